This is an optimization exercise on Yosys and OpenROAD, whose aim is small area, a short achievable clock period and few clock cycles per item, not a production implementation.
Where RTL was checked, it was by simulation tests only, not by an equivalence proof against the original.
Runs are listed by start time; runs that overlapped did not see each other's results, and the first one shown may already differ from the original design.
The series may have gaps, and a smaller design here may also do less where the tests do not look.
For runs 7 to 11 and 16 to 19, only the layout was checked, not whether the RTL still works.
The clock port is modelled as an ideal driver; clocking choices that lean on that would not hold on a real chip.

## config.mk

```make
export PLATFORM = sky130hd
export DESIGN_NAME = overlap_split
export DESIGN_NICKNAME = overlap_split
export VERILOG_FILES = /design/flow/design.v
export SDC_FILE = /design/flow/constraint.sdc
export NUM_CORES = 4
export LEC_CHECK = 0
export CAP_MARGIN = 20
export CORE_MARGIN = 2
export CORE_UTILIZATION = 20
export PLACE_DENSITY = 0.3
export SLEW_MARGIN = 20
```

## constraint.sdc

```tcl
create_clock -name core_clock -period 7.0 [get_ports {clk}]
set_input_delay 1.4000 -clock core_clock [delete_from_list [all_inputs] [get_ports {clk}]]
set_output_delay 1.4000 -clock core_clock [all_outputs]
set_load 0.01 [all_outputs]
```

## design.v

```verilog
`default_nettype none
package overlap_split_pkg;
  localparam int SAMPLE_W_DEF = 64;
  localparam int HOP_DEF      = 18;
  localparam int WR_CNT_W_DEF = (HOP_DEF > 1) ? $clog2(HOP_DEF) : 1;
  localparam int RD_CNT_W_DEF = (2 * HOP_DEF > 1) ? $clog2(2 * HOP_DEF) : 1;
  typedef enum logic [1:0] {
    FILL     = 2'd0,
    EMIT_OLD = 2'd1,
    EMIT_NEW = 2'd2
  } split_state_e;
endpackage
`default_nettype wire
`default_nettype none
module split_bank_ram #(
  parameter int SAMPLE_W = 64,
  parameter int DEPTH    = 18,
  parameter int ADDR_W   = 5
) (
  input  logic                clk,
  input  logic                clr,
  input  logic                wr_en,
  input  logic                wr_bank,
  input  logic [ADDR_W-1:0]   wr_addr,
  input  logic [SAMPLE_W-1:0] wr_data,
  input  logic                rd_bank,
  input  logic [ADDR_W-1:0]   rd_addr,
  output logic [SAMPLE_W-1:0] rd_data
);
  logic [SAMPLE_W-1:0] mem_q [2*DEPTH];
  always_ff @(posedge clk) begin
    for (int b = 0; b < 2; b++) begin
      for (int a = 0; a < DEPTH; a++) begin
        if (clr) begin
          mem_q[b*DEPTH + a] <= '0;
        end else if (wr_en && (wr_bank == b[0]) && (wr_addr == ADDR_W'(a))) begin
          mem_q[b*DEPTH + a] <= wr_data;
        end
      end
    end
  end
  assign rd_data = mem_q[(rd_bank ? DEPTH : 0) + int'(rd_addr)];
endmodule
`default_nettype wire
`default_nettype none
import overlap_split_pkg::*;
module overlap_split #(
  parameter int SAMPLE_W = overlap_split_pkg::SAMPLE_W_DEF,
  parameter int HOP      = overlap_split_pkg::HOP_DEF
) (
  input  logic                clk,
  input  logic                reset,
  input  logic [SAMPLE_W-1:0] in_split_pcmSample,
  input  logic                in_split_valid,
  output logic                in_split_ready,
  output logic [SAMPLE_W-1:0] out_split_pcmSample,
  output logic                out_split_valid,
  input  logic                out_split_ready,
  output logic                out_split_last
);
  localparam int WR_W = (HOP > 1) ? $clog2(HOP) : 1;
  localparam int RD_W = (2 * HOP > 1) ? $clog2(2 * HOP) : 1;
  localparam logic [WR_W-1:0] WR_LAST = WR_W'(HOP - 1);
  localparam logic [RD_W-1:0] RD_LAST = RD_W'(2 * HOP - 1);
  localparam logic [RD_W-1:0] RD_HOP  = RD_W'(HOP);
  overlap_split_pkg::split_state_e state_q, state_d;
  logic [WR_W-1:0]     wr_cnt_q, wr_cnt_d;
  logic [RD_W-1:0]     rd_cnt_q, rd_cnt_d;
  logic                cur_q, cur_d;
  logic [SAMPLE_W-1:0] out_data_q, out_data_d;
  logic                out_valid_q, out_valid_d;
  logic                out_last_q, out_last_d;
  logic                wr_en;
  logic [RD_W-1:0]     rd_nxt;
  logic                rd_bank;
  logic [WR_W-1:0]     rd_addr;
  logic [SAMPLE_W-1:0] rd_data;
  assign in_split_ready = reset && (state_q == FILL);
  assign wr_en          = in_split_valid && in_split_ready;
  split_bank_ram #(
    .SAMPLE_W (SAMPLE_W),
    .DEPTH    (HOP),
    .ADDR_W   (WR_W)
  ) u_bank_ram (
    .clk     (clk),
    .clr     (!reset),
    .wr_en   (wr_en),
    .wr_bank (cur_q),
    .wr_addr (wr_cnt_q),
    .wr_data (in_split_pcmSample),
    .rd_bank (rd_bank),
    .rd_addr (rd_addr),
    .rd_data (rd_data)
  );
  always_comb begin
    state_d     = state_q;
    wr_cnt_d    = wr_cnt_q;
    rd_cnt_d    = rd_cnt_q;
    cur_d       = cur_q;
    out_data_d  = out_data_q;
    out_valid_d = out_valid_q;
    out_last_d  = out_last_q;
    rd_nxt      = rd_cnt_q + RD_W'(1);
    rd_bank     = ~cur_q;
    rd_addr     = '0;
    case (state_q)
      FILL: begin
        if (wr_en) begin
          if (wr_cnt_q == WR_LAST) begin
            wr_cnt_d    = '0;
            rd_cnt_d    = '0;
            state_d     = EMIT_OLD;
            out_data_d  = rd_data;
            out_valid_d = 1'b1;
            out_last_d  = 1'b0;
          end else begin
            wr_cnt_d = wr_cnt_q + WR_W'(1);
          end
        end
      end
      default: begin
        if (rd_nxt < RD_HOP) begin
          rd_bank = ~cur_q;
          rd_addr = WR_W'(rd_nxt);
        end else begin
          rd_bank = cur_q;
          rd_addr = WR_W'(rd_nxt - RD_HOP);
        end
        if (out_valid_q && out_split_ready) begin
          if (rd_cnt_q == RD_LAST) begin
            state_d     = FILL;
            cur_d       = ~cur_q;
            rd_cnt_d    = '0;
            out_valid_d = 1'b0;
            out_last_d  = 1'b0;
          end else begin
            rd_cnt_d   = rd_nxt;
            out_data_d = rd_data;
            out_last_d = (rd_nxt == RD_LAST);
            state_d    = (rd_nxt < RD_HOP) ? EMIT_OLD : EMIT_NEW;
          end
        end
      end
    endcase
  end
  always_ff @(posedge clk) begin
    if (!reset) begin
      state_q     <= FILL;
      wr_cnt_q    <= '0;
      rd_cnt_q    <= '0;
      cur_q       <= 1'b0;
      out_data_q  <= '0;
      out_valid_q <= 1'b0;
      out_last_q  <= 1'b0;
    end else begin
      state_q     <= state_d;
      wr_cnt_q    <= wr_cnt_d;
      rd_cnt_q    <= rd_cnt_d;
      cur_q       <= cur_d;
      out_data_q  <= out_data_d;
      out_valid_q <= out_valid_d;
      out_last_q  <= out_last_d;
    end
  end
  assign out_split_pcmSample = out_data_q;
  assign out_split_valid     = out_valid_q;
  assign out_split_last      = out_last_q;
endmodule
`default_nettype wire
```

## run.sh

```bash
#!/bin/bash
# synth_recipe.tcl (not shown) runs the flow's synth.tcl, then flattens the netlist and writes it again
# the make line also repeats each setting of config.mk as NAME=value (left out here)
make -C /OpenROAD-flow-scripts/flow DESIGN_CONFIG=/design/flow/config.mk WORK_HOME=/design/flow/orfs CLKGATE_MAP_FILE= SYNTH_SCRIPT=/design/flow/synth_recipe.tcl finish
```

==> results of run 1 <==
-- synth_stat cells (9+ instances only) --
cell type and count:
a21oi_1 176, a211o_1 10, a221oi_1 198, o31ai_1 10, buf_1 59, nand4_1 108
xnor2_1 10, mux2_2 14, o211ai_1 20, a31oi_1 33, a32o_1 24, a32oi_1 54
a211oi_1 21, a221o_1 33, or2_2 9, o22ai_1 40, ha_1 11, clkbuf_1 1219
dfxtp_1 2384, a22o_1 162, o21ai_0 131, nor2b_1 13, buf_2 14, and2_1 13
o21ai_1 23, a2111oi_0 22, and3_1 45, nor2_1 227, nand3_1 146, nand2_1 5089
a21boi_0 2320, and4_1 21, nor4_1 53, a22oi_1 472, mux2i_1 71, nor3_1 98
a222oi_1 87, o221ai_1 10, inv_1 22, o31a_1 11, o2bb2ai_1 21
-- worst min-delay path: cells and delay by family, from the launching register on --
kind	cells	cell delay (ns)
flip-flops	1	0.30
AO/OA/AOI/OAI	1	0.06
AND/OR/NAND/NOR	1	0.05
-- kinds of logic after synthesis --
family | count (synthesis) | share of synthesized area (%)
buffers and inverters | 1323 | 4.68
adder cells (fa/ha/maj) | 11 | 0.129
XOR/XNOR | 14 | 0.115
AO/OA/AOI/OAI | 3954 | 28.0
multiplexers | 89 | 0.895
AND/OR/NAND/NOR | 5860 | 21.6
flip-flops | 2384 | 44.6
-- state kept, by name, summed over array words and instances (netlist names) --
signal	count
out_data_q	64
out_valid_q	1
out_last_q	1
wr_cnt_q	5
u_bank_ram.mem_q	2304
cur_q	1
state_q	2
rd_cnt_q	6
-- per-layer routing --
layer | global-route usage (%) | wire length [um]
met1 | 42.9 | 390000
met2 | 48.1 | 384000
met3 | 5.19 | 65300
met4 | 13.8 | 43600
met5 | 0 | 303
-- through the flow --
stage                     cell area (sq um)  setup WS, ns
after detailed placement             121000      -0.00141
after global routing                 130000         0.120
final                                131000         0.175
after floorplan                      107000          1.45
after CTS                            130000         0.118
after global placement               121000        -0.317
-- final timing paths --
kind                                           endpoint  slack (ns)  cells past startpoint
setup / recovery            out_data_q[55]$_SDFFE_PN0P_        0.18                     20
hold / removal    u_bank_ram.mem_q[12][20]$_SDFFE_PN0P_        0.46                      2
setup reg to reg            out_data_q[55]$_SDFFE_PN0P_        0.18                     20
hold reg to reg   u_bank_ram.mem_q[12][20]$_SDFFE_PN0P_        0.46                      2
-- timing repair --
item	in CTS	in global routing
resized for setup	1	3
endpoints found under the setup margin	1	2
hold buffers	0	0
-- layout make-up --
class | instances | area, sq um | area share [%]
multi-input combinational | 9928 | 55900 | 42.8
sequential | 2384 | 47700 | 36.5
clock buffer | 485 | 9140 | 6.99
tap | 7020 | 8780 | 6.72
timing repair buffer | 851 | 8180 | 6.26
clock inverter | 53 | 657 | 0.503
antenna | 60 | 150 | 0.115
inverter | 27 | 101 | 0.0776
==> results.sh, run 1 <==
export IMPL_status="timing/DRC/antenna clean"
export IMPL_tritoncts="done"
export IMPL_hold_viol_final=0
export IMPL_grt_pass1_vias=103000
export IMPL_die_y_um=736
export IMPL_detail_route_antenna_nets=0
export IMPL_layout_commonest_cell="nand2_1"
export IMPL_drc=0
export IMPL_worst_pin_slew_ns=1.24
export IMPL_r2r_start="rd_cnt_q[0]$_SDFFE_PN0P_"
export IMPL_root_buffer="clkbuf_16"
export IMPL_post_cts_repair_setup_buffers=0
export IMPL_start_kind="flop"
export IMPL_dp_cells=20200
export IMPL_period_share_pct=97.5
export IMPL_vias=113000
export IMPL_routed_wl_um=883000
export IMPL_grt_usage_pct=31.3
export IMPL_synthArstFlopShare_pct=0
export IMPL_portBuffers=134
export IMPL_ys_seq_area_share_pct=44.6
export IMPL_cap_violations=0
export IMPL_critPathCaptureType="flop"
export IMPL_die_width_um=736
export IMPL_synth_top_area_share_pct=44.6
export IMPL_ioPinCount=135
export IMPL_max_clock_freq_mhz=147
export IMPL_synth_largest_area_cell="dfxtp_1"
export IMPL_clkSinkCount=2384
export IMPL_clkLatencyLatePin_ns=1.03
export IMPL_grt_pass1_wl_um=1130000
export IMPL_clkTransAtPathRegs_ns=0.06
export IMPL_drive_gt1_share_pct=10.6
export IMPL_fin_setup_tns_ns=0
export IMPL_grt_max_degree=196
export IMPL_avgSynthCellArea_sq_um=7.85
export IMPL_stdcell_count=20800
export IMPL_yosysWarnings=3
export IMPL_vias_per_cell=5.42
export IMPL_synth_edff_count=0
export IMPL_layout_common_cells="5057 x nand2_1, 2384 x dfxtp_1, 2319 x a21boi_0"
export IMPL_cp_required_ns=7.88
export IMPL_post_route_util_pct=24.5
export IMPL_cts_buffer_depth=4
export IMPL_htreeDepth=5
export IMPL_crit_path_start="rd_cnt_q[0]$_SDFFE_PN0P_"
export IMPL_synthTopCellsByArea="dfxtp_1 45%, nand2_1 18%, a21boi_0 16%, clkbuf_1 4.3%, a22oi_1 3.3%"
export IMPL_dp_hpwl_um=565000
export IMPL_dr_first_iter_drc_count=16000
export IMPL_finalSetupViolations=0
export IMPL_max_stage_delay_ns=0.64
export IMPL_antenna_found_initial=165
export IMPL_fillers=57800
export IMPL_cp_max_fo=19
export IMPL_cts_buffers_inserted=310
export IMPL_routabilityCongestion=1.02
export IMPL_post_drt_wl_per_cell_um=42.5
export IMPL_slowest_stage="a2111oi_2"
export IMPL_rsz0062_at_grt="false"
export IMPL_grt_remaining_overflow=0
export IMPL_nets=13600
export IMPL_critPathBufInv=3
export IMPL_syn_inst=13600
export IMPL_slew_limit_headroom_pct=16.3
export IMPL_firstDrtPassIters=9
export IMPL_crit_family="simple AND/OR/NAND/NOR gates"
export IMPL_drv_slew=0
export IMPL_min_path_type="reg2reg"
export IMPL_ys_ff_latch=2384
export IMPL_initial_core_util_pct=20.1
export IMPL_crit_type="reg2reg"
export IMPL_path_cells="inv_1 > ha_1 > or3b_1 > a21o_1 > a311oi_4 > nor2_1 > xnor2_1 > ha_4 > ha_4 > nor2_1 > o221a_2 > nand2_2 > buf_4 > nor3_1 > a2111oi_2 > buf_4 > nand4_1 > nor4_2 > a31oi_1 > a221o_1"
export IMPL_skew_ns=0.0767
export IMPL_hold_path_startpoint="u_bank_ram.mem_q[12][20]$_SDFFE_PN0P_"
export IMPL_min_period_ns=6.82
export IMPL_synth_area_sq_um=107000
export IMPL_dieArea_sq_um=541000
export IMPL_whs_ns=0.465
export IMPL_coreArea_sq_um=533000
export IMPL_area_growth_syn_to_layout_pct=22.0
export IMPL_synth_nets=13700
export IMPL_rows=268
export IMPL_ys_types=89
export IMPL_worstPathArrival_ns=7.70
export IMPL_synth_ff_type="dfxtp_1"
Testbench counts, summed over its fixed seeds: cycles 17,280, blocks 320.
Power of run 1 is not shown: the default activity estimate is doubtful for this run.
==> run 2, diff against run 1 <==
==> design.v (replaced) <==
`default_nettype none
package overlap_split_pkg;
  localparam int SAMPLE_W_DEF = 64;
  localparam int HOP_DEF      = 18;
endpackage
`default_nettype wire
`default_nettype none
module split_bank_ram #(
  parameter int SAMPLE_W = 64,
  parameter int DEPTH    = 18
) (
  input  logic                clk,
  input  logic                shift,
  input  logic [SAMPLE_W-1:0] wr_data,
  output logic [SAMPLE_W-1:0] rd_data
);
  logic [SAMPLE_W-1:0] sr_q [DEPTH];
  always_ff @(posedge clk) begin
    if (shift) begin
      sr_q[0] <= wr_data;
      for (int i = 1; i < DEPTH; i++) begin
        sr_q[i] <= sr_q[i-1];
      end
    end
  end
  assign rd_data = sr_q[DEPTH-1];
endmodule
`default_nettype wire
`default_nettype none
import overlap_split_pkg::*;
module overlap_split #(
  parameter int SAMPLE_W = overlap_split_pkg::SAMPLE_W_DEF,
  parameter int HOP      = overlap_split_pkg::HOP_DEF
) (
  input  logic                clk,
  input  logic                reset,
  input  logic [SAMPLE_W-1:0] in_split_pcmSample,
  input  logic                in_split_valid,
  output logic                in_split_ready,
  output logic [SAMPLE_W-1:0] out_split_pcmSample,
  output logic                out_split_valid,
  input  logic                out_split_ready,
  output logic                out_split_last
);
  localparam int POS_W = (2 * HOP > 1) ? $clog2(2 * HOP) : 1;
  localparam logic [POS_W-1:0] POS_LAST = POS_W'(2 * HOP - 1);
  localparam logic [POS_W-1:0] POS_HOP  = POS_W'(HOP);
  logic [POS_W-1:0]    nxt_q;       
  logic                src_in_q;    
  logic                first_q;     
  logic [SAMPLE_W-1:0] out_data_q;
  logic                out_valid_q;
  logic                out_last_q;
  logic                can_load;
  logic                load;
  logic [SAMPLE_W-1:0] old_data;
  logic [SAMPLE_W-1:0] sel_data;
  assign can_load       = !out_valid_q || out_split_ready;
  assign in_split_ready = src_in_q && can_load;
  assign load           = can_load && (!src_in_q || in_split_valid);
  split_bank_ram #(
    .SAMPLE_W (SAMPLE_W),
    .DEPTH    (HOP)
  ) u_bank_ram (
    .clk     (clk),
    .shift   (load),
    .wr_data (in_split_pcmSample),
    .rd_data (old_data)
  );
  assign sel_data = ({SAMPLE_W{src_in_q}} & in_split_pcmSample)
                  | ({SAMPLE_W{!src_in_q && !first_q}} & old_data);
  always_ff @(posedge clk) begin
    if (!reset) begin
      nxt_q       <= POS_W'(1);
      src_in_q    <= 1'b0;
      first_q     <= 1'b1;
      out_data_q  <= '0;
      out_valid_q <= 1'b1;
      out_last_q  <= 1'b0;
    end else begin
      if (load) begin
        out_data_q  <= sel_data;
        out_valid_q <= 1'b1;
        out_last_q  <= (nxt_q == POS_LAST);
        if (nxt_q == POS_LAST) begin
          nxt_q    <= '0;
          src_in_q <= 1'b0;
        end else begin
          nxt_q    <= nxt_q + POS_W'(1);
          src_in_q <= (nxt_q + POS_W'(1)) >= POS_HOP;
        end
        if (nxt_q == POS_HOP - POS_W'(1)) first_q <= 1'b0;
      end else if (out_split_ready) begin
        out_valid_q <= 1'b0;
      end
    end
  end
  assign out_split_pcmSample = out_data_q;
  assign out_split_valid     = out_valid_q;
  assign out_split_last      = out_last_q;
endmodule
`default_nettype wire
--- a/config.mk
+++ b/config.mk
@@ -7,6 +7,6 @@
 export LEC_CHECK = 0
 export CAP_MARGIN = 20
 export CORE_MARGIN = 2
-export CORE_UTILIZATION = 20
-export PLACE_DENSITY = 0.3
+export CORE_UTILIZATION = 50
+export PLACE_DENSITY = 0.65
 export SLEW_MARGIN = 20
==> run 2 against run 1 <==
Via count fell by 87%. Utilization rose by 35 points. Cell count fell by 86%. Critical path depth fell by 13. Worst hold slack got worse by 0.056 ns. Design area fell by 66%. Register-to-register slack improved by 3.4 ns. Die area fell by 86%. Non-clock buffer count fell by 701. Sequential share of layout area rose by 45 points. Fmax rose by 61%. Setup slack improved by 2.6 ns. Largest cell class is now registers.
==> results.sh, run 2 <==
export IMPL_synth_edff_count=1152
export IMPL_synthMuxAreaShare_pct=0
export IMPL_detail_route_antenna_nets=0
export IMPL_grt_max_degree=175
export IMPL_die_width_um=279
export IMPL_synth_compound_area_share_pct=1.63
export IMPL_largest_reg_flops=1152
export IMPL_synth_comb_area_leader="simple AND/OR/NAND/NOR gates"
export IMPL_critPathCaptureType="flop"
export IMPL_cap_violations=0
export IMPL_portBuffers=134
export IMPL_synth_most_common_cell="edfxtp_1"
export IMPL_r2r_start="src_in_q$_SDFFE_PN0P_"
export IMPL_routed_wl_um=53500
export IMPL_synth_ff_type="edfxtp_1"
export IMPL_firstDrtPassIters=4
export IMPL_die_y_um=279
export IMPL_cts_buffers_inserted=116
export IMPL_area_growth_syn_to_layout_pct=16.8
export IMPL_nets=1807
export IMPL_reg_top3="u_bank_ram.sr_q x1152, out_data_q x64, nxt_q x6"
export IMPL_cts_hold_buffers=0
export IMPL_routabilityCongestion=0.717
export IMPL_worst_pin_slew_ns=1.12
export IMPL_fin_setup_tns_ns=0
export IMPL_max_clock_freq_mhz=235
export IMPL_period_share_pct=60.7
export IMPL_grt_usage_pct=13.4
export IMPL_root_buffer="clkbuf_16"
export IMPL_min_period_ns=4.25
export IMPL_vias_per_cell=5.13
export IMPL_regMostFlops="u_bank_ram.sr_q"
export IMPL_start_kind="primary input"
export IMPL_vias=14400
export IMPL_dr_first_iter_drc_count=1338
export IMPL_synthTopCellsByCount="1152 x edfxtp_1, 74 x dfxtp_1, 66 x nor2_1"
export IMPL_crit_type="in2reg"
export IMPL_grt_remaining_overflow=0
export IMPL_min_path_type="reg2reg"
export IMPL_layout_commonest_cell="edfxtp_1"
export IMPL_tritoncts="done"
export IMPL_layout_common_cells="1152 x edfxtp_1, 133 x clkdlybuf4s50_1, 117 x clkbuf_16"
export IMPL_regArea_sq_um=36100
export IMPL_grt_pass1_wl_um=80600
export IMPL_drv_slew=0
export IMPL_fillers=5135
export IMPL_clkLatencyLatePin_ns=0.67
export IMPL_synthTopCellsByArea="edfxtp_1 91%, dfxtp_1 3.9%, a221oi_1 1.5%, nor3b_1 1.3%, nor2_1 0.65%"
export IMPL_synth_area_sq_um=37900
export IMPL_ctsResizeCount=0
export IMPL_syn_inst=1508
export IMPL_multi_input_area_sq_um=1620
export IMPL_synth_top_area_share_pct=91.3
export IMPL_cp_required_ns=7.57
export IMPL_antenna_found_initial=1
export IMPL_reg2reg_depth=6
export IMPL_htreeDepth=3
export IMPL_clkSinkCount=1226
export IMPL_post_drt_wl_per_cell_um=19.0
export IMPL_ys_types=36
export IMPL_slew_limit_headroom_pct=25.0
export IMPL_synth_largest_area_cell="edfxtp_1"
export IMPL_hold_path_startpoint="u_bank_ram.sr_q[12][61]$_DFFE_PP_"
export IMPL_clkTransAtPathRegs_ns=0.06
export IMPL_drive_gt1_share_pct=10.5
export IMPL_finalSetupViolations=0
export IMPL_synthArstFlopShare_pct=0
export IMPL_crit_path_start="out_split_ready"
export IMPL_cp_max_fo=122
export IMPL_hold_viol_final=0
export IMPL_synth_nets=1578
export IMPL_whs_path_depth=0
export IMPL_skew_ns=0.0219
export IMPL_dieArea_sq_um=78000
export IMPL_dp_hpwl_um=26000
export IMPL_synth_xor_area_share_pct=0.139
export IMPL_status="timing/DRC/antenna clean"
export IMPL_coreArea_sq_um=74700
export IMPL_ioPinCount=135
export IMPL_avgSynthCellArea_sq_um=25.1
export IMPL_ys_ff_latch=1226
export IMPL_yosys_area_share_adder_pct=0.0660
export IMPL_yosys_area_share_simple_pct=2.43
export IMPL_drc=0
export IMPL_worstPathArrival_ns=4.82
export IMPL_grt_pass1_vias=14100
export IMPL_post_cts_repair_setup_buffers=0
export IMPL_rows=100
export IMPL_initial_core_util_pct=50.7
export IMPL_ys_seq_area_share_pct=95.2
export IMPL_rsz0062_at_grt="false"
export IMPL_cts_buffer_depth=3
export IMPL_yosysWarnings=3
## run 2: cell types whose count changed after synthesis, moves of 95 or more
cell | previous run | this run
o21ai_0 | 131 | 2
a221oi_1 | 198 | 64
nand3_1 | 146 | 2
nor3_1 | 98 | 3
dfxtp_1 | 2384 | 74
a21oi_1 | 176 | 2
clkbuf_1 | 1219 | 18
a21boi_0 | 2320 | 1
nand4_1 | 108 | 2
a22o_1 | 162 | 0
nor2_1 | 227 | 66
a22oi_1 | 472 | 0
nand2_1 | 5089 | 7
edfxtp_1 | 0 | 1152
## run 2: worst paths after layout
check	endpoint	slack [ns]
max	out_data_q[36]$_SDFFE_PN0P_	2.75
min	u_bank_ram.sr_q[13][61]$_DFFE_PP_	0.41
max reg2reg	out_data_q[36]$_SDFFE_PN0P_	3.56
min reg2reg	u_bank_ram.sr_q[13][61]$_DFFE_PP_	0.41
## run 2: cell families (layout without fill, tap and decap cells)
group | count (synthesis) | after routing
flip-flops | 1226 | 1226
AO/OA/AOI/OAI | 73 | 73
adder cells (fa/ha/maj) | 2 | 2
other | 0 | 1
XOR/XNOR | 6 | 6
buffers and inverters | 41 | 373
AND/OR/NAND/NOR | 160 | 160
## run 2: cell type report
type                       count  share of cell area (%)
sequential                  1226                    81.5
clock buffer                 151                    7.04
multi-input combinational    241                    3.66
timing repair buffer         150                    3.46
tap                          969                    2.74
clock inverter                70                    1.56
inverter                       2                  0.0339
antenna                        1                 0.00565
## run 2: worst max-delay path, cell delays in order
cell and delay, ns:
clkdlybuf4s50_1 0.44, nand2b_1 0.18, nand2b_4 0.57, inv_8 0.94, buf_4 0.80, nor2_1 0.08, nor3b_1 0.24
## run 2: per-layer routing
metal	share of wire [%]	GRT usage [%]
met1	50	21.4
met3	5.1	2.86
met4	2.5	5.47
met5	0	0
met2	42	17.9
## run 2: stage by stage
stage / cell area, sq um / hold WS (ns) / setup WS (ns) / cells / utilization [%]
2_1_floorplan: 37900 / 0.400 / 0.115 / 1508 / -
3_3_place_gp: 40500 / 0.400 / 2.16 / 2588 / 54.2
3_5_place_dp: 40500 / 0.405 / 2.03 / 2588 / 54.2
4_1_cts: 44300 / 0.407 / 2.74 / 2809 / 59.3
5_1_grt: 44300 / 0.413 / 2.42 / 2809 / 59.3
6_report: 44300 / 0.409 / 2.75 / 2810 / 59.3
Testbench counts for the RTL of run 2, summed over its fixed seeds: cycles 11,520, blocks 320.
Power of run 2 is not shown: the default activity estimate is doubtful for this run.
==> run 3, diff against run 2 <==
==> design.v (replaced) <==
`default_nettype none
package overlap_split_pkg;
  localparam int SAMPLE_W_DEF = 64;
  localparam int HOP_DEF      = 18;
endpackage
`default_nettype wire
`default_nettype none
module split_bank_ram #(
  parameter int SAMPLE_W = 64,
  parameter int DEPTH    = 18
) (
  input  logic                clk,
  input  logic                wr_en,
  input  logic [SAMPLE_W-1:0] wr_data,
  output logic [SAMPLE_W-1:0] ring_in,
  output logic [SAMPLE_W-1:0] rd_data
);
  logic [SAMPLE_W-1:0] ring_q [DEPTH];
  assign rd_data = ring_q[DEPTH-1];
  assign ring_in = wr_en ? wr_data : rd_data;
  always_ff @(posedge clk) begin
    ring_q[0] <= ring_in;
    for (int i = 1; i < DEPTH; i++) begin
      ring_q[i] <= ring_q[i-1];
    end
  end
endmodule
`default_nettype wire
`default_nettype none
import overlap_split_pkg::*;
module overlap_split #(
  parameter int SAMPLE_W = overlap_split_pkg::SAMPLE_W_DEF,
  parameter int HOP      = overlap_split_pkg::HOP_DEF
) (
  input  logic                clk,
  input  logic                reset,
  input  logic [SAMPLE_W-1:0] in_split_pcmSample,
  input  logic                in_split_valid,
  output logic                in_split_ready,
  output logic [SAMPLE_W-1:0] out_split_pcmSample,
  output logic                out_split_valid,
  input  logic                out_split_ready,
  output logic                out_split_last
);
  localparam int PH_W = (HOP > 1) ? $clog2(HOP) : 1;
  localparam logic [PH_W-1:0] PH_LAST = PH_W'(HOP - 1);
  logic [PH_W-1:0]     phase_q;     
  logic [PH_W-1:0]     nxt_q;       
  logic                half_q;      
  logic                first_q;     
  logic [SAMPLE_W-1:0] out_data_q;
  logic                out_valid_q;
  logic                out_last_q;
  logic                in_sync;
  logic                can_load;
  logic                load;
  logic                wr_en;
  logic [SAMPLE_W-1:0] ring_in;
  logic [SAMPLE_W-1:0] old_data;
  assign in_sync        = (phase_q == nxt_q);
  assign can_load       = !out_valid_q || out_split_ready;
  assign in_split_ready = half_q && in_sync && can_load;
  assign wr_en          = in_split_ready && in_split_valid;
  assign load           = in_sync && can_load && (!half_q || in_split_valid);
  split_bank_ram #(
    .SAMPLE_W (SAMPLE_W),
    .DEPTH    (HOP)
  ) u_bank_ram (
    .clk     (clk),
    .wr_en   (wr_en),
    .wr_data (in_split_pcmSample),
    .ring_in (ring_in),
    .rd_data (old_data)
  );
  always_ff @(posedge clk) begin
    if (!reset) begin
      phase_q     <= PH_W'(1);
      nxt_q       <= PH_W'(1);
      half_q      <= 1'b0;
      first_q     <= 1'b1;
      out_data_q  <= '0;
      out_valid_q <= 1'b1;
      out_last_q  <= 1'b0;
    end else begin
      phase_q <= (phase_q == PH_LAST) ? '0 : phase_q + PH_W'(1);
      if (load) begin
        out_data_q  <= (first_q && !half_q) ? '0 : ring_in;
        out_valid_q <= 1'b1;
        out_last_q  <= half_q && (nxt_q == PH_LAST);
        if (nxt_q == PH_LAST) begin
          nxt_q   <= '0;
          half_q  <= !half_q;
          first_q <= 1'b0;
        end else begin
          nxt_q   <= nxt_q + PH_W'(1);
        end
      end else if (out_split_ready) begin
        out_valid_q <= 1'b0;
      end
    end
  end
  assign out_split_pcmSample = out_data_q;
  assign out_split_valid     = out_valid_q;
  assign out_split_last      = out_last_q;
endmodule
`default_nettype wire
==> run 3 against run 2 <==
Still clean on timing, DRC and antenna. Critical path depth shrank 3. Die area shrank 27%. Cell count shrank 5.0%. Via count shrank 15%. Clock-buffer cell count shrank 6. Global-route usage grew 1.5 points. Synthesized cell count grew 11%. Synthesized area shrank 27%. Register-to-register slack gained 0.36 ns. Setup slack lost 0.031 ns. Critical endpoint is now in_split_ready.
==> results.sh, run 3 <==
export IMPL_period_share_pct=61.2
export IMPL_worstReg2RegEnd="half_q$_SDFFE_PN0P_"
export IMPL_detail_route_antenna_nets=0
export IMPL_grt_remaining_overflow=0
export IMPL_crit_path_start="out_split_ready"
export IMPL_worst_pin_slew_ns=0.982
export IMPL_rows=86
export IMPL_regMostFlops="u_bank_ram.ring_q"
export IMPL_cts_buffers_inserted=109
export IMPL_area_growth_syn_to_layout_pct=21.2
export IMPL_portBuffers=134
export IMPL_post_cts_repair_setup_buffers=0
export IMPL_reg2reg_depth=5
export IMPL_r2r_start="phase_q[3]$_SDFF_PP0_"
export IMPL_synth_nets=1751
export IMPL_clkTransAtPathRegs_ns=0.06
export IMPL_syn_inst=1679
export IMPL_drive_gt1_share_pct=10.5
export IMPL_cap_violations=0
export IMPL_cp_required_ns=5.60
export IMPL_vias_per_cell=4.60
export IMPL_pre_cts_ws_ns=2.64
export IMPL_crit_type="in2out"
export IMPL_grt_usage_pct=14.8
export IMPL_firstDrtPassIters=5
export IMPL_reg_top3="u_bank_ram.ring_q x1152, out_data_q x64"
export IMPL_status="timing/DRC/antenna clean"
export IMPL_synth_ff_type="dfxtp_1"
export IMPL_max_clock_freq_mhz=234
export IMPL_slew_limit_headroom_pct=34.5
export IMPL_synthArstFlopShare_pct=0
export IMPL_drv_slew=0
export IMPL_grt_pass1_vias=12600
export IMPL_dieArea_sq_um=57000
export IMPL_initial_core_util_pct=50.3
export IMPL_min_period_ns=4.28
export IMPL_avgSynthCellArea_sq_um=16.4
export IMPL_crit_path_end="in_split_ready"
export IMPL_hold_viol_final=0
export IMPL_ys_types=42
export IMPL_min_path_type="reg2reg"
export IMPL_clkSinkCount=1230
export IMPL_cts_hold_buffers=0
export IMPL_largest_reg_flops=1152
export IMPL_dr_first_iter_drc_count=705
export IMPL_layout_commonest_cell="dfxtp_1"
export IMPL_die_y_um=239
export IMPL_coreArea_sq_um=54800
export IMPL_vias=12300
export IMPL_ioPinCount=135
export IMPL_grt_pass1_wl_um=66200
export IMPL_ys_ff_latch=1230
export IMPL_grt_max_degree=81
export IMPL_synthTopCellsByArea="dfxtp_1 89%, a221o_1 2.3%, a21o_1 1.7%, and3_1 1.5%, a21oi_1 1.2%"
export IMPL_nets=1944
export IMPL_drc=0
export IMPL_skew_ns=0.0224
export IMPL_synth_edff_count=0
export IMPL_synth_area_sq_um=27500
export IMPL_synth_most_common_cell="dfxtp_1"
export IMPL_htreeDepth=3
export IMPL_synth_top_area_share_pct=89.4
export IMPL_cts_buffer_depth=3
export IMPL_start_kind="primary input"
export IMPL_critPathCaptureType="primary output"
export IMPL_tritoncts="done"
export IMPL_fin_setup_tns_ns=0
export IMPL_ctsResizeCount=0
export IMPL_finalSetupViolations=0
export IMPL_yosysWarnings=3
export IMPL_post_drt_wl_per_cell_um=15.7
export IMPL_routed_wl_um=41800
export IMPL_rsz0062_at_grt="false"
export IMPL_worstPathArrival_ns=2.88
export IMPL_routabilityCongestion=0.750
export IMPL_cp_max_fo=6
export IMPL_layout_common_cells="1230 x dfxtp_1, 133 x clkdlybuf4s50_1, 109 x clkbuf_16"
export IMPL_ys_seq_area_share_pct=89.4
export IMPL_synthTopCellsByCount="1230 x dfxtp_1, 71 x nand2_1, 67 x a21oi_1"
export IMPL_ff2ff_setup_slack_ns=3.92
export IMPL_whs_ns=0.305
export IMPL_clkLatencyLatePin_ns=0.66
export IMPL_root_buffer="clkbuf_16"
export IMPL_antenna_found_initial=1
export IMPL_die_width_um=239
export IMPL_dp_hpwl_um=22700
export IMPL_synth_largest_area_cell="dfxtp_1"
export IMPL_n_antenna_cell=0
export IMPL_fin_ws_ns=2.72
-- run 3: cell count changes after synthesis, sizes merged, moves of 7 or more --
| cell | before | now |
|---|---|---|
| a21o | 0 | 64 |
| nor2 | 67 | 3 |
| and3 | 0 | 65 |
| edfxtp | 1152 | 0 |
| buf | 20 | 33 |
| a21oi | 2 | 67 |
| nor3b | 64 | 1 |
| clkbuf | 19 | 26 |
| dfxtp | 74 | 1230 |
| a221o | 0 | 64 |
| nand2 | 7 | 71 |
| a221oi | 64 | 0 |
-- run 3: area by class of cell --
type,count,area (sq um)
Sequential cell,1230,24600
Fill cell,3973,21400
Clock buffer,145,3080
Multi-Input combinational cell,386,2570
Timing Repair Buffer,141,1390
Tap cell,704,881
Clock inverter,60,808
Inverter,4,15.0
-- run 3: worst min-delay path by stage --
stage                                        endpoint                               from  slack [ns]  depth (start not counted)
floorplan            u_bank_ram.ring_q[10][0]$_DFF_P_    u_bank_ram.ring_q[9][0]$_DFF_P_        0.31                          0
global placement     u_bank_ram.ring_q[3][48]$_DFF_P_   u_bank_ram.ring_q[2][48]$_DFF_P_        0.31                          0
detailed placement  u_bank_ram.ring_q[17][46]$_DFF_P_  u_bank_ram.ring_q[16][46]$_DFF_P_        0.31                          0
CTS                  u_bank_ram.ring_q[3][42]$_DFF_P_   u_bank_ram.ring_q[2][42]$_DFF_P_        0.32                          0
global route          u_bank_ram.ring_q[4][5]$_DFF_P_    u_bank_ram.ring_q[3][5]$_DFF_P_        0.32                          0
finish               u_bank_ram.ring_q[9][29]$_DFF_P_   u_bank_ram.ring_q[8][29]$_DFF_P_        0.31                          0
-- run 3: routing by layer --
layer  track usage [%]  routed length [um]
met1              20.9               20700
met2              21.3               17500
met3              3.53                2070
met4              7.84                1500
met5                 0                  13
-- run 3: worst max-delay path: stages --
cell and delay, ns:
clkdlybuf4s50_1 0.46, nor2b_1 0.11, nor4b_1 0.32, clkdlybuf4s50_1 0.59
-- run 3: cell families (layout without fill, tap and decap cells) --
logic type / Yosys count / count (layout) / synth area share [%]
multiplexers: 2 / 2 / 0.0772
flip-flops: 1230 / 1230 / 89.4
AND/OR/NAND/NOR: 166 / 166 / 3.13
adder cells (fa/ha/maj): 4 / 4 / 0.182
XOR/XNOR: 6 / 6 / 0.218
AO/OA/AOI/OAI: 208 / 208 / 5.63
buffers and inverters: 63 / 350 / 1.35
-- run 3: metrics by stage --
| stage | utilization (%) | instances | instance area [sq um] |
|---|---|---|---|
| floorplan | - | 1679 | 27500 |
| global placement | 53.8 | 2465 | 29500 |
| detailed placement | 53.8 | 2465 | 29500 |
| CTS | 60.9 | 2670 | 33400 |
| global route | 60.9 | 2670 | 33400 |
| finish | 60.9 | 2670 | 33400 |
Testbench counts for the RTL of run 3, summed over its fixed seeds: cycles 11,520, blocks 320.
Power of run 3 is not shown: the default activity estimate is doubtful for this run.
==> run 4, diff against run 3 <==
--- a/config.mk
+++ b/config.mk
@@ -9,4 +9,5 @@
 export CORE_MARGIN = 2
 export CORE_UTILIZATION = 50
 export PLACE_DENSITY = 0.65
+export SETUP_SLACK_MARGIN = 4.3
 export SLEW_MARGIN = 20
==> run 4 against run 3 <==
Non-clock buffer count up 13. Register-to-register slack better by 0.58 ns. Cell count increased by 0.56%. Critical path depth unchanged. Via count shrank 0.39%. Setup slack better by 0.98 ns. Synthesized cell count stayed put. Synthesized area unchanged. Fmax up 29%. Global-route usage rose by 0.25 points. Sequential share of layout area is 0.12 points lower. Design area increased by 0.30%.
==> results.sh, run 4 <==
export IMPL_drc=0
export IMPL_dr_first_iter_drc_count=638
export IMPL_drv_slew=0
export IMPL_routed_wl_um=43600
export IMPL_area_growth_syn_to_layout_pct=21.5
export IMPL_synth_ff_type="dfxtp_1"
export IMPL_hold_viol_final=0
export IMPL_synthTopCellsByCount="1230 x dfxtp_1, 71 x nand2_1, 67 x a21oi_1"
export IMPL_die_y_um=239
export IMPL_clkSinkCount=1230
export IMPL_wl_met3_um=1960
export IMPL_synth_nets=1751
export IMPL_ys_seq_area_share_pct=89.4
export IMPL_crit_type="in2out"
export IMPL_cts_buffers_inserted=108
export IMPL_slew_limit_headroom_pct=33.4
export IMPL_fin_setup_tns_ns=0
export IMPL_drive_gt1_share_pct=13.8
export IMPL_start_kind="primary input"
export IMPL_die_width_um=239
export IMPL_worstPathArrival_ns=1.91
export IMPL_reg2reg_depth=6
export IMPL_synth_top_area_share_pct=89.4
export IMPL_finalSetupViolations=0
export IMPL_cts_hold_buffers=0
export IMPL_dp_hpwl_um=22400
export IMPL_grt_pass1_wl_um=66700
export IMPL_cp_max_fo=2
export IMPL_drt_met1_wl_um=21200
export IMPL_min_path_type="reg2reg"
export IMPL_cp_required_ns=5.60
export IMPL_worst_path_stages=4
export IMPL_detail_route_antenna_nets=0
export IMPL_avgSynthCellArea_sq_um=16.4
export IMPL_rsz0062_at_grt="true"
export IMPL_synthTopCellsByArea="dfxtp_1 89%, a221o_1 2.3%, a21o_1 1.7%, and3_1 1.5%, a21oi_1 1.2%"
export IMPL_worst_pin_slew_ns=0.999
export IMPL_fillers=3947
export IMPL_nets=1958
export IMPL_multi_input_area_sq_um=2660
export IMPL_dr_wl_met2_um=19200
export IMPL_syn_inst=1679
export IMPL_grt_remaining_overflow=0
export IMPL_synthArstFlopShare_pct=0
export IMPL_tritoncts="done"
export IMPL_dieArea_sq_um=57000
export IMPL_min_period_ns=3.31
export IMPL_post_drt_wl_per_cell_um=16.2
export IMPL_firstDrtPassIters=4
export IMPL_clkTransAtPathRegs_ns=0.06
export IMPL_cts_buffer_depth=3
export IMPL_ioPinCount=135
export IMPL_top_layer="met4"
export IMPL_coreArea_sq_um=54800
export IMPL_skew_ns=0.0266
export IMPL_critPathBufInv=2
export IMPL_regMostFlops="u_bank_ram.ring_q"
export IMPL_ys_types=42
export IMPL_cap_violations=0
export IMPL_synth_most_common_cell="dfxtp_1"
export IMPL_ys_ff_latch=1230
export IMPL_grt_usage_pct=15.1
export IMPL_largest_reg_flops=1152
export IMPL_synth_area_sq_um=27500
export IMPL_layout_commonest_cell="dfxtp_1"
export IMPL_path_cells="buf_6 > nor2b_4 > nor4b_4 > buf_2"
export IMPL_layout_common_cells="1202 x dfxtp_1, 111 x clkbuf_16, 70 x nand2_1"
export IMPL_antenna_found_initial=0
export IMPL_clkLatencyLatePin_ns=0.65
export IMPL_slowest_stage="nor4b_4"
export IMPL_yosysWarnings=3
export IMPL_whs_path_depth=0
export IMPL_max_clock_freq_mhz=302
export IMPL_status="timing/DRC/antenna clean"
export IMPL_reg_top3="u_bank_ram.ring_q x1152, out_data_q x64"
export IMPL_vias=12200
export IMPL_max_stage_delay_ns=0.23
export IMPL_grt_max_degree=91
export IMPL_critPathCaptureType="primary output"
export IMPL_rows=86
export IMPL_crit_family="simple AND/OR/NAND/NOR gates"
export IMPL_routabilityCongestion=0.720
export IMPL_n_antenna_cell=0
export IMPL_synth_edff_count=0
export IMPL_portBuffers=134
export IMPL_period_share_pct=47.2
export IMPL_regArea_sq_um=24700
export IMPL_initial_core_util_pct=50.3
export IMPL_vias_per_cell=4.55
export IMPL_root_buffer="clkbuf_16"
export IMPL_synth_largest_area_cell="dfxtp_1"
export IMPL_grt_pass1_vias=12500
export IMPL_htreeDepth=3
## run 4: layer usage
metal	global-route usage [%]	vias to the layer above
li1	-	5960
met1	20.8	5955
met2	22.8	233
met3	3.24	82
met4	7.29	0
met5	0	-
## run 4: area by class of cell
class                   instances  share of cell area (%)
clock inverters                41                    1.40
flip-flops and latches       1230                    73.7
inverters                       4                  0.0449
clock buffers                 164                    9.66
repair buffers                154                    4.63
multi-input cells             388                    7.95
well taps                     704                    2.63
## run 4: worst paths after layout
path | start | slack [ns] | to
setup / recovery | out_split_ready | 3.69 | in_split_ready
hold / removal | u_bank_ram.ring_q[14][61]$_DFF_P_ | 0.30 | u_bank_ram.ring_q[15][61]$_DFF_P_
setup reg to reg | phase_q[1]$_SDFF_PP0_ | 4.50 | out_data_q[40]$_SDFFE_PN0P_
hold reg to reg | u_bank_ram.ring_q[14][61]$_DFF_P_ | 0.30 | u_bank_ram.ring_q[15][61]$_DFF_P_
## run 4: metrics by stage
step	setup WS, ns	util [%]	cells	area (sq um)	hold slack, ns
2_1_floorplan	3.91	-	1679	27600	0.310
3_3_place_gp	2.82	53.9	2467	29500	0.310
3_5_place_dp	2.82	53.9	2467	29500	0.312
4_1_cts	3.68	61.0	2680	33400	0.306
5_1_grt	3.65	61.1	2685	33500	0.321
6_report	3.69	61.1	2685	33500	0.301
## run 4: kinds of logic (layout without fill, tap and decap cells)
logic type	count (synthesis)	after routing	synth area share, %
AOI/OAI and AO/OA	208	208	5.63
xor gates and xnor gates	6	6	0.218
adders and majority gates	4	4	0.182
buffers and inverters	63	363	1.35
DFF	1230	1230	89.4
muxes	2	2	0.0772
and+or+nand+nor	166	168	3.13
## run 4: repair_timing
action,CTS,global route
setup buffers,6,3
gates resized for setup,193,26
pin swaps,4,3
gates cloned,2,2
endpoints found under the setup margin,199,86
Power of run 4 is not shown: the default activity estimate is doubtful for this run.
==> run 5, diff against run 4 <==
--- a/design.v
+++ b/design.v
@@ -43,25 +43,32 @@
   output logic                out_split_last
 );
   localparam int PH_W = (HOP > 1) ? $clog2(HOP) : 1;
+  localparam int IN_W = $clog2(HOP + 1);
   localparam logic [PH_W-1:0] PH_LAST = PH_W'(HOP - 1);
   logic [PH_W-1:0]     phase_q;     
-  logic [PH_W-1:0]     nxt_q;       
+  logic [PH_W-1:0]     jo_q;        
   logic                half_q;      
+  logic [IN_W-1:0]     ji_q;        
   logic                first_q;     
+  logic                in_rdy_q;
   logic [SAMPLE_W-1:0] out_data_q;
   logic                out_valid_q;
   logic                out_last_q;
-  logic                in_sync;
-  logic                can_load;
+  logic [PH_W-1:0]     phase_d;
+  logic [PH_W-1:0]     jo_d;
+  logic                half_d;
+  logic [IN_W-1:0]     ji_d;
+  logic                in_rdy_d;
+  logic                wr_en;
+  logic                avail;
   logic                load;
-  logic                wr_en;
   logic [SAMPLE_W-1:0] ring_in;
   logic [SAMPLE_W-1:0] old_data;
-  assign in_sync        = (phase_q == nxt_q);
-  assign can_load       = !out_valid_q || out_split_ready;
-  assign in_split_ready = half_q && in_sync && can_load;
-  assign wr_en          = in_split_ready && in_split_valid;
-  assign load           = in_sync && can_load && (!half_q || in_split_valid);
+  assign in_split_ready = in_rdy_q;
+  assign wr_en          = in_split_valid && in_rdy_q;
+  assign avail          = !half_q || (ji_q > IN_W'(jo_q)) || wr_en;
+  assign load           = (phase_q == jo_q) && avail
+                       && (!out_valid_q || out_split_ready);
   split_bank_ram #(
     .SAMPLE_W (SAMPLE_W),
     .DEPTH    (HOP)
@@ -72,28 +79,44 @@
     .ring_in (ring_in),
     .rd_data (old_data)
   );
+  always_comb begin
+    phase_d = (phase_q == PH_LAST) ? '0 : phase_q + PH_W'(1);
+    jo_d    = jo_q;
+    half_d  = half_q;
+    ji_d    = wr_en ? ji_q + IN_W'(1) : ji_q;
+    if (load) begin
+      if (jo_q == PH_LAST) begin
+        jo_d   = '0;
+        half_d = !half_q;
+        if (half_q) ji_d = '0;
+      end else begin
+        jo_d   = jo_q + PH_W'(1);
+      end
+    end
+    in_rdy_d = (IN_W'(phase_d) == ji_d) && (half_d || (IN_W'(jo_d) > ji_d));
+  end
   always_ff @(posedge clk) begin
     if (!reset) begin
       phase_q     <= PH_W'(1);
-      nxt_q       <= PH_W'(1);
+      jo_q        <= PH_W'(1);
       half_q      <= 1'b0;
+      ji_q        <= '0;
       first_q     <= 1'b1;
+      in_rdy_q    <= 1'b0;
       out_data_q  <= '0;
       out_valid_q <= 1'b1;
       out_last_q  <= 1'b0;
     end else begin
-      phase_q <= (phase_q == PH_LAST) ? '0 : phase_q + PH_W'(1);
+      phase_q  <= phase_d;
+      jo_q     <= jo_d;
+      half_q   <= half_d;
+      ji_q     <= ji_d;
+      in_rdy_q <= in_rdy_d;
       if (load) begin
         out_data_q  <= (first_q && !half_q) ? '0 : ring_in;
         out_valid_q <= 1'b1;
-        out_last_q  <= half_q && (nxt_q == PH_LAST);
-        if (nxt_q == PH_LAST) begin
-          nxt_q   <= '0;
-          half_q  <= !half_q;
-          first_q <= 1'b0;
-        end else begin
-          nxt_q   <= nxt_q + PH_W'(1);
-        end
+        out_last_q  <= half_q && (jo_q == PH_LAST);
+        if (half_q && (jo_q == PH_LAST)) first_q <= 1'b0;
       end else if (out_split_ready) begin
         out_valid_q <= 1'b0;
       end
==> run 5 against run 4 <==
Clock-buffer cell count is 16 lower. Synthesized cell count is 0.24% higher. Design area is 3.3% higher.
==> results.sh, run 5 <==
export IMPL_status="timing/DRC/antenna clean"
export IMPL_grtUsageMet3_pct=3.32
export IMPL_rows=86
export IMPL_layout_common_cells="1219 x dfxtp_1, 117 x clkbuf_16, 69 x nor2b_1"
export IMPL_fin_setup_tns_ns=0
export IMPL_layout_commonest_cell="dfxtp_1"
export IMPL_hold_viol_final=0
export IMPL_grt_busiest_layer="met2"
export IMPL_crit_type="in2reg"
export IMPL_vias=12000
export IMPL_finalSetupViolations=0
export IMPL_htreeDepth=3
export IMPL_worstPathArrival_ns=3.82
export IMPL_routabilityCongestion=0.840
export IMPL_nets=2010
export IMPL_post_drt_wl_per_cell_um=15.4
export IMPL_cp_required_ns=7.52
export IMPL_min_period_ns=3.30
export IMPL_synth_largest_area_cell="dfxtp_1"
export IMPL_synth_top_area_share_pct=88.8
export IMPL_post_route_util_pct=62.7
export IMPL_cts_hold_buffers=0
export IMPL_root_buffer="clkbuf_16"
export IMPL_ioPinCount=135
export IMPL_dieArea_sq_um=57600
export IMPL_rsz0062_at_grt="true"
export IMPL_cts_buffers_inserted=108
export IMPL_max_clock_freq_mhz=303
export IMPL_start_kind="primary input"
export IMPL_dr_first_iter_drc_count=499
export IMPL_whs_ns=0.307
export IMPL_grt_pass1_vias=12000
export IMPL_die_y_um=240
export IMPL_worst_pin_slew_ns=0.947
export IMPL_reg_top3="u_bank_ram.ring_q x1152, out_data_q x64"
export IMPL_synth_most_common_cell="dfxtp_1"
export IMPL_cp_max_fo=4
export IMPL_antenna_found_initial=4
export IMPL_tritoncts="done"
export IMPL_regMostFlops="u_bank_ram.ring_q"
export IMPL_yosysWarnings=3
export IMPL_vias_per_cell=4.33
export IMPL_cap_violations=0
export IMPL_critPathCaptureType="flop"
export IMPL_ys_types=46
export IMPL_ff2ff_setup_slack_ns=3.80
export IMPL_synthTopCellsByCount="1236 x dfxtp_1, 72 x a21oi_1, 70 x nor2b_1"
export IMPL_grt_pass1_wl_um=63300
export IMPL_drive_gt1_share_pct=18.7
export IMPL_initial_core_util_pct=50.6
export IMPL_synth_ff_type="dfxtp_1"
export IMPL_slew_limit_headroom_pct=36.8
export IMPL_clkTransAtPathRegs_ns=0.06
export IMPL_drc=0
export IMPL_synth_nets=1767
export IMPL_grt_max_degree=84
export IMPL_synthArstFlopShare_pct=0
export IMPL_area_growth_syn_to_layout_pct=24.1
export IMPL_detail_route_antenna_nets=0
export IMPL_min_path_type="reg2reg"
export IMPL_clkSinkCount=1236
export IMPL_drv_slew=0
export IMPL_ys_seq_area_share_pct=88.8
export IMPL_use_met1_pct=19.7
export IMPL_skew_ns=0.0258
export IMPL_avgSynthCellArea_sq_um=16.6
export IMPL_synth_edff_count=0
export IMPL_largest_reg_flops=1152
export IMPL_dp_hpwl_um=20800
export IMPL_firstDrtPassIters=5
export IMPL_portBuffers=134
export IMPL_synth_area_sq_um=27900
export IMPL_routed_wl_um=42600
export IMPL_cts_buffer_depth=3
export IMPL_grt_usage_pct=14.2
export IMPL_ys_ff_latch=1236
export IMPL_grtUsageMet2_pct=21.1
export IMPL_synthTopCellsByArea="dfxtp_1 89%, mux2_2 2.6%, nor3b_1 1.8%, nor2b_1 1.6%, a21oi_1 1.3%"
export IMPL_syn_inst=1683
export IMPL_coreArea_sq_um=55100
export IMPL_grt_remaining_overflow=0
export IMPL_clkLatencyLatePin_ns=0.65
export IMPL_die_width_um=240
export IMPL_period_share_pct=47.1
==> run 5: what timing repair did <==
item	in CTS	in global routing
cloned	5	12
setup buffers	13	9
resized for setup	171	65
setup endpoints to repair	190	88
pin swaps	16	17
==> run 5: worst max-delay path, cell delays in order <==
cell,delay (ns)
buf_12,0.10
and2_4,0.17
or3_4,0.35
o22ai_4,0.24
a21o_4,0.17
or3_1,0.11
o21ai_2,0.06
ha_1,0.29
nor2b_1,0.14
o21ai_1,0.12
nand2b_1,0.08
a211oi_2,0.19
nor2_1,0.08
o211ai_1,0.24
a211oi_2,0.07
==> run 5: logic make-up (layout without fill, tap and decap cells) <==
logic type                 Yosys count  in the layout  share of synthesized area, %
AOI/OAI and AO/OA                   98            100                          1.95
xor gates and xnor gates            15             15                         0.472
adders and majority gates           16             16                         0.719
buffers and inverters               53            382                         0.831
DFF                               1236           1236                          88.8
muxes                               67             67                          2.69
other                                0              1                             0
and+or+nand+nor                    198            199                          4.51
==> run 5: area by class of cell <==
type | instances | area [sq um]
sequential | 1236 | 24800
tap | 748 | 936
clock inverter | 51 | 732
timing repair buffer | 174 | 1910
clock buffer | 148 | 3070
antenna | 1 | 2.50
multi-input combinational | 397 | 3110
inverter | 9 | 33.8
fill | 3991 | 20500
==> run 5: per-layer routing <==
| layer | up-vias | part of all wire (%) |
|---|---|---|
| li1 | 5921 | - |
| met1 | 5732 | 50 |
| met2 | 254 | 43 |
| met3 | 68 | 4.8 |
| met4 | 0 | 2.3 |
| met5 | - | 0 |
==> run 5: worst paths after layout <==
check / start / to / depth (start not counted)
worst max-delay path: in_split_valid / in_rdy_q$_SDFF_PN0_ / 15
worst min-delay path: u_bank_ram.ring_q[15][5]$_DFF_P_ / u_bank_ram.ring_q[16][5]$_DFF_P_ / 0
worst max register to register: jo_q[1]$_SDFF_PN0_ / in_rdy_q$_SDFF_PN0_ / 14
worst min register to register: u_bank_ram.ring_q[15][5]$_DFF_P_ / u_bank_ram.ring_q[16][5]$_DFF_P_ / 0
==> run 5: through the flow <==
step                      area (sq um)  setup slack [ns]  std cells
after floorplan                  27900              3.09       1683
after global placement           30000              2.13       2525
after detailed placement         30000              2.04       2525
after CTS                        34100              3.76       2742
after global routing             34600              3.65       2763
final                            34600              3.70       2764
Testbench counts for the RTL of run 5, summed over its fixed seeds: cycles 11,520, blocks 320.
Power of run 5 is not shown: the default activity estimate is doubtful for this run.
==> run 6, diff against run 5 <==
--- a/config.mk
+++ b/config.mk
@@ -9,5 +9,5 @@
 export CORE_MARGIN = 2
 export CORE_UTILIZATION = 50
 export PLACE_DENSITY = 0.65
-export SETUP_SLACK_MARGIN = 4.3
+export SETUP_SLACK_MARGIN = 4.8
 export SLEW_MARGIN = 20
==> run 6 against run 5 <==
Design area is 1.7% higher. Register-to-register slack better by 0.08 ns. Cell count is 1.3% higher. Die area stayed put. Global-route usage is 0.70 points higher. Clock skew is 0.014 ns lower. Via count is 1.8% higher. Critical path depth stayed put.
==> results.sh, run 6 <==
export IMPL_status="timing/DRC/antenna clean"
export IMPL_layout_common_cells="1161 x dfxtp_1, 110 x clkbuf_16, 77 x buf_6"
export IMPL_cts_buffer_depth=3
export IMPL_dieArea_sq_um=57600
export IMPL_stdcell_count=2799
export IMPL_r2r_start="jo_q[3]$_SDFF_PN0_"
export IMPL_grt_max_degree=84
export IMPL_rsz0062_at_grt="true"
export IMPL_vias=12200
export IMPL_detail_route_antenna_nets=0
export IMPL_initial_core_util_pct=50.6
export IMPL_hold_viol_final=0
export IMPL_min_path_type="reg2reg"
export IMPL_start_kind="primary input"
export IMPL_drive_gt1_share_pct=25.2
export IMPL_synthTopCellsByArea="dfxtp_1 89%, mux2_2 2.6%, nor3b_1 1.8%, nor2b_1 1.6%, a21oi_1 1.3%"
export IMPL_synthArstFlopShare_pct=0
export IMPL_critPathCaptureType="flop"
export IMPL_routed_wl_um=43200
export IMPL_dp_hpwl_um=20900
export IMPL_htreeDepth=3
export IMPL_layout_commonest_cell="dfxtp_1"
export IMPL_drv_slew=0
export IMPL_die_y_um=240
export IMPL_avgSynthCellArea_sq_um=16.6
export IMPL_hold_path_startpoint="u_bank_ram.ring_q[12][61]$_DFF_P_"
export IMPL_synth_edff_count=0
export IMPL_synth_most_common_cell="dfxtp_1"
export IMPL_fin_setup_tns_ns=0
export IMPL_cts_buffers_inserted=109
export IMPL_min_period_ns=3.33
export IMPL_cp_required_ns=7.55
export IMPL_area_growth_syn_to_layout_pct=26.2
export IMPL_routabilityCongestion=0.848
export IMPL_antenna_found_initial=5
export IMPL_dr_first_iter_drc_count=487
export IMPL_crit_type="in2reg"
export IMPL_clkLatencyLatePin_ns=0.64
export IMPL_fin_ws_ns=3.67
export IMPL_synth_nets=1767
export IMPL_design_area_sq_um=35200
export IMPL_syn_inst=1683
export IMPL_nets=2045
export IMPL_reg2reg_depth=15
export IMPL_root_buffer="clkbuf_16"
export IMPL_pre_cts_ws_ns=2.06
export IMPL_post_drt_wl_per_cell_um=15.4
export IMPL_largest_reg_flops=1152
export IMPL_yosysWarnings=3
export IMPL_dp_cells=2525
export IMPL_grt_remaining_overflow=0
export IMPL_clkSinkCount=1236
export IMPL_worst_pin_slew_ns=0.924
export IMPL_synthTopCellsByCount="1236 x dfxtp_1, 72 x a21oi_1, 70 x nor2b_1"
export IMPL_regMostFlops="u_bank_ram.ring_q"
export IMPL_synth_top_area_share_pct=88.8
export IMPL_portBuffers=134
export IMPL_whs_endpoint="u_bank_ram.ring_q[13][61]$_DFF_P_"
export IMPL_ioPinCount=135
export IMPL_die_width_um=240
export IMPL_max_clock_freq_mhz=300
export IMPL_slew_limit_headroom_pct=38.4
export IMPL_cap_violations=0
export IMPL_grt_pass1_wl_um=65700
export IMPL_synth_ff_type="dfxtp_1"
export IMPL_dpl_cell_area_sq_um=30000
export IMPL_ff2ff_setup_slack_ns=3.88
export IMPL_ys_types=46
export IMPL_finalSetupViolations=0
export IMPL_cp_max_fo=4
export IMPL_drc=0
export IMPL_grt_usage_pct=14.9
export IMPL_coreArea_sq_um=55100
export IMPL_grt_pass1_vias=12200
export IMPL_worstPathArrival_ns=3.88
export IMPL_tritoncts="done"
export IMPL_reg_top3="u_bank_ram.ring_q x1152, out_data_q x64"
export IMPL_skew_ns=0.0119
export IMPL_worstReg2RegEnd="in_rdy_q$_SDFF_PN0_"
export IMPL_ys_ff_latch=1236
export IMPL_synth_largest_area_cell="dfxtp_1"
export IMPL_vias_per_cell=4.36
export IMPL_cts_hold_buffers=0
export IMPL_synth_area_sq_um=27900
export IMPL_clkTransAtPathRegs_ns=0.07
export IMPL_whs_path_depth=0
export IMPL_rows=86
export IMPL_firstDrtPassIters=4
export IMPL_ys_seq_area_share_pct=88.8
export IMPL_period_share_pct=47.6
-- run 6: cell counts after synthesis --
Identical to the previous run, type by type.
-- run 6: worst max path at each step --
stage	endpoint	startpoint	slack, ns
final	in_rdy_q$_SDFF_PN0_	in_split_valid	3.67
after CTS	in_rdy_q$_SDFF_PN0_	in_split_valid	3.79
after floorplan	in_rdy_q$_SDFF_PN0_	in_split_valid	3.11
after detailed placement	in_rdy_q$_SDFF_PN0_	in_split_valid	2.06
after global placement	in_rdy_q$_SDFF_PN0_	in_split_valid	2.07
after global routing	in_rdy_q$_SDFF_PN0_	in_split_valid	3.55
-- run 6: layout make-up --
type | instances | area, sq um
Tap cell | 748 | 936
Fill cell | 3977 | 19900
Antenna cell | 2 | 5.00
Multi-Input combinational cell | 397 | 3190
Sequential cell | 1236 | 24800
Clock inverter | 45 | 689
Clock buffer | 154 | 3140
Timing Repair Buffer | 208 | 2330
Inverter | 9 | 36.3
-- run 6: per-layer routing --
layer,GRT usage [%],up-vias,wire length (um)
li1,-,5981,-
met4,6.57,0,1290
met1,20.6,5860,20800
met3,4.03,97,2160
met2,21.9,253,18900
met5,0,-,0
-- run 6: worst max-delay path, cell delays in order --
cell and delay [ns]:
buf_6 0.09, and2_4 0.15, or3_4 0.34, o22ai_4 0.26, a21o_4 0.19, buf_6 0.14
buf_12 0.11, o21ai_0 0.10, a21boi_2 0.20, ha_1 0.30, nand2_1 0.08, o22ai_1 0.07
nor2_1 0.09, o211ai_1 0.11, a211oi_2 0.27
-- run 6: kinds of logic after synthesis --
group	Yosys count	share of synthesized area [%]
simple gates	198	4.51
xor+xnor	15	0.472
flops	1236	88.8
fa+ha+maj	16	0.719
mux	67	2.69
buf+inv	53	0.831
compound gates	98	1.95
-- run 6: what timing repair did --
action / in CTS / in global routing
setup buffers: 41 / 21
resized for setup: 455 / 49
setup endpoints to repair: 210 / 145
pin swaps: 16 / 21
cloned: 10 / 1
-- run 6: per-stage QoR --
| stage | hold slack [ns] | utilization (%) |
|---|---|---|
| global route | 0.316 | 63.8 |
| floorplan | 0.310 | - |
| CTS | 0.312 | 63.0 |
| global placement | 0.310 | 54.5 |
| detailed placement | 0.312 | 54.5 |
| finish | 0.315 | 63.8 |
Power of run 6 is not shown: the default activity estimate is doubtful for this run.
==> run 7, diff against run 6 <==
--- a/design.v
+++ b/design.v
@@ -45,30 +45,38 @@
   localparam int PH_W = (HOP > 1) ? $clog2(HOP) : 1;
   localparam int IN_W = $clog2(HOP + 1);
   localparam logic [PH_W-1:0] PH_LAST = PH_W'(HOP - 1);
+  localparam logic [IN_W-1:0] IN_FULL = IN_W'(HOP);
   logic [PH_W-1:0]     phase_q;     
   logic [PH_W-1:0]     jo_q;        
   logic                half_q;      
   logic [IN_W-1:0]     ji_q;        
   logic                first_q;     
-  logic                in_rdy_q;
+  logic                sync_q;      
+  logic                gt_q;        
+  logic                in_rdy_q;    
   logic [SAMPLE_W-1:0] out_data_q;
   logic                out_valid_q;
   logic                out_last_q;
-  logic [PH_W-1:0]     phase_d;
-  logic [PH_W-1:0]     jo_d;
-  logic                half_d;
-  logic [IN_W-1:0]     ji_d;
-  logic                in_rdy_d;
   logic                wr_en;
-  logic                avail;
   logic                load;
   logic [SAMPLE_W-1:0] ring_in;
   logic [SAMPLE_W-1:0] old_data;
+  logic [PH_W-1:0]     phase_n;
+  logic [PH_W-1:0]     jo_n;
+  logic                half_n;
+  logic                eoh;         
+  logic [PH_W-1:0]     c_jo   [4];
+  logic                c_half [4];
+  logic [IN_W-1:0]     c_ji   [4];
+  logic                c_gt   [4];
+  logic                c_rdy  [4];
+  logic                sync_n;
+  logic [1:0]          sel;
   assign in_split_ready = in_rdy_q;
   assign wr_en          = in_split_valid && in_rdy_q;
-  assign avail          = !half_q || (ji_q > IN_W'(jo_q)) || wr_en;
-  assign load           = (phase_q == jo_q) && avail
+  assign load           = sync_q && (gt_q || wr_en)
                        && (!out_valid_q || out_split_ready);
+  assign sel            = {load, wr_en};
   split_bank_ram #(
     .SAMPLE_W (SAMPLE_W),
     .DEPTH    (HOP)
@@ -80,20 +88,20 @@
     .rd_data (old_data)
   );
   always_comb begin
-    phase_d = (phase_q == PH_LAST) ? '0 : phase_q + PH_W'(1);
-    jo_d    = jo_q;
-    half_d  = half_q;
-    ji_d    = wr_en ? ji_q + IN_W'(1) : ji_q;
-    if (load) begin
-      if (jo_q == PH_LAST) begin
-        jo_d   = '0;
-        half_d = !half_q;
-        if (half_q) ji_d = '0;
-      end else begin
-        jo_d   = jo_q + PH_W'(1);
-      end
+    phase_n = (phase_q == PH_LAST) ? '0 : phase_q + PH_W'(1);
+    eoh     = (jo_q == PH_LAST);
+    jo_n    = eoh ? '0 : jo_q + PH_W'(1);
+    half_n  = eoh ? !half_q : half_q;
+    sync_n  = (phase_n == jo_q);
+    for (int c = 0; c < 4; c++) begin
+      c_jo[c]   = c[1] ? jo_n : jo_q;
+      c_half[c] = c[1] ? half_n : half_q;
+      c_ji[c]   = c[0] ? ji_q + IN_W'(1) : ji_q;
+      if (c[1] && half_q && eoh) c_ji[c] = '0;
+      c_gt[c]   = !c_half[c] || (c_ji[c] > IN_W'(c_jo[c]));
+      c_rdy[c]  = (IN_W'(phase_n) == c_ji[c]) && (c_ji[c] != IN_FULL)
+               && (c_half[c] || (IN_W'(c_jo[c]) > c_ji[c]));
     end
-    in_rdy_d = (IN_W'(phase_d) == ji_d) && (half_d || (IN_W'(jo_d) > ji_d));
   end
   always_ff @(posedge clk) begin
     if (!reset) begin
@@ -102,21 +110,25 @@
       half_q      <= 1'b0;
       ji_q        <= '0;
       first_q     <= 1'b1;
+      sync_q      <= 1'b1;
+      gt_q        <= 1'b1;
       in_rdy_q    <= 1'b0;
       out_data_q  <= '0;
       out_valid_q <= 1'b1;
       out_last_q  <= 1'b0;
     end else begin
-      phase_q  <= phase_d;
-      jo_q     <= jo_d;
-      half_q   <= half_d;
-      ji_q     <= ji_d;
-      in_rdy_q <= in_rdy_d;
+      phase_q  <= phase_n;
+      jo_q     <= c_jo[sel];
+      half_q   <= c_half[sel];
+      ji_q     <= c_ji[sel];
+      gt_q     <= c_gt[sel];
+      in_rdy_q <= c_rdy[sel];
+      sync_q   <= load || sync_n;
       if (load) begin
-        out_data_q  <= (first_q && !half_q) ? '0 : ring_in;
+        out_data_q  <= first_q ? '0 : ring_in;
         out_valid_q <= 1'b1;
-        out_last_q  <= half_q && (jo_q == PH_LAST);
-        if (half_q && (jo_q == PH_LAST)) first_q <= 1'b0;
+        out_last_q  <= half_q && eoh;
+        if (eoh) first_q <= 1'b0;
       end else if (out_split_ready) begin
         out_valid_q <= 1'b0;
       end
--- a/config.mk
+++ b/config.mk
@@ -9,5 +9,5 @@
 export CORE_MARGIN = 2
 export CORE_UTILIZATION = 50
 export PLACE_DENSITY = 0.65
-export SETUP_SLACK_MARGIN = 4.8
+export SETUP_SLACK_MARGIN = 4.5
 export SLEW_MARGIN = 20
==> run 7 against run 6 <==
Still clean on timing, DRC and antenna. Worst hold slack lost 0.0011 ns. Clock-buffer cell count shrank 1. First-iteration DRC count grew 19%. Utilization shrank 1.1 points. Register-to-register slack gained 0.49 ns. Via count grew 3.4%. Sequential cell count grew 2. Fmax grew 27%. Wire length grew 1.7%. Global-route usage grew 0.63 points. Die area grew 0.39%.
==> results.sh, run 7 <==
export IMPL_synth_most_common_cell="dfxtp_1"
export IMPL_clkSinkCount=1238
export IMPL_max_clock_freq_mhz=381
export IMPL_min_path_type="reg2reg"
export IMPL_path_cells="inv_4 > ha_4 > nand2b_4 > nor3b_4 > buf_4 > ha_4 > or2_4 > ha_4 > and3_4 > o21ai_1 > a32oi_1 > o2111ai_1 > nor4_1 > o31a_1"
export IMPL_critPathCaptureType="flop"
export IMPL_status="timing/DRC/antenna clean"
export IMPL_drv_slew=0
export IMPL_grt_pass1_wl_um=68600
export IMPL_vias_per_cell=4.44
export IMPL_clkTransAtPathRegs_ns=0.06
export IMPL_worstPathArrival_ns=3.21
export IMPL_synthArstFlopShare_pct=0
export IMPL_drive_gt1_share_pct=19.9
export IMPL_hold_viol_final=0
export IMPL_layout_commonest_cell="dfxtp_1"
export IMPL_drc=0
export IMPL_regArea_sq_um=24900
export IMPL_initial_core_util_pct=50.7
export IMPL_largest_reg_flops=1152
export IMPL_post_drt_wl_per_cell_um=15.5
export IMPL_yosysWarnings=8
export IMPL_clkLatencyLatePin_ns=0.66
export IMPL_synth_edff_count=0
export IMPL_grt_remaining_overflow=0
export IMPL_ys_ff_latch=1238
export IMPL_synth_xor_area_share_pct=0.926
export IMPL_ff2ff_setup_slack_ns=4.37
export IMPL_synth_ff_type="dfxtp_1"
export IMPL_portBuffers=134
export IMPL_die_width_um=241
export IMPL_synthMuxAreaShare_pct=0
export IMPL_slew_limit_headroom_pct=61.7
export IMPL_skew_ns=0.0235
export IMPL_avgSynthCellArea_sq_um=15.9
export IMPL_grt_usage_pct=15.5
export IMPL_cap_violations=0
export IMPL_layout_common_cells="1163 x dfxtp_1, 210 x nand2_1, 109 x clkbuf_16"
export IMPL_yosys_area_share_adder_pct=1.30
export IMPL_grt_pass1_vias=12900
export IMPL_synth_compound_area_share_pct=3.75
export IMPL_yosys_area_share_simple_pct=4.51
export IMPL_fillers=3938
export IMPL_start_kind="flop"
export IMPL_synth_nets=1858
export IMPL_coreArea_sq_um=55200
export IMPL_nets=2098
export IMPL_dp_hpwl_um=24200
export IMPL_cp_required_ns=7.58
export IMPL_ys_seq_area_share_pct=88.6
export IMPL_crit_family="simple AND/OR/NAND/NOR gates"
export IMPL_slowest_stage="dfxtp_4"
export IMPL_firstDrtPassIters=5
export IMPL_synth_top_area_share_pct=88.6
export IMPL_max_stage_delay_ns=0.37
export IMPL_cp_max_fo=4
export IMPL_worst_pin_slew_ns=0.574
export IMPL_finalSetupViolations=0
export IMPL_critPathBufInv=2
export IMPL_stdcell_count=2841
export IMPL_synthTopCellsByArea="dfxtp_1 89%, nand2_1 2.8%, a32o_1 2.3%, ha_1 1.3%, xnor2_1 0.50%"
export IMPL_synth_comb_area_leader="simple AND/OR/NAND/NOR gates"
export IMPL_dp_cells=2600
export IMPL_fin_setup_tns_ns=0
export IMPL_root_buffer="clkbuf_16"
export IMPL_cts_hold_buffers=0
export IMPL_vias=12600
export IMPL_rsz0062_at_grt="true"
export IMPL_synthTopCellsByCount="1238 x dfxtp_1, 211 x nand2_1, 64 x a32o_1"
export IMPL_tritoncts="done"
export IMPL_regMostFlops="u_bank_ram.ring_q"
export IMPL_dieArea_sq_um=57800
export IMPL_cts_buffer_depth=3
export IMPL_antenna_found_initial=1
export IMPL_syn_inst=1761
export IMPL_ioPinCount=135
export IMPL_synth_largest_area_cell="dfxtp_1"
export IMPL_crit_type="reg2reg"
export IMPL_multi_input_area_sq_um=3270
export IMPL_dr_first_iter_drc_count=580
export IMPL_cp_common_cell="ha_4"
export IMPL_synth_area_sq_um=28000
export IMPL_routabilityCongestion=0.817
export IMPL_reg_top3="u_bank_ram.ring_q x1152, out_data_q x64"
export IMPL_rows=86
export IMPL_cts_buffers_inserted=108
export IMPL_routed_wl_um=43900
export IMPL_ys_types=53
export IMPL_min_period_ns=2.63
export IMPL_htreeDepth=3
export IMPL_detail_route_antenna_nets=0
export IMPL_grt_max_degree=62
export IMPL_die_y_um=241
export IMPL_area_growth_syn_to_layout_pct=23.9
export IMPL_period_share_pct=37.5
[run 7: cell count changes in the layout (fill, tap and decap cells not counted), sizes merged, moves of 6 or more]
cell,delta
nand2,+196
a32o,+64
mux2,-64
nor3b,-64
nor2b,-61
a21oi,-59
buf,-35
ha,+13
inv,+8
bufinv,-6
xnor2,+6
xor2,+6
[run 7: logic make-up (layout without fill, tap and decap cells)]
kind of cell    Yosys count  after routing
flops                  1238           1238
buf+inv                  58            384
compound gates          123            125
simple gates            286            289
xor+xnor                 27             27
other cells               0              1
fa+ha+maj                29             29
[run 7: final timing paths]
kind	end	cells after the start	from
setup / recovery	in_rdy_q$_SDFF_PN0_	14	jo_q[1]$_SDFFE_PN0N_
hold / removal	u_bank_ram.ring_q[2][6]$_DFF_P_	0	u_bank_ram.ring_q[1][6]$_DFF_P_
setup reg to reg	in_rdy_q$_SDFF_PN0_	14	jo_q[1]$_SDFFE_PN0N_
hold reg to reg	u_bank_ram.ring_q[2][6]$_DFF_P_	0	u_bank_ram.ring_q[1][6]$_DFF_P_
[run 7: repair_timing]
action | in CTS | in global routing
pin swaps | 16 | 13
gates cloned | 5 | 0
setup buffers | 24 | 10
hold endpoints to repair | 0 | 0
setup endpoints to repair | 208 | 101
resized for setup | 456 | 13
[run 7: stage by stage]
stage / util (%) / cell area, sq um / worst slack (ns) / hold WS (ns)
floorplan: - / 28100 / 4.45 / 0.310
global placement: 54.6 / 30200 / 2.81 / 0.310
detailed placement: 54.6 / 30200 / 2.70 / 0.312
CTS: 62.5 / 34500 / 4.40 / 0.305
global route: 62.7 / 34600 / 4.25 / 0.316
finish: 62.8 / 34600 / 4.37 / 0.314
[run 7: area by class of cell]
type / instances / share of cell area, %
Inverter: 10 / 0.116
Tap cell: 748 / 2.70
Multi-Input combinational cell: 470 / 9.43
Clock inverter: 48 / 1.68
Sequential cell: 1238 / 71.9
Timing Repair Buffer: 173 / 5.05
Antenna cell: 1 / 0.00722
Clock buffer: 153 / 9.13
[run 7: routing by layer]
metal  vias up  global-route usage, %  share of wire [%]
met5         -                      0                  0
met4         0                   7.72                3.3
met3        92                   3.48                4.6
met2       286                   23.8                 44
met1      6018                   20.9                 48
li1       6212                      -                  -
Power of run 7 is not shown: the default activity estimate is doubtful for this run.
==> run 8, diff against run 7 <==
--- a/config.mk
+++ b/config.mk
@@ -8,6 +8,9 @@
 export CAP_MARGIN = 20
 export CORE_MARGIN = 2
 export CORE_UTILIZATION = 50
+export CTS_BUF_LIST = sky130_fd_sc_hd__clkbuf_16
+export CTS_CLUSTER_DIAMETER = 60
+export CTS_CLUSTER_SIZE = 30
 export PLACE_DENSITY = 0.65
 export SETUP_SLACK_MARGIN = 4.5
 export SLEW_MARGIN = 20
==> run 8 against run 7 <==
Still clean. Register-to-register slack worse by 0.03 ns. Utilization down 3.6 points. Synthesized area is the same. Cell count is 4.2% lower. Wire length decreased by 4.6%. Global-route usage down 0.91 points. First-iteration DRC count rose by 2.6%. Sequential share of layout area increased by 4.4 points. Design area is 5.8% lower. Fmax is 1.0% lower. Sequential cell count unchanged. Synthesized cell count unchanged. Critical endpoint unchanged. Largest cell class unchanged.
==> results.sh, run 8 <==
export IMPL_ys_types=53
export IMPL_multi_input_area_sq_um=3230
export IMPL_r2r_start="jo_q[1]$_SDFFE_PN0N_"
export IMPL_ys_ff_latch=1238
export IMPL_nets=2044
export IMPL_crit_family="simple AND/OR/NAND/NOR gates"
export IMPL_min_path_type="reg2reg"
export IMPL_fin_setup_tns_ns=0
export IMPL_synth_nets=1858
export IMPL_synth_ff_type="dfxtp_1"
export IMPL_worstPathArrival_ns=3.20
export IMPL_fillers=4182
export IMPL_reg2reg_depth=14
export IMPL_cp_max_fo=4
export IMPL_clkLatencyLatePin_ns=0.64
export IMPL_min_period_ns=2.65
export IMPL_cp_common_cell="ha_4"
export IMPL_reg_top3="u_bank_ram.ring_q x1152, out_data_q x64"
export IMPL_initial_core_util_pct=50.7
export IMPL_synth_largest_area_cell="dfxtp_1"
export IMPL_hold_path_startpoint="u_bank_ram.ring_q[1][6]$_DFF_P_"
export IMPL_rows=86
export IMPL_worst_path_stages=14
export IMPL_synth_top_area_share_pct=88.6
export IMPL_ys_seq_area_share_pct=88.6
export IMPL_portBuffers=134
export IMPL_cap_violations=0
export IMPL_vias_per_cell=4.44
export IMPL_start_kind="flop"
export IMPL_design_area_sq_um=32600
export IMPL_grt_remaining_overflow=0
export IMPL_skew_ns=0.0355
export IMPL_crit_path_start="jo_q[1]$_SDFFE_PN0N_"
export IMPL_grt_pass1_vias=12100
export IMPL_antenna_found_initial=1
export IMPL_period_share_pct=37.9
export IMPL_coreArea_sq_um=55200
export IMPL_syn_inst=1761
export IMPL_vias=12100
export IMPL_die_y_um=241
export IMPL_htreeDepth=2
export IMPL_finalSetupViolations=0
export IMPL_path_cells="inv_2 > ha_4 > nand2b_4 > nor3b_4 > buf_4 > ha_4 > or2_4 > ha_4 > and3_4 > o21ai_1 > a32oi_1 > o2111ai_1 > nor4_1 > o31a_1"
export IMPL_avgSynthCellArea_sq_um=15.9
export IMPL_regArea_sq_um=24900
export IMPL_layout_common_cells="1162 x dfxtp_1, 210 x nand2_1, 69 x buf_6"
export IMPL_drive_gt1_share_pct=15.8
export IMPL_max_stage_delay_ns=0.38
export IMPL_routabilityCongestion=0.817
export IMPL_whs_path_depth=0
export IMPL_clkTransAtPathRegs_ns=0.10
export IMPL_synthTopCellsByArea="dfxtp_1 89%, nand2_1 2.8%, a32o_1 2.3%, ha_1 1.3%, xnor2_1 0.50%"
export IMPL_detail_route_antenna_nets=0
export IMPL_synth_most_common_cell="dfxtp_1"
export IMPL_ioPinCount=135
export IMPL_crit_type="reg2reg"
export IMPL_dr_first_iter_drc_count=595
export IMPL_area_growth_syn_to_layout_pct=16.7
export IMPL_synth_area_sq_um=28000
export IMPL_tritoncts="done"
export IMPL_firstDrtPassIters=4
export IMPL_layout_commonest_cell="dfxtp_1"
export IMPL_cts_hold_buffers=0
export IMPL_synthArstFlopShare_pct=0
export IMPL_cts_buffers_inserted=53
export IMPL_status="timing/DRC/antenna clean"
export IMPL_critPathBufInv=2
export IMPL_rsz0062_at_grt="true"
export IMPL_max_clock_freq_mhz=377
export IMPL_drv_slew=0
export IMPL_post_route_util_pct=59.1
export IMPL_regMostFlops="u_bank_ram.ring_q"
export IMPL_die_width_um=241
export IMPL_largest_reg_flops=1152
export IMPL_synthTopCellsByCount="1238 x dfxtp_1, 211 x nand2_1, 64 x a32o_1"
export IMPL_synth_edff_count=0
export IMPL_dp_hpwl_um=24200
export IMPL_routed_wl_um=41900
export IMPL_dieArea_sq_um=57800
export IMPL_clkSinkCount=1238
export IMPL_hold_viol_final=0
export IMPL_cts_buffer_depth=3
export IMPL_grt_usage_pct=14.6
export IMPL_post_drt_wl_per_cell_um=15.4
export IMPL_worst_pin_slew_ns=0.583
export IMPL_critPathCaptureType="flop"
export IMPL_dpl_cell_area_sq_um=30200
export IMPL_yosysWarnings=8
export IMPL_grt_pass1_wl_um=65100
export IMPL_root_buffer="clkbuf_16"
export IMPL_cp_required_ns=7.54
export IMPL_grt_max_degree=62
export IMPL_drc=0
export IMPL_slew_limit_headroom_pct=61.1
export IMPL_slowest_stage="dfxtp_4"
## run 8: cell counts after synthesis
No cell type changed its count.
## run 8: cells by family (layout without fill, tap and decap cells)
family	after synthesis	after routing	share of synthesized area, %
buffers and inverters	58	266	0.899
AO/OA/AOI/OAI	123	125	3.75
XOR/XNOR	27	27	0.926
adder cells (fa/ha/maj)	29	29	1.30
flip-flops	1238	1238	88.6
AND/OR/NAND/NOR	286	288	4.51
other	0	1	0
## run 8: through the flow
stage / worst slack [ns] / cells / hold slack (ns)
5_1_grt: 4.24 / 2721 / 0.297
3_5_place_dp: 2.70 / 2600 / 0.312
3_3_place_gp: 2.81 / 2600 / 0.310
4_1_cts: 4.36 / 2713 / 0.304
6_report: 4.35 / 2722 / 0.312
2_1_floorplan: 4.45 / 1761 / 0.310
## run 8: final cells by class
cell class / instances / share of cell area (%)
timing repair buffer: 175 / 5.55
multi-input combinational: 469 / 9.91
antenna: 1 / 0.00767
clock buffer: 53 / 4.06
inverter: 10 / 0.115
tap: 748 / 2.87
sequential: 1238 / 76.3
clock inverter: 28 / 1.20
## run 8: timing repair
action | 4_1_cts | 5_1_grt
setup buffers | 27 | 8
resized for setup | 458 | 9
pin swaps | 14 | 11
cloned | 5 | 0
setup endpoints to repair | 209 | 88
hold endpoints to repair | 0 | 0
## run 8: path summary, 6_finish.rpt
check | endpoint | slack, ns
setup reg to reg | in_rdy_q$_SDFF_PN0_ | 4.35
hold / removal | u_bank_ram.ring_q[2][6]$_DFF_P_ | 0.31
setup / recovery | in_rdy_q$_SDFF_PN0_ | 4.35
hold reg to reg | u_bank_ram.ring_q[2][6]$_DFF_P_ | 0.31
## run 8: per-layer routing
metal	vias up	routed length [um]	track usage (%)	part of all wire (%)
met5	-	0	0	0
met4	0	1210	5.23	2.9
met3	76	1740	2.68	4.2
met2	222	18200	22.5	43
met1	5763	20700	20.8	49
li1	6030	-	-	-
## run 8: worst reg2reg max path, stage by stage, from the launching register on
cell       delay, ns
dfxtp_4         0.38
inv_2           0.05
ha_4            0.15
nand2b_4        0.07
nor3b_4         0.05
buf_4           0.15
ha_4            0.16
or2_4           0.25
ha_4            0.27
and3_4          0.18
o21ai_1         0.08
a32oi_1         0.20
o2111ai_1       0.13
nor4_1          0.29
o31a_1          0.16
Power of run 8 is not shown: the default activity estimate is doubtful for this run.
==> run 9, diff against run 8 <==
--- a/config.mk
+++ b/config.mk
@@ -8,9 +8,9 @@
 export CAP_MARGIN = 20
 export CORE_MARGIN = 2
 export CORE_UTILIZATION = 50
-export CTS_BUF_LIST = sky130_fd_sc_hd__clkbuf_16
-export CTS_CLUSTER_DIAMETER = 60
-export CTS_CLUSTER_SIZE = 30
+export CTS_BUF_LIST = sky130_fd_sc_hd__clkbuf_8
+export CTS_CLUSTER_DIAMETER = 40
+export CTS_CLUSTER_SIZE = 20
 export PLACE_DENSITY = 0.65
 export SETUP_SLACK_MARGIN = 4.5
 export SLEW_MARGIN = 20
==> run 9 against run 8 <==
Still clean. Fmax is 1.7% higher. Clock skew up 0.0065 ns. Setup slack improved by 0.044 ns. Synthesized area unchanged. First-iteration DRC count fell by 17%.
==> results.sh, run 9 <==
export IMPL_slew_limit_headroom_pct=45.3
export IMPL_multi_input_area_sq_um=3200
export IMPL_dieArea_sq_um=57800
export IMPL_routabilityCongestion=0.817
export IMPL_synth_xor_area_share_pct=0.926
export IMPL_synth_nets=1858
export IMPL_max_stage_delay_ns=0.36
export IMPL_dr_first_iter_drc_count=496
export IMPL_cp_required_ns=7.61
export IMPL_synth_ff_type="dfxtp_1"
export IMPL_firstDrtPassIters=4
export IMPL_synth_top_area_share_pct=88.6
export IMPL_grt_usage_pct=15.0
export IMPL_dp_cells=2600
export IMPL_crit_type="reg2reg"
export IMPL_synthArstFlopShare_pct=0
export IMPL_drv_slew=0
export IMPL_start_kind="flop"
export IMPL_synthTopCellsByCount="1238 x dfxtp_1, 211 x nand2_1, 64 x a32o_1"
export IMPL_worst_pin_slew_ns=0.817
export IMPL_yosys_area_share_adder_pct=1.30
export IMPL_vias=12500
export IMPL_synth_largest_area_cell="dfxtp_1"
export IMPL_worstPathArrival_ns=3.22
export IMPL_die_width_um=241
export IMPL_root_buffer="clkbuf_8"
export IMPL_dp_hpwl_um=24200
export IMPL_clkLatencyLatePin_ns=0.73
export IMPL_skew_ns=0.0419
export IMPL_grtUsageMet3_pct=3.87
export IMPL_regArea_sq_um=24900
export IMPL_max_clock_freq_mhz=383
export IMPL_min_period_ns=2.61
export IMPL_period_share_pct=37.3
export IMPL_cap_violations=0
export IMPL_detail_route_antenna_nets=0
export IMPL_ys_ff_latch=1238
export IMPL_grt_max_degree=62
export IMPL_grtUsageMet2_pct=22.8
export IMPL_use_met1_pct=20.2
export IMPL_synthMuxAreaShare_pct=0
export IMPL_synth_most_common_cell="dfxtp_1"
export IMPL_stdcell_count=2845
export IMPL_synth_edff_count=0
export IMPL_cp_max_fo=8
export IMPL_coreArea_sq_um=55200
export IMPL_fin_setup_tns_ns=0
export IMPL_layout_commonest_cell="dfxtp_1"
export IMPL_yosysWarnings=8
export IMPL_nets=2096
export IMPL_rows=86
export IMPL_status="timing/DRC/antenna clean"
export IMPL_grt_pass1_wl_um=66700
export IMPL_die_y_um=241
export IMPL_area_growth_syn_to_layout_pct=19.9
export IMPL_ys_types=53
export IMPL_cts_buffers_inserted=112
export IMPL_cts_hold_buffers=0
export IMPL_portBuffers=134
export IMPL_slowest_stage="dfxtp_4"
export IMPL_ioPinCount=135
export IMPL_hold_viol_final=0
export IMPL_antenna_found_initial=1
export IMPL_synth_comb_area_leader="simple AND/OR/NAND/NOR gates"
export IMPL_ys_seq_area_share_pct=88.6
export IMPL_grt_pass1_vias=12700
export IMPL_grt_remaining_overflow=0
export IMPL_fillers=4150
export IMPL_rsz0062_at_grt="true"
export IMPL_reg_top3="u_bank_ram.ring_q x1152, out_data_q x64"
export IMPL_vias_per_cell=4.41
export IMPL_cts_buffer_depth=3
export IMPL_synthTopCellsByArea="dfxtp_1 89%, nand2_1 2.8%, a32o_1 2.3%, ha_1 1.3%, xnor2_1 0.50%"
export IMPL_layout_common_cells="1161 x dfxtp_1, 210 x nand2_1, 127 x clkbuf_8"
export IMPL_syn_inst=1761
export IMPL_finalSetupViolations=0
export IMPL_avgSynthCellArea_sq_um=15.9
export IMPL_initial_core_util_pct=50.7
export IMPL_tritoncts="done"
export IMPL_drive_gt1_share_pct=20.4
export IMPL_regMostFlops="u_bank_ram.ring_q"
export IMPL_path_cells="inv_2 > ha_4 > nand2b_4 > nor3b_4 > ha_4 > nand2b_4 > ha_1 > nor2b_1 > o21ai_2 > a32oi_2 > o211ai_1 > o22ai_1 > o31a_1"
export IMPL_post_drt_wl_per_cell_um=14.9
export IMPL_drc=0
export IMPL_clkTransAtPathRegs_ns=0.10
export IMPL_synth_area_sq_um=28000
export IMPL_clkSinkCount=1238
export IMPL_largest_reg_flops=1152
export IMPL_min_path_type="reg2reg"
export IMPL_routed_wl_um=42300
export IMPL_grt_busiest_layer="met2"
export IMPL_critPathCaptureType="flop"
export IMPL_htreeDepth=3
export IMPL_synth_compound_area_share_pct=3.75
export IMPL_yosys_area_share_simple_pct=4.51
==> run 9: cell count changes in the layout (fill, tap and decap cells not counted), moves of 7 or more <==
cell       previous run  this run
buf_4                35        28
bufinv_16             3        10
clkbuf_16            53         0
clkbuf_8              0       127
clkinv_4              2         9
inv_6                 4        18
inv_8                 1         9
==> run 9: worst max-delay path, delay by kind of cell (launching register included) <==
family	cells	cell delay, ns
buf+inv	1	0.06
fa+ha+maj	3	0.63
flops	1	0.36
compound gates	5	0.76
simple gates	4	0.71
==> run 9: cell families (layout without fill, tap and decap cells) <==
| group | count (synthesis) | in the layout |
|---|---|---|
| compound gates | 123 | 125 |
| xor+xnor | 27 | 27 |
| fa+ha+maj | 29 | 29 |
| buf+inv | 58 | 389 |
| flops | 1238 | 1238 |
| other cells | 0 | 1 |
| simple gates | 286 | 288 |
==> run 9: layout make-up <==
class / count / share of cell area [%]
Sequential cell: 1238 / 74.3
Multi-Input combinational cell: 469 / 9.54
Clock buffer: 127 / 5.21
Timing Repair Buffer: 168 / 5.13
Clock inverter: 84 / 2.94
Tap cell: 748 / 2.79
Inverter: 10 / 0.112
Antenna cell: 1 / 0.00746
==> run 9: path summary, 6_finish.rpt <==
kind	slack (ns)	end	startpoint	cells after the start
worst min register to register	0.30	u_bank_ram.ring_q[10][48]$_DFF_P_	u_bank_ram.ring_q[9][48]$_DFF_P_	0
worst max-delay path	4.39	in_rdy_q$_SDFF_PN0_	jo_q[1]$_SDFFE_PN0N_	13
worst max register to register	4.39	in_rdy_q$_SDFF_PN0_	jo_q[1]$_SDFFE_PN0N_	13
worst min-delay path	0.30	u_bank_ram.ring_q[10][48]$_DFF_P_	u_bank_ram.ring_q[9][48]$_DFF_P_	0
==> run 9: what timing repair did <==
action,CTS,global route
pin swaps,14,6
setup endpoints to repair,202,69
setup buffers,25,4
cloned,4,0
gates resized for setup,460,2
endpoints found under the hold margin,0,0
==> run 9: per-layer routing <==
layer / routed length, um / share of wire, % / vias to the layer above
li1: - / - / 6213
met1: 20600 / 49 / 5955
met2: 18300 / 43 / 272
met3: 1950 / 4.6 / 97
met4: 1440 / 3.4 / 0
met5: 0 / 0 / -
==> run 9: per-stage QoR <==
step           setup slack, ns  instance area, sq um  hold slack [ns]  utilization (%)
4_1_cts                   4.30                 33500            0.294             60.7
3_5_place_dp              2.70                 30200            0.312             54.6
5_1_grt                   4.26                 33500            0.291             60.7
6_report                  4.39                 33500            0.300             60.7
3_3_place_gp              2.81                 30200            0.310             54.6
2_1_floorplan             4.45                 28100            0.310                -
Power of run 9 is not shown: the default activity estimate is doubtful for this run.
==> run 10, diff against run 9 <==
==> flow/run.sh (new file) <==
#!/bin/bash
set -euo pipefail
bash standard.sh \
  "BUFFER_PORTS_ARGS=-buffer_cell sky130_fd_sc_hd__buf_2" \
  MATCH_CELL_FOOTPRINT=0 \
  finish > standard_flow.log 2>&1
==> standard.sh (new file) <==
#!/bin/bash
# synth_recipe.tcl (not shown) runs the flow's synth.tcl, then flattens the netlist and writes it again
# the make line also repeats each setting of config.mk as NAME=value (left out here)
make -C /OpenROAD-flow-scripts/flow DESIGN_CONFIG=/design/flow/config.mk WORK_HOME=/design/flow/orfs CLKGATE_MAP_FILE= SYNTH_SCRIPT=/design/flow/synth_recipe.tcl "${@:-finish}"
--- a/config.mk
+++ b/config.mk
@@ -8,9 +8,9 @@
 export CAP_MARGIN = 20
 export CORE_MARGIN = 2
 export CORE_UTILIZATION = 50
-export CTS_BUF_LIST = sky130_fd_sc_hd__clkbuf_8
-export CTS_CLUSTER_DIAMETER = 40
-export CTS_CLUSTER_SIZE = 20
+export CTS_BUF_LIST = sky130_fd_sc_hd__clkbuf_16
+export CTS_CLUSTER_DIAMETER = 60
+export CTS_CLUSTER_SIZE = 30
 export PLACE_DENSITY = 0.65
 export SETUP_SLACK_MARGIN = 4.5
 export SLEW_MARGIN = 20
removed: run.sh
==> run 10 against run 9 <==
First-iteration DRC count grew 5.6%. Synthesized area is the same. Design area shrank 3.9%. Via count shrank 3.7%. Global-route usage shrank 0.62 points. Synthesized cell count is the same. Utilization shrank 2.4 points. Register-to-register slack is essentially flat. Wire length shrank 2.7%. Critical endpoint unchanged.
==> results.sh, run 10 <==
export IMPL_rows=86
export IMPL_synth_top_area_share_pct=88.6
export IMPL_rsz0062_at_grt="true"
export IMPL_dp_cells=2599
export IMPL_routabilityCongestion=0.797
export IMPL_status="timing/DRC/antenna clean"
export IMPL_vias=12100
export IMPL_ioPinCount=135
export IMPL_avgSynthCellArea_sq_um=15.9
export IMPL_synthTopCellsByArea="dfxtp_1 89%, nand2_1 2.8%, a32o_1 2.3%, ha_1 1.3%, xnor2_1 0.50%"
export IMPL_coreArea_sq_um=55200
export IMPL_n_antenna_cell=0
export IMPL_stdcell_count=2725
export IMPL_antenna_found_initial=1
export IMPL_synthArstFlopShare_pct=0
export IMPL_clkSinkCount=1238
export IMPL_min_path_type="reg2reg"
export IMPL_hold_viol_final=0
export IMPL_period_share_pct=37.5
export IMPL_synth_nets=1858
export IMPL_grt_max_degree=65
export IMPL_yosysWarnings=8
export IMPL_largest_reg_flops=1152
export IMPL_dp_hpwl_um=22900
export IMPL_post_route_util_pct=58.4
export IMPL_grt_usage_pct=14.4
export IMPL_routed_wl_um=41100
export IMPL_area_growth_syn_to_layout_pct=15.2
export IMPL_synth_edff_count=0
export IMPL_post_drt_wl_per_cell_um=15.1
export IMPL_grt_pass1_vias=12100
export IMPL_cap_violations=0
export IMPL_dr_first_iter_drc_count=524
export IMPL_critPathCaptureType="flop"
export IMPL_synthTopCellsByCount="1238 x dfxtp_1, 211 x nand2_1, 64 x a32o_1"
export IMPL_portBuffers=134
export IMPL_drc=0
export IMPL_tritoncts="done"
export IMPL_synth_ff_type="dfxtp_1"
export IMPL_layout_commonest_cell="dfxtp_1"
export IMPL_cts_buffer_depth=3
export IMPL_die_width_um=241
export IMPL_skew_ns=0.0139
export IMPL_cp_max_fo=7
export IMPL_vias_per_cell=4.43
export IMPL_nets=2048
export IMPL_ys_seq_area_share_pct=88.6
export IMPL_dieArea_sq_um=57800
export IMPL_crit_type="reg2reg"
export IMPL_clkTransAtPathRegs_ns=0.10
export IMPL_detail_route_antenna_nets=0
export IMPL_synth_most_common_cell="dfxtp_1"
export IMPL_ys_types=53
export IMPL_root_buffer="clkbuf_16"
export IMPL_reg_top3="u_bank_ram.ring_q x1152, out_data_q x64"
export IMPL_worstPathArrival_ns=3.14
export IMPL_firstDrtPassIters=4
export IMPL_synth_largest_area_cell="dfxtp_1"
export IMPL_cp_required_ns=7.52
export IMPL_htreeDepth=2
export IMPL_clkLatencyLatePin_ns=0.63
export IMPL_synth_area_sq_um=28000
export IMPL_layout_common_cells="1162 x dfxtp_1, 210 x nand2_1, 71 x buf_6"
export IMPL_regMostFlops="u_bank_ram.ring_q"
export IMPL_fin_setup_tns_ns=0
export IMPL_finalSetupViolations=0
export IMPL_die_y_um=241
export IMPL_grt_remaining_overflow=0
export IMPL_worst_pin_slew_ns=0.745
export IMPL_slew_limit_headroom_pct=50.3
export IMPL_start_kind="flop"
export IMPL_drv_slew=0
export IMPL_min_period_ns=2.62
export IMPL_ys_ff_latch=1238
export IMPL_grt_pass1_wl_um=64400
export IMPL_cts_buffers_inserted=53
export IMPL_initial_core_util_pct=50.7
export IMPL_drive_gt1_share_pct=19.3
export IMPL_syn_inst=1761
export IMPL_max_clock_freq_mhz=381
==> run 10: cell count changes in the layout (fill, tap and decap cells not counted), moves of 5 or more <==
cell             before  now
bufinv_16            10    2
clkbuf_8            127    0
inv_8                 9    4
clkinvlp_4           10    2
buf_4                28   41
buf_2                 0   67
inv_1                17   12
inv_6                18    2
clkinv_4              9    1
clkdlybuf4s50_1      66    0
clkbuf_16             0   54
==> run 10: cells by family (layout without fill, tap and decap cells) <==
family	count (synthesis)	after routing	synth area share (%)
xor gates and xnor gates	27	27	0.926
AOI/OAI and AO/OA	123	125	3.75
buffers and inverters	58	271	0.899
DFF	1238	1238	88.6
and+or+nand+nor	286	287	4.51
adders and majority gates	29	29	1.30
==> run 10: final cells by class <==
class / count / area, sq um
Sequential cell: 1238 / 24900
Fill cell: 4220 / 23000
Multi-Input combinational cell: 468 / 3200
Timing Repair Buffer: 180 / 1460
Clock buffer: 54 / 1350
Tap cell: 748 / 936
Clock inverter: 27 / 325
Inverter: 10 / 40.0
==> run 10: worst paths after layout <==
kind	startpoint	endpoint	slack (ns)	depth (start not counted)
hold reg to reg	u_bank_ram.ring_q[11][20]$_DFF_P_	u_bank_ram.ring_q[12][20]$_DFF_P_	0.32	0
hold / removal	u_bank_ram.ring_q[11][20]$_DFF_P_	u_bank_ram.ring_q[12][20]$_DFF_P_	0.32	0
setup / recovery	jo_q[1]$_SDFFE_PN0N_	in_rdy_q$_SDFF_PN0_	4.38	13
setup reg to reg	jo_q[1]$_SDFFE_PN0N_	in_rdy_q$_SDFF_PN0_	4.38	13
==> run 10: through the flow <==
stage               instance area, sq um  hold slack [ns]  setup WS, ns
floorplan                          28100            0.310          4.45
global placement                   29500            0.310          3.03
detailed placement                 29500            0.312          2.94
CTS                                32100            0.327          4.38
global route                       32200            0.329          4.24
finish                             32200            0.322          4.38
==> run 10: what timing repair did <==
item | CTS | global route
hold buffers | 0 | 0
setup buffers | 33 | 9
pin swaps | 8 | 9
cloned | 3 | 0
setup endpoints to repair | 141 | 67
gates resized for setup | 180 | 12
==> run 10: worst max-delay path: stages (launching register included) <==
cell and delay, ns:
dfxtp_4 0.36, inv_4 0.05, ha_4 0.12, nand2b_4 0.06, nor3b_4 0.33, ha_4 0.26
nand2b_4 0.17, ha_4 0.20, a21o_1 0.18, a21oi_2 0.16, a32oi_1 0.10, o211ai_1 0.20
o22ai_1 0.09, o31a_1 0.23
==> run 10: layer usage <==
layer  GRT usage (%)  routed length, um  part of all wire (%)  up-vias
met1            20.4              20400                    50     5783
met5               0                  0                     0        -
li1                -                  -                     -     6048
met3            2.47               1440                   3.5       74
met2            22.1              18100                    44      170
met4            5.78               1260                   3.1        0
Power of run 10 is not shown: the default activity estimate is doubtful for this run.
==> run 11, diff against run 10 <==
==> flow/run.sh (replaced) <==
#!/bin/bash
set -euo pipefail
bash standard.sh \
  "BUFFER_PORTS_ARGS=-buffer_cell sky130_fd_sc_hd__buf_1" \
  MATCH_CELL_FOOTPRINT=0 \
  finish > standard_flow.log 2>&1
==> run 11 against run 10 <==
Setup slack better by 0.039 ns. Cell count is 0.18% lower. Critical path depth is 1 higher.
==> results.sh, run 11 <==
export IMPL_start_kind="flop"
export IMPL_n_antenna_cell=0
export IMPL_ys_seq_area_share_pct=88.6
export IMPL_worst_pin_slew_ns=0.933
export IMPL_dr_first_iter_drc_count=551
export IMPL_synthArstFlopShare_pct=0
export IMPL_skew_ns=0.0342
export IMPL_worstPathArrival_ns=3.15
export IMPL_vias=12200
export IMPL_synth_nets=1858
export IMPL_clkTransAtPathRegs_ns=0.10
export IMPL_critPathCaptureType="flop"
export IMPL_worst_path_stages=14
export IMPL_drv_slew=0
export IMPL_fin_setup_tns_ns=0
export IMPL_yosysWarnings=8
export IMPL_synth_area_sq_um=28000
export IMPL_syn_inst=1761
export IMPL_grt_remaining_overflow=0
export IMPL_grt_pass1_wl_um=65400
export IMPL_synth_ff_type="dfxtp_1"
export IMPL_coreArea_sq_um=55200
export IMPL_worstReg2RegEnd="in_rdy_q$_SDFF_PN0_"
export IMPL_grt_pass1_vias=12200
export IMPL_avgSynthCellArea_sq_um=15.9
export IMPL_layout_commonest_cell="dfxtp_1"
export IMPL_ys_types=53
export IMPL_post_drt_wl_per_cell_um=15.5
export IMPL_pre_cts_ws_ns=3.09
export IMPL_multi_input_area_sq_um=3220
export IMPL_cp_common_cell="ha_4"
export IMPL_r2r_start="jo_q[1]$_SDFFE_PN0N_"
export IMPL_crit_path_end="in_rdy_q$_SDFF_PN0_"
export IMPL_post_route_util_pct=58.5
export IMPL_firstDrtPassIters=5
export IMPL_rows=86
export IMPL_slowest_stage="dfxtp_4"
export IMPL_cp_required_ns=7.56
export IMPL_largest_reg_flops=1152
export IMPL_die_width_um=241
export IMPL_drive_gt1_share_pct=15.8
export IMPL_cap_violations=0
export IMPL_max_stage_delay_ns=0.37
export IMPL_cp_max_fo=3
export IMPL_reg_top3="u_bank_ram.ring_q x1152, out_data_q x64"
export IMPL_status="timing/DRC/antenna clean"
export IMPL_cts_buffer_depth=3
export IMPL_critPathBufInv=2
export IMPL_dieArea_sq_um=57800
export IMPL_rsz0062_at_grt="true"
export IMPL_cts_buffers_inserted=55
export IMPL_synthTopCellsByArea="dfxtp_1 89%, nand2_1 2.8%, a32o_1 2.3%, ha_1 1.3%, xnor2_1 0.50%"
export IMPL_max_clock_freq_mhz=387
export IMPL_tritoncts="done"
export IMPL_vias_per_cell=4.47
export IMPL_synth_most_common_cell="dfxtp_1"
export IMPL_area_growth_syn_to_layout_pct=15.4
export IMPL_grt_max_degree=70
export IMPL_htreeDepth=2
export IMPL_clkLatencyLatePin_ns=0.64
export IMPL_hold_viol_final=0
export IMPL_dp_hpwl_um=22600
export IMPL_ff2ff_setup_slack_ns=4.41
export IMPL_drc=0
export IMPL_fillers=4257
export IMPL_grt_usage_pct=14.6
export IMPL_reg2reg_depth=14
export IMPL_fin_ws_ns=4.41
export IMPL_antenna_found_initial=0
export IMPL_min_path_type="reg2reg"
export IMPL_clkSinkCount=1238
export IMPL_portBuffers=134
export IMPL_routabilityCongestion=0.763
export IMPL_period_share_pct=36.9
export IMPL_initial_core_util_pct=50.7
export IMPL_regMostFlops="u_bank_ram.ring_q"
export IMPL_detail_route_antenna_nets=0
export IMPL_whs_ns=0.315
export IMPL_crit_type="reg2reg"
export IMPL_layout_common_cells="1162 x dfxtp_1, 210 x nand2_1, 70 x buf_6"
export IMPL_synth_largest_area_cell="dfxtp_1"
export IMPL_slew_limit_headroom_pct=37.8
export IMPL_ys_ff_latch=1238
export IMPL_die_y_um=241
export IMPL_path_cells="inv_2 > ha_4 > nand2b_4 > nor3b_4 > buf_4 > ha_4 > or2_4 > ha_4 > and3_4 > o21ai_2 > a32oi_1 > o2111ai_1 > nor4_1 > o31a_1"
export IMPL_synth_top_area_share_pct=88.6
export IMPL_synthTopCellsByCount="1238 x dfxtp_1, 211 x nand2_1, 64 x a32o_1"
export IMPL_nets=2044
export IMPL_finalSetupViolations=0
export IMPL_root_buffer="clkbuf_16"
export IMPL_ioPinCount=135
export IMPL_crit_path_start="jo_q[1]$_SDFFE_PN0N_"
export IMPL_min_period_ns=2.59
export IMPL_routed_wl_um=42000
export IMPL_synth_edff_count=0
export IMPL_regArea_sq_um=24900
export IMPL_crit_family="simple AND/OR/NAND/NOR gates"
run 11: metal layers:
metal / up-vias / global-route usage (%) / part of all wire (%)
li1: 6037 / - / -
met1: 5883 / 21.1 / 51
met2: 169 / 22.2 / 43
met3: 75 / 2.69 / 3.6
met4: 0 / 5.04 / 2.4
met5: - / 0 / 0
run 11: kinds of logic after synthesis:
group / share of synthesized area, %
simple gates: 4.51
compound gates: 3.75
fa+ha+maj: 1.30
buf+inv: 0.899
flops: 88.6
xor+xnor: 0.926
run 11: worst register-to-register path: stages (launching register included):
cell       delay [ns]
dfxtp_4          0.37
inv_2            0.04
ha_4             0.15
nand2b_4         0.07
nor3b_4          0.06
buf_4            0.15
ha_4             0.16
or2_4            0.26
ha_4             0.27
and3_4           0.18
o21ai_2          0.06
a32oi_1          0.18
o2111ai_1        0.13
nor4_1           0.30
o31a_1           0.15
run 11: area by class of cell:
cell class,instances,share of cell area [%]
Sequential cell,1238,77.2
Inverter,10,0.128
Clock buffer,57,4.42
Clock inverter,25,1.23
Multi-Input combinational cell,468,9.97
Tap cell,748,2.90
Timing Repair Buffer,174,4.20
run 11: worst min path at each step:
| stage | startpoint | endpoint | slack (ns) | depth (start not counted) |
|---|---|---|---|---|
| after floorplan | u_bank_ram.ring_q[9][0]$_DFF_P_ | u_bank_ram.ring_q[10][0]$_DFF_P_ | 0.31 | 0 |
| after global placement | u_bank_ram.ring_q[16][13]$_DFF_P_ | u_bank_ram.ring_q[17][13]$_DFF_P_ | 0.31 | 0 |
| after detailed placement | u_bank_ram.ring_q[13][61]$_DFF_P_ | u_bank_ram.ring_q[14][61]$_DFF_P_ | 0.31 | 0 |
| after CTS | u_bank_ram.ring_q[12][27]$_DFF_P_ | u_bank_ram.ring_q[13][27]$_DFF_P_ | 0.32 | 0 |
| after global routing | u_bank_ram.ring_q[12][27]$_DFF_P_ | u_bank_ram.ring_q[13][27]$_DFF_P_ | 0.31 | 0 |
| final | u_bank_ram.ring_q[2][54]$_DFF_P_ | u_bank_ram.ring_q[3][54]$_DFF_P_ | 0.31 | 0 |
run 11: what timing repair did:
action / in CTS / in global routing
endpoints found under the setup margin: 126 / 105
pin swaps: 11 / 16
cloned: 2 / 1
hold buffers: 0 / 0
resized for setup: 314 / 8
setup buffers: 24 / 11
run 11: per-stage QoR:
stage | std cells | cell area (sq um)
finish | 2720 | 32300
global route | 2720 | 32300
CTS | 2708 | 32100
detailed placement | 2600 | 29300
global placement | 2600 | 29300
floorplan | 1761 | 28100
Power of run 11 is not shown: the default activity estimate is doubtful for this run.
==> run 12, diff against run 11 <==
--- a/design.v
+++ b/design.v
@@ -45,7 +45,6 @@
   localparam int PH_W = (HOP > 1) ? $clog2(HOP) : 1;
   localparam int IN_W = $clog2(HOP + 1);
   localparam logic [PH_W-1:0] PH_LAST = PH_W'(HOP - 1);
-  localparam logic [IN_W-1:0] IN_FULL = IN_W'(HOP);
   logic [PH_W-1:0]     phase_q;     
   logic [PH_W-1:0]     jo_q;        
   logic                half_q;      
@@ -62,27 +61,21 @@
   logic [SAMPLE_W-1:0] ring_in;
   logic [SAMPLE_W-1:0] old_data;
   logic [PH_W-1:0]     phase_n;
-  logic [PH_W-1:0]     jo_n;
-  logic                half_n;
   logic                eoh;         
-  logic [PH_W-1:0]     c_jo   [4];
-  logic                c_half [4];
-  logic [IN_W-1:0]     c_ji   [4];
-  logic                c_gt   [4];
-  logic                c_rdy  [4];
-  logic                sync_n;
-  logic [1:0]          sel;
+  logic                sync_n;      
+  logic                ge2;         
+  logic                rdy_w;       
+  logic                rdy_n;       
   assign in_split_ready = in_rdy_q;
   assign wr_en          = in_split_valid && in_rdy_q;
   assign load           = sync_q && (gt_q || wr_en)
                        && (!out_valid_q || out_split_ready);
-  assign sel            = {load, wr_en};
   split_bank_ram #(
     .SAMPLE_W (SAMPLE_W),
     .DEPTH    (HOP)
   ) u_bank_ram (
     .clk     (clk),
-    .wr_en   (wr_en),
+    .wr_en   (in_rdy_q),
     .wr_data (in_split_pcmSample),
     .ring_in (ring_in),
     .rd_data (old_data)
@@ -90,18 +83,10 @@
   always_comb begin
     phase_n = (phase_q == PH_LAST) ? '0 : phase_q + PH_W'(1);
     eoh     = (jo_q == PH_LAST);
-    jo_n    = eoh ? '0 : jo_q + PH_W'(1);
-    half_n  = eoh ? !half_q : half_q;
     sync_n  = (phase_n == jo_q);
-    for (int c = 0; c < 4; c++) begin
-      c_jo[c]   = c[1] ? jo_n : jo_q;
-      c_half[c] = c[1] ? half_n : half_q;
-      c_ji[c]   = c[0] ? ji_q + IN_W'(1) : ji_q;
-      if (c[1] && half_q && eoh) c_ji[c] = '0;
-      c_gt[c]   = !c_half[c] || (c_ji[c] > IN_W'(c_jo[c]));
-      c_rdy[c]  = (IN_W'(phase_n) == c_ji[c]) && (c_ji[c] != IN_FULL)
-               && (c_half[c] || (IN_W'(c_jo[c]) > c_ji[c]));
-    end
+    ge2     = (ji_q > IN_W'(jo_q) + IN_W'(1));
+    rdy_w   = (ji_q != IN_W'(HOP - 1));
+    rdy_n   = half_q && (ji_q != IN_W'(HOP)) && (IN_W'(phase_n) == ji_q);
   end
   always_ff @(posedge clk) begin
     if (!reset) begin
@@ -117,13 +102,24 @@
       out_valid_q <= 1'b1;
       out_last_q  <= 1'b0;
     end else begin
-      phase_q  <= phase_n;
-      jo_q     <= c_jo[sel];
-      half_q   <= c_half[sel];
-      ji_q     <= c_ji[sel];
-      gt_q     <= c_gt[sel];
-      in_rdy_q <= c_rdy[sel];
-      sync_q   <= load || sync_n;
+      phase_q <= phase_n;
+      sync_q  <= load || sync_n;
+      if (load) begin
+        jo_q <= eoh ? '0 : jo_q + PH_W'(1);
+      end
+      if (load && eoh) begin
+        half_q   <= !half_q;
+        ji_q     <= '0;
+        gt_q     <= half_q;
+        in_rdy_q <= !half_q;
+      end else begin
+        if (wr_en) ji_q <= ji_q + IN_W'(1);
+        if (half_q) begin
+          if (wr_en && !load)      gt_q <= 1'b1;
+          else if (!wr_en && load) gt_q <= ge2;
+        end
+        in_rdy_q <= wr_en ? rdy_w : rdy_n;
+      end
       if (load) begin
         out_data_q  <= first_q ? '0 : ring_in;
         out_valid_q <= 1'b1;
==> run.sh (new file) <==
#!/bin/bash
# synth_recipe.tcl (not shown) runs the flow's synth.tcl, then flattens the netlist and writes it again
# the make line also repeats each setting of config.mk as NAME=value (left out here)
make -C /OpenROAD-flow-scripts/flow DESIGN_CONFIG=/design/flow/config.mk WORK_HOME=/design/flow/orfs CLKGATE_MAP_FILE= SYNTH_SCRIPT=/design/flow/synth_recipe.tcl finish
removed: flow/run.sh
removed: standard.sh
==> run 12 against run 11 <==
Sequential cell count unchanged. First-iteration DRC count decreased by 6.9%. Worst hold slack improved by 0.0048 ns. Critical endpoint is now out_data_q[7]$_SDFFE_PN0P_. Synthesized area decreased by 2.9%. Highest routed layer unchanged. Clock skew increased by 0.0018 ns. Design area decreased by 2.0%. Critical path depth decreased by 6. Synthesized cell count decreased by 13%. Wire length decreased by 13%. Fmax increased by 1.7%. Utilization increased by 0.40 points. Non-clock buffer count increased by 5.
==> results.sh, run 12 <==
export IMPL_status="timing/DRC/antenna clean"
export IMPL_period_share_pct=36.3
export IMPL_slowest_stage="clkdlybuf4s50_1"
export IMPL_n_antenna_cell=0
export IMPL_cts_buffers_inserted=53
export IMPL_finalSetupViolations=0
export IMPL_ys_types=46
export IMPL_syn_inst=1524
export IMPL_path_cells="clkdlybuf4s50_1 > nand2b_2 > o211ai_4 > buf_4 > nor3_4 > buf_12 > buf_6 > a22o_1"
export IMPL_yosysWarnings=3
export IMPL_cp_required_ns=7.56
export IMPL_ys_seq_area_share_pct=91.3
export IMPL_grt_usage_pct=12.4
export IMPL_cap_violations=0
export IMPL_min_path_type="reg2reg"
export IMPL_coreArea_sq_um=53700
export IMPL_hold_viol_final=0
export IMPL_drive_gt1_share_pct=19.1
export IMPL_fin_setup_tns_ns=0
export IMPL_reg_top3="u_bank_ram.ring_q x1152, out_data_q x64"
export IMPL_regMostFlops="u_bank_ram.ring_q"
export IMPL_layout_common_cells="1171 x dfxtp_1, 68 x buf_6, 65 x clkdlybuf4s50_1, 65 x dfxtp_2"
export IMPL_clkLatencyLatePin_ns=0.62
export IMPL_dp_hpwl_um=18800
export IMPL_routabilityCongestion=0.737
export IMPL_die_width_um=237
export IMPL_largest_reg_flops=1152
export IMPL_fin_ws_ns=4.46
export IMPL_drc=0
export IMPL_worstPathArrival_ns=3.10
export IMPL_slew_limit_headroom_pct=61.7
export IMPL_vias_per_cell=4.30
export IMPL_rsz0062_at_grt="true"
export IMPL_area_growth_syn_to_layout_pct=16.4
export IMPL_root_buffer="clkbuf_16"
export IMPL_rows=85
export IMPL_synth_nets=1604
export IMPL_synth_top_area_share_pct=91.3
export IMPL_die_y_um=237
export IMPL_detail_route_antenna_nets=0
export IMPL_ioPinCount=135
export IMPL_synth_ff_type="dfxtp_1"
export IMPL_clkTransAtPathRegs_ns=0.10
export IMPL_firstDrtPassIters=4
export IMPL_max_clock_freq_mhz=394
export IMPL_dr_first_iter_drc_count=513
export IMPL_synth_area_sq_um=27200
export IMPL_initial_core_util_pct=50.6
export IMPL_routed_wl_um=36500
export IMPL_cts_buffer_depth=3
export IMPL_pre_cts_ws_ns=3.47
export IMPL_tritoncts="done"
export IMPL_crit_type="in2reg"
export IMPL_synthTopCellsByArea="dfxtp_1 91%, mux2_2 2.7%, a22o_1 2.1%, ha_1 0.55%, xor2_1 0.35%"
export IMPL_vias=10600
export IMPL_clkSinkCount=1238
export IMPL_grt_remaining_overflow=0
export IMPL_max_stage_delay_ns=0.45
export IMPL_dieArea_sq_um=56200
export IMPL_start_kind="primary input"
export IMPL_critPathCaptureType="flop"
export IMPL_min_period_ns=2.54
export IMPL_portBuffers=134
export IMPL_avgSynthCellArea_sq_um=17.8
export IMPL_post_drt_wl_per_cell_um=14.9
export IMPL_cp_max_fo=7
export IMPL_grt_pass1_wl_um=54800
export IMPL_skew_ns=0.0361
export IMPL_synth_edff_count=0
export IMPL_nets=1815
export IMPL_post_route_util_pct=58.9
export IMPL_synthTopCellsByCount="1238 x dfxtp_1, 64 x a22o_1, 64 x mux2_2"
export IMPL_synth_largest_area_cell="dfxtp_1"
export IMPL_synth_most_common_cell="dfxtp_1"
export IMPL_drv_slew=0
export IMPL_grt_pass1_vias=10400
export IMPL_layout_commonest_cell="dfxtp_1"
export IMPL_antenna_found_initial=0
export IMPL_synthArstFlopShare_pct=0
export IMPL_htreeDepth=2
export IMPL_ys_ff_latch=1238
export IMPL_worst_pin_slew_ns=0.575
export IMPL_grt_max_degree=36
run 12: changes by cell type after synthesis, sizes merged, moves of 5 or more:
| cell | previous run | this run |
|---|---|---|
| nand2b | 8 | 3 |
| a21boi | 6 | 0 |
| a32o | 64 | 0 |
| a22o | 0 | 64 |
| nor2b | 8 | 1 |
| mux2 | 0 | 64 |
| xnor2 | 19 | 7 |
| clkbuf | 29 | 4 |
| or2 | 5 | 0 |
| ha | 29 | 12 |
| and3 | 8 | 0 |
| nand2 | 211 | 15 |
run 12: final timing paths:
path                                     from                                 to  slack (ns)  depth (start not counted)
min          u_bank_ram.ring_q[9][28]$_DFF_P_  u_bank_ram.ring_q[10][28]$_DFF_P_        0.32                          0
min reg2reg  u_bank_ram.ring_q[9][28]$_DFF_P_  u_bank_ram.ring_q[10][28]$_DFF_P_        0.32                          0
max                           out_split_ready         out_data_q[7]$_SDFFE_PN0P_        4.46                          8
max reg2reg              jo_q[1]$_SDFFE_PN0P_                  gt_q$_SDFFE_PN1P_        4.80                          8
run 12: metrics by stage:
| step | hold slack (ns) | std cells | cell area, sq um |
|---|---|---|---|
| CTS | 0.319 | 2438 | 31300 |
| detailed placement | 0.312 | 2330 | 29200 |
| floorplan | 0.310 | 1524 | 27200 |
| global route | 0.322 | 2456 | 31600 |
| finish | 0.319 | 2456 | 31600 |
| global placement | 0.310 | 2330 | 29200 |
run 12: layout make-up:
class                      instances  area (sq um)
clock buffer                      55          1380
inverter                           7          26.3
tap                              696           871
timing repair buffer             179          1980
sequential                      1238         24900
multi-input combinational        256          2230
clock inverter                    25           262
fill                            4039         22100
run 12: critical path, delay by kind of cell:
kind                   cells  cell delay (ns)
buffers and inverters      4             1.02
and+or+nand+nor            2             0.42
AOI/OAI and AO/OA          2             0.26
run 12: layer usage:
metal,GRT usage (%),part of all wire [%],up-vias
li1,-,-,5314
met1,18.3,52,5033
met2,18.0,41,150
met3,2.76,4.1,66
met4,4.41,2.5,0
met5,0,0,-
run 12: what timing repair did:
action	4_1_cts	5_1_grt
gates cloned	3	8
setup buffers	25	10
setup endpoints to repair	137	136
resized for setup	410	12
pin swaps	0	2
hold buffers	0	0
run 12: kinds of logic (layout without fill, tap and decap cells):
| kind of cell | count (synthesis) | after routing | share of synthesized area, % |
|---|---|---|---|
| adders and majority gates | 12 | 12 | 0.553 |
| and+or+nand+nor | 61 | 65 | 1.23 |
| buffers and inverters | 34 | 266 | 0.677 |
| AOI/OAI and AO/OA | 96 | 96 | 2.97 |
| DFF | 1238 | 1238 | 91.3 |
| muxes | 65 | 65 | 2.69 |
| xor gates and xnor gates | 18 | 18 | 0.608 |
Testbench counts for the RTL of run 12, summed over its fixed seeds: cycles 11,520, blocks 320.
Power of run 12 is not shown: the default activity estimate is doubtful for this run.
==> run 13, diff against run 12 <==
==> flow/run.sh (new file) <==
#!/bin/bash
set -euo pipefail
bash standard.sh \
  "BUFFER_PORTS_ARGS=-buffer_cell sky130_fd_sc_hd__buf_1" \
  MATCH_CELL_FOOTPRINT=0 \
  finish > standard_flow.log 2>&1
==> standard.sh (new file) <==
#!/bin/bash
# synth_recipe.tcl (not shown) runs the flow's synth.tcl, then flattens the netlist and writes it again
# the make line also repeats each setting of config.mk as NAME=value (left out here)
make -C /OpenROAD-flow-scripts/flow DESIGN_CONFIG=/design/flow/config.mk WORK_HOME=/design/flow/orfs CLKGATE_MAP_FILE= SYNTH_SCRIPT=/design/flow/synth_recipe.tcl "${@:-finish}"
removed: run.sh
==> run 13 against run 12 <==
Still clean on timing, DRC and antenna. Non-clock buffer count down 7. Wire length down 4.9%. Via count up 0.19%. Utilization down 1.4 points. Critical path depth down 7.
==> results.sh, run 13 <==
export IMPL_min_path_type="reg2reg"
export IMPL_routabilityCongestion=0.785
export IMPL_synthTopCellsByArea="dfxtp_1 91%, mux2_2 2.7%, a22o_1 2.1%, ha_1 0.55%, xor2_1 0.35%"
export IMPL_detail_route_antenna_nets=0
export IMPL_vias=10600
export IMPL_skew_ns=0.0207
export IMPL_slew_limit_headroom_pct=53.2
export IMPL_whs_endpoint="u_bank_ram.ring_q[13][57]$_DFF_P_"
export IMPL_cp_max_fo=2
export IMPL_ff2ff_setup_slack_ns=4.64
export IMPL_tritoncts="done"
export IMPL_initial_core_util_pct=50.6
export IMPL_max_clock_freq_mhz=402
export IMPL_drv_slew=0
export IMPL_max_stage_delay_ns=0.37
export IMPL_worstPathArrival_ns=1.09
export IMPL_status="timing/DRC/antenna clean"
export IMPL_yosysWarnings=3
export IMPL_clkLatencyLatePin_ns=0.62
export IMPL_die_y_um=237
export IMPL_cp_required_ns=5.60
export IMPL_grt_pass1_vias=10500
export IMPL_crit_type="reg2out"
export IMPL_layout_commonest_cell="dfxtp_1"
export IMPL_ys_seq_area_share_pct=91.3
export IMPL_reg2reg_depth=7
export IMPL_cts_hold_buffers=0
export IMPL_dp_hpwl_um=18900
export IMPL_hold_viol_final=0
export IMPL_regMostFlops="u_bank_ram.ring_q"
export IMPL_design_area_sq_um=30800
export IMPL_hold_path_startpoint="u_bank_ram.ring_q[12][57]$_DFF_P_"
export IMPL_critPathCaptureType="primary output"
export IMPL_synthArstFlopShare_pct=0
export IMPL_r2r_start="in_rdy_q$_SDFF_PN0_"
export IMPL_grt_pass1_wl_um=54100
export IMPL_min_period_ns=2.49
export IMPL_largest_reg_flops=1152
export IMPL_vias_per_cell=4.34
export IMPL_worst_path_stages=1
export IMPL_synth_largest_area_cell="dfxtp_1"
export IMPL_ioPinCount=135
export IMPL_crit_family="flip-flops"
export IMPL_clkTransAtPathRegs_ns=0.10
export IMPL_dr_first_iter_drc_count=471
export IMPL_whs_path_depth=0
export IMPL_rsz0062_at_grt="true"
export IMPL_worst_pin_slew_ns=0.702
export IMPL_fillers=4077
export IMPL_period_share_pct=35.5
export IMPL_cts_buffer_depth=3
export IMPL_reg_top3="u_bank_ram.ring_q x1152, out_data_q x64"
export IMPL_die_width_um=237
export IMPL_avgSynthCellArea_sq_um=17.8
export IMPL_root_buffer="clkbuf_16"
export IMPL_start_kind="flop"
export IMPL_ys_ff_latch=1238
export IMPL_finalSetupViolations=0
export IMPL_grt_max_degree=71
export IMPL_cts_buffers_inserted=52
export IMPL_synthTopCellsByCount="1238 x dfxtp_1, 64 x a22o_1, 64 x mux2_2"
export IMPL_htreeDepth=2
export IMPL_critPathBufInv=1
export IMPL_path_cells="buf_6"
export IMPL_coreArea_sq_um=53700
export IMPL_synth_area_sq_um=27200
export IMPL_firstDrtPassIters=4
export IMPL_fin_setup_tns_ns=0
export IMPL_synth_ff_type="dfxtp_1"
export IMPL_ys_types=46
export IMPL_synth_edff_count=0
export IMPL_post_route_util_pct=57.4
export IMPL_grt_remaining_overflow=0
export IMPL_rows=85
export IMPL_drc=0
export IMPL_post_drt_wl_per_cell_um=14.2
export IMPL_routed_wl_um=34700
export IMPL_grt_usage_pct=12.1
export IMPL_syn_inst=1524
export IMPL_antenna_found_initial=2
export IMPL_synth_top_area_share_pct=91.3
export IMPL_worstReg2RegEnd="gt_q$_SDFFE_PN1P_"
export IMPL_area_growth_syn_to_layout_pct=13.6
export IMPL_nets=1804
export IMPL_dieArea_sq_um=56200
export IMPL_clkSinkCount=1238
export IMPL_slowest_stage="dfxtp_4"
export IMPL_synth_nets=1604
export IMPL_n_antenna_cell=0
export IMPL_layout_common_cells="1171 x dfxtp_1, 68 x buf_6, 67 x buf_1"
export IMPL_dpl_cell_area_sq_um=28400
export IMPL_synth_most_common_cell="dfxtp_1"
export IMPL_cap_violations=0
export IMPL_portBuffers=134
export IMPL_drive_gt1_share_pct=18.3
[run 13: cell types whose count changed in the layout (fill, tap and decap cells not counted), moves of 2 or more]
| cell | before | now |
|---|---|---|
| buf_1 | 0 | 67 |
| clkdlybuf4s50_1 | 65 | 0 |
| buf_12 | 8 | 0 |
| clkbuf_16 | 61 | 53 |
| buf_4 | 29 | 36 |
| and2_4 | 5 | 3 |
| clkinv_2 | 3 | 1 |
| clkinv_8 | 1 | 3 |
| inv_16 | 3 | 1 |
| inv_8 | 3 | 1 |
[run 13: layer usage]
metal,track usage (%),share of wire [%],vias up
li1,-,-,5273
met1,17.3,51,5111
met2,17.9,42,141
met3,3.26,4.2,58
met4,4.03,2.4,0
met5,0,0,-
[run 13: layout make-up]
type                            count  area (sq um)  share of cell area, %
Sequential cell                  1238         24900                   80.6
Multi-Input combinational cell    253          2200                   7.14
Clock buffer                       53          1330                   4.30
Timing Repair Buffer              172          1300                   4.22
Tap cell                          696           871                   2.82
Clock inverter                     21           244                  0.791
Inverter                            7          26.3                 0.0852
[run 13: logic make-up after synthesis]
group | count (synthesis) | synth area share [%]
AO/OA/AOI/OAI | 96 | 2.97
XOR/XNOR | 18 | 0.608
adder cells (fa/ha/maj) | 12 | 0.553
buffers and inverters | 34 | 0.677
flip-flops | 1238 | 91.3
multiplexers | 65 | 2.69
AND/OR/NAND/NOR | 61 | 1.23
[run 13: worst max path at each step]
| stage | start | end | slack, ns |
|---|---|---|---|
| after floorplan | in_split_valid | in_rdy_q$_SDFF_PN0_ | 4.44 |
| after global placement | in_split_valid | sync_q$_SDFF_PN1_ | 3.89 |
| after detailed placement | in_split_valid | sync_q$_SDFF_PN1_ | 3.78 |
| after CTS | out_data_q[7]$_SDFFE_PN0P_ | out_split_pcmSample[7] | 4.45 |
| after global routing | out_data_q[14]$_SDFFE_PN0P_ | out_split_pcmSample[14] | 4.44 |
| final | in_rdy_q$_SDFF_PN0_ | in_split_ready | 4.51 |
[run 13: what timing repair did]
item | in CTS | in global routing
cloned | 0 | 1
endpoints found under the setup margin | 78 | 135
gates resized for setup | 266 | 6
setup buffers | 27 | 8
[run 13: through the flow]
stage / hold slack [ns] / worst slack [ns] / cells
floorplan: 0.310 / 4.44 / 1524
global placement: 0.310 / 3.89 / 2330
finish: 0.323 / 4.51 / 2440
detailed placement: 0.312 / 3.78 / 2330
global route: 0.321 / 4.44 / 2440
CTS: 0.326 / 4.45 / 2431
Power of run 13 is not shown: the default activity estimate is doubtful for this run.
==> run 14, diff against run 13 <==
--- a/design.v
+++ b/design.v
@@ -12,14 +12,12 @@
   input  logic                clk,
   input  logic                wr_en,
   input  logic [SAMPLE_W-1:0] wr_data,
-  output logic [SAMPLE_W-1:0] ring_in,
   output logic [SAMPLE_W-1:0] rd_data
 );
   logic [SAMPLE_W-1:0] ring_q [DEPTH];
-  assign rd_data = ring_q[DEPTH-1];
-  assign ring_in = wr_en ? wr_data : rd_data;
+  assign rd_data = ring_q[0];
   always_ff @(posedge clk) begin
-    ring_q[0] <= ring_in;
+    ring_q[0] <= wr_en ? wr_data : ring_q[DEPTH-1];
     for (int i = 1; i < DEPTH; i++) begin
       ring_q[i] <= ring_q[i-1];
     end
@@ -58,18 +56,20 @@
   logic                out_last_q;
   logic                wr_en;
   logic                load;
-  logic [SAMPLE_W-1:0] ring_in;
-  logic [SAMPLE_W-1:0] old_data;
+  logic [SAMPLE_W-1:0] ring_data;
   logic [PH_W-1:0]     phase_n;
+  logic [PH_W-1:0]     jo_n;
   logic                eoh;         
   logic                sync_n;      
   logic                ge2;         
   logic                rdy_w;       
-  logic                rdy_n;       
+  logic                rdy_e;       
+  logic                jo_gt;       
+  logic                jo_gt1;      
+  logic                jo_ge;       
   assign in_split_ready = in_rdy_q;
   assign wr_en          = in_split_valid && in_rdy_q;
-  assign load           = sync_q && (gt_q || wr_en)
-                       && (!out_valid_q || out_split_ready);
+  assign load           = sync_q && gt_q && (!out_valid_q || out_split_ready);
   split_bank_ram #(
     .SAMPLE_W (SAMPLE_W),
     .DEPTH    (HOP)
@@ -77,20 +77,23 @@
     .clk     (clk),
     .wr_en   (in_rdy_q),
     .wr_data (in_split_pcmSample),
-    .ring_in (ring_in),
-    .rd_data (old_data)
+    .rd_data (ring_data)
   );
   always_comb begin
     phase_n = (phase_q == PH_LAST) ? '0 : phase_q + PH_W'(1);
     eoh     = (jo_q == PH_LAST);
-    sync_n  = (phase_n == jo_q);
+    jo_n    = eoh ? '0 : jo_q + PH_W'(1);
+    sync_n  = (phase_n == jo_n);
     ge2     = (ji_q > IN_W'(jo_q) + IN_W'(1));
     rdy_w   = (ji_q != IN_W'(HOP - 1));
-    rdy_n   = half_q && (ji_q != IN_W'(HOP)) && (IN_W'(phase_n) == ji_q);
+    rdy_e   = (ji_q != IN_W'(HOP)) && (IN_W'(phase_n) == ji_q);
+    jo_gt   = (IN_W'(jo_q) > ji_q);
+    jo_gt1  = (IN_W'(jo_q) > ji_q + IN_W'(1));
+    jo_ge   = (IN_W'(jo_q) >= ji_q);
   end
   always_ff @(posedge clk) begin
     if (!reset) begin
-      phase_q     <= PH_W'(1);
+      phase_q     <= PH_W'(2);
       jo_q        <= PH_W'(1);
       half_q      <= 1'b0;
       ji_q        <= '0;
@@ -104,24 +107,23 @@
     end else begin
       phase_q <= phase_n;
       sync_q  <= load || sync_n;
-      if (load) begin
-        jo_q <= eoh ? '0 : jo_q + PH_W'(1);
-      end
+      if (load) jo_q <= jo_n;
+      if (load && eoh) half_q <= !half_q;
+      if (load && eoh && half_q) ji_q <= '0;
+      else if (wr_en)            ji_q <= ji_q + IN_W'(1);
       if (load && eoh) begin
-        half_q   <= !half_q;
-        ji_q     <= '0;
-        gt_q     <= half_q;
-        in_rdy_q <= !half_q;
+        gt_q     <= half_q || wr_en || (ji_q != '0);
+        in_rdy_q <= !half_q && (wr_en ? rdy_w : rdy_e);
       end else begin
-        if (wr_en) ji_q <= ji_q + IN_W'(1);
         if (half_q) begin
           if (wr_en && !load)      gt_q <= 1'b1;
           else if (!wr_en && load) gt_q <= ge2;
         end
-        in_rdy_q <= wr_en ? rdy_w : rdy_n;
+        if (wr_en) in_rdy_q <= rdy_w && (half_q || (load ? jo_gt : jo_gt1));
+        else       in_rdy_q <= rdy_e && (half_q || (load ? jo_ge : jo_gt));
       end
       if (load) begin
-        out_data_q  <= first_q ? '0 : ring_in;
+        out_data_q  <= first_q ? '0 : ring_data;
         out_valid_q <= 1'b1;
         out_last_q  <= half_q && eoh;
         if (eoh) first_q <= 1'b0;
==> run 14 against run 13 <==
Fmax grew 0.29%. Via count is 2.2% higher. Global-route usage increased by 0.88 points. Critical path depth unchanged. Synthesized area up 0.82%. Sequential cell count did not move. Clock skew down 0.0011 ns. Register-to-register slack hardly changed. Utilization grew 0.20 points. Design area grew 0.94%. Wire length increased by 5.0%. Sequential share of layout area shrank 0.74 points. Critical endpoint is now out_split_pcmSample[8]. Highest routed layer unchanged.
==> results.sh, run 14 <==
export IMPL_grt_pass1_wl_um=57300
export IMPL_avgSynthCellArea_sq_um=17.4
export IMPL_clkSinkCount=1238
export IMPL_cap_violations=0
export IMPL_layout_commonest_cell="dfxtp_1"
export IMPL_fillers=4111
export IMPL_post_drt_wl_per_cell_um=14.7
export IMPL_tritoncts="done"
export IMPL_grt_pass1_vias=10900
export IMPL_cts_hold_buffers=0
export IMPL_syn_inst=1570
export IMPL_start_kind="flop"
export IMPL_grt_usage_pct=13.0
export IMPL_ys_ff_latch=1238
export IMPL_skew_ns=0.0196
export IMPL_fin_setup_tns_ns=0
export IMPL_initial_core_util_pct=50.7
export IMPL_cp_required_ns=5.60
export IMPL_synth_area_sq_um=27400
export IMPL_worst_pin_slew_ns=0.656
export IMPL_yosysWarnings=3
export IMPL_rows=85
export IMPL_synth_edff_count=0
export IMPL_dp_hpwl_um=19800
export IMPL_min_path_type="reg2reg"
export IMPL_fin_ws_ns=4.52
export IMPL_critPathCaptureType="primary output"
export IMPL_period_share_pct=35.4
export IMPL_antenna_found_initial=2
export IMPL_clkLatencyLatePin_ns=0.61
export IMPL_portBuffers=134
export IMPL_path_cells="buf_6"
export IMPL_cts_buffer_depth=3
export IMPL_cts_buffers_inserted=52
export IMPL_largest_reg_flops=1152
export IMPL_synth_largest_area_cell="dfxtp_1"
export IMPL_synth_top_area_share_pct=90.5
export IMPL_drc=0
export IMPL_area_growth_syn_to_layout_pct=13.7
export IMPL_slew_limit_headroom_pct=55.6
export IMPL_htreeDepth=2
export IMPL_drv_slew=0
export IMPL_drive_gt1_share_pct=17.7
export IMPL_firstDrtPassIters=4
export IMPL_rsz0062_at_grt="true"
export IMPL_dp_cells=2373
export IMPL_grt_max_degree=37
export IMPL_crit_family="flip-flops"
export IMPL_vias=10800
export IMPL_clkTransAtPathRegs_ns=0.10
export IMPL_cp_max_fo=2
export IMPL_ys_seq_area_share_pct=90.5
export IMPL_worstPathArrival_ns=1.08
export IMPL_crit_path_start="out_data_q[8]$_SDFFE_PN0P_"
export IMPL_routed_wl_um=36400
export IMPL_finalSetupViolations=0
export IMPL_whs_ns=0.321
export IMPL_synthArstFlopShare_pct=0
export IMPL_stdcell_count=2480
export IMPL_hold_viol_final=0
export IMPL_crit_type="reg2out"
export IMPL_synth_ff_type="dfxtp_1"
export IMPL_pre_cts_ws_ns=3.41
export IMPL_slowest_stage="dfxtp_2"
export IMPL_root_buffer="clkbuf_16"
export IMPL_synthTopCellsByArea="dfxtp_1 91%, mux2_2 2.6%, a22o_1 2.0%, ha_1 1.0%, xnor2_1 0.48%"
export IMPL_dr_first_iter_drc_count=401
export IMPL_grt_remaining_overflow=0
export IMPL_r2r_start="ji_q[1]$_SDFFE_PP0P_"
export IMPL_critPathBufInv=1
export IMPL_hold_path_startpoint="u_bank_ram.ring_q[13][31]$_DFF_P_"
export IMPL_status="timing/DRC/antenna clean"
export IMPL_max_clock_freq_mhz=404
export IMPL_dieArea_sq_um=56600
export IMPL_nets=1848
export IMPL_layout_common_cells="1169 x dfxtp_1, 68 x dfxtp_2, 68 x buf_6"
export IMPL_reg_top3="u_bank_ram.ring_q x1152, out_data_q x64"
export IMPL_synthTopCellsByCount="1238 x dfxtp_1, 64 x a22o_1, 64 x mux2_2"
export IMPL_coreArea_sq_um=54000
export IMPL_min_period_ns=2.48
export IMPL_synth_most_common_cell="dfxtp_1"
export IMPL_ioPinCount=135
export IMPL_die_width_um=238
export IMPL_synth_nets=1660
export IMPL_detail_route_antenna_nets=0
export IMPL_vias_per_cell=4.36
export IMPL_ys_types=40
export IMPL_regMostFlops="u_bank_ram.ring_q"
export IMPL_routabilityCongestion=0.793
export IMPL_max_stage_delay_ns=0.37
export IMPL_die_y_um=238
==> run 14: final cells by class <==
cell class / instances / area [sq um] / share of cell area [%]
antenna: 2 / 5.00 / 0.0161
clock buffer: 53 / 1330 / 4.26
clock inverter: 25 / 312 / 1.00
inverter: 12 / 45.0 / 0.145
multi-input combinational: 293 / 2470 / 7.95
sequential: 1238 / 24900 / 79.9
tap: 696 / 871 / 2.80
timing repair buffer: 161 / 1230 / 3.94
==> run 14: worst paths after layout <==
| check | to | cells after the start | slack [ns] |
|---|---|---|---|
| worst max-delay path | out_split_pcmSample[8] | 1 | 4.52 |
| worst min-delay path | u_bank_ram.ring_q[14][31]$_DFF_P_ | 0 | 0.32 |
| worst max register to register | in_rdy_q$_SDFF_PN0_ | 10 | 4.63 |
| worst min register to register | u_bank_ram.ring_q[14][31]$_DFF_P_ | 0 | 0.32 |
==> run 14: metrics by stage <==
step           area [sq um]  utilization (%)
2_1_floorplan         27400                -
3_3_place_gp          28700             53.1
3_5_place_dp          28700             53.1
4_1_cts               31100             57.5
5_1_grt               31100             57.6
6_report              31100             57.6
==> run 14: what timing repair did <==
action / in CTS / in global routing
gates resized for setup: 274 / 7
pin swaps: 1 / 0
endpoints found under the hold margin: 0 / 0
setup endpoints to repair: 133 / 98
setup buffers: 22 / 3
cloned: 2 / 0
==> run 14: cells by family after synthesis <==
kind of cell	synth area share, %
compound gates	2.99
buf+inv	0.599
fa+ha+maj	1.01
mux	2.63
xor+xnor	0.704
simple gates	1.54
flops	90.5
==> run 14: worst reg2reg max path, stage by stage, from the launching register on <==
cell and delay (ns):
dfxtp_2 0.43, ha_1 0.26, nand3_1 0.11, xnor2_1 0.15, ha_1 0.32, nand4_1 0.15
o22ai_1 0.10, a211oi_1 0.18, nor2_1 0.07, a2111oi_1 0.37, nor4_2 0.10
==> run 14: routing by layer <==
metal  GRT usage, %  wire [um]
met5              0          0
met4           4.60       1040
met3           2.70       1590
met2           19.7      15400
met1           18.5      18400
Testbench counts for the RTL of run 14, summed over its fixed seeds: cycles 11,520, blocks 320.
Power of run 14 is not shown: the default activity estimate is doubtful for this run.
==> run 15, diff against run 14 <==
--- a/config.mk
+++ b/config.mk
@@ -7,10 +7,10 @@
 export LEC_CHECK = 0
 export CAP_MARGIN = 20
 export CORE_MARGIN = 2
-export CORE_UTILIZATION = 50
+export CORE_UTILIZATION = 70
 export CTS_BUF_LIST = sky130_fd_sc_hd__clkbuf_16
 export CTS_CLUSTER_DIAMETER = 60
 export CTS_CLUSTER_SIZE = 30
-export PLACE_DENSITY = 0.65
+export PLACE_DENSITY = 0.8
 export SETUP_SLACK_MARGIN = 4.5
 export SLEW_MARGIN = 20
==> run 15 against run 14 <==
Still clean. Synthesized cell count is the same. Worst hold slack gained 0.0044 ns. Via count grew 3.2%. Clock-buffer cell count down 2. Synthesized area stayed put. Die area decreased by 28%. Critical endpoint is now out_data_q[41]$_SDFFE_PN0P_.
==> results.sh, run 15 <==
export IMPL_portBuffers=134
export IMPL_routed_wl_um=43200
export IMPL_cts_buffers_inserted=49
export IMPL_grt_remaining_overflow=0
export IMPL_clkTransAtPathRegs_ns=0.11
export IMPL_slowest_stage="and3_4"
export IMPL_synth_top_area_share_pct=90.5
export IMPL_avgSynthCellArea_sq_um=17.4
export IMPL_ys_types=40
export IMPL_yosysWarnings=3
export IMPL_dr_first_iter_drc_count=511
export IMPL_path_cells="buf_1 > nand2b_4 > and3_1 > and3_4 > a22o_1"
export IMPL_multi_input_area_sq_um=2480
export IMPL_cp_required_ns=7.53
export IMPL_die_width_um=202
export IMPL_pre_cts_ws_ns=3.39
export IMPL_grt_pass1_wl_um=66000
export IMPL_vias_per_cell=4.87
export IMPL_synth_nets=1660
export IMPL_layout_common_cells="1169 x dfxtp_1, 66 x buf_1, 65 x dfxtp_2, 65 x buf_6"
export IMPL_nets=1854
export IMPL_rsz0062_at_grt="true"
export IMPL_synth_edff_count=0
export IMPL_hold_viol_final=0
export IMPL_ioPinCount=135
export IMPL_synth_largest_area_cell="dfxtp_1"
export IMPL_syn_inst=1570
export IMPL_rows=72
export IMPL_synth_most_common_cell="dfxtp_1"
export IMPL_layout_commonest_cell="dfxtp_1"
export IMPL_grt_max_degree=35
export IMPL_regMostFlops="u_bank_ram.ring_q"
export IMPL_dp_hpwl_um=21400
export IMPL_antenna_found_initial=0
export IMPL_drc=0
export IMPL_fillers=1865
export IMPL_cap_violations=0
export IMPL_max_stage_delay_ns=0.69
export IMPL_post_drt_wl_per_cell_um=18.8
export IMPL_clkLatencyLatePin_ns=0.61
export IMPL_synthArstFlopShare_pct=0
export IMPL_period_share_pct=36.2
export IMPL_die_y_um=202
export IMPL_skew_ns=0.0174
export IMPL_area_growth_syn_to_layout_pct=12.4
export IMPL_stdcell_count=2296
export IMPL_synthTopCellsByArea="dfxtp_1 91%, mux2_2 2.6%, a22o_1 2.0%, ha_1 1.0%, xnor2_1 0.48%"
export IMPL_min_path_type="reg2reg"
export IMPL_fin_setup_tns_ns=0
export IMPL_htreeDepth=2
export IMPL_routabilityCongestion=0.811
export IMPL_synthTopCellsByCount="1238 x dfxtp_1, 64 x a22o_1, 64 x mux2_2"
export IMPL_firstDrtPassIters=8
export IMPL_crit_type="in2reg"
export IMPL_root_buffer="clkbuf_16"
export IMPL_drv_slew=0
export IMPL_grt_pass1_vias=11700
export IMPL_synth_ff_type="dfxtp_1"
export IMPL_min_period_ns=2.54
export IMPL_largest_reg_flops=1152
export IMPL_ys_seq_area_share_pct=90.5
export IMPL_worst_pin_slew_ns=0.770
export IMPL_tritoncts="done"
export IMPL_drive_gt1_share_pct=17.7
export IMPL_dp_cells=2195
export IMPL_slew_limit_headroom_pct=48.0
export IMPL_fin_ws_ns=4.46
export IMPL_regArea_sq_um=24900
export IMPL_cts_buffer_depth=3
export IMPL_synth_area_sq_um=27400
export IMPL_cp_max_fo=32
export IMPL_reg_top3="u_bank_ram.ring_q x1152, out_data_q x64"
export IMPL_worstPathArrival_ns=3.07
export IMPL_max_clock_freq_mhz=394
export IMPL_coreArea_sq_um=38600
export IMPL_initial_core_util_pct=70.8
export IMPL_dieArea_sq_um=40700
export IMPL_ys_ff_latch=1238
export IMPL_critPathCaptureType="flop"
export IMPL_status="timing/DRC/antenna clean"
export IMPL_vias=11200
export IMPL_grt_usage_pct=21.4
export IMPL_detail_route_antenna_nets=0
export IMPL_clkSinkCount=1238
export IMPL_start_kind="primary input"
export IMPL_finalSetupViolations=0
## run 15: cell families (layout without fill, tap and decap cells)
family,count (synthesis),count (layout),share of synthesized area (%)
compound gates,105,105,2.99
xor+xnor,22,22,0.704
fa+ha+maj,22,22,1.01
buf+inv,41,246,0.599
flops,1238,1238,90.5
mux,64,64,2.63
other cells,0,1,0
simple gates,78,80,1.54
## run 15: path summary, 6_finish.rpt
path	start	end	slack, ns	cells after the start
setup / recovery	out_split_ready	out_data_q[41]$_SDFFE_PN0P_	4.46	5
hold / removal	u_bank_ram.ring_q[1][7]$_DFF_P_	u_bank_ram.ring_q[2][7]$_DFF_P_	0.33	0
setup reg to reg	ji_q[0]$_SDFFE_PP0P_	in_rdy_q$_SDFF_PN0_	4.57	10
hold reg to reg	u_bank_ram.ring_q[1][7]$_DFF_P_	u_bank_ram.ring_q[2][7]$_DFF_P_	0.33	0
## run 15: final cells by class
class,count,area share [%]
Antenna cell,1,0.00813
Clock buffer,51,4.15
Clock inverter,13,0.537
Inverter,12,0.146
Multi-Input combinational cell,293,8.05
Sequential cell,1238,80.8
Tap cell,518,2.11
Timing Repair Buffer,170,4.17
## run 15: metal layers
layer / up-vias / routed length [um] / GRT usage, %
met5: - / 0 / 0
li1: 5424 / - / -
met2: 232 / 20900 / 35.5
met4: 0 / 1320 / 8.19
met1: 5423 / 19300 / 28.7
met3: 93 / 1730 / 3.55
## run 15: what timing repair did
item                       4_1_cts  5_1_grt
hold endpoints to repair         0        0
gates cloned                     2        0
resized for setup              255       25
setup buffers                   24       10
hold buffers                     0        0
setup endpoints to repair      106       64
## run 15: worst max-delay path, delay by kind of cell
family	cells	cell delay [ns]
AO/OA/AOI/OAI	1	0.29
AND/OR/NAND/NOR	3	1.27
buffers and inverters	1	0.07
## run 15: through the flow
stage          hold WS, ns  utilization (%)  area [sq um]
3_5_place_dp         0.312             73.6         28400
6_report             0.325             79.6         30800
4_1_cts              0.330             79.2         30600
2_1_floorplan        0.310                -         27400
5_1_grt              0.334             79.6         30800
3_3_place_gp         0.310             73.6         28400
Power of run 15 is not shown: the default activity estimate is doubtful for this run.
==> run 16, diff against run 15 <==
--- a/design.v
+++ b/design.v
@@ -43,18 +43,21 @@
   localparam int PH_W = (HOP > 1) ? $clog2(HOP) : 1;
   localparam int IN_W = $clog2(HOP + 1);
   localparam logic [PH_W-1:0] PH_LAST = PH_W'(HOP - 1);
+  localparam int LD_G = 4;
+  localparam int LANE = SAMPLE_W / LD_G;
   logic [PH_W-1:0]     phase_q;     
   logic [PH_W-1:0]     jo_q;        
   logic                half_q;      
   logic [IN_W-1:0]     ji_q;        
   logic                first_q;     
-  logic                sync_q;      
-  logic                gt_q;        
+  logic [LD_G-1:0]     sync_q;      
+  logic [LD_G-1:0]     gt_q;        
   logic                in_rdy_q;    
   logic [SAMPLE_W-1:0] out_data_q;
-  logic                out_valid_q;
+  logic [LD_G-1:0]     out_valid_q;
   logic                out_last_q;
   logic                wr_en;
+  logic [LD_G-1:0]     load_g;
   logic                load;
   logic [SAMPLE_W-1:0] ring_data;
   logic [PH_W-1:0]     phase_n;
@@ -69,7 +72,11 @@
   logic                jo_ge;       
   assign in_split_ready = in_rdy_q;
   assign wr_en          = in_split_valid && in_rdy_q;
-  assign load           = sync_q && gt_q && (!out_valid_q || out_split_ready);
+  for (genvar g = 0; g < LD_G; g++) begin : g_load
+    assign load_g[g] = sync_q[g] && gt_q[g]
+                    && (!out_valid_q[g] || out_split_ready);
+  end
+  assign load           = load_g[0];
   split_bank_ram #(
     .SAMPLE_W (SAMPLE_W),
     .DEPTH    (HOP)
@@ -98,42 +105,52 @@
       half_q      <= 1'b0;
       ji_q        <= '0;
       first_q     <= 1'b1;
-      sync_q      <= 1'b1;
-      gt_q        <= 1'b1;
       in_rdy_q    <= 1'b0;
-      out_data_q  <= '0;
-      out_valid_q <= 1'b1;
       out_last_q  <= 1'b0;
     end else begin
       phase_q <= phase_n;
-      sync_q  <= load || sync_n;
       if (load) jo_q <= jo_n;
       if (load && eoh) half_q <= !half_q;
       if (load && eoh && half_q) ji_q <= '0;
       else if (wr_en)            ji_q <= ji_q + IN_W'(1);
       if (load && eoh) begin
-        gt_q     <= half_q || wr_en || (ji_q != '0);
         in_rdy_q <= !half_q && (wr_en ? rdy_w : rdy_e);
       end else begin
-        if (half_q) begin
-          if (wr_en && !load)      gt_q <= 1'b1;
-          else if (!wr_en && load) gt_q <= ge2;
-        end
         if (wr_en) in_rdy_q <= rdy_w && (half_q || (load ? jo_gt : jo_gt1));
         else       in_rdy_q <= rdy_e && (half_q || (load ? jo_ge : jo_gt));
       end
       if (load) begin
-        out_data_q  <= first_q ? '0 : ring_data;
-        out_valid_q <= 1'b1;
-        out_last_q  <= half_q && eoh;
+        out_last_q <= half_q && eoh;
         if (eoh) first_q <= 1'b0;
-      end else if (out_split_ready) begin
-        out_valid_q <= 1'b0;
+      end
+    end
+  end
+  always_ff @(posedge clk) begin
+    for (int g = 0; g < LD_G; g++) begin
+      if (!reset) begin
+        sync_q[g]      <= 1'b1;
+        gt_q[g]        <= 1'b1;
+        out_valid_q[g] <= 1'b1;
+        out_data_q[g*LANE +: LANE] <= '0;
+      end else begin
+        sync_q[g] <= load_g[g] || sync_n;
+        if (load_g[g] && eoh) begin
+          gt_q[g] <= half_q || wr_en || (ji_q != '0);
+        end else if (half_q) begin
+          if (wr_en && !load_g[g])      gt_q[g] <= 1'b1;
+          else if (!wr_en && load_g[g]) gt_q[g] <= ge2;
+        end
+        if (load_g[g]) begin
+          out_data_q[g*LANE +: LANE] <= first_q ? '0 : ring_data[g*LANE +: LANE];
+          out_valid_q[g]             <= 1'b1;
+        end else if (out_split_ready) begin
+          out_valid_q[g] <= 1'b0;
+        end
       end
     end
   end
   assign out_split_pcmSample = out_data_q;
-  assign out_split_valid     = out_valid_q;
+  assign out_split_valid     = out_valid_q[0];
   assign out_split_last      = out_last_q;
 endmodule
 `default_nettype wire
--- a/config.mk
+++ b/config.mk
@@ -7,10 +7,10 @@
 export LEC_CHECK = 0
 export CAP_MARGIN = 20
 export CORE_MARGIN = 2
-export CORE_UTILIZATION = 70
+export CORE_UTILIZATION = 50
 export CTS_BUF_LIST = sky130_fd_sc_hd__clkbuf_16
 export CTS_CLUSTER_DIAMETER = 60
 export CTS_CLUSTER_SIZE = 30
-export PLACE_DENSITY = 0.8
+export PLACE_DENSITY = 0.65
 export SETUP_SLACK_MARGIN = 4.5
 export SLEW_MARGIN = 20
==> run 16 against run 15 <==
Still clean. Cell count increased by 11%. Non-clock buffer count shrank 10. Synthesized cell count up 1.8%. Design area up 2.6%. Global-route usage is 8.5 points lower. Synthesized area up 1.3%. Worst hold slack got worse by 0.013 ns. Sequential cell count is 9 higher. Fmax grew 0.88%. Setup slack better by 0.022 ns. Critical path type is now reg2out.
==> results.sh, run 16 <==
export IMPL_synthArstFlopShare_pct=0
export IMPL_firstDrtPassIters=4
export IMPL_yosys_area_share_adder_pct=0.993
export IMPL_vias=11000
export IMPL_dr_first_iter_drc_count=475
export IMPL_clkLatencyLatePin_ns=0.62
export IMPL_rsz0062_at_grt="true"
export IMPL_drc=0
export IMPL_layout_commonest_cell="dfxtp_1"
export IMPL_vias_per_cell=4.31
export IMPL_grt_remaining_overflow=0
export IMPL_reg_top3="u_bank_ram.ring_q x1152, out_data_q x64"
export IMPL_clkSinkCount=1247
export IMPL_cts_hold_buffers=0
export IMPL_ioPinCount=135
export IMPL_largest_reg_flops=1152
export IMPL_synth_comb_area_leader="compound AO/OA/AOI/OAI gates"
export IMPL_whs_path_depth=0
export IMPL_whs_endpoint="u_bank_ram.ring_q[4][62]$_DFF_P_"
export IMPL_critPathBufInv=1
export IMPL_synthTopCellsByCount="1247 x dfxtp_1, 64 x a22o_1, 64 x mux2_2"
export IMPL_cap_violations=0
export IMPL_root_buffer="clkbuf_16"
export IMPL_synth_area_sq_um=27700
export IMPL_drive_gt1_share_pct=17.3
export IMPL_ys_ff_latch=1247
export IMPL_r2r_start="jo_q[0]$_SDFFE_PN1P_"
export IMPL_slew_limit_headroom_pct=35.0
export IMPL_fin_setup_tns_ns=0
export IMPL_reg2reg_depth=8
export IMPL_synth_ff_type="dfxtp_1"
export IMPL_synthMuxAreaShare_pct=2.60
export IMPL_worst_pin_slew_ns=0.975
export IMPL_crit_family="flip-flops"
export IMPL_fillers=4164
export IMPL_die_y_um=240
export IMPL_routed_wl_um=36800
export IMPL_crit_path_start="in_rdy_q$_SDFF_PN0_"
export IMPL_grt_pass1_wl_um=58000
export IMPL_skew_ns=0.0212
export IMPL_ys_seq_area_share_pct=90.0
export IMPL_tritoncts="done"
export IMPL_hold_viol_final=0
export IMPL_finalSetupViolations=0
export IMPL_die_width_um=240
export IMPL_min_period_ns=2.51
export IMPL_min_path_type="reg2reg"
export IMPL_period_share_pct=35.9
export IMPL_max_stage_delay_ns=0.38
export IMPL_routabilityCongestion=0.746
export IMPL_ys_types=45
export IMPL_detail_route_antenna_nets=0
export IMPL_start_kind="flop"
export IMPL_worstPathArrival_ns=1.11
export IMPL_dp_hpwl_um=21700
export IMPL_slowest_stage="dfxtp_4"
export IMPL_htreeDepth=2
export IMPL_ff2ff_setup_slack_ns=4.66
export IMPL_nets=1876
export IMPL_regMostFlops="u_bank_ram.ring_q"
export IMPL_yosysWarnings=3
export IMPL_avgSynthCellArea_sq_um=17.3
export IMPL_synth_largest_area_cell="dfxtp_1"
export IMPL_worstReg2RegEnd="gt_q[1]$_SDFFE_PN1P_"
export IMPL_path_cells="buf_6"
export IMPL_critPathCaptureType="primary output"
export IMPL_cp_required_ns=5.60
export IMPL_cts_buffers_inserted=53
export IMPL_grt_usage_pct=13.0
export IMPL_hold_path_startpoint="u_bank_ram.ring_q[3][62]$_DFF_P_"
export IMPL_initial_core_util_pct=50.4
export IMPL_synthTopCellsByArea="dfxtp_1 90%, mux2_2 2.6%, a22o_1 2.0%, ha_1 0.99%, xnor2_1 0.51%"
export IMPL_cp_max_fo=2
export IMPL_synth_xor_area_share_pct=0.600
export IMPL_grt_pass1_vias=10900
export IMPL_layout_common_cells="1178 x dfxtp_1, 67 x buf_6, 66 x buf_1, 66 x dfxtp_2"
export IMPL_area_growth_syn_to_layout_pct=13.8
export IMPL_yosys_area_share_simple_pct=1.71
export IMPL_grt_max_degree=57
export IMPL_portBuffers=134
export IMPL_status="timing/DRC/antenna clean"
export IMPL_synth_edff_count=0
export IMPL_synth_compound_area_share_pct=3.47
export IMPL_max_clock_freq_mhz=398
export IMPL_drv_slew=0
export IMPL_clkTransAtPathRegs_ns=0.10
export IMPL_crit_type="reg2out"
export IMPL_syn_inst=1599
export IMPL_coreArea_sq_um=55000
export IMPL_antenna_found_initial=3
export IMPL_rows=86
export IMPL_dieArea_sq_um=57400
export IMPL_synth_most_common_cell="dfxtp_1"
export IMPL_cts_buffer_depth=3
export IMPL_synth_top_area_share_pct=90.0
export IMPL_post_drt_wl_per_cell_um=14.4
export IMPL_synth_nets=1689
run 16: changes by cell type after synthesis, moves of 4 or more:
| cell | previous run | this run |
|---|---|---|
| buf_2 | 8 | 20 |
| dfxtp_1 | 1238 | 1247 |
| a21o_1 | 0 | 5 |
| xor2_1 | 7 | 3 |
| clkbuf_1 | 20 | 7 |
run 16: logic make-up (layout without fill, tap and decap cells):
logic type | Yosys count | after routing
fa+ha+maj | 22 | 22
mux | 64 | 64
xor+xnor | 19 | 19
compound gates | 121 | 121
buf+inv | 38 | 246
other cells | 0 | 1
simple gates | 88 | 88
flops | 1247 | 1247
run 16: layout make-up:
| class | count | area (sq um) | share of cell area, % |
|---|---|---|---|
| Sequential cell | 1247 | 25100 | 79.4 |
| Timing Repair Buffer | 160 | 1200 | 3.81 |
| Clock inverter | 21 | 297 | 0.939 |
| Tap cell | 748 | 936 | 2.96 |
| Inverter | 10 | 37.5 | 0.119 |
| Multi-Input combinational cell | 314 | 2660 | 8.43 |
| Antenna cell | 1 | 2.50 | 0.00793 |
| Clock buffer | 55 | 1380 | 4.36 |
run 16: metrics by stage:
step	std cells	hold WS, ns	instance area, sq um	setup slack (ns)	utilization, %
final	2556	0.313	31600	4.49	57.4
after global routing	2555	0.314	31600	4.44	57.4
after floorplan	1599	0.310	27700	4.53	-
after global placement	2457	0.310	29100	3.64	52.9
after CTS	2552	0.317	31500	4.44	57.3
after detailed placement	2457	0.312	29100	3.52	52.9
run 16: worst reg2reg max path: stages (launching register included):
cell,delay (ns)
dfxtp_2,0.43
ha_2,0.24
nand3_1,0.12
xor2_2,0.24
ha_1,0.31
and3_1,0.23
and3_1,0.23
o311ai_4,0.29
o22a_1,0.20
run 16: per-layer routing:
metal	GRT usage [%]	up-vias	part of all wire [%]
li1	-	5533	-
met3	3.05	69	4.8
met1	18.2	5267	49
met5	0	-	0.033
met4	4.28	2	2.4
met2	19.9	149	43
run 16: worst max-delay path by stage:
stage	end	slack, ns	depth (start not counted)
detailed placement	out_data_q[13]$_SDFFE_PN0P_	3.52	4
global placement	out_data_q[9]$_SDFFE_PN0P_	3.64	4
CTS	out_split_pcmSample[1]	4.44	1
finish	in_split_ready	4.49	1
global route	out_split_pcmSample[2]	4.44	1
floorplan	out_data_q[10]$_SDFFE_PN0P_	4.53	6
run 16: repair_timing:
item	in CTS	in global routing
setup buffers	19	3
resized for setup	295	5
setup endpoints to repair	119	87
Power of run 16 is not shown: the default activity estimate is doubtful for this run.
==> run 17, diff against run 16 <==
--- a/config.mk
+++ b/config.mk
@@ -5,6 +5,7 @@
 export SDC_FILE = /design/flow/constraint.sdc
 export NUM_CORES = 4
 export LEC_CHECK = 0
+export ABC_CLOCK_PERIOD_IN_PS = 2000
 export CAP_MARGIN = 20
 export CORE_MARGIN = 2
 export CORE_UTILIZATION = 50
==> run 17 against run 16 <==
Highest routed layer unchanged. Synthesized area unchanged. Via count unchanged. Design area unchanged. Still clean on timing, DRC and antenna. Global-route usage unchanged. Critical endpoint unchanged. Setup slack unchanged. Critical path depth unchanged. Sequential cell count unchanged. Utilization unchanged.
==> results.sh, run 17 <==
export IMPL_synth_nets=1689
export IMPL_clkLatencyLatePin_ns=0.62
export IMPL_initial_core_util_pct=50.4
export IMPL_largest_reg_flops=1152
export IMPL_min_path_type="reg2reg"
export IMPL_drc=0
export IMPL_layout_commonest_cell="dfxtp_1"
export IMPL_die_y_um=240
export IMPL_max_clock_freq_mhz=398
export IMPL_fillers=4164
export IMPL_synth_edff_count=0
export IMPL_path_cells="buf_6"
export IMPL_vias=11000
export IMPL_routabilityCongestion=0.746
export IMPL_yosysWarnings=3
export IMPL_regMostFlops="u_bank_ram.ring_q"
export IMPL_routed_wl_um=36800
export IMPL_synthArstFlopShare_pct=0
export IMPL_htreeDepth=2
export IMPL_pre_cts_ws_ns=3.52
export IMPL_ff2ff_setup_slack_ns=4.66
export IMPL_tritoncts="done"
export IMPL_rows=86
export IMPL_synth_area_sq_um=27700
export IMPL_synthMuxAreaShare_pct=2.60
export IMPL_layout_common_cells="1178 x dfxtp_1, 67 x buf_6, 66 x buf_1, 66 x dfxtp_2"
export IMPL_syn_inst=1599
export IMPL_synth_compound_area_share_pct=3.47
export IMPL_synthTopCellsByCount="1247 x dfxtp_1, 64 x a22o_1, 64 x mux2_2"
export IMPL_firstDrtPassIters=4
export IMPL_grt_pass1_vias=10900
export IMPL_critPathBufInv=1
export IMPL_slowest_stage="dfxtp_4"
export IMPL_finalSetupViolations=0
export IMPL_max_stage_delay_ns=0.38
export IMPL_period_share_pct=35.9
export IMPL_vias_per_cell=4.31
export IMPL_start_kind="flop"
export IMPL_status="timing/DRC/antenna clean"
export IMPL_worstPathArrival_ns=1.11
export IMPL_drive_gt1_share_pct=17.3
export IMPL_synth_ff_type="dfxtp_1"
export IMPL_clkSinkCount=1247
export IMPL_fin_ws_ns=4.49
export IMPL_die_width_um=240
export IMPL_cp_required_ns=5.60
export IMPL_grt_max_degree=57
export IMPL_synth_comb_area_leader="compound AO/OA/AOI/OAI gates"
export IMPL_coreArea_sq_um=55000
export IMPL_slew_limit_headroom_pct=35.0
export IMPL_ys_ff_latch=1247
export IMPL_reg_top3="u_bank_ram.ring_q x1152, out_data_q x64"
export IMPL_detail_route_antenna_nets=0
export IMPL_min_period_ns=2.51
export IMPL_clkTransAtPathRegs_ns=0.10
export IMPL_skew_ns=0.0212
export IMPL_worst_pin_slew_ns=0.975
export IMPL_grt_pass1_wl_um=58000
export IMPL_post_drt_wl_per_cell_um=14.4
export IMPL_dp_hpwl_um=21700
export IMPL_yosys_area_share_simple_pct=1.71
export IMPL_dr_first_iter_drc_count=475
export IMPL_ioPinCount=135
export IMPL_cts_buffers_inserted=53
export IMPL_ys_seq_area_share_pct=90.0
export IMPL_cp_max_fo=2
export IMPL_rsz0062_at_grt="true"
export IMPL_portBuffers=134
export IMPL_avgSynthCellArea_sq_um=17.3
export IMPL_fin_setup_tns_ns=0
export IMPL_cap_violations=0
export IMPL_dieArea_sq_um=57400
export IMPL_antenna_found_initial=3
export IMPL_cts_buffer_depth=3
export IMPL_synth_top_area_share_pct=90.0
export IMPL_crit_family="flip-flops"
export IMPL_grt_remaining_overflow=0
export IMPL_synth_largest_area_cell="dfxtp_1"
export IMPL_nets=1876
export IMPL_crit_type="reg2out"
export IMPL_yosys_area_share_adder_pct=0.993
export IMPL_grt_usage_pct=13.0
export IMPL_area_growth_syn_to_layout_pct=13.8
export IMPL_synth_most_common_cell="dfxtp_1"
export IMPL_root_buffer="clkbuf_16"
export IMPL_ys_types=45
export IMPL_hold_viol_final=0
export IMPL_critPathCaptureType="primary output"
export IMPL_synth_xor_area_share_pct=0.600
export IMPL_synthTopCellsByArea="dfxtp_1 90%, mux2_2 2.6%, a22o_1 2.0%, ha_1 0.99%, xnor2_1 0.51%"
export IMPL_drv_slew=0
export IMPL_cts_hold_buffers=0
[run 17: cell counts after synthesis]
Identical to the previous run, type by type.
[run 17: final timing paths]
kind | start | to | depth (start not counted)
worst max-delay path | in_rdy_q$_SDFF_PN0_ | in_split_ready | 1
worst min-delay path | u_bank_ram.ring_q[3][62]$_DFF_P_ | u_bank_ram.ring_q[4][62]$_DFF_P_ | 0
worst max register to register | jo_q[0]$_SDFFE_PN1P_ | gt_q[1]$_SDFFE_PN1P_ | 8
worst min register to register | u_bank_ram.ring_q[3][62]$_DFF_P_ | u_bank_ram.ring_q[4][62]$_DFF_P_ | 0
[run 17: cells by family (layout without fill, tap and decap cells)]
logic type | count (synthesis) | in the layout
compound gates | 121 | 121
mux | 64 | 64
other cells | 0 | 1
fa+ha+maj | 22 | 22
simple gates | 88 | 88
xor+xnor | 19 | 19
flops | 1247 | 1247
buf+inv | 38 | 246
[run 17: per-stage QoR]
stage / cell area, sq um / hold WS (ns) / instances / util [%]
after floorplan: 27700 / 0.310 / 1599 / -
after global placement: 29100 / 0.310 / 2457 / 52.9
after detailed placement: 29100 / 0.312 / 2457 / 52.9
after CTS: 31500 / 0.317 / 2552 / 57.3
after global routing: 31600 / 0.314 / 2555 / 57.4
final: 31600 / 0.313 / 2556 / 57.4
[run 17: layout make-up]
cell class / count / area, sq um / area share [%]
clock buffer: 55 / 1380 / 4.36
timing repair buffer: 160 / 1200 / 3.81
multi-input combinational: 314 / 2660 / 8.43
antenna: 1 / 2.50 / 0.00793
clock inverter: 21 / 297 / 0.939
sequential: 1247 / 25100 / 79.4
inverter: 10 / 37.5 / 0.119
tap: 748 / 936 / 2.96
[run 17: per-layer routing]
layer	global-route usage [%]	vias to the layer above	routed length (um)
li1	-	5533	-
met1	18.2	5267	18200
met2	19.9	149	16000
met3	3.05	69	1760
met4	4.28	2	882
met5	0	-	12
[run 17: repair_timing]
item / in CTS / in global routing
endpoints found under the setup margin: 119 / 87
setup buffers: 19 / 3
resized for setup: 295 / 5
Power of run 17 is not shown: the default activity estimate is doubtful for this run.
==> run 18, diff against run 17 <==
--- a/config.mk
+++ b/config.mk
@@ -5,7 +5,6 @@
 export SDC_FILE = /design/flow/constraint.sdc
 export NUM_CORES = 4
 export LEC_CHECK = 0
-export ABC_CLOCK_PERIOD_IN_PS = 2000
 export CAP_MARGIN = 20
 export CORE_MARGIN = 2
 export CORE_UTILIZATION = 50
@@ -14,4 +13,4 @@
 export CTS_CLUSTER_SIZE = 30
 export PLACE_DENSITY = 0.65
 export SETUP_SLACK_MARGIN = 4.5
-export SLEW_MARGIN = 20
+export SLEW_MARGIN = 70
==> run 18 against run 17 <==
Die area stayed put. Design area is 0.15% lower. Fmax is 0.30% higher. Wire length is 1.4% lower. Sequential cell count stayed put. Non-clock buffer count is 4 higher. Synthesized cell count stayed put. Synthesized area stayed put. Via count is 0.15% lower. Largest cell class unchanged. Sequential share of layout area is 0.12 points higher. Clock-buffer cell count is 2 lower. Still clean on timing, DRC and antenna. Register-to-register slack worse by 0.04 ns.
==> results.sh, run 18 <==
export IMPL_cap_violations=0
export IMPL_largest_reg_flops=1152
export IMPL_regMostFlops="u_bank_ram.ring_q"
export IMPL_max_clock_freq_mhz=399
export IMPL_die_y_um=240
export IMPL_worstReg2RegEnd="gt_q[1]$_SDFFE_PN1P_"
export IMPL_synthArstFlopShare_pct=0
export IMPL_grt_max_degree=31
export IMPL_start_kind="flop"
export IMPL_cts_buffers_inserted=52
export IMPL_stdcell_count=2557
export IMPL_fin_setup_tns_ns=0
export IMPL_min_period_ns=2.51
export IMPL_clkTransAtPathRegs_ns=0.10
export IMPL_grt_remaining_overflow=0
export IMPL_hold_path_startpoint="u_bank_ram.ring_q[10][0]$_DFF_P_"
export IMPL_synthTopCellsByCount="1247 x dfxtp_1, 64 x a22o_1, 64 x mux2_2"
export IMPL_coreArea_sq_um=55000
export IMPL_crit_type="reg2out"
export IMPL_pre_cts_ws_ns=4.00
export IMPL_period_share_pct=35.8
export IMPL_area_growth_syn_to_layout_pct=13.7
export IMPL_hold_viol_final=0
export IMPL_post_drt_wl_per_cell_um=14.2
export IMPL_initial_core_util_pct=50.4
export IMPL_cts_buffer_depth=3
export IMPL_htreeDepth=2
export IMPL_layout_commonest_cell="dfxtp_1"
export IMPL_max_stage_delay_ns=0.38
export IMPL_whs_path_depth=0
export IMPL_ys_seq_area_share_pct=90.0
export IMPL_vias=11000
export IMPL_cp_required_ns=5.60
export IMPL_ioPinCount=135
export IMPL_cp_max_fo=2
export IMPL_ys_ff_latch=1247
export IMPL_whs_endpoint="u_bank_ram.ring_q[11][0]$_DFF_P_"
export IMPL_nets=1879
export IMPL_rsz0062_at_grt="true"
export IMPL_grt_pass1_vias=10800
export IMPL_syn_inst=1599
export IMPL_finalSetupViolations=0
export IMPL_portBuffers=134
export IMPL_detail_route_antenna_nets=0
export IMPL_tritoncts="done"
export IMPL_synth_edff_count=0
export IMPL_root_buffer="clkbuf_16"
export IMPL_yosysWarnings=3
export IMPL_path_cells="buf_6"
export IMPL_synth_largest_area_cell="dfxtp_1"
export IMPL_dp_hpwl_um=22100
export IMPL_fin_ws_ns=4.49
export IMPL_status="timing/DRC/antenna clean"
export IMPL_clkSinkCount=1247
export IMPL_post_route_util_pct=57.3
export IMPL_die_width_um=240
export IMPL_rows=86
export IMPL_min_path_type="reg2reg"
export IMPL_r2r_start="jo_q[0]$_SDFFE_PN1P_"
export IMPL_antenna_found_initial=1
export IMPL_synth_top_area_share_pct=90.0
export IMPL_slew_limit_headroom_pct=72.9
export IMPL_crit_family="flip-flops"
export IMPL_ff2ff_setup_slack_ns=4.62
export IMPL_layout_common_cells="1178 x dfxtp_1, 67 x buf_6, 66 x buf_1, 66 x dfxtp_2"
export IMPL_synthTopCellsByArea="dfxtp_1 90%, mux2_2 2.6%, a22o_1 2.0%, ha_1 0.99%, xnor2_1 0.51%"
export IMPL_grt_usage_pct=12.7
export IMPL_clkLatencyLatePin_ns=0.61
export IMPL_drive_gt1_share_pct=17.5
export IMPL_vias_per_cell=4.30
export IMPL_ys_types=45
export IMPL_reg2reg_depth=8
export IMPL_worst_pin_slew_ns=0.406
export IMPL_synth_ff_type="dfxtp_1"
export IMPL_reg_top3="u_bank_ram.ring_q x1152, out_data_q x64"
export IMPL_skew_ns=0.0179
export IMPL_dieArea_sq_um=57400
export IMPL_avgSynthCellArea_sq_um=17.3
export IMPL_dp_cells=2459
export IMPL_drv_slew=0
export IMPL_synth_nets=1689
export IMPL_drc=0
export IMPL_critPathCaptureType="primary output"
export IMPL_critPathBufInv=1
export IMPL_firstDrtPassIters=4
export IMPL_synth_area_sq_um=27700
export IMPL_synth_most_common_cell="dfxtp_1"
export IMPL_routed_wl_um=36300
export IMPL_slowest_stage="dfxtp_4"
export IMPL_worstPathArrival_ns=1.11
export IMPL_routabilityCongestion=0.746
export IMPL_grt_pass1_wl_um=57000
export IMPL_dr_first_iter_drc_count=448
## run 18: cell counts after synthesis
No cell type changed its count.
## run 18: cells by family (layout without fill, tap and decap cells)
| group | count (synthesis) | after routing | share of synthesized area [%] |
|---|---|---|---|
| AND/OR/NAND/NOR | 88 | 88 | 1.71 |
| XOR/XNOR | 19 | 19 | 0.600 |
| AO/OA/AOI/OAI | 121 | 121 | 3.47 |
| buffers and inverters | 38 | 247 | 0.618 |
| other | 0 | 1 | 0 |
| flip-flops | 1247 | 1247 | 90.0 |
| multiplexers | 64 | 64 | 2.60 |
| adder cells (fa/ha/maj) | 22 | 22 | 0.992 |
## run 18: metrics by stage
| stage | area (sq um) | hold slack, ns |
|---|---|---|
| floorplan | 27700 | 0.310 |
| global placement | 29100 | 0.310 |
| detailed placement | 29100 | 0.312 |
| CTS | 31400 | 0.315 |
| global route | 31500 | 0.310 |
| finish | 31500 | 0.320 |
## run 18: area by class of cell
class	count	area, sq um
inverters	10	37.5
clock inverters	20	233
flip-flops and latches	1247	25100
clock buffers	53	1330
diodes	1	2.50
multi-input cells	314	2680
fillers	4147	23500
well taps	748	936
repair buffers	164	1250
## run 18: how the worst max path moves through the flow
| stage | end | from | cells past startpoint | slack [ns] |
|---|---|---|---|---|
| 6_report | out_split_pcmSample[1] | out_data_q[1]$_SDFFE_PN0P_ | 1 | 4.49 |
| 5_1_grt | out_split_pcmSample[1] | out_data_q[1]$_SDFFE_PN0P_ | 1 | 4.44 |
| 4_1_cts | out_split_pcmSample[1] | out_data_q[1]$_SDFFE_PN0P_ | 1 | 4.43 |
| 3_5_place_dp | out_data_q[13]$_SDFFE_PN0P_ | out_split_ready | 5 | 4.00 |
| 3_3_place_gp | out_data_q[9]$_SDFFE_PN0P_ | reset | 4 | 3.64 |
| 2_1_floorplan | out_data_q[10]$_SDFFE_PN0P_ | out_split_ready | 6 | 4.53 |
## run 18: what timing repair did
item,CTS,global route
endpoints found under the hold margin,0,0
pin swaps,0,0
setup buffers,18,5
gates resized for setup,289,4
hold buffers,0,0
endpoints found under the setup margin,71,71
## run 18: worst register-to-register path: stages (launching register included)
cell	delay (ns)
dfxtp_2	0.43
ha_1	0.26
nand3_1	0.14
xor2_2	0.20
ha_1	0.34
and3_1	0.23
and3_1	0.23
o311ai_4	0.29
o22a_1	0.20
## run 18: per-layer routing
metal  part of all wire [%]  track usage [%]  wire length [um]
met1                     50             18.1             18100
met2                     43             19.3             15600
met3                    4.5             2.84              1620
met4                    2.5             4.55               920
met5                  0.033                0                12
Power of run 18 is not shown: the default activity estimate is doubtful for this run.
==> run 19, diff against run 18 <==
--- a/config.mk
+++ b/config.mk
@@ -13,4 +13,4 @@
 export CTS_CLUSTER_SIZE = 30
 export PLACE_DENSITY = 0.65
 export SETUP_SLACK_MARGIN = 4.5
-export SLEW_MARGIN = 70
+export SLEW_MARGIN = 85
==> run 19 against run 18 <==
First-iteration DRC count up 6.5%. Register-to-register slack worse by 0.09 ns. Clock-buffer cell count up 2. Still clean. Highest routed layer unchanged. Global-route usage up 0.42 points. Largest cell class unchanged. Setup slack worse by 0.0017 ns. Worst hold slack worse by 0.0053 ns. Design area up 2.5%. Utilization up 1.4 points. Sequential share of layout area down 1.8 points.
==> results.sh, run 19 <==
export IMPL_status="timing/DRC/antenna clean"
export IMPL_cts_buffer_depth=3
export IMPL_rsz0062_at_grt="true"
export IMPL_grt_usage_pct=13.2
export IMPL_initial_core_util_pct=50.4
export IMPL_synth_edff_count=0
export IMPL_hold_viol_final=0
export IMPL_wl_met3_um=1930
export IMPL_synth_ff_type="dfxtp_1"
export IMPL_ys_seq_area_share_pct=90.0
export IMPL_coreArea_sq_um=55000
export IMPL_ys_ff_latch=1247
export IMPL_layout_commonest_cell="dfxtp_1"
export IMPL_tritoncts="done"
export IMPL_ioPinCount=135
export IMPL_vias=11200
export IMPL_clkLatencyLatePin_ns=0.63
export IMPL_reg_top3="u_bank_ram.ring_q x1152, out_data_q x64"
export IMPL_dr_wl_met2_um=16400
export IMPL_htreeDepth=2
export IMPL_dr_first_iter_drc_count=477
export IMPL_synth_most_common_cell="dfxtp_1"
export IMPL_max_clock_freq_mhz=399
export IMPL_finalSetupViolations=0
export IMPL_worstPathArrival_ns=1.11
export IMPL_crit_type="reg2out"
export IMPL_ys_types=45
export IMPL_cap_violations=0
export IMPL_drc=0
export IMPL_cts_buffers_inserted=53
export IMPL_area_growth_syn_to_layout_pct=16.5
export IMPL_largest_reg_flops=1152
export IMPL_rows=86
export IMPL_critPathCaptureType="primary output"
export IMPL_root_buffer="clkbuf_16"
export IMPL_clkTransAtPathRegs_ns=0.10
export IMPL_nets=1918
export IMPL_synthArstFlopShare_pct=0
export IMPL_drive_gt1_share_pct=21.8
export IMPL_fin_setup_tns_ns=0
export IMPL_top_layer="met5"
export IMPL_synth_top_area_share_pct=90.0
export IMPL_synth_largest_area_cell="dfxtp_1"
export IMPL_clkSinkCount=1247
export IMPL_post_drt_wl_per_cell_um=14.5
export IMPL_detail_route_antenna_nets=0
export IMPL_routabilityCongestion=0.746
export IMPL_slowest_stage="dfxtp_4"
export IMPL_synth_nets=1689
export IMPL_max_stage_delay_ns=0.38
export IMPL_grt_remaining_overflow=0
export IMPL_skew_ns=0.0200
export IMPL_synth_area_sq_um=27700
export IMPL_start_kind="flop"
export IMPL_min_path_type="reg2reg"
export IMPL_die_y_um=240
export IMPL_cts_hold_buffers=0
export IMPL_synthTopCellsByCount="1247 x dfxtp_1, 64 x a22o_1, 64 x mux2_2"
export IMPL_dp_hpwl_um=22800
export IMPL_portBuffers=134
export IMPL_synthTopCellsByArea="dfxtp_1 90%, mux2_2 2.6%, a22o_1 2.0%, ha_1 0.99%, xnor2_1 0.51%"
export IMPL_cp_required_ns=5.60
export IMPL_crit_family="flip-flops"
export IMPL_drt_met1_wl_um=18500
export IMPL_min_period_ns=2.51
export IMPL_grt_pass1_wl_um=59000
export IMPL_regMostFlops="u_bank_ram.ring_q"
export IMPL_n_antenna_cell=0
export IMPL_antenna_found_initial=3
export IMPL_firstDrtPassIters=5
export IMPL_ff2ff_setup_slack_ns=4.53
export IMPL_grt_pass1_vias=11200
export IMPL_path_cells="buf_6"
export IMPL_avgSynthCellArea_sq_um=17.3
export IMPL_vias_per_cell=4.29
export IMPL_worst_pin_slew_ns=0.248
export IMPL_critPathBufInv=1
export IMPL_cp_max_fo=2
export IMPL_drv_slew=0
export IMPL_die_width_um=240
export IMPL_grt_max_degree=32
export IMPL_layout_common_cells="1166 x dfxtp_1, 72 x buf_6, 71 x dfxtp_2"
export IMPL_routed_wl_um=37800
export IMPL_dieArea_sq_um=57400
export IMPL_slew_limit_headroom_pct=83.5
export IMPL_syn_inst=1599
export IMPL_period_share_pct=35.8
export IMPL_yosysWarnings=3
## run 19: cell counts after synthesis
No cell type changed its count.
## run 19: worst paths after layout
check / start / to / cells past startpoint
hold / removal: u_bank_ram.ring_q[3][62]$_DFF_P_ / u_bank_ram.ring_q[4][62]$_DFF_P_ / 0
setup / recovery: out_data_q[1]$_SDFFE_PN0P_ / out_split_pcmSample[1] / 1
setup reg to reg: jo_q[1]$_SDFFE_PN0P_ / gt_q[2]$_SDFFE_PN1P_ / 12
hold reg to reg: u_bank_ram.ring_q[3][62]$_DFF_P_ / u_bank_ram.ring_q[4][62]$_DFF_P_ / 0
## run 19: final cells by class
type                       instances  area (sq um)
clock buffer                      55          1380
clock inverter                    25           278
fill                            4073         22700
inverter                          10          37.5
multi-input combinational        314          2980
sequential                      1247         25100
tap                              748           936
timing repair buffer             202          1610
## run 19: layer usage
layer | global-route usage [%] | vias to the layer above
met5 | 0 | -
li1 | - | 5627
met2 | 20.1 | 179
met4 | 4.62 | 2
met3 | 3.24 | 70
met1 | 18.4 | 5278
## run 19: what timing repair did
action                     CTS  global route
setup buffers               29            11
setup endpoints to repair   74            73
pin swaps                    1             5
resized for setup          287            13
## run 19: cell families (layout without fill, tap and decap cells)
| logic type | count (synthesis) | in the layout | synth area share (%) |
|---|---|---|---|
| DFF | 1247 | 1247 | 90.0 |
| xor gates and xnor gates | 19 | 19 | 0.600 |
| buffers and inverters | 38 | 292 | 0.618 |
| muxes | 64 | 64 | 2.60 |
| AOI/OAI and AO/OA | 121 | 121 | 3.47 |
| adders and majority gates | 22 | 22 | 0.992 |
| and+or+nand+nor | 88 | 88 | 1.71 |
## run 19: metrics by stage
step           area (sq um)  cells  setup WS (ns)  util, %  hold slack [ns]
6_report              32300   2601           4.49     58.8            0.314
5_1_grt               32300   2601           4.43     58.8            0.312
4_1_cts               32100   2586           4.43     58.3            0.316
3_5_place_dp          29600   2477           3.53     53.8            0.312
3_3_place_gp          29100   2457           3.64     52.9            0.310
2_1_floorplan         27700   1599           4.53        -            0.310
Power of run 19 is not shown: the default activity estimate is doubtful for this run.
==> run 20, diff against run 19 <==
==> design.v: back to that of run 12 <==
==> flow/run.sh (replaced) <==
#!/bin/bash
set -euo pipefail
bash standard.sh \
  "BUFFER_PORTS_ARGS=-buffer_cell sky130_fd_sc_hd__buf_1" \
  MATCH_CELL_FOOTPRINT=0 \
  "CTS_ARGS=-sink_clustering_enable -repair_clock_nets -sink_clustering_size 30 -sink_clustering_max_diameter 60 -buf_list sky130_fd_sc_hd__clkbuf_16 -dont_use_dummy_load" \
  finish > standard_flow.log 2>&1
--- a/config.mk
+++ b/config.mk
@@ -13,4 +13,4 @@
 export CTS_CLUSTER_SIZE = 30
 export PLACE_DENSITY = 0.65
 export SETUP_SLACK_MARGIN = 4.5
-export SLEW_MARGIN = 85
+export SLEW_MARGIN = 20
==> run 20 against run 19 <==
Utilization fell by 2.1 points. Fmax rose by 1.0%. Synthesized cell count fell by 4.7%. Clock skew rose by 0.042 ns. Design area fell by 5.7%. Still clean on timing, DRC and antenna. Global-route usage fell by 1.3 points. Non-clock buffer count fell by 41. Clock-buffer cell count fell by 3. Die area fell by 2.1%. Wire length fell by 9.4%. Synthesized area fell by 2.1%.
==> results.sh, run 20 <==
export IMPL_status="timing/DRC/antenna clean"
export IMPL_initial_core_util_pct=50.6
export IMPL_layout_commonest_cell="dfxtp_1"
export IMPL_regMostFlops="u_bank_ram.ring_q"
export IMPL_period_share_pct=35.5
export IMPL_synthArstFlopShare_pct=0
export IMPL_worstPathArrival_ns=1.08
export IMPL_firstDrtPassIters=4
export IMPL_rows=85
export IMPL_hold_viol_final=0
export IMPL_synth_top_area_share_pct=91.3
export IMPL_start_kind="flop"
export IMPL_largest_reg_flops=1152
export IMPL_crit_family="flip-flops"
export IMPL_die_width_um=237
export IMPL_fillers=4119
export IMPL_dieArea_sq_um=56200
export IMPL_synth_largest_area_cell="dfxtp_1"
export IMPL_vias=10500
export IMPL_n_antenna_cell=0
export IMPL_synth_comb_area_leader="compound AO/OA/AOI/OAI gates"
export IMPL_synth_compound_area_share_pct=2.97
export IMPL_vias_per_cell=4.38
export IMPL_portBuffers=134
export IMPL_stdcell_count=2407
export IMPL_synth_nets=1604
export IMPL_cts_buffer_depth=3
export IMPL_area_growth_syn_to_layout_pct=12.2
export IMPL_reg_top3="u_bank_ram.ring_q x1152, out_data_q x64"
export IMPL_min_path_type="reg2reg"
export IMPL_drc=0
export IMPL_grt_usage_pct=11.9
export IMPL_coreArea_sq_um=53700
export IMPL_antenna_found_initial=1
export IMPL_max_clock_freq_mhz=403
export IMPL_ff2ff_setup_slack_ns=4.74
export IMPL_slowest_stage="dfxtp_2"
export IMPL_synth_most_common_cell="dfxtp_1"
export IMPL_avgSynthCellArea_sq_um=17.8
export IMPL_grt_remaining_overflow=0
export IMPL_cts_hold_buffers=0
export IMPL_synthTopCellsByArea="dfxtp_1 91%, mux2_2 2.7%, a22o_1 2.1%, ha_1 0.55%, xor2_1 0.35%"
export IMPL_grt_max_degree=71
export IMPL_dp_cells=2330
export IMPL_clkTransAtPathRegs_ns=0.10
export IMPL_ys_types=46
export IMPL_synth_edff_count=0
export IMPL_min_period_ns=2.48
export IMPL_fin_setup_tns_ns=0
export IMPL_cap_violations=0
export IMPL_yosysWarnings=3
export IMPL_yosys_area_share_adder_pct=0.553
export IMPL_ys_seq_area_share_pct=91.3
export IMPL_grt_pass1_vias=10400
export IMPL_nets=1793
export IMPL_root_buffer="clkbuf_16"
export IMPL_tritoncts="done"
export IMPL_die_y_um=237
export IMPL_cp_required_ns=5.60
export IMPL_synthMuxAreaShare_pct=2.69
export IMPL_path_cells="buf_6"
export IMPL_detail_route_antenna_nets=0
export IMPL_synth_ff_type="dfxtp_1"
export IMPL_synthTopCellsByCount="1238 x dfxtp_1, 64 x a22o_1, 64 x mux2_2"
export IMPL_synth_area_sq_um=27200
export IMPL_syn_inst=1524
export IMPL_yosys_area_share_simple_pct=1.23
export IMPL_synth_xor_area_share_pct=0.608
export IMPL_skew_ns=0.0622
export IMPL_drv_slew=0
export IMPL_clkSinkCount=1238
export IMPL_post_drt_wl_per_cell_um=14.2
export IMPL_cp_max_fo=2
export IMPL_routed_wl_um=34300
export IMPL_regArea_sq_um=24900
export IMPL_grt_pass1_wl_um=53400
export IMPL_ys_ff_latch=1238
export IMPL_dr_first_iter_drc_count=462
export IMPL_htreeDepth=2
export IMPL_cts_buffers_inserted=52
export IMPL_rsz0062_at_grt="true"
export IMPL_clkLatencyLatePin_ns=0.62
export IMPL_slew_limit_headroom_pct=52.5
export IMPL_drive_gt1_share_pct=16.8
export IMPL_critPathCaptureType="primary output"
export IMPL_routabilityCongestion=0.785
export IMPL_critPathBufInv=1
export IMPL_finalSetupViolations=0
export IMPL_multi_input_area_sq_um=2200
export IMPL_layout_common_cells="1174 x dfxtp_1, 67 x buf_1, 64 x mux2_2, 64 x a22o_1, 63 x dfxtp_2"
export IMPL_max_stage_delay_ns=0.36
export IMPL_dp_hpwl_um=18900
export IMPL_worst_pin_slew_ns=0.713
export IMPL_ioPinCount=135
export IMPL_crit_type="reg2out"
-- run 20: cell types whose count changed after synthesis, sizes merged, moves of 5 or more --
cell,previous run,this run
nand2,20,15
and3,6,0
dfxtp,1247,1238
ha,22,12
xor2,3,11
xnor2,16,7
a21o,5,0
-- run 20: kinds of logic after synthesis --
family	count (synthesis)
AOI/OAI and AO/OA	96
xor gates and xnor gates	18
adders and majority gates	12
buffers and inverters	34
DFF	1238
muxes	65
and+or+nand+nor	61
-- run 20: worst paths after layout --
kind	from	end	cells past startpoint
setup reg to reg	in_rdy_q$_SDFF_PN0_	gt_q$_SDFFE_PN1P_	6
hold / removal	u_bank_ram.ring_q[6][44]$_DFF_P_	u_bank_ram.ring_q[7][44]$_DFF_P_	0
hold reg to reg	u_bank_ram.ring_q[6][44]$_DFF_P_	u_bank_ram.ring_q[7][44]$_DFF_P_	0
setup / recovery	out_data_q[7]$_SDFFE_PN0P_	out_split_pcmSample[7]	1
-- run 20: layer usage --
metal	wire length, um	up-vias	share of wire (%)	global-route usage [%]
li1	-	5236	-	-
met1	17600	5099	52	17.1
met2	14400	150	42	17.4
met3	1460	59	4.2	3.31
met4	792	0	2.3	4.03
met5	0	-	0	0
-- run 20: area by class of cell --
class,count,area share [%]
clock buffer,52,4.27
inverter,7,0.0863
multi-input combinational,253,7.23
sequential,1238,81.6
tap,696,2.86
timing repair buffer,161,3.92
-- run 20: repair_timing --
action,in CTS,in global routing
setup buffers,17,7
endpoints found under the setup margin,100,137
gates resized for setup,224,35
cloned,0,1
-- run 20: stage by stage --
step           hold slack [ns]  utilization (%)  instance area (sq um)  worst slack, ns
2_1_floorplan            0.310                -                  27200             4.44
3_3_place_gp             0.310             52.9                  28400             3.89
3_5_place_dp             0.312             52.9                  28400             3.78
4_1_cts                  0.283             56.4                  30300             4.42
5_1_grt                  0.275             56.7                  30500             4.44
6_report                 0.276             56.7                  30500             4.52
Testbench counts for the RTL of run 20, summed over its fixed seeds: cycles 11,520, blocks 320.
Power of run 20 is not shown: the default activity estimate is doubtful for this run.
==> run 21, diff against run 20 <==
==> flow/run.sh (replaced) <==
#!/bin/bash
set -euo pipefail
bash standard.sh \
  "BUFFER_PORTS_ARGS=-buffer_cell sky130_fd_sc_hd__buf_1" \
  MATCH_CELL_FOOTPRINT=0 \
  finish > standard_flow.log 2>&1
--- a/config.mk
+++ b/config.mk
@@ -12,5 +12,5 @@
 export CTS_CLUSTER_DIAMETER = 60
 export CTS_CLUSTER_SIZE = 30
 export PLACE_DENSITY = 0.65
-export SETUP_SLACK_MARGIN = 4.5
+export SETUP_SLACK_MARGIN = 4.65
 export SLEW_MARGIN = 20
==> run 21 against run 20 <==
Via count increased by 0.41%. Largest cell class unchanged. Critical endpoint is now out_split_pcmSample[45]. Cell count increased by 1.1%. Die area unchanged. Utilization up 0.67 points. Still clean on timing, DRC and antenna. Worst hold slack gained 0.031 ns.
==> results.sh, run 21 <==
export IMPL_grt_usage_pct=12.3
export IMPL_worst_path_stages=1
export IMPL_wl_met3_um=1270
export IMPL_slew_limit_headroom_pct=61.6
export IMPL_crit_family="flip-flops"
export IMPL_path_cells="buf_6"
export IMPL_rows=85
export IMPL_cap_violations=0
export IMPL_routabilityCongestion=0.702
export IMPL_synthArstFlopShare_pct=0
export IMPL_cts_buffers_inserted=53
export IMPL_crit_type="reg2out"
export IMPL_root_buffer="clkbuf_16"
export IMPL_drive_gt1_share_pct=18.0
export IMPL_layout_commonest_cell="dfxtp_1"
export IMPL_period_share_pct=35.7
export IMPL_htreeDepth=2
export IMPL_reg2reg_depth=7
export IMPL_initial_core_util_pct=50.6
export IMPL_clkLatencyLatePin_ns=0.62
export IMPL_cp_required_ns=5.60
export IMPL_post_drt_wl_per_cell_um=14.5
export IMPL_synth_edff_count=0
export IMPL_status="timing/DRC/antenna clean"
export IMPL_min_period_ns=2.50
export IMPL_firstDrtPassIters=4
export IMPL_largest_reg_flops=1152
export IMPL_synth_largest_area_cell="dfxtp_1"
export IMPL_die_width_um=237
export IMPL_max_clock_freq_mhz=401
export IMPL_grt_pass1_wl_um=54300
export IMPL_whs_path_depth=0
export IMPL_tritoncts="done"
export IMPL_dp_hpwl_um=18800
export IMPL_regMostFlops="u_bank_ram.ring_q"
export IMPL_ys_types=46
export IMPL_antenna_found_initial=0
export IMPL_portBuffers=134
export IMPL_dieArea_sq_um=56200
export IMPL_synth_nets=1604
export IMPL_avgSynthCellArea_sq_um=17.8
export IMPL_ioPinCount=135
export IMPL_dr_wl_met2_um=15100
export IMPL_synth_top_area_share_pct=91.3
export IMPL_synth_most_common_cell="dfxtp_1"
export IMPL_drc=0
export IMPL_drt_met1_wl_um=18100
export IMPL_synthTopCellsByArea="dfxtp_1 91%, mux2_2 2.7%, a22o_1 2.1%, ha_1 0.55%, xor2_1 0.35%"
export IMPL_fin_setup_tns_ns=0
export IMPL_design_area_sq_um=30800
export IMPL_coreArea_sq_um=53700
export IMPL_vias=10600
export IMPL_top_layer="met4"
export IMPL_max_stage_delay_ns=0.37
export IMPL_dr_first_iter_drc_count=424
export IMPL_hold_viol_final=0
export IMPL_grt_max_degree=36
export IMPL_vias_per_cell=4.35
export IMPL_start_kind="flop"
export IMPL_slowest_stage="dfxtp_2"
export IMPL_synth_area_sq_um=27200
export IMPL_yosysWarnings=3
export IMPL_multi_input_area_sq_um=2220
export IMPL_ys_seq_area_share_pct=91.3
export IMPL_whs_ns=0.307
export IMPL_skew_ns=0.0251
export IMPL_fillers=4076
export IMPL_reg_top3="u_bank_ram.ring_q x1152, out_data_q x64"
export IMPL_synth_ff_type="dfxtp_1"
export IMPL_worstPathArrival_ns=1.10
export IMPL_clkTransAtPathRegs_ns=0.10
export IMPL_grt_remaining_overflow=0
export IMPL_finalSetupViolations=0
export IMPL_ys_ff_latch=1238
export IMPL_drv_slew=0
export IMPL_clkSinkCount=1238
export IMPL_synthTopCellsByCount="1238 x dfxtp_1, 64 x a22o_1, 64 x mux2_2"
export IMPL_cts_buffer_depth=3
export IMPL_syn_inst=1524
export IMPL_routed_wl_um=35400
export IMPL_dpl_cell_area_sq_um=28400
export IMPL_die_y_um=237
export IMPL_critPathBufInv=1
export IMPL_nets=1793
export IMPL_layout_common_cells="1170 x dfxtp_1, 68 x buf_6, 67 x dfxtp_2"
export IMPL_regArea_sq_um=24900
export IMPL_min_path_type="reg2reg"
export IMPL_cp_max_fo=2
export IMPL_rsz0062_at_grt="true"
export IMPL_grt_pass1_vias=10500
export IMPL_critPathCaptureType="primary output"
export IMPL_post_route_util_pct=57.4
export IMPL_area_growth_syn_to_layout_pct=13.5
export IMPL_detail_route_antenna_nets=0
export IMPL_worst_pin_slew_ns=0.576
-- run 21: cell counts after synthesis --
Identical to the previous run, type by type.
-- run 21: final timing paths --
path	from	end	slack [ns]
setup / recovery	out_data_q[45]$_SDFFE_PN0P_	out_split_pcmSample[45]	4.50
setup reg to reg	jo_q[0]$_SDFFE_PN1P_	gt_q$_SDFFE_PN1P_	4.84
hold / removal	u_bank_ram.ring_q[1][24]$_DFF_P_	u_bank_ram.ring_q[2][24]$_DFF_P_	0.31
hold reg to reg	u_bank_ram.ring_q[1][24]$_DFF_P_	u_bank_ram.ring_q[2][24]$_DFF_P_	0.31
-- run 21: metal layers --
layer	global-route usage, %	vias to the layer above
met2	18.4	153
met4	4.74	0
met5	0	-
met1	17.7	5115
li1	-	5256
met3	2.33	63
-- run 21: area by class of cell --
cell class / instances / share of cell area (%)
clock inverters: 24 / 0.901
well taps: 696 / 2.83
multi-input cells: 255 / 7.20
clock buffers: 54 / 4.38
flip-flops and latches: 1238 / 80.7
diodes: 1 / 0.00812
repair buffers: 158 / 3.91
inverters: 7 / 0.0852
-- run 21: cells by family after synthesis --
family / after synthesis / share of synthesized area (%)
AO/OA/AOI/OAI: 96 / 2.97
buffers and inverters: 34 / 0.677
adder cells (fa/ha/maj): 12 / 0.553
flip-flops: 1238 / 91.3
multiplexers: 65 / 2.69
AND/OR/NAND/NOR: 61 / 1.23
XOR/XNOR: 18 / 0.608
-- run 21: through the flow --
step	instances	setup WS [ns]
after floorplan	1524	4.44
after global placement	2330	3.89
after detailed placement	2330	3.82
after CTS	2425	4.46
after global routing	2432	4.44
final	2433	4.50
-- run 21: timing repair --
item,in CTS,in global routing
pin swaps,0,2
cloned,1,2
hold buffers,0,0
resized for setup,269,6
endpoints found under the setup margin,137,126
setup buffers,16,5
Power of run 21 is not shown: the default activity estimate is doubtful for this run.
==> run 22, diff against run 21 <==
--- a/config.mk
+++ b/config.mk
@@ -11,6 +11,6 @@
 export CTS_BUF_LIST = sky130_fd_sc_hd__clkbuf_16
 export CTS_CLUSTER_DIAMETER = 60
 export CTS_CLUSTER_SIZE = 30
-export PLACE_DENSITY = 0.65
-export SETUP_SLACK_MARGIN = 4.65
+export PLACE_DENSITY = 0.5
+export SETUP_SLACK_MARGIN = 4.5
 export SLEW_MARGIN = 20
==> run 22 against run 21 <==
Die area is the same. First-iteration DRC count grew 4.7%. Cell count grew 0.45%. Fmax shrank 0.66%. Clock-buffer cell count grew 3. Non-clock buffer count is the same.
==> results.sh, run 22 <==
export IMPL_cts_buffers_inserted=54
export IMPL_skew_ns=0.0259
export IMPL_grt_pass1_wl_um=54500
export IMPL_period_share_pct=35.9
export IMPL_portBuffers=134
export IMPL_dieArea_sq_um=56200
export IMPL_start_kind="flop"
export IMPL_cts_buffer_depth=3
export IMPL_finalSetupViolations=0
export IMPL_post_drt_wl_per_cell_um=13.8
export IMPL_cts_hold_buffers=0
export IMPL_drc=0
export IMPL_drv_slew=0
export IMPL_max_stage_delay_ns=0.37
export IMPL_synth_ff_type="dfxtp_1"
export IMPL_ys_types=46
export IMPL_tritoncts="done"
export IMPL_detail_route_antenna_nets=0
export IMPL_syn_inst=1524
export IMPL_fin_ws_ns=4.49
export IMPL_whs_endpoint="u_bank_ram.ring_q[5][1]$_DFF_P_"
export IMPL_layout_common_cells="1171 x dfxtp_1, 67 x buf_1, 67 x buf_6"
export IMPL_synthTopCellsByCount="1238 x dfxtp_1, 64 x a22o_1, 64 x mux2_2"
export IMPL_vias_per_cell=4.26
export IMPL_fillers=4262
export IMPL_firstDrtPassIters=4
export IMPL_clkTransAtPathRegs_ns=0.10
export IMPL_reg_top3="u_bank_ram.ring_q x1152, out_data_q x64"
export IMPL_yosysWarnings=3
export IMPL_clkLatencyLatePin_ns=0.63
export IMPL_die_width_um=237
export IMPL_worst_pin_slew_ns=0.661
export IMPL_max_clock_freq_mhz=398
export IMPL_synth_nets=1604
export IMPL_status="timing/DRC/antenna clean"
export IMPL_cp_max_fo=2
export IMPL_crit_path_start="out_last_q$_SDFFE_PN0P_"
export IMPL_synthArstFlopShare_pct=0
export IMPL_vias=10400
export IMPL_worstReg2RegEnd="gt_q$_SDFFE_PN1P_"
export IMPL_clkSinkCount=1238
export IMPL_layout_commonest_cell="dfxtp_1"
export IMPL_dr_first_iter_drc_count=444
export IMPL_critPathCaptureType="primary output"
export IMPL_ys_ff_latch=1238
export IMPL_min_period_ns=2.51
export IMPL_hold_viol_final=0
export IMPL_r2r_start="in_rdy_q$_SDFF_PN0_"
export IMPL_ioPinCount=135
export IMPL_antenna_found_initial=2
export IMPL_synth_area_sq_um=27200
export IMPL_largest_reg_flops=1152
export IMPL_worstPathArrival_ns=1.11
export IMPL_routed_wl_um=33700
export IMPL_path_cells="buf_6"
export IMPL_coreArea_sq_um=53700
export IMPL_nets=1792
export IMPL_pre_cts_ws_ns=3.77
export IMPL_hold_path_startpoint="u_bank_ram.ring_q[4][1]$_DFF_P_"
export IMPL_synth_largest_area_cell="dfxtp_1"
export IMPL_slew_limit_headroom_pct=55.9
export IMPL_cap_violations=0
export IMPL_root_buffer="clkbuf_16"
export IMPL_rsz0062_at_grt="true"
export IMPL_ff2ff_setup_slack_ns=4.74
export IMPL_synthTopCellsByArea="dfxtp_1 91%, mux2_2 2.7%, a22o_1 2.1%, ha_1 0.55%, xor2_1 0.35%"
export IMPL_min_path_type="reg2reg"
export IMPL_ys_seq_area_share_pct=91.3
export IMPL_area_growth_syn_to_layout_pct=13.9
export IMPL_whs_path_depth=0
export IMPL_regMostFlops="u_bank_ram.ring_q"
export IMPL_slowest_stage="dfxtp_4"
export IMPL_synth_edff_count=0
export IMPL_drive_gt1_share_pct=18.3
export IMPL_rows=85
export IMPL_grt_pass1_vias=10200
export IMPL_dp_hpwl_um=18200
export IMPL_routabilityCongestion=0.729
export IMPL_htreeDepth=2
export IMPL_avgSynthCellArea_sq_um=17.8
export IMPL_fin_setup_tns_ns=0
export IMPL_synth_top_area_share_pct=91.3
export IMPL_reg2reg_depth=6
export IMPL_grt_max_degree=37
export IMPL_crit_family="flip-flops"
export IMPL_crit_type="reg2out"
export IMPL_critPathBufInv=1
export IMPL_initial_core_util_pct=50.6
export IMPL_synth_most_common_cell="dfxtp_1"
export IMPL_cp_required_ns=5.60
export IMPL_die_y_um=237
export IMPL_grt_usage_pct=12.4
export IMPL_grt_remaining_overflow=0
-- run 22: cell counts after synthesis --
Identical to the previous run, type by type.
-- run 22: logic make-up after synthesis --
| group | Yosys count | share of synthesized area (%) |
|---|---|---|
| DFF | 1238 | 91.3 |
| AOI/OAI and AO/OA | 96 | 2.97 |
| muxes | 65 | 2.69 |
| and+or+nand+nor | 61 | 1.23 |
| buffers and inverters | 34 | 0.677 |
| xor gates and xnor gates | 18 | 0.608 |
| adders and majority gates | 12 | 0.553 |
-- run 22: area by class of cell --
| cell class | instances | area, sq um | area share (%) |
|---|---|---|---|
| Antenna cell | 2 | 5.00 | 0.0162 |
| Clock buffer | 57 | 1430 | 4.61 |
| Clock inverter | 33 | 330 | 1.07 |
| Inverter | 7 | 26.3 | 0.0849 |
| Multi-Input combinational cell | 253 | 2200 | 7.12 |
| Sequential cell | 1238 | 24900 | 80.4 |
| Tap cell | 696 | 871 | 2.81 |
| Timing Repair Buffer | 158 | 1200 | 3.87 |
-- run 22: metal layers --
metal | global-route usage, % | up-vias | wire length, um
met3 | 2.70 | 63 | 1540
met5 | 0 | - | 0
met2 | 17.1 | 141 | 13300
met4 | 4.74 | 0 | 904
met1 | 18.8 | 4908 | 18000
li1 | - | 5288 | -
-- run 22: worst max-delay path by stage --
stage          slack, ns  depth (start not counted)                     endpoint
6_report            4.49                          1               out_split_last
5_1_grt             4.42                          1      out_split_pcmSample[55]
4_1_cts             4.43                          1      out_split_pcmSample[55]
3_5_place_dp        3.77                          5  out_data_q[32]$_SDFFE_PN0P_
3_3_place_gp        3.82                          5            sync_q$_SDFF_PN1_
2_1_floorplan       4.44                          6          in_rdy_q$_SDFF_PN0_
-- run 22: per-stage QoR --
| stage | std cells | hold slack (ns) | area, sq um | util (%) |
|---|---|---|---|---|
| 3_5_place_dp | 2330 | 0.312 | 28400 | 52.9 |
| 2_1_floorplan | 1524 | 0.310 | 27200 | - |
| 4_1_cts | 2442 | 0.319 | 30900 | 57.6 |
| 3_3_place_gp | 2330 | 0.309 | 28400 | 52.9 |
| 6_report | 2444 | 0.306 | 30900 | 57.6 |
| 5_1_grt | 2442 | 0.313 | 30900 | 57.6 |
-- run 22: timing repair --
action,in CTS,in global routing
setup buffers,21,0
endpoints found under the hold margin,0,0
cloned,1,0
gates resized for setup,272,3
setup endpoints to repair,128,67
Power of run 22 is not shown: the default activity estimate is doubtful for this run.
==> run 23, diff against run 22 <==
--- a/config.mk
+++ b/config.mk
@@ -7,10 +7,10 @@
 export LEC_CHECK = 0
 export CAP_MARGIN = 20
 export CORE_MARGIN = 2
-export CORE_UTILIZATION = 50
+export CORE_UTILIZATION = 60
 export CTS_BUF_LIST = sky130_fd_sc_hd__clkbuf_16
 export CTS_CLUSTER_DIAMETER = 60
 export CTS_CLUSTER_SIZE = 30
-export PLACE_DENSITY = 0.5
+export PLACE_DENSITY = 0.7
 export SETUP_SLACK_MARGIN = 4.5
 export SLEW_MARGIN = 20
==> run 23 against run 22 <==
Setup slack improved by 0.0060 ns. Non-clock buffer count increased by 11. Cell count decreased by 4.5%. Clock-buffer cell count decreased by 3. Sequential cell count unchanged. First-iteration DRC count increased by 11%. Synthesized area unchanged. Synthesized cell count unchanged. Critical path depth unchanged. Via count increased by 1.5%. Largest cell class unchanged. Highest routed layer unchanged.
==> results.sh, run 23 <==
export IMPL_status="timing/DRC/antenna clean"
export IMPL_worstPathArrival_ns=1.11
export IMPL_yosysWarnings=3
export IMPL_hold_viol_final=0
export IMPL_ioPinCount=135
export IMPL_synth_nets=1604
export IMPL_synth_most_common_cell="dfxtp_1"
export IMPL_vias=10600
export IMPL_die_width_um=217
export IMPL_synth_largest_area_cell="dfxtp_1"
export IMPL_cp_max_fo=2
export IMPL_grt_pass1_vias=10700
export IMPL_slowest_stage="dfxtp_4"
export IMPL_routed_wl_um=35600
export IMPL_cap_violations=0
export IMPL_ys_seq_area_share_pct=91.3
export IMPL_clkLatencyLatePin_ns=0.62
export IMPL_root_buffer="clkbuf_16"
export IMPL_drc=0
export IMPL_fin_ws_ns=4.49
export IMPL_drive_gt1_share_pct=18.4
export IMPL_rows=77
export IMPL_rsz0062_at_grt="true"
export IMPL_n_antenna_cell=0
export IMPL_routabilityCongestion=0.711
export IMPL_start_kind="flop"
export IMPL_synth_area_sq_um=27200
export IMPL_max_stage_delay_ns=0.37
export IMPL_tritoncts="done"
export IMPL_path_cells="buf_6"
export IMPL_dp_hpwl_um=19000
export IMPL_cts_hold_buffers=0
export IMPL_dr_first_iter_drc_count=494
export IMPL_critPathCaptureType="primary output"
export IMPL_period_share_pct=35.8
export IMPL_layout_common_cells="1171 x dfxtp_1, 68 x buf_6, 66 x buf_1"
export IMPL_cts_buffer_depth=3
export IMPL_firstDrtPassIters=4
export IMPL_vias_per_cell=4.52
export IMPL_regMostFlops="u_bank_ram.ring_q"
export IMPL_clkTransAtPathRegs_ns=0.10
export IMPL_dieArea_sq_um=47000
export IMPL_clkSinkCount=1238
export IMPL_die_y_um=217
export IMPL_finalSetupViolations=0
export IMPL_worst_pin_slew_ns=0.665
export IMPL_portBuffers=134
export IMPL_synthTopCellsByCount="1238 x dfxtp_1, 64 x a22o_1, 64 x mux2_2"
export IMPL_min_path_type="reg2reg"
export IMPL_area_growth_syn_to_layout_pct=13.4
export IMPL_grt_pass1_wl_um=56300
export IMPL_fin_setup_tns_ns=0
export IMPL_coreArea_sq_um=44400
export IMPL_synth_edff_count=0
export IMPL_slew_limit_headroom_pct=55.7
export IMPL_syn_inst=1524
export IMPL_crit_family="flip-flops"
export IMPL_initial_core_util_pct=61.1
export IMPL_cp_required_ns=5.60
export IMPL_synthTopCellsByArea="dfxtp_1 91%, mux2_2 2.7%, a22o_1 2.1%, ha_1 0.55%, xor2_1 0.35%"
export IMPL_grt_usage_pct=15.5
export IMPL_ys_types=46
export IMPL_grt_max_degree=46
export IMPL_drv_slew=0
export IMPL_cts_buffers_inserted=52
export IMPL_synth_ff_type="dfxtp_1"
export IMPL_largest_reg_flops=1152
export IMPL_ys_ff_latch=1238
export IMPL_critPathBufInv=1
export IMPL_layout_commonest_cell="dfxtp_1"
export IMPL_grt_remaining_overflow=0
export IMPL_crit_type="reg2out"
export IMPL_nets=1802
export IMPL_max_clock_freq_mhz=399
export IMPL_avgSynthCellArea_sq_um=17.8
export IMPL_htreeDepth=2
export IMPL_pre_cts_ws_ns=3.19
export IMPL_synthArstFlopShare_pct=0
export IMPL_antenna_found_initial=2
export IMPL_reg_top3="u_bank_ram.ring_q x1152, out_data_q x64"
export IMPL_detail_route_antenna_nets=0
export IMPL_skew_ns=0.0239
export IMPL_post_drt_wl_per_cell_um=15.3
export IMPL_synth_top_area_share_pct=91.3
export IMPL_min_period_ns=2.51
==> run 23: per-stage QoR <==
step                      area, sq um  hold WS (ns)  std cells  util [%]
final                           30800         0.309       2334      69.3
after global routing            30800         0.319       2334      69.3
after CTS                       30700         0.314       2322      69.1
after detailed placement        28300         0.312       2225      63.6
after global placement          28300         0.310       2225      63.6
after floorplan                 27200         0.310       1524         -
==> run 23: layer usage <==
layer,track usage (%),part of all wire [%],vias up
li1,-,-,5279
met1,23.1,52,5043
met2,22.7,42,170
met3,2.95,4.0,59
met4,5.73,2.4,0
met5,0,0,-
==> run 23: kinds of logic (layout without fill, tap and decap cells) <==
| family | count (synthesis) | count (layout) | synth area share (%) |
|---|---|---|---|
| XOR/XNOR | 18 | 18 | 0.608 |
| multiplexers | 65 | 65 | 2.69 |
| adder cells (fa/ha/maj) | 12 | 12 | 0.553 |
| flip-flops | 1238 | 1238 | 91.3 |
| buffers and inverters | 34 | 250 | 0.677 |
| AO/OA/AOI/OAI | 96 | 96 | 2.97 |
| AND/OR/NAND/NOR | 61 | 63 | 1.23 |
==> run 23: final cells by class <==
class                           instances  area, sq um
Clock buffer                           54         1350
Multi-Input combinational cell        254         2220
Timing Repair Buffer                  169         1300
Clock inverter                         20          292
Fill cell                            2854        13600
Tap cell                              592          741
Inverter                                7         26.3
Sequential cell                      1238        24900
==> run 23: final timing paths <==
| path | from | cells past startpoint | to | slack (ns) |
|---|---|---|---|---|
| worst max register to register | jo_q[1]$_SDFFE_PN0P_ | 8 | gt_q$_SDFFE_PN1P_ | 4.81 |
| worst min register to register | u_bank_ram.ring_q[8][20]$_DFF_P_ | 0 | u_bank_ram.ring_q[9][20]$_DFF_P_ | 0.31 |
| worst max-delay path | out_last_q$_SDFFE_PN0P_ | 1 | out_split_last | 4.49 |
| worst min-delay path | u_bank_ram.ring_q[8][20]$_DFF_P_ | 0 | u_bank_ram.ring_q[9][20]$_DFF_P_ | 0.31 |
==> run 23: worst register-to-register path, cell delays in order, from the launching register on <==
cell and delay (ns):
dfxtp_1 0.47, inv_1 0.11, ha_1 0.32, ha_1 0.30, nor2b_1 0.15, o21a_1 0.16
o211ai_1 0.17, a21oi_1 0.09, o41a_1 0.31
==> run 23: what timing repair did <==
item                                   in CTS  in global routing
gates cloned                                2                  0
setup buffers                              21                 12
endpoints found under the hold margin       0                  0
setup endpoints to repair                 129                113
gates resized for setup                   261                 14
pin swaps                                   1                  1
Power of run 23 is not shown: the default activity estimate is doubtful for this run.
==> run 24, diff against run 23 <==
--- a/config.mk
+++ b/config.mk
@@ -7,10 +7,11 @@
 export LEC_CHECK = 0
 export CAP_MARGIN = 20
 export CORE_MARGIN = 2
-export CORE_UTILIZATION = 60
+export CORE_UTILIZATION = 50
 export CTS_BUF_LIST = sky130_fd_sc_hd__clkbuf_16
 export CTS_CLUSTER_DIAMETER = 60
 export CTS_CLUSTER_SIZE = 30
-export PLACE_DENSITY = 0.7
+export GPL_TIMING_DRIVEN = 0
+export PLACE_DENSITY = 0.65
 export SETUP_SLACK_MARGIN = 4.5
 export SLEW_MARGIN = 20
==> run 24 against run 23 <==
Still clean on timing, DRC and antenna. Clock-buffer cell count shrank 1. Die area is 20% higher. Synthesized cell count unchanged. Global-route usage down 3.0 points. Critical path depth unchanged. Setup slack worse by 0.0042 ns. Synthesized area stayed put. Register-to-register slack better by 0.06 ns. Largest cell class unchanged.
==> results.sh, run 24 <==
export IMPL_max_stage_delay_ns=0.37
export IMPL_synth_xor_area_share_pct=0.608
export IMPL_avgSynthCellArea_sq_um=17.8
export IMPL_synth_nets=1604
export IMPL_rows=85
export IMPL_cap_violations=0
export IMPL_yosys_area_share_adder_pct=0.553
export IMPL_slowest_stage="dfxtp_4"
export IMPL_crit_family="flip-flops"
export IMPL_hold_viol_final=0
export IMPL_detail_route_antenna_nets=0
export IMPL_synth_top_area_share_pct=91.3
export IMPL_firstDrtPassIters=5
export IMPL_dp_hpwl_um=20700
export IMPL_portBuffers=134
export IMPL_start_kind="flop"
export IMPL_dr_first_iter_drc_count=343
export IMPL_ioPinCount=135
export IMPL_synthTopCellsByCount="1238 x dfxtp_1, 64 x a22o_1, 64 x mux2_2"
export IMPL_drc=0
export IMPL_layout_commonest_cell="dfxtp_1"
export IMPL_synthMuxAreaShare_pct=2.69
export IMPL_min_period_ns=2.51
export IMPL_layout_common_cells="1171 x dfxtp_1, 77 x buf_6, 66 x buf_1, 66 x dfxtp_2"
export IMPL_syn_inst=1524
export IMPL_yosysWarnings=3
export IMPL_coreArea_sq_um=53700
export IMPL_vias_per_cell=4.28
export IMPL_cts_buffers_inserted=52
export IMPL_critPathBufInv=1
export IMPL_regMostFlops="u_bank_ram.ring_q"
export IMPL_reg_top3="u_bank_ram.ring_q x1152, out_data_q x64"
export IMPL_grt_usage_pct=12.5
export IMPL_cp_max_fo=3
export IMPL_clkLatencyLatePin_ns=0.63
export IMPL_synth_area_sq_um=27200
export IMPL_routabilityCongestion=0.768
export IMPL_ys_seq_area_share_pct=91.3
export IMPL_max_clock_freq_mhz=398
export IMPL_dieArea_sq_um=56200
export IMPL_vias=10500
export IMPL_post_drt_wl_per_cell_um=14.0
export IMPL_die_width_um=237
export IMPL_crit_type="reg2out"
export IMPL_whs_ns=0.317
export IMPL_ys_types=46
export IMPL_drv_slew=0
export IMPL_skew_ns=0.0195
export IMPL_synth_compound_area_share_pct=2.97
export IMPL_clkTransAtPathRegs_ns=0.10
export IMPL_fin_setup_tns_ns=0
export IMPL_grt_remaining_overflow=0
export IMPL_drive_gt1_share_pct=18.8
export IMPL_critPathCaptureType="primary output"
export IMPL_grt_pass1_wl_um=54900
export IMPL_clkSinkCount=1238
export IMPL_ys_ff_latch=1238
export IMPL_slew_limit_headroom_pct=64.2
export IMPL_path_cells="buf_6"
export IMPL_grt_max_degree=31
export IMPL_synthTopCellsByArea="dfxtp_1 91%, mux2_2 2.7%, a22o_1 2.1%, ha_1 0.55%, xor2_1 0.35%"
export IMPL_n_antenna_cell=0
export IMPL_synth_most_common_cell="dfxtp_1"
export IMPL_die_y_um=237
export IMPL_yosys_area_share_simple_pct=1.23
export IMPL_synth_comb_area_leader="compound AO/OA/AOI/OAI gates"
export IMPL_initial_core_util_pct=50.6
export IMPL_finalSetupViolations=0
export IMPL_antenna_found_initial=2
export IMPL_routed_wl_um=34500
export IMPL_tritoncts="done"
export IMPL_nets=1818
export IMPL_synth_ff_type="dfxtp_1"
export IMPL_period_share_pct=35.9
export IMPL_root_buffer="clkbuf_16"
export IMPL_cts_buffer_depth=3
export IMPL_synth_largest_area_cell="dfxtp_1"
export IMPL_synthArstFlopShare_pct=0
export IMPL_cp_required_ns=5.60
export IMPL_area_growth_syn_to_layout_pct=14.0
export IMPL_worstPathArrival_ns=1.11
export IMPL_min_path_type="reg2reg"
export IMPL_worst_pin_slew_ns=0.537
export IMPL_htreeDepth=2
export IMPL_status="timing/DRC/antenna clean"
export IMPL_largest_reg_flops=1152
export IMPL_rsz0062_at_grt="true"
export IMPL_synth_edff_count=0
export IMPL_grt_pass1_vias=10400
## run 24: cell counts after synthesis
Identical to the previous run, type by type.
## run 24: cell type report
cell class | count | area, sq um
clock buffers | 53 | 1330
flip-flops and latches | 1238 | 24900
clock inverters | 21 | 245
well taps | 696 | 871
plain buffers | 27 | 204
multi-input cells | 252 | 2190
fillers | 4069 | 22700
inverters | 7 | 26.3
repair buffers | 160 | 1220
## run 24: what timing repair did
action / CTS / global route
pin swaps: 1 / 0
hold buffers: 0 / 0
setup buffers: 15 / 10
cloned: 0 / 0
gates resized for setup: 272 / 2
endpoints found under the setup margin: 118 / 68
## run 24: kinds of logic after synthesis
group,count (synthesis)
AOI/OAI and AO/OA,96
xor gates and xnor gates,18
adders and majority gates,12
buffers and inverters,34
DFF,1238
muxes,65
and+or+nand+nor,61
## run 24: worst reg2reg max path, cell delays in order, from the launching register on
cell	delay [ns]
dfxtp_1	0.46
inv_1	0.11
ha_1	0.32
ha_1	0.30
nor2b_1	0.14
o21a_1	0.16
o211ai_1	0.15
a21oi_1	0.09
o41a_1	0.31
## run 24: per-stage QoR
stage	cell area (sq um)	util (%)	worst slack, ns	instances
3_5_place_dp	28600	53.3	3.59	2355
4_1_cts	30900	57.5	4.44	2444
5_1_grt	31000	57.6	4.44	2454
6_report	31000	57.6	4.49	2454
2_1_floorplan	27200	-	4.44	1524
3_3_place_gp	28600	53.2	3.32	2354
## run 24: worst paths after layout
kind / startpoint / slack, ns / endpoint / cells past startpoint
setup / recovery: in_rdy_q$_SDFF_PN0_ / 4.49 / in_split_ready / 1
hold / removal: u_bank_ram.ring_q[12][59]$_DFF_P_ / 0.32 / u_bank_ram.ring_q[13][59]$_DFF_P_ / 0
setup reg to reg: jo_q[1]$_SDFFE_PN0P_ / 4.87 / gt_q$_SDFFE_PN1P_ / 8
hold reg to reg: u_bank_ram.ring_q[12][59]$_DFF_P_ / 0.32 / u_bank_ram.ring_q[13][59]$_DFF_P_ / 0
## run 24: layer usage
| layer | GRT usage (%) | up-vias | routed length [um] |
|---|---|---|---|
| met5 | 0 | - | 0 |
| met3 | 2.61 | 66 | 1360 |
| li1 | - | 5301 | - |
| met1 | 17.8 | 5004 | 17500 |
| met2 | 18.9 | 135 | 14700 |
| met4 | 4.74 | 0 | 885 |
Power of run 24 is not shown: the default activity estimate is doubtful for this run.
==> run 25, diff against run 24 <==
--- a/config.mk
+++ b/config.mk
@@ -9,9 +9,8 @@
 export CORE_MARGIN = 2
 export CORE_UTILIZATION = 50
 export CTS_BUF_LIST = sky130_fd_sc_hd__clkbuf_16
-export CTS_CLUSTER_DIAMETER = 60
-export CTS_CLUSTER_SIZE = 30
-export GPL_TIMING_DRIVEN = 0
+export CTS_CLUSTER_DIAMETER = 50
+export CTS_CLUSTER_SIZE = 25
 export PLACE_DENSITY = 0.65
 export SETUP_SLACK_MARGIN = 4.5
 export SLEW_MARGIN = 20
==> run 25 against run 24 <==
Clock-buffer cell count increased by 19. Worst hold slack got worse by 0.0036 ns. Setup slack improved by 0.037 ns. Global-route usage decreased by 0.10 points. Non-clock buffer count decreased by 24. Sequential share of layout area decreased by 1.2 points.
==> results.sh, run 25 <==
export IMPL_period_share_pct=35.3
export IMPL_whs_endpoint="u_bank_ram.ring_q[6][49]$_DFF_P_"
export IMPL_whs_path_depth=0
export IMPL_initial_core_util_pct=50.6
export IMPL_fin_setup_tns_ns=0
export IMPL_htreeDepth=3
export IMPL_routabilityCongestion=0.785
export IMPL_root_buffer="clkbuf_16"
export IMPL_synthTopCellsByArea="dfxtp_1 91%, mux2_2 2.7%, a22o_1 2.1%, ha_1 0.55%, xor2_1 0.35%"
export IMPL_reg2reg_depth=6
export IMPL_start_kind="flop"
export IMPL_critPathCaptureType="primary output"
export IMPL_synth_nets=1604
export IMPL_yosysWarnings=3
export IMPL_coreArea_sq_um=53700
export IMPL_ioPinCount=135
export IMPL_synthArstFlopShare_pct=0
export IMPL_max_clock_freq_mhz=404
export IMPL_slew_limit_headroom_pct=58.2
export IMPL_r2r_start="in_rdy_q$_SDFF_PN0_"
export IMPL_vias_per_cell=4.32
export IMPL_largest_reg_flops=1152
export IMPL_hold_path_startpoint="u_bank_ram.ring_q[5][49]$_DFF_P_"
export IMPL_post_drt_wl_per_cell_um=14.2
export IMPL_worstReg2RegEnd="gt_q$_SDFFE_PN1P_"
export IMPL_clkTransAtPathRegs_ns=0.09
export IMPL_ys_ff_latch=1238
export IMPL_grt_usage_pct=12.4
export IMPL_vias=10700
export IMPL_synth_largest_area_cell="dfxtp_1"
export IMPL_synth_most_common_cell="dfxtp_1"
export IMPL_dr_first_iter_drc_count=464
export IMPL_min_period_ns=2.47
export IMPL_status="timing/DRC/antenna clean"
export IMPL_min_path_type="reg2reg"
export IMPL_max_stage_delay_ns=0.36
export IMPL_slowest_stage="dfxtp_2"
export IMPL_ys_seq_area_share_pct=91.3
export IMPL_drive_gt1_share_pct=19.4
export IMPL_finalSetupViolations=0
export IMPL_drv_slew=0
export IMPL_avgSynthCellArea_sq_um=17.8
export IMPL_synth_area_sq_um=27200
export IMPL_crit_family="flip-flops"
export IMPL_cap_violations=0
export IMPL_fillers=4023
export IMPL_clkLatencyLatePin_ns=0.60
export IMPL_grt_pass1_vias=10700
export IMPL_cts_buffers_inserted=70
export IMPL_detail_route_antenna_nets=0
export IMPL_antenna_found_initial=1
export IMPL_rsz0062_at_grt="true"
export IMPL_drc=0
export IMPL_hold_viol_final=0
export IMPL_dp_hpwl_um=18900
export IMPL_synth_top_area_share_pct=91.3
export IMPL_worstPathArrival_ns=1.07
export IMPL_area_growth_syn_to_layout_pct=15.8
export IMPL_routed_wl_um=35000
export IMPL_cts_buffer_depth=3
export IMPL_rows=85
export IMPL_worst_path_stages=1
export IMPL_die_y_um=237
export IMPL_cp_max_fo=2
export IMPL_tritoncts="done"
export IMPL_cp_required_ns=5.60
export IMPL_critPathBufInv=1
export IMPL_grt_max_degree=71
export IMPL_grt_remaining_overflow=0
export IMPL_crit_type="reg2out"
export IMPL_ff2ff_setup_slack_ns=4.73
export IMPL_synthTopCellsByCount="1238 x dfxtp_1, 64 x a22o_1, 64 x mux2_2"
export IMPL_crit_path_start="out_valid_q$_SDFFE_PP1P_"
export IMPL_clkSinkCount=1238
export IMPL_firstDrtPassIters=4
export IMPL_reg_top3="u_bank_ram.ring_q x1152, out_data_q x64"
export IMPL_nets=1813
export IMPL_synth_ff_type="dfxtp_1"
export IMPL_skew_ns=0.0202
export IMPL_synth_edff_count=0
export IMPL_portBuffers=134
export IMPL_n_antenna_cell=0
export IMPL_post_route_util_pct=58.6
export IMPL_layout_commonest_cell="dfxtp_1"
export IMPL_regMostFlops="u_bank_ram.ring_q"
export IMPL_worst_pin_slew_ns=0.626
export IMPL_syn_inst=1524
export IMPL_path_cells="buf_6"
export IMPL_layout_common_cells="1171 x dfxtp_1, 72 x clkbuf_16, 67 x buf_1"
export IMPL_dieArea_sq_um=56200
export IMPL_grt_pass1_wl_um=55100
export IMPL_ys_types=46
export IMPL_die_width_um=237
==> run 25: worst max-delay path by stage <==
stage	to	slack, ns
2_1_floorplan	in_rdy_q$_SDFF_PN0_	4.44
3_3_place_gp	sync_q$_SDFF_PN1_	3.89
3_5_place_dp	sync_q$_SDFF_PN1_	3.78
4_1_cts	sync_q$_SDFF_PN1_	4.45
5_1_grt	out_split_pcmSample[17]	4.47
6_report	out_split_valid	4.53
==> run 25: final cells by class <==
cell class / instances / area (sq um) / share of cell area, %
flip-flops and latches: 1238 / 24900 / 79.1
multi-input cells: 253 / 2200 / 7.00
clock buffers: 72 / 1800 / 5.73
repair buffers: 163 / 1200 / 3.83
well taps: 696 / 871 / 2.77
clock inverters: 39 / 472 / 1.50
inverters: 7 / 26.3 / 0.0836
==> run 25: routing by layer <==
layer  up-vias  global-route usage [%]  routed length, um
met3        67                    3.25               1680
met5         -                       0                  0
met2       174                    17.7              14800
met4         0                    5.87                862
met1      5108                    17.6              17700
li1       5316                       -                  -
==> run 25: logic make-up after synthesis <==
family,after synthesis,share of synthesized area [%]
DFF,1238,91.3
AOI/OAI and AO/OA,96,2.97
muxes,65,2.69
and+or+nand+nor,61,1.23
buffers and inverters,34,0.677
xor gates and xnor gates,18,0.608
adders and majority gates,12,0.553
==> run 25: stage by stage <==
stage | instances | setup WS [ns] | area, sq um | hold WS (ns)
after detailed placement | 2330 | 3.78 | 28400 | 0.312
after global placement | 2330 | 3.89 | 28400 | 0.310
after CTS | 2459 | 4.45 | 31300 | 0.319
after floorplan | 1524 | 4.44 | 27200 | 0.310
after global routing | 2468 | 4.47 | 31400 | 0.311
final | 2468 | 4.53 | 31400 | 0.313
==> run 25: repair_timing <==
action                     CTS  global route
setup endpoints to repair   93           131
cloned                       0             1
hold buffers                 0             0
setup buffers               18             8
resized for setup          240            20
Power of run 25 is not shown: the default activity estimate is doubtful for this run.
==> run 26, diff against run 25 <==
--- a/config.mk
+++ b/config.mk
@@ -9,8 +9,8 @@
 export CORE_MARGIN = 2
 export CORE_UTILIZATION = 50
 export CTS_BUF_LIST = sky130_fd_sc_hd__clkbuf_16
-export CTS_CLUSTER_DIAMETER = 50
-export CTS_CLUSTER_SIZE = 25
+export CTS_CLUSTER_DIAMETER = 60
+export CTS_CLUSTER_SIZE = 30
 export PLACE_DENSITY = 0.65
-export SETUP_SLACK_MARGIN = 4.5
+export SETUP_SLACK_MARGIN = 4.3
 export SLEW_MARGIN = 20
==> run 26 against run 25 <==
Still clean on timing, DRC and antenna. Global-route usage decreased by 0.70 points. Sequential share of layout area up 2.8 points. Setup slack worse by 0.14 ns. Synthesized cell count is the same. Synthesized area stayed put. Highest routed layer unchanged.
==> results.sh, run 26 <==
export IMPL_crit_family="flip-flops"
export IMPL_cts_buffers_inserted=55
export IMPL_whs_ns=0.310
export IMPL_rows=85
export IMPL_portBuffers=134
export IMPL_ff2ff_setup_slack_ns=4.67
export IMPL_detail_route_antenna_nets=0
export IMPL_post_route_util_pct=56.4
export IMPL_ys_types=46
export IMPL_drv_slew=0
export IMPL_synth_largest_area_cell="dfxtp_1"
export IMPL_crit_type="reg2out"
export IMPL_vias_per_cell=4.29
export IMPL_antenna_found_initial=0
export IMPL_start_kind="flop"
export IMPL_synth_area_sq_um=27200
export IMPL_die_width_um=237
export IMPL_critPathCaptureType="primary output"
export IMPL_worstReg2RegEnd="out_data_q[51]$_SDFFE_PN0P_"
export IMPL_layout_common_cells="1236 x dfxtp_1, 134 x buf_1, 64 x mux2_2, 64 x a22o_1, 56 x clkbuf_16"
export IMPL_synth_nets=1604
export IMPL_synth_top_area_share_pct=91.3
export IMPL_path_cells="buf_1"
export IMPL_cp_max_fo=2
export IMPL_skew_ns=0.0224
export IMPL_critPathBufInv=1
export IMPL_layout_commonest_cell="dfxtp_1"
export IMPL_drc=0
export IMPL_worst_pin_slew_ns=0.871
export IMPL_post_drt_wl_per_cell_um=13.8
export IMPL_clkLatencyLatePin_ns=0.63
export IMPL_rsz0062_at_grt="false"
export IMPL_synthArstFlopShare_pct=0
export IMPL_cp_required_ns=5.60
export IMPL_r2r_start="in_rdy_q$_SDFF_PN0_"
export IMPL_die_y_um=237
export IMPL_synthTopCellsByArea="dfxtp_1 91%, mux2_2 2.7%, a22o_1 2.1%, ha_1 0.55%, xor2_1 0.35%"
export IMPL_whs_path_depth=0
export IMPL_synth_edff_count=0
export IMPL_dp_hpwl_um=17700
export IMPL_cts_hold_buffers=0
export IMPL_nets=1773
export IMPL_grt_pass1_wl_um=52600
export IMPL_drive_gt1_share_pct=9.35
export IMPL_multi_input_area_sq_um=2200
export IMPL_ys_ff_latch=1238
export IMPL_cap_violations=0
export IMPL_whs_endpoint="u_bank_ram.ring_q[8][51]$_DFF_P_"
export IMPL_max_clock_freq_mhz=383
export IMPL_clkSinkCount=1238
export IMPL_reg2reg_depth=5
export IMPL_tritoncts="done"
export IMPL_syn_inst=1524
export IMPL_initial_core_util_pct=50.6
export IMPL_clkTransAtPathRegs_ns=0.10
export IMPL_regMostFlops="u_bank_ram.ring_q"
export IMPL_dieArea_sq_um=56200
export IMPL_stdcell_count=2418
export IMPL_grt_pass1_vias=10200
export IMPL_avgSynthCellArea_sq_um=17.8
export IMPL_regArea_sq_um=24800
export IMPL_reg_top3="u_bank_ram.ring_q x1152, out_data_q x64"
export IMPL_dr_first_iter_drc_count=386
export IMPL_cts_buffer_depth=3
export IMPL_fin_setup_tns_ns=0
export IMPL_status="timing/DRC/antenna clean"
export IMPL_finalSetupViolations=0
export IMPL_slew_limit_headroom_pct=42.0
export IMPL_grt_usage_pct=11.7
export IMPL_ioPinCount=135
export IMPL_grt_max_degree=71
export IMPL_coreArea_sq_um=53700
export IMPL_synth_most_common_cell="dfxtp_1"
export IMPL_n_antenna_cell=0
export IMPL_min_period_ns=2.61
export IMPL_hold_path_startpoint="u_bank_ram.ring_q[7][51]$_DFF_P_"
export IMPL_grt_remaining_overflow=0
export IMPL_period_share_pct=37.3
export IMPL_yosysWarnings=3
export IMPL_htreeDepth=2
export IMPL_routed_wl_um=33300
export IMPL_dp_cells=2329
export IMPL_min_path_type="reg2reg"
export IMPL_area_growth_syn_to_layout_pct=11.5
export IMPL_routabilityCongestion=0.740
export IMPL_ys_seq_area_share_pct=91.3
export IMPL_fillers=4138
export IMPL_largest_reg_flops=1152
export IMPL_firstDrtPassIters=4
export IMPL_synth_ff_type="dfxtp_1"
export IMPL_slowest_stage="dfxtp_1"
export IMPL_root_buffer="clkbuf_16"
export IMPL_hold_viol_final=0
export IMPL_vias=10400
export IMPL_synthTopCellsByCount="1238 x dfxtp_1, 64 x a22o_1, 64 x mux2_2"
export IMPL_worstPathArrival_ns=1.21
export IMPL_max_stage_delay_ns=0.41
run 26: kinds of logic after synthesis:
| logic type | share of synthesized area, % |
|---|---|
| flip-flops | 91.3 |
| buffers and inverters | 0.677 |
| adder cells (fa/ha/maj) | 0.553 |
| multiplexers | 2.69 |
| AO/OA/AOI/OAI | 2.97 |
| XOR/XNOR | 0.608 |
| AND/OR/NAND/NOR | 1.23 |
run 26: layer usage:
| layer | track usage (%) | part of all wire [%] |
|---|---|---|
| met5 | 0 | 0 |
| met4 | 4.39 | 3.0 |
| met3 | 2.80 | 3.9 |
| met2 | 16.7 | 41 |
| met1 | 17.2 | 52 |
run 26: how the worst max path moves through the flow:
stage               depth (start not counted)  slack [ns]                 endpoint                   startpoint
global route                                1        4.31  out_split_pcmSample[51]  out_data_q[51]$_SDFFE_PN0P_
finish                                      1        4.39  out_split_pcmSample[51]  out_data_q[51]$_SDFFE_PN0P_
global placement                            5        3.74        sync_q$_SDFF_PN1_               in_split_valid
CTS                                         1        4.32  out_split_pcmSample[44]  out_data_q[44]$_SDFFE_PN0P_
detailed placement                          5        3.66        sync_q$_SDFF_PN1_               in_split_valid
floorplan                                   6        4.43      in_rdy_q$_SDFF_PN0_               in_split_valid
run 26: final cells by class:
| cell class | instances | area share (%) |
|---|---|---|
| clock inverters | 30 | 1.51 |
| well taps | 696 | 2.88 |
| flip-flops and latches | 1238 | 81.9 |
| multi-input cells | 253 | 7.26 |
| clock buffers | 56 | 4.63 |
| inverters | 7 | 0.0868 |
| repair buffers | 138 | 1.77 |
run 26: through the flow:
step	worst slack, ns	cell area [sq um]
global route	4.31	30300
floorplan	4.43	27200
global placement	3.74	28400
detailed placement	3.66	28400
CTS	4.32	30300
finish	4.39	30300
run 26: what timing repair did:
item	CTS	global route
setup buffers	2	0
endpoints found under the setup margin	1	71
gates cloned	0	1
resized for setup	0	3
Power of run 26 is not shown: the default activity estimate is doubtful for this run.
==> run 27, diff against run 26 <==
--- a/config.mk
+++ b/config.mk
@@ -12,5 +12,5 @@
 export CTS_CLUSTER_DIAMETER = 60
 export CTS_CLUSTER_SIZE = 30
 export PLACE_DENSITY = 0.65
-export SETUP_SLACK_MARGIN = 4.3
+export SETUP_SLACK_MARGIN = 4.4
 export SLEW_MARGIN = 20
==> run 27 against run 26 <==
Still clean. Synthesized area unchanged. Die area stayed put. Clock-buffer cell count stayed put. Sequential share of layout area shrank 0.18 points. Via count fell by 0.14%. Clock skew shrank 0.00076 ns. Cell count is the same. Global-route usage increased by 0.21 points. Critical path depth stayed put. Setup slack better by 0.074 ns. First-iteration DRC count is 2.3% lower. Sequential cell count unchanged. Critical endpoint is now out_split_last.
==> results.sh, run 27 <==
export IMPL_status="timing/DRC/antenna clean"
export IMPL_die_width_um=237
export IMPL_ys_ff_latch=1238
export IMPL_ys_types=46
export IMPL_reg2reg_depth=5
export IMPL_avgSynthCellArea_sq_um=17.8
export IMPL_worst_path_stages=1
export IMPL_layout_common_cells="1223 x dfxtp_1, 88 x buf_1, 64 x mux2_2, 64 x a22o_1, 56 x clkbuf_16"
export IMPL_rows=85
export IMPL_detail_route_antenna_nets=0
export IMPL_nets=1773
export IMPL_max_clock_freq_mhz=394
export IMPL_cp_required_ns=5.60
export IMPL_pre_cts_ws_ns=3.66
export IMPL_finalSetupViolations=0
export IMPL_r2r_start="in_rdy_q$_SDFF_PN0_"
export IMPL_max_stage_delay_ns=0.36
export IMPL_period_share_pct=36.3
export IMPL_ys_seq_area_share_pct=91.3
export IMPL_grt_usage_pct=11.9
export IMPL_fillers=4116
export IMPL_antenna_found_initial=0
export IMPL_clkLatencyLatePin_ns=0.63
export IMPL_start_kind="flop"
export IMPL_slew_limit_headroom_pct=42.2
export IMPL_synth_edff_count=0
export IMPL_slowest_stage="dfxtp_1"
export IMPL_ff2ff_setup_slack_ns=4.65
export IMPL_synth_nets=1604
export IMPL_grt_remaining_overflow=0
export IMPL_cts_buffers_inserted=55
export IMPL_cp_max_fo=2
export IMPL_crit_path_end="out_split_last"
export IMPL_grt_max_degree=65
export IMPL_synth_top_area_share_pct=91.3
export IMPL_hold_viol_final=0
export IMPL_yosysWarnings=3
export IMPL_post_route_util_pct=56.5
export IMPL_area_growth_syn_to_layout_pct=11.8
export IMPL_ioPinCount=135
export IMPL_dp_hpwl_um=17700
export IMPL_root_buffer="clkbuf_16"
export IMPL_rsz0062_at_grt="false"
export IMPL_worstReg2RegEnd="out_data_q[51]$_SDFFE_PN0P_"
export IMPL_cap_violations=0
export IMPL_clkSinkCount=1238
export IMPL_cts_buffer_depth=3
export IMPL_crit_type="reg2out"
export IMPL_grt_pass1_wl_um=53200
export IMPL_portBuffers=134
export IMPL_drv_slew=0
export IMPL_skew_ns=0.0216
export IMPL_firstDrtPassIters=4
export IMPL_vias_per_cell=4.28
export IMPL_tritoncts="done"
export IMPL_clkTransAtPathRegs_ns=0.10
export IMPL_synth_largest_area_cell="dfxtp_1"
export IMPL_regMostFlops="u_bank_ram.ring_q"
export IMPL_critPathCaptureType="primary output"
export IMPL_crit_path_start="out_last_q$_SDFFE_PN0P_"
export IMPL_synth_ff_type="dfxtp_1"
export IMPL_min_path_type="reg2reg"
export IMPL_dieArea_sq_um=56200
export IMPL_fin_ws_ns=4.46
export IMPL_min_period_ns=2.54
export IMPL_routed_wl_um=33200
export IMPL_worst_pin_slew_ns=0.867
export IMPL_layout_commonest_cell="dfxtp_1"
export IMPL_hold_path_startpoint="u_bank_ram.ring_q[7][51]$_DFF_P_"
export IMPL_critPathBufInv=1
export IMPL_synthTopCellsByCount="1238 x dfxtp_1, 64 x a22o_1, 64 x mux2_2"
export IMPL_syn_inst=1524
export IMPL_worstPathArrival_ns=1.14
export IMPL_routabilityCongestion=0.740
export IMPL_reg_top3="u_bank_ram.ring_q x1152, out_data_q x64"
export IMPL_vias=10400
export IMPL_htreeDepth=2
export IMPL_dr_first_iter_drc_count=377
export IMPL_die_y_um=237
export IMPL_post_drt_wl_per_cell_um=13.7
export IMPL_n_antenna_cell=0
export IMPL_drive_gt1_share_pct=12.8
export IMPL_crit_family="flip-flops"
export IMPL_synthTopCellsByArea="dfxtp_1 91%, mux2_2 2.7%, a22o_1 2.1%, ha_1 0.55%, xor2_1 0.35%"
export IMPL_initial_core_util_pct=50.6
export IMPL_coreArea_sq_um=53700
export IMPL_fin_setup_tns_ns=0
export IMPL_path_cells="buf_1"
export IMPL_synth_most_common_cell="dfxtp_1"
export IMPL_synthArstFlopShare_pct=0
export IMPL_largest_reg_flops=1152
export IMPL_grt_pass1_vias=10200
export IMPL_drc=0
export IMPL_synth_area_sq_um=27200
-- run 27: final cells by class --
type	count	area (sq um)	share of cell area (%)
Clock buffer	56	1400	4.61
Clock inverter	30	458	1.51
Sequential cell	1238	24800	81.7
Tap cell	696	871	2.87
Multi-Input combinational cell	253	2200	7.23
Inverter	7	26.3	0.0865
Timing Repair Buffer	138	609	2.01
-- run 27: repair_timing --
item	in CTS	in global routing
resized for setup	20	48
hold buffers	0	0
cloned	1	0
setup buffers	2	0
endpoints found under the setup margin	75	42
-- run 27: layer usage --
metal / up-vias / wire (um) / global-route usage, %
li1: 5230 / - / -
met1: 4906 / 17300 / 17.6
met2: 149 / 13600 / 17.1
met3: 72 / 1330 / 2.80
met4: 0 / 932 / 4.30
met5: - / 0 / 0
-- run 27: worst min-delay path by stage --
stage / end / depth (start not counted)
floorplan: u_bank_ram.ring_q[10][0]$_DFF_P_ / 0
global placement: u_bank_ram.ring_q[17][28]$_DFF_P_ / 0
detailed placement: u_bank_ram.ring_q[10][35]$_DFF_P_ / 0
CTS: u_bank_ram.ring_q[8][51]$_DFF_P_ / 0
global route: u_bank_ram.ring_q[8][51]$_DFF_P_ / 0
finish: u_bank_ram.ring_q[8][51]$_DFF_P_ / 0
-- run 27: cells by family (layout without fill, tap and decap cells) --
kind of cell,count (synthesis),after routing,share of synthesized area [%]
flops,1238,1238,91.3
mux,65,65,2.69
xor+xnor,18,18,0.608
compound gates,96,96,2.97
buf+inv,34,231,0.677
fa+ha+maj,12,12,0.553
simple gates,61,62,1.23
-- run 27: through the flow --
| step | hold slack, ns | area, sq um | cells |
|---|---|---|---|
| after detailed placement | 0.312 | 28400 | 2329 |
| final | 0.310 | 30400 | 2418 |
| after global placement | 0.310 | 28400 | 2329 |
| after CTS | 0.308 | 30300 | 2418 |
| after floorplan | 0.310 | 27200 | 1524 |
| after global routing | 0.303 | 30400 | 2418 |
Power of run 27 is not shown: the default activity estimate is doubtful for this run.
==> run 28, diff against run 27 <==
==> flow/run.sh (replaced) <==
#!/bin/bash
set -euo pipefail
here="$(pwd)"
bash standard.sh \
  "BUFFER_PORTS_ARGS=-buffer_cell sky130_fd_sc_hd__buf_1" \
  MATCH_CELL_FOOTPRINT=0 \
  "CTS_ARGS=-sink_clustering_enable -repair_clock_nets -sink_clustering_size 30 -sink_clustering_max_diameter 60 -buf_list sky130_fd_sc_hd__buf_12" \
  "POST_CTS_TCL=${here}/flow/extra_repair.tcl" \
  finish > standard_flow.log 2>&1
==> flow/extra_repair.tcl (new file) <==
# Run after clock tree synthesis (POST_CTS_TCL hook). One more setup repair
# pass aimed at the paths from the inputs and between registers. For this
# pass only, the output delay is set to 0, so that repair does not stall on
# the register-to-output paths, whose delay (clock tree, flip-flop, output
# buffer) resizing cannot cut further. The design's output delay is put back
# before the database and constraints are written.
set my_outs [all_outputs]
set my_out_delay [expr {0.2 * $::env(FLOW_PERIOD_NS)}]
set_output_delay 0.0 -clock [get_clocks core_clock] $my_outs
estimate_parasitics -placement
repair_timing -setup -setup_margin $::env(SETUP_SLACK_MARGIN) -repair_tns 100 -verbose
set_output_delay $my_out_delay -clock [get_clocks core_clock] $my_outs
detailed_placement
check_placement -verbose
estimate_parasitics -placement
report_worst_slack -max
--- a/config.mk
+++ b/config.mk
@@ -12,5 +12,5 @@
 export CTS_CLUSTER_DIAMETER = 60
 export CTS_CLUSTER_SIZE = 30
 export PLACE_DENSITY = 0.65
-export SETUP_SLACK_MARGIN = 4.4
+export SETUP_SLACK_MARGIN = 4.5
 export SLEW_MARGIN = 20
==> run 28 against run 27 <==
Still clean. Fmax is 3.9% higher. First-iteration DRC count is 33% higher. Die area stayed put. Non-clock buffer count is 11 higher. Synthesized area stayed put.
==> results.sh, run 28 <==
export IMPL_post_drt_wl_per_cell_um=14.0
export IMPL_tritoncts="done"
export IMPL_avgSynthCellArea_sq_um=17.8
export IMPL_detail_route_antenna_nets=0
export IMPL_hold_viol_final=0
export IMPL_synth_area_sq_um=27200
export IMPL_critPathCaptureType="primary output"
export IMPL_layout_common_cells="1174 x dfxtp_1, 67 x buf_1, 64 x mux2_2, 64 x a22o_1, 63 x dfxtp_2"
export IMPL_whs_path_depth=0
export IMPL_dp_cells=2330
export IMPL_routabilityCongestion=0.785
export IMPL_drc=0
export IMPL_layout_commonest_cell="dfxtp_1"
export IMPL_status="timing/DRC/antenna clean"
export IMPL_cap_violations=0
export IMPL_pre_cts_ws_ns=3.78
export IMPL_coreArea_sq_um=53700
export IMPL_max_stage_delay_ns=0.37
export IMPL_clkSinkCount=1238
export IMPL_reg_top3="u_bank_ram.ring_q x1152, out_data_q x64"
export IMPL_grt_max_degree=38
export IMPL_synth_top_area_share_pct=91.3
export IMPL_area_growth_syn_to_layout_pct=11.2
export IMPL_syn_inst=1524
export IMPL_synth_nets=1604
export IMPL_crit_family="flip-flops"
export IMPL_slowest_stage="dfxtp_4"
export IMPL_crit_type="reg2out"
export IMPL_worst_pin_slew_ns=0.665
export IMPL_initial_core_util_pct=50.6
export IMPL_ioPinCount=135
export IMPL_dp_hpwl_um=18900
export IMPL_die_y_um=237
export IMPL_synthTopCellsByArea="dfxtp_1 91%, mux2_2 2.7%, a22o_1 2.1%, ha_1 0.55%, xor2_1 0.35%"
export IMPL_stdcell_count=2418
export IMPL_max_clock_freq_mhz=409
export IMPL_critPathBufInv=1
export IMPL_cp_max_fo=2
export IMPL_largest_reg_flops=1152
export IMPL_nets=1781
export IMPL_die_width_um=237
export IMPL_path_cells="buf_6"
export IMPL_clkTransAtPathRegs_ns=0.11
export IMPL_worstPathArrival_ns=1.04
export IMPL_rows=85
export IMPL_dr_first_iter_drc_count=500
export IMPL_grt_pass1_vias=10400
export IMPL_ys_types=46
export IMPL_drv_slew=0
export IMPL_slew_limit_headroom_pct=55.7
export IMPL_vias_per_cell=4.34
export IMPL_grt_pass1_wl_um=53900
export IMPL_dieArea_sq_um=56200
export IMPL_firstDrtPassIters=4
export IMPL_min_period_ns=2.44
export IMPL_regMostFlops="u_bank_ram.ring_q"
export IMPL_routed_wl_um=33900
export IMPL_drive_gt1_share_pct=17.0
export IMPL_ys_ff_latch=1238
export IMPL_fin_setup_tns_ns=0
export IMPL_post_route_util_pct=56.2
export IMPL_cp_required_ns=5.60
export IMPL_clkLatencyLatePin_ns=0.57
export IMPL_period_share_pct=34.9
export IMPL_ys_seq_area_share_pct=91.3
export IMPL_min_path_type="reg2reg"
export IMPL_synthTopCellsByCount="1238 x dfxtp_1, 64 x a22o_1, 64 x mux2_2"
export IMPL_vias=10500
export IMPL_rsz0062_at_grt="true"
export IMPL_synth_ff_type="dfxtp_1"
export IMPL_yosysWarnings=3
export IMPL_grt_remaining_overflow=0
export IMPL_synth_largest_area_cell="dfxtp_1"
export IMPL_worst_path_stages=1
export IMPL_reg2reg_depth=7
export IMPL_finalSetupViolations=0
export IMPL_skew_ns=0.0200
export IMPL_antenna_found_initial=1
export IMPL_fin_ws_ns=4.56
export IMPL_start_kind="flop"
export IMPL_synth_most_common_cell="dfxtp_1"
export IMPL_synthArstFlopShare_pct=0
export IMPL_portBuffers=134
export IMPL_grt_usage_pct=12.1
export IMPL_synth_edff_count=0
## run 28: cell counts after synthesis
Identical to the previous run, type by type.
## run 28: worst paths after layout
check                                     from                                 to  slack [ns]
max                        in_rdy_q$_SDFF_PN0_                     in_split_ready        4.56
min          u_bank_ram.ring_q[11][14]$_DFF_P_  u_bank_ram.ring_q[12][14]$_DFF_P_        0.32
max reg2reg                in_rdy_q$_SDFF_PN0_                  gt_q$_SDFFE_PN1P_        4.65
min reg2reg  u_bank_ram.ring_q[11][14]$_DFF_P_  u_bank_ram.ring_q[12][14]$_DFF_P_        0.32
## run 28: through the flow
stage               area, sq um  hold slack [ns]
floorplan                 27200            0.310
global placement          28400            0.310
detailed placement        28400            0.312
global route              30200            0.320
finish                    30200            0.317
## run 28: cells by family after synthesis
family / Yosys count / share of synthesized area (%)
compound gates: 96 / 2.97
mux: 65 / 2.69
flops: 1238 / 91.3
simple gates: 61 / 1.23
xor+xnor: 18 / 0.608
buf+inv: 34 / 0.677
fa+ha+maj: 12 / 0.553
## run 28: area by class of cell
cell class / instances / area [sq um]
sequential: 1238 / 24900
fill: 4170 / 23500
multi-input combinational: 253 / 2200
clock buffer: 53 / 1060
timing repair buffer: 149 / 905
tap: 696 / 871
clock inverter: 21 / 249
inverter: 7 / 26.3
antenna: 1 / 2.50
## run 28: metal layers
layer	GRT usage (%)	wire length [um]	up-vias
li1	-	-	5241
met3	3.11	1360	67
met4	4.37	865	0
met5	0	0	-
met2	17.6	14100	142
met1	17.6	17600	5038
Power of run 28 is not shown: the default activity estimate is doubtful for this run.
==> run 29, diff against run 28 <==
==> flow/run.sh (replaced) <==
#!/bin/bash
set -euo pipefail
bash standard.sh \
  "BUFFER_PORTS_ARGS=-buffer_cell sky130_fd_sc_hd__buf_1" \
  MATCH_CELL_FOOTPRINT=0 \
  "CTS_ARGS=-sink_clustering_enable -repair_clock_nets -sink_clustering_size 30 -sink_clustering_max_diameter 60 -buf_list sky130_fd_sc_hd__buf_12" \
  finish > standard_flow.log 2>&1
removed: flow/extra_repair.tcl
==> run 29 against run 28 <==
Critical path depth unchanged. Fmax is the same. Still clean on timing, DRC and antenna. Synthesized cell count stayed put. Die area is the same. Sequential cell count unchanged. Highest routed layer unchanged.
==> results.sh, run 29 <==
export IMPL_status="timing/DRC/antenna clean"
export IMPL_synthTopCellsByCount="1238 x dfxtp_1, 64 x a22o_1, 64 x mux2_2"
export IMPL_cts_hold_buffers=0
export IMPL_drive_gt1_share_pct=17.0
export IMPL_antenna_found_initial=1
export IMPL_die_y_um=237
export IMPL_drv_slew=0
export IMPL_min_period_ns=2.44
export IMPL_grt_pass1_vias=10400
export IMPL_ys_seq_area_share_pct=91.3
export IMPL_yosys_area_share_adder_pct=0.553
export IMPL_critPathBufInv=1
export IMPL_vias=10500
export IMPL_synth_nets=1604
export IMPL_htreeDepth=2
export IMPL_crit_type="reg2out"
export IMPL_path_cells="buf_6"
export IMPL_cp_required_ns=5.60
export IMPL_max_clock_freq_mhz=409
export IMPL_max_stage_delay_ns=0.37
export IMPL_cts_buffers_inserted=52
export IMPL_slowest_stage="dfxtp_4"
export IMPL_initial_core_util_pct=50.6
export IMPL_critPathCaptureType="primary output"
export IMPL_yosysWarnings=3
export IMPL_crit_path_start="in_rdy_q$_SDFF_PN0_"
export IMPL_dp_hpwl_um=18900
export IMPL_synth_most_common_cell="dfxtp_1"
export IMPL_cp_max_fo=2
export IMPL_fillers=4170
export IMPL_hold_path_startpoint="u_bank_ram.ring_q[11][14]$_DFF_P_"
export IMPL_vias_per_cell=4.34
export IMPL_synth_comb_area_leader="compound AO/OA/AOI/OAI gates"
export IMPL_synth_edff_count=0
export IMPL_crit_family="flip-flops"
export IMPL_synth_xor_area_share_pct=0.608
export IMPL_synth_compound_area_share_pct=2.97
export IMPL_syn_inst=1524
export IMPL_skew_ns=0.0200
export IMPL_layout_commonest_cell="dfxtp_1"
export IMPL_root_buffer="buf_12"
export IMPL_synthArstFlopShare_pct=0
export IMPL_fin_setup_tns_ns=0
export IMPL_nets=1781
export IMPL_synth_largest_area_cell="dfxtp_1"
export IMPL_synthTopCellsByArea="dfxtp_1 91%, mux2_2 2.7%, a22o_1 2.1%, ha_1 0.55%, xor2_1 0.35%"
export IMPL_firstDrtPassIters=4
export IMPL_routabilityCongestion=0.785
export IMPL_clkSinkCount=1238
export IMPL_coreArea_sq_um=53700
export IMPL_start_kind="flop"
export IMPL_worstPathArrival_ns=1.04
export IMPL_grt_remaining_overflow=0
export IMPL_rows=85
export IMPL_period_share_pct=34.9
export IMPL_ys_types=46
export IMPL_synth_area_sq_um=27200
export IMPL_rsz0062_at_grt="true"
export IMPL_detail_route_antenna_nets=0
export IMPL_post_drt_wl_per_cell_um=14.0
export IMPL_die_width_um=237
export IMPL_yosys_area_share_simple_pct=1.23
export IMPL_synth_top_area_share_pct=91.3
export IMPL_clkTransAtPathRegs_ns=0.11
export IMPL_cts_buffer_depth=3
export IMPL_portBuffers=134
export IMPL_grt_usage_pct=12.1
export IMPL_clkLatencyLatePin_ns=0.57
export IMPL_avgSynthCellArea_sq_um=17.8
export IMPL_ff2ff_setup_slack_ns=4.65
export IMPL_regMostFlops="u_bank_ram.ring_q"
export IMPL_ys_ff_latch=1238
export IMPL_synth_ff_type="dfxtp_1"
export IMPL_largest_reg_flops=1152
export IMPL_finalSetupViolations=0
export IMPL_drc=0
export IMPL_slew_limit_headroom_pct=55.7
export IMPL_hold_viol_final=0
export IMPL_area_growth_syn_to_layout_pct=11.2
export IMPL_min_path_type="reg2reg"
export IMPL_dr_first_iter_drc_count=500
export IMPL_reg_top3="u_bank_ram.ring_q x1152, out_data_q x64"
export IMPL_synthMuxAreaShare_pct=2.69
export IMPL_routed_wl_um=33900
export IMPL_grt_pass1_wl_um=53900
export IMPL_worst_pin_slew_ns=0.665
export IMPL_r2r_start="in_rdy_q$_SDFF_PN0_"
export IMPL_ioPinCount=135
export IMPL_grt_max_degree=38
export IMPL_layout_common_cells="1174 x dfxtp_1, 67 x buf_1, 64 x mux2_2, 64 x a22o_1, 63 x dfxtp_2"
export IMPL_cap_violations=0
export IMPL_tritoncts="done"
export IMPL_dieArea_sq_um=56200
[run 29: cell counts in the layout (fill, tap and decap cells not counted)]
No cell type changed its count.
[run 29: metal layers]
layer	GRT usage (%)	up-vias	routed length (um)	part of all wire, %
li1	-	5241	-	-
met1	17.6	5038	17600	52
met2	17.6	142	14100	42
met3	3.11	67	1360	4.0
met4	4.37	0	865	2.6
met5	0	-	0	0
[run 29: worst paths after layout]
path | endpoint | cells after the start
hold reg to reg | u_bank_ram.ring_q[12][14]$_DFF_P_ | 0
hold / removal | u_bank_ram.ring_q[12][14]$_DFF_P_ | 0
setup / recovery | in_split_ready | 1
setup reg to reg | gt_q$_SDFFE_PN1P_ | 7
[run 29: stage by stage]
stage	setup WS (ns)	hold slack [ns]	area, sq um	cells	util (%)
global route	4.49	0.320	30200	2417	56.2
floorplan	4.44	0.310	27200	1524	-
global placement	3.89	0.310	28400	2330	52.9
detailed placement	3.78	0.312	28400	2330	52.9
finish	4.56	0.317	30200	2418	56.2
CTS	4.48	0.324	29900	2409	55.7
[run 29: cell type report]
class / count / area [sq um] / share of cell area [%]
Multi-Input combinational cell: 253 / 2200 / 7.30
Tap cell: 696 / 871 / 2.89
Clock buffer: 53 / 1060 / 3.52
Sequential cell: 1238 / 24900 / 82.4
Antenna cell: 1 / 2.50 / 0.00829
Clock inverter: 21 / 249 / 0.825
Timing Repair Buffer: 149 / 905 / 3.00
Inverter: 7 / 26.3 / 0.0871
[run 29: repair_timing]
action                                  in CTS  in global routing
cloned                                       1                  0
gates resized for setup                    125                 79
endpoints found under the hold margin        0                  0
setup buffers                                4                  8
endpoints found under the setup margin     132                 57
[run 29: kinds of logic (layout without fill, tap and decap cells)]
group,Yosys count,in the layout
AND/OR/NAND/NOR,61,62
XOR/XNOR,18,18
adder cells (fa/ha/maj),12,12
multiplexers,65,65
flip-flops,1238,1238
AO/OA/AOI/OAI,96,96
buffers and inverters,34,230
other,0,1
Power of run 29 is not shown: the default activity estimate is doubtful for this run.
==> run 30, diff against run 29 <==
==> flow/run.sh (replaced) <==
#!/bin/bash
set -euo pipefail
here="$(pwd)"
bash standard.sh \
  "BUFFER_PORTS_ARGS=-buffer_cell sky130_fd_sc_hd__buf_1" \
  MATCH_CELL_FOOTPRINT=0 \
  "CTS_ARGS=-sink_clustering_enable -repair_clock_nets -sink_clustering_size 30 -sink_clustering_max_diameter 60 -buf_list sky130_fd_sc_hd__buf_12" \
  "POST_CTS_TCL=${here}/flow/extra_repair.tcl" \
  finish > standard_flow.log 2>&1
==> flow/extra_repair.tcl (new file) <==
# Run after clock tree synthesis (POST_CTS_TCL hook). One more setup repair
# pass aimed at the paths from the inputs and between registers. For this
# pass only, the output delay is set to 0, so that repair does not stall on
# the register-to-output paths, whose delay (clock tree, flip-flop, output
# buffer) resizing cannot cut further. It aims 0.3 ns past the flow's own
# setup margin, as routing later adds delay to these paths. The design's output delay is put back
# before the database and constraints are written.
set my_outs [all_outputs]
set my_out_delay [expr {0.2 * $::env(FLOW_PERIOD_NS)}]
set_output_delay 0.0 -clock [get_clocks core_clock] $my_outs
estimate_parasitics -placement
repair_timing -setup -setup_margin [expr {$::env(SETUP_SLACK_MARGIN) + 0.3}] -repair_tns 100 -verbose
set_output_delay $my_out_delay -clock [get_clocks core_clock] $my_outs
detailed_placement
check_placement -verbose
estimate_parasitics -placement
report_worst_slack -max
==> run 30 against run 29 <==
Global-route usage grew 0.47 points. Critical path depth is the same. Clock skew is essentially flat. Still clean on timing, DRC and antenna. Synthesized cell count is the same. Register-to-register slack gained 0.09 ns.
==> results.sh, run 30 <==
export IMPL_rsz0062_at_grt="true"
export IMPL_worst_pin_slew_ns=0.498
export IMPL_path_cells="clkbuf_2"
export IMPL_routabilityCongestion=0.785
export IMPL_grt_pass1_wl_um=55400
export IMPL_slew_limit_headroom_pct=66.8
export IMPL_drv_slew=0
export IMPL_r2r_start="in_rdy_q$_SDFF_PN0_"
export IMPL_critPathCaptureType="primary output"
export IMPL_crit_family="flip-flops"
export IMPL_nets=1791
export IMPL_firstDrtPassIters=4
export IMPL_detail_route_antenna_nets=0
export IMPL_synthTopCellsByArea="dfxtp_1 91%, mux2_2 2.7%, a22o_1 2.1%, ha_1 0.55%, xor2_1 0.35%"
export IMPL_min_path_type="reg2reg"
export IMPL_ys_types=46
export IMPL_drc=0
export IMPL_layout_common_cells="1174 x dfxtp_1, 66 x buf_1, 64 x mux2_2, 64 x a22o_1, 63 x dfxtp_2"
export IMPL_stdcell_count=2428
export IMPL_portBuffers=134
export IMPL_avgSynthCellArea_sq_um=17.8
export IMPL_ys_seq_area_share_pct=91.3
export IMPL_skew_ns=0.0200
export IMPL_period_share_pct=35.2
export IMPL_largest_reg_flops=1152
export IMPL_synth_ff_type="dfxtp_1"
export IMPL_hold_viol_final=0
export IMPL_slowest_stage="dfxtp_4"
export IMPL_routed_wl_um=35100
export IMPL_synth_nets=1604
export IMPL_ff2ff_setup_slack_ns=4.74
export IMPL_synthTopCellsByCount="1238 x dfxtp_1, 64 x a22o_1, 64 x mux2_2"
export IMPL_min_period_ns=2.46
export IMPL_vias_per_cell=4.35
export IMPL_synth_top_area_share_pct=91.3
export IMPL_critPathBufInv=1
export IMPL_drive_gt1_share_pct=17.6
export IMPL_reg2reg_depth=6
export IMPL_dr_first_iter_drc_count=485
export IMPL_coreArea_sq_um=53700
export IMPL_synth_edff_count=0
export IMPL_synth_area_sq_um=27200
export IMPL_cap_violations=0
export IMPL_post_drt_wl_per_cell_um=14.5
export IMPL_crit_type="reg2out"
export IMPL_synth_largest_area_cell="dfxtp_1"
export IMPL_ys_ff_latch=1238
export IMPL_antenna_found_initial=2
export IMPL_status="timing/DRC/antenna clean"
export IMPL_yosysWarnings=3
export IMPL_start_kind="flop"
export IMPL_reg_top3="u_bank_ram.ring_q x1152, out_data_q x64"
export IMPL_clkLatencyLatePin_ns=0.57
export IMPL_dp_hpwl_um=18900
export IMPL_die_y_um=237
export IMPL_die_width_um=237
export IMPL_fin_setup_tns_ns=0
export IMPL_tritoncts="done"
export IMPL_regMostFlops="u_bank_ram.ring_q"
export IMPL_dieArea_sq_um=56200
export IMPL_dp_cells=2330
export IMPL_ioPinCount=135
export IMPL_layout_commonest_cell="dfxtp_1"
export IMPL_worstReg2RegEnd="gt_q$_SDFFE_PN1P_"
export IMPL_grt_usage_pct=12.6
export IMPL_finalSetupViolations=0
export IMPL_syn_inst=1524
export IMPL_worst_path_stages=1
export IMPL_synth_most_common_cell="dfxtp_1"
export IMPL_cp_required_ns=5.60
export IMPL_crit_path_end="in_split_ready"
export IMPL_grt_pass1_vias=10400
export IMPL_area_growth_syn_to_layout_pct=11.8
export IMPL_grt_remaining_overflow=0
export IMPL_clkTransAtPathRegs_ns=0.11
export IMPL_cp_max_fo=2
export IMPL_vias=10600
export IMPL_rows=85
export IMPL_synthArstFlopShare_pct=0
export IMPL_crit_path_start="in_rdy_q$_SDFF_PN0_"
export IMPL_clkSinkCount=1238
export IMPL_fillers=4153
export IMPL_max_stage_delay_ns=0.37
export IMPL_max_clock_freq_mhz=406
export IMPL_grt_max_degree=38
export IMPL_worstPathArrival_ns=1.06
export IMPL_initial_core_util_pct=50.6
==> run 30: layer usage <==
layer / vias to the layer above / routed length [um] / GRT usage [%]
met4: 0 / 921 / 4.35
met1: 5067 / 18000 / 18.5
met5: - / 0 / 0
li1: 5266 / - / -
met3: 73 / 1570 / 3.08
met2: 159 / 14600 / 18.3
==> run 30: worst min-delay path by stage <==
stage	startpoint	endpoint	slack, ns	depth (start not counted)
detailed placement	u_bank_ram.ring_q[12][12]$_DFF_P_	u_bank_ram.ring_q[13][12]$_DFF_P_	0.31	0
floorplan	u_bank_ram.ring_q[9][0]$_DFF_P_	u_bank_ram.ring_q[10][0]$_DFF_P_	0.31	0
global placement	u_bank_ram.ring_q[16][28]$_DFF_P_	u_bank_ram.ring_q[17][28]$_DFF_P_	0.31	0
finish	u_bank_ram.ring_q[11][14]$_DFF_P_	u_bank_ram.ring_q[12][14]$_DFF_P_	0.32	0
global route	u_bank_ram.ring_q[11][14]$_DFF_P_	u_bank_ram.ring_q[12][14]$_DFF_P_	0.32	0
==> run 30: area by class of cell <==
class,instances,area (sq um),share of cell area (%)
antenna,1,2.50,0.00824
sequential,1238,24900,81.9
inverter,7,26.3,0.0865
clock inverter,21,249,0.820
multi-input combinational,255,2220,7.31
timing repair buffer,157,1070,3.52
clock buffer,53,1060,3.49
tap,696,871,2.87
==> run 30: stage by stage <==
step	area, sq um	worst slack, ns	util [%]	hold slack (ns)
2_1_floorplan	27200	4.44	-	0.310
3_5_place_dp	28400	3.78	52.9	0.312
3_3_place_gp	28400	3.89	52.9	0.310
5_1_grt	30400	4.48	56.5	0.320
6_report	30400	4.54	56.5	0.317
==> run 30: cells by family after synthesis <==
logic type / count (synthesis) / synth area share, %
fa+ha+maj: 12 / 0.553
compound gates: 96 / 2.97
xor+xnor: 18 / 0.608
buf+inv: 34 / 0.677
simple gates: 61 / 1.23
mux: 65 / 2.69
flops: 1238 / 91.3
Power of run 30 is not shown: the default activity estimate is doubtful for this run.
==> run 31, diff against run 30 <==
--- a/flow/extra_repair.tcl
+++ b/flow/extra_repair.tcl
@@ -3,8 +3,8 @@
 # pass only, the output delay is set to 0, so that repair does not stall on
 # the register-to-output paths, whose delay (clock tree, flip-flop, output
 # buffer) resizing cannot cut further. It aims 0.3 ns past the flow's own
-# setup margin, as routing later adds delay to these paths. The design's output delay is put back
-# before the database and constraints are written.
+# setup margin, as routing later adds delay to these paths. The design's
+# output delay is put back before the database and constraints are written.
 set my_outs [all_outputs]
 set my_out_delay [expr {0.2 * $::env(FLOW_PERIOD_NS)}]
 set_output_delay 0.0 -clock [get_clocks core_clock] $my_outs
==> run 31 against run 30 <==
Register-to-register slack about the same. Cell count stayed put. Still clean on timing, DRC and antenna. Highest routed layer unchanged. Sequential share of layout area unchanged. Die area is the same. Utilization did not move. Critical path type unchanged. Wire length unchanged. Global-route usage is the same.
==> results.sh, run 31 <==
export IMPL_firstDrtPassIters=4
export IMPL_synth_most_common_cell="dfxtp_1"
export IMPL_vias_per_cell=4.35
export IMPL_regMostFlops="u_bank_ram.ring_q"
export IMPL_synth_xor_area_share_pct=0.608
export IMPL_synth_comb_area_leader="compound AO/OA/AOI/OAI gates"
export IMPL_antenna_found_initial=2
export IMPL_crit_family="flip-flops"
export IMPL_synth_compound_area_share_pct=2.97
export IMPL_dieArea_sq_um=56200
export IMPL_yosys_area_share_simple_pct=1.23
export IMPL_clkLatencyLatePin_ns=0.57
export IMPL_clkTransAtPathRegs_ns=0.11
export IMPL_coreArea_sq_um=53700
export IMPL_synth_ff_type="dfxtp_1"
export IMPL_critPathCaptureType="primary output"
export IMPL_ys_seq_area_share_pct=91.3
export IMPL_routed_wl_um=35100
export IMPL_fin_ws_ns=4.54
export IMPL_fin_setup_tns_ns=0
export IMPL_syn_inst=1524
export IMPL_clkSinkCount=1238
export IMPL_drv_slew=0
export IMPL_largest_reg_flops=1152
export IMPL_die_width_um=237
export IMPL_path_cells="clkbuf_2"
export IMPL_synth_area_sq_um=27200
export IMPL_start_kind="flop"
export IMPL_die_y_um=237
export IMPL_grt_pass1_wl_um=55400
export IMPL_max_stage_delay_ns=0.37
export IMPL_synthTopCellsByArea="dfxtp_1 91%, mux2_2 2.7%, a22o_1 2.1%, ha_1 0.55%, xor2_1 0.35%"
export IMPL_synthArstFlopShare_pct=0
export IMPL_post_route_util_pct=56.5
export IMPL_reg2reg_depth=6
export IMPL_rsz0062_at_grt="true"
export IMPL_status="timing/DRC/antenna clean"
export IMPL_portBuffers=134
export IMPL_drc=0
export IMPL_synth_top_area_share_pct=91.3
export IMPL_grt_pass1_vias=10400
export IMPL_hold_viol_final=0
export IMPL_drive_gt1_share_pct=17.6
export IMPL_dr_first_iter_drc_count=485
export IMPL_synth_nets=1604
export IMPL_detail_route_antenna_nets=0
export IMPL_cap_violations=0
export IMPL_routabilityCongestion=0.785
export IMPL_yosys_area_share_adder_pct=0.553
export IMPL_area_growth_syn_to_layout_pct=11.8
export IMPL_slew_limit_headroom_pct=66.8
export IMPL_yosysWarnings=3
export IMPL_layout_common_cells="1174 x dfxtp_1, 66 x buf_1, 64 x mux2_2, 64 x a22o_1, 63 x dfxtp_2"
export IMPL_dp_hpwl_um=18900
export IMPL_layout_commonest_cell="dfxtp_1"
export IMPL_slowest_stage="dfxtp_4"
export IMPL_rows=85
export IMPL_ys_ff_latch=1238
export IMPL_worst_path_stages=1
export IMPL_post_drt_wl_per_cell_um=14.5
export IMPL_reg_top3="u_bank_ram.ring_q x1152, out_data_q x64"
export IMPL_vias=10600
export IMPL_synth_edff_count=0
export IMPL_avgSynthCellArea_sq_um=17.8
export IMPL_synthMuxAreaShare_pct=2.69
export IMPL_critPathBufInv=1
export IMPL_pre_cts_ws_ns=3.78
export IMPL_initial_core_util_pct=50.6
export IMPL_tritoncts="done"
export IMPL_cp_required_ns=5.60
export IMPL_min_period_ns=2.46
export IMPL_period_share_pct=35.2
export IMPL_max_clock_freq_mhz=406
export IMPL_synth_largest_area_cell="dfxtp_1"
export IMPL_grt_remaining_overflow=0
export IMPL_grt_max_degree=38
export IMPL_cp_max_fo=2
export IMPL_worst_pin_slew_ns=0.498
export IMPL_fillers=4153
export IMPL_whs_path_depth=0
export IMPL_ys_types=46
export IMPL_skew_ns=0.0200
export IMPL_synthTopCellsByCount="1238 x dfxtp_1, 64 x a22o_1, 64 x mux2_2"
export IMPL_finalSetupViolations=0
export IMPL_grt_usage_pct=12.6
export IMPL_worstPathArrival_ns=1.06
export IMPL_crit_type="reg2out"
export IMPL_min_path_type="reg2reg"
export IMPL_ioPinCount=135
export IMPL_nets=1791
-- run 31: cell counts after synthesis --
No cell type changed its count.
-- run 31: through the flow --
stage	cells	instance area [sq um]	hold slack (ns)
final	2428	30400	0.317
after global routing	2427	30400	0.320
after global placement	2330	28400	0.310
after floorplan	1524	27200	0.310
after detailed placement	2330	28400	0.312
-- run 31: logic make-up (layout without fill, tap and decap cells) --
group | count (synthesis) | after routing
DFF | 1238 | 1238
AOI/OAI and AO/OA | 96 | 96
muxes | 65 | 65
and+or+nand+nor | 61 | 64
buffers and inverters | 34 | 238
xor gates and xnor gates | 18 | 18
adders and majority gates | 12 | 12
other | 0 | 1
-- run 31: worst paths after layout --
| check | slack, ns | endpoint | start |
|---|---|---|---|
| max | 4.54 | in_split_ready | in_rdy_q$_SDFF_PN0_ |
| min | 0.32 | u_bank_ram.ring_q[12][14]$_DFF_P_ | u_bank_ram.ring_q[11][14]$_DFF_P_ |
| max reg2reg | 4.74 | gt_q$_SDFFE_PN1P_ | in_rdy_q$_SDFF_PN0_ |
| min reg2reg | 0.32 | u_bank_ram.ring_q[12][14]$_DFF_P_ | u_bank_ram.ring_q[11][14]$_DFF_P_ |
-- run 31: final cells by class --
class                   instances  area, sq um  area share (%)
flip-flops and latches       1238        24900            81.9
multi-input cells             255         2220            7.31
repair buffers                157         1070            3.52
clock buffers                  53         1060            3.49
well taps                     696          871            2.87
clock inverters                21          249           0.820
inverters                       7         26.3          0.0865
diodes                          1         2.50         0.00824
-- run 31: layer usage --
metal  GRT usage (%)  wire, um  vias up
li1                -         -     5266
met1            18.5     18000     5067
met2            18.3     14600      159
met3            3.08      1570       73
met4            4.35       921        0
met5               0         0        -
Power of run 31 is not shown: the default activity estimate is doubtful for this run.
==> run 32, diff against run 31 <==
==> flow/run.sh (replaced) <==
#!/bin/bash
set -euo pipefail
here="$(pwd)"
bash standard.sh \
  "BUFFER_PORTS_ARGS=-buffer_cell sky130_fd_sc_hd__buf_1" \
  MATCH_CELL_FOOTPRINT=0 \
  "CTS_ARGS=-sink_clustering_enable -repair_clock_nets -sink_clustering_size 30 -sink_clustering_max_diameter 70 -buf_list sky130_fd_sc_hd__buf_12" \
  "POST_CTS_TCL=${here}/flow/extra_repair.tcl" \
  finish > standard_flow.log 2>&1
==> run 32 against run 31 <==
Sequential share of layout area is 0.77 points higher. Still clean on timing, DRC and antenna. Largest cell class unchanged. Critical path type unchanged. Clock skew is 0.0052 ns higher. Critical endpoint is now out_split_pcmSample[7]. Sequential cell count stayed put.
==> results.sh, run 32 <==
export IMPL_top_layer="met4"
export IMPL_crit_family="flip-flops"
export IMPL_drive_gt1_share_pct=16.8
export IMPL_r2r_start="in_rdy_q$_SDFF_PN0_"
export IMPL_reg_top3="u_bank_ram.ring_q x1152, out_data_q x64"
export IMPL_finalSetupViolations=0
export IMPL_grt_remaining_overflow=0
export IMPL_antenna_found_initial=2
export IMPL_routabilityCongestion=0.785
export IMPL_synthTopCellsByCount="1238 x dfxtp_1, 64 x a22o_1, 64 x mux2_2"
export IMPL_syn_inst=1524
export IMPL_synth_most_common_cell="dfxtp_1"
export IMPL_vias=10400
export IMPL_synth_area_sq_um=27200
export IMPL_grt_max_degree=38
export IMPL_area_growth_syn_to_layout_pct=10.8
export IMPL_vias_per_cell=4.33
export IMPL_layout_commonest_cell="dfxtp_1"
export IMPL_die_y_um=237
export IMPL_rows=85
export IMPL_max_stage_delay_ns=0.37
export IMPL_cap_violations=0
export IMPL_min_period_ns=2.44
export IMPL_grt_pass1_wl_um=53700
export IMPL_synth_ff_type="dfxtp_1"
export IMPL_tritoncts="done"
export IMPL_dp_hpwl_um=18900
export IMPL_critPathBufInv=1
export IMPL_grt_pass1_vias=10300
export IMPL_drt_met1_wl_um=17500
export IMPL_portBuffers=134
export IMPL_ff2ff_setup_slack_ns=4.74
export IMPL_start_kind="flop"
export IMPL_rsz0062_at_grt="true"
export IMPL_dpl_cell_area_sq_um=28400
export IMPL_dr_wl_met2_um=13900
export IMPL_cp_max_fo=2
export IMPL_n_antenna_cell=0
export IMPL_grt_usage_pct=12.1
export IMPL_fin_setup_tns_ns=0
export IMPL_ioPinCount=135
export IMPL_routed_wl_um=33800
export IMPL_reg2reg_depth=6
export IMPL_largest_reg_flops=1152
export IMPL_slowest_stage="dfxtp_2"
export IMPL_worst_path_stages=1
export IMPL_clkLatencyLatePin_ns=0.57
export IMPL_clkSinkCount=1238
export IMPL_yosysWarnings=3
export IMPL_hold_viol_final=0
export IMPL_max_clock_freq_mhz=410
export IMPL_status="timing/DRC/antenna clean"
export IMPL_min_path_type="reg2reg"
export IMPL_regMostFlops="u_bank_ram.ring_q"
export IMPL_nets=1779
export IMPL_synth_largest_area_cell="dfxtp_1"
export IMPL_wl_met3_um=1690
export IMPL_detail_route_antenna_nets=0
export IMPL_crit_type="reg2out"
export IMPL_dr_first_iter_drc_count=462
export IMPL_worstPathArrival_ns=1.04
export IMPL_design_area_sq_um=30100
export IMPL_cp_required_ns=5.60
export IMPL_die_width_um=237
export IMPL_firstDrtPassIters=4
export IMPL_synth_top_area_share_pct=91.3
export IMPL_worst_pin_slew_ns=0.656
export IMPL_synth_edff_count=0
export IMPL_dieArea_sq_um=56200
export IMPL_layout_common_cells="1171 x dfxtp_1, 67 x buf_1, 66 x dfxtp_2"
export IMPL_ys_ff_latch=1238
export IMPL_crit_path_start="out_data_q[7]$_SDFFE_PN0P_"
export IMPL_path_cells="buf_6"
export IMPL_coreArea_sq_um=53700
export IMPL_drv_slew=0
export IMPL_period_share_pct=34.9
export IMPL_critPathCaptureType="primary output"
export IMPL_synth_nets=1604
export IMPL_ys_types=46
export IMPL_synthArstFlopShare_pct=0
export IMPL_crit_path_end="out_split_pcmSample[7]"
export IMPL_initial_core_util_pct=50.6
export IMPL_worstReg2RegEnd="gt_q$_SDFFE_PN1P_"
export IMPL_post_drt_wl_per_cell_um=14.1
export IMPL_skew_ns=0.0252
export IMPL_avgSynthCellArea_sq_um=17.8
export IMPL_slew_limit_headroom_pct=56.3
export IMPL_clkTransAtPathRegs_ns=0.11
export IMPL_synthTopCellsByArea="dfxtp_1 91%, mux2_2 2.7%, a22o_1 2.1%, ha_1 0.55%, xor2_1 0.35%"
export IMPL_drc=0
export IMPL_ys_seq_area_share_pct=91.3
export IMPL_whs_ns=0.306
==> run 32: kinds of logic after synthesis <==
| logic type | count (synthesis) | share of synthesized area (%) |
|---|---|---|
| flops | 1238 | 91.3 |
| buf+inv | 34 | 0.677 |
| compound gates | 96 | 2.97 |
| simple gates | 61 | 1.23 |
| mux | 65 | 2.69 |
| xor+xnor | 18 | 0.608 |
| fa+ha+maj | 12 | 0.553 |
==> run 32: final cells by class <==
cell class / count / area [sq um]
Clock inverter: 14 / 178
Multi-Input combinational cell: 253 / 2200
Clock buffer: 50 / 1000
Tap cell: 696 / 871
Fill cell: 4175 / 23600
Inverter: 7 / 26.3
Sequential cell: 1238 / 24900
Timing Repair Buffer: 149 / 936
==> run 32: worst min path at each step <==
| stage | to | slack [ns] | start | cells after the start |
|---|---|---|---|---|
| after floorplan | u_bank_ram.ring_q[10][0]$_DFF_P_ | 0.31 | u_bank_ram.ring_q[9][0]$_DFF_P_ | 0 |
| final | u_bank_ram.ring_q[15][14]$_DFF_P_ | 0.31 | u_bank_ram.ring_q[14][14]$_DFF_P_ | 0 |
| after global placement | u_bank_ram.ring_q[17][28]$_DFF_P_ | 0.31 | u_bank_ram.ring_q[16][28]$_DFF_P_ | 0 |
| after detailed placement | u_bank_ram.ring_q[13][12]$_DFF_P_ | 0.31 | u_bank_ram.ring_q[12][12]$_DFF_P_ | 0 |
| after global routing | u_bank_ram.ring_q[15][14]$_DFF_P_ | 0.31 | u_bank_ram.ring_q[14][14]$_DFF_P_ | 0 |
==> run 32: stage by stage <==
stage | setup slack (ns) | util (%) | std cells
2_1_floorplan | 4.44 | - | 1524
3_3_place_gp | 3.89 | 52.9 | 2330
3_5_place_dp | 3.78 | 52.9 | 2330
5_1_grt | 4.48 | 56.0 | 2407
6_report | 4.56 | 56.0 | 2407
==> run 32: layer usage <==
layer / vias up / global-route usage, %
met2: 158 / 17.4
met1: 4970 / 17.8
li1: 5226 / -
met5: - / 0
met3: 69 / 3.15
met4: 0 / 4.20
Power of run 32 is not shown: the default activity estimate is doubtful for this run.
==> run 33, diff against run 32 <==
==> design.v: back to that of run 14 <==
==> run 33 against run 32 <==
Critical path depth unchanged. Sequential share of layout area down 0.40 points. Die area up 0.80%. Fmax about the same. Critical endpoint is now out_split_pcmSample[39]. Still clean on timing, DRC and antenna. Wire length up 7.6%. Synthesized cell count up 3.0%. Synthesized area up 0.82%.
==> results.sh, run 33 <==
export IMPL_grt_max_degree=37
export IMPL_fillers=4235
export IMPL_rows=85
export IMPL_layout_common_cells="1175 x dfxtp_1, 67 x buf_1, 64 x mux2_2, 64 x a22o_1, 62 x dfxtp_2"
export IMPL_initial_core_util_pct=50.7
export IMPL_critPathBufInv=1
export IMPL_post_route_util_pct=55.9
export IMPL_synth_nets=1660
export IMPL_worstReg2RegEnd="in_rdy_q$_SDFF_PN0_"
export IMPL_synth_top_area_share_pct=90.5
export IMPL_dr_first_iter_drc_count=519
export IMPL_slew_limit_headroom_pct=55.3
export IMPL_post_drt_wl_per_cell_um=14.9
export IMPL_vias_per_cell=4.39
export IMPL_grt_pass1_vias=10800
export IMPL_portBuffers=134
export IMPL_whs_path_depth=0
export IMPL_min_period_ns=2.44
export IMPL_status="timing/DRC/antenna clean"
export IMPL_ff2ff_setup_slack_ns=4.74
export IMPL_r2r_start="ji_q[2]$_SDFFE_PP0P_"
export IMPL_coreArea_sq_um=54000
export IMPL_regMostFlops="u_bank_ram.ring_q"
export IMPL_ys_ff_latch=1238
export IMPL_detail_route_antenna_nets=0
export IMPL_dp_cells=2373
export IMPL_path_cells="clkbuf_2"
export IMPL_hold_path_startpoint="u_bank_ram.ring_q[7][31]$_DFF_P_"
export IMPL_synth_ff_type="dfxtp_1"
export IMPL_whs_endpoint="u_bank_ram.ring_q[8][31]$_DFF_P_"
export IMPL_clkSinkCount=1238
export IMPL_clkTransAtPathRegs_ns=0.11
export IMPL_syn_inst=1570
export IMPL_ys_types=40
export IMPL_slowest_stage="dfxtp_2"
export IMPL_firstDrtPassIters=4
export IMPL_ioPinCount=135
export IMPL_tritoncts="done"
export IMPL_synthTopCellsByArea="dfxtp_1 91%, mux2_2 2.6%, a22o_1 2.0%, ha_1 1.0%, xnor2_1 0.48%"
export IMPL_synthArstFlopShare_pct=0
export IMPL_min_path_type="reg2reg"
export IMPL_grt_pass1_wl_um=57100
export IMPL_worst_pin_slew_ns=0.662
export IMPL_cap_violations=0
export IMPL_period_share_pct=34.9
export IMPL_synthTopCellsByCount="1238 x dfxtp_1, 64 x a22o_1, 64 x mux2_2"
export IMPL_crit_type="reg2out"
export IMPL_synth_edff_count=0
export IMPL_dp_hpwl_um=19800
export IMPL_crit_family="flip-flops"
export IMPL_fin_ws_ns=4.56
export IMPL_grt_remaining_overflow=0
export IMPL_area_growth_syn_to_layout_pct=10.4
export IMPL_max_clock_freq_mhz=410
export IMPL_avgSynthCellArea_sq_um=17.4
export IMPL_grt_usage_pct=13.0
export IMPL_drv_slew=0
export IMPL_cp_required_ns=5.60
export IMPL_synth_most_common_cell="dfxtp_1"
export IMPL_stdcell_count=2447
export IMPL_finalSetupViolations=0
export IMPL_drive_gt1_share_pct=16.1
export IMPL_reg2reg_depth=8
export IMPL_pre_cts_ws_ns=3.41
export IMPL_vias=10700
export IMPL_die_y_um=238
export IMPL_drc=0
export IMPL_hold_viol_final=0
export IMPL_yosysWarnings=3
export IMPL_routabilityCongestion=0.793
export IMPL_dieArea_sq_um=56600
export IMPL_synth_area_sq_um=27400
export IMPL_skew_ns=0.0209
export IMPL_synth_largest_area_cell="dfxtp_1"
export IMPL_layout_commonest_cell="dfxtp_1"
export IMPL_routed_wl_um=36400
export IMPL_max_stage_delay_ns=0.36
export IMPL_cp_max_fo=2
export IMPL_antenna_found_initial=0
export IMPL_fin_setup_tns_ns=0
export IMPL_nets=1829
export IMPL_largest_reg_flops=1152
export IMPL_reg_top3="u_bank_ram.ring_q x1152, out_data_q x64"
export IMPL_worstPathArrival_ns=1.04
export IMPL_critPathCaptureType="primary output"
export IMPL_rsz0062_at_grt="true"
export IMPL_clkLatencyLatePin_ns=0.56
export IMPL_ys_seq_area_share_pct=90.5
export IMPL_die_width_um=238
export IMPL_start_kind="flop"
-- run 33: worst max path at each step --
| stage | startpoint | end | slack, ns | cells after the start |
|---|---|---|---|---|
| after floorplan | out_split_ready | out_data_q[14]$_SDFFE_PN0P_ | 4.52 | 6 |
| after global placement | out_split_ready | out_data_q[14]$_SDFFE_PN0P_ | 3.48 | 6 |
| after detailed placement | out_split_ready | out_data_q[60]$_SDFFE_PN0P_ | 3.41 | 6 |
| after global routing | out_data_q[63]$_SDFFE_PN0P_ | out_split_pcmSample[63] | 4.50 | 1 |
| final | out_data_q[39]$_SDFFE_PN0P_ | out_split_pcmSample[39] | 4.56 | 1 |
-- run 33: cell families after synthesis --
group | synth area share, %
AO/OA/AOI/OAI | 2.99
AND/OR/NAND/NOR | 1.54
flip-flops | 90.5
adder cells (fa/ha/maj) | 1.01
XOR/XNOR | 0.704
buffers and inverters | 0.599
multiplexers | 2.63
-- run 33: area by class of cell --
cell class | count | area (sq um) | area share (%)
repair buffers | 143 | 761 | 2.52
diodes | 1 | 2.50 | 0.00828
well taps | 696 | 871 | 2.88
multi-input cells | 295 | 2510 | 8.31
inverters | 12 | 45.0 | 0.149
clock buffers | 51 | 1020 | 3.38
flip-flops and latches | 1238 | 24900 | 82.3
clock inverters | 11 | 146 | 0.484
-- run 33: metal layers --
metal	track usage, %	vias to the layer above	share of wire [%]
li1	-	5366	-
met1	18.6	5124	51
met2	19.9	184	43
met3	2.57	58	4.4
met4	4.38	0	2.2
met5	0	-	0
-- run 33: metrics by stage --
stage	area [sq um]	hold WS [ns]
floorplan	27400	0.310
global placement	28700	0.310
detailed placement	28700	0.312
global route	30200	0.331
finish	30200	0.327
Testbench counts for the RTL of run 33, summed over its fixed seeds: cycles 11,520, blocks 320.
Power of run 33 is not shown: the default activity estimate is doubtful for this run.
==> run 34, diff against run 33 <==
==> flow/run.sh (replaced) <==
#!/bin/bash
set -euo pipefail
here="$(pwd)"
bash standard.sh \
  "BUFFER_PORTS_ARGS=-buffer_cell sky130_fd_sc_hd__buf_1" \
  MATCH_CELL_FOOTPRINT=0 \
  "CTS_ARGS=-sink_clustering_enable -repair_clock_nets -sink_clustering_size 30 -sink_clustering_max_diameter 80 -buf_list sky130_fd_sc_hd__buf_12" \
  "POST_CTS_TCL=${here}/flow/extra_repair.tcl" \
  finish > standard_flow.log 2>&1
==> run 34 against run 33 <==
Critical path depth unchanged. Setup slack better by 0.0060 ns. Utilization down 0.11 points. Register-to-register slack better by 0.04 ns. Critical path type unchanged. Largest cell class unchanged.
==> results.sh, run 34 <==
export IMPL_layout_commonest_cell="dfxtp_1"
export IMPL_die_width_um=238
export IMPL_vias=10800
export IMPL_routed_wl_um=36400
export IMPL_fin_setup_tns_ns=0
export IMPL_rsz0062_at_grt="true"
export IMPL_synthTopCellsByCount="1238 x dfxtp_1, 64 x a22o_1, 64 x mux2_2"
export IMPL_coreArea_sq_um=54000
export IMPL_syn_inst=1570
export IMPL_antenna_found_initial=1
export IMPL_rows=85
export IMPL_slew_limit_headroom_pct=56.0
export IMPL_hold_viol_final=0
export IMPL_synthArstFlopShare_pct=0
export IMPL_grt_remaining_overflow=0
export IMPL_tritoncts="done"
export IMPL_status="timing/DRC/antenna clean"
export IMPL_path_cells="buf_6"
export IMPL_yosysWarnings=3
export IMPL_synth_area_sq_um=27400
export IMPL_synth_ff_type="dfxtp_1"
export IMPL_min_path_type="reg2reg"
export IMPL_routabilityCongestion=0.793
export IMPL_cap_violations=0
export IMPL_largest_reg_flops=1152
export IMPL_worstPathArrival_ns=1.04
export IMPL_die_y_um=238
export IMPL_synth_edff_count=0
export IMPL_dieArea_sq_um=56600
export IMPL_regMostFlops="u_bank_ram.ring_q"
export IMPL_firstDrtPassIters=4
export IMPL_crit_family="flip-flops"
export IMPL_clkTransAtPathRegs_ns=0.12
export IMPL_portBuffers=134
export IMPL_dp_hpwl_um=19800
export IMPL_dr_first_iter_drc_count=502
export IMPL_synth_most_common_cell="dfxtp_1"
export IMPL_cp_max_fo=2
export IMPL_clkLatencyLatePin_ns=0.56
export IMPL_synth_top_area_share_pct=90.5
export IMPL_worst_pin_slew_ns=0.650
export IMPL_drc=0
export IMPL_detail_route_antenna_nets=0
export IMPL_grt_pass1_vias=10800
export IMPL_reg_top3="u_bank_ram.ring_q x1152, out_data_q x64"
export IMPL_grt_max_degree=37
export IMPL_period_share_pct=34.8
export IMPL_area_growth_syn_to_layout_pct=10.2
export IMPL_start_kind="flop"
export IMPL_avgSynthCellArea_sq_um=17.4
export IMPL_synth_largest_area_cell="dfxtp_1"
export IMPL_ys_seq_area_share_pct=90.5
export IMPL_vias_per_cell=4.41
export IMPL_drv_slew=0
export IMPL_max_stage_delay_ns=0.37
export IMPL_critPathBufInv=1
export IMPL_post_drt_wl_per_cell_um=14.9
export IMPL_min_period_ns=2.44
export IMPL_critPathCaptureType="primary output"
export IMPL_skew_ns=0.0267
export IMPL_ioPinCount=135
export IMPL_max_clock_freq_mhz=411
export IMPL_cp_required_ns=5.60
export IMPL_finalSetupViolations=0
export IMPL_grt_usage_pct=13.0
export IMPL_drive_gt1_share_pct=15.8
export IMPL_ys_ff_latch=1238
export IMPL_nets=1828
export IMPL_synthTopCellsByArea="dfxtp_1 91%, mux2_2 2.6%, a22o_1 2.0%, ha_1 1.0%, xnor2_1 0.48%"
export IMPL_ys_types=40
export IMPL_layout_common_cells="1174 x dfxtp_1, 66 x buf_1, 64 x mux2_2, 64 x a22o_1, 62 x dfxtp_2"
export IMPL_clkSinkCount=1238
export IMPL_crit_type="reg2out"
export IMPL_initial_core_util_pct=50.7
export IMPL_synth_nets=1660
export IMPL_grt_pass1_wl_um=57100
export IMPL_slowest_stage="dfxtp_4"
run 34: cell counts after synthesis:
Identical to the previous run, type by type.
run 34: cell type report:
cell class / instances / area [sq um]
Antenna cell: 2 / 5.00
Clock buffer: 48 / 961
Clock inverter: 6 / 100
Fill cell: 4265 / 23900
Inverter: 12 / 45.0
Multi-Input combinational cell: 295 / 2510
Sequential cell: 1238 / 24900
Tap cell: 696 / 871
Timing Repair Buffer: 143 / 802
run 34: cell families (layout without fill, tap and decap cells):
| group | count (synthesis) | after routing | share of synthesized area [%] |
|---|---|---|---|
| flops | 1238 | 1238 | 90.5 |
| other cells | 0 | 2 | 0 |
| fa+ha+maj | 22 | 22 | 1.01 |
| buf+inv | 41 | 209 | 0.599 |
| compound gates | 105 | 105 | 2.99 |
| xor+xnor | 22 | 22 | 0.704 |
| simple gates | 78 | 82 | 1.54 |
| mux | 64 | 64 | 2.63 |
run 34: per-layer routing:
metal / share of wire (%) / vias up / global-route usage (%)
li1: - / 5364 / -
met1: 51 / 5180 / 18.7
met2: 42 / 153 / 19.6
met3: 3.8 / 59 / 2.66
met4: 2.8 / 0 / 4.51
met5: 0 / - / 0
run 34: stage by stage:
stage	instance area, sq um	instances	utilization (%)	setup WS (ns)	hold WS, ns
after global placement	28700	2373	53.1	3.48	0.310
after global routing	30200	2439	55.8	4.50	0.321
final	30200	2440	55.8	4.56	0.321
after detailed placement	28700	2373	53.1	3.41	0.312
after floorplan	27400	1570	-	4.52	0.310
run 34: worst paths after layout:
path | slack, ns | to | depth (start not counted) | startpoint
worst min register to register | 0.32 | u_bank_ram.ring_q[17][42]$_DFF_P_ | 0 | u_bank_ram.ring_q[16][42]$_DFF_P_
worst max-delay path | 4.56 | in_split_ready | 1 | in_rdy_q$_SDFF_PN0_
worst max register to register | 4.78 | in_rdy_q$_SDFF_PN0_ | 10 | ji_q[0]$_SDFFE_PP0P_
worst min-delay path | 0.32 | u_bank_ram.ring_q[17][42]$_DFF_P_ | 0 | u_bank_ram.ring_q[16][42]$_DFF_P_
Power of run 34 is not shown: the default activity estimate is doubtful for this run.
==> run 35, diff against run 34 <==
==> flow/run.sh (replaced) <==
#!/bin/bash
set -euo pipefail
here="$(pwd)"
bash standard.sh \
  "BUFFER_PORTS_ARGS=-buffer_cell sky130_fd_sc_hd__buf_1" \
  MATCH_CELL_FOOTPRINT=0 \
  "CTS_ARGS=-sink_clustering_enable -repair_clock_nets -sink_clustering_size 32 -sink_clustering_max_diameter 90 -buf_list sky130_fd_sc_hd__buf_12" \
  "POST_CTS_TCL=${here}/flow/extra_repair.tcl" \
  finish > standard_flow.log 2>&1
==> run 35 against run 34 <==
Sequential cell count unchanged. Die area unchanged. Register-to-register slack better by 0.02 ns. Global-route usage about the same. Fmax up 0.12%. Setup slack better by 0.0028 ns. Critical path depth unchanged. Utilization down 0.20 points. Clock skew down 0.0013 ns. Clock-buffer cell count down 2. Largest cell class unchanged. Still clean on timing, DRC and antenna. Synthesized cell count unchanged. Synthesized area unchanged.
==> results.sh, run 35 <==
export IMPL_status="timing/DRC/antenna clean"
export IMPL_ys_seq_area_share_pct=90.5
export IMPL_synthTopCellsByArea="dfxtp_1 91%, mux2_2 2.6%, a22o_1 2.0%, ha_1 1.0%, xnor2_1 0.48%"
export IMPL_max_stage_delay_ns=0.36
export IMPL_min_period_ns=2.43
export IMPL_hold_path_startpoint="u_bank_ram.ring_q[14][53]$_DFF_P_"
export IMPL_drive_gt1_share_pct=15.5
export IMPL_cp_max_fo=2
export IMPL_nets=1827
export IMPL_syn_inst=1570
export IMPL_tritoncts="done"
export IMPL_synth_compound_area_share_pct=2.99
export IMPL_slew_limit_headroom_pct=55.5
export IMPL_drc=0
export IMPL_layout_common_cells="1177 x dfxtp_1, 67 x buf_1, 64 x mux2_2, 64 x a22o_1, 58 x dfxtp_2"
export IMPL_stdcell_count=2439
export IMPL_die_y_um=238
export IMPL_clkSinkCount=1238
export IMPL_reg2reg_depth=10
export IMPL_drv_slew=0
export IMPL_layout_commonest_cell="dfxtp_1"
export IMPL_synth_xor_area_share_pct=0.704
export IMPL_critPathBufInv=1
export IMPL_ys_ff_latch=1238
export IMPL_synth_comb_area_leader="compound AO/OA/AOI/OAI gates"
export IMPL_start_kind="flop"
export IMPL_vias=10700
export IMPL_min_path_type="reg2reg"
export IMPL_yosys_area_share_simple_pct=1.54
export IMPL_grt_max_degree=37
export IMPL_period_share_pct=34.8
export IMPL_rsz0062_at_grt="true"
export IMPL_whs_ns=0.313
export IMPL_ff2ff_setup_slack_ns=4.80
export IMPL_synthTopCellsByCount="1238 x dfxtp_1, 64 x a22o_1, 64 x mux2_2"
export IMPL_detail_route_antenna_nets=0
export IMPL_yosysWarnings=3
export IMPL_crit_type="reg2out"
export IMPL_regMostFlops="u_bank_ram.ring_q"
export IMPL_synth_edff_count=0
export IMPL_synth_area_sq_um=27400
export IMPL_max_clock_freq_mhz=411
export IMPL_r2r_start="ji_q[0]$_SDFFE_PP0P_"
export IMPL_cp_required_ns=5.60
export IMPL_largest_reg_flops=1152
export IMPL_firstDrtPassIters=4
export IMPL_worstReg2RegEnd="in_rdy_q$_SDFF_PN0_"
export IMPL_worstPathArrival_ns=1.03
export IMPL_grt_pass1_vias=10700
export IMPL_fin_setup_tns_ns=0
export IMPL_portBuffers=134
export IMPL_grt_pass1_wl_um=57100
export IMPL_synthArstFlopShare_pct=0
export IMPL_post_drt_wl_per_cell_um=14.9
export IMPL_routabilityCongestion=0.793
export IMPL_routed_wl_um=36200
export IMPL_clkTransAtPathRegs_ns=0.12
export IMPL_avgSynthCellArea_sq_um=17.4
export IMPL_dp_cells=2373
export IMPL_synth_top_area_share_pct=90.5
export IMPL_reg_top3="u_bank_ram.ring_q x1152, out_data_q x64"
export IMPL_coreArea_sq_um=54000
export IMPL_hold_viol_final=0
export IMPL_initial_core_util_pct=50.7
export IMPL_area_growth_syn_to_layout_pct=9.80
export IMPL_ys_types=40
export IMPL_synth_ff_type="dfxtp_1"
export IMPL_crit_family="flip-flops"
export IMPL_dp_hpwl_um=19800
export IMPL_design_area_sq_um=30100
export IMPL_rows=85
export IMPL_antenna_found_initial=0
export IMPL_grt_usage_pct=13.0
export IMPL_worst_pin_slew_ns=0.659
export IMPL_whs_path_depth=0
export IMPL_yosys_area_share_adder_pct=1.01
export IMPL_synthMuxAreaShare_pct=2.63
export IMPL_synth_largest_area_cell="dfxtp_1"
export IMPL_synth_nets=1660
export IMPL_synth_most_common_cell="dfxtp_1"
export IMPL_path_cells="clkbuf_2"
export IMPL_finalSetupViolations=0
export IMPL_skew_ns=0.0254
export IMPL_slowest_stage="dfxtp_2"
export IMPL_critPathCaptureType="primary output"
export IMPL_grt_remaining_overflow=0
export IMPL_vias_per_cell=4.39
export IMPL_dieArea_sq_um=56600
export IMPL_ioPinCount=135
export IMPL_whs_endpoint="u_bank_ram.ring_q[15][53]$_DFF_P_"
export IMPL_clkLatencyLatePin_ns=0.55
export IMPL_die_width_um=238
export IMPL_dr_first_iter_drc_count=495
export IMPL_dpl_cell_area_sq_um=28700
export IMPL_cap_violations=0
==> run 35: changes by cell type in the layout (fill, tap and decap cells not counted), sizes merged <==
cell | before | now
buf | 147 | 138
clkbuf | 44 | 54
clkinv | 3 | 1
==> run 35: cells by family (layout without fill, tap and decap cells) <==
kind of cell / after synthesis / in the layout
DFF: 1238 / 1238
other: 0 / 2
muxes: 64 / 64
buffers and inverters: 41 / 208
AOI/OAI and AO/OA: 105 / 105
and+or+nand+nor: 78 / 82
adders and majority gates: 22 / 22
xor gates and xnor gates: 22 / 22
==> run 35: routing by layer <==
layer | wire length, um | vias up | part of all wire (%) | GRT usage [%]
met5 | 0 | - | 0 | 0
met4 | 840 | 0 | 2.3 | 3.73
met3 | 1280 | 58 | 3.5 | 2.65
met2 | 15500 | 137 | 43 | 19.7
met1 | 18600 | 5143 | 51 | 18.8
li1 | - | 5363 | - | -
==> run 35: layout make-up <==
cell class | count | area (sq um)
antenna | 2 | 5.00
sequential | 1238 | 24900
clock inverter | 4 | 32.5
fill | 4286 | 24000
timing repair buffer | 146 | 802
clock buffer | 46 | 921
multi-input combinational | 295 | 2510
inverter | 12 | 45.0
tap | 696 | 871
==> run 35: per-stage QoR <==
step	setup WS, ns	util (%)
finish	4.57	55.6
global route	4.50	55.6
detailed placement	3.41	53.1
global placement	3.48	53.1
floorplan	4.52	-
==> run 35: how the worst max path moves through the flow <==
stage,start,to,slack (ns),cells past startpoint
after floorplan,out_split_ready,out_data_q[14]$_SDFFE_PN0P_,4.52,6
after global placement,out_split_ready,out_data_q[14]$_SDFFE_PN0P_,3.48,6
after detailed placement,out_split_ready,out_data_q[60]$_SDFFE_PN0P_,3.41,6
after global routing,out_data_q[56]$_SDFFE_PN0P_,out_split_pcmSample[56],4.50,1
final,out_data_q[39]$_SDFFE_PN0P_,out_split_pcmSample[39],4.57,1
Power of run 35 is not shown: the default activity estimate is doubtful for this run.
==> run 36, diff against run 35 <==
--- a/design.v
+++ b/design.v
@@ -64,9 +64,9 @@
   logic                ge2;         
   logic                rdy_w;       
   logic                rdy_e;       
-  logic                jo_gt;       
-  logic                jo_gt1;      
-  logic                jo_ge;       
+  logic                rdy_w1;      
+  logic                rdy_e1;      
+  logic                jo_pre;      
   assign in_split_ready = in_rdy_q;
   assign wr_en          = in_split_valid && in_rdy_q;
   assign load           = sync_q && gt_q && (!out_valid_q || out_split_ready);
@@ -87,9 +87,9 @@
     ge2     = (ji_q > IN_W'(jo_q) + IN_W'(1));
     rdy_w   = (ji_q != IN_W'(HOP - 1));
     rdy_e   = (ji_q != IN_W'(HOP)) && (IN_W'(phase_n) == ji_q);
-    jo_gt   = (IN_W'(jo_q) > ji_q);
-    jo_gt1  = (IN_W'(jo_q) > ji_q + IN_W'(1));
-    jo_ge   = (IN_W'(jo_q) >= ji_q);
+    rdy_w1  = (ji_q != IN_W'(HOP - 2));
+    rdy_e1  = (ji_q != IN_W'(HOP - 1)) && (IN_W'(phase_n) == ji_q);
+    jo_pre  = (jo_q == PH_W'(HOP - 2));
   end
   always_ff @(posedge clk) begin
     if (!reset) begin
@@ -119,8 +119,9 @@
           if (wr_en && !load)      gt_q <= 1'b1;
           else if (!wr_en && load) gt_q <= ge2;
         end
-        if (wr_en) in_rdy_q <= rdy_w && (half_q || (load ? jo_gt : jo_gt1));
-        else       in_rdy_q <= rdy_e && (half_q || (load ? jo_ge : jo_gt));
+        if (half_q)     in_rdy_q <= wr_en ? rdy_w : rdy_e;
+        else            in_rdy_q <= (load ? jo_pre : eoh)
+                                 && (wr_en ? rdy_w1 : rdy_e1);
       end
       if (load) begin
         out_data_q  <= first_q ? '0 : ring_data;
==> flow/run.sh (replaced) <==
#!/bin/bash
set -euo pipefail
here="$(pwd)"
bash standard.sh \
  "BUFFER_PORTS_ARGS=-buffer_cell sky130_fd_sc_hd__buf_1" \
  MATCH_CELL_FOOTPRINT=0 \
  "CTS_ARGS=-sink_clustering_enable -repair_clock_nets -sink_clustering_size 30 -sink_clustering_max_diameter 80 -buf_list sky130_fd_sc_hd__buf_12" \
  "POST_CTS_TCL=${here}/flow/extra_repair.tcl" \
  finish > standard_flow.log 2>&1
==> run 36 against run 35 <==
Synthesized area down 0.85%. Sequential share of layout area up 0.068 points. Non-clock buffer count down 6. Wire length down 2.9%. Global-route usage down 0.48 points. Worst hold slack better by 0.0041 ns. Via count down 2.4%. Still clean. Register-to-register slack worse by 0.02 ns. First-iteration DRC count down 4.4%. Largest cell class unchanged. Critical path depth unchanged.
==> results.sh, run 36 <==
export IMPL_area_growth_syn_to_layout_pct=10.7
export IMPL_synthTopCellsByCount="1238 x dfxtp_1, 65 x a22o_1, 64 x mux2_2"
export IMPL_layout_common_cells="1172 x dfxtp_1, 66 x buf_1, 65 x a22o_1"
export IMPL_reg_top3="u_bank_ram.ring_q x1152, out_data_q x64"
export IMPL_synth_nets=1616
export IMPL_rows=85
export IMPL_worstPathArrival_ns=1.04
export IMPL_initial_core_util_pct=50.5
export IMPL_yosysWarnings=3
export IMPL_min_period_ns=2.44
export IMPL_max_clock_freq_mhz=410
export IMPL_nets=1784
export IMPL_crit_family="flip-flops"
export IMPL_clkTransAtPathRegs_ns=0.11
export IMPL_pre_cts_ws_ns=3.70
export IMPL_worst_pin_slew_ns=0.785
export IMPL_hold_viol_final=0
export IMPL_dr_first_iter_drc_count=473
export IMPL_max_stage_delay_ns=0.38
export IMPL_min_path_type="reg2reg"
export IMPL_finalSetupViolations=0
export IMPL_layout_commonest_cell="dfxtp_1"
export IMPL_firstDrtPassIters=4
export IMPL_dp_hpwl_um=19000
export IMPL_synth_area_sq_um=27100
export IMPL_crit_type="reg2out"
export IMPL_whs_path_depth=0
export IMPL_path_cells="buf_6"
export IMPL_reg2reg_depth=9
export IMPL_grt_max_degree=68
export IMPL_fin_setup_tns_ns=0
export IMPL_vias=10400
export IMPL_antenna_found_initial=1
export IMPL_ys_seq_area_share_pct=91.3
export IMPL_synthTopCellsByArea="dfxtp_1 91%, mux2_2 2.7%, a22o_1 2.1%, ha_1 0.65%, xnor2_1 0.32%"
export IMPL_detail_route_antenna_nets=0
export IMPL_avgSynthCellArea_sq_um=17.7
export IMPL_fin_ws_ns=4.56
export IMPL_post_drt_wl_per_cell_um=14.6
export IMPL_slowest_stage="dfxtp_4"
export IMPL_clkSinkCount=1238
export IMPL_ys_types=42
export IMPL_critPathCaptureType="primary output"
export IMPL_syn_inst=1534
export IMPL_synthArstFlopShare_pct=0
export IMPL_fillers=4194
export IMPL_grt_pass1_wl_um=54700
export IMPL_synth_ff_type="dfxtp_1"
export IMPL_synth_edff_count=0
export IMPL_status="timing/DRC/antenna clean"
export IMPL_regMostFlops="u_bank_ram.ring_q"
export IMPL_portBuffers=134
export IMPL_drive_gt1_share_pct=16.0
export IMPL_skew_ns=0.0274
export IMPL_drv_slew=0
export IMPL_clkLatencyLatePin_ns=0.56
export IMPL_vias_per_cell=4.34
export IMPL_regArea_sq_um=24900
export IMPL_synth_largest_area_cell="dfxtp_1"
export IMPL_dieArea_sq_um=56200
export IMPL_n_antenna_cell=0
export IMPL_coreArea_sq_um=53700
export IMPL_cp_required_ns=5.60
export IMPL_grt_usage_pct=12.5
export IMPL_ys_ff_latch=1238
export IMPL_cp_max_fo=2
export IMPL_slew_limit_headroom_pct=47.6
export IMPL_routed_wl_um=35200
export IMPL_die_y_um=237
export IMPL_largest_reg_flops=1152
export IMPL_synth_most_common_cell="dfxtp_1"
export IMPL_ioPinCount=135
export IMPL_rsz0062_at_grt="true"
export IMPL_grt_pass1_vias=10300
export IMPL_period_share_pct=34.8
export IMPL_grt_remaining_overflow=0
export IMPL_worst_path_stages=1
export IMPL_tritoncts="done"
export IMPL_post_route_util_pct=55.9
export IMPL_cap_violations=0
export IMPL_critPathBufInv=1
export IMPL_multi_input_area_sq_um=2280
export IMPL_die_width_um=237
export IMPL_start_kind="flop"
export IMPL_synth_top_area_share_pct=91.3
export IMPL_drc=0
export IMPL_routabilityCongestion=0.705
[run 36: cell count changes after synthesis, moves of 5 or more]
cell      change
clkbuf_1      -6
a31oi_1       -6
inv_1         -5
xnor2_1       -5
buf_1         +6
nand2_1       -6
ha_1          -8
[run 36: kinds of logic after synthesis]
| kind of cell | share of synthesized area [%] |
|---|---|
| xor gates and xnor gates | 0.641 |
| adders and majority gates | 0.645 |
| buffers and inverters | 0.479 |
| AOI/OAI and AO/OA | 2.86 |
| muxes | 2.77 |
| and+or+nand+nor | 1.29 |
| DFF | 91.3 |
[run 36: per-layer routing]
| layer | wire length [um] | track usage [%] | up-vias |
|---|---|---|---|
| met5 | 0 | 0 | - |
| met4 | 896 | 4.20 | 0 |
| met3 | 1350 | 3.02 | 67 |
| met2 | 14400 | 18.1 | 156 |
| met1 | 18500 | 18.3 | 4979 |
| li1 | - | - | 5238 |
[run 36: worst paths after layout]
check                                         from                               end  slack (ns)
setup / recovery           out_last_q$_SDFFE_PN0P_                    out_split_last        4.56
setup reg to reg              jo_q[0]$_SDFFE_PN1P_                 gt_q$_SDFFE_PN1P_        4.78
hold reg to reg   u_bank_ram.ring_q[4][12]$_DFF_P_  u_bank_ram.ring_q[5][12]$_DFF_P_        0.32
hold / removal    u_bank_ram.ring_q[4][12]$_DFF_P_  u_bank_ram.ring_q[5][12]$_DFF_P_        0.32
[run 36: cell type report]
type | instances | area share, %
Sequential cell | 1238 | 82.8
Multi-Input combinational cell | 266 | 7.60
Clock buffer | 51 | 3.40
Tap cell | 696 | 2.90
Timing Repair Buffer | 140 | 2.85
Clock inverter | 8 | 0.362
Inverter | 7 | 0.0875
[run 36: per-stage QoR]
step | std cells | area, sq um | hold slack (ns)
after floorplan | 1534 | 27200 | 0.310
after global placement | 2341 | 28400 | 0.310
after detailed placement | 2341 | 28400 | 0.312
after global routing | 2406 | 30000 | 0.328
final | 2406 | 30000 | 0.317
Testbench counts for the RTL of run 36, summed over its fixed seeds: cycles 11,520, blocks 320.
Power of run 36 is not shown: the default activity estimate is doubtful for this run.
==> run 37, diff against run 36 <==
==> flow/extra_repair.tcl (replaced) <==
# Run after clock tree synthesis (POST_CTS_TCL hook). One more setup repair
# pass aimed at the paths from the inputs and between registers. For this
# pass only, the output delay is set to 0, so that repair does not stall on
# the register-to-output paths, whose delay (clock tree, flip-flop, output
# buffer) resizing cannot cut further. It aims 0.5 ns past the flow's own
# setup margin, as routing later adds delay to these paths. The design's
# output delay is put back before the database and constraints are written.
set my_outs [all_outputs]
set my_out_delay [expr {0.2 * $::env(FLOW_PERIOD_NS)}]
set_output_delay 0.0 -clock [get_clocks core_clock] $my_outs
estimate_parasitics -placement
repair_timing -setup -setup_margin [expr {$::env(SETUP_SLACK_MARGIN) + 0.5}] -repair_tns 100 -verbose
set_output_delay $my_out_delay -clock [get_clocks core_clock] $my_outs
detailed_placement
check_placement -verbose
estimate_parasitics -placement
report_worst_slack -max
==> run 37 against run 36 <==
Design area is 0.72% higher. Critical path depth stayed put. Global-route usage grew 0.38 points. Still clean on timing, DRC and antenna. Synthesized cell count unchanged. Utilization is 0.40 points higher. Worst hold slack barely moved. Wire length up 2.6%. Setup slack worse by 0.0069 ns.
==> results.sh, run 37 <==
export IMPL_status="timing/DRC/antenna clean"
export IMPL_die_y_um=237
export IMPL_antenna_found_initial=1
export IMPL_drive_gt1_share_pct=16.7
export IMPL_dr_first_iter_drc_count=525
export IMPL_largest_reg_flops=1152
export IMPL_yosysWarnings=3
export IMPL_n_antenna_cell=0
export IMPL_grt_pass1_wl_um=56000
export IMPL_synth_ff_type="dfxtp_1"
export IMPL_critPathBufInv=1
export IMPL_synthTopCellsByArea="dfxtp_1 91%, mux2_2 2.7%, a22o_1 2.1%, ha_1 0.65%, xnor2_1 0.32%"
export IMPL_worstReg2RegEnd="gt_q$_SDFFE_PN1P_"
export IMPL_max_stage_delay_ns=0.36
export IMPL_stdcell_count=2418
export IMPL_critPathCaptureType="primary output"
export IMPL_path_cells="clkbuf_2"
export IMPL_portBuffers=134
export IMPL_r2r_start="jo_q[0]$_SDFFE_PN1P_"
export IMPL_synthTopCellsByCount="1238 x dfxtp_1, 65 x a22o_1, 64 x mux2_2"
export IMPL_skew_ns=0.0270
export IMPL_cp_max_fo=2
export IMPL_clkSinkCount=1238
export IMPL_vias_per_cell=4.36
export IMPL_cap_violations=0
export IMPL_die_width_um=237
export IMPL_cp_required_ns=5.60
export IMPL_nets=1796
export IMPL_clkTransAtPathRegs_ns=0.11
export IMPL_layout_common_cells="1170 x dfxtp_1, 66 x buf_1, 66 x dfxtp_2"
export IMPL_vias=10500
export IMPL_hold_viol_final=0
export IMPL_avgSynthCellArea_sq_um=17.7
export IMPL_synth_most_common_cell="dfxtp_1"
export IMPL_layout_commonest_cell="dfxtp_1"
export IMPL_worst_pin_slew_ns=0.774
export IMPL_synth_nets=1616
export IMPL_ioPinCount=135
export IMPL_initial_core_util_pct=50.5
export IMPL_routabilityCongestion=0.705
export IMPL_synth_top_area_share_pct=91.3
export IMPL_ys_seq_area_share_pct=91.3
export IMPL_syn_inst=1534
export IMPL_drt_met1_wl_um=18500
export IMPL_worstPathArrival_ns=1.04
export IMPL_coreArea_sq_um=53700
export IMPL_grt_pass1_vias=10500
export IMPL_crit_type="reg2out"
export IMPL_period_share_pct=34.9
export IMPL_drc=0
export IMPL_synth_largest_area_cell="dfxtp_1"
export IMPL_dp_cells=2341
export IMPL_grt_max_degree=68
export IMPL_slowest_stage="dfxtp_2"
export IMPL_start_kind="flop"
export IMPL_wl_met3_um=1720
export IMPL_detail_route_antenna_nets=0
export IMPL_crit_family="flip-flops"
export IMPL_hold_path_startpoint="u_bank_ram.ring_q[4][12]$_DFF_P_"
export IMPL_dp_hpwl_um=19000
export IMPL_area_growth_syn_to_layout_pct=11.5
export IMPL_ff2ff_setup_slack_ns=4.95
export IMPL_synth_edff_count=0
export IMPL_grt_remaining_overflow=0
export IMPL_fillers=4172
export IMPL_synthArstFlopShare_pct=0
export IMPL_tritoncts="done"
export IMPL_design_area_sq_um=30300
export IMPL_dieArea_sq_um=56200
export IMPL_top_layer="met4"
export IMPL_firstDrtPassIters=4
export IMPL_whs_path_depth=0
export IMPL_clkLatencyLatePin_ns=0.56
export IMPL_drv_slew=0
export IMPL_routed_wl_um=36100
export IMPL_dpl_cell_area_sq_um=28400
export IMPL_regMostFlops="u_bank_ram.ring_q"
export IMPL_fin_setup_tns_ns=0
export IMPL_slew_limit_headroom_pct=48.4
export IMPL_post_drt_wl_per_cell_um=14.9
export IMPL_ys_types=42
export IMPL_grt_usage_pct=12.9
export IMPL_whs_endpoint="u_bank_ram.ring_q[5][12]$_DFF_P_"
export IMPL_ys_ff_latch=1238
export IMPL_rsz0062_at_grt="true"
export IMPL_finalSetupViolations=0
export IMPL_dr_wl_met2_um=14900
export IMPL_min_period_ns=2.44
export IMPL_synth_area_sq_um=27100
export IMPL_rows=85
export IMPL_max_clock_freq_mhz=409
export IMPL_reg2reg_depth=9
export IMPL_reg_top3="u_bank_ram.ring_q x1152, out_data_q x64"
export IMPL_min_path_type="reg2reg"
==> run 37: how the worst max path moves through the flow <==
stage / start / to / slack [ns] / cells after the start
after floorplan: out_split_ready / out_data_q[25]$_SDFFE_PN0P_ / 4.42 / 6
after global placement: out_split_ready / sync_q$_SDFF_PN1_ / 3.76 / 5
after detailed placement: out_split_ready / out_data_q[52]$_SDFFE_PN0P_ / 3.70 / 5
after global routing: out_data_q[0]$_SDFFE_PN0P_ / out_split_pcmSample[0] / 4.47 / 1
final: out_valid_q$_SDFFE_PP1P_ / out_split_valid / 4.56 / 1
==> run 37: final cells by class <==
| cell class | count | area (sq um) | area share (%) |
|---|---|---|---|
| clock buffers | 51 | 1020 | 3.37 |
| clock inverters | 8 | 109 | 0.360 |
| inverters | 7 | 26.3 | 0.0869 |
| multi-input cells | 267 | 2310 | 7.63 |
| flip-flops and latches | 1238 | 24900 | 82.2 |
| well taps | 696 | 871 | 2.88 |
| repair buffers | 151 | 1040 | 3.45 |
==> run 37: through the flow <==
step | setup slack [ns] | util (%) | hold slack (ns)
floorplan | 4.42 | - | 0.310
global route | 4.47 | 56.3 | 0.328
detailed placement | 3.70 | 53.0 | 0.312
global placement | 3.76 | 53.0 | 0.310
finish | 4.56 | 56.3 | 0.316
==> run 37: kinds of logic (layout without fill, tap and decap cells) <==
| group | after synthesis | after routing | synth area share [%] |
|---|---|---|---|
| compound gates | 98 | 98 | 2.86 |
| xor+xnor | 19 | 19 | 0.641 |
| mux | 67 | 67 | 2.77 |
| flops | 1238 | 1238 | 91.3 |
| simple gates | 65 | 69 | 1.29 |
| buf+inv | 33 | 217 | 0.479 |
| fa+ha+maj | 14 | 14 | 0.645 |
==> run 37: metal layers <==
metal	up-vias	global-route usage (%)
met1	5025	18.9
li1	5263	-
met4	0	4.39
met2	179	18.7
met5	-	0
met3	74	3.02
Power of run 37 is not shown: the default activity estimate is doubtful for this run.
==> run 38, diff against run 37 <==
==> flow/extra_repair.tcl (replaced) <==
# Run after clock tree synthesis (POST_CTS_TCL hook). One more setup repair
# pass aimed at the paths from the inputs and between registers. For this
# pass only, the output delay is set to 0, so that repair does not stall on
# the register-to-output paths, whose delay (clock tree, flip-flop, output
# buffer) resizing cannot cut further. It aims 0.3 ns past the flow's own
# setup margin, as routing later adds delay to these paths. The design's
# output delay is put back before the database and constraints are written.
set my_outs [all_outputs]
set my_out_delay [expr {0.2 * $::env(FLOW_PERIOD_NS)}]
set_output_delay 0.0 -clock [get_clocks core_clock] $my_outs
estimate_parasitics -placement
repair_timing -setup -setup_margin [expr {$::env(SETUP_SLACK_MARGIN) + 0.3}] -repair_tns 100 -verbose
set_output_delay $my_out_delay -clock [get_clocks core_clock] $my_outs
detailed_placement
check_placement -verbose
estimate_parasitics -placement
report_worst_slack -max
--- a/config.mk
+++ b/config.mk
@@ -12,5 +12,5 @@
 export CTS_CLUSTER_DIAMETER = 60
 export CTS_CLUSTER_SIZE = 30
 export PLACE_DENSITY = 0.65
-export SETUP_SLACK_MARGIN = 4.5
+export SETUP_SLACK_MARGIN = 4.6
 export SLEW_MARGIN = 20
==> run 38 against run 37 <==
First-iteration DRC count down 21%. Setup slack better by 0.017 ns. Global-route usage down 0.36 points. Die area unchanged. Sequential cell count unchanged. Sequential share of layout area down 0.42 points. Largest cell class unchanged. Critical path type unchanged. Critical path depth unchanged.
==> results.sh, run 38 <==
export IMPL_status="timing/DRC/antenna clean"
export IMPL_synth_top_area_share_pct=91.3
export IMPL_regMostFlops="u_bank_ram.ring_q"
export IMPL_multi_input_area_sq_um=2280
export IMPL_clkTransAtPathRegs_ns=0.11
export IMPL_reg_top3="u_bank_ram.ring_q x1152, out_data_q x64"
export IMPL_die_y_um=237
export IMPL_area_growth_syn_to_layout_pct=12.0
export IMPL_nets=1806
export IMPL_whs_path_depth=0
export IMPL_whs_ns=0.324
export IMPL_tritoncts="done"
export IMPL_synth_edff_count=0
export IMPL_clkSinkCount=1238
export IMPL_yosysWarnings=3
export IMPL_crit_type="reg2out"
export IMPL_largest_reg_flops=1152
export IMPL_dp_hpwl_um=18800
export IMPL_critPathCaptureType="primary output"
export IMPL_synthArstFlopShare_pct=0
export IMPL_ff2ff_setup_slack_ns=4.93
export IMPL_fillers=4138
export IMPL_detail_route_antenna_nets=0
export IMPL_reg2reg_depth=7
export IMPL_max_stage_delay_ns=0.37
export IMPL_layout_common_cells="1170 x dfxtp_1, 67 x dfxtp_2, 67 x buf_6"
export IMPL_routabilityCongestion=0.726
export IMPL_synth_ff_type="dfxtp_1"
export IMPL_rows=85
export IMPL_drc=0
export IMPL_min_path_type="reg2reg"
export IMPL_grt_pass1_wl_um=55400
export IMPL_start_kind="flop"
export IMPL_dr_first_iter_drc_count=414
export IMPL_ioPinCount=135
export IMPL_skew_ns=0.0199
export IMPL_coreArea_sq_um=53700
export IMPL_critPathBufInv=1
export IMPL_vias=10500
export IMPL_hold_viol_final=0
export IMPL_ys_ff_latch=1238
export IMPL_r2r_start="jo_q[2]$_SDFFE_PN0P_"
export IMPL_max_clock_freq_mhz=412
export IMPL_clkLatencyLatePin_ns=0.56
export IMPL_synthTopCellsByCount="1238 x dfxtp_1, 65 x a22o_1, 64 x mux2_2"
export IMPL_grt_max_degree=43
export IMPL_grt_pass1_vias=10500
export IMPL_dr_wl_met2_um=14400
export IMPL_crit_family="flip-flops"
export IMPL_worstPathArrival_ns=1.03
export IMPL_initial_core_util_pct=50.5
export IMPL_avgSynthCellArea_sq_um=17.7
export IMPL_worst_pin_slew_ns=0.730
export IMPL_vias_per_cell=4.33
export IMPL_firstDrtPassIters=4
export IMPL_rsz0062_at_grt="true"
export IMPL_cap_violations=0
export IMPL_regArea_sq_um=24900
export IMPL_ys_seq_area_share_pct=91.3
export IMPL_worstReg2RegEnd="gt_q$_SDFFE_PN1P_"
export IMPL_drive_gt1_share_pct=17.0
export IMPL_grt_usage_pct=12.5
export IMPL_path_cells="buf_6"
export IMPL_synthTopCellsByArea="dfxtp_1 91%, mux2_2 2.7%, a22o_1 2.1%, ha_1 0.65%, xnor2_1 0.32%"
export IMPL_synth_nets=1616
export IMPL_layout_commonest_cell="dfxtp_1"
export IMPL_cp_required_ns=5.60
export IMPL_portBuffers=134
export IMPL_fin_setup_tns_ns=0
export IMPL_top_layer="met4"
export IMPL_dieArea_sq_um=56200
export IMPL_synth_most_common_cell="dfxtp_1"
export IMPL_slew_limit_headroom_pct=51.4
export IMPL_routed_wl_um=34500
export IMPL_grt_remaining_overflow=0
export IMPL_die_width_um=237
export IMPL_slowest_stage="dfxtp_2"
export IMPL_drv_slew=0
export IMPL_period_share_pct=34.7
export IMPL_finalSetupViolations=0
export IMPL_synth_largest_area_cell="dfxtp_1"
export IMPL_wl_met3_um=1400
export IMPL_antenna_found_initial=0
export IMPL_synth_area_sq_um=27100
export IMPL_cp_max_fo=2
export IMPL_post_drt_wl_per_cell_um=14.2
export IMPL_drt_met1_wl_um=18000
export IMPL_whs_endpoint="u_bank_ram.ring_q[8][38]$_DFF_P_"
export IMPL_min_period_ns=2.43
export IMPL_ys_types=42
export IMPL_hold_path_startpoint="u_bank_ram.ring_q[7][38]$_DFF_P_"
export IMPL_syn_inst=1534
## run 38: through the flow
step	cell area, sq um	instances	utilization [%]	setup slack, ns
final	30400	2427	56.6	4.57
after global placement	28500	2341	53.0	3.94
after global routing	30400	2426	56.6	4.50
after floorplan	27200	1534	-	4.56
after detailed placement	28500	2341	53.0	3.86
## run 38: layout make-up
type / instances / share of cell area, %
Antenna cell: 1 / 0.00823
Clock buffer: 49 / 3.23
Clock inverter: 7 / 0.342
Inverter: 7 / 0.0864
Multi-Input combinational cell: 265 / 7.49
Sequential cell: 1238 / 81.8
Tap cell: 696 / 2.86
Timing Repair Buffer: 164 / 4.18
## run 38: per-layer routing
metal | track usage (%) | vias up
li1 | - | 5280
met5 | 0 | -
met4 | 3.84 | 0
met2 | 18.5 | 153
met3 | 2.90 | 59
met1 | 18.3 | 5018
## run 38: worst max-delay path by stage
| stage | from | to | slack (ns) | depth (start not counted) |
|---|---|---|---|---|
| final | out_data_q[40]$_SDFFE_PN0P_ | out_split_pcmSample[40] | 4.57 | 1 |
| after global routing | out_data_q[32]$_SDFFE_PN0P_ | out_split_pcmSample[32] | 4.50 | 1 |
| after detailed placement | reset | out_data_q[35]$_SDFFE_PN0P_ | 3.86 | 3 |
| after global placement | reset | out_data_q[28]$_SDFFE_PN0P_ | 3.94 | 3 |
| after floorplan | out_split_ready | in_rdy_q$_SDFF_PN0_ | 4.56 | 6 |
## run 38: cell families (layout without fill, tap and decap cells)
| group | Yosys count | count (layout) | synth area share (%) |
|---|---|---|---|
| compound gates | 98 | 98 | 2.86 |
| mux | 67 | 67 | 2.77 |
| other cells | 0 | 1 | 0 |
| xor+xnor | 19 | 19 | 0.641 |
| flops | 1238 | 1238 | 91.3 |
| simple gates | 65 | 67 | 1.29 |
| buf+inv | 33 | 227 | 0.479 |
| fa+ha+maj | 14 | 14 | 0.645 |
Power of run 38 is not shown: the default activity estimate is doubtful for this run.
==> run 39, diff against run 38 <==
--- a/config.mk
+++ b/config.mk
@@ -12,5 +12,5 @@
 export CTS_CLUSTER_DIAMETER = 60
 export CTS_CLUSTER_SIZE = 30
 export PLACE_DENSITY = 0.65
-export SETUP_SLACK_MARGIN = 4.6
+export SETUP_SLACK_MARGIN = 4.55
 export SLEW_MARGIN = 20
==> run 39 against run 38 <==
Clock skew fell by 0.0060 ns. Fmax fell by 0.13%. Critical path depth did not move. First-iteration DRC count rose by 5.8%. Setup slack got worse by 0.0032 ns. Largest cell class unchanged.
==> results.sh, run 39 <==
export IMPL_slowest_stage="dfxtp_4"
export IMPL_syn_inst=1534
export IMPL_drc=0
export IMPL_antenna_found_initial=2
export IMPL_layout_commonest_cell="dfxtp_1"
export IMPL_dieArea_sq_um=56200
export IMPL_grt_remaining_overflow=0
export IMPL_initial_core_util_pct=50.5
export IMPL_routed_wl_um=35300
export IMPL_synthArstFlopShare_pct=0
export IMPL_min_path_type="reg2reg"
export IMPL_post_drt_wl_per_cell_um=14.6
export IMPL_synthTopCellsByArea="dfxtp_1 91%, mux2_2 2.7%, a22o_1 2.1%, ha_1 0.65%, xnor2_1 0.32%"
export IMPL_worst_pin_slew_ns=0.540
export IMPL_grt_max_degree=42
export IMPL_critPathBufInv=1
export IMPL_path_cells="clkbuf_2"
export IMPL_tritoncts="done"
export IMPL_skew_ns=0.0139
export IMPL_avgSynthCellArea_sq_um=17.7
export IMPL_synthTopCellsByCount="1238 x dfxtp_1, 65 x a22o_1, 64 x mux2_2"
export IMPL_clkSinkCount=1238
export IMPL_synth_ff_type="dfxtp_1"
export IMPL_start_kind="flop"
export IMPL_min_period_ns=2.43
export IMPL_rows=85
export IMPL_period_share_pct=34.7
export IMPL_vias_per_cell=4.36
export IMPL_coreArea_sq_um=53700
export IMPL_grt_usage_pct=12.7
export IMPL_largest_reg_flops=1152
export IMPL_grt_pass1_vias=10400
export IMPL_vias=10600
export IMPL_synth_nets=1616
export IMPL_synth_area_sq_um=27100
export IMPL_hold_viol_final=0
export IMPL_crit_family="flip-flops"
export IMPL_fin_setup_tns_ns=0
export IMPL_clkLatencyLatePin_ns=0.55
export IMPL_nets=1806
export IMPL_layout_common_cells="1171 x dfxtp_1, 66 x buf_1, 66 x dfxtp_2, 66 x buf_6, 65 x a22o_1"
export IMPL_yosysWarnings=3
export IMPL_detail_route_antenna_nets=0
export IMPL_ys_ff_latch=1238
export IMPL_cp_max_fo=2
export IMPL_portBuffers=134
export IMPL_routabilityCongestion=0.752
export IMPL_cap_violations=0
export IMPL_reg_top3="u_bank_ram.ring_q x1152, out_data_q x64"
export IMPL_regMostFlops="u_bank_ram.ring_q"
export IMPL_ys_seq_area_share_pct=91.3
export IMPL_max_stage_delay_ns=0.37
export IMPL_cp_required_ns=5.60
export IMPL_fillers=4128
export IMPL_synth_top_area_share_pct=91.3
export IMPL_synth_largest_area_cell="dfxtp_1"
export IMPL_rsz0062_at_grt="true"
export IMPL_drv_slew=0
export IMPL_critPathCaptureType="primary output"
export IMPL_status="timing/DRC/antenna clean"
export IMPL_max_clock_freq_mhz=411
export IMPL_die_width_um=237
export IMPL_drive_gt1_share_pct=16.9
export IMPL_area_growth_syn_to_layout_pct=11.8
export IMPL_dr_first_iter_drc_count=438
export IMPL_ys_types=42
export IMPL_ioPinCount=135
export IMPL_firstDrtPassIters=4
export IMPL_dp_hpwl_um=18800
export IMPL_worstPathArrival_ns=1.03
export IMPL_synth_edff_count=0
export IMPL_synth_most_common_cell="dfxtp_1"
export IMPL_clkTransAtPathRegs_ns=0.11
export IMPL_finalSetupViolations=0
export IMPL_crit_type="reg2out"
export IMPL_die_y_um=237
export IMPL_slew_limit_headroom_pct=64.0
export IMPL_n_antenna_cell=0
export IMPL_grt_pass1_wl_um=55900
==> run 39: cell counts after synthesis <==
No cell type changed its count.
==> run 39: final cells by class <==
cell class	count	area (sq um)	share of cell area [%]
clock buffers	47	941	3.10
clock inverters	6	68.8	0.227
multi-input cells	264	2270	7.47
repair buffers	166	1310	4.32
flip-flops and latches	1238	24900	81.9
well taps	696	871	2.87
inverters	7	26.3	0.0866
==> run 39: layer usage <==
metal | share of wire [%] | track usage (%) | vias to the layer above
met4 | 2.4 | 4.12 | 0
met5 | 0 | 0 | -
li1 | - | - | 5273
met2 | 42 | 18.9 | 169
met1 | 51 | 18.4 | 5069
met3 | 4.6 | 2.84 | 53
==> run 39: path summary, 6_finish.rpt <==
kind                                                         from  slack, ns  cells after the start                           endpoint
worst max register to register               jo_q[0]$_SDFFE_PN1P_       4.83                      9                  gt_q$_SDFFE_PN1P_
worst min register to register  u_bank_ram.ring_q[11][56]$_DFF_P_       0.33                      0  u_bank_ram.ring_q[12][56]$_DFF_P_
worst max-delay path                          in_rdy_q$_SDFF_PN0_       4.57                      1                     in_split_ready
worst min-delay path            u_bank_ram.ring_q[11][56]$_DFF_P_       0.33                      0  u_bank_ram.ring_q[12][56]$_DFF_P_
==> run 39: per-stage QoR <==
step / setup slack, ns / cells / util (%) / cell area, sq um / hold WS [ns]
floorplan: 4.56 / 1534 / - / 27200 / 0.310
global placement: 3.56 / 2340 / 53.0 / 28400 / 0.310
detailed placement: 3.41 / 2340 / 53.0 / 28400 / 0.312
global route: 4.51 / 2424 / 56.5 / 30400 / 0.328
finish: 4.57 / 2424 / 56.5 / 30400 / 0.326
==> run 39: kinds of logic after synthesis <==
group	after synthesis	share of synthesized area, %
DFF	1238	91.3
AOI/OAI and AO/OA	98	2.86
muxes	67	2.77
and+or+nand+nor	65	1.29
buffers and inverters	33	0.479
xor gates and xnor gates	19	0.641
adders and majority gates	14	0.645
Power of run 39 is not shown: the default activity estimate is doubtful for this run.

## port drivers added, routing unchanged
Ports are ideal in the flow. The routed layouts listed here were re-timed in OpenROAD.
Step 1 (the two cells are an assumption about what drives the block):
set clk [get_ports {clk}]
set_driving_cell -lib_cell sky130_fd_sc_hd__clkbuf_16 $clk
set_driving_cell -lib_cell sky130_fd_sc_hd__buf_2 [delete_from_list [all_inputs] $clk]
Step 2 also shifts input and output timing later by t, the mid clock arrival at the registers, as if the neighbouring blocks saw the same clock.
Slacks: ideal ports / drivers / drivers and shift; pairs: ideal ports / drivers.
run | t, ns | setup WS [ns] | worst hold slack (ns) | latest minus earliest clock arrival (ns)
run 1 | 1.116 | 0.175 / 0.175 / 0.175 | 0.465 / 0.465 / 0.465 | 0.082 / 0.082
run 2 | 0.714 | 2.749 / 2.786 / 2.072 | 0.409 / 0.409 / 0.409 | 0.036 / 0.036
run 3 | 0.699 | 2.718 / 2.694 / 2.634 | 0.305 / 0.305 / 0.305 | 0.028 / 0.028
run 4 | 0.698 | 3.693 / 3.657 / 3.584 | 0.301 / 0.301 / 0.301 | 0.031 / 0.032
run 5 | 0.690 | 3.705 / 3.705 / 3.016 | 0.307 / 0.307 / 0.307 | 0.033 / 0.033
run 6 | 0.696 | 3.671 / 3.694 / 2.998 | 0.315 / 0.315 / 0.315 | 0.018 / 0.018
run 7 | 0.702 | 4.374 / 4.374 / 3.727 | 0.314 / 0.314 / 0.314 | 0.028 / 0.028
run 8 | 0.673 | 4.346 / 4.346 / 3.789 | 0.312 / 0.312 / 0.312 | 0.036 / 0.035
run 9 | 0.758 | 4.390 / 4.340 / 3.697 | 0.300 / 0.300 / 0.300 | 0.051 / 0.051
run 10 | 0.675 | 4.376 / 4.376 / 3.864 | 0.322 / 0.322 / 0.322 | 0.021 / 0.022
run 11 | 0.679 | 4.415 / 4.415 / 3.771 | 0.315 / 0.315 / 0.315 | 0.036 / 0.036
run 12 | 0.667 | 4.459 / 4.428 / 3.820 | 0.319 / 0.319 / 0.319 | 0.048 / 0.047
run 13 | 0.658 | 4.515 / 4.460 / 3.947 | 0.323 / 0.323 / 0.323 | 0.029 / 0.028
run 14 | 0.655 | 4.522 / 4.470 / 3.934 | 0.321 / 0.321 / 0.321 | 0.023 / 0.022
run 15 | 0.655 | 4.463 / 4.439 / 3.836 | 0.325 / 0.325 / 0.325 | 0.022 / 0.023
run 16 | 0.672 | 4.485 / 4.427 / 3.935 | 0.313 / 0.313 / 0.313 | 0.027 / 0.028
run 17 | 0.672 | 4.485 / 4.427 / 3.935 | 0.313 / 0.313 / 0.313 | 0.027 / 0.028
run 18 | 0.661 | 4.492 / 4.433 / 4.099 | 0.320 / 0.320 / 0.320 | 0.025 / 0.024
run 19 | 0.671 | 4.491 / 4.433 / 4.216 | 0.314 / 0.314 / 0.314 | 0.032 / 0.033
run 20 | 0.637 | 4.516 / 4.462 / 3.910 | 0.276 / 0.276 / 0.276 | 0.073 / 0.073
run 21 | 0.667 | 4.504 / 4.449 / 4.075 | 0.307 / 0.307 / 0.307 | 0.033 / 0.033
run 22 | 0.671 | 4.487 / 4.429 / 3.950 | 0.306 / 0.306 / 0.306 | 0.026 / 0.027
run 23 | 0.665 | 4.493 / 4.440 / 3.889 | 0.309 / 0.309 / 0.309 | 0.032 / 0.032
run 24 | 0.673 | 4.489 / 4.435 / 4.098 | 0.317 / 0.317 / 0.317 | 0.029 / 0.029
run 25 | 0.647 | 4.526 / 4.471 / 3.966 | 0.313 / 0.313 / 0.313 | 0.031 / 0.031
run 26 | 0.673 | 4.387 / 4.333 / 3.802 | 0.310 / 0.310 / 0.310 | 0.029 / 0.029
run 27 | 0.674 | 4.461 / 4.406 / 3.841 | 0.310 / 0.310 / 0.310 | 0.029 / 0.029
run 28 | 0.615 | 4.557 / 4.500 / 3.986 | 0.317 / 0.317 / 0.317 | 0.025 / 0.025
run 29 | 0.615 | 4.557 / 4.500 / 3.986 | 0.317 / 0.317 / 0.317 | 0.025 / 0.025
run 30 | 0.617 | 4.538 / 4.480 / 4.186 | 0.317 / 0.317 / 0.317 | 0.026 / 0.025
run 31 | 0.617 | 4.538 / 4.480 / 4.186 | 0.317 / 0.317 / 0.317 | 0.026 / 0.025
run 32 | 0.615 | 4.559 / 4.502 / 3.984 | 0.306 / 0.306 / 0.306 | 0.029 / 0.029
run 33 | 0.605 | 4.559 / 4.504 / 4.201 | 0.327 / 0.327 / 0.327 | 0.021 / 0.020
run 34 | 0.600 | 4.565 / 4.510 / 4.185 | 0.321 / 0.321 / 0.321 | 0.027 / 0.028
run 35 | 0.589 | 4.567 / 4.514 / 4.205 | 0.313 / 0.313 / 0.313 | 0.029 / 0.029
run 36 | 0.605 | 4.563 / 4.506 / 4.193 | 0.317 / 0.317 / 0.317 | 0.028 / 0.028
run 37 | 0.606 | 4.556 / 4.500 / 4.277 | 0.316 / 0.316 / 0.316 | 0.028 / 0.028
run 38 | 0.604 | 4.573 / 4.517 / 4.273 | 0.324 / 0.324 / 0.324 | 0.020 / 0.020
run 39 | 0.598 | 4.570 / 4.511 / 4.243 | 0.326 / 0.326 / 0.326 | 0.018 / 0.018
After both steps setup and hold are still met in every run listed. For run 9, which loses most, drivers alone change the setup slack by -0.050 ns; drivers and shift together by -0.693 ns.
